From an optimization exercise on the open Yosys and OpenROAD flow, aimed at small area, a short achievable clock period and few clock cycles per item; shortcuts taken in it are not production practice. Where RTL was checked, it was by simulation tests only, not by an equivalence proof against the original. Order is by start time. A run may have started before the one above it ended, and the first run may already hold edits. The series may have gaps, and a smaller design here may also do less where the tests do not look. For runs 6 to 9, 12, 13, 15 to 18, 20 and 21, only the layout was checked, not whether the RTL still works.

## design.v

```verilog
package ors_pkg;
    localparam int unsigned DATA_W      = 64;
    localparam int unsigned CNT_W       = 5;
    localparam logic [CNT_W-1:0] BATCH_CAP     = 5'd16;
    localparam logic [CNT_W-1:0] MAX_BATCH_RST = 5'd4;
    localparam logic OP_PUSH  = 1'b0;
    localparam logic OP_DRAIN = 1'b1;
    typedef enum logic [1:0] {
        ST_IDLE,
        ST_POP,
        ST_LOAD
    } t_state;
    typedef struct packed {
        logic push;
        logic start;
        logic pop;
        logic load_rec;
        logic load_hdr;
    } t_cmd;
    typedef struct packed {
        logic more;
        logic out_free;
    } t_sts;
endpackage
module ors_ram #(
    parameter int WIDTH = 64,
    parameter int DEPTH = 16
) (
    input  logic                     i_clk,
    input  logic                     i_we,
    input  logic [$clog2(DEPTH)-1:0] i_waddr,
    input  logic [WIDTH-1:0]         i_wdata,
    input  logic [$clog2(DEPTH)-1:0] i_raddr,
    output logic [WIDTH-1:0]         o_rdata
);
    logic [WIDTH-1:0] r_mem [DEPTH];
    always_ff @(posedge i_clk) begin
        if (i_we) begin
            r_mem[i_waddr] <= i_wdata;
        end
        o_rdata <= r_mem[i_raddr];
    end
endmodule
module ors_ctrl (
    input  logic          i_clk,
    input  logic          i_rst_n,
    input  logic          i_in_valid,
    input  logic          i_opcode,
    input  ors_pkg::t_sts i_sts,
    output logic          o_in_ready,
    output ors_pkg::t_cmd o_cmd
);
    ors_pkg::t_state r_state, n_state;
    always_ff @(posedge i_clk) begin
        if (!i_rst_n) begin
            r_state <= ors_pkg::ST_IDLE;
        end else begin
            r_state <= n_state;
        end
    end
    always_comb begin
        n_state    = r_state;
        o_cmd      = '0;
        o_in_ready = 1'b0;
        case (r_state)
            ors_pkg::ST_IDLE: begin
                o_in_ready = 1'b1;
                if (i_in_valid) begin
                    if (i_opcode == ors_pkg::OP_PUSH) begin
                        o_cmd.push = 1'b1;
                    end else begin
                        o_cmd.start = 1'b1;
                        n_state     = ors_pkg::ST_POP;
                    end
                end
            end
            ors_pkg::ST_POP: begin
                if (i_sts.out_free) begin
                    if (i_sts.more) begin
                        o_cmd.pop = 1'b1;
                        n_state   = ors_pkg::ST_LOAD;
                    end else begin
                        o_cmd.load_hdr = 1'b1;
                        n_state        = ors_pkg::ST_IDLE;
                    end
                end
            end
            ors_pkg::ST_LOAD: begin
                o_cmd.load_rec = 1'b1;
                n_state        = ors_pkg::ST_POP;
            end
            default: begin
                n_state = ors_pkg::ST_IDLE;
            end
        endcase
    end
endmodule
module ors_dp #(
    parameter int DEPTH        = 16,
    parameter int RECORD_BYTES = 8
) (
    input  logic                        i_clk,
    input  logic                        i_rst_n,
    input  ors_pkg::t_cmd               i_cmd,
    output ors_pkg::t_sts               o_sts,
    input  logic [ors_pkg::DATA_W-1:0]  i_entry_data,
    input  logic                        i_reserve_slot,
    input  logic                        i_cfg_valid,
    input  logic [ors_pkg::CNT_W-1:0]   i_cfg_data,
    input  logic                        i_out_ready,
    output logic                        o_out_valid,
    output logic                        o_is_header,
    output logic [ors_pkg::DATA_W-1:0]  o_record_data,
    output logic [ors_pkg::CNT_W-1:0]   o_header_count,
    output logic [ors_pkg::CNT_W-1:0]   o_popped,
    output logic                        o_last
);
    localparam int PW = $clog2(DEPTH);
    localparam int FW = $clog2(DEPTH + 1);
    localparam int RW = 8 * RECORD_BYTES;
    logic [PW-1:0]                r_head;
    logic [FW-1:0]                r_fill;
    logic [ors_pkg::CNT_W-1:0]    r_max_batch;
    logic [ors_pkg::CNT_W-1:0]    r_limit;
    logic [ors_pkg::CNT_W-1:0]    r_popped;
    logic                         r_reserve;
    logic [PW-1:0]                n_head_inc;
    logic [PW-1:0]                n_head_dec;
    logic [ors_pkg::CNT_W-1:0]    n_cap;
    logic [ors_pkg::CNT_W-1:0]    n_limit;
    logic [RW-1:0]                w_rdata;
    assign n_head_inc = (r_head == PW'(DEPTH - 1)) ? '0 : r_head + 1'b1;
    assign n_head_dec = (r_head == '0) ? PW'(DEPTH - 1) : r_head - 1'b1;
    assign n_cap      = (r_max_batch > ors_pkg::BATCH_CAP) ? ors_pkg::BATCH_CAP : r_max_batch;
    assign n_limit    = (n_cap > ors_pkg::CNT_W'(i_reserve_slot))
                        ? n_cap - ors_pkg::CNT_W'(i_reserve_slot) : '0;
    assign o_sts.more     = (r_popped < r_limit) && (r_fill != '0);
    assign o_sts.out_free = !o_out_valid || i_out_ready;
    ors_ram #(
        .WIDTH (RW),
        .DEPTH (DEPTH)
    ) u_ram (
        .i_clk   (i_clk),
        .i_we    (i_cmd.push),
        .i_waddr (r_head),
        .i_wdata (i_entry_data[RW-1:0]),
        .i_raddr (n_head_dec),
        .o_rdata (w_rdata)
    );
    always_ff @(posedge i_clk) begin
        if (!i_rst_n) begin
            r_head      <= '0;
            r_fill      <= '0;
            r_max_batch <= ors_pkg::MAX_BATCH_RST;
            o_out_valid <= 1'b0;
        end else begin
            if (i_cfg_valid) begin
                r_max_batch <= i_cfg_data;
            end
            if (i_cmd.push) begin
                r_head <= n_head_inc;
                if (r_fill != FW'(DEPTH)) begin
                    r_fill <= r_fill + 1'b1;
                end
            end else if (i_cmd.pop) begin
                r_head <= n_head_dec;
                r_fill <= r_fill - 1'b1;
            end
            if (i_cmd.load_rec || i_cmd.load_hdr) begin
                o_out_valid <= 1'b1;
            end else if (i_out_ready) begin
                o_out_valid <= 1'b0;
            end
        end
    end
    always_ff @(posedge i_clk) begin
        if (i_cmd.start) begin
            r_reserve <= i_reserve_slot;
            r_limit   <= n_limit;
            r_popped  <= '0;
        end else if (i_cmd.pop) begin
            r_popped <= r_popped + 1'b1;
        end
        if (i_cmd.load_rec) begin
            o_is_header    <= 1'b0;
            o_record_data  <= ors_pkg::DATA_W'(w_rdata);
            o_header_count <= '0;
            o_popped       <= '0;
            o_last         <= 1'b0;
        end else if (i_cmd.load_hdr) begin
            o_is_header    <= 1'b1;
            o_record_data  <= '0;
            o_header_count <= r_popped + ors_pkg::CNT_W'(r_reserve);
            o_popped       <= r_popped;
            o_last         <= 1'b1;
        end
    end
endmodule
module overwriting_record_stack_drain_unit #(
    parameter int DEPTH        = 16,
    parameter int RECORD_BYTES = 8
) (
    input  logic        i_clk,
    input  logic        i_rst_n,
    input  logic        in_valid,
    output logic        in_ready,
    input  logic        in_opcode,
    input  logic [63:0] in_entry_data,
    input  logic        in_reserve_slot,
    output logic        out_valid,
    input  logic        out_ready,
    output logic        out_is_header,
    output logic [63:0] out_record_data,
    output logic [4:0]  out_header_count,
    output logic [4:0]  out_popped,
    output logic        out_last,
    input  logic        cfg_valid,
    output logic        cfg_ready,
    input  logic [4:0]  cfg_data
);
    ors_pkg::t_cmd w_cmd;
    ors_pkg::t_sts w_sts;
    assign cfg_ready = 1'b1;
    ors_ctrl u_ctrl (
        .i_clk      (i_clk),
        .i_rst_n    (i_rst_n),
        .i_in_valid (in_valid),
        .i_opcode   (in_opcode),
        .i_sts      (w_sts),
        .o_in_ready (in_ready),
        .o_cmd      (w_cmd)
    );
    ors_dp #(
        .DEPTH        (DEPTH),
        .RECORD_BYTES (RECORD_BYTES)
    ) u_dp (
        .i_clk          (i_clk),
        .i_rst_n        (i_rst_n),
        .i_cmd          (w_cmd),
        .o_sts          (w_sts),
        .i_entry_data   (in_entry_data),
        .i_reserve_slot (in_reserve_slot),
        .i_cfg_valid    (cfg_valid),
        .i_cfg_data     (cfg_data),
        .i_out_ready    (out_ready),
        .o_out_valid    (out_valid),
        .o_is_header    (out_is_header),
        .o_record_data  (out_record_data),
        .o_header_count (out_header_count),
        .o_popped       (out_popped),
        .o_last         (out_last)
    );
endmodule
```

## run.sh

```bash
#!/bin/bash
# synth_recipe.tcl (not shown) runs the flow's synth.tcl, then flattens the netlist and writes it again
# the make line also repeats each setting of config.mk as NAME=value (left out here)
make -C /OpenROAD-flow-scripts/flow DESIGN_CONFIG=/design/flow/config.mk WORK_HOME=/design/flow/orfs CLKGATE_MAP_FILE= SYNTH_SCRIPT=/design/flow/synth_recipe.tcl finish
```

## config.mk

```make
export PLATFORM = sky130hd
export DESIGN_NAME = overwriting_record_stack_drain_unit
export DESIGN_NICKNAME = overwriting_record_stack_drain_unit
export VERILOG_FILES = /design/flow/design.v
export SDC_FILE = /design/flow/constraint.sdc
export NUM_CORES = 4
export LEC_CHECK = 0
export CAP_MARGIN = 20
export CORE_MARGIN = 2
export CORE_UTILIZATION = 40
export SLEW_MARGIN = 20
```

## constraint.sdc

```tcl
create_clock -name core_clock -period 4.0 [get_ports {i_clk}]
set_input_delay 0.8000 -clock core_clock [delete_from_list [all_inputs] [get_ports {i_clk}]]
set_output_delay 0.8000 -clock core_clock [all_outputs]
set_load 0.01 [all_outputs]
```

==> impl_metrics.sql, run 1 <==
INSERT INTO impl_metrics (metric_group, metric, value, unit) VALUES
('global_routing', 'number_of_global_route_vias_before_repair', '21772', ''),
('yosys', 'ys_dominant_reg_cell', 'edfxtp_1', ''),
('yosys', 'synthCells', '2019', ''),
('yosys', 'ys_top_cells_by_area', 'edfxtp_1 (73%), mux4_2 (11%), mux2i_1 (4.5%), dfxtp_1 (4.3%), mux4_1 (1.6%)', ''),
('run_status', 'run_status', 'complete, no violations', ''),
('sta', 'final_hold_viol_count', '0', ''),
('yosys', 'mapped_avg_cell_area', '22.3', 'µm²'),
('yosys', 'synth_cell_type_count', '56', ''),
('worst_setup_path', 'critPathKind', 'register to register', ''),
('cts', 'numCtsBuffers', '115', ''),
('worst_setup_path', 'r2r_setup_slk', '940', 'ps'),
('yosys', 'synth_commonest_cells', 'edfxtp_1 (1094), mux4_2 (229), mux2i_1 (202)', ''),
('floorplanning', 'die-height', '340', 'µm'),
('cells_and_area', 'finalNetCount', '2353', ''),
('global_routing', 'global_route_congestion_overflow_total', '0', ''),
('floorplanning', 'floorplan.initialDensity', '0.402', ''),
('min_path', 'worst_hold_path_type', 'register to register', ''),
('cts', 'post_cts_resize_count', '0', ''),
('floorplanning', 'core.rowCount', '123', ''),
('cts', 'cts_hold_buffers', '0', ''),
('yosys', 'asyncSetResetFlopFracSynth', '0', ''),
('min_path', 'hold_path_depth', '2', ''),
('sta', 'finalCritPeriodShare', '0.766', ''),
('cts', 'clkTransAtPathRegs', '60', 'ps'),
('floorplanning', 'fp.dieArea', '0.116', 'mm²'),
('place', 'dp.final_hpwl', '52100', 'µm'),
('sta', 'fmax', '327', 'MHz'),
('yosys', 'yosys_register_bits', '1191', ''),
('cells_and_area', 'post_route_cells_drive_above_1_share', '0.219', ''),
('global_routing', 'grt_start_max_net_pins', '77', ''),
('global_routing', 'gr-usage-all-layers', '0.162', ''),
('sta', 'final.setup_skew', '28.9', 'ps'),
('global_routing', 'grt_first_pass_wirelength', '140000', 'µm'),
('worst_setup_path', 'critical_path_peak_fanout', '73', ''),
('yosys', 'synth-warning-count', '3', ''),
('drt', 'via_total_after_detailed_routing', '20210', ''),
('sta', 'drv_slew', '0', ''),
('job', 'maxCapViolations', '0', ''),
('yosys', 'synth_seq_area_share', '0.771', ''),
('drt', 'route.detailed.vias_per_inst', '5.23', ''),
('sta', 'final_period_minus_worst_setup_slack', '3060', 'ps'),
('floorplanning', 'io_pins', '155', ''),
('drt', 'drt-wirelength-per-cell', '24.0', 'µm'),
('sta', 'timing.slew.headroom', '0.421', ''),
('yosys', 'yosysTopAreaCellShare', '0.728', ''),
('global_routing', 'antenna_violations_before_repair', '7', ''),
('worst_setup_path', 'timing.critical_path.arrival', '3620', 'ps'),
('cts', 'cts_setup_buffers', '0', ''),
('worst_setup_path', 'req_time_crit_path', '4560', 'ps'),
('drt', 'detailed_route_iter0_violations', '1371', ''),
('cts', 'cts_sinks', '1191', ''),
('place', 'gpl.final_weighted_congestion', '0.755', ''),
('cells_and_area', 'diodes', '0', ''),
('floorplanning', 'die_width', '340', 'µm'),
('cts', 'ctsRootBufferMaster', 'clkbuf_16', ''),
('yosys', 'synth-edff-count', '1094', ''),
('drt', 'antenna_violating_nets_post_route', '0', ''),
('drt', 'detailedRoute.firstPassIterationCount', '5', ''),
('worst_setup_path', 'r2r.worst_path.cells', '8', ''),
('worst_setup_path', 'critical_path.startpoint_type', 'register', ''),
('sta', 'total_neg_setup_slack', '0', 'ps'),
('cts', 'htree_levels', '3', ''),
('yosys', 'post-synth-top-area-cell', 'edfxtp_1', ''),
('drt', 'detailed_route_wire_length', '92700', 'µm'),
('sta', 'finalHoldWorstSlack', '492', 'ps'),
('sta', 'setup_viol', '0', ''),
('floorplanning', 'floorplan.core_area', '0.112', 'mm²'),
('sta', 'grt_setup_unrepaired', 'false', ''),
('place', 'port_buffers', '153', ''),
('cts', 'clk-insertion-delay-late', '690', 'ps'),
('yosys', 'mappedNetlistArea', '0.0451', 'mm²'),
('cells_and_area', 'final_util', '0.473', ''),
('drt', 'drt_drc_violations_left', '0', ''),
('worst_setup_path', 'crit_path_end_kind', 'register', ''),
('cells_and_area', 'area.growth.synth_to_final', '17.5', '%'),
('yosys', 'yosys.cell_count.top_type', 'edfxtp_1', ''),
('sta', 'timing_worst_slew_pin_value', '869', 'ps'),
('cts', 'ctsLongestPathBuffers', '3', ''),
('cts', 'cts_tree', 'done', '');
-- routing by layer --
metal	global-route usage	vias up	share of wire
met5	0	-	0.00062
met4	0.0455	8	0.019
met2	0.276	462	0.51
met3	0.0283	127	0.046
met1	0.214	10780	0.43
li1	-	8833	-
-- worst max-delay path, cell delays in order (launching register included) --
cell	delay, ps
dfxtp_1	520
inv_1	250
ha_4	250
a21oi_4	120
buf_4	200
buf_12	440
mux4_1	640
mux2i_1	250
mux2i_1	140
-- stage by stage --
| stage | setup WS [ps] | instance area [µm²] | instances |
|---|---|---|---|
| after global routing | 746 | 53000 | 3862 |
| after CTS | 893 | 53000 | 3862 |
| after detailed placement | 452 | 48900 | 3642 |
| final | 938 | 53000 | 3862 |
| after global placement | 546 | 48900 | 3642 |
| after floorplan | -686 | 45200 | 2019 |
-- area by class of cell --
cell class | instances | area (µm²)
clock buffers | 151 | 3220
clock inverters | 69 | 926
fillers | 9044 | 59200
inverters | 14 | 52.6
multi-input cells | 715 | 9680
flip-flops and latches | 1191 | 34800
well taps | 1500 | 1880
repair buffers | 222 | 2490
-- logic make-up (layout without fill, tap and decap cells) --
logic type      after synthesis  after routing  share of synthesized area
compound gates               57             57                    0.00835
buf+inv                     113            456                     0.0182
other cells                   1              1                  0.0000831
mux                         459            459                      0.175
xor+xnor                      7              7                    0.00136
fa+ha+maj                    18             18                    0.00516
flops                      1191           1191                      0.771
simple gates                173            173                     0.0206
-- path summary, 6_finish.rpt --
kind,from,end
setup / recovery,u_dp.r_head[0],u_dp.u_ram.o_rdata[17]
hold reg to reg,u_dp.o_popped[3],u_dp.o_popped[3]
hold / removal,u_dp.o_popped[3],u_dp.o_popped[3]
setup reg to reg,u_dp.r_head[0],u_dp.u_ram.o_rdata[17]
-- flip-flops by register name (all words and copies together) (netlist names) --
register / cells
u_ctrl.r_state: 2
u_dp.o_is_header: 1
u_dp.r_max_batch: 5
u_dp.r_popped: 5
u_dp.r_fill: 5
u_dp.u_ram.o_rdata: 64
u_dp.r_head: 4
u_dp.o_header_count: 5
u_dp.o_popped: 5
u_dp.o_out_valid: 1
u_dp.o_record_data: 64
u_dp.r_limit: 5
u_dp.u_ram.r_mem: 1024
u_dp.r_reserve: 1
-- placed cells by master, fill, tap and decap left out, drive strengths merged, types with 18 or more instances in the layout --
cell,n
nor2,31
bufinv,21
clkdlybuf4s50,153
mux2i,202
nand3,18
dfxtp,97
clkinv,37
a21oi,23
edfxtp,1094
nand2,28
inv,20
clkbuf,151
and2,65
mux4,256
buf,69
Testbench counts, summed over its fixed seeds: cycles 9,856, items 3,840.
Power of run 1 is not shown: the default activity estimate is doubtful for this run.
==> run 2, diff against run 1 <==
==> design.v (replaced) <==
package ors_pkg;
    localparam int unsigned DATA_W      = 64;
    localparam int unsigned CNT_W       = 5;
    localparam int unsigned DEPTH       = 16;
    localparam int unsigned SLOT_W      = 4;
    localparam logic [CNT_W-1:0] BATCH_CAP     = 5'd16;
    localparam logic [CNT_W-1:0] MAX_BATCH_RST = 5'd4;
    localparam logic OP_PUSH  = 1'b0;
    localparam logic OP_DRAIN = 1'b1;
endpackage
module ors_ram #(
    parameter int WIDTH = 64,
    parameter int DEPTH = 16
) (
    input  logic                     i_clk,
    input  logic [DEPTH-1:0]         i_we,
    input  logic [WIDTH-1:0]         i_wdata,
    input  logic [$clog2(DEPTH)-1:0] i_raddr,
    output logic [WIDTH-1:0]         o_rdata
);
    logic [WIDTH-1:0] r_mem [DEPTH];
    always_ff @(posedge i_clk) begin
        for (int i = 0; i < DEPTH; i++) begin
            if (i_we[i]) begin
                r_mem[i] <= i_wdata;
            end
        end
    end
    assign o_rdata = r_mem[i_raddr];
endmodule
module ors_ctrl #(
    parameter int NQ = 8   
) (
    input  logic                          i_clk,
    input  logic                          i_rst_n,
    input  logic                          i_in_valid,
    input  logic                          i_opcode,
    input  logic                          i_reserve_slot,
    input  logic                          i_cfg_valid,
    input  logic [ors_pkg::CNT_W-1:0]     i_cfg_data,
    input  logic                          i_out_ready,
    output logic                          o_in_ready,
    output logic                          o_out_valid,
    output logic [ors_pkg::DEPTH-1:0]     o_we,
    output logic [ors_pkg::SLOT_W-1:0]    o_rslot,
    output logic                          o_ld_rec,
    output logic                          o_ld_hdr,
    output logic [ors_pkg::CNT_W-1:0]     o_hdr_popped,
    output logic                          o_hdr_rsv
);
    localparam int D  = ors_pkg::DEPTH;
    localparam int SW = ors_pkg::SLOT_W;
    localparam int CW = ors_pkg::CNT_W;
    localparam int QW = (NQ > 2) ? $clog2(NQ - 1) : 1;
    localparam int NF = NQ - 1;   
    logic [CW-1:0] r_max_batch;
    logic [SW-1:0] r_head;
    logic [CW-1:0] r_fill;
    logic [SW-1:0] r_ptr  [D];
    logic [SW-1:0] r_link [D];
    logic [D-1:0]  r_busy;
    logic          r_in_ready;
    logic          r_out_valid;
    logic [SW-1:0] r_q_start [NF];
    logic [CW-1:0] r_q_k     [NF];
    logic          r_q_rsv   [NF];
    logic [QW-1:0] r_q_rd, r_q_wr;
    logic [QW:0]   r_q_cnt;
    logic          r_e_act;
    logic [SW-1:0] r_e_cur;
    logic [CW-1:0] r_e_rem;
    logic [CW-1:0] r_e_k;
    logic          r_e_rsv;
    logic          w_acc, w_push, w_drain;
    logic [SW-1:0] w_top, w_old;
    logic [SW-1:0] w_free;
    logic          w_any_free;
    logic [SW-1:0] w_wslot;
    logic [CW-1:0] w_cap, w_cap1, w_k0, w_k1, w_k;
    logic          w_full;
    assign w_acc   = i_in_valid && r_in_ready;
    assign w_push  = w_acc && (i_opcode == ors_pkg::OP_PUSH);
    assign w_drain = w_acc && (i_opcode == ors_pkg::OP_DRAIN);
    assign w_full  = (r_fill == CW'(D));
    assign w_top   = r_ptr[r_head - 1'b1];
    assign w_old   = r_ptr[r_head];
    always_comb begin
        w_free     = '0;
        w_any_free = 1'b0;
        for (int i = D - 1; i >= 0; i--) begin
            if (!r_busy[i]) begin
                w_free     = SW'(i);
                w_any_free = 1'b1;
            end
        end
    end
    assign w_wslot = w_full ? w_old : w_free;
    assign w_cap  = (r_max_batch > ors_pkg::BATCH_CAP) ? ors_pkg::BATCH_CAP : r_max_batch;
    assign w_cap1 = (w_cap != '0) ? w_cap - 1'b1 : '0;
    assign w_k0   = (w_cap < r_fill) ? w_cap : r_fill;
    assign w_k1   = (w_cap1 < r_fill) ? w_cap1 : r_fill;
    assign w_k    = i_reserve_slot ? w_k1 : w_k0;
    always_comb begin
        o_we = '0;
        if (w_push) o_we[w_wslot] = 1'b1;
    end
    logic w_out_free;
    logic w_e_done;      
    logic w_e_take;      
    logic w_from_q;
    logic w_q_push, w_q_pop;
    assign w_out_free = !r_out_valid || i_out_ready;
    assign o_ld_rec   = r_e_act && w_out_free && (r_e_rem != '0);
    assign o_ld_hdr   = r_e_act && w_out_free && (r_e_rem == '0);
    assign w_e_done   = o_ld_hdr;
    assign w_from_q   = (r_q_cnt != '0);
    assign w_e_take   = (!r_e_act || w_e_done) && (w_from_q || w_drain);
    assign w_q_pop    = w_e_take && w_from_q;
    assign w_q_push   = w_drain && !(w_e_take && !w_from_q);
    assign o_rslot    = r_e_cur;
    assign o_hdr_popped = r_e_k;
    assign o_hdr_rsv    = r_e_rsv;
    assign o_out_valid  = r_out_valid;
    assign o_in_ready   = r_in_ready;
    logic [CW-1:0] n_fill;
    logic [D-1:0]  n_busy;
    logic [QW:0]   n_q_cnt;
    always_comb begin
        n_fill = r_fill;
        if (w_push) begin
            if (!w_full) n_fill = r_fill + 1'b1;
        end else if (w_drain) begin
            n_fill = r_fill - w_k;
        end
        n_busy = r_busy;
        if (o_ld_rec) n_busy[r_e_cur] = 1'b0;
        if (w_push)   n_busy[w_wslot] = 1'b1;
        n_q_cnt = r_q_cnt + (QW+1)'(w_q_push) - (QW+1)'(w_q_pop);
    end
    always_ff @(posedge i_clk) begin
        if (!i_rst_n) begin
            r_max_batch <= ors_pkg::MAX_BATCH_RST;
            r_head      <= '0;
            r_fill      <= '0;
            r_busy      <= '0;
            r_in_ready  <= 1'b1;
            r_out_valid <= 1'b0;
            r_q_rd      <= '0;
            r_q_wr      <= '0;
            r_q_cnt     <= '0;
            r_e_act     <= 1'b0;
        end else begin
            if (i_cfg_valid) begin
                r_max_batch <= i_cfg_data;
            end
            r_fill <= n_fill;
            r_busy <= n_busy;
            if (w_push) begin
                r_head <= r_head + 1'b1;
            end else if (w_drain) begin
                r_head <= r_head - SW'(w_k);
            end
            r_in_ready <= (n_q_cnt != (QW+1)'(NF)) && ((n_fill == CW'(D)) || (n_busy != '1));
            if (o_ld_rec || o_ld_hdr) begin
                r_out_valid <= 1'b1;
            end else if (i_out_ready) begin
                r_out_valid <= 1'b0;
            end
            if (w_q_push) r_q_wr <= (r_q_wr == QW'(NF - 1)) ? '0 : r_q_wr + 1'b1;
            if (w_q_pop)  r_q_rd <= (r_q_rd == QW'(NF - 1)) ? '0 : r_q_rd + 1'b1;
            r_q_cnt <= n_q_cnt;
            if (w_e_take)      r_e_act <= 1'b1;
            else if (w_e_done) r_e_act <= 1'b0;
        end
    end
    always_ff @(posedge i_clk) begin
        if (w_push) begin
            r_ptr[r_head]   <= w_wslot;
            r_link[w_wslot] <= w_top;
        end
        if (w_q_push) begin
            r_q_start[r_q_wr] <= w_top;
            r_q_k[r_q_wr]     <= w_k;
            r_q_rsv[r_q_wr]   <= i_reserve_slot;
        end
        if (w_e_take) begin
            if (w_from_q) begin
                r_e_cur <= r_q_start[r_q_rd];
                r_e_rem <= r_q_k[r_q_rd];
                r_e_k   <= r_q_k[r_q_rd];
                r_e_rsv <= r_q_rsv[r_q_rd];
            end else begin
                r_e_cur <= w_top;
                r_e_rem <= w_k;
                r_e_k   <= w_k;
                r_e_rsv <= i_reserve_slot;
            end
        end else if (o_ld_rec) begin
            r_e_cur <= r_link[r_e_cur];
            r_e_rem <= r_e_rem - 1'b1;
        end
    end
endmodule
module ors_dp (
    input  logic                        i_clk,
    input  logic                        i_ld_rec,
    input  logic                        i_ld_hdr,
    input  logic [ors_pkg::DATA_W-1:0]  i_rdata,
    input  logic [ors_pkg::CNT_W-1:0]   i_hdr_popped,
    input  logic                        i_hdr_rsv,
    output logic                        o_is_header,
    output logic [ors_pkg::DATA_W-1:0]  o_record_data,
    output logic [ors_pkg::CNT_W-1:0]   o_header_count,
    output logic [ors_pkg::CNT_W-1:0]   o_popped,
    output logic                        o_last
);
    always_ff @(posedge i_clk) begin
        if (i_ld_rec) begin
            o_is_header    <= 1'b0;
            o_record_data  <= i_rdata;
            o_header_count <= '0;
            o_popped       <= '0;
            o_last         <= 1'b0;
        end else if (i_ld_hdr) begin
            o_is_header    <= 1'b1;
            o_record_data  <= '0;
            o_header_count <= i_hdr_popped + ors_pkg::CNT_W'(i_hdr_rsv);
            o_popped       <= i_hdr_popped;
            o_last         <= 1'b1;
        end
    end
endmodule
module overwriting_record_stack_drain_unit #(
    parameter int DEPTH        = 16,
    parameter int RECORD_BYTES = 8
) (
    input  logic        i_clk,
    input  logic        i_rst_n,
    input  logic        in_valid,
    output logic        in_ready,
    input  logic        in_opcode,
    input  logic [63:0] in_entry_data,
    input  logic        in_reserve_slot,
    output logic        out_valid,
    input  logic        out_ready,
    output logic        out_is_header,
    output logic [63:0] out_record_data,
    output logic [4:0]  out_header_count,
    output logic [4:0]  out_popped,
    output logic        out_last,
    input  logic        cfg_valid,
    output logic        cfg_ready,
    input  logic [4:0]  cfg_data
);
    logic [ors_pkg::DEPTH-1:0]  w_we;
    logic [ors_pkg::SLOT_W-1:0] w_rslot;
    logic [63:0]                w_rdata;
    logic                       w_ld_rec;
    logic                       w_ld_hdr;
    logic [4:0]                 w_hdr_popped;
    logic                       w_hdr_rsv;
    assign cfg_ready = 1'b1;
    ors_ctrl u_ctrl (
        .i_clk          (i_clk),
        .i_rst_n        (i_rst_n),
        .i_in_valid     (in_valid),
        .i_opcode       (in_opcode),
        .i_reserve_slot (in_reserve_slot),
        .i_cfg_valid    (cfg_valid),
        .i_cfg_data     (cfg_data),
        .i_out_ready    (out_ready),
        .o_in_ready     (in_ready),
        .o_out_valid    (out_valid),
        .o_we           (w_we),
        .o_rslot        (w_rslot),
        .o_ld_rec       (w_ld_rec),
        .o_ld_hdr       (w_ld_hdr),
        .o_hdr_popped   (w_hdr_popped),
        .o_hdr_rsv      (w_hdr_rsv)
    );
    ors_ram #(
        .WIDTH (8 * RECORD_BYTES),
        .DEPTH (ors_pkg::DEPTH)
    ) u_ram (
        .i_clk   (i_clk),
        .i_we    (w_we),
        .i_wdata (in_entry_data),
        .i_raddr (w_rslot),
        .o_rdata (w_rdata)
    );
    ors_dp u_dp (
        .i_clk          (i_clk),
        .i_ld_rec       (w_ld_rec),
        .i_ld_hdr       (w_ld_hdr),
        .i_rdata        (w_rdata),
        .i_hdr_popped   (w_hdr_popped),
        .i_hdr_rsv      (w_hdr_rsv),
        .o_is_header    (out_is_header),
        .o_record_data  (out_record_data),
        .o_header_count (out_header_count),
        .o_popped       (out_popped),
        .o_last         (out_last)
    );
endmodule
==> impl_metrics.sql, run 2 <==
INSERT INTO impl_metrics (metric_group, metric, value, unit) VALUES
('global_routing', 'global_route_congestion_overflow_total', '0', ''),
('floorplanning', 'io_pins', '155', ''),
('cts', 'cts_hold_buffers', '0', ''),
('drt', 'route.detailed.vias_per_inst', '5.88', ''),
('yosys', 'synth_cell_type_count', '86', ''),
('run_status', 'run_status', 'finished with violations', ''),
('sta', 'timing.slew.headroom', '0.323', ''),
('place', 'post-place-ws', '-585', 'ps'),
('yosys', 'yosysTopAreaCellShare', '0.749', ''),
('drt', 'detailed_route_wire_length', '146000', 'µm'),
('drt', 'via_total_after_detailed_routing', '30360', ''),
('yosys', 'asyncSetResetFlopFracSynth', '0', ''),
('cells_and_area', 'top_register', 'u_ram.r_mem', ''),
('yosys', 'yosys.cell_count.top_type', 'edfxtp_1', ''),
('worst_setup_path', 'family_of_cells_with_the_greatest_summed_delay_on_the_critical_path', 'simple AND/OR/NAND/NOR gates', ''),
('sta', 'grt_setup_unrepaired', 'true', ''),
('global_routing', 'grt_start_max_net_pins', '66', ''),
('sta', 'final_hold_viol_count', '0', ''),
('global_routing', 'gr-usage-all-layers', '0.218', ''),
('min_path', 'worst_hold_path_type', 'register to register', ''),
('floorplanning', 'die-height', '365', 'µm'),
('sta', 'timing_worst_slew_pin_value', '1020', 'ps'),
('sta', 'final_period_minus_worst_setup_slack', '4280', 'ps'),
('place', 'dp.cells', '4886', ''),
('yosys', 'synth-warning-count', '4', ''),
('cts', 'clkTransAtPathRegs', '70', 'ps'),
('cells_and_area', 'layout_common_cells', 'edfxtp_1 (1301), a22oi_1 (318), clkdlybuf4s50_1 (153)', ''),
('cells_and_area', 'number_of_flip_flops_in_the_largest_register', '1024', ''),
('floorplanning', 'fp.dieArea', '0.133', 'mm²'),
('sta', 'finalCritPeriodShare', '1.07', ''),
('worst_setup_path', 'worst_path_most_repeated_cell', 'buf_4', ''),
('cells_and_area', 'area.growth.synth_to_final', '19.4', '%'),
('yosys', 'mapped_avg_cell_area', '17.4', 'µm²'),
('place', 'dp.final_hpwl', '80300', 'µm'),
('cts', 'numCtsBuffers', '141', ''),
('sta', 'finalHoldWorstSlack', '451', 'ps'),
('cts', 'cts_tree', 'done', ''),
('worst_setup_path', 'crit_path_end_kind', 'register', ''),
('worst_setup_path', 'worstSetupStartpoint', 'u_ctrl.r_max_batch[4]', ''),
('cts', 'clk-insertion-delay-late', '810', 'ps'),
('global_routing', 'number_of_global_route_vias_before_repair', '29796', ''),
('yosys', 'synth-edff-count', '1301', ''),
('floorplanning', 'floorplan.core_area', '0.129', 'mm²'),
('global_routing', 'grt_first_pass_wirelength', '210000', 'µm'),
('drt', 'detailed_route_iter0_violations', '3670', ''),
('worst_setup_path', 'critical_path.startpoint_type', 'register', ''),
('worst_setup_path', 'regToRegStartpoint', 'u_ctrl.r_max_batch[4]', ''),
('run_status', 'violations', 'setup timing', ''),
('worst_setup_path', 'critPathKind', 'register to register', ''),
('cells_and_area', 'filler_cell_count', '10832', ''),
('drt', 'drt_drc_violations_left', '0', ''),
('floorplanning', 'floorplan.initialDensity', '0.403', ''),
('cts', 'htree_levels', '4', ''),
('sta', 'drv_slew', '0', ''),
('yosys', 'ys_dominant_reg_cell', 'edfxtp_1', ''),
('place', 'port_buffers', '153', ''),
('worst_setup_path', 'critical_path_peak_fanout', '4', ''),
('cells_and_area', 'layout_commonest_cell', 'edfxtp_1', ''),
('cts', 'cts_sinks', '1366', ''),
('drt', 'detailedRoute.firstPassIterationCount', '6', ''),
('sta', 'setup_viol', '1', ''),
('cells_and_area', 'post_route_cells_drive_above_1_share', '0.187', ''),
('yosys', 'yosys_register_bits', '1366', ''),
('cells_and_area', 'final_util', '0.481', ''),
('job', 'maxCapViolations', '0', ''),
('drt', 'antenna_violating_nets_post_route', '0', ''),
('yosys', 'synth_seq_area_share', '0.774', ''),
('yosys', 'synthCells', '2993', ''),
('min_path', 'min-delay-start', 'u_dp.o_header_count[2]', ''),
('floorplanning', 'die_width', '365', 'µm'),
('worst_setup_path', 'req_time_crit_path', '4740', 'ps'),
('cts', 'ctsLongestPathBuffers', '3', ''),
('yosys', 'ys_top_cells_by_area', 'edfxtp_1 (75%), a22oi_1 (4.6%), dfxtp_1 (2.5%), mux4_2 (2.3%), o221a_2 (1.3%)', ''),
('worst_setup_path', 'cpMaxStageDelayCell', 'fa_1', ''),
('place', 'gpl.final_weighted_congestion', '0.878', ''),
('yosys', 'mappedNetlistArea', '0.0522', 'mm²'),
('yosys', 'post-synth-top-area-cell', 'edfxtp_1', ''),
('sta', 'final.setup_skew', '44.9', 'ps'),
('worst_setup_path', 'max_stage_delay', '480', 'ps'),
('drt', 'drt-wirelength-per-cell', '28.3', 'µm'),
('sta', 'fmax', '234', 'MHz'),
('cts', 'ctsRootBufferMaster', 'clkbuf_16', ''),
('sta', 'fin_ws', '-282', 'ps'),
('global_routing', 'antenna_violations_before_repair', '15', ''),
('yosys', 'synth_commonest_cells', 'edfxtp_1 (1301), a22oi_1 (318), clkbuf_1 (135)', ''),
('cells_and_area', 'layoutNonFillerInstCount', '5161', ''),
('cells_and_area', 'finalNetCount', '3418', ''),
('worst_setup_path', 'critPathBufInv', '7', ''),
('worst_setup_path', 'path_cells', 'nand2b_4 -> ha_4 -> or3b_4 -> nor2_4 -> nor2_2 -> buf_4 -> buf_4 -> buf_4 -> buf_4 -> buf_4 -> buf_4 -> mux2i_2 -> mux2i_4 -> buf_6 -> fa_1 -> nand2b_4 -> a31oi_4 -> a221oi_2 -> nand3_1 -> nor4bb_2 -> nand3_1 -> mux2i_1 -> a211oi_2 -> a21oi_1', ''),
('worst_setup_path', 'timing.critical_path.arrival', '5020', 'ps'),
('floorplanning', 'core.rowCount', '132', '');
run 2: changes by cell type after synthesis, sizes merged, moves of 64 or more:
| cell | before | now |
|---|---|---|
| nand3 | 18 | 90 |
| a22o | 0 | 68 |
| a221oi | 0 | 68 |
| nand4 | 3 | 73 |
| nand2 | 28 | 92 |
| mux2i | 202 | 55 |
| edfxtp | 1094 | 1301 |
| a21oi | 23 | 96 |
| clkbuf | 44 | 135 |
| a22oi | 0 | 318 |
| mux4 | 256 | 54 |
run 2: per-stage QoR:
step | instance area, µm² | setup TNS [ps]
finish | 62300 | -282
global route | 62300 | -1610
CTS | 62200 | -748
detailed placement | 57400 | -1090
global placement | 57400 | -892
floorplan | 52400 | -45170
run 2: routing by layer:
metal	GRT usage	part of all wire	up-vias
met2	0.350	0.48	1395
li1	-	-	12965
met3	0.0439	0.082	189
met4	0.0621	0.020	10
met5	0	0.00051	-
met1	0.303	0.42	15801
run 2: final timing paths:
check	cells after the start	end	slack, ps
setup / recovery	24	u_ctrl.r_in_ready	-280
hold reg to reg	2	u_dp.o_header_count[2]	450
hold / removal	2	u_dp.o_header_count[2]	450
setup reg to reg	24	u_ctrl.r_in_ready	-280
run 2: what timing repair did:
action | in CTS | in global routing
endpoints found under the setup margin | 6 | 72
gates resized for setup | 17 | 16
pin swaps | 18 | 17
setup buffers | 9 | 4
run 2: cell type report:
cell class	instances	area (µm²)	share of cell area
inverters	49	199	0.00319
clock buffers	173	3710	0.0596
diodes	4	10.0	0.000161
repair buffers	345	3530	0.0567
clock inverters	85	906	0.0145
well taps	1742	2180	0.0350
flip-flops and latches	1366	40400	0.648
multi-input cells	1397	11400	0.183
run 2: cell families after synthesis:
group                    Yosys count  synth area share
AO/OA/AOI/OAI                    751             0.111
XOR/XNOR                          19           0.00319
adder cells (fa/ha/maj)           42            0.0105
buffers and inverters            230            0.0175
flip-flops                      1366             0.774
multiplexers                     125            0.0374
other                              1         0.0000719
AND/OR/NAND/NOR                  459            0.0469
run 2: worst reg2reg max path: stages (launching register included):
cell      delay (ps)
dfxtp_4          370
nand2b_4         140
ha_4             140
or3b_4           390
nor2_4            90
nor2_2            60
buf_4            120
buf_4            120
buf_4            110
buf_4            120
buf_4            120
buf_4            120
mux2i_2          210
mux2i_4          120
buf_6            130
fa_1             480
nand2b_4         130
a31oi_4          100
a221oi_2         180
nand3_1          150
nor4bb_2         350
nand3_1          110
mux2i_1          200
a211oi_2          50
a21oi_1          130
Testbench counts for the RTL of run 2, summed over its fixed seeds: cycles 4,014, items 3,840.
Power of run 2 is not shown: the default activity estimate is doubtful for this run.
==> run 3, diff against run 2 <==
--- a/design.v
+++ b/design.v
@@ -53,7 +53,8 @@
     localparam int CW = ors_pkg::CNT_W;
     localparam int QW = (NQ > 2) ? $clog2(NQ - 1) : 1;
     localparam int NF = NQ - 1;   
-    logic [CW-1:0] r_max_batch;
+    logic [CW-1:0] r_cap;    
+    logic [CW-1:0] r_cap1;   
     logic [SW-1:0] r_head;
     logic [CW-1:0] r_fill;
     logic [SW-1:0] r_ptr  [D];
@@ -95,10 +96,10 @@
         end
     end
     assign w_wslot = w_full ? w_old : w_free;
-    assign w_cap  = (r_max_batch > ors_pkg::BATCH_CAP) ? ors_pkg::BATCH_CAP : r_max_batch;
+    assign w_cap  = (i_cfg_data > ors_pkg::BATCH_CAP) ? ors_pkg::BATCH_CAP : i_cfg_data;
     assign w_cap1 = (w_cap != '0) ? w_cap - 1'b1 : '0;
-    assign w_k0   = (w_cap < r_fill) ? w_cap : r_fill;
-    assign w_k1   = (w_cap1 < r_fill) ? w_cap1 : r_fill;
+    assign w_k0   = (r_cap < r_fill) ? r_cap : r_fill;
+    assign w_k1   = (r_cap1 < r_fill) ? r_cap1 : r_fill;
     assign w_k    = i_reserve_slot ? w_k1 : w_k0;
     always_comb begin
         o_we = '0;
@@ -125,6 +126,21 @@
     logic [CW-1:0] n_fill;
     logic [D-1:0]  n_busy;
     logic [QW:0]   n_q_cnt;
+    logic       w_free_ge1, w_free_ge2;
+    logic       w_slot_ok, w_q_ok;
+    logic [4:0] w_nfree;
+    always_comb begin
+        w_nfree = '0;
+        for (int i = 0; i < D; i++) w_nfree = w_nfree + 5'(!r_busy[i]);
+    end
+    assign w_free_ge1 = (w_nfree != '0);
+    assign w_free_ge2 = (w_nfree[4:1] != '0);
+    assign w_slot_ok = w_free_ge2 || (w_free_ge1 && !w_push) || o_ld_rec
+                    || ((r_fill == CW'(D)) && !w_drain)
+                    || ((r_fill == CW'(D - 1)) && w_push);
+    assign w_q_ok    = (r_q_cnt < (QW+1)'(NF - 1))
+                    || ((r_q_cnt == (QW+1)'(NF - 1)) && (!w_drain || w_q_pop))
+                    || w_q_pop;
     always_comb begin
         n_fill = r_fill;
         if (w_push) begin
@@ -139,7 +155,8 @@
     end
     always_ff @(posedge i_clk) begin
         if (!i_rst_n) begin
-            r_max_batch <= ors_pkg::MAX_BATCH_RST;
+            r_cap       <= ors_pkg::MAX_BATCH_RST;
+            r_cap1      <= ors_pkg::MAX_BATCH_RST - 1'b1;
             r_head      <= '0;
             r_fill      <= '0;
             r_busy      <= '0;
@@ -151,7 +168,8 @@
             r_e_act     <= 1'b0;
         end else begin
             if (i_cfg_valid) begin
-                r_max_batch <= i_cfg_data;
+                r_cap  <= w_cap;
+                r_cap1 <= w_cap1;
             end
             r_fill <= n_fill;
             r_busy <= n_busy;
@@ -160,7 +178,7 @@
             end else if (w_drain) begin
                 r_head <= r_head - SW'(w_k);
             end
-            r_in_ready <= (n_q_cnt != (QW+1)'(NF)) && ((n_fill == CW'(D)) || (n_busy != '1));
+            r_in_ready <= w_slot_ok && w_q_ok;
             if (o_ld_rec || o_ld_hdr) begin
                 r_out_valid <= 1'b1;
             end else if (i_out_ready) begin
==> impl_metrics.sql, run 3 <==
INSERT INTO impl_metrics (metric_group, metric, value, unit) VALUES
('run_status', 'run_status', 'complete, no violations', ''),
('worst_setup_path', 'cpMaxStageDelayCell', 'fa_1', ''),
('yosys', 'synthCells', '2955', ''),
('cells_and_area', 'finalNetCount', '3379', ''),
('yosys', 'synth_commonest_cells', 'edfxtp_1 (1301), a22oi_1 (315), clkbuf_1 (130)', ''),
('worst_setup_path', 'timing.critical_path.arrival', '4550', 'ps'),
('cells_and_area', 'post_route_cells_drive_above_1_share', '0.167', ''),
('global_routing', 'grt_start_max_net_pins', '65', ''),
('yosys', 'mappedNetlistArea', '0.0523', 'mm²'),
('cts', 'ctsRootBufferMaster', 'clkbuf_16', ''),
('cells_and_area', 'filler_cell_count', '10754', ''),
('global_routing', 'global_route_congestion_overflow_total', '0', ''),
('yosys', 'yosys.area_share.xor_xnor', '0.00330', ''),
('drt', 'detailed_route_wire_length', '142000', 'µm'),
('worst_setup_path', 'critical_path.startpoint_type', 'register', ''),
('cells_and_area', 'layout_commonest_cell', 'edfxtp_1', ''),
('worst_setup_path', 'critical_path_peak_fanout', '2', ''),
('cts', 'clkTransAtPathRegs', '60', 'ps'),
('place', 'dp.final_hpwl', '79500', 'µm'),
('drt', 'detailed_route_iter0_violations', '3354', ''),
('drt', 'via_total_after_detailed_routing', '29833', ''),
('sta', 'timing_worst_slew_pin_value', '1170', 'ps'),
('sta', 'final_period_minus_worst_setup_slack', '3910', 'ps'),
('place', 'gpl.final_weighted_congestion', '0.813', ''),
('yosys', 'post_synthesis_share_of_cell_area_spent_on_and_or_nand_and_nor_gates', '0.0426', ''),
('yosys', 'ys_top_cells_by_area', 'edfxtp_1 (75%), a22oi_1 (4.5%), dfxtp_1 (2.7%), mux4_2 (2.5%), o221a_2 (1.3%)', ''),
('yosys', 'ys_dominant_reg_cell', 'edfxtp_1', ''),
('yosys', 'synth-edff-count', '1301', ''),
('job', 'maxCapViolations', '0', ''),
('cts', 'htree_levels', '4', ''),
('sta', 'setup_viol', '0', ''),
('yosys', 'synth-warning-count', '4', ''),
('yosys', 'synth_cell_type_count', '78', ''),
('worst_setup_path', 'crit_path_end_kind', 'register', ''),
('yosys', 'mapped_avg_cell_area', '17.7', 'µm²'),
('worst_setup_path', 'req_time_crit_path', '4640', 'ps'),
('cells_and_area', 'top_register', 'u_ram.r_mem', ''),
('cts', 'cts_tree', 'done', ''),
('yosys', 'post-synth-top-area-cell', 'edfxtp_1', ''),
('cells_and_area', 'number_of_flip_flops_in_the_largest_register', '1024', ''),
('place', 'port_buffers', '153', ''),
('cells_and_area', 'final_util', '0.478', ''),
('sta', 'timing.slew.headroom', '0.218', ''),
('drt', 'antenna_violating_nets_post_route', '0', ''),
('drt', 'route.detailed.vias_per_inst', '5.85', ''),
('cells_and_area', 'area.growth.synth_to_final', '18.7', '%'),
('yosys', 'yosys.area_share.adder', '0.0153', ''),
('cts', 'numCtsBuffers', '140', ''),
('sta', 'grt_setup_unrepaired', 'true', ''),
('global_routing', 'grt_first_pass_wirelength', '206000', 'µm'),
('global_routing', 'number_of_global_route_vias_before_repair', '29686', ''),
('yosys', 'multiplexer_share_of_the_synthesized_area', '0.0348', ''),
('worst_setup_path', 'critPathKind', 'register to register', ''),
('worst_setup_path', 'family_of_cells_with_the_greatest_summed_delay_on_the_critical_path', 'adder cells', ''),
('sta', 'fmax', '256', 'MHz'),
('floorplanning', 'fp.dieArea', '0.134', 'mm²'),
('yosys', 'synth_comb_area_leader', 'compound AO/OA/AOI/OAI gates', ''),
('min_path', 'worst_hold_path_type', 'primary input to register', ''),
('cells_and_area', 'area.sequential', '0.0405', 'mm²'),
('sta', 'drv_slew', '0', ''),
('floorplanning', 'floorplan.core_area', '0.130', 'mm²'),
('cts', 'cts_setup_buffers', '0', ''),
('global_routing', 'gr-usage-all-layers', '0.212', ''),
('worst_setup_path', 'critPathBufInv', '3', ''),
('floorplanning', 'die-height', '365', 'µm'),
('yosys', 'synth_seq_area_share', '0.774', ''),
('sta', 'finalCritPeriodShare', '0.978', ''),
('drt', 'drt_drc_violations_left', '0', ''),
('sta', 'final_hold_viol_count', '0', ''),
('sta', 'finalHoldWorstSlack', '389', 'ps'),
('yosys', 'asyncSetResetFlopFracSynth', '0', ''),
('floorplanning', 'floorplan.initialDensity', '0.403', ''),
('floorplanning', 'io_pins', '155', ''),
('floorplanning', 'die_width', '365', 'µm'),
('yosys', 'synth_compound_gate_area_share', '0.111', ''),
('sta', 'final.setup_skew', '42.6', 'ps'),
('worst_setup_path', 'max_stage_delay', '550', 'ps'),
('worst_setup_path', 'worst_path_most_repeated_cell', 'fa_1', ''),
('worst_setup_path', 'path_cells', 'fa_1 -> inv_2 -> fa_1 -> fa_1 -> fa_1 -> inv_1 -> fa_2 -> inv_2 -> fa_1 -> nor3_2 -> nand2_1 -> a2111oi_2 -> o21ai_1', ''),
('drt', 'detailedRoute.firstPassIterationCount', '7', ''),
('cells_and_area', 'multiInputGateArea', '0.0111', 'mm²'),
('yosys', 'yosys_register_bits', '1371', ''),
('global_routing', 'antenna_violations_before_repair', '14', ''),
('cts', 'ctsLongestPathBuffers', '3', ''),
('floorplanning', 'core.rowCount', '132', ''),
('yosys', 'yosys.cell_count.top_type', 'edfxtp_1', ''),
('cells_and_area', 'layout_common_cells', 'edfxtp_1 (1301), a22oi_1 (315), clkdlybuf4s50_1 (152)', ''),
('cts', 'cts_sinks', '1371', ''),
('drt', 'drt-wirelength-per-cell', '27.8', 'µm'),
('cts', 'clk-insertion-delay-late', '780', 'ps'),
('yosys', 'yosysTopAreaCellShare', '0.747', '');
run 3: cell count changes after synthesis, moves of 8 or more:
| cell | previous run | this run |
|---|---|---|
| a22o_1 | 68 | 76 |
| and3_1 | 16 | 25 |
| buf_1 | 29 | 20 |
| fa_1 | 3 | 13 |
| inv_1 | 45 | 69 |
| mux2i_1 | 54 | 24 |
| nand2_1 | 91 | 74 |
| nand3_1 | 88 | 80 |
| nor2_1 | 56 | 27 |
run 3: timing repair:
item                                    CTS  global route
cloned                                    0             0
resized for setup                         1             8
endpoints found under the setup margin    1             2
hold buffers                              0             0
pin swaps                                 0             4
run 3: final cells by class:
type / instances / share of cell area
Antenna cell: 2 / 0.0000807
Clock buffer: 169 / 0.0593
Clock inverter: 84 / 0.0121
Inverter: 72 / 0.00448
Multi-Input combinational cell: 1341 / 0.179
Sequential cell: 1371 / 0.653
Tap cell: 1742 / 0.0351
Timing Repair Buffer: 321 / 0.0577
run 3: layer usage:
layer	GRT usage	part of all wire	up-vias
li1	-	-	12790
met4	0.0626	0.022	20
met1	0.296	0.43	15496
met2	0.338	0.47	1311
met5	0	0.00087	-
met3	0.0411	0.078	216
run 3: through the flow:
stage               worst slack (ps)  std cells  instance area, µm²  setup TNS (ps)
floorplan                       -855       2955               52300         -101440
global placement               -83.1       4847               57600           -83.1
detailed placement             -71.7       4847               57600            -156
CTS                             21.8       5100               62000               0
global route                   -73.2       5102               62000           -73.2
finish                          86.9       5102               62000               0
run 3: final timing paths:
path	start	cells after the start	to	slack [ps]
min reg2reg	u_dp.o_header_count[3]	2	u_dp.o_header_count[3]	450
max reg2reg	u_ctrl.r_busy[9]	13	u_ctrl.r_in_ready	90
min	i_rst_n	2	u_ctrl.r_cap[2]	390
max	u_ctrl.r_busy[9]	13	u_ctrl.r_in_ready	90
run 3: cells by family after synthesis:
family	after synthesis
AOI/OAI and AO/OA	761
xor gates and xnor gates	18
adders and majority gates	56
buffers and inverters	243
DFF	1371
muxes	100
other	1
and+or+nand+nor	405
Testbench counts for the RTL of run 3, summed over its fixed seeds: cycles 4,018, items 3,840.
Power of run 3 is not shown: the default activity estimate is doubtful for this run.
==> run 4, diff against run 3 <==
==> design.v (replaced) <==
package ors_pkg;
    localparam int unsigned DATA_W      = 64;
    localparam int unsigned CNT_W       = 5;
    localparam int unsigned DEPTH       = 16;
    localparam int unsigned SLOT_W      = 4;
    localparam logic [CNT_W-1:0] BATCH_CAP     = 5'd16;
    localparam logic [CNT_W-1:0] MAX_BATCH_RST = 5'd4;
    localparam logic OP_PUSH  = 1'b0;
    localparam logic OP_DRAIN = 1'b1;
endpackage
module ors_ram #(
    parameter int WIDTH = 64,
    parameter int DEPTH = 16
) (
    input  logic               i_clk,
    input  logic [DEPTH-1:0]   i_we,
    input  logic [WIDTH-1:0]   i_wdata,
    input  logic [DEPTH-1:0]   i_rsel,
    output logic [WIDTH-1:0]   o_rdata
);
    logic [WIDTH-1:0] r_mem [DEPTH];
    always_ff @(posedge i_clk) begin
        for (int i = 0; i < DEPTH; i++) begin
            if (i_we[i]) begin
                r_mem[i] <= i_wdata;
            end
        end
    end
    always_comb begin
        o_rdata = '0;
        for (int i = 0; i < DEPTH; i++) begin
            o_rdata = o_rdata | (r_mem[i] & {WIDTH{i_rsel[i]}});
        end
    end
endmodule
module ors_ctrl #(
    parameter int NQ = 8   
) (
    input  logic                          i_clk,
    input  logic                          i_rst_n,
    input  logic                          i_in_valid,
    input  logic                          i_opcode,
    input  logic                          i_reserve_slot,
    input  logic                          i_cfg_valid,
    input  logic [ors_pkg::CNT_W-1:0]     i_cfg_data,
    input  logic                          i_out_ready,
    output logic                          o_in_ready,
    output logic                          o_out_valid,
    output logic [ors_pkg::DEPTH-1:0]     o_we,
    output logic [ors_pkg::DEPTH-1:0]     o_rsel,
    output logic                          o_ld_rec,
    output logic                          o_ld_hdr,
    output logic [ors_pkg::CNT_W-1:0]     o_hdr_popped,
    output logic                          o_hdr_rsv
);
    localparam int D  = ors_pkg::DEPTH;
    localparam int SW = ors_pkg::SLOT_W;
    localparam int CW = ors_pkg::CNT_W;
    localparam int NF = NQ - 1;   
    localparam int QW = (NF > 1) ? $clog2(NF) : 1;
    function automatic logic [D-1:0] onehot(input logic [SW-1:0] s);
        onehot    = '0;
        onehot[s] = 1'b1;
    endfunction
    function automatic logic [SW-1:0] lowest(input logic [D-1:0] m);
        lowest = '0;
        for (int i = D - 1; i >= 0; i--) begin
            if (m[i]) lowest = SW'(i);
        end
    endfunction
    logic [CW-1:0] r_cap;    
    logic [CW-1:0] r_cap1;   
    logic [SW-1:0] r_head;
    logic [CW-1:0] r_fill;
    logic [SW-1:0] r_ptr  [D];
    logic [SW-1:0] r_link [D];
    logic [D-1:0]  r_busy;
    logic [SW-1:0] r_wsel;
    logic [D-1:0]  r_wsel_oh;
    logic          r_in_ready;
    logic          r_out_valid;
    logic [SW-1:0] r_q_start [NF];
    logic [CW-1:0] r_q_k     [NF];
    logic          r_q_rsv   [NF];
    logic [QW-1:0] r_q_rd, r_q_wr;
    logic [QW:0]   r_q_cnt;
    logic          r_e_act;
    logic [D-1:0]  r_e_oh;
    logic [CW-1:0] r_e_rem;
    logic [CW-1:0] r_e_k;
    logic          r_e_rsv;
    logic          w_acc, w_push, w_drain;
    logic          w_full, w_full_m1;
    logic [SW-1:0] w_top, w_old, w_old_nx;
    assign w_acc     = i_in_valid && r_in_ready;
    assign w_push    = w_acc && (i_opcode == ors_pkg::OP_PUSH);
    assign w_drain   = w_acc && (i_opcode == ors_pkg::OP_DRAIN);
    assign w_full    = (r_fill == CW'(D));
    assign w_full_m1 = (r_fill == CW'(D - 1));
    assign w_top     = r_ptr[r_head - 1'b1];
    assign w_old     = r_ptr[r_head];
    assign w_old_nx  = r_ptr[r_head + 1'b1];
    logic [CW-1:0] w_c   [2];
    logic          w_ge  [2];
    logic [CW-1:0] w_kk  [2];
    logic [CW-1:0] w_fn  [2];
    logic [SW-1:0] w_hn  [2];
    logic [SW-1:0] w_tail;
    assign w_tail = r_head - SW'(r_fill);
    always_comb begin
        w_c[0] = r_cap;
        w_c[1] = r_cap1;
        for (int j = 0; j < 2; j++) begin
            w_ge[j] = (r_fill >= w_c[j]);
            w_kk[j] = w_ge[j] ? w_c[j] : r_fill;
            w_fn[j] = w_ge[j] ? r_fill - w_c[j] : '0;
            w_hn[j] = w_ge[j] ? r_head - SW'(w_c[j]) : w_tail;
        end
    end
    logic [CW-1:0] w_k;
    assign w_k = w_kk[i_reserve_slot];
    assign o_we = w_push ? r_wsel_oh : '0;
    logic w_out_free;
    logic w_e_take;      
    logic w_from_q;
    logic w_q_push, w_q_pop;
    logic [SW-1:0] w_e_next;
    assign w_out_free = !r_out_valid || i_out_ready;
    assign o_ld_rec   = r_e_act && w_out_free && (r_e_rem != '0);
    assign o_ld_hdr   = r_e_act && w_out_free && (r_e_rem == '0);
    assign w_from_q   = (r_q_cnt != '0);
    assign w_e_take   = (!r_e_act || o_ld_hdr) && (w_from_q || w_drain);
    assign w_q_pop    = w_e_take && w_from_q;
    assign w_q_push   = w_drain && !(w_e_take && !w_from_q);
    assign o_rsel     = r_e_oh;
    assign o_hdr_popped = r_e_k;
    assign o_hdr_rsv    = r_e_rsv;
    assign o_out_valid  = r_out_valid;
    assign o_in_ready   = r_in_ready;
    always_comb begin
        w_e_next = '0;
        for (int i = 0; i < D; i++) begin
            w_e_next = w_e_next | (r_link[i] & {SW{r_e_oh[i]}});
        end
    end
    logic [D-1:0]  n_busy;
    logic          n_full;
    logic [D-1:0]  w_free_in, w_free_ex;
    logic [SW-1:0] n_wsel;
    logic          w_slot_ok, w_q_ok;
    assign w_free_in = ~r_busy;
    assign w_free_ex = ~r_busy & ~r_wsel_oh;
    assign n_full = (w_full && !(w_drain && (w_c[i_reserve_slot] != '0)))
                 || (w_full_m1 && w_push);
    always_comb begin
        if (n_full) begin
            n_wsel = w_push ? w_old_nx : w_old;
        end else begin
            n_wsel = w_push ? lowest(w_free_ex) : lowest(w_free_in);
        end
    end
    assign w_slot_ok = n_full || (w_push ? (w_free_ex != '0) : (w_free_in != '0));
    assign w_q_ok    = (r_q_cnt < (QW+1)'(NF - 1))
                    || ((r_q_cnt == (QW+1)'(NF - 1)) && (!w_drain || w_q_pop))
                    || w_q_pop;
    assign n_busy = (r_busy & ~(o_ld_rec ? r_e_oh : '0)) | (w_push ? r_wsel_oh : '0);
    always_ff @(posedge i_clk) begin
        if (!i_rst_n) begin
            r_cap       <= ors_pkg::MAX_BATCH_RST;
            r_cap1      <= ors_pkg::MAX_BATCH_RST - 1'b1;
            r_head      <= '0;
            r_fill      <= '0;
            r_busy      <= '0;
            r_wsel      <= '0;
            r_wsel_oh   <= D'(1);
            r_in_ready  <= 1'b1;
            r_out_valid <= 1'b0;
            r_q_rd      <= '0;
            r_q_wr      <= '0;
            r_q_cnt     <= '0;
            r_e_act     <= 1'b0;
        end else begin
            if (i_cfg_valid) begin
                r_cap  <= (i_cfg_data > ors_pkg::BATCH_CAP) ? ors_pkg::BATCH_CAP : i_cfg_data;
                r_cap1 <= (i_cfg_data > ors_pkg::BATCH_CAP) ? ors_pkg::BATCH_CAP - 1'b1
                        : (i_cfg_data != '0) ? i_cfg_data - 1'b1 : '0;
            end
            if (w_push) begin
                r_head <= r_head + 1'b1;
                if (!w_full) r_fill <= r_fill + 1'b1;
            end else if (w_drain) begin
                r_head <= w_hn[i_reserve_slot];
                r_fill <= w_fn[i_reserve_slot];
            end
            r_busy     <= n_busy;
            r_wsel     <= n_wsel;
            r_wsel_oh  <= onehot(n_wsel);
            r_in_ready <= w_slot_ok && w_q_ok;
            if (o_ld_rec || o_ld_hdr) begin
                r_out_valid <= 1'b1;
            end else if (i_out_ready) begin
                r_out_valid <= 1'b0;
            end
            if (w_q_push) r_q_wr <= (r_q_wr == QW'(NF - 1)) ? '0 : r_q_wr + 1'b1;
            if (w_q_pop)  r_q_rd <= (r_q_rd == QW'(NF - 1)) ? '0 : r_q_rd + 1'b1;
            r_q_cnt <= r_q_cnt + (QW+1)'(w_q_push) - (QW+1)'(w_q_pop);
            if (w_e_take)      r_e_act <= 1'b1;
            else if (o_ld_hdr) r_e_act <= 1'b0;
        end
    end
    always_ff @(posedge i_clk) begin
        if (w_push) begin
            r_ptr[r_head] <= r_wsel;
        end
        for (int i = 0; i < D; i++) begin
            if (w_push && r_wsel_oh[i]) r_link[i] <= w_top;
        end
        if (w_q_push) begin
            r_q_start[r_q_wr] <= w_top;
            r_q_k[r_q_wr]     <= w_k;
            r_q_rsv[r_q_wr]   <= i_reserve_slot;
        end
        if (w_e_take) begin
            if (w_from_q) begin
                r_e_oh  <= (r_q_k[r_q_rd] != '0) ? onehot(r_q_start[r_q_rd]) : '0;
                r_e_rem <= r_q_k[r_q_rd];
                r_e_k   <= r_q_k[r_q_rd];
                r_e_rsv <= r_q_rsv[r_q_rd];
            end else begin
                r_e_oh  <= (w_k != '0) ? onehot(w_top) : '0;
                r_e_rem <= w_k;
                r_e_k   <= w_k;
                r_e_rsv <= i_reserve_slot;
            end
        end else if (o_ld_rec) begin
            r_e_oh  <= (r_e_rem == CW'(1)) ? '0 : onehot(w_e_next);
            r_e_rem <= r_e_rem - 1'b1;
        end
    end
endmodule
module ors_dp (
    input  logic                        i_clk,
    input  logic                        i_ld_rec,
    input  logic                        i_ld_hdr,
    input  logic [ors_pkg::DATA_W-1:0]  i_rdata,
    input  logic [ors_pkg::CNT_W-1:0]   i_hdr_popped,
    input  logic                        i_hdr_rsv,
    output logic                        o_is_header,
    output logic [ors_pkg::DATA_W-1:0]  o_record_data,
    output logic [ors_pkg::CNT_W-1:0]   o_header_count,
    output logic [ors_pkg::CNT_W-1:0]   o_popped,
    output logic                        o_last
);
    always_ff @(posedge i_clk) begin
        if (i_ld_rec || i_ld_hdr) begin
            o_record_data <= i_rdata;
        end
        if (i_ld_rec) begin
            o_is_header    <= 1'b0;
            o_header_count <= '0;
            o_popped       <= '0;
            o_last         <= 1'b0;
        end else if (i_ld_hdr) begin
            o_is_header    <= 1'b1;
            o_header_count <= i_hdr_popped + ors_pkg::CNT_W'(i_hdr_rsv);
            o_popped       <= i_hdr_popped;
            o_last         <= 1'b1;
        end
    end
endmodule
module overwriting_record_stack_drain_unit #(
    parameter int DEPTH        = 16,
    parameter int RECORD_BYTES = 8
) (
    input  logic        i_clk,
    input  logic        i_rst_n,
    input  logic        in_valid,
    output logic        in_ready,
    input  logic        in_opcode,
    input  logic [63:0] in_entry_data,
    input  logic        in_reserve_slot,
    output logic        out_valid,
    input  logic        out_ready,
    output logic        out_is_header,
    output logic [63:0] out_record_data,
    output logic [4:0]  out_header_count,
    output logic [4:0]  out_popped,
    output logic        out_last,
    input  logic        cfg_valid,
    output logic        cfg_ready,
    input  logic [4:0]  cfg_data
);
    logic [ors_pkg::DEPTH-1:0]  w_we;
    logic [ors_pkg::DEPTH-1:0]  w_rsel;
    logic [63:0]                w_rdata;
    logic                       w_ld_rec;
    logic                       w_ld_hdr;
    logic [4:0]                 w_hdr_popped;
    logic                       w_hdr_rsv;
    assign cfg_ready = 1'b1;
    ors_ctrl u_ctrl (
        .i_clk          (i_clk),
        .i_rst_n        (i_rst_n),
        .i_in_valid     (in_valid),
        .i_opcode       (in_opcode),
        .i_reserve_slot (in_reserve_slot),
        .i_cfg_valid    (cfg_valid),
        .i_cfg_data     (cfg_data),
        .i_out_ready    (out_ready),
        .o_in_ready     (in_ready),
        .o_out_valid    (out_valid),
        .o_we           (w_we),
        .o_rsel         (w_rsel),
        .o_ld_rec       (w_ld_rec),
        .o_ld_hdr       (w_ld_hdr),
        .o_hdr_popped   (w_hdr_popped),
        .o_hdr_rsv      (w_hdr_rsv)
    );
    ors_ram #(
        .WIDTH (8 * RECORD_BYTES),
        .DEPTH (ors_pkg::DEPTH)
    ) u_ram (
        .i_clk   (i_clk),
        .i_we    (w_we),
        .i_wdata (in_entry_data),
        .i_rsel  (w_rsel),
        .o_rdata (w_rdata)
    );
    ors_dp u_dp (
        .i_clk          (i_clk),
        .i_ld_rec       (w_ld_rec),
        .i_ld_hdr       (w_ld_hdr),
        .i_rdata        (w_rdata),
        .i_hdr_popped   (w_hdr_popped),
        .i_hdr_rsv      (w_hdr_rsv),
        .o_is_header    (out_is_header),
        .o_record_data  (out_record_data),
        .o_header_count (out_header_count),
        .o_popped       (out_popped),
        .o_last         (out_last)
    );
endmodule
==> impl_metrics.sql, run 4 <==
INSERT INTO impl_metrics (metric_group, metric, value, unit) VALUES
('run_status', 'run_status', 'complete, no violations', ''),
('worst_setup_path', 'timing.critical_path.arrival', '4190', 'ps'),
('cells_and_area', 'number_of_flip_flops_in_the_largest_register', '1024', ''),
('floorplanning', 'floorplan.core_area', '0.132', 'mm²'),
('cts', 'post_cts_resize_count', '0', ''),
('floorplanning', 'fp.dieArea', '0.136', 'mm²'),
('cells_and_area', 'layout_commonest_cell', 'edfxtp_1', ''),
('cells_and_area', 'area.growth.synth_to_final', '16.9', '%'),
('cells_and_area', 'top_register', 'u_ram.r_mem', ''),
('worst_setup_path', 'critical_path_depth', '8', ''),
('cells_and_area', 'multiInputGateArea', '0.0113', 'mm²'),
('worst_setup_path', 'critical_path_peak_fanout', '10', ''),
('worst_setup_path', 'critPathKind', 'register to register', ''),
('drt', 'drt-wirelength-per-cell', '28.4', 'µm'),
('yosys', 'synth-edff-count', '1313', ''),
('floorplanning', 'core.rowCount', '133', ''),
('global_routing', 'antenna_violations_before_repair', '12', ''),
('drt', 'route.detailed.vias_per_inst', '6.02', ''),
('cells_and_area', 'area.sequential', '0.0412', 'mm²'),
('sta', 'final.setup_skew', '21.2', 'ps'),
('yosys', 'mapped_avg_cell_area', '17.7', 'µm²'),
('worst_setup_path', 'critical_path.startpoint_type', 'register', ''),
('floorplanning', 'die-height', '369', 'µm'),
('min_path', 'hold_path_depth', '2', ''),
('yosys', 'post_synthesis_share_of_cell_area_spent_on_and_or_nand_and_nor_gates', '0.0421', ''),
('floorplanning', 'io_pins', '155', ''),
('drt', 'detailedRoute.firstPassIterationCount', '6', ''),
('yosys', 'yosys.cell_count.top_type', 'edfxtp_1', ''),
('cts', 'clkTransAtPathRegs', '60', 'ps'),
('worst_setup_path', 'critPathBufInv', '0', ''),
('yosys', 'multiplexer_share_of_the_synthesized_area', '0.0320', ''),
('worst_setup_path', 'req_time_crit_path', '4500', 'ps'),
('worst_setup_path', 'path_cells', 'ha_1 -> and4_1 -> or3_1 -> o221a_2 -> a222oi_1 -> nand4_1 -> nor2_1 -> o31ai_1', ''),
('yosys', 'yosys.area_share.adder', '0.0128', ''),
('cts', 'ctsRootBufferMaster', 'clkbuf_16', ''),
('sta', 'total_neg_setup_slack', '0', 'ps'),
('yosys', 'synth_compound_gate_area_share', '0.120', ''),
('floorplanning', 'floorplan.initialDensity', '0.404', ''),
('yosys', 'yosys.area_share.xor_xnor', '0.00474', ''),
('sta', 'drv_slew', '0', ''),
('drt', 'detailed_route_wire_length', '146000', 'µm'),
('drt', 'via_total_after_detailed_routing', '30963', ''),
('cts', 'cts_hold_buffers', '0', ''),
('drt', 'drt_drc_violations_left', '0', ''),
('min_path', 'worst_hold_path_type', 'register to register', ''),
('drt', 'antenna_violating_nets_post_route', '0', ''),
('worst_setup_path', 'r2r_setup_slk', '310', 'ps'),
('yosys', 'yosysTopAreaCellShare', '0.740', ''),
('yosys', 'synth_seq_area_share', '0.772', ''),
('worst_setup_path', 'max_stage_delay', '590', 'ps'),
('job', 'maxCapViolations', '0', ''),
('worst_setup_path', 'cpMaxStageDelayCell', 'dfxtp_1', ''),
('sta', 'fmax', '271', 'MHz'),
('yosys', 'synth_commonest_cells', 'edfxtp_1 (1313), a221oi_1 (273), a22o_1 (271)', ''),
('cells_and_area', 'finalNetCount', '3399', ''),
('yosys', 'yosys_register_bits', '1399', ''),
('worst_setup_path', 'family_of_cells_with_the_greatest_summed_delay_on_the_critical_path', 'simple AND/OR/NAND/NOR gates', ''),
('cts', 'htree_levels', '4', ''),
('cts', 'cts_tree', 'done', ''),
('sta', 'final_period_minus_worst_setup_slack', '3690', 'ps'),
('place', 'dp.final_hpwl', '79200', 'µm'),
('yosys', 'synth_cell_type_count', '79', ''),
('worst_setup_path', 'crit_path_end_kind', 'register', ''),
('global_routing', 'global_route_congestion_overflow_total', '0', ''),
('yosys', 'synth-warning-count', '10', ''),
('sta', 'setup_viol', '0', ''),
('sta', 'timing_worst_slew_pin_value', '1040', 'ps'),
('yosys', 'asyncSetResetFlopFracSynth', '0', ''),
('yosys', 'ys_dominant_reg_cell', 'edfxtp_1', ''),
('place', 'gpl.final_weighted_congestion', '0.877', ''),
('global_routing', 'grt_start_max_net_pins', '70', ''),
('cts', 'cts_setup_buffers', '0', ''),
('sta', 'finalCritPeriodShare', '0.922', ''),
('cts', 'cts_sinks', '1399', ''),
('sta', 'finalHoldWorstSlack', '458', 'ps'),
('place', 'port_buffers', '153', ''),
('yosys', 'mappedNetlistArea', '0.0533', 'mm²'),
('yosys', 'synthCells', '3015', ''),
('cts', 'ctsLongestPathBuffers', '3', ''),
('global_routing', 'number_of_global_route_vias_before_repair', '30038', ''),
('cells_and_area', 'layoutNonFillerInstCount', '5142', ''),
('yosys', 'post-synth-top-area-cell', 'edfxtp_1', ''),
('cells_and_area', 'post_route_cells_drive_above_1_share', '0.124', ''),
('global_routing', 'gr-usage-all-layers', '0.211', ''),
('sta', 'final_hold_viol_count', '0', ''),
('worst_setup_path', 'r2r.worst_path.cells', '8', ''),
('yosys', 'ys_top_cells_by_area', 'edfxtp_1 (74%), a221oi_1 (4.5%), a22o_1 (4.5%), dfxtp_1 (3.2%), mux4_2 (2.5%)', ''),
('global_routing', 'grt_first_pass_wirelength', '210000', 'µm'),
('cts', 'clk-insertion-delay-late', '780', 'ps'),
('cells_and_area', 'layout_common_cells', 'edfxtp_1 (1313), a221oi_1 (273), a22o_1 (271)', ''),
('sta', 'timing.slew.headroom', '0.310', ''),
('floorplanning', 'die_width', '369', 'µm'),
('cts', 'numCtsBuffers', '145', ''),
('yosys', 'synth_comb_area_leader', 'compound AO/OA/AOI/OAI gates', ''),
('cells_and_area', 'filler_cell_count', '11110', ''),
('drt', 'detailed_route_iter0_violations', '3835', ''),
('sta', 'grt_setup_unrepaired', 'false', ''),
('place', 'dp.cells', '4880', '');
[run 4: cell count changes after synthesis, moves of 58 or more]
cell      delta
a22oi_1    -298
a221oi_1   +208
a22o_1     +195
nor2_1      +76
o221a_2     -59
nand3_1     -58
[run 4: worst paths after layout]
path                    start               end
min reg2reg  u_dp.o_popped[3]  u_dp.o_popped[3]
max reg2reg  u_ctrl.r_fill[2]  u_ctrl.r_e_oh[3]
max          u_ctrl.r_fill[2]  u_ctrl.r_e_oh[3]
min          u_dp.o_popped[3]  u_dp.o_popped[3]
[run 4: cell families after synthesis]
group,after synthesis
flip-flops,1399
AO/OA/AOI/OAI,788
AND/OR/NAND/NOR,437
buffers and inverters,219
multiplexers,92
adder cells (fa/ha/maj),51
XOR/XNOR,28
other,1
[run 4: worst register-to-register path, cell delays in order, from the launching register on]
cell and delay (ps):
dfxtp_1 590, ha_1 370, and4_1 240, or3_1 300, o221a_2 330, a222oi_1 550, nand4_1 300, nor2_1 540
o31ai_1 180
[run 4: layer usage]
layer	track usage	vias to the layer above	wire length, µm
li1	-	13191	-
met1	0.297	16187	62000
met2	0.333	1379	69000
met3	0.0488	186	12600
met4	0.0471	20	2180
met5	0	-	122
[run 4: layout make-up]
type	count	area share
antenna	3	0.000120
clock buffer	187	0.0614
multi-input combinational	1397	0.182
tap	1755	0.0352
clock inverter	72	0.0119
timing repair buffer	272	0.0451
sequential	1399	0.661
inverter	57	0.00351
[run 4: stage by stage]
step                instance area [µm²]  utilization  setup WS (ps)
finish                            62300        0.473            312
global placement                  57700        0.438            266
floorplan                         53300            -           31.0
detailed placement                57700        0.438            205
global route                      62300        0.473           56.0
CTS                               62300        0.473            330
Testbench counts for the RTL of run 4, summed over its fixed seeds: cycles 4,021, items 3,840.
Power of run 4 is not shown: the default activity estimate is doubtful for this run.
==> run 5, diff against run 4 <==
--- a/config.mk
+++ b/config.mk
@@ -8,4 +8,5 @@
 export CAP_MARGIN = 20
 export CORE_MARGIN = 2
 export CORE_UTILIZATION = 40
+export SETUP_SLACK_MARGIN = 1.8
 export SLEW_MARGIN = 20
==> impl_metrics.sql, run 5 <==
INSERT INTO impl_metrics (metric_group, metric, value, unit) VALUES
('run_status', 'run_status', 'complete, no violations', ''),
('floorplanning', 'fp.dieArea', '0.136', 'mm²'),
('yosys', 'mapped_avg_cell_area', '17.7', 'µm²'),
('worst_setup_path', 'r2r_setup_slk', '840', 'ps'),
('cells_and_area', 'top_register', 'u_ram.r_mem', ''),
('sta', 'final.setup_skew', '49.3', 'ps'),
('worst_setup_path', 'r2r.worst_path.cells', '13', ''),
('global_routing', 'antenna_violations_before_repair', '15', ''),
('cts', 'ctsRootBufferMaster', 'clkbuf_16', ''),
('drt', 'detailedRoute.firstPassIterationCount', '5', ''),
('worst_setup_path', 'critical_path.startpoint_type', 'register', ''),
('yosys', 'yosysTopAreaCellShare', '0.740', ''),
('job', 'maxCapViolations', '0', ''),
('drt', 'antenna_violating_nets_post_route', '0', ''),
('cells_and_area', 'post_route_cells_drive_above_1_share', '0.241', ''),
('worst_setup_path', 'critPathKind', 'register to register', ''),
('cts', 'clk-insertion-delay-late', '790', 'ps'),
('yosys', 'synth_cell_type_count', '79', ''),
('yosys', 'synth_seq_area_share', '0.772', ''),
('yosys', 'yosys_register_bits', '1399', ''),
('cells_and_area', 'number_of_flip_flops_in_the_largest_register', '1024', ''),
('drt', 'detailed_route_iter0_violations', '3876', ''),
('yosys', 'yosys.cell_count.top_type', 'edfxtp_1', ''),
('drt', 'detailed_route_wire_length', '154000', 'µm'),
('worst_setup_path', 'reg2reg_capture_point', 'u_ctrl.r_e_oh[8]', ''),
('cells_and_area', 'filler_cell_count', '10812', ''),
('sta', 'grt_setup_unrepaired', 'true', ''),
('worst_setup_path', 'req_time_crit_path', '4490', 'ps'),
('drt', 'route.detailed.vias_per_inst', '6.02', ''),
('worst_setup_path', 'crit_path_end_kind', 'register', ''),
('sta', 'final_period_minus_worst_setup_slack', '3160', 'ps'),
('global_routing', 'grt_start_max_net_pins', '70', ''),
('cells_and_area', 'layout_commonest_cell', 'edfxtp_1', ''),
('min_path', 'worst_hold_path_type', 'register to register', ''),
('sta', 'total_neg_setup_slack', '0', 'ps'),
('cts', 'cts_hold_buffers', '0', ''),
('yosys', 'synthCells', '3015', ''),
('drt', 'drt-wirelength-per-cell', '28.9', 'µm'),
('global_routing', 'met2_usage', '0.357', ''),
('cells_and_area', 'area.growth.synth_to_final', '22.5', '%'),
('yosys', 'mappedNetlistArea', '0.0533', 'mm²'),
('global_routing', 'grt_first_pass_wirelength', '218000', 'µm'),
('floorplanning', 'die_width', '369', 'µm'),
('drt', 'via_total_after_detailed_routing', '32059', ''),
('cts', 'htree_levels', '4', ''),
('yosys', 'asyncSetResetFlopFracSynth', '0', ''),
('cells_and_area', 'finalNetCount', '3572', ''),
('sta', 'setup_viol', '0', ''),
('worst_setup_path', 'timing.critical_path.arrival', '3650', 'ps'),
('worst_setup_path', 'max_stage_delay', '600', 'ps'),
('global_routing', 'gr-usage-all-layers', '0.219', ''),
('place', 'gpl.final_weighted_congestion', '0.849', ''),
('floorplanning', 'die-height', '369', 'µm'),
('cells_and_area', 'layout_common_cells', 'edfxtp_1 (1313), a22o_1 (271), a221oi_1 (269)', ''),
('cts', 'cts_tree', 'done', ''),
('floorplanning', 'floorplan.initialDensity', '0.404', ''),
('cells_and_area', 'area.sequential', '0.0412', 'mm²'),
('cts', 'ctsLongestPathBuffers', '3', ''),
('floorplanning', 'floorplan.core_area', '0.132', 'mm²'),
('sta', 'timing.slew.headroom', '0.368', ''),
('yosys', 'synth-warning-count', '10', ''),
('cts', 'clkTransAtPathRegs', '60', 'ps'),
('global_routing', 'grt.met3_usage', '0.0408', ''),
('cts', 'numCtsBuffers', '143', ''),
('sta', 'final_hold_viol_count', '0', ''),
('yosys', 'synth_commonest_cells', 'edfxtp_1 (1313), a221oi_1 (273), a22o_1 (271)', ''),
('cells_and_area', 'multiInputGateArea', '0.0126', 'mm²'),
('sta', 'fmax', '316', 'MHz'),
('sta', 'finalCritPeriodShare', '0.790', ''),
('sta', 'drv_slew', '0', ''),
('worst_setup_path', 'cpMaxStageDelayCell', 'mux4_2', ''),
('place', 'postPlaceCellArea', '0.0580', 'mm²'),
('global_routing', 'global_route_congestion_overflow_total', '0', ''),
('worst_setup_path', 'path_cells', 'clkinv_8 -> ha_4 -> buf_6 -> buf_6 -> mux4_2 -> mux4_2 -> inv_2 -> ha_4 -> xnor2_4 -> inv_2 -> buf_4 -> o21ai_4 -> o221ai_1', ''),
('floorplanning', 'core.rowCount', '133', ''),
('worst_setup_path', 'worstSetupStartpoint', 'u_ctrl.r_head[0]', ''),
('cells_and_area', 'finalInstanceArea', '0.0653', 'mm²'),
('yosys', 'ys_dominant_reg_cell', 'edfxtp_1', ''),
('drt', 'drt_drc_violations_left', '0', ''),
('worst_setup_path', 'regToRegStartpoint', 'u_ctrl.r_head[0]', ''),
('floorplanning', 'io_pins', '155', ''),
('cts', 'cts_sinks', '1399', ''),
('global_routing', 'number_of_global_route_vias_before_repair', '31543', ''),
('place', 'dp.final_hpwl', '79800', 'µm'),
('yosys', 'post-synth-top-area-cell', 'edfxtp_1', ''),
('yosys', 'synth-edff-count', '1313', ''),
('worst_setup_path', 'critical_path_peak_fanout', '6', ''),
('place', 'port_buffers', '153', ''),
('yosys', 'ys_top_cells_by_area', 'edfxtp_1 (74%), a221oi_1 (4.5%), a22o_1 (4.5%), dfxtp_1 (3.2%), mux4_2 (2.5%)', ''),
('worst_setup_path', 'cp-endpoint', 'u_ctrl.r_e_oh[8]', ''),
('global_routing', 'top_usage_layer', 'met2', ''),
('sta', 'timing_worst_slew_pin_value', '948', 'ps'),
('global_routing', 'routing_usage_on_met1', '0.303', '');
[run 5: how the worst min path moves through the flow]
stage,startpoint,to,slack (ps),depth (start not counted)
4_1_cts,u_dp.o_header_count[1],u_dp.o_header_count[1],470,2
6_report,u_dp.o_header_count[1],u_dp.o_header_count[1],460,2
3_3_place_gp,u_dp.o_header_count[1],u_dp.o_header_count[1],440,2
2_1_floorplan,u_ctrl.r_cap1[4],u_ctrl.r_cap1[4],450,2
3_5_place_dp,u_dp.o_header_count[1],u_dp.o_header_count[1],450,2
5_1_grt,u_dp.o_last,u_dp.o_last,480,2
[run 5: layout make-up]
type	instances	area share
sequential	1399	0.631
multi-input combinational	1411	0.193
timing repair buffer	433	0.0656
clock buffer	184	0.0586
tap	1755	0.0336
clock inverter	83	0.0141
inverter	57	0.00385
antenna	4	0.000153
[run 5: routing by layer]
metal  up-vias  wire [µm]
li1      13559          -
met1     16709      63500
met2      1519      74000
met3       250      12800
met4        22       3240
met5         -        122
[run 5: per-stage QoR]
stage | util | setup slack (ps) | hold WS, ps | instances
6_report | 0.495 | 839 | 461 | 5326
5_1_grt | 0.495 | 764 | 485 | 5324
4_1_cts | 0.489 | 855 | 467 | 5270
3_5_place_dp | 0.440 | 222 | 452 | 4881
3_3_place_gp | 0.440 | 322 | 442 | 4881
2_1_floorplan | - | 887 | 452 | 3015
[run 5: cell families after synthesis]
group           after synthesis  synth area share
xor+xnor                     28           0.00474
flops                      1399             0.772
buf+inv                     219            0.0161
other cells                   1         0.0000704
fa+ha+maj                    51            0.0128
mux                          92            0.0320
compound gates              788             0.120
simple gates                437            0.0421
[run 5: worst max-delay path, delay by kind of cell, from the launching register on]
kind                     cells  cell delay (ps)
XOR/XNOR                     1              150
flip-flops                   1              410
adder cells (fa/ha/maj)      2              500
buffers and inverters        6              690
AO/OA/AOI/OAI                2              220
multiplexers                 2              890
[run 5: repair_timing]
action,4_1_cts,5_1_grt
setup buffers,107,42
gates cloned,15,10
endpoints found under the setup margin,1348,318
pin swaps,73,47
resized for setup,496,115
Power of run 5 is not shown: the default activity estimate is doubtful for this run.
==> run 6, diff against run 5 <==
--- a/design.v
+++ b/design.v
@@ -57,21 +57,32 @@
     localparam int SW = ors_pkg::SLOT_W;
     localparam int CW = ors_pkg::CNT_W;
     localparam int NF = NQ - 1;   
-    localparam int QW = (NF > 1) ? $clog2(NF) : 1;
+    localparam int QW = $clog2(NF + 1);
     function automatic logic [D-1:0] onehot(input logic [SW-1:0] s);
         onehot    = '0;
         onehot[s] = 1'b1;
     endfunction
-    function automatic logic [SW-1:0] lowest(input logic [D-1:0] m);
-        lowest = '0;
-        for (int i = D - 1; i >= 0; i--) begin
-            if (m[i]) lowest = SW'(i);
+    function automatic logic [D-1:0] lowest(input logic [D-1:0] m);
+        logic [D-1:0] below;
+        below[0] = 1'b0;
+        for (int i = 1; i < D; i++) below[i] = below[i-1] | m[i-1];
+        lowest = m & ~below;
+    endfunction
+    function automatic logic [SW-1:0] encode(input logic [D-1:0] oh);
+        encode = '0;
+        for (int i = 0; i < D; i++) begin
+            if (oh[i]) encode = encode | SW'(i);
         end
     endfunction
-    logic [CW-1:0] r_cap;    
-    logic [CW-1:0] r_cap1;   
-    logic [SW-1:0] r_head;
+    logic [CW-1:0] r_cap;     
+    logic [CW-1:0] r_cap1;    
+    logic [SW-1:0] r_head;    
+    logic [SW-1:0] r_headm1;  
+    logic [SW-1:0] r_tail;    
+    logic [SW-1:0] r_tail2;   
     logic [CW-1:0] r_fill;
+    logic [SW-1:0] r_t0;      
+    logic [SW-1:0] r_t1;      
     logic [SW-1:0] r_ptr  [D];
     logic [SW-1:0] r_link [D];
     logic [D-1:0]  r_busy;
@@ -82,8 +93,7 @@
     logic [SW-1:0] r_q_start [NF];
     logic [CW-1:0] r_q_k     [NF];
     logic          r_q_rsv   [NF];
-    logic [QW-1:0] r_q_rd, r_q_wr;
-    logic [QW:0]   r_q_cnt;
+    logic [QW-1:0] r_q_cnt;
     logic          r_e_act;
     logic [D-1:0]  r_e_oh;
     logic [CW-1:0] r_e_rem;
@@ -91,22 +101,19 @@
     logic          r_e_rsv;
     logic          w_acc, w_push, w_drain;
     logic          w_full, w_full_m1;
-    logic [SW-1:0] w_top, w_old, w_old_nx;
+    logic [SW-1:0] w_top;
     assign w_acc     = i_in_valid && r_in_ready;
     assign w_push    = w_acc && (i_opcode == ors_pkg::OP_PUSH);
     assign w_drain   = w_acc && (i_opcode == ors_pkg::OP_DRAIN);
     assign w_full    = (r_fill == CW'(D));
     assign w_full_m1 = (r_fill == CW'(D - 1));
-    assign w_top     = r_ptr[r_head - 1'b1];
-    assign w_old     = r_ptr[r_head];
-    assign w_old_nx  = r_ptr[r_head + 1'b1];
+    assign w_top     = r_ptr[r_headm1];
     logic [CW-1:0] w_c   [2];
     logic          w_ge  [2];
     logic [CW-1:0] w_kk  [2];
     logic [CW-1:0] w_fn  [2];
     logic [SW-1:0] w_hn  [2];
-    logic [SW-1:0] w_tail;
-    assign w_tail = r_head - SW'(r_fill);
+    logic [SW-1:0] w_hm  [2];
     always_comb begin
         w_c[0] = r_cap;
         w_c[1] = r_cap1;
@@ -114,7 +121,8 @@
             w_ge[j] = (r_fill >= w_c[j]);
             w_kk[j] = w_ge[j] ? w_c[j] : r_fill;
             w_fn[j] = w_ge[j] ? r_fill - w_c[j] : '0;
-            w_hn[j] = w_ge[j] ? r_head - SW'(w_c[j]) : w_tail;
+            w_hn[j] = w_ge[j] ? r_head - SW'(w_c[j]) : r_tail;
+            w_hm[j] = w_ge[j] ? r_headm1 - SW'(w_c[j]) : r_tail - 1'b1;
         end
     end
     logic [CW-1:0] w_k;
@@ -122,16 +130,11 @@
     assign o_we = w_push ? r_wsel_oh : '0;
     logic w_out_free;
     logic w_e_take;      
-    logic w_from_q;
-    logic w_q_push, w_q_pop;
     logic [SW-1:0] w_e_next;
     assign w_out_free = !r_out_valid || i_out_ready;
     assign o_ld_rec   = r_e_act && w_out_free && (r_e_rem != '0);
     assign o_ld_hdr   = r_e_act && w_out_free && (r_e_rem == '0);
-    assign w_from_q   = (r_q_cnt != '0);
-    assign w_e_take   = (!r_e_act || o_ld_hdr) && (w_from_q || w_drain);
-    assign w_q_pop    = w_e_take && w_from_q;
-    assign w_q_push   = w_drain && !(w_e_take && !w_from_q);
+    assign w_e_take   = (!r_e_act || o_ld_hdr) && (r_q_cnt != '0);
     assign o_rsel     = r_e_oh;
     assign o_hdr_popped = r_e_k;
     assign o_hdr_rsv    = r_e_rsv;
@@ -146,37 +149,40 @@
     logic [D-1:0]  n_busy;
     logic          n_full;
     logic [D-1:0]  w_free_in, w_free_ex;
-    logic [SW-1:0] n_wsel;
+    logic [D-1:0]  n_wsel_oh;
     logic          w_slot_ok, w_q_ok;
+    logic [QW-1:0] w_q_wpos;
     assign w_free_in = ~r_busy;
     assign w_free_ex = ~r_busy & ~r_wsel_oh;
     assign n_full = (w_full && !(w_drain && (w_c[i_reserve_slot] != '0)))
                  || (w_full_m1 && w_push);
     always_comb begin
         if (n_full) begin
-            n_wsel = w_push ? w_old_nx : w_old;
+            n_wsel_oh = (w_full && w_push) ? onehot(r_t1) : onehot(r_t0);
         end else begin
-            n_wsel = w_push ? lowest(w_free_ex) : lowest(w_free_in);
+            n_wsel_oh = w_push ? lowest(w_free_ex) : lowest(w_free_in);
         end
     end
     assign w_slot_ok = n_full || (w_push ? (w_free_ex != '0) : (w_free_in != '0));
-    assign w_q_ok    = (r_q_cnt < (QW+1)'(NF - 1))
-                    || ((r_q_cnt == (QW+1)'(NF - 1)) && (!w_drain || w_q_pop))
-                    || w_q_pop;
+    assign w_q_ok    = (r_q_cnt < QW'(NF - 1))
+                    || ((r_q_cnt == QW'(NF - 1)) && (!w_drain || w_e_take))
+                    || w_e_take;
+    assign w_q_wpos  = w_e_take ? r_q_cnt - 1'b1 : r_q_cnt;
     assign n_busy = (r_busy & ~(o_ld_rec ? r_e_oh : '0)) | (w_push ? r_wsel_oh : '0);
     always_ff @(posedge i_clk) begin
         if (!i_rst_n) begin
             r_cap       <= ors_pkg::MAX_BATCH_RST;
             r_cap1      <= ors_pkg::MAX_BATCH_RST - 1'b1;
             r_head      <= '0;
+            r_headm1    <= '1;
+            r_tail      <= '0;
+            r_tail2     <= SW'(2);
             r_fill      <= '0;
             r_busy      <= '0;
             r_wsel      <= '0;
             r_wsel_oh   <= D'(1);
             r_in_ready  <= 1'b1;
             r_out_valid <= 1'b0;
-            r_q_rd      <= '0;
-            r_q_wr      <= '0;
             r_q_cnt     <= '0;
             r_e_act     <= 1'b0;
         end else begin
@@ -186,24 +192,29 @@
                         : (i_cfg_data != '0) ? i_cfg_data - 1'b1 : '0;
             end
             if (w_push) begin
-                r_head <= r_head + 1'b1;
-                if (!w_full) r_fill <= r_fill + 1'b1;
+                r_head   <= r_head + 1'b1;
+                r_headm1 <= r_head;
+                if (w_full) begin
+                    r_tail  <= r_tail + 1'b1;
+                    r_tail2 <= r_tail2 + 1'b1;
+                end else begin
+                    r_fill <= r_fill + 1'b1;
+                end
             end else if (w_drain) begin
-                r_head <= w_hn[i_reserve_slot];
-                r_fill <= w_fn[i_reserve_slot];
+                r_head   <= w_hn[i_reserve_slot];
+                r_headm1 <= w_hm[i_reserve_slot];
+                r_fill   <= w_fn[i_reserve_slot];
             end
             r_busy     <= n_busy;
-            r_wsel     <= n_wsel;
-            r_wsel_oh  <= onehot(n_wsel);
+            r_wsel     <= encode(n_wsel_oh);
+            r_wsel_oh  <= n_wsel_oh;
             r_in_ready <= w_slot_ok && w_q_ok;
             if (o_ld_rec || o_ld_hdr) begin
                 r_out_valid <= 1'b1;
             end else if (i_out_ready) begin
                 r_out_valid <= 1'b0;
             end
-            if (w_q_push) r_q_wr <= (r_q_wr == QW'(NF - 1)) ? '0 : r_q_wr + 1'b1;
-            if (w_q_pop)  r_q_rd <= (r_q_rd == QW'(NF - 1)) ? '0 : r_q_rd + 1'b1;
-            r_q_cnt <= r_q_cnt + (QW+1)'(w_q_push) - (QW+1)'(w_q_pop);
+            r_q_cnt <= r_q_cnt + QW'(w_drain) - QW'(w_e_take);
             if (w_e_take)      r_e_act <= 1'b1;
             else if (o_ld_hdr) r_e_act <= 1'b0;
         end
@@ -211,27 +222,36 @@
     always_ff @(posedge i_clk) begin
         if (w_push) begin
             r_ptr[r_head] <= r_wsel;
+            if (w_full) begin
+                r_t0 <= r_t1;
+                r_t1 <= r_ptr[r_tail2];
+            end else if (r_fill == CW'(0)) begin
+                r_t0 <= r_wsel;
+            end else if (r_fill == CW'(1)) begin
+                r_t1 <= r_wsel;
+            end
         end
         for (int i = 0; i < D; i++) begin
             if (w_push && r_wsel_oh[i]) r_link[i] <= w_top;
         end
-        if (w_q_push) begin
-            r_q_start[r_q_wr] <= w_top;
-            r_q_k[r_q_wr]     <= w_k;
-            r_q_rsv[r_q_wr]   <= i_reserve_slot;
+        for (int i = 0; i < NF; i++) begin
+            if (w_drain && (w_q_wpos == QW'(i))) begin
+                r_q_start[i] <= w_top;
+                r_q_k[i]     <= w_k;
+                r_q_rsv[i]   <= i_reserve_slot;
+            end else if (w_e_take) begin
+                if (i < NF - 1) begin
+                    r_q_start[i] <= r_q_start[(i < NF - 1) ? i + 1 : i];
+                    r_q_k[i]     <= r_q_k[(i < NF - 1) ? i + 1 : i];
+                    r_q_rsv[i]   <= r_q_rsv[(i < NF - 1) ? i + 1 : i];
+                end
+            end
         end
         if (w_e_take) begin
-            if (w_from_q) begin
-                r_e_oh  <= (r_q_k[r_q_rd] != '0) ? onehot(r_q_start[r_q_rd]) : '0;
-                r_e_rem <= r_q_k[r_q_rd];
-                r_e_k   <= r_q_k[r_q_rd];
-                r_e_rsv <= r_q_rsv[r_q_rd];
-            end else begin
-                r_e_oh  <= (w_k != '0) ? onehot(w_top) : '0;
-                r_e_rem <= w_k;
-                r_e_k   <= w_k;
-                r_e_rsv <= i_reserve_slot;
-            end
+            r_e_oh  <= (r_q_k[0] != '0) ? onehot(r_q_start[0]) : '0;
+            r_e_rem <= r_q_k[0];
+            r_e_k   <= r_q_k[0];
+            r_e_rsv <= r_q_rsv[0];
         end else if (o_ld_rec) begin
             r_e_oh  <= (r_e_rem == CW'(1)) ? '0 : onehot(w_e_next);
             r_e_rem <= r_e_rem - 1'b1;
==> impl_metrics.sql, run 6 <==
INSERT INTO impl_metrics (metric_group, metric, value, unit) VALUES
('run_status', 'run_status', 'complete, no violations', ''),
('yosys', 'synth_comb_area_leader', 'compound AO/OA/AOI/OAI gates', ''),
('drt', 'detailed_route_wire_length', '168000', 'µm'),
('yosys', 'post-synth-top-area-cell', 'edfxtp_1', ''),
('yosys', 'yosys.cell_count.top_type', 'edfxtp_1', ''),
('worst_setup_path', 'critical_path_peak_fanout', '8', ''),
('yosys', 'post_synthesis_share_of_cell_area_spent_on_and_or_nand_and_nor_gates', '0.0424', ''),
('worst_setup_path', 'critical_path.startpoint_type', 'register', ''),
('sta', 'setup_viol', '0', ''),
('floorplanning', 'die-height', '373', 'µm'),
('sta', 'grt_setup_unrepaired', 'true', ''),
('drt', 'detailedRoute.firstPassIterationCount', '6', ''),
('sta', 'fmax', '353', 'MHz'),
('cts', 'ctsRootBufferMaster', 'clkbuf_16', ''),
('yosys', 'synth_cell_type_count', '70', ''),
('cells_and_area', 'layout_common_cells', 'edfxtp_1 (1321), a22o_1 (268), a221oi_1 (255)', ''),
('floorplanning', 'fp.dieArea', '0.139', 'mm²'),
('sta', 'final.setup_skew', '62.1', 'ps'),
('cells_and_area', 'top_register', 'u_ram.r_mem', ''),
('worst_setup_path', 'crit_path_end_kind', 'register', ''),
('yosys', 'yosys.area_share.xor_xnor', '0.00612', ''),
('worst_setup_path', 'worstSetupStartpoint', 'u_ctrl.r_e_rem[1]', ''),
('yosys', 'yosys_register_bits', '1445', ''),
('drt', 'route.detailed.vias_per_inst', '6.05', ''),
('sta', 'timing.slew.headroom', '0.330', ''),
('sta', 'final_period_minus_worst_setup_slack', '2830', 'ps'),
('worst_setup_path', 'reg2reg_capture_point', 'u_ctrl.r_q_rsv[5]', ''),
('yosys', 'asyncSetResetFlopFracSynth', '0', ''),
('sta', 'final_hold_viol_count', '0', ''),
('sta', 'drv_slew', '0', ''),
('floorplanning', 'floorplan.initialDensity', '0.402', ''),
('global_routing', 'gr-usage-all-layers', '0.232', ''),
('worst_setup_path', 'r2r.worst_path.cells', '12', ''),
('yosys', 'mapped_avg_cell_area', '17.3', 'µm²'),
('worst_setup_path', 'cpMaxStageDelayCell', 'or4b_4', ''),
('sta', 'total_neg_setup_slack', '0', 'ps'),
('cts', 'clkTransAtPathRegs', '60', 'ps'),
('yosys', 'synth_compound_gate_area_share', '0.117', ''),
('global_routing', 'antenna_violations_before_repair', '13', ''),
('yosys', 'synth-warning-count', '14', ''),
('yosys', 'ys_dominant_reg_cell', 'edfxtp_1', ''),
('cells_and_area', 'finalNetCount', '3795', ''),
('worst_setup_path', 'timing.critical_path.arrival', '3350', 'ps'),
('drt', 'drt-wirelength-per-cell', '30.1', 'µm'),
('worst_setup_path', 'critical_path_depth', '12', ''),
('worst_setup_path', 'req_time_crit_path', '4520', 'ps'),
('place', 'gpl.final_weighted_congestion', '0.837', ''),
('drt', 'via_total_after_detailed_routing', '33763', ''),
('drt', 'detailed_route_iter0_violations', '4309', ''),
('global_routing', 'grt_start_max_net_pins', '70', ''),
('job', 'maxCapViolations', '0', ''),
('place', 'port_buffers', '153', ''),
('sta', 'finalCritPeriodShare', '0.708', ''),
('global_routing', 'grt_first_pass_wirelength', '236000', 'µm'),
('yosys', 'ys_top_cells_by_area', 'edfxtp_1 (73%), dfxtp_1 (4.6%), a22o_1 (4.3%), a221oi_1 (4.2%), mux4_2 (1.7%)', ''),
('worst_setup_path', 'critPathBufInv', '4', ''),
('worst_setup_path', 'cp-endpoint', 'u_ctrl.r_q_rsv[5]', ''),
('cts', 'numCtsBuffers', '153', ''),
('worst_setup_path', 'max_stage_delay', '500', 'ps'),
('yosys', 'synth_commonest_cells', 'edfxtp_1 (1321), a22o_1 (268), a221oi_1 (262)', ''),
('cells_and_area', 'layout_commonest_cell', 'edfxtp_1', ''),
('floorplanning', 'io_pins', '155', ''),
('min_path', 'worst_hold_path_type', 'register to register', ''),
('cts', 'cts_tree', 'done', ''),
('cts', 'cts_hold_buffers', '0', ''),
('worst_setup_path', 'path_cells', 'inv_2 -> ha_4 -> or4b_4 -> o21ai_4 -> o21ai_4 -> clkinv_4 -> ha_4 -> inv_6 -> nand2_8 -> a21oi_4 -> buf_12 -> mux2_4', ''),
('place', 'dp.final_hpwl', '80400', 'µm'),
('yosys', 'multiplexer_share_of_the_synthesized_area', '0.0295', ''),
('cells_and_area', 'multiInputGateArea', '0.0136', 'mm²'),
('sta', 'timing_worst_slew_pin_value', '1000', 'ps'),
('cells_and_area', 'number_of_flip_flops_in_the_largest_register', '1024', ''),
('worst_setup_path', 'r2r_setup_slk', '1170', 'ps'),
('worst_setup_path', 'family_of_cells_with_the_greatest_summed_delay_on_the_critical_path', 'simple AND/OR/NAND/NOR gates', ''),
('floorplanning', 'core.rowCount', '135', ''),
('global_routing', 'number_of_global_route_vias_before_repair', '32785', ''),
('worst_setup_path', 'regToRegStartpoint', 'u_ctrl.r_e_rem[1]', ''),
('cells_and_area', 'post_route_cells_drive_above_1_share', '0.279', ''),
('yosys', 'yosysTopAreaCellShare', '0.729', ''),
('floorplanning', 'floorplan.core_area', '0.135', 'mm²'),
('floorplanning', 'die_width', '373', 'µm'),
('drt', 'antenna_violating_nets_post_route', '0', ''),
('yosys', 'yosys.area_share.adder', '0.0138', ''),
('drt', 'drt_drc_violations_left', '0', ''),
('yosys', 'synthCells', '3150', ''),
('cts', 'clk-insertion-delay-late', '810', 'ps'),
('worst_setup_path', 'critPathKind', 'register to register', ''),
('cells_and_area', 'area.sequential', '0.0422', 'mm²'),
('cts', 'cts_sinks', '1445', ''),
('cells_and_area', 'filler_cell_count', '10822', ''),
('yosys', 'synth_seq_area_share', '0.774', ''),
('cells_and_area', 'area.growth.synth_to_final', '26.6', '%'),
('cts', 'htree_levels', '4', ''),
('yosys', 'mappedNetlistArea', '0.0544', 'mm²'),
('global_routing', 'global_route_congestion_overflow_total', '0', ''),
('cts', 'ctsLongestPathBuffers', '3', ''),
('yosys', 'synth-edff-count', '1321', '');
==> run 6: routing by layer <==
metal / part of all wire / wire, µm / global-route usage / vias to the layer above
li1: - / - / - / 14094
met1: 0.40 / 67900 / 0.324 / 17528
met2: 0.47 / 79100 / 0.369 / 1840
met3: 0.099 / 16600 / 0.0476 / 289
met4: 0.024 / 4100 / 0.0665 / 12
met5: 0.00031 / 52 / 0 / -
==> run 6: through the flow <==
step / util / cell area, µm² / setup slack [ps] / hold slack [ps] / instances
2_1_floorplan: - / 54900 / 1190 / 400 / 3150
3_5_place_dp: 0.436 / 59000 / 414 / 419 / 5017
5_1_grt: 0.509 / 68900 / 1110 / 433 / 5576
3_3_place_gp: 0.436 / 59000 / 421 / 402 / 5017
4_1_cts: 0.499 / 67500 / 1250 / 421 / 5515
6_report: 0.509 / 68900 / 1170 / 423 / 5579
==> run 6: cell type report <==
| cell class | instances | area share |
|---|---|---|
| sequential | 1445 | 0.613 |
| multi-input combinational | 1499 | 0.197 |
| timing repair buffer | 500 | 0.0821 |
| clock buffer | 185 | 0.0581 |
| tap | 1781 | 0.0323 |
| clock inverter | 100 | 0.0137 |
| inverter | 64 | 0.00403 |
| antenna | 5 | 0.000182 |
==> run 6: how the worst min path moves through the flow <==
stage	start	endpoint	slack, ps	cells after the start
after floorplan	u_ctrl.r_q_rsv[0]	u_ctrl.r_e_rsv	400	0
after global placement	u_ctrl.r_q_rsv[0]	u_ctrl.r_e_rsv	400	0
after detailed placement	u_ctrl.r_q_rsv[0]	u_ctrl.r_e_rsv	420	0
after CTS	u_ctrl.r_q_rsv[0]	u_ctrl.r_e_rsv	420	0
after global routing	u_ctrl.r_q_rsv[0]	u_ctrl.r_e_rsv	430	0
final	u_ctrl.r_q_rsv[0]	u_ctrl.r_e_rsv	420	0
==> run 6: repair_timing <==
action,4_1_cts,5_1_grt
gates resized for setup,691,192
pin swaps,111,95
endpoints found under the setup margin,1435,621
gates cloned,37,5
setup buffers,176,54
==> run 6: worst register-to-register path: cells and delay by family (launching register included) <==
kind	cells	cell delay, ps
buffers and inverters	4	430
adders and majority gates	2	350
DFF	1	400
muxes	1	300
and+or+nand+nor	2	590
AOI/OAI and AO/OA	3	500
==> run 6: logic make-up (layout without fill, tap and decap cells) <==
group           Yosys count  in the layout
flops                  1445           1445
compound gates          796            799
simple gates            482            492
fa+ha+maj                56             56
xor+xnor                 38             38
other cells               1              6
buf+inv                 227            849
mux                     105            113
Power of run 6 is not shown: the default activity estimate is doubtful for this run.
==> run 7, diff against run 6 <==
--- a/design.v
+++ b/design.v
@@ -97,6 +97,8 @@
     logic          r_e_act;
     logic [D-1:0]  r_e_oh;
     logic [CW-1:0] r_e_rem;
+    logic          r_e_hdr;   
+    logic          r_e_one;   
     logic [CW-1:0] r_e_k;
     logic          r_e_rsv;
     logic          w_acc, w_push, w_drain;
@@ -132,8 +134,8 @@
     logic w_e_take;      
     logic [SW-1:0] w_e_next;
     assign w_out_free = !r_out_valid || i_out_ready;
-    assign o_ld_rec   = r_e_act && w_out_free && (r_e_rem != '0);
-    assign o_ld_hdr   = r_e_act && w_out_free && (r_e_rem == '0);
+    assign o_ld_rec   = r_e_act && w_out_free && !r_e_hdr;
+    assign o_ld_hdr   = r_e_act && w_out_free && r_e_hdr;
     assign w_e_take   = (!r_e_act || o_ld_hdr) && (r_q_cnt != '0);
     assign o_rsel     = r_e_oh;
     assign o_hdr_popped = r_e_k;
@@ -151,7 +153,12 @@
     logic [D-1:0]  w_free_in, w_free_ex;
     logic [D-1:0]  n_wsel_oh;
     logic          w_slot_ok, w_q_ok;
-    logic [QW-1:0] w_q_wpos;
+    logic [NF-1:0] w_q_we;
+    always_comb begin
+        for (int i = 0; i < NF; i++) begin
+            w_q_we[i] = w_drain && (w_e_take ? (r_q_cnt == QW'(i + 1)) : (r_q_cnt == QW'(i)));
+        end
+    end
     assign w_free_in = ~r_busy;
     assign w_free_ex = ~r_busy & ~r_wsel_oh;
     assign n_full = (w_full && !(w_drain && (w_c[i_reserve_slot] != '0)))
@@ -167,7 +174,6 @@
     assign w_q_ok    = (r_q_cnt < QW'(NF - 1))
                     || ((r_q_cnt == QW'(NF - 1)) && (!w_drain || w_e_take))
                     || w_e_take;
-    assign w_q_wpos  = w_e_take ? r_q_cnt - 1'b1 : r_q_cnt;
     assign n_busy = (r_busy & ~(o_ld_rec ? r_e_oh : '0)) | (w_push ? r_wsel_oh : '0);
     always_ff @(posedge i_clk) begin
         if (!i_rst_n) begin
@@ -214,7 +220,8 @@
             end else if (i_out_ready) begin
                 r_out_valid <= 1'b0;
             end
-            r_q_cnt <= r_q_cnt + QW'(w_drain) - QW'(w_e_take);
+            if (w_drain && !w_e_take)      r_q_cnt <= r_q_cnt + 1'b1;
+            else if (!w_drain && w_e_take) r_q_cnt <= r_q_cnt - 1'b1;
             if (w_e_take)      r_e_act <= 1'b1;
             else if (o_ld_hdr) r_e_act <= 1'b0;
         end
@@ -235,7 +242,7 @@
             if (w_push && r_wsel_oh[i]) r_link[i] <= w_top;
         end
         for (int i = 0; i < NF; i++) begin
-            if (w_drain && (w_q_wpos == QW'(i))) begin
+            if (w_q_we[i]) begin
                 r_q_start[i] <= w_top;
                 r_q_k[i]     <= w_k;
                 r_q_rsv[i]   <= i_reserve_slot;
@@ -250,11 +257,15 @@
         if (w_e_take) begin
             r_e_oh  <= (r_q_k[0] != '0) ? onehot(r_q_start[0]) : '0;
             r_e_rem <= r_q_k[0];
+            r_e_hdr <= (r_q_k[0] == CW'(0));
+            r_e_one <= (r_q_k[0] == CW'(1));
             r_e_k   <= r_q_k[0];
             r_e_rsv <= r_q_rsv[0];
         end else if (o_ld_rec) begin
-            r_e_oh  <= (r_e_rem == CW'(1)) ? '0 : onehot(w_e_next);
+            r_e_oh  <= r_e_one ? '0 : onehot(w_e_next);
             r_e_rem <= r_e_rem - 1'b1;
+            r_e_hdr <= r_e_one;
+            r_e_one <= (r_e_rem == CW'(2));
         end
     end
 endmodule
==> impl_metrics.sql, run 7 <==
INSERT INTO impl_metrics (metric_group, metric, value, unit) VALUES
('run_status', 'run_status', 'complete, no violations', ''),
('global_routing', 'global_route_congestion_overflow_total', '0', ''),
('sta', 'setup_viol', '0', ''),
('cells_and_area', 'post_route_cells_drive_above_1_share', '0.251', ''),
('drt', 'wirelength_met1', '67000', 'µm'),
('floorplanning', 'core.rowCount', '135', ''),
('yosys', 'asyncSetResetFlopFracSynth', '0', ''),
('cts', 'clk-insertion-delay-late', '790', 'ps'),
('cells_and_area', 'area.growth.synth_to_final', '23.9', '%'),
('drt', 'top_routing_layer_in_use', 'met5', ''),
('sta', 'grt_setup_unrepaired', 'true', ''),
('sta', 'finalCritPeriodShare', '0.636', ''),
('sta', 'fmax', '393', 'MHz'),
('cells_and_area', 'finalNetCount', '3791', ''),
('yosys', 'synth_commonest_cells', 'edfxtp_1 (1323), a221oi_1 (269), a22o_1 (267)', ''),
('place', 'dp.cells', '5067', ''),
('yosys', 'ys_top_cells_by_area', 'edfxtp_1 (73%), dfxtp_1 (4.6%), a221oi_1 (4.3%), a22o_1 (4.3%), ha_1 (1.2%)', ''),
('drt', 'drt_drc_violations_left', '0', ''),
('cts', 'cts_sinks', '1447', ''),
('global_routing', 'number_of_global_route_vias_before_repair', '32835', ''),
('yosys', 'yosys_register_bits', '1447', ''),
('sta', 'final_hold_viol_count', '0', ''),
('drt', 'antenna_violating_nets_post_route', '0', ''),
('floorplanning', 'fp.dieArea', '0.139', 'mm²'),
('sta', 'final.setup_skew', '54.9', 'ps'),
('cells_and_area', 'number_of_flip_flops_in_the_largest_register', '1024', ''),
('sta', 'timing_worst_slew_pin_value', '1030', 'ps'),
('floorplanning', 'die-height', '373', 'µm'),
('drt', 'detailed_route_wire_length', '165000', 'µm'),
('global_routing', 'antenna_violations_before_repair', '15', ''),
('global_routing', 'gr-usage-all-layers', '0.230', ''),
('cts', 'cts_hold_buffers', '0', ''),
('drt', 'route.detailed.vias_per_inst', '6.06', ''),
('global_routing', 'grt_start_max_net_pins', '50', ''),
('cells_and_area', 'final_util', '0.499', ''),
('yosys', 'synthCells', '3191', ''),
('worst_setup_path', 'critical_path.startpoint_type', 'register', ''),
('sta', 'timing.slew.headroom', '0.311', ''),
('drt', 'detailedRoute.firstPassIterationCount', '6', ''),
('floorplanning', 'die_width', '373', 'µm'),
('yosys', 'synth-warning-count', '14', ''),
('sta', 'final_period_minus_worst_setup_slack', '2540', 'ps'),
('yosys', 'ys_dominant_reg_cell', 'edfxtp_1', ''),
('floorplanning', 'io_pins', '155', ''),
('drt', 'wl_met2', '79100', 'µm'),
('cells_and_area', 'layout_common_cells', 'edfxtp_1 (1323), a22o_1 (266), a221oi_1 (257)', ''),
('cts', 'ctsRootBufferMaster', 'clkbuf_16', ''),
('cells_and_area', 'filler_cell_count', '10998', ''),
('min_path', 'worst_hold_path_type', 'register to register', ''),
('yosys', 'synth_seq_area_share', '0.774', ''),
('place', 'dp.final_hpwl', '80800', 'µm'),
('yosys', 'synth_cell_type_count', '76', ''),
('cells_and_area', 'layoutNonFillerInstCount', '5555', ''),
('place', 'gpl.final_weighted_congestion', '0.871', ''),
('floorplanning', 'floorplan.core_area', '0.135', 'mm²'),
('yosys', 'yosys.cell_count.top_type', 'edfxtp_1', ''),
('cts', 'clkTransAtPathRegs', '60', 'ps'),
('yosys', 'mapped_avg_cell_area', '17.1', 'µm²'),
('global_routing', 'grt_first_pass_wirelength', '233000', 'µm'),
('worst_setup_path', 'crit_path_end_kind', 'register', ''),
('worst_setup_path', 'req_time_crit_path', '4610', 'ps'),
('sta', 'total_neg_setup_slack', '0', 'ps'),
('cells_and_area', 'layout_commonest_cell', 'edfxtp_1', ''),
('cells_and_area', 'top_register', 'u_ram.r_mem', ''),
('job', 'maxCapViolations', '0', ''),
('cts', 'cts_tree', 'done', ''),
('yosys', 'mappedNetlistArea', '0.0545', 'mm²'),
('cts', 'numCtsBuffers', '149', ''),
('yosys', 'yosysTopAreaCellShare', '0.728', ''),
('sta', 'drv_slew', '0', ''),
('drt', 'detailed_route_iter0_violations', '3942', ''),
('worst_setup_path', 'critical_path_peak_fanout', '20', ''),
('cts', 'htree_levels', '4', ''),
('worst_setup_path', 'critPathKind', 'register to register', ''),
('place', 'port_buffers', '153', ''),
('yosys', 'post-synth-top-area-cell', 'edfxtp_1', ''),
('cts', 'ctsLongestPathBuffers', '3', ''),
('sta', 'finalHoldWorstSlack', '417', 'ps'),
('drt', 'via_total_after_detailed_routing', '33675', ''),
('yosys', 'synth-edff-count', '1323', ''),
('drt', 'wl_met3', '14700', 'µm'),
('worst_setup_path', 'timing.critical_path.arrival', '3150', 'ps'),
('floorplanning', 'floorplan.initialDensity', '0.403', ''),
('drt', 'drt-wirelength-per-cell', '29.8', 'µm');
run 7: cell count changes in the layout (fill, tap and decap cells not counted), moves of 14 or more:
cell	change
buf_12	-17
buf_6	-24
nand2_1	+54
nor2_4	-23
nor2_2	-14
buf_4	+20
a21oi_2	+14
nor2_1	+34
run 7: logic make-up after synthesis:
group | count (synthesis) | synth area share
xor+xnor | 39 | 0.00626
mux | 85 | 0.0264
flops | 1447 | 0.774
simple gates | 505 | 0.0437
other cells | 1 | 0.0000687
compound gates | 823 | 0.119
fa+ha+maj | 57 | 0.0139
buf+inv | 234 | 0.0170
run 7: worst paths after layout:
path / from / end / slack, ps / cells after the start
worst max-delay path: u_ctrl.r_e_oh[2] / u_ctrl.r_e_oh[6] / 1460 / 9
worst min-delay path: u_ctrl.r_q_rsv[0] / u_ctrl.r_e_rsv / 420 / 0
worst max register to register: u_ctrl.r_e_oh[2] / u_ctrl.r_e_oh[6] / 1460 / 9
worst min register to register: u_ctrl.r_q_rsv[0] / u_ctrl.r_e_rsv / 420 / 0
run 7: worst max-delay path: stages, from the launching register on:
cell and delay [ps]:
edfxtp_1 390, buf_6 230, a22o_1 270, a221oi_2 290
and4_4 320, nand3_4 100, xor2_4 200, buf_6 160
buf_6 120, o32ai_4 280
run 7: layer usage:
metal / track usage / vias to the layer above
li1: - / 14086
met1: 0.315 / 17460
met2: 0.372 / 1776
met3: 0.0475 / 337
met4: 0.0672 / 16
met5: 0 / -
run 7: layout make-up:
| cell class | instances | area (µm²) | share of cell area |
|---|---|---|---|
| flip-flops and latches | 1447 | 42300 | 0.625 |
| multi-input cells | 1527 | 13300 | 0.197 |
| repair buffers | 468 | 4940 | 0.0731 |
| clock buffers | 197 | 4010 | 0.0593 |
| well taps | 1781 | 2230 | 0.0330 |
| clock inverters | 69 | 572 | 0.00846 |
| inverters | 65 | 278 | 0.00411 |
| diodes | 1 | 2.50 | 0.0000370 |
run 7: repair_timing:
action                      CTS  global route
pin swaps                   118            75
cloned                       28             3
setup buffers               138            52
setup endpoints to repair  1295           390
gates resized for setup     623           177
run 7: per-stage QoR:
step / area, µm² / setup slack, ps
after floorplan: 54700 / 1370
after global placement: 58900 / 239
after detailed placement: 58900 / 226
after CTS: 66400 / 1550
after global routing: 67600 / 1430
final: 67600 / 1460
Power of run 7 is not shown: the default activity estimate is doubtful for this run.
==> run 8, diff against run 7 <==
--- a/config.mk
+++ b/config.mk
@@ -5,8 +5,11 @@
 export SDC_FILE = /design/flow/constraint.sdc
 export NUM_CORES = 4
 export LEC_CHECK = 0
+export ABC_CLOCK_PERIOD_IN_PS = 2200
 export CAP_MARGIN = 20
 export CORE_MARGIN = 2
 export CORE_UTILIZATION = 40
+export CTS_BUF_LIST = sky130_fd_sc_hd__clkbuf_8
+export CTS_CLUSTER_SIZE = 30
 export SETUP_SLACK_MARGIN = 1.8
 export SLEW_MARGIN = 20
==> impl_metrics.sql, run 8 <==
INSERT INTO impl_metrics (metric_group, metric, value, unit) VALUES
('global_routing', 'grt_start_max_net_pins', '70', ''),
('floorplanning', 'die-height', '373', 'µm'),
('worst_setup_path', 'family_of_cells_with_the_greatest_summed_delay_on_the_critical_path', 'simple AND/OR/NAND/NOR gates', ''),
('global_routing', 'grt_first_pass_wirelength', '234000', 'µm'),
('worst_setup_path', 'max_stage_delay', '470', 'ps'),
('yosys', 'ys_dominant_reg_cell', 'edfxtp_1', ''),
('job', 'maxCapViolations', '0', ''),
('cells_and_area', 'area.growth.synth_to_final', '23.0', '%'),
('cells_and_area', 'filler_cell_count', '11193', ''),
('sta', 'fmax', '405', 'MHz'),
('place', 'dp.final_hpwl', '80800', 'µm'),
('min_path', 'worst_hold_path_type', 'register to register', ''),
('floorplanning', 'core.rowCount', '135', ''),
('cts', 'cts_hold_buffers', '0', ''),
('sta', 'total_neg_setup_slack', '0', 'ps'),
('cells_and_area', 'layout_commonest_cell', 'edfxtp_1', ''),
('yosys', 'yosysTopAreaCellShare', '0.728', ''),
('yosys', 'mappedNetlistArea', '0.0545', 'mm²'),
('place', 'gpl.final_weighted_congestion', '0.871', ''),
('cts', 'ctsLongestPathBuffers', '3', ''),
('drt', 'via_total_after_detailed_routing', '33745', ''),
('floorplanning', 'floorplan.core_area', '0.135', 'mm²'),
('sta', 'finalHoldWorstSlack', '418', 'ps'),
('yosys', 'synth_commonest_cells', 'edfxtp_1 (1323), a221oi_1 (269), a22o_1 (267)', ''),
('worst_setup_path', 'critical_path_peak_fanout', '31', ''),
('yosys', 'asyncSetResetFlopFracSynth', '0', ''),
('yosys', 'synth-warning-count', '14', ''),
('global_routing', 'antenna_violations_before_repair', '19', ''),
('sta', 'fin_ws', '1530', 'ps'),
('drt', 'detailedRoute.firstPassIterationCount', '5', ''),
('drt', 'route.detailed.vias_per_inst', '5.92', ''),
('floorplanning', 'fp.dieArea', '0.139', 'mm²'),
('yosys', 'ys_top_cells_by_area', 'edfxtp_1 (73%), dfxtp_1 (4.6%), a221oi_1 (4.3%), a22o_1 (4.3%), ha_1 (1.2%)', ''),
('sta', 'drv_slew', '0', ''),
('sta', 'timing_worst_slew_pin_value', '1050', 'ps'),
('run_status', 'run_status', 'complete, no violations', ''),
('cells_and_area', 'post_route_cells_drive_above_1_share', '0.263', ''),
('cells_and_area', 'area.sequential', '0.0423', 'mm²'),
('sta', 'grt_setup_unrepaired', 'true', ''),
('worst_setup_path', 'req_time_crit_path', '4690', 'ps'),
('global_routing', 'global_route_congestion_overflow_total', '0', ''),
('yosys', 'synthCells', '3191', ''),
('cells_and_area', 'finalNetCount', '3857', ''),
('floorplanning', 'io_pins', '155', ''),
('cts', 'clk-insertion-delay-late', '950', 'ps'),
('worst_setup_path', 'critical_path.startpoint_type', 'register', ''),
('place', 'post-place-ws', '226', 'ps'),
('cells_and_area', 'multiInputGateArea', '0.0133', 'mm²'),
('cells_and_area', 'layout_common_cells', 'edfxtp_1 (1323), a22o_1 (267), a221oi_1 (260)', ''),
('place', 'port_buffers', '153', ''),
('worst_setup_path', 'path_cells', 'buf_4 -> buf_6 -> a22oi_1 -> nand3_1 -> nor2_4 -> xor2_4 -> or2_4 -> o22ai_2', ''),
('cts', 'ctsRootBufferMaster', 'clkbuf_8', ''),
('worst_setup_path', 'timing.critical_path.arrival', '3160', 'ps'),
('sta', 'final.setup_skew', '66.4', 'ps'),
('cts', 'cts_sinks', '1447', ''),
('worst_setup_path', 'cpMaxStageDelayCell', 'edfxtp_1', ''),
('global_routing', 'number_of_global_route_vias_before_repair', '33311', ''),
('yosys', 'yosys_register_bits', '1447', ''),
('global_routing', 'gr-usage-all-layers', '0.230', ''),
('cts', 'cts_tree', 'done', ''),
('floorplanning', 'floorplan.initialDensity', '0.403', ''),
('floorplanning', 'die_width', '373', 'µm'),
('cells_and_area', 'final_util', '0.495', ''),
('drt', 'drt_drc_violations_left', '0', ''),
('cts', 'numCtsBuffers', '221', ''),
('sta', 'final_hold_viol_count', '0', ''),
('yosys', 'mapped_avg_cell_area', '17.1', 'µm²'),
('sta', 'final_period_minus_worst_setup_slack', '2470', 'ps'),
('sta', 'finalCritPeriodShare', '0.617', ''),
('worst_setup_path', 'crit_path_end_kind', 'register', ''),
('drt', 'detailed_route_wire_length', '165000', 'µm'),
('drt', 'detailed_route_iter0_violations', '3817', ''),
('yosys', 'synth_cell_type_count', '76', ''),
('worst_setup_path', 'critPathKind', 'register to register', ''),
('sta', 'setup_viol', '0', ''),
('drt', 'drt-wirelength-per-cell', '28.9', 'µm'),
('drt', 'antenna_violating_nets_post_route', '0', ''),
('worst_setup_path', 'critPathBufInv', '2', ''),
('cells_and_area', 'number_of_flip_flops_in_the_largest_register', '1024', ''),
('cells_and_area', 'top_register', 'u_ram.r_mem', ''),
('cts', 'htree_levels', '4', ''),
('sta', 'timing.slew.headroom', '0.300', ''),
('yosys', 'yosys.cell_count.top_type', 'edfxtp_1', ''),
('yosys', 'synth_seq_area_share', '0.774', ''),
('yosys', 'post-synth-top-area-cell', 'edfxtp_1', ''),
('cts', 'clkTransAtPathRegs', '60', 'ps'),
('yosys', 'synth-edff-count', '1323', '');
[run 8: cell types whose count changed in the layout (fill, tap and decap cells not counted), moves of 21 or more]
| cell | previous run | this run |
|---|---|---|
| clkbuf_16 | 155 | 2 |
| clkbuf_1 | 41 | 0 |
| clkinv_1 | 33 | 54 |
| buf_6 | 64 | 89 |
| clkbuf_8 | 3 | 226 |
| inv_1 | 42 | 136 |
[run 8: final timing paths]
check	start	end	slack (ps)	cells past startpoint
max	u_ctrl.r_e_oh[3]	u_ctrl.r_e_oh[3]	1530	8
min	u_ctrl.r_q_rsv[0]	u_ctrl.r_e_rsv	420	0
max reg2reg	u_ctrl.r_e_oh[3]	u_ctrl.r_e_oh[3]	1530	8
min reg2reg	u_ctrl.r_q_rsv[0]	u_ctrl.r_e_rsv	420	0
[run 8: timing repair]
| item | 4_1_cts | 5_1_grt |
|---|---|---|
| cloned | 25 | 3 |
| hold endpoints to repair | 0 | 0 |
| endpoints found under the setup margin | 1272 | 401 |
| setup buffers | 134 | 53 |
| pin swaps | 119 | 75 |
| gates resized for setup | 696 | 168 |
[run 8: metrics by stage]
| stage | area [µm²] | cells |
|---|---|---|
| 2_1_floorplan | 54700 | 3191 |
| 3_3_place_gp | 58900 | 5067 |
| 3_5_place_dp | 58900 | 5067 |
| 4_1_cts | 65800 | 5639 |
| 5_1_grt | 67100 | 5701 |
| 6_report | 67100 | 5703 |
[run 8: kinds of logic after synthesis]
kind of cell	Yosys count	share of synthesized area
buffers and inverters	234	0.0170
flip-flops	1447	0.774
AND/OR/NAND/NOR	505	0.0437
AO/OA/AOI/OAI	823	0.119
adder cells (fa/ha/maj)	57	0.0139
multiplexers	85	0.0264
XOR/XNOR	39	0.00626
other	1	0.0000687
[run 8: per-layer routing]
metal	wire (µm)	track usage	vias up
li1	-	-	14259
met1	67200	0.316	17430
met2	78400	0.368	1730
met3	15000	0.0482	310
met4	4190	0.0688	16
met5	87	0	-
[run 8: layout make-up]
cell class / count / share of cell area
Sequential cell: 1447 / 0.630
Multi-Input combinational cell: 1527 / 0.199
Timing Repair Buffer: 462 / 0.0718
Clock buffer: 226 / 0.0464
Tap cell: 1781 / 0.0332
Clock inverter: 187 / 0.0149
Inverter: 65 / 0.00409
Antenna cell: 8 / 0.000298
[run 8: worst register-to-register path, delay by kind of cell, from the launching register on]
family                 cells  cell delay [ps]
buffers and inverters      2              430
AND/OR/NAND/NOR            3              650
XOR/XNOR                   1              320
AO/OA/AOI/OAI              2              360
flip-flops                 1              470
Power of run 8 is not shown: the default activity estimate is doubtful for this run.
==> run 9, diff against run 8 <==
--- a/config.mk
+++ b/config.mk
@@ -8,8 +8,6 @@
 export ABC_CLOCK_PERIOD_IN_PS = 2200
 export CAP_MARGIN = 20
 export CORE_MARGIN = 2
-export CORE_UTILIZATION = 40
-export CTS_BUF_LIST = sky130_fd_sc_hd__clkbuf_8
-export CTS_CLUSTER_SIZE = 30
+export CORE_UTILIZATION = 60
 export SETUP_SLACK_MARGIN = 1.8
 export SLEW_MARGIN = 20
==> impl_metrics.sql, run 9 <==
INSERT INTO impl_metrics (metric_group, metric, value, unit) VALUES
('run_status', 'run_status', 'complete, no violations', ''),
('floorplanning', 'die-height', '306', 'µm'),
('yosys', 'synth_seq_area_share', '0.774', ''),
('cts', 'cts_tree', 'done', ''),
('cts', 'numCtsBuffers', '142', ''),
('cells_and_area', 'filler_cell_count', '5384', ''),
('worst_setup_path', 'path_cells', 'or4_4 -> nor3_4 -> o31ai_4 -> buf_12 -> buf_16 -> o211ai_1 -> o21ai_1 -> nand2b_4 -> o41a_1', ''),
('global_routing', 'grt_start_max_net_pins', '70', ''),
('worst_setup_path', 'critical_path.startpoint_type', 'register', ''),
('cts', 'clk-insertion-delay-late', '760', 'ps'),
('cts', 'cts_hold_buffers', '0', ''),
('yosys', 'ys_top_cells_by_area', 'edfxtp_1 (73%), dfxtp_1 (4.6%), a221oi_1 (4.3%), a22o_1 (4.3%), ha_1 (1.2%)', ''),
('yosys', 'yosys_register_bits', '1447', ''),
('cts', 'clkTransAtPathRegs', '60', 'ps'),
('yosys', 'yosys.cell_count.top_type', 'edfxtp_1', ''),
('floorplanning', 'fp.dieArea', '0.0933', 'mm²'),
('floorplanning', 'floorplan.core_area', '0.0900', 'mm²'),
('yosys', 'post-synth-top-area-cell', 'edfxtp_1', ''),
('sta', 'timing.slew.headroom', '0.392', ''),
('sta', 'fmax', '400', 'MHz'),
('drt', 'detailed_route_iter0_violations', '4478', ''),
('min_path', 'hold_path_depth', '0', ''),
('floorplanning', 'die_width', '306', 'µm'),
('worst_setup_path', 'crit_path_end_kind', 'register', ''),
('worst_setup_path', 'max_stage_delay', '550', 'ps'),
('sta', 'final_hold_viol_count', '0', ''),
('cells_and_area', 'multiInputGateArea', '0.0133', 'mm²'),
('sta', 'drv_slew', '0', ''),
('cells_and_area', 'layout_common_cells', 'edfxtp_1 (1323), a22o_1 (266), a221oi_1 (255)', ''),
('sta', 'final.setup_skew', '31.0', 'ps'),
('yosys', 'synthCells', '3191', ''),
('job', 'maxCapViolations', '0', ''),
('drt', 'drt-wirelength-per-cell', '32.0', 'µm'),
('worst_setup_path', 'critical_path_peak_fanout', '6', ''),
('sta', 'grt_setup_unrepaired', 'true', ''),
('place', 'port_buffers', '153', ''),
('global_routing', 'number_of_global_route_vias_before_repair', '33169', ''),
('floorplanning', 'core.rowCount', '110', ''),
('global_routing', 'gr-usage-all-layers', '0.333', ''),
('floorplanning', 'floorplan.initialDensity', '0.606', ''),
('cts', 'ctsRootBufferMaster', 'clkbuf_16', ''),
('global_routing', 'antenna_violations_before_repair', '6', ''),
('yosys', 'synth-warning-count', '14', ''),
('drt', 'via_total_after_detailed_routing', '33806', ''),
('yosys', 'synth_cell_type_count', '76', ''),
('yosys', 'ys_dominant_reg_cell', 'edfxtp_1', ''),
('cells_and_area', 'top_register', 'u_ram.r_mem', ''),
('sta', 'timing_worst_slew_pin_value', '910', 'ps'),
('place', 'gpl.final_weighted_congestion', '0.925', ''),
('yosys', 'synth-edff-count', '1323', ''),
('sta', 'total_neg_setup_slack', '0', 'ps'),
('cells_and_area', 'final_util', '0.741', ''),
('cells_and_area', 'area.growth.synth_to_final', '22.3', '%'),
('drt', 'antenna_violating_nets_post_route', '0', ''),
('drt', 'route.detailed.vias_per_inst', '6.85', ''),
('min_path', 'worst_hold_path_type', 'register to register', ''),
('cts', 'cts_sinks', '1447', ''),
('worst_setup_path', 'cpMaxStageDelayCell', 'or4_4', ''),
('drt', 'detailedRoute.firstPassIterationCount', '6', ''),
('cells_and_area', 'finalNetCount', '3773', ''),
('global_routing', 'grt_first_pass_wirelength', '224000', 'µm'),
('place', 'postPlaceCellArea', '0.0582', 'mm²'),
('floorplanning', 'io_pins', '155', ''),
('drt', 'detailed_route_wire_length', '158000', 'µm'),
('cts', 'htree_levels', '4', ''),
('cells_and_area', 'layout_commonest_cell', 'edfxtp_1', ''),
('global_routing', 'global_route_congestion_overflow_total', '0', ''),
('worst_setup_path', 'critPathKind', 'register to register', ''),
('cells_and_area', 'area.sequential', '0.0423', 'mm²'),
('cells_and_area', 'number_of_flip_flops_in_the_largest_register', '1024', ''),
('place', 'dp.final_hpwl', '78700', 'µm'),
('worst_setup_path', 'r2r.worst_path.cells', '9', ''),
('cells_and_area', 'finalInstanceArea', '0.0667', 'mm²'),
('yosys', 'asyncSetResetFlopFracSynth', '0', ''),
('sta', 'final_period_minus_worst_setup_slack', '2500', 'ps'),
('yosys', 'mappedNetlistArea', '0.0545', 'mm²'),
('yosys', 'mapped_avg_cell_area', '17.1', 'µm²'),
('worst_setup_path', 'timing.critical_path.arrival', '3120', 'ps'),
('yosys', 'synth_commonest_cells', 'edfxtp_1 (1323), a221oi_1 (269), a22o_1 (267)', ''),
('drt', 'drt_drc_violations_left', '0', ''),
('cells_and_area', 'post_route_cells_drive_above_1_share', '0.241', ''),
('cts', 'ctsLongestPathBuffers', '3', ''),
('sta', 'finalCritPeriodShare', '0.625', ''),
('worst_setup_path', 'req_time_crit_path', '4620', 'ps'),
('yosys', 'yosysTopAreaCellShare', '0.728', ''),
('sta', 'setup_viol', '0', '');
run 9: cell counts after synthesis:
Identical to the previous run, type by type.
run 9: worst paths after layout:
| kind | startpoint | to | slack, ps |
|---|---|---|---|
| max | u_ctrl.r_cap[4] | u_ctrl.r_wsel[2] | 1500 |
| min | u_ctrl.r_q_rsv[0] | u_ctrl.r_e_rsv | 430 |
| max reg2reg | u_ctrl.r_cap[4] | u_ctrl.r_wsel[2] | 1500 |
| min reg2reg | u_ctrl.r_q_rsv[0] | u_ctrl.r_e_rsv | 430 |
run 9: worst max-delay path, delay by kind of cell (launching register included):
family	cells	cell delay, ps
AOI/OAI and AO/OA	4	810
and+or+nand+nor	3	950
buffers and inverters	2	290
DFF	1	330
run 9: stage by stage:
step / std cells / worst slack, ps / hold WS [ps]
after CTS: 4893 / 1530 / 430
after global routing: 4932 / 1450 / 438
after global placement: 4460 / 507 / 413
after detailed placement: 4460 / 389 / 416
final: 4933 / 1500 / 432
after floorplan: 3191 / 1370 / 400
run 9: layer usage:
metal  vias up  share of wire  global-route usage  routed length, µm
li1      14053              -                   -                  -
met5         -        0.00044                   0                 69
met3       334          0.099              0.0638              15600
met1     17381           0.39               0.461              60900
met4        10          0.037               0.126               5870
met2      2028           0.48               0.533              75600
run 9: logic make-up (layout without fill, tap and decap cells):
logic type / Yosys count / in the layout / synth area share
fa+ha+maj: 57 / 57 / 0.0139
other cells: 1 / 3 / 0.0000687
xor+xnor: 39 / 39 / 0.00626
buf+inv: 234 / 788 / 0.0170
flops: 1447 / 1447 / 0.774
simple gates: 505 / 507 / 0.0437
mux: 85 / 93 / 0.0264
compound gates: 823 / 823 / 0.119
run 9: cell type report:
| cell class | count | area share |
|---|---|---|
| repair buffers | 464 | 0.0753 |
| diodes | 2 | 0.0000750 |
| clock inverters | 78 | 0.00940 |
| flip-flops and latches | 1447 | 0.634 |
| inverters | 65 | 0.00415 |
| multi-input cells | 1520 | 0.199 |
| clock buffers | 181 | 0.0567 |
| well taps | 1176 | 0.0221 |
run 9: repair_timing:
action,CTS,global route
gates cloned,21,4
setup buffers,153,34
setup endpoints to repair,1339,573
gates resized for setup,583,147
pin swaps,93,61
Power of run 9 is not shown: the default activity estimate is doubtful for this run.
==> run 10, diff against run 9 <==
--- a/design.v
+++ b/design.v
@@ -163,13 +163,33 @@
     assign w_free_ex = ~r_busy & ~r_wsel_oh;
     assign n_full = (w_full && !(w_drain && (w_c[i_reserve_slot] != '0)))
                  || (w_full_m1 && w_push);
+    logic [D-1:0]  w_ws_push_oh, w_ws_idle_oh;
+    logic [SW-1:0] w_ws_push, w_ws_idle;
+    logic [D-1:0]  w_low_ex, w_low_in;
+    logic [SW-1:0] n_wsel;
+    assign w_low_ex = lowest(w_free_ex);
+    assign w_low_in = lowest(w_free_in);
     always_comb begin
-        if (n_full) begin
-            n_wsel_oh = (w_full && w_push) ? onehot(r_t1) : onehot(r_t0);
+        if (w_full) begin
+            w_ws_push_oh = onehot(r_t1);
+            w_ws_push    = r_t1;
+        end else if (w_full_m1) begin
+            w_ws_push_oh = onehot(r_t0);
+            w_ws_push    = r_t0;
         end else begin
-            n_wsel_oh = w_push ? lowest(w_free_ex) : lowest(w_free_in);
+            w_ws_push_oh = w_low_ex;
+            w_ws_push    = encode(w_low_ex);
+        end
+        if (w_full) begin
+            w_ws_idle_oh = onehot(r_t0);
+            w_ws_idle    = r_t0;
+        end else begin
+            w_ws_idle_oh = w_low_in;
+            w_ws_idle    = encode(w_low_in);
         end
     end
+    assign n_wsel_oh = w_push ? w_ws_push_oh : w_ws_idle_oh;
+    assign n_wsel    = w_push ? w_ws_push : w_ws_idle;
     assign w_slot_ok = n_full || (w_push ? (w_free_ex != '0) : (w_free_in != '0));
     assign w_q_ok    = (r_q_cnt < QW'(NF - 1))
                     || ((r_q_cnt == QW'(NF - 1)) && (!w_drain || w_e_take))
@@ -212,7 +232,7 @@
                 r_fill   <= w_fn[i_reserve_slot];
             end
             r_busy     <= n_busy;
-            r_wsel     <= encode(n_wsel_oh);
+            r_wsel     <= n_wsel;
             r_wsel_oh  <= n_wsel_oh;
             r_in_ready <= w_slot_ok && w_q_ok;
             if (o_ld_rec || o_ld_hdr) begin
--- a/config.mk
+++ b/config.mk
@@ -8,6 +8,8 @@
 export ABC_CLOCK_PERIOD_IN_PS = 2200
 export CAP_MARGIN = 20
 export CORE_MARGIN = 2
-export CORE_UTILIZATION = 60
+export CORE_UTILIZATION = 40
+export CTS_CLUSTER_DIAMETER = 70
+export CTS_CLUSTER_SIZE = 30
 export SETUP_SLACK_MARGIN = 1.8
 export SLEW_MARGIN = 20
==> impl_metrics.sql, run 10 <==
INSERT INTO impl_metrics (metric_group, metric, value, unit) VALUES
('yosys', 'synthCells', '3266', ''),
('yosys', 'synth-warning-count', '14', ''),
('yosys', 'ys_dominant_reg_cell', 'edfxtp_1', ''),
('drt', 'drt-wirelength-per-cell', '30.0', 'µm'),
('drt', 'via_total_after_detailed_routing', '33987', ''),
('sta', 'finalCritPeriodShare', '0.677', ''),
('worst_setup_path', 'r2r_setup_slk', '1290', 'ps'),
('yosys', 'yosys.area_share.adder', '0.0137', ''),
('cts', 'ctsLongestPathBuffers', '3', ''),
('yosys', 'synth-edff-count', '1323', ''),
('floorplanning', 'io_pins', '155', ''),
('sta', 'final_period_minus_worst_setup_slack', '2710', 'ps'),
('yosys', 'asyncSetResetFlopFracSynth', '0', ''),
('drt', 'drt_drc_violations_left', '0', ''),
('yosys', 'synth_cell_type_count', '84', ''),
('global_routing', 'gr-usage-all-layers', '0.228', ''),
('yosys', 'yosys_register_bits', '1447', ''),
('cells_and_area', 'layout_commonest_cell', 'edfxtp_1', ''),
('worst_setup_path', 'critical_path_peak_fanout', '4', ''),
('floorplanning', 'die_width', '375', 'µm'),
('yosys', 'mappedNetlistArea', '0.0552', 'mm²'),
('cells_and_area', 'finalNetCount', '3797', ''),
('cts', 'ctsRootBufferMaster', 'clkbuf_16', ''),
('place', 'gpl.final_weighted_congestion', '0.866', ''),
('yosys', 'post-synth-top-area-cell', 'edfxtp_1', ''),
('sta', 'fmax', '369', 'MHz'),
('min_path', 'worstHoldEndpoint', 'u_ctrl.r_e_rsv', ''),
('cts', 'cts_sinks', '1447', ''),
('yosys', 'post_synthesis_share_of_cell_area_spent_on_and_or_nand_and_nor_gates', '0.0456', ''),
('worst_setup_path', 'cpMaxStageDelayCell', 'edfxtp_1', ''),
('global_routing', 'number_of_global_route_vias_before_repair', '32547', ''),
('sta', 'setup_viol', '0', ''),
('floorplanning', 'floorplan.core_area', '0.137', 'mm²'),
('cells_and_area', 'filler_cell_count', '11280', ''),
('worst_setup_path', 'timing.critical_path.arrival', '3230', 'ps'),
('cts', 'cts_hold_buffers', '0', ''),
('cts', 'numCtsBuffers', '91', ''),
('sta', 'finalHoldWorstSlack', '436', 'ps'),
('run_status', 'run_status', 'complete, no violations', ''),
('cts', 'clk-insertion-delay-late', '740', 'ps'),
('cells_and_area', 'number_of_flip_flops_in_the_largest_register', '1024', ''),
('worst_setup_path', 'path_cells', 'buf_4 -> buf_6 -> buf_6 -> a22o_1 -> a221oi_2 -> and4_4 -> xnor2_4 -> or4b_4 -> o22ai_2', ''),
('global_routing', 'grt_first_pass_wirelength', '234000', 'µm'),
('worst_setup_path', 'req_time_crit_path', '4520', 'ps'),
('cells_and_area', 'top_register', 'u_ram.r_mem', ''),
('worst_setup_path', 'reg2reg_capture_point', 'u_ctrl.r_e_oh[13]', ''),
('floorplanning', 'core.rowCount', '136', ''),
('worst_setup_path', 'critical_path.startpoint_type', 'register', ''),
('floorplanning', 'fp.dieArea', '0.141', 'mm²'),
('drt', 'detailedRoute.firstPassIterationCount', '6', ''),
('yosys', 'synth_commonest_cells', 'edfxtp_1 (1323), a221oi_1 (275), a22o_1 (273)', ''),
('cts', 'htree_levels', '3', ''),
('cells_and_area', 'area.growth.synth_to_final', '21.7', '%'),
('place', 'port_buffers', '153', ''),
('floorplanning', 'die-height', '375', 'µm'),
('min_path', 'min-delay-start', 'u_ctrl.r_q_rsv[0]', ''),
('worst_setup_path', 'regToRegStartpoint', 'u_ctrl.r_e_oh[0]', ''),
('min_path', 'worst_hold_path_type', 'register to register', ''),
('global_routing', 'antenna_violations_before_repair', '8', ''),
('yosys', 'synth_comb_area_leader', 'compound AO/OA/AOI/OAI gates', ''),
('drt', 'route.detailed.vias_per_inst', '6.14', ''),
('worst_setup_path', 'critPathKind', 'register to register', ''),
('worst_setup_path', 'critPathBufInv', '3', ''),
('sta', 'drv_slew', '0', ''),
('worst_setup_path', 'r2r.worst_path.cells', '9', ''),
('drt', 'antenna_violating_nets_post_route', '0', ''),
('yosys', 'yosysTopAreaCellShare', '0.720', ''),
('global_routing', 'grt_start_max_net_pins', '46', ''),
('worst_setup_path', 'worst_path_most_repeated_cell', 'buf_6', ''),
('sta', 'final.setup_skew', '61.5', 'ps'),
('yosys', 'mapped_avg_cell_area', '16.9', 'µm²'),
('global_routing', 'global_route_congestion_overflow_total', '0', ''),
('cells_and_area', 'layout_common_cells', 'edfxtp_1 (1323), a22o_1 (273), a221oi_1 (246)', ''),
('sta', 'grt_setup_unrepaired', 'true', ''),
('job', 'maxCapViolations', '0', ''),
('sta', 'timing.slew.headroom', '0.283', ''),
('worst_setup_path', 'family_of_cells_with_the_greatest_summed_delay_on_the_critical_path', 'simple AND/OR/NAND/NOR gates', ''),
('cells_and_area', 'post_route_cells_drive_above_1_share', '0.248', ''),
('drt', 'detailed_route_iter0_violations', '4035', ''),
('yosys', 'synth_compound_gate_area_share', '0.123', ''),
('sta', 'total_neg_setup_slack', '0', 'ps'),
('yosys', 'multiplexer_share_of_the_synthesized_area', '0.0293', ''),
('yosys', 'ys_top_cells_by_area', 'edfxtp_1 (72%), dfxtp_1 (4.5%), a221oi_1 (4.4%), a22o_1 (4.3%), mux4_2 (1.5%)', ''),
('worst_setup_path', 'max_stage_delay', '530', 'ps'),
('cts', 'cts_tree', 'done', ''),
('cts', 'clkTransAtPathRegs', '90', 'ps'),
('yosys', 'synth_seq_area_share', '0.765', ''),
('sta', 'timing_worst_slew_pin_value', '1070', 'ps'),
('sta', 'final_hold_viol_count', '0', ''),
('yosys', 'yosys.area_share.xor_xnor', '0.00587', ''),
('yosys', 'yosys.cell_count.top_type', 'edfxtp_1', ''),
('min_path', 'hold_path_depth', '0', ''),
('floorplanning', 'floorplan.initialDensity', '0.402', ''),
('worst_setup_path', 'crit_path_end_kind', 'register', ''),
('drt', 'detailed_route_wire_length', '166000', 'µm'),
('place', 'dp.final_hpwl', '83600', 'µm');
## run 10: cell count changes after synthesis, moves of 7 or more
cell and change:
a21oi_1 -31, nor2_1 -28, mux2_2 +27, o21ai_0 +23
clkbuf_1 +20, mux4_1 -12, a211oi_1 +8, mux4_2 +8
nand2_1 +8, nor4_1 +8, o21a_1 +8, nor2b_1 +7
## run 10: repair_timing
item / CTS / global route
setup buffers: 140 / 47
setup endpoints to repair: 1094 / 446
resized for setup: 453 / 222
cloned: 30 / 7
pin swaps: 63 / 77
## run 10: metal layers
layer  wire length (µm)  vias up  GRT usage
li1                   -    14320          -
met1              67200    17661      0.315
met2              79600     1713      0.371
met3              14600      281     0.0425
met4               4930       12     0.0618
met5                 80        -          0
## run 10: logic make-up after synthesis
kind of cell	Yosys count
buffers and inverters	241
AOI/OAI and AO/OA	857
other	1
DFF	1447
and+or+nand+nor	517
adders and majority gates	57
xor gates and xnor gates	37
muxes	109
## run 10: worst register-to-register path: stages (launching register included)
cell      delay, ps
edfxtp_1        530
buf_4           200
buf_6           120
buf_6           110
a22o_1          210
a221oi_2        210
and4_4          360
xnor2_4         110
or4b_4          500
o22ai_2         150
## run 10: per-stage QoR
stage                     worst slack (ps)  cell area (µm²)  cells   util
after global routing                  1300            67200   5536  0.490
final                                 1290            67200   5537  0.490
after floorplan                       1630            55700   3266      -
after global placement                 708            59900   5141  0.437
after CTS                             1450            65900   5482  0.480
after detailed placement               653            59900   5141  0.437
## run 10: worst max-delay path by stage
stage / start / end / slack (ps) / cells past startpoint
floorplan: out_ready / u_dp.o_record_data[0] / 1630 / 3
global route: u_ctrl.r_e_oh[0] / u_ctrl.r_e_oh[13] / 1300 / 9
detailed placement: in_valid / u_ctrl.r_q_start[1][3] / 650 / 6
CTS: u_ctrl.r_e_oh[0] / u_ctrl.r_e_oh[13] / 1450 / 9
finish: u_ctrl.r_e_oh[0] / u_ctrl.r_e_oh[13] / 1290 / 9
global placement: in_valid / u_ctrl.r_q_start[1][3] / 710 / 6
## run 10: area by class of cell
type                    count  area, µm²  share of cell area
repair buffers            468       5060              0.0754
diodes                      1       2.50           0.0000373
multi-input cells        1598      13900               0.207
well taps                1794       2240              0.0334
clock inverters            77       1060              0.0159
clock buffers              94       2310              0.0344
flip-flops and latches   1447      42300               0.630
inverters                  58        250             0.00373
Testbench counts for the RTL of run 10, summed over its fixed seeds: cycles 4,048, items 3,840.
Power of run 10 is not shown: the default activity estimate is doubtful for this run.
==> run 11, diff against run 10 <==
--- a/config.mk
+++ b/config.mk
@@ -9,7 +9,7 @@
 export CAP_MARGIN = 20
 export CORE_MARGIN = 2
 export CORE_UTILIZATION = 40
-export CTS_CLUSTER_DIAMETER = 70
-export CTS_CLUSTER_SIZE = 30
+export CTS_CLUSTER_DIAMETER = 100
+export CTS_CLUSTER_SIZE = 25
 export SETUP_SLACK_MARGIN = 1.8
 export SLEW_MARGIN = 20
==> impl_metrics.sql, run 11 <==
INSERT INTO impl_metrics (metric_group, metric, value, unit) VALUES
('worst_setup_path', 'critical_path_peak_fanout', '5', ''),
('worst_setup_path', 'req_time_crit_path', '4410', 'ps'),
('yosys', 'multiplexer_share_of_the_synthesized_area', '0.0293', ''),
('floorplanning', 'die-height', '375', 'µm'),
('drt', 'route.detailed.vias_per_inst', '6.17', ''),
('cts', 'clk-insertion-delay-late', '700', 'ps'),
('floorplanning', 'floorplan.core_area', '0.137', 'mm²'),
('yosys', 'synth_seq_area_share', '0.765', ''),
('floorplanning', 'io_pins', '155', ''),
('cells_and_area', 'top_register', 'u_ram.r_mem', ''),
('floorplanning', 'floorplan.initialDensity', '0.402', ''),
('global_routing', 'antenna_violations_before_repair', '13', ''),
('yosys', 'yosysTopAreaCellShare', '0.720', ''),
('cts', 'ctsRootBufferMaster', 'clkbuf_16', ''),
('cells_and_area', 'number_of_flip_flops_in_the_largest_register', '1024', ''),
('yosys', 'ys_dominant_reg_cell', 'edfxtp_1', ''),
('yosys', 'post-synth-top-area-cell', 'edfxtp_1', ''),
('worst_setup_path', 'timing.critical_path.arrival', '2950', 'ps'),
('worst_setup_path', 'path_cells', 'buf_12 -> a22o_1 -> a221oi_2 -> and4_4 -> ha_4 -> inv_4 -> xnor2_4 -> buf_4 -> buf_6 -> nand2b_4 -> o22ai_1', ''),
('sta', 'final_period_minus_worst_setup_slack', '2540', 'ps'),
('drt', 'antenna_violating_nets_post_route', '0', ''),
('worst_setup_path', 'family_of_cells_with_the_greatest_summed_delay_on_the_critical_path', 'flip-flops', ''),
('floorplanning', 'core.rowCount', '136', ''),
('worst_setup_path', 'cpMaxStageDelayCell', 'edfxtp_1', ''),
('worst_setup_path', 'r2r.worst_path.cells', '11', ''),
('cells_and_area', 'layout_common_cells', 'edfxtp_1 (1323), a22o_1 (273), a221oi_1 (248)', ''),
('yosys', 'synth-warning-count', '14', ''),
('run_status', 'run_status', 'complete, no violations', ''),
('yosys', 'yosys_register_bits', '1447', ''),
('global_routing', 'grt_start_max_net_pins', '46', ''),
('worst_setup_path', 'critical_path.startpoint_type', 'register', ''),
('yosys', 'synthCells', '3266', ''),
('sta', 'final_hold_viol_count', '0', ''),
('cells_and_area', 'finalNetCount', '3777', ''),
('yosys', 'synth_cell_type_count', '84', ''),
('yosys', 'synth_commonest_cells', 'edfxtp_1 (1323), a221oi_1 (275), a22o_1 (273)', ''),
('min_path', 'hold_path_depth', '0', ''),
('cells_and_area', 'area.growth.synth_to_final', '19.8', '%'),
('job', 'maxCapViolations', '0', ''),
('floorplanning', 'fp.dieArea', '0.141', 'mm²'),
('yosys', 'post_synthesis_share_of_cell_area_spent_on_and_or_nand_and_nor_gates', '0.0456', ''),
('cts', 'cts_sinks', '1447', ''),
('sta', 'fmax', '394', 'MHz'),
('sta', 'total_neg_setup_slack', '0', 'ps'),
('place', 'dp.final_hpwl', '83600', 'µm'),
('place', 'port_buffers', '153', ''),
('cells_and_area', 'post_route_cells_drive_above_1_share', '0.230', ''),
('sta', 'setup_viol', '0', ''),
('min_path', 'worst_hold_path_type', 'register to register', ''),
('yosys', 'mappedNetlistArea', '0.0552', 'mm²'),
('sta', 'finalCritPeriodShare', '0.635', ''),
('global_routing', 'number_of_global_route_vias_before_repair', '32141', ''),
('drt', 'wirelength_met1', '67500', 'µm'),
('cells_and_area', 'layout_commonest_cell', 'edfxtp_1', ''),
('drt', 'detailedRoute.firstPassIterationCount', '5', ''),
('yosys', 'mapped_avg_cell_area', '16.9', 'µm²'),
('cts', 'numCtsBuffers', '70', ''),
('yosys', 'yosys.area_share.xor_xnor', '0.00587', ''),
('worst_setup_path', 'r2r_setup_slk', '1460', 'ps'),
('min_path', 'min-delay-start', 'u_ctrl.r_q_rsv[0]', ''),
('place', 'gpl.final_weighted_congestion', '0.866', ''),
('worst_setup_path', 'max_stage_delay', '540', 'ps'),
('cts', 'ctsLongestPathBuffers', '3', ''),
('global_routing', 'global_route_congestion_overflow_total', '0', ''),
('drt', 'drt_drc_violations_left', '0', ''),
('sta', 'final.setup_skew', '32.0', 'ps'),
('yosys', 'synth-edff-count', '1323', ''),
('sta', 'timing_worst_slew_pin_value', '1030', 'ps'),
('worst_setup_path', 'crit_path_end_kind', 'register', ''),
('drt', 'wl_met2', '78200', 'µm'),
('worst_setup_path', 'regToRegStartpoint', 'u_ctrl.r_e_oh[0]', ''),
('global_routing', 'gr-usage-all-layers', '0.227', ''),
('yosys', 'asyncSetResetFlopFracSynth', '0', ''),
('global_routing', 'grt_first_pass_wirelength', '233000', 'µm'),
('cts', 'cts_hold_buffers', '0', ''),
('cells_and_area', 'filler_cell_count', '11353', ''),
('yosys', 'synth_compound_gate_area_share', '0.123', ''),
('drt', 'drt-wirelength-per-cell', '30.2', 'µm'),
('sta', 'drv_slew', '0', ''),
('worst_setup_path', 'critPathKind', 'register to register', ''),
('yosys', 'yosys.cell_count.top_type', 'edfxtp_1', ''),
('cts', 'htree_levels', '3', ''),
('yosys', 'yosys.area_share.adder', '0.0137', ''),
('yosys', 'synth_comb_area_leader', 'compound AO/OA/AOI/OAI gates', ''),
('yosys', 'ys_top_cells_by_area', 'edfxtp_1 (72%), dfxtp_1 (4.5%), a221oi_1 (4.4%), a22o_1 (4.3%), mux4_2 (1.5%)', ''),
('sta', 'grt_setup_unrepaired', 'true', ''),
('cts', 'clkTransAtPathRegs', '110', 'ps'),
('worst_setup_path', 'critPathBufInv', '4', ''),
('floorplanning', 'die_width', '375', 'µm'),
('cts', 'cts_tree', 'done', ''),
('worst_setup_path', 'reg2reg_capture_point', 'u_ctrl.r_e_oh[15]', ''),
('min_path', 'worstHoldEndpoint', 'u_ctrl.r_e_rsv', ''),
('drt', 'detailed_route_wire_length', '165000', 'µm'),
('sta', 'timing.slew.headroom', '0.310', ''),
('drt', 'detailed_route_iter0_violations', '4084', ''),
('drt', 'wl_met3', '14300', 'µm'),
('drt', 'via_total_after_detailed_routing', '33819', ''),
('drt', 'top_routing_layer_in_use', 'met5', '');
==> run 11: final cells by class <==
class	instances	area [µm²]	share of cell area
flip-flops and latches	1447	42300	0.640
multi-input cells	1597	14000	0.212
repair buffers	470	5240	0.0793
well taps	1794	2240	0.0339
clock buffers	101	1890	0.0286
inverters	58	248	0.00375
clock inverters	13	195	0.00295
diodes	2	5.00	0.0000757
==> run 11: repair_timing <==
item | CTS | global route
gates resized for setup | 392 | 248
endpoints found under the hold margin | 0 | 0
pin swaps | 66 | 82
endpoints found under the setup margin | 1193 | 469
setup buffers | 134 | 54
cloned | 32 | 5
==> run 11: worst max-delay path by stage <==
stage / from / cells past startpoint / endpoint / slack, ps
6_report: u_ctrl.r_e_oh[0] / 11 / u_ctrl.r_e_oh[15] / 1460
5_1_grt: u_ctrl.r_e_oh[0] / 9 / u_ctrl.r_e_oh[13] / 1410
4_1_cts: u_ctrl.r_e_oh[0] / 9 / u_ctrl.r_e_oh[13] / 1490
3_5_place_dp: in_valid / 6 / u_ctrl.r_q_start[1][3] / 650
3_3_place_gp: in_valid / 6 / u_ctrl.r_q_start[1][3] / 710
2_1_floorplan: out_ready / 3 / u_dp.o_record_data[0] / 1630
==> run 11: per-stage QoR <==
step           setup WS, ps  hold slack (ps)  std cells  utilization  area, µm²
6_report               1460              419       5482        0.482      66100
5_1_grt                1410              433       5480        0.482      66100
4_1_cts                1490              425       5421        0.472      64700
3_5_place_dp            653              420       5141        0.437      59900
3_3_place_gp            708              422       5141        0.437      59900
2_1_floorplan          1630              400       3266            -      55700
==> run 11: per-layer routing <==
| layer | vias to the layer above | track usage |
|---|---|---|
| met5 | - | 0 |
| met4 | 18 | 0.0694 |
| met3 | 279 | 0.0375 |
| met2 | 1698 | 0.366 |
| met1 | 17630 | 0.316 |
| li1 | 14194 | - |
==> run 11: logic make-up after synthesis <==
| kind of cell | after synthesis |
|---|---|
| buffers and inverters | 241 |
| XOR/XNOR | 37 |
| adder cells (fa/ha/maj) | 57 |
| other | 1 |
| AO/OA/AOI/OAI | 857 |
| AND/OR/NAND/NOR | 517 |
| multiplexers | 109 |
| flip-flops | 1447 |
Power of run 11 is not shown: the default activity estimate is doubtful for this run.
==> run 12, diff against run 11 <==
--- a/design.v
+++ b/design.v
@@ -59,8 +59,7 @@
     localparam int NF = NQ - 1;   
     localparam int QW = $clog2(NF + 1);
     function automatic logic [D-1:0] onehot(input logic [SW-1:0] s);
-        onehot    = '0;
-        onehot[s] = 1'b1;
+        for (int i = 0; i < D; i++) onehot[i] = (s == SW'(i));
     endfunction
     function automatic logic [D-1:0] lowest(input logic [D-1:0] m);
         logic [D-1:0] below;
@@ -76,6 +75,10 @@
     endfunction
     logic [CW-1:0] r_cap;     
     logic [CW-1:0] r_cap1;    
+    logic          r_ge  [2];    
+    logic [CW-1:0] r_kk  [2];    
+    logic [CW:0]   r_sum [3];    
+    logic          r_stale;      
     logic [SW-1:0] r_head;    
     logic [SW-1:0] r_headm1;  
     logic [SW-1:0] r_tail;    
@@ -120,8 +123,8 @@
         w_c[0] = r_cap;
         w_c[1] = r_cap1;
         for (int j = 0; j < 2; j++) begin
-            w_ge[j] = (r_fill >= w_c[j]);
-            w_kk[j] = w_ge[j] ? w_c[j] : r_fill;
+            w_ge[j] = r_ge[j];
+            w_kk[j] = r_kk[j];
             w_fn[j] = w_ge[j] ? r_fill - w_c[j] : '0;
             w_hn[j] = w_ge[j] ? r_head - SW'(w_c[j]) : r_tail;
             w_hm[j] = w_ge[j] ? r_headm1 - SW'(w_c[j]) : r_tail - 1'b1;
@@ -195,6 +198,67 @@
                     || ((r_q_cnt == QW'(NF - 1)) && (!w_drain || w_e_take))
                     || w_e_take;
     assign n_busy = (r_busy & ~(o_ld_rec ? r_e_oh : '0)) | (w_push ? r_wsel_oh : '0);
+    logic [CW-1:0] w_cfg_c [2];
+    logic [CW-1:0] w_fill_nx;     
+    logic          n_ge [2];
+    logic [CW-1:0] n_kk [2];
+    logic          n_stale;
+    assign w_cfg_c[0] = (i_cfg_data > ors_pkg::BATCH_CAP) ? ors_pkg::BATCH_CAP : i_cfg_data;
+    assign w_cfg_c[1] = (i_cfg_data > ors_pkg::BATCH_CAP) ? ors_pkg::BATCH_CAP - 1'b1
+                      : (i_cfg_data != '0) ? i_cfg_data - 1'b1 : '0;
+    assign w_fill_nx  = (w_push && !w_full) ? r_fill + 1'b1 : r_fill;
+    assign n_stale    = i_cfg_valid && w_drain;
+    always_comb begin
+        logic          gs;
+        logic [CW-1:0] kd [2];
+        logic          gd [2];
+        for (int i = 0; i < 2; i++) begin
+            for (int j = 0; j < 2; j++) begin
+                gs    = ({1'b0, r_fill} >= r_sum[i + j]);
+                kd[j] = r_ge[j] ? (gs ? w_c[i] : r_fill - w_c[j]) : '0;
+                gd[j] = r_ge[j] ? gs : (w_c[i] == '0);
+            end
+            if (i_cfg_valid) begin
+                n_ge[i] = (w_fill_nx >= w_cfg_c[i]);
+                n_kk[i] = (w_fill_nx >= w_cfg_c[i]) ? w_cfg_c[i] : w_fill_nx;
+            end else if (r_stale) begin
+                n_ge[i] = (r_fill >= w_c[i]);
+                n_kk[i] = (r_fill >= w_c[i]) ? w_c[i] : r_fill;
+            end else if (w_push) begin
+                n_ge[i] = r_ge[i] || ((r_fill + 1'b1) == w_c[i]);
+                n_kk[i] = r_ge[i] ? w_c[i] : r_fill + 1'b1;
+            end else if (w_drain) begin
+                n_ge[i] = gd[i_reserve_slot];
+                n_kk[i] = kd[i_reserve_slot];
+            end else begin
+                n_ge[i] = r_ge[i];
+                n_kk[i] = r_kk[i];
+            end
+        end
+    end
+    always_ff @(posedge i_clk) begin
+        if (!i_rst_n) begin
+            r_ge[0]     <= 1'b0;
+            r_ge[1]     <= 1'b0;
+            r_kk[0]     <= '0;
+            r_kk[1]     <= '0;
+            r_sum[0]    <= (CW+1)'(2 * ors_pkg::MAX_BATCH_RST);
+            r_sum[1]    <= (CW+1)'(2 * ors_pkg::MAX_BATCH_RST - 1);
+            r_sum[2]    <= (CW+1)'(2 * ors_pkg::MAX_BATCH_RST - 2);
+            r_stale     <= 1'b0;
+        end else begin
+            r_ge[0]  <= n_ge[0];
+            r_ge[1]  <= n_ge[1];
+            r_kk[0]  <= n_kk[0];
+            r_kk[1]  <= n_kk[1];
+            r_stale  <= n_stale;
+            if (i_cfg_valid) begin
+                r_sum[0] <= {1'b0, w_cfg_c[0]} + {1'b0, w_cfg_c[0]};
+                r_sum[1] <= {1'b0, w_cfg_c[0]} + {1'b0, w_cfg_c[1]};
+                r_sum[2] <= {1'b0, w_cfg_c[1]} + {1'b0, w_cfg_c[1]};
+            end
+        end
+    end
     always_ff @(posedge i_clk) begin
         if (!i_rst_n) begin
             r_cap       <= ors_pkg::MAX_BATCH_RST;
@@ -213,9 +277,8 @@
             r_e_act     <= 1'b0;
         end else begin
             if (i_cfg_valid) begin
-                r_cap  <= (i_cfg_data > ors_pkg::BATCH_CAP) ? ors_pkg::BATCH_CAP : i_cfg_data;
-                r_cap1 <= (i_cfg_data > ors_pkg::BATCH_CAP) ? ors_pkg::BATCH_CAP - 1'b1
-                        : (i_cfg_data != '0) ? i_cfg_data - 1'b1 : '0;
+                r_cap  <= w_cfg_c[0];
+                r_cap1 <= w_cfg_c[1];
             end
             if (w_push) begin
                 r_head   <= r_head + 1'b1;
@@ -234,7 +297,7 @@
             r_busy     <= n_busy;
             r_wsel     <= n_wsel;
             r_wsel_oh  <= n_wsel_oh;
-            r_in_ready <= w_slot_ok && w_q_ok;
+            r_in_ready <= w_slot_ok && w_q_ok && !n_stale;
             if (o_ld_rec || o_ld_hdr) begin
                 r_out_valid <= 1'b1;
             end else if (i_out_ready) begin
==> impl_metrics.sql, run 12 <==
INSERT INTO impl_metrics (metric_group, metric, value, unit) VALUES
('cts', 'clkTransAtPathRegs', '110', 'ps'),
('sta', 'timing.slew.headroom', '0.434', ''),
('yosys', 'post-synth-top-area-cell', 'edfxtp_1', ''),
('cts', 'clk-insertion-delay-late', '720', 'ps'),
('worst_setup_path', 'r2r.worst_path.cells', '14', ''),
('drt', 'wirelength_met1', '70000', 'µm'),
('cells_and_area', 'top_register', 'u_ram.r_mem', ''),
('sta', 'grt_setup_unrepaired', 'true', ''),
('yosys', 'yosys.cell_count.top_type', 'edfxtp_1', ''),
('drt', 'antenna_violating_nets_post_route', '0', ''),
('yosys', 'asyncSetResetFlopFracSynth', '0', ''),
('floorplanning', 'io_pins', '155', ''),
('yosys', 'synth-warning-count', '22', ''),
('worst_setup_path', 'family_of_cells_with_the_greatest_summed_delay_on_the_critical_path', 'multiplexers', ''),
('global_routing', 'number_of_global_route_vias_before_repair', '33592', ''),
('yosys', 'synth_commonest_cells', 'edfxtp_1 (1323), a221oi_1 (275), a22o_1 (269)', ''),
('sta', 'timing_worst_slew_pin_value', '849', 'ps'),
('global_routing', 'grt_start_max_net_pins', '59', ''),
('cells_and_area', 'area.sequential', '0.0420', 'mm²'),
('worst_setup_path', 'critical_path_peak_fanout', '5', ''),
('sta', 'final_period_minus_worst_setup_slack', '2830', 'ps'),
('run_status', 'run_status', 'complete, no violations', ''),
('min_path', 'worst_hold_path_type', 'register to register', ''),
('cells_and_area', 'finalNetCount', '3908', ''),
('floorplanning', 'floorplan.core_area', '0.141', 'mm²'),
('floorplanning', 'die_width', '380', 'µm'),
('sta', 'setup_viol', '0', ''),
('floorplanning', 'die-height', '380', 'µm'),
('drt', 'detailed_route_iter0_violations', '3890', ''),
('drt', 'via_total_after_detailed_routing', '34913', ''),
('yosys', 'synthCells', '3449', ''),
('global_routing', 'antenna_violations_before_repair', '11', ''),
('min_path', 'min-delay-start', 'u_ctrl.r_q_rsv[0]', ''),
('cts', 'htree_levels', '3', ''),
('min_path', 'hold_path_depth', '0', ''),
('place', 'port_buffers', '153', ''),
('cts', 'cts_sinks', '1434', ''),
('sta', 'drv_slew', '0', ''),
('worst_setup_path', 'cpMaxStageDelayCell', 'dfxtp_4', ''),
('cells_and_area', 'filler_cell_count', '12087', ''),
('yosys', 'ys_dominant_reg_cell', 'edfxtp_1', ''),
('cts', 'ctsRootBufferMaster', 'clkbuf_16', ''),
('yosys', 'synth_seq_area_share', '0.741', ''),
('sta', 'finalCritPeriodShare', '0.706', ''),
('yosys', 'synth_cell_type_count', '97', ''),
('yosys', 'yosysTopAreaCellShare', '0.702', ''),
('sta', 'final.setup_skew', '52.7', 'ps'),
('floorplanning', 'core.rowCount', '138', ''),
('cells_and_area', 'multiInputGateArea', '0.0149', 'mm²'),
('cells_and_area', 'post_route_cells_drive_above_1_share', '0.190', ''),
('yosys', 'mappedNetlistArea', '0.0566', 'mm²'),
('cells_and_area', 'layout_common_cells', 'edfxtp_1 (1323), a22o_1 (269), a221oi_1 (268)', ''),
('cts', 'numCtsBuffers', '70', ''),
('drt', 'detailedRoute.firstPassIterationCount', '8', ''),
('cells_and_area', 'area.growth.synth_to_final', '16.8', '%'),
('worst_setup_path', 'critical_path.startpoint_type', 'register', ''),
('cts', 'ctsLongestPathBuffers', '3', ''),
('yosys', 'mapped_avg_cell_area', '16.4', 'µm²'),
('worst_setup_path', 'max_stage_delay', '400', 'ps'),
('worst_setup_path', 'r2r_setup_slk', '1170', 'ps'),
('sta', 'fmax', '354', 'MHz'),
('drt', 'wl_met3', '13900', 'µm'),
('drt', 'wl_met2', '80500', 'µm'),
('sta', 'final_hold_viol_count', '0', ''),
('sta', 'total_neg_setup_slack', '0', 'ps'),
('drt', 'top_routing_layer_in_use', 'met5', ''),
('floorplanning', 'floorplan.initialDensity', '0.401', ''),
('yosys', 'ys_top_cells_by_area', 'edfxtp_1 (70%), a221oi_1 (4.3%), a22o_1 (4.2%), dfxtp_1 (3.9%), ha_1 (1.6%)', ''),
('worst_setup_path', 'critPathBufInv', '3', ''),
('global_routing', 'global_route_congestion_overflow_total', '0', ''),
('min_path', 'worstHoldEndpoint', 'u_ctrl.r_e_rsv', ''),
('job', 'maxCapViolations', '0', ''),
('global_routing', 'gr-usage-all-layers', '0.227', ''),
('cts', 'cts_tree', 'done', ''),
('worst_setup_path', 'regToRegStartpoint', 'u_ctrl.r_fill[1]', ''),
('place', 'gpl.final_weighted_congestion', '0.913', ''),
('drt', 'route.detailed.vias_per_inst', '6.16', ''),
('yosys', 'yosys_register_bits', '1434', ''),
('cts', 'cts_hold_buffers', '0', ''),
('cells_and_area', 'layout_commonest_cell', 'edfxtp_1', ''),
('floorplanning', 'fp.dieArea', '0.145', 'mm²'),
('yosys', 'synth-edff-count', '1323', ''),
('cells_and_area', 'number_of_flip_flops_in_the_largest_register', '1024', ''),
('global_routing', 'grt_first_pass_wirelength', '241000', 'µm'),
('drt', 'drt-wirelength-per-cell', '30.0', 'µm'),
('drt', 'detailed_route_wire_length', '170000', 'µm'),
('worst_setup_path', 'path_cells', 'clkinvlp_4 -> ha_4 -> nor4bb_4 -> buf_4 -> nor2_4 -> mux2i_4 -> inv_2 -> ha_4 -> nand2_2 -> o21ai_2 -> a31oi_4 -> mux2_4 -> o221ai_2 -> a21oi_1', ''),
('worst_setup_path', 'req_time_crit_path', '4590', 'ps'),
('worst_setup_path', 'critPathKind', 'register to register', ''),
('worst_setup_path', 'worst_path_most_repeated_cell', 'ha_4', ''),
('worst_setup_path', 'crit_path_end_kind', 'register', ''),
('worst_setup_path', 'timing.critical_path.arrival', '3410', 'ps'),
('worst_setup_path', 'reg2reg_capture_point', 'u_ctrl.r_kk[0][4]', ''),
('drt', 'drt_drc_violations_left', '0', ''),
('place', 'dp.final_hpwl', '88700', 'µm');
-- run 12: cell count changes after synthesis, moves of 14 or more --
cell / delta
mux2_2: -27
mux2_4: +24
mux2i_1: +24
ha_1: +22
o21ai_0: +18
mux2_1: +14
-- run 12: cell type report --
class,instances,share of cell area
well taps,1890,0.0358
repair buffers,419,0.0681
clock buffers,86,0.0284
multi-input cells,1763,0.225
clock inverters,11,0.00237
flip-flops and latches,1434,0.636
inverters,64,0.00441
diodes,1,0.0000379
-- run 12: cells by family (layout without fill, tap and decap cells) --
| group | Yosys count | after routing | share of synthesized area |
|---|---|---|---|
| AOI/OAI and AO/OA | 907 | 907 | 0.126 |
| xor gates and xnor gates | 45 | 45 | 0.00696 |
| adders and majority gates | 80 | 80 | 0.0186 |
| buffers and inverters | 267 | 580 | 0.0191 |
| DFF | 1434 | 1434 | 0.741 |
| muxes | 148 | 156 | 0.0386 |
| other | 1 | 3 | 0.0000663 |
| and+or+nand+nor | 567 | 573 | 0.0496 |
-- run 12: worst reg2reg max path, cell delays in order (launching register included) --
cell,delay [ps]
dfxtp_4,400
clkinvlp_4,120
ha_4,190
nor4bb_4,140
buf_4,160
nor2_4,150
mux2i_4,290
inv_2,100
ha_4,270
nand2_2,50
o21ai_2,170
a31oi_4,140
mux2_4,320
o221ai_2,150
a21oi_1,60
-- run 12: repair_timing --
action,in CTS,in global routing
setup buffers,89,46
gates cloned,18,6
setup endpoints to repair,1542,706
pin swaps,56,47
gates resized for setup,315,162
-- run 12: worst max-delay path by stage --
stage,startpoint,end,slack [ps],cells past startpoint
finish,u_ctrl.r_fill[1],u_ctrl.r_kk[0][4],1170,14
global route,u_ctrl.r_fill[1],u_ctrl.r_kk[0][2],1070,15
CTS,u_ctrl.r_fill[1],u_ctrl.r_kk[0][2],1190,15
detailed placement,cfg_data[0],u_ctrl.r_kk[1][2],120,13
global placement,cfg_data[0],u_ctrl.r_kk[1][2],130,13
floorplan,cfg_data[0],u_ctrl.r_kk[0][4],1120,11
-- run 12: metal layers --
layer | track usage | vias to the layer above
li1 | - | 14754
met1 | 0.312 | 18214
met2 | 0.368 | 1647
met3 | 0.0396 | 282
met4 | 0.0698 | 16
met5 | 0 | -
-- run 12: metrics by stage --
stage / std cells / setup slack [ps] / hold WS (ps) / utilization / area, µm²
detailed placement: 5411 / 116 / 432 / 0.435 / 61400
finish: 5668 / 1170 / 456 / 0.469 / 66100
global placement: 5411 / 134 / 439 / 0.435 / 61400
CTS: 5615 / 1190 / 465 / 0.460 / 64900
global route: 5667 / 1070 / 480 / 0.469 / 66100
floorplan: 3450 / 1120 / 400 / - / 57100
Power of run 12 is not shown: the default activity estimate is doubtful for this run.
==> run 13, diff against run 12 <==
--- a/design.v
+++ b/design.v
@@ -75,10 +75,6 @@
     endfunction
     logic [CW-1:0] r_cap;     
     logic [CW-1:0] r_cap1;    
-    logic          r_ge  [2];    
-    logic [CW-1:0] r_kk  [2];    
-    logic [CW:0]   r_sum [3];    
-    logic          r_stale;      
     logic [SW-1:0] r_head;    
     logic [SW-1:0] r_headm1;  
     logic [SW-1:0] r_tail;    
@@ -88,6 +84,9 @@
     logic [SW-1:0] r_t1;      
     logic [SW-1:0] r_ptr  [D];
     logic [SW-1:0] r_link [D];
+    logic          r_lw_v;
+    logic [D-1:0]  r_lw_oh;
+    logic [SW-1:0] r_lw_pos;
     logic [D-1:0]  r_busy;
     logic [SW-1:0] r_wsel;
     logic [D-1:0]  r_wsel_oh;
@@ -123,8 +122,8 @@
         w_c[0] = r_cap;
         w_c[1] = r_cap1;
         for (int j = 0; j < 2; j++) begin
-            w_ge[j] = r_ge[j];
-            w_kk[j] = r_kk[j];
+            w_ge[j] = (r_fill >= w_c[j]);
+            w_kk[j] = w_ge[j] ? w_c[j] : r_fill;
             w_fn[j] = w_ge[j] ? r_fill - w_c[j] : '0;
             w_hn[j] = w_ge[j] ? r_head - SW'(w_c[j]) : r_tail;
             w_hm[j] = w_ge[j] ? r_headm1 - SW'(w_c[j]) : r_tail - 1'b1;
@@ -198,67 +197,6 @@
                     || ((r_q_cnt == QW'(NF - 1)) && (!w_drain || w_e_take))
                     || w_e_take;
     assign n_busy = (r_busy & ~(o_ld_rec ? r_e_oh : '0)) | (w_push ? r_wsel_oh : '0);
-    logic [CW-1:0] w_cfg_c [2];
-    logic [CW-1:0] w_fill_nx;     
-    logic          n_ge [2];
-    logic [CW-1:0] n_kk [2];
-    logic          n_stale;
-    assign w_cfg_c[0] = (i_cfg_data > ors_pkg::BATCH_CAP) ? ors_pkg::BATCH_CAP : i_cfg_data;
-    assign w_cfg_c[1] = (i_cfg_data > ors_pkg::BATCH_CAP) ? ors_pkg::BATCH_CAP - 1'b1
-                      : (i_cfg_data != '0) ? i_cfg_data - 1'b1 : '0;
-    assign w_fill_nx  = (w_push && !w_full) ? r_fill + 1'b1 : r_fill;
-    assign n_stale    = i_cfg_valid && w_drain;
-    always_comb begin
-        logic          gs;
-        logic [CW-1:0] kd [2];
-        logic          gd [2];
-        for (int i = 0; i < 2; i++) begin
-            for (int j = 0; j < 2; j++) begin
-                gs    = ({1'b0, r_fill} >= r_sum[i + j]);
-                kd[j] = r_ge[j] ? (gs ? w_c[i] : r_fill - w_c[j]) : '0;
-                gd[j] = r_ge[j] ? gs : (w_c[i] == '0);
-            end
-            if (i_cfg_valid) begin
-                n_ge[i] = (w_fill_nx >= w_cfg_c[i]);
-                n_kk[i] = (w_fill_nx >= w_cfg_c[i]) ? w_cfg_c[i] : w_fill_nx;
-            end else if (r_stale) begin
-                n_ge[i] = (r_fill >= w_c[i]);
-                n_kk[i] = (r_fill >= w_c[i]) ? w_c[i] : r_fill;
-            end else if (w_push) begin
-                n_ge[i] = r_ge[i] || ((r_fill + 1'b1) == w_c[i]);
-                n_kk[i] = r_ge[i] ? w_c[i] : r_fill + 1'b1;
-            end else if (w_drain) begin
-                n_ge[i] = gd[i_reserve_slot];
-                n_kk[i] = kd[i_reserve_slot];
-            end else begin
-                n_ge[i] = r_ge[i];
-                n_kk[i] = r_kk[i];
-            end
-        end
-    end
-    always_ff @(posedge i_clk) begin
-        if (!i_rst_n) begin
-            r_ge[0]     <= 1'b0;
-            r_ge[1]     <= 1'b0;
-            r_kk[0]     <= '0;
-            r_kk[1]     <= '0;
-            r_sum[0]    <= (CW+1)'(2 * ors_pkg::MAX_BATCH_RST);
-            r_sum[1]    <= (CW+1)'(2 * ors_pkg::MAX_BATCH_RST - 1);
-            r_sum[2]    <= (CW+1)'(2 * ors_pkg::MAX_BATCH_RST - 2);
-            r_stale     <= 1'b0;
-        end else begin
-            r_ge[0]  <= n_ge[0];
-            r_ge[1]  <= n_ge[1];
-            r_kk[0]  <= n_kk[0];
-            r_kk[1]  <= n_kk[1];
-            r_stale  <= n_stale;
-            if (i_cfg_valid) begin
-                r_sum[0] <= {1'b0, w_cfg_c[0]} + {1'b0, w_cfg_c[0]};
-                r_sum[1] <= {1'b0, w_cfg_c[0]} + {1'b0, w_cfg_c[1]};
-                r_sum[2] <= {1'b0, w_cfg_c[1]} + {1'b0, w_cfg_c[1]};
-            end
-        end
-    end
     always_ff @(posedge i_clk) begin
         if (!i_rst_n) begin
             r_cap       <= ors_pkg::MAX_BATCH_RST;
@@ -275,10 +213,13 @@
             r_out_valid <= 1'b0;
             r_q_cnt     <= '0;
             r_e_act     <= 1'b0;
+            r_lw_v      <= 1'b0;
         end else begin
+            r_lw_v      <= w_push;
             if (i_cfg_valid) begin
-                r_cap  <= w_cfg_c[0];
-                r_cap1 <= w_cfg_c[1];
+                r_cap  <= (i_cfg_data > ors_pkg::BATCH_CAP) ? ors_pkg::BATCH_CAP : i_cfg_data;
+                r_cap1 <= (i_cfg_data > ors_pkg::BATCH_CAP) ? ors_pkg::BATCH_CAP - 1'b1
+                        : (i_cfg_data != '0) ? i_cfg_data - 1'b1 : '0;
             end
             if (w_push) begin
                 r_head   <= r_head + 1'b1;
@@ -297,7 +238,7 @@
             r_busy     <= n_busy;
             r_wsel     <= n_wsel;
             r_wsel_oh  <= n_wsel_oh;
-            r_in_ready <= w_slot_ok && w_q_ok && !n_stale;
+            r_in_ready <= w_slot_ok && w_q_ok;
             if (o_ld_rec || o_ld_hdr) begin
                 r_out_valid <= 1'b1;
             end else if (i_out_ready) begin
@@ -311,6 +252,10 @@
     end
     always_ff @(posedge i_clk) begin
         if (w_push) begin
+            r_lw_oh  <= r_wsel_oh;
+            r_lw_pos <= r_headm1;
+        end
+        if (w_push) begin
             r_ptr[r_head] <= r_wsel;
             if (w_full) begin
                 r_t0 <= r_t1;
@@ -322,7 +267,7 @@
             end
         end
         for (int i = 0; i < D; i++) begin
-            if (w_push && r_wsel_oh[i]) r_link[i] <= w_top;
+            if (r_lw_v && r_lw_oh[i]) r_link[i] <= r_ptr[r_lw_pos];
         end
         for (int i = 0; i < NF; i++) begin
             if (w_q_we[i]) begin
==> impl_metrics.sql, run 13 <==
INSERT INTO impl_metrics (metric_group, metric, value, unit) VALUES
('sta', 'timing.slew.headroom', '0.446', ''),
('floorplanning', 'floorplan.core_area', '0.138', 'mm²'),
('place', 'postPlaceCellArea', '0.0602', 'mm²'),
('cts', 'cts_tree', 'done', ''),
('yosys', 'asyncSetResetFlopFracSynth', '0', ''),
('cells_and_area', 'area.growth.synth_to_final', '16.0', '%'),
('worst_setup_path', 'crit_path_end_kind', 'register', ''),
('sta', 'grt_setup_unrepaired', 'true', ''),
('global_routing', 'number_of_global_route_vias_before_repair', '31447', ''),
('yosys', 'ys_top_cells_by_area', 'edfxtp_1 (73%), a221oi_1 (4.4%), a22o_1 (4.2%), dfxtp_1 (3.5%), mux4_2 (2.4%)', ''),
('sta', 'total_neg_setup_slack', '0', 'ps'),
('yosys', 'yosysTopAreaCellShare', '0.727', ''),
('drt', 'via_total_after_detailed_routing', '32589', ''),
('place', 'dp.final_hpwl', '88600', 'µm'),
('cts', 'ctsLongestPathBuffers', '3', ''),
('cts', 'clkTransAtPathRegs', '90', 'ps'),
('floorplanning', 'fp.dieArea', '0.142', 'mm²'),
('drt', 'detailed_route_wire_length', '156000', 'µm'),
('cells_and_area', 'layout_commonest_cell', 'edfxtp_1', ''),
('cells_and_area', 'area.sequential', '0.0423', 'mm²'),
('drt', 'detailedRoute.firstPassIterationCount', '6', ''),
('worst_setup_path', 'r2r.worst_path.cells', '5', ''),
('cells_and_area', 'filler_cell_count', '11594', ''),
('yosys', 'synth_commonest_cells', 'edfxtp_1 (1343), a221oi_1 (278), a22o_1 (266)', ''),
('yosys', 'synthCells', '3221', ''),
('worst_setup_path', 'req_time_crit_path', '4430', 'ps'),
('cts', 'ctsRootBufferMaster', 'clkbuf_16', ''),
('sta', 'finalHoldWorstSlack', '426', 'ps'),
('cts', 'numCtsBuffers', '70', ''),
('sta', 'finalCritPeriodShare', '0.583', ''),
('cts', 'cts_sinks', '1440', ''),
('global_routing', 'antenna_violations_before_repair', '6', ''),
('sta', 'drv_slew', '0', ''),
('yosys', 'mapped_avg_cell_area', '17.2', 'µm²'),
('floorplanning', 'die-height', '376', 'µm'),
('yosys', 'synth-edff-count', '1343', ''),
('min_path', 'worst_hold_path_type', 'register to register', ''),
('place', 'gpl.final_weighted_congestion', '0.874', ''),
('cts', 'clk-insertion-delay-late', '690', 'ps'),
('sta', 'final_period_minus_worst_setup_slack', '2330', 'ps'),
('drt', 'drt-wirelength-per-cell', '29.4', 'µm'),
('global_routing', 'grt_first_pass_wirelength', '221000', 'µm'),
('drt', 'detailed_route_iter0_violations', '3970', ''),
('cells_and_area', 'top_register', 'u_ram.r_mem', ''),
('yosys', 'mappedNetlistArea', '0.0555', 'mm²'),
('yosys', 'ys_dominant_reg_cell', 'edfxtp_1', ''),
('drt', 'drt_drc_violations_left', '0', ''),
('place', 'port_buffers', '153', ''),
('floorplanning', 'die_width', '376', 'µm'),
('cells_and_area', 'multiInputGateArea', '0.0134', 'mm²'),
('worst_setup_path', 'critical_path_peak_fanout', '8', ''),
('sta', 'final_hold_viol_count', '0', ''),
('sta', 'setup_viol', '0', ''),
('yosys', 'post-synth-top-area-cell', 'edfxtp_1', ''),
('cells_and_area', 'number_of_flip_flops_in_the_largest_register', '1024', ''),
('worst_setup_path', 'reg2reg_capture_point', 'u_ctrl.r_q_start[3][3]', ''),
('job', 'maxCapViolations', '0', ''),
('floorplanning', 'io_pins', '155', ''),
('worst_setup_path', 'cp-endpoint', 'u_ctrl.r_q_start[3][3]', ''),
('yosys', 'synth_seq_area_share', '0.762', ''),
('drt', 'route.detailed.vias_per_inst', '6.13', ''),
('drt', 'antenna_violating_nets_post_route', '0', ''),
('yosys', 'yosys_register_bits', '1440', ''),
('sta', 'final.setup_skew', '34.0', 'ps'),
('yosys', 'synth_cell_type_count', '84', ''),
('worst_setup_path', 'r2r_setup_slk', '1670', 'ps'),
('worst_setup_path', 'critPathKind', 'register to register', ''),
('sta', 'timing_worst_slew_pin_value', '830', 'ps'),
('global_routing', 'grt_start_max_net_pins', '67', ''),
('global_routing', 'gr-usage-all-layers', '0.212', ''),
('worst_setup_path', 'timing.critical_path.arrival', '2770', 'ps'),
('yosys', 'synth-warning-count', '14', ''),
('sta', 'fmax', '429', 'MHz'),
('global_routing', 'global_route_congestion_overflow_total', '0', ''),
('cells_and_area', 'layout_common_cells', 'edfxtp_1 (1343), a22o_1 (266), a221oi_1 (264)', ''),
('yosys', 'yosys.cell_count.top_type', 'edfxtp_1', ''),
('floorplanning', 'core.rowCount', '136', ''),
('floorplanning', 'floorplan.initialDensity', '0.403', ''),
('cells_and_area', 'finalNetCount', '3617', ''),
('cts', 'cts_hold_buffers', '0', ''),
('cells_and_area', 'finalInstanceArea', '0.0644', 'mm²'),
('run_status', 'run_status', 'complete, no violations', ''),
('cts', 'htree_levels', '3', ''),
('worst_setup_path', 'critical_path.startpoint_type', 'register', ''),
('cells_and_area', 'post_route_cells_drive_above_1_share', '0.181', '');
==> run 13: changes by cell type after synthesis, moves of 25 or more <==
cell / before / now
nor2_1: 150 / 77
a21oi_1: 91 / 54
mux2i_1: 35 / 6
ha_1: 73 / 46
mux4_2: 34 / 60
and2_1: 23 / 48
==> run 13: layer usage <==
layer,wire length [µm],up-vias,track usage,share of wire
met2,74300,1469,0.342,0.48
met1,65900,17066,0.301,0.42
met4,3280,10,0.0500,0.021
met3,12800,204,0.0355,0.082
met5,52,-,0,0.00033
li1,-,13840,-,-
==> run 13: worst min path at each step <==
stage,depth (start not counted),endpoint,startpoint
CTS,0,u_ctrl.r_e_rsv,u_ctrl.r_q_rsv[0]
finish,0,u_ctrl.r_e_rsv,u_ctrl.r_q_rsv[0]
global route,0,u_ctrl.r_e_rsv,u_ctrl.r_q_rsv[0]
global placement,0,u_ctrl.r_e_rsv,u_ctrl.r_q_rsv[0]
detailed placement,0,u_ctrl.r_lw_pos[0],u_ctrl.r_headm1[0]
floorplan,0,u_ctrl.r_e_rsv,u_ctrl.r_q_rsv[0]
==> run 13: area by class of cell <==
cell class / instances / area share
clock inverter: 12 / 0.00293
sequential: 1440 / 0.658
multi-input combinational: 1553 / 0.208
timing repair inverter: 1 / 0.0000972
antenna: 2 / 0.0000777
tap: 1794 / 0.0349
inverter: 46 / 0.00336
clock buffer: 95 / 0.0295
timing repair buffer: 377 / 0.0634
==> run 13: through the flow <==
step / utilization / cells / setup WS [ps]
5_1_grt: 0.468 / 5318 / 1650
4_1_cts: 0.461 / 5273 / 1670
6_report: 0.468 / 5320 / 1670
2_1_floorplan: - / 3221 / 1600
3_3_place_gp: 0.437 / 5082 / 741
3_5_place_dp: 0.437 / 5082 / 705
==> run 13: worst max-delay path, stage by stage, from the launching register on <==
cell and delay [ps]:
dfxtp_4 420, buf_12 160, mux4_2 530, mux4_2 540
buf_12 170, mux2_4 260
==> run 13: kinds of logic (layout without fill, tap and decap cells) <==
logic type | after synthesis | after routing | share of synthesized area
flops | 1440 | 1440 | 0.762
compound gates | 813 | 814 | 0.117
simple gates | 523 | 524 | 0.0486
other cells | 1 | 3 | 0.0000676
mux | 128 | 130 | 0.0381
xor+xnor | 32 | 32 | 0.00505
buf+inv | 232 | 531 | 0.0164
fa+ha+maj | 52 | 52 | 0.0125
==> run 13: what timing repair did <==
item,4_1_cts,5_1_grt
setup buffers,79,36
gates cloned,5,9
endpoints found under the setup margin,1494,269
gates resized for setup,260,136
pin swaps,41,36
Power of run 13 is not shown: the default activity estimate is doubtful for this run.
==> run 14, diff against run 13 <==
--- a/design.v
+++ b/design.v
@@ -84,9 +84,6 @@
     logic [SW-1:0] r_t1;      
     logic [SW-1:0] r_ptr  [D];
     logic [SW-1:0] r_link [D];
-    logic          r_lw_v;
-    logic [D-1:0]  r_lw_oh;
-    logic [SW-1:0] r_lw_pos;
     logic [D-1:0]  r_busy;
     logic [SW-1:0] r_wsel;
     logic [D-1:0]  r_wsel_oh;
@@ -213,9 +210,7 @@
             r_out_valid <= 1'b0;
             r_q_cnt     <= '0;
             r_e_act     <= 1'b0;
-            r_lw_v      <= 1'b0;
         end else begin
-            r_lw_v      <= w_push;
             if (i_cfg_valid) begin
                 r_cap  <= (i_cfg_data > ors_pkg::BATCH_CAP) ? ors_pkg::BATCH_CAP : i_cfg_data;
                 r_cap1 <= (i_cfg_data > ors_pkg::BATCH_CAP) ? ors_pkg::BATCH_CAP - 1'b1
@@ -252,10 +247,6 @@
     end
     always_ff @(posedge i_clk) begin
         if (w_push) begin
-            r_lw_oh  <= r_wsel_oh;
-            r_lw_pos <= r_headm1;
-        end
-        if (w_push) begin
             r_ptr[r_head] <= r_wsel;
             if (w_full) begin
                 r_t0 <= r_t1;
@@ -267,7 +258,7 @@
             end
         end
         for (int i = 0; i < D; i++) begin
-            if (r_lw_v && r_lw_oh[i]) r_link[i] <= r_ptr[r_lw_pos];
+            if (w_push && r_wsel_oh[i]) r_link[i] <= w_top;
         end
         for (int i = 0; i < NF; i++) begin
             if (w_q_we[i]) begin
==> impl_metrics.sql, run 14 <==
INSERT INTO impl_metrics (metric_group, metric, value, unit) VALUES
('run_status', 'run_status', 'complete, no violations', ''),
('yosys', 'ys_top_cells_by_area', 'edfxtp_1 (73%), a221oi_1 (4.4%), a22o_1 (4.3%), dfxtp_1 (3.4%), mux4_2 (1.4%)', ''),
('job', 'maxCapViolations', '0', ''),
('cells_and_area', 'finalInstanceArea', '0.0629', 'mm²'),
('global_routing', 'number_of_global_route_vias_before_repair', '31035', ''),
('cells_and_area', 'area.sequential', '0.0416', 'mm²'),
('cts', 'clk-insertion-delay-late', '680', 'ps'),
('worst_setup_path', 'critical_path.startpoint_type', 'register', ''),
('cells_and_area', 'area.growth.synth_to_final', '16.2', '%'),
('sta', 'grt_setup_unrepaired', 'true', ''),
('sta', 'setup_viol', '0', ''),
('cts', 'numCtsBuffers', '68', ''),
('yosys', 'synth-warning-count', '14', ''),
('yosys', 'synth_cell_type_count', '77', ''),
('drt', 'detailed_route_iter0_violations', '4295', ''),
('yosys', 'post-synth-top-area-cell', 'edfxtp_1', ''),
('sta', 'finalHoldWorstSlack', '452', 'ps'),
('yosys', 'synthCells', '3166', ''),
('drt', 'detailed_route_wire_length', '158000', 'µm'),
('worst_setup_path', 'timing.critical_path.arrival', '2820', 'ps'),
('drt', 'drt-wirelength-per-cell', '30.2', 'µm'),
('cells_and_area', 'finalNetCount', '3564', ''),
('floorplanning', 'fp.dieArea', '0.138', 'mm²'),
('cts', 'ctsRootBufferMaster', 'clkbuf_16', ''),
('sta', 'total_neg_setup_slack', '0', 'ps'),
('sta', 'drv_slew', '0', ''),
('cells_and_area', 'number_of_flip_flops_in_the_largest_register', '1024', ''),
('global_routing', 'antenna_violations_before_repair', '13', ''),
('cells_and_area', 'filler_cell_count', '11277', ''),
('drt', 'drt_drc_violations_left', '0', ''),
('cells_and_area', 'layout_commonest_cell', 'edfxtp_1', ''),
('global_routing', 'gr-usage-all-layers', '0.218', ''),
('place', 'postPlaceCellArea', '0.0585', 'mm²'),
('worst_setup_path', 'critPathKind', 'register to register', ''),
('yosys', 'yosysTopAreaCellShare', '0.734', ''),
('sta', 'finalCritPeriodShare', '0.603', ''),
('yosys', 'synth_commonest_cells', 'edfxtp_1 (1323), a221oi_1 (272), a22o_1 (266)', ''),
('place', 'gpl.final_weighted_congestion', '0.906', ''),
('yosys', 'synth_seq_area_share', '0.768', ''),
('floorplanning', 'io_pins', '155', ''),
('floorplanning', 'die_width', '372', 'µm'),
('drt', 'detailedRoute.firstPassIterationCount', '6', ''),
('cts', 'htree_levels', '3', ''),
('worst_setup_path', 'critical_path_peak_fanout', '7', ''),
('min_path', 'worst_hold_path_type', 'register to register', ''),
('floorplanning', 'floorplan.core_area', '0.134', 'mm²'),
('cts', 'cts_hold_buffers', '0', ''),
('global_routing', 'grt_first_pass_wirelength', '221000', 'µm'),
('cells_and_area', 'final_util', '0.470', ''),
('yosys', 'mappedNetlistArea', '0.0541', 'mm²'),
('place', 'port_buffers', '153', ''),
('cts', 'cts_sinks', '1415', ''),
('worst_setup_path', 'req_time_crit_path', '4410', 'ps'),
('sta', 'timing_worst_slew_pin_value', '811', 'ps'),
('sta', 'fmax', '414', 'MHz'),
('cts', 'ctsLongestPathBuffers', '3', ''),
('floorplanning', 'core.rowCount', '134', ''),
('yosys', 'yosys_register_bits', '1415', ''),
('sta', 'final_hold_viol_count', '0', ''),
('floorplanning', 'floorplan.initialDensity', '0.404', ''),
('sta', 'final_period_minus_worst_setup_slack', '2410', 'ps'),
('place', 'dp.final_hpwl', '79400', 'µm'),
('global_routing', 'grt_start_max_net_pins', '70', ''),
('yosys', 'synth-edff-count', '1323', ''),
('floorplanning', 'die-height', '372', 'µm'),
('cts', 'clkTransAtPathRegs', '100', 'ps'),
('drt', 'via_total_after_detailed_routing', '32200', ''),
('cts', 'cts_tree', 'done', ''),
('yosys', 'ys_dominant_reg_cell', 'edfxtp_1', ''),
('sta', 'final.setup_skew', '44.0', 'ps'),
('cells_and_area', 'post_route_cells_drive_above_1_share', '0.174', ''),
('cells_and_area', 'multiInputGateArea', '0.0129', 'mm²'),
('sta', 'timing.slew.headroom', '0.458', ''),
('drt', 'antenna_violating_nets_post_route', '0', ''),
('global_routing', 'global_route_congestion_overflow_total', '0', ''),
('cells_and_area', 'top_register', 'u_ram.r_mem', ''),
('yosys', 'yosys.cell_count.top_type', 'edfxtp_1', ''),
('yosys', 'mapped_avg_cell_area', '17.1', 'µm²'),
('cells_and_area', 'layout_common_cells', 'edfxtp_1 (1323), a22o_1 (266), a221oi_1 (257)', ''),
('yosys', 'asyncSetResetFlopFracSynth', '0', ''),
('worst_setup_path', 'crit_path_end_kind', 'register', ''),
('drt', 'route.detailed.vias_per_inst', '6.16', '');
-- run 14: path summary, 6_finish.rpt --
path | cells after the start | from | to | slack [ps]
max | 5 | register | u_ctrl.r_q_start[4][0] | 1590
max reg2reg | 5 | register | u_ctrl.r_q_start[4][0] | 1590
min | 2 | u_dp.o_header_count[4] | u_dp.o_header_count[4] | 450
min reg2reg | 2 | u_dp.o_header_count[4] | u_dp.o_header_count[4] | 450
-- run 14: per-layer routing --
layer,global-route usage,routed length [µm]
met3,0.0355,13900
met1,0.308,65100
met5,0,96
met2,0.357,74300
met4,0.0477,4450
-- run 14: area by class of cell --
type,instances,share of cell area
antenna,2,0.0000795
clock buffer,83,0.0283
clock inverter,9,0.00203
inverter,52,0.00362
multi-input combinational,1523,0.205
sequential,1415,0.662
tap,1768,0.0352
timing repair buffer,376,0.0645
-- run 14: cell families (layout without fill, tap and decap cells) --
| kind of cell | Yosys count | in the layout | synth area share |
|---|---|---|---|
| compound gates | 830 | 832 | 0.121 |
| xor+xnor | 31 | 31 | 0.00502 |
| fa+ha+maj | 52 | 52 | 0.0129 |
| buf+inv | 238 | 520 | 0.0175 |
| flops | 1415 | 1415 | 0.768 |
| mux | 105 | 109 | 0.0312 |
| other cells | 1 | 3 | 0.0000693 |
| simple gates | 494 | 498 | 0.0447 |
-- run 14: stage by stage --
stage | worst slack (ps) | std cells
2_1_floorplan | 1590 | 3166
3_3_place_gp | 700 | 4990
3_5_place_dp | 695 | 4990
4_1_cts | 1570 | 5173
5_1_grt | 1560 | 5226
6_report | 1590 | 5228
-- run 14: critical path, cell delays in order (launching register included) --
cell,delay (ps)
dfxtp_4,390
buf_12,140
buf_12,110
mux4_2,540
mux4_2,660
mux2_4,320
-- run 14: timing repair --
action                      CTS  global route
gates cloned                 14             8
pin swaps                    20            33
gates resized for setup     261           134
setup buffers                77            45
setup endpoints to repair  1342           340
hold endpoints to repair      0             0
Testbench counts for the RTL of run 14, summed over its fixed seeds: cycles 4,048, items 3,840.
Power of run 14 is not shown: the default activity estimate is doubtful for this run.
==> run 15, diff against run 14 <==
--- a/design.v
+++ b/design.v
@@ -84,6 +84,9 @@
     logic [SW-1:0] r_t1;      
     logic [SW-1:0] r_ptr  [D];
     logic [SW-1:0] r_link [D];
+    logic          r_lw_v;
+    logic [D-1:0]  r_lw_oh;
+    logic [SW-1:0] r_lw_pos;
     logic [D-1:0]  r_busy;
     logic [SW-1:0] r_wsel;
     logic [D-1:0]  r_wsel_oh;
@@ -210,7 +213,9 @@
             r_out_valid <= 1'b0;
             r_q_cnt     <= '0;
             r_e_act     <= 1'b0;
+            r_lw_v      <= 1'b0;
         end else begin
+            r_lw_v      <= w_push;
             if (i_cfg_valid) begin
                 r_cap  <= (i_cfg_data > ors_pkg::BATCH_CAP) ? ors_pkg::BATCH_CAP : i_cfg_data;
                 r_cap1 <= (i_cfg_data > ors_pkg::BATCH_CAP) ? ors_pkg::BATCH_CAP - 1'b1
@@ -247,6 +252,10 @@
     end
     always_ff @(posedge i_clk) begin
         if (w_push) begin
+            r_lw_oh  <= r_wsel_oh;
+            r_lw_pos <= r_headm1;
+        end
+        if (w_push) begin
             r_ptr[r_head] <= r_wsel;
             if (w_full) begin
                 r_t0 <= r_t1;
@@ -258,7 +267,7 @@
             end
         end
         for (int i = 0; i < D; i++) begin
-            if (w_push && r_wsel_oh[i]) r_link[i] <= w_top;
+            if (r_lw_v && r_lw_oh[i]) r_link[i] <= r_ptr[r_lw_pos];
         end
         for (int i = 0; i < NF; i++) begin
             if (w_q_we[i]) begin
--- a/config.mk
+++ b/config.mk
@@ -13,3 +13,4 @@
 export CTS_CLUSTER_SIZE = 25
 export SETUP_SLACK_MARGIN = 1.8
 export SLEW_MARGIN = 20
+export TNS_END_PERCENT = 10
==> impl_metrics.sql, run 15 <==
INSERT INTO impl_metrics (metric_group, metric, value, unit) VALUES
('run_status', 'run_status', 'complete, no violations', ''),
('worst_setup_path', 'critPathBufInv', '1', ''),
('drt', 'antenna_violating_nets_post_route', '0', ''),
('worst_setup_path', 'path_cells', 'clkdlybuf4s50_1', ''),
('cts', 'ctsLongestPathBuffers', '3', ''),
('worst_setup_path', 'family_of_cells_with_the_greatest_summed_delay_on_the_critical_path', 'buffers and inverters', ''),
('floorplanning', 'floorplan.initialDensity', '0.403', ''),
('global_routing', 'gr-usage-all-layers', '0.210', ''),
('sta', 'final.setup_skew', '44.7', 'ps'),
('worst_setup_path', 'cp-endpoint', 'out_record_data[28]', ''),
('job', 'maxCapViolations', '0', ''),
('yosys', 'yosysTopAreaCellShare', '0.727', ''),
('cells_and_area', 'finalNetCount', '3586', ''),
('yosys', 'ys_top_cells_by_area', 'edfxtp_1 (73%), a221oi_1 (4.4%), a22o_1 (4.2%), dfxtp_1 (3.5%), mux4_2 (2.4%)', ''),
('yosys', 'post-synth-top-area-cell', 'edfxtp_1', ''),
('cells_and_area', 'post_route_cells_drive_above_1_share', '0.153', ''),
('worst_setup_path', 'cpMaxStageDelayCell', 'clkdlybuf4s50_1', ''),
('sta', 'fmax', '416', 'MHz'),
('worst_setup_path', 'crit_path_end_kind', 'primary output', ''),
('drt', 'route.detailed.vias_per_inst', '6.11', ''),
('min_path', 'worst_hold_path_type', 'register to register', ''),
('global_routing', 'grt_first_pass_wirelength', '218000', 'µm'),
('sta', 'setup_viol', '0', ''),
('cts', 'cts_tree', 'done', ''),
('cts', 'clk-insertion-delay-late', '710', 'ps'),
('sta', 'timing_worst_slew_pin_value', '882', 'ps'),
('worst_setup_path', 'worstSetupStartpoint', 'u_dp.o_record_data[28]', ''),
('worst_setup_path', 'timing.critical_path.arrival', '1600', 'ps'),
('place', 'dp.final_hpwl', '88200', 'µm'),
('sta', 'drv_slew', '0', ''),
('global_routing', 'antenna_violations_before_repair', '9', ''),
('place', 'gpl.final_weighted_congestion', '0.885', ''),
('worst_setup_path', 'req_time_crit_path', '3200', 'ps'),
('worst_setup_path', 'critPathKind', 'register to primary output', ''),
('yosys', 'ys_dominant_reg_cell', 'edfxtp_1', ''),
('yosys', 'synth-edff-count', '1343', ''),
('sta', 'grt_setup_unrepaired', 'true', ''),
('floorplanning', 'io_pins', '155', ''),
('drt', 'detailed_route_wire_length', '155000', 'µm'),
('yosys', 'yosys_register_bits', '1440', ''),
('yosys', 'asyncSetResetFlopFracSynth', '0', ''),
('cts', 'ctsRootBufferMaster', 'clkbuf_16', ''),
('cells_and_area', 'diodes', '0', ''),
('yosys', 'mapped_avg_cell_area', '17.2', 'µm²'),
('yosys', 'yosys.cell_count.top_type', 'edfxtp_1', ''),
('drt', 'detailedRoute.firstPassIterationCount', '5', ''),
('yosys', 'synth_commonest_cells', 'edfxtp_1 (1343), a221oi_1 (278), a22o_1 (266)', ''),
('sta', 'final_period_minus_worst_setup_slack', '2400', 'ps'),
('sta', 'finalCritPeriodShare', '0.601', ''),
('cells_and_area', 'layout_common_cells', 'edfxtp_1 (1343), a221oi_1 (274), a22o_1 (266)', ''),
('worst_setup_path', 'r2r.worst_path.cells', '4', ''),
('global_routing', 'number_of_global_route_vias_before_repair', '31090', ''),
('floorplanning', 'floorplan.core_area', '0.138', 'mm²'),
('cells_and_area', 'area.growth.synth_to_final', '14.5', '%'),
('worst_setup_path', 'critical_path_peak_fanout', '1', ''),
('yosys', 'synth_seq_area_share', '0.762', ''),
('drt', 'drt-wirelength-per-cell', '29.3', 'µm'),
('yosys', 'synth-warning-count', '14', ''),
('global_routing', 'global_route_congestion_overflow_total', '0', ''),
('drt', 'detailed_route_iter0_violations', '3978', ''),
('sta', 'final_hold_viol_count', '0', ''),
('floorplanning', 'core.rowCount', '136', ''),
('yosys', 'mappedNetlistArea', '0.0555', 'mm²'),
('floorplanning', 'fp.dieArea', '0.142', 'mm²'),
('place', 'port_buffers', '153', ''),
('yosys', 'synth_cell_type_count', '84', ''),
('cts', 'htree_levels', '3', ''),
('worst_setup_path', 'critical_path.startpoint_type', 'register', ''),
('floorplanning', 'die_width', '376', 'µm'),
('worst_setup_path', 'max_stage_delay', '540', 'ps'),
('sta', 'timing.slew.headroom', '0.411', ''),
('yosys', 'synthCells', '3221', ''),
('worst_setup_path', 'reg2reg_capture_point', 'u_ctrl.r_q_start[5][1]', ''),
('cts', 'cts_sinks', '1440', ''),
('floorplanning', 'die-height', '376', 'µm'),
('drt', 'drt_drc_violations_left', '0', ''),
('worst_setup_path', 'critical_path_depth', '1', ''),
('drt', 'via_total_after_detailed_routing', '32298', ''),
('cells_and_area', 'top_register', 'u_ram.r_mem', ''),
('cts', 'numCtsBuffers', '69', ''),
('cells_and_area', 'layout_commonest_cell', 'edfxtp_1', ''),
('cts', 'clkTransAtPathRegs', '110', 'ps'),
('sta', 'total_neg_setup_slack', '0', 'ps'),
('global_routing', 'grt_start_max_net_pins', '70', ''),
('cells_and_area', 'number_of_flip_flops_in_the_largest_register', '1024', ''),
('worst_setup_path', 'r2r_setup_slk', '1630', 'ps');
[run 15: logic make-up after synthesis]
group | count (synthesis) | synth area share
multiplexers | 128 | 0.0381
adder cells (fa/ha/maj) | 52 | 0.0125
flip-flops | 1440 | 0.762
other | 1 | 0.0000676
XOR/XNOR | 32 | 0.00505
AO/OA/AOI/OAI | 813 | 0.117
buffers and inverters | 232 | 0.0164
AND/OR/NAND/NOR | 523 | 0.0486
[run 15: per-layer routing]
metal | routed length, µm | track usage
met1 | 66000 | 0.301
met2 | 74500 | 0.342
met3 | 11800 | 0.0336
met4 | 2540 | 0.0358
met5 | 76 | 0
[run 15: how the worst min path moves through the flow]
stage,cells after the start,to,from
after floorplan,0,u_ctrl.r_e_rsv,u_ctrl.r_q_rsv[0]
after global placement,0,u_ctrl.r_lw_pos[0],u_ctrl.r_headm1[0]
after detailed placement,0,u_ctrl.r_lw_pos[0],u_ctrl.r_headm1[0]
after CTS,0,u_ctrl.r_lw_pos[0],u_ctrl.r_headm1[0]
after global routing,0,u_ctrl.r_lw_pos[0],u_ctrl.r_headm1[0]
final,0,u_ctrl.r_lw_pos[0],u_ctrl.r_headm1[0]
[run 15: stage by stage]
stage	hold slack, ps	utilization	area, µm²	instances	setup WS [ps]
final	443	0.461	63500	5286	1600
after global routing	468	0.461	63500	5286	1550
after CTS	442	0.457	62900	5247	1530
after detailed placement	415	0.437	60100	5095	739
after global placement	409	0.437	60100	5095	722
after floorplan	400	-	55700	3221	1600
[run 15: final cells by class]
type	instances	area [µm²]
fill	11570	74100
timing repair buffer	349	3760
sequential	1440	42300
clock buffer	95	1870
timing repair inverter	1	6.26
tap	1794	2240
inverter	46	208
multi-input combinational	1551	12900
clock inverter	10	170
[run 15: repair_timing]
item / 4_1_cts / 5_1_grt
pin swaps: 23 / 9
setup buffers: 45 / 32
cloned: 2 / 7
gates resized for setup: 125 / 68
hold buffers: 0 / 0
setup endpoints to repair: 653 / 837
Power of run 15 is not shown: the default activity estimate is doubtful for this run.
==> run 16, diff against run 15 <==
--- a/config.mk
+++ b/config.mk
@@ -5,12 +5,12 @@
 export SDC_FILE = /design/flow/constraint.sdc
 export NUM_CORES = 4
 export LEC_CHECK = 0
-export ABC_CLOCK_PERIOD_IN_PS = 2200
+export ABC_CLOCK_PERIOD_IN_PS = 2000
 export CAP_MARGIN = 20
 export CORE_MARGIN = 2
 export CORE_UTILIZATION = 40
 export CTS_CLUSTER_DIAMETER = 100
 export CTS_CLUSTER_SIZE = 25
-export SETUP_SLACK_MARGIN = 1.8
+export SETUP_SLACK_MARGIN = 2.0
 export SLEW_MARGIN = 20
 export TNS_END_PERCENT = 10
==> impl_metrics.sql, run 16 <==
INSERT INTO impl_metrics (metric_group, metric, value, unit) VALUES
('floorplanning', 'fp.dieArea', '0.142', 'mm²'),
('yosys', 'mapped_avg_cell_area', '17.2', 'µm²'),
('cells_and_area', 'number_of_flip_flops_in_the_largest_register', '1024', ''),
('yosys', 'yosysTopAreaCellShare', '0.727', ''),
('cells_and_area', 'filler_cell_count', '11453', ''),
('cts', 'ctsRootBufferMaster', 'clkbuf_16', ''),
('worst_setup_path', 'req_time_crit_path', '4460', 'ps'),
('global_routing', 'antenna_violations_before_repair', '11', ''),
('cts', 'cts_tree', 'done', ''),
('cts', 'cts_sinks', '1440', ''),
('run_status', 'run_status', 'complete, no violations', ''),
('cts', 'htree_levels', '3', ''),
('worst_setup_path', 'critPathKind', 'register to register', ''),
('floorplanning', 'floorplan.core_area', '0.138', 'mm²'),
('worst_setup_path', 'r2r.worst_path.cells', '4', ''),
('sta', 'drv_slew', '0', ''),
('cells_and_area', 'area.growth.synth_to_final', '17.1', '%'),
('sta', 'timing_worst_slew_pin_value', '825', 'ps'),
('yosys', 'yosys.area_share.adder', '0.0125', ''),
('global_routing', 'gr-usage-all-layers', '0.215', ''),
('drt', 'drt_drc_violations_left', '0', ''),
('sta', 'total_neg_setup_slack', '0', 'ps'),
('cts', 'numCtsBuffers', '69', ''),
('sta', 'timing.slew.headroom', '0.445', ''),
('job', 'maxCapViolations', '0', ''),
('yosys', 'asyncSetResetFlopFracSynth', '0', ''),
('yosys', 'synthCells', '3221', ''),
('yosys', 'synth_seq_area_share', '0.762', ''),
('yosys', 'synth-edff-count', '1343', ''),
('worst_setup_path', 'reg2reg_capture_point', 'u_ctrl.r_q_start[5][1]', ''),
('cts', 'ctsLongestPathBuffers', '3', ''),
('floorplanning', 'io_pins', '155', ''),
('global_routing', 'number_of_global_route_vias_before_repair', '31618', ''),
('drt', 'antenna_violating_nets_post_route', '0', ''),
('floorplanning', 'die_width', '376', 'µm'),
('global_routing', 'global_route_congestion_overflow_total', '0', ''),
('worst_setup_path', 'r2r_setup_slk', '1640', 'ps'),
('yosys', 'mappedNetlistArea', '0.0555', 'mm²'),
('cells_and_area', 'layout_commonest_cell', 'edfxtp_1', ''),
('yosys', 'yosys_register_bits', '1440', ''),
('yosys', 'synth_commonest_cells', 'edfxtp_1 (1343), a221oi_1 (278), a22o_1 (266)', ''),
('drt', 'route.detailed.vias_per_inst', '6.13', ''),
('place', 'post-place-ws', '739', 'ps'),
('min_path', 'worstHoldEndpoint', 'u_ctrl.r_lw_pos[0]', ''),
('place', 'port_buffers', '153', ''),
('drt', 'detailed_route_iter0_violations', '4361', ''),
('worst_setup_path', 'timing.critical_path.arrival', '2830', 'ps'),
('cells_and_area', 'post_route_cells_drive_above_1_share', '0.200', ''),
('sta', 'fmax', '423', 'MHz'),
('yosys', 'post-synth-top-area-cell', 'edfxtp_1', ''),
('yosys', 'synth_cell_type_count', '84', ''),
('worst_setup_path', 'critical_path.startpoint_type', 'register', ''),
('drt', 'detailedRoute.firstPassIterationCount', '6', ''),
('global_routing', 'grt_start_max_net_pins', '67', ''),
('worst_setup_path', 'critical_path_peak_fanout', '8', ''),
('yosys', 'multiplexer_share_of_the_synthesized_area', '0.0381', ''),
('yosys', 'post_synthesis_share_of_cell_area_spent_on_and_or_nand_and_nor_gates', '0.0486', ''),
('cts', 'clk-insertion-delay-late', '720', 'ps'),
('drt', 'detailed_route_wire_length', '161000', 'µm'),
('sta', 'final_period_minus_worst_setup_slack', '2360', 'ps'),
('cells_and_area', 'top_register', 'u_ram.r_mem', ''),
('sta', 'setup_viol', '0', ''),
('floorplanning', 'floorplan.initialDensity', '0.403', ''),
('sta', 'fin_ws', '1640', 'ps'),
('min_path', 'hold_path_depth', '0', ''),
('global_routing', 'grt_first_pass_wirelength', '224000', 'µm'),
('cts', 'clkTransAtPathRegs', '110', 'ps'),
('cells_and_area', 'finalNetCount', '3655', ''),
('yosys', 'synth_compound_gate_area_share', '0.117', ''),
('cells_and_area', 'layout_common_cells', 'edfxtp_1 (1343), a22o_1 (266), a221oi_1 (248)', ''),
('worst_setup_path', 'crit_path_end_kind', 'register', ''),
('cells_and_area', 'multiInputGateArea', '0.0134', 'mm²'),
('sta', 'grt_setup_unrepaired', 'true', ''),
('min_path', 'min-delay-start', 'u_ctrl.r_headm1[0]', ''),
('yosys', 'ys_top_cells_by_area', 'edfxtp_1 (73%), a221oi_1 (4.4%), a22o_1 (4.2%), dfxtp_1 (3.5%), mux4_2 (2.4%)', ''),
('place', 'dp.final_hpwl', '88200', 'µm'),
('yosys', 'yosys.area_share.xor_xnor', '0.00505', ''),
('drt', 'drt-wirelength-per-cell', '30.0', 'µm'),
('yosys', 'synth_comb_area_leader', 'compound AO/OA/AOI/OAI gates', ''),
('cells_and_area', 'area.sequential', '0.0424', 'mm²'),
('sta', 'finalCritPeriodShare', '0.590', ''),
('floorplanning', 'core.rowCount', '136', ''),
('place', 'gpl.final_weighted_congestion', '0.885', ''),
('sta', 'final_hold_viol_count', '0', ''),
('cells_and_area', 'finalInstanceArea', '0.0650', 'mm²'),
('floorplanning', 'die-height', '376', 'µm'),
('yosys', 'yosys.cell_count.top_type', 'edfxtp_1', ''),
('yosys', 'synth-warning-count', '14', ''),
('min_path', 'worst_hold_path_type', 'register to register', ''),
('drt', 'via_total_after_detailed_routing', '32828', ''),
('place', 'postPlaceCellArea', '0.0601', 'mm²'),
('sta', 'final.setup_skew', '49.7', 'ps'),
('yosys', 'ys_dominant_reg_cell', 'edfxtp_1', '');
[run 16: cell counts after synthesis]
No cell type changed its count.
[run 16: cell families after synthesis]
logic type | Yosys count
other | 1
AO/OA/AOI/OAI | 813
multiplexers | 128
XOR/XNOR | 32
flip-flops | 1440
AND/OR/NAND/NOR | 523
buffers and inverters | 232
adder cells (fa/ha/maj) | 52
[run 16: worst max-delay path, cell delays in order (launching register included)]
cell,delay (ps)
dfxtp_4,410
buf_12,150
mux4_2,550
mux4_2,650
mux2_4,320
[run 16: area by class of cell]
class,count,share of cell area
inverters,46,0.00316
clock buffers,95,0.0287
repair buffers,417,0.0725
flip-flops and latches,1440,0.652
multi-input cells,1552,0.206
repair inverters,1,0.0000963
well taps,1794,0.0346
clock inverters,10,0.00262
diodes,1,0.0000385
[run 16: layer usage]
layer | part of all wire | vias to the layer above | track usage
met2 | 0.48 | 1489 | 0.352
met4 | 0.019 | 18 | 0.0400
met5 | 0.00065 | - | 0
li1 | - | 13896 | -
met1 | 0.42 | 17227 | 0.306
met3 | 0.078 | 198 | 0.0339
[run 16: per-stage QoR]
step,hold slack (ps),util,cells
3_3_place_gp,409,0.437,5095
5_1_grt,468,0.472,5355
4_1_cts,442,0.465,5307
2_1_floorplan,400,-,3221
6_report,442,0.472,5356
3_5_place_dp,415,0.437,5095
[run 16: what timing repair did]
| item | 4_1_cts | 5_1_grt |
|---|---|---|
| setup buffers | 97 | 36 |
| pin swaps | 51 | 17 |
| cloned | 10 | 12 |
| setup endpoints to repair | 1479 | 1280 |
| hold buffers | 0 | 0 |
| resized for setup | 421 | 98 |
[run 16: worst max-delay path by stage]
stage	from	end	slack, ps	cells after the start
finish	register	u_ctrl.r_q_start[5][1]	1640	4
global route	register	u_ctrl.r_q_start[4][1]	1600	4
CTS	register	u_ctrl.r_q_start[5][1]	1610	4
detailed placement	in_valid	u_ctrl.r_q_k[4][1]	740	8
global placement	in_valid	u_ctrl.r_q_start[4][3]	720	8
floorplan	out_ready	u_ctrl.r_q_k[2][0]	1600	8
Power of run 16 is not shown: the default activity estimate is doubtful for this run.
==> run 17, diff against run 16 <==
--- a/config.mk
+++ b/config.mk
@@ -5,12 +5,12 @@
 export SDC_FILE = /design/flow/constraint.sdc
 export NUM_CORES = 4
 export LEC_CHECK = 0
-export ABC_CLOCK_PERIOD_IN_PS = 2000
+export ABC_CLOCK_PERIOD_IN_PS = 2200
 export CAP_MARGIN = 20
 export CORE_MARGIN = 2
-export CORE_UTILIZATION = 40
+export CORE_UTILIZATION = 60
 export CTS_CLUSTER_DIAMETER = 100
 export CTS_CLUSTER_SIZE = 25
-export SETUP_SLACK_MARGIN = 2.0
+export SETUP_SLACK_MARGIN = 1.8
 export SLEW_MARGIN = 20
 export TNS_END_PERCENT = 10
==> impl_metrics.sql, run 17 <==
INSERT INTO impl_metrics (metric_group, metric, value, unit) VALUES
('place', 'gpl.final_weighted_congestion', '0.970', ''),
('worst_setup_path', 'crit_path_end_kind', 'register', ''),
('yosys', 'yosys_register_bits', '1440', ''),
('global_routing', 'gr-usage-all-layers', '0.311', ''),
('sta', 'final_hold_viol_count', '0', ''),
('sta', 'grt_setup_unrepaired', 'true', ''),
('yosys', 'synth-edff-count', '1343', ''),
('cts', 'ctsRootBufferMaster', 'clkbuf_16', ''),
('yosys', 'post-synth-top-area-cell', 'edfxtp_1', ''),
('drt', 'drt-wirelength-per-cell', '32.0', 'µm'),
('worst_setup_path', 'cpMaxStageDelayCell', 'dfxtp_4', ''),
('cts', 'htree_levels', '3', ''),
('cells_and_area', 'top_register', 'u_ram.r_mem', ''),
('floorplanning', 'die-height', '308', 'µm'),
('run_status', 'run_status', 'complete, no violations', ''),
('global_routing', 'grt_first_pass_wirelength', '215000', 'µm'),
('yosys', 'yosys.cell_count.top_type', 'edfxtp_1', ''),
('sta', 'total_neg_setup_slack', '0', 'ps'),
('floorplanning', 'floorplan.core_area', '0.0917', 'mm²'),
('yosys', 'synth_cell_type_count', '84', ''),
('yosys', 'ys_dominant_reg_cell', 'edfxtp_1', ''),
('place', 'dp.cells', '4473', ''),
('place', 'dp.final_hpwl', '85800', 'µm'),
('drt', 'detailed_route_wire_length', '150000', 'µm'),
('cts', 'cts_hold_buffers', '0', ''),
('cells_and_area', 'diodes', '0', ''),
('cells_and_area', 'layout_common_cells', 'edfxtp_1 (1343), a221oi_1 (274), a22o_1 (266)', ''),
('worst_setup_path', 'critical_path.startpoint_type', 'register', ''),
('cts', 'cts_sinks', '1440', ''),
('drt', 'antenna_violating_nets_post_route', '0', ''),
('sta', 'fmax', '419', 'MHz'),
('cts', 'cts_tree', 'done', ''),
('yosys', 'synthCells', '3221', ''),
('cells_and_area', 'post_route_cells_drive_above_1_share', '0.158', ''),
('drt', 'detailed_route_iter0_violations', '4126', ''),
('job', 'maxCapViolations', '0', ''),
('cells_and_area', 'number_of_flip_flops_in_the_largest_register', '1024', ''),
('sta', 'final.setup_skew', '19.5', 'ps'),
('place', 'port_buffers', '153', ''),
('floorplanning', 'fp.dieArea', '0.0949', 'mm²'),
('sta', 'timing.slew.headroom', '0.345', ''),
('sta', 'finalHoldWorstSlack', '435', 'ps'),
('cts', 'numCtsBuffers', '68', ''),
('yosys', 'synth-warning-count', '14', ''),
('worst_setup_path', 'timing.critical_path.arrival', '2790', 'ps'),
('floorplanning', 'floorplan.initialDensity', '0.605', ''),
('worst_setup_path', 'critical_path_peak_fanout', '7', ''),
('drt', 'detailedRoute.firstPassIterationCount', '7', ''),
('yosys', 'synth_seq_area_share', '0.762', ''),
('cells_and_area', 'finalNetCount', '3587', ''),
('drt', 'drt_drc_violations_left', '0', ''),
('sta', 'drv_slew', '0', ''),
('drt', 'route.detailed.vias_per_inst', '6.99', ''),
('global_routing', 'number_of_global_route_vias_before_repair', '32025', ''),
('floorplanning', 'core.rowCount', '111', ''),
('yosys', 'yosysTopAreaCellShare', '0.727', ''),
('cts', 'clkTransAtPathRegs', '100', 'ps'),
('sta', 'finalCritPeriodShare', '0.596', ''),
('worst_setup_path', 'max_stage_delay', '380', 'ps'),
('cells_and_area', 'area.growth.synth_to_final', '13.5', '%'),
('worst_setup_path', 'req_time_crit_path', '4410', 'ps'),
('place', 'postPlaceCellArea', '0.0592', 'mm²'),
('floorplanning', 'io_pins', '155', ''),
('sta', 'setup_viol', '0', ''),
('sta', 'timing_worst_slew_pin_value', '973', 'ps'),
('yosys', 'synth_commonest_cells', 'edfxtp_1 (1343), a221oi_1 (278), a22o_1 (266)', ''),
('global_routing', 'global_route_congestion_overflow_total', '0', ''),
('cells_and_area', 'finalInstanceArea', '0.0630', 'mm²'),
('cts', 'ctsLongestPathBuffers', '3', ''),
('yosys', 'ys_top_cells_by_area', 'edfxtp_1 (73%), a221oi_1 (4.4%), a22o_1 (4.2%), dfxtp_1 (3.5%), mux4_2 (2.4%)', ''),
('worst_setup_path', 'critPathBufInv', '2', ''),
('sta', 'final_period_minus_worst_setup_slack', '2380', 'ps'),
('global_routing', 'antenna_violations_before_repair', '4', ''),
('drt', 'via_total_after_detailed_routing', '32699', ''),
('floorplanning', 'die_width', '308', 'µm'),
('yosys', 'asyncSetResetFlopFracSynth', '0', ''),
('cells_and_area', 'layout_commonest_cell', 'edfxtp_1', ''),
('worst_setup_path', 'path_cells', 'buf_6 -> ha_4 -> a21o_1 -> a31oi_4 -> o21ai_4 -> mux2i_4 -> a222oi_1 -> buf_4 -> mux2_4', ''),
('cts', 'clk-insertion-delay-late', '670', 'ps'),
('global_routing', 'grt_start_max_net_pins', '70', ''),
('worst_setup_path', 'critPathKind', 'register to register', ''),
('min_path', 'worst_hold_path_type', 'register to register', ''),
('worst_setup_path', 'family_of_cells_with_the_greatest_summed_delay_on_the_critical_path', 'compound AO/OA/AOI/OAI gates', ''),
('yosys', 'mapped_avg_cell_area', '17.2', 'µm²'),
('yosys', 'mappedNetlistArea', '0.0555', 'mm²'),
('cells_and_area', 'layoutNonFillerInstCount', '4678', '');
## run 17: cell count changes in the layout (fill, tap and decap cells not counted), moves of 10 or more
| cell | delta |
|---|---|
| clkdlybuf4s50_1 | +68 |
| dlygate4sd2_1 | -51 |
| a221oi_2 | -26 |
| buf_6 | -33 |
| a221oi_1 | +26 |
| buf_2 | -10 |
| buf_4 | -25 |
## run 17: cell type report
class / instances / area [µm²]
repair buffers: 352 / 3920
fillers: 6009 / 28700
repair inverters: 1 / 6.26
flip-flops and latches: 1440 / 42300
multi-input cells: 1550 / 13100
clock buffers: 95 / 1850
well taps: 1186 / 1480
inverters: 46 / 205
clock inverters: 8 / 96.3
## run 17: timing repair
item	CTS	global route
gates cloned	5	3
setup endpoints to repair	1493	1419
pin swaps	23	15
setup buffers	49	45
gates resized for setup	172	79
## run 17: final timing paths
check,from,to,slack (ps),cells past startpoint
max,u_ctrl.r_fill[2],u_ctrl.r_q_k[1][3],1620,9
min reg2reg,u_ctrl.r_q_rsv[0],u_ctrl.r_e_rsv,440,0
max reg2reg,u_ctrl.r_fill[2],u_ctrl.r_q_k[1][3],1620,9
min,u_ctrl.r_q_rsv[0],u_ctrl.r_e_rsv,440,0
## run 17: stage by stage
step | utilization | worst slack (ps)
2_1_floorplan | - | 1600
3_3_place_gp | 0.646 | 804
3_5_place_dp | 0.646 | 756
4_1_cts | 0.679 | 1550
5_1_grt | 0.687 | 1560
6_report | 0.687 | 1620
## run 17: cells by family (layout without fill, tap and decap cells)
| family | after synthesis | after routing | share of synthesized area |
|---|---|---|---|
| compound gates | 813 | 813 | 0.117 |
| xor+xnor | 32 | 32 | 0.00505 |
| simple gates | 523 | 524 | 0.0486 |
| buf+inv | 232 | 502 | 0.0164 |
| mux | 128 | 128 | 0.0381 |
| fa+ha+maj | 52 | 52 | 0.0125 |
| flops | 1440 | 1440 | 0.762 |
| other cells | 1 | 1 | 0.0000676 |
## run 17: metal layers
metal / track usage / vias up / routed length, µm
li1: - / 13750 / -
met1: 0.429 / 16979 / 58800
met2: 0.527 / 1694 / 74700
met3: 0.0416 / 268 / 11700
met4: 0.0841 / 8 / 4460
met5: 0 / - / 46
Power of run 17 is not shown: the default activity estimate is doubtful for this run.
==> run 18, diff against run 17 <==
--- a/config.mk
+++ b/config.mk
@@ -8,9 +8,9 @@
 export ABC_CLOCK_PERIOD_IN_PS = 2200
 export CAP_MARGIN = 20
 export CORE_MARGIN = 2
-export CORE_UTILIZATION = 60
-export CTS_CLUSTER_DIAMETER = 100
-export CTS_CLUSTER_SIZE = 25
+export CORE_UTILIZATION = 40
+export CTS_CLUSTER_DIAMETER = 80
+export CTS_CLUSTER_SIZE = 20
 export SETUP_SLACK_MARGIN = 1.8
 export SLEW_MARGIN = 20
 export TNS_END_PERCENT = 10
==> impl_metrics.sql, run 18 <==
INSERT INTO impl_metrics (metric_group, metric, value, unit) VALUES
('global_routing', 'grt_start_max_net_pins', '70', ''),
('yosys', 'synth_commonest_cells', 'edfxtp_1 (1343), a221oi_1 (278), a22o_1 (266)', ''),
('cts', 'cts_tree', 'done', ''),
('sta', 'drv_slew', '0', ''),
('sta', 'finalCritPeriodShare', '0.599', ''),
('sta', 'final_period_minus_worst_setup_slack', '2400', 'ps'),
('sta', 'setup_viol', '0', ''),
('worst_setup_path', 'max_stage_delay', '530', 'ps'),
('sta', 'final_hold_viol_count', '0', ''),
('global_routing', 'antenna_violations_before_repair', '10', ''),
('worst_setup_path', 'family_of_cells_with_the_greatest_summed_delay_on_the_critical_path', 'buffers and inverters', ''),
('global_routing', 'grt_first_pass_wirelength', '219000', 'µm'),
('cts', 'cts_hold_buffers', '0', ''),
('drt', 'drt-wirelength-per-cell', '29.1', 'µm'),
('yosys', 'synth-warning-count', '14', ''),
('drt', 'via_total_after_detailed_routing', '32393', ''),
('yosys', 'synthCells', '3221', ''),
('cts', 'clk-insertion-delay-late', '750', 'ps'),
('yosys', 'synth_seq_area_share', '0.762', ''),
('cts', 'numCtsBuffers', '85', ''),
('yosys', 'asyncSetResetFlopFracSynth', '0', ''),
('cells_and_area', 'post_route_cells_drive_above_1_share', '0.156', ''),
('cts', 'htree_levels', '3', ''),
('cells_and_area', 'layout_common_cells', 'edfxtp_1 (1343), a221oi_1 (273), a22o_1 (266)', ''),
('floorplanning', 'die_width', '376', 'µm'),
('drt', 'antenna_violating_nets_post_route', '0', ''),
('global_routing', 'gr-usage-all-layers', '0.210', ''),
('place', 'port_buffers', '153', ''),
('yosys', 'yosys.cell_count.top_type', 'edfxtp_1', ''),
('yosys', 'yosysTopAreaCellShare', '0.727', ''),
('floorplanning', 'floorplan.core_area', '0.138', 'mm²'),
('yosys', 'mappedNetlistArea', '0.0555', 'mm²'),
('worst_setup_path', 'critPathKind', 'register to primary output', ''),
('worst_setup_path', 'path_cells', 'clkdlybuf4s50_1', ''),
('worst_setup_path', 'cpMaxStageDelayCell', 'clkdlybuf4s50_1', ''),
('sta', 'final.setup_skew', '54.5', 'ps'),
('floorplanning', 'io_pins', '155', ''),
('cts', 'ctsLongestPathBuffers', '3', ''),
('floorplanning', 'fp.dieArea', '0.142', 'mm²'),
('sta', 'grt_setup_unrepaired', 'true', ''),
('yosys', 'mapped_avg_cell_area', '17.2', 'µm²'),
('min_path', 'worst_hold_path_type', 'register to register', ''),
('floorplanning', 'floorplan.initialDensity', '0.403', ''),
('yosys', 'ys_top_cells_by_area', 'edfxtp_1 (73%), a221oi_1 (4.4%), a22o_1 (4.2%), dfxtp_1 (3.5%), mux4_2 (2.4%)', ''),
('cells_and_area', 'top_register', 'u_ram.r_mem', ''),
('job', 'maxCapViolations', '0', ''),
('worst_setup_path', 'crit_path_end_kind', 'primary output', ''),
('floorplanning', 'die-height', '376', 'µm'),
('yosys', 'ys_dominant_reg_cell', 'edfxtp_1', ''),
('sta', 'timing_worst_slew_pin_value', '934', 'ps'),
('floorplanning', 'core.rowCount', '136', ''),
('place', 'dp.final_hpwl', '88200', 'µm'),
('drt', 'drt_drc_violations_left', '0', ''),
('drt', 'route.detailed.vias_per_inst', '6.10', ''),
('cells_and_area', 'layout_commonest_cell', 'edfxtp_1', ''),
('sta', 'timing.slew.headroom', '0.376', ''),
('yosys', 'synth-edff-count', '1343', ''),
('yosys', 'yosys_register_bits', '1440', ''),
('run_status', 'run_status', 'complete, no violations', ''),
('cells_and_area', 'finalNetCount', '3593', ''),
('cells_and_area', 'number_of_flip_flops_in_the_largest_register', '1024', ''),
('cts', 'clkTransAtPathRegs', '80', 'ps'),
('worst_setup_path', 'timing.critical_path.arrival', '1600', 'ps'),
('worst_setup_path', 'critPathBufInv', '1', ''),
('yosys', 'post-synth-top-area-cell', 'edfxtp_1', ''),
('place', 'dp.cells', '5095', ''),
('drt', 'detailed_route_wire_length', '155000', 'µm'),
('worst_setup_path', 'critical_path.startpoint_type', 'register', ''),
('cells_and_area', 'area.growth.synth_to_final', '15.3', '%'),
('sta', 'total_neg_setup_slack', '0', 'ps'),
('cts', 'ctsRootBufferMaster', 'clkbuf_16', ''),
('cells_and_area', 'layoutNonFillerInstCount', '5306', ''),
('cts', 'cts_sinks', '1440', ''),
('place', 'gpl.final_weighted_congestion', '0.885', ''),
('worst_setup_path', 'critical_path_peak_fanout', '1', ''),
('yosys', 'synth_cell_type_count', '84', ''),
('drt', 'detailed_route_iter0_violations', '3693', ''),
('worst_setup_path', 'req_time_crit_path', '3200', 'ps'),
('global_routing', 'number_of_global_route_vias_before_repair', '31245', ''),
('global_routing', 'global_route_congestion_overflow_total', '0', ''),
('drt', 'detailedRoute.firstPassIterationCount', '6', ''),
('sta', 'fmax', '418', 'MHz');
run 18: kinds of logic after synthesis:
logic type	Yosys count	share of synthesized area
fa+ha+maj	52	0.0125
xor+xnor	32	0.00505
buf+inv	232	0.0164
mux	128	0.0381
compound gates	813	0.117
other cells	1	0.0000676
simple gates	523	0.0486
flops	1440	0.762
run 18: what timing repair did:
item | 4_1_cts | 5_1_grt
setup endpoints to repair | 458 | 625
setup buffers | 45 | 26
resized for setup | 126 | 84
pin swaps | 20 | 12
cloned | 2 | 4
run 18: metrics by stage:
stage / hold WS, ps / area [µm²] / utilization / setup WS (ps)
floorplan: 400 / 55700 / - / 1600
global placement: 409 / 60100 / 0.437 / 722
detailed placement: 415 / 60100 / 0.437 / 739
CTS: 435 / 63500 / 0.461 / 1530
global route: 460 / 64000 / 0.465 / 1560
finish: 436 / 64000 / 0.465 / 1600
run 18: layout make-up:
type | instances | area [µm²]
antenna | 1 | 2.50
clock buffer | 113 | 2230
clock inverter | 20 | 373
fill | 11546 | 73700
inverter | 46 | 205
multi-input combinational | 1549 | 12900
sequential | 1440 | 42300
tap | 1794 | 2240
timing repair buffer | 342 | 3720
timing repair inverter | 1 | 6.26
run 18: path summary, 6_finish.rpt:
check             slack, ps  cells after the start                  end                  start
hold reg to reg         440                      0   u_ctrl.r_lw_pos[0]     u_ctrl.r_headm1[0]
hold / removal          440                      0   u_ctrl.r_lw_pos[0]     u_ctrl.r_headm1[0]
setup reg to reg       1630                      2  u_ctrl.r_link[4][2]               register
setup / recovery       1600                      1   out_record_data[9]  u_dp.o_record_data[9]
run 18: metal layers:
layer | vias to the layer above | track usage | wire length (µm)
met3 | 193 | 0.0348 | 12400
met4 | 16 | 0.0389 | 2570
met5 | - | 0 | 101
li1 | 13784 | - | -
met2 | 1464 | 0.342 | 73900
met1 | 16936 | 0.301 | 65500
Power of run 18 is not shown: the default activity estimate is doubtful for this run.
==> run 19, diff against run 18 <==
--- a/design.v
+++ b/design.v
@@ -84,9 +84,6 @@
     logic [SW-1:0] r_t1;      
     logic [SW-1:0] r_ptr  [D];
     logic [SW-1:0] r_link [D];
-    logic          r_lw_v;
-    logic [D-1:0]  r_lw_oh;
-    logic [SW-1:0] r_lw_pos;
     logic [D-1:0]  r_busy;
     logic [SW-1:0] r_wsel;
     logic [D-1:0]  r_wsel_oh;
@@ -213,9 +210,7 @@
             r_out_valid <= 1'b0;
             r_q_cnt     <= '0;
             r_e_act     <= 1'b0;
-            r_lw_v      <= 1'b0;
         end else begin
-            r_lw_v      <= w_push;
             if (i_cfg_valid) begin
                 r_cap  <= (i_cfg_data > ors_pkg::BATCH_CAP) ? ors_pkg::BATCH_CAP : i_cfg_data;
                 r_cap1 <= (i_cfg_data > ors_pkg::BATCH_CAP) ? ors_pkg::BATCH_CAP - 1'b1
@@ -252,10 +247,6 @@
     end
     always_ff @(posedge i_clk) begin
         if (w_push) begin
-            r_lw_oh  <= r_wsel_oh;
-            r_lw_pos <= r_headm1;
-        end
-        if (w_push) begin
             r_ptr[r_head] <= r_wsel;
             if (w_full) begin
                 r_t0 <= r_t1;
@@ -267,7 +258,7 @@
             end
         end
         for (int i = 0; i < D; i++) begin
-            if (r_lw_v && r_lw_oh[i]) r_link[i] <= r_ptr[r_lw_pos];
+            if (w_push && r_wsel_oh[i]) r_link[i] <= w_top;
         end
         for (int i = 0; i < NF; i++) begin
             if (w_q_we[i]) begin
--- a/config.mk
+++ b/config.mk
@@ -9,8 +9,7 @@
 export CAP_MARGIN = 20
 export CORE_MARGIN = 2
 export CORE_UTILIZATION = 40
-export CTS_CLUSTER_DIAMETER = 80
-export CTS_CLUSTER_SIZE = 20
-export SETUP_SLACK_MARGIN = 1.8
+export CTS_CLUSTER_DIAMETER = 100
+export CTS_CLUSTER_SIZE = 25
+export SETUP_SLACK_MARGIN = 1.6
 export SLEW_MARGIN = 20
-export TNS_END_PERCENT = 10
==> impl_metrics.sql, run 19 <==
INSERT INTO impl_metrics (metric_group, metric, value, unit) VALUES
('worst_setup_path', 'critical_path_peak_fanout', '32', ''),
('floorplanning', 'die_width', '372', 'µm'),
('yosys', 'synth_cell_type_count', '77', ''),
('sta', 'final_hold_viol_count', '0', ''),
('yosys', 'ys_top_cells_by_area', 'edfxtp_1 (73%), a221oi_1 (4.4%), a22o_1 (4.3%), dfxtp_1 (3.4%), mux4_2 (1.4%)', ''),
('cts', 'numCtsBuffers', '68', ''),
('cells_and_area', 'layout_commonest_cell', 'edfxtp_1', ''),
('yosys', 'mappedNetlistArea', '0.0541', 'mm²'),
('place', 'gpl.final_weighted_congestion', '0.877', ''),
('sta', 'finalHoldWorstSlack', '460', 'ps'),
('cts', 'cts_hold_buffers', '0', ''),
('sta', 'timing_worst_slew_pin_value', '855', 'ps'),
('cts', 'ctsLongestPathBuffers', '3', ''),
('cts', 'htree_levels', '3', ''),
('sta', 'drv_slew', '0', ''),
('global_routing', 'grt_first_pass_wirelength', '217000', 'µm'),
('worst_setup_path', 'r2r.worst_path.cells', '4', ''),
('cells_and_area', 'number_of_flip_flops_in_the_largest_register', '1024', ''),
('worst_setup_path', 'r2r_setup_slk', '1580', 'ps'),
('drt', 'via_total_after_detailed_routing', '31633', ''),
('global_routing', 'global_route_congestion_overflow_total', '0', ''),
('cts', 'cts_sinks', '1415', ''),
('drt', 'route.detailed.vias_per_inst', '6.12', ''),
('yosys', 'yosys_register_bits', '1415', ''),
('cts', 'clk-insertion-delay-late', '710', 'ps'),
('worst_setup_path', 'timing.critical_path.arrival', '3030', 'ps'),
('job', 'maxCapViolations', '0', ''),
('min_path', 'worstHoldEndpoint', 'u_ctrl.r_e_rsv', ''),
('global_routing', 'number_of_global_route_vias_before_repair', '30435', ''),
('min_path', 'hold_path_depth', '0', ''),
('yosys', 'post-synth-top-area-cell', 'edfxtp_1', ''),
('global_routing', 'gr-usage-all-layers', '0.215', ''),
('sta', 'final_period_minus_worst_setup_slack', '2430', 'ps'),
('cells_and_area', 'final_util', '0.459', ''),
('cells_and_area', 'filler_cell_count', '11414', ''),
('worst_setup_path', 'req_time_crit_path', '4600', 'ps'),
('yosys', 'synth-warning-count', '14', ''),
('sta', 'fmax', '412', 'MHz'),
('min_path', 'min-delay-start', 'u_ctrl.r_q_rsv[0]', ''),
('yosys', 'synthCells', '3166', ''),
('yosys', 'yosysTopAreaCellShare', '0.734', ''),
('cells_and_area', 'finalNetCount', '3500', ''),
('worst_setup_path', 'cpMaxStageDelayCell', 'clkdlybuf4s50_1', ''),
('sta', 'setup_viol', '0', ''),
('sta', 'total_neg_setup_slack', '0', 'ps'),
('global_routing', 'met2_usage', '0.351', ''),
('worst_setup_path', 'critPathKind', 'primary input to register', ''),
('run_status', 'run_status', 'complete, no violations', ''),
('sta', 'finalCritPeriodShare', '0.607', ''),
('yosys', 'yosys.cell_count.top_type', 'edfxtp_1', ''),
('worst_setup_path', 'critical_path.startpoint_type', 'primary input', ''),
('drt', 'detailed_route_wire_length', '154000', 'µm'),
('floorplanning', 'floorplan.initialDensity', '0.404', ''),
('drt', 'detailed_route_iter0_violations', '4104', ''),
('sta', 'grt_setup_unrepaired', 'true', ''),
('cells_and_area', 'top_register', 'u_ram.r_mem', ''),
('floorplanning', 'core.rowCount', '134', ''),
('global_routing', 'top_usage_layer', 'met2', ''),
('worst_setup_path', 'reg2reg_capture_point', 'u_ctrl.r_q_start[0][2]', ''),
('sta', 'timing.slew.headroom', '0.429', ''),
('drt', 'drt-wirelength-per-cell', '29.8', 'µm'),
('sta', 'final.setup_skew', '33.8', 'ps'),
('yosys', 'asyncSetResetFlopFracSynth', '0', ''),
('floorplanning', 'io_pins', '155', ''),
('yosys', 'synth_commonest_cells', 'edfxtp_1 (1323), a221oi_1 (272), a22o_1 (266)', ''),
('yosys', 'ys_dominant_reg_cell', 'edfxtp_1', ''),
('worst_setup_path', 'max_stage_delay', '530', 'ps'),
('cells_and_area', 'post_route_cells_drive_above_1_share', '0.132', ''),
('global_routing', 'antenna_violations_before_repair', '16', ''),
('global_routing', 'grt_start_max_net_pins', '70', ''),
('global_routing', 'grt.met3_usage', '0.0336', ''),
('floorplanning', 'floorplan.core_area', '0.134', 'mm²'),
('floorplanning', 'die-height', '372', 'µm'),
('cells_and_area', 'layout_common_cells', 'edfxtp_1 (1323), a221oi_1 (272), a22o_1 (266)', ''),
('cts', 'ctsRootBufferMaster', 'clkbuf_16', ''),
('place', 'port_buffers', '153', ''),
('floorplanning', 'fp.dieArea', '0.138', 'mm²'),
('drt', 'antenna_violating_nets_post_route', '0', ''),
('worst_setup_path', 'crit_path_end_kind', 'register', ''),
('drt', 'drt_drc_violations_left', '0', ''),
('yosys', 'mapped_avg_cell_area', '17.1', 'µm²'),
('cts', 'cts_tree', 'done', ''),
('yosys', 'synth_seq_area_share', '0.768', ''),
('global_routing', 'routing_usage_on_met1', '0.307', ''),
('min_path', 'worst_hold_path_type', 'register to register', ''),
('worst_setup_path', 'path_cells', 'clkdlybuf4s50_1 -> and2_1 -> buf_6 -> nand2_1 -> buf_4 -> nor2_2 -> o21ai_0 -> a21oi_1 -> and4b_1', ''),
('cells_and_area', 'area.growth.synth_to_final', '13.5', '%'),
('cts', 'clkTransAtPathRegs', '110', 'ps'),
('yosys', 'synth-edff-count', '1323', ''),
('drt', 'detailedRoute.firstPassIterationCount', '6', ''),
('place', 'dp.final_hpwl', '80600', 'µm');
==> run 19: final cells by class <==
cell class | instances | area, µm² | area share
sequential | 1415 | 41600 | 0.677
inverter | 52 | 218 | 0.00354
timing repair buffer | 311 | 3260 | 0.0530
antenna | 3 | 7.51 | 0.000122
tap | 1768 | 2210 | 0.0360
clock buffer | 83 | 1780 | 0.0290
clock inverter | 14 | 183 | 0.00297
multi-input combinational | 1524 | 12200 | 0.198
==> run 19: cell families (layout without fill, tap and decap cells) <==
logic type / after synthesis / after routing / share of synthesized area
flip-flops: 1415 / 1415 / 0.768
AO/OA/AOI/OAI: 830 / 830 / 0.121
AND/OR/NAND/NOR: 494 / 501 / 0.0447
buffers and inverters: 238 / 460 / 0.0175
multiplexers: 105 / 109 / 0.0312
adder cells (fa/ha/maj): 52 / 52 / 0.0129
XOR/XNOR: 31 / 31 / 0.00502
other: 1 / 4 / 0.0000693
==> run 19: repair_timing <==
item / in CTS / in global routing
endpoints found under the setup margin: 315 / 465
resized for setup: 141 / 70
gates cloned: 6 / 8
pin swaps: 7 / 14
setup buffers: 28 / 31
==> run 19: worst max-delay path by stage <==
stage                      start                      to  slack [ps]  depth (start not counted)
2_1_floorplan          in_opcode    u_ctrl.r_link[12][0]        1330                          4
3_3_place_gp           out_ready  u_ctrl.r_q_start[2][0]         730                          8
3_5_place_dp           out_ready  u_ctrl.r_q_start[2][1]         720                          8
4_1_cts                in_opcode     u_ram.r_mem[13][42]        1550                          4
5_1_grt        u_ctrl.r_q_cnt[1]       u_ctrl.r_in_ready        1490                          9
6_report                in_valid    u_ctrl.r_wsel_oh[10]        1570                          9
==> run 19: layer usage <==
layer  part of all wire  routed length [µm]
met5            0.00041                  63
met1               0.42               64600
met2               0.47               73100
met4              0.020                3020
met3              0.087               13400
==> run 19: metrics by stage <==
step	instance area, µm²	std cells	setup WS (ps)
after floorplan	54200	3166	1330
after global placement	58400	4997	735
after detailed placement	58400	4997	723
after CTS	60900	5128	1550
after global routing	61400	5167	1490
final	61400	5170	1570
==> run 19: worst max-delay path: cells and delay by family <==
| kind | cells | cell delay, ps |
|---|---|---|
| compound gates | 2 | 290 |
| simple gates | 4 | 810 |
| buf+inv | 3 | 1110 |
Testbench counts for the RTL of run 19, summed over its fixed seeds: cycles 4,048, items 3,840.
Power of run 19 is not shown: the default activity estimate is doubtful for this run.
==> run 20, diff against run 19 <==
--- a/design.v
+++ b/design.v
@@ -84,6 +84,9 @@
     logic [SW-1:0] r_t1;      
     logic [SW-1:0] r_ptr  [D];
     logic [SW-1:0] r_link [D];
+    logic          r_lw_v;
+    logic [D-1:0]  r_lw_oh;
+    logic [SW-1:0] r_lw_pos;
     logic [D-1:0]  r_busy;
     logic [SW-1:0] r_wsel;
     logic [D-1:0]  r_wsel_oh;
@@ -210,7 +213,9 @@
             r_out_valid <= 1'b0;
             r_q_cnt     <= '0;
             r_e_act     <= 1'b0;
+            r_lw_v      <= 1'b0;
         end else begin
+            r_lw_v      <= w_push;
             if (i_cfg_valid) begin
                 r_cap  <= (i_cfg_data > ors_pkg::BATCH_CAP) ? ors_pkg::BATCH_CAP : i_cfg_data;
                 r_cap1 <= (i_cfg_data > ors_pkg::BATCH_CAP) ? ors_pkg::BATCH_CAP - 1'b1
@@ -247,6 +252,10 @@
     end
     always_ff @(posedge i_clk) begin
         if (w_push) begin
+            r_lw_oh  <= r_wsel_oh;
+            r_lw_pos <= r_headm1;
+        end
+        if (w_push) begin
             r_ptr[r_head] <= r_wsel;
             if (w_full) begin
                 r_t0 <= r_t1;
@@ -258,7 +267,7 @@
             end
         end
         for (int i = 0; i < D; i++) begin
-            if (w_push && r_wsel_oh[i]) r_link[i] <= w_top;
+            if (r_lw_v && r_lw_oh[i]) r_link[i] <= r_ptr[r_lw_pos];
         end
         for (int i = 0; i < NF; i++) begin
             if (w_q_we[i]) begin
--- a/config.mk
+++ b/config.mk
@@ -5,11 +5,12 @@
 export SDC_FILE = /design/flow/constraint.sdc
 export NUM_CORES = 4
 export LEC_CHECK = 0
+export ABC_AREA = 1
 export ABC_CLOCK_PERIOD_IN_PS = 2200
 export CAP_MARGIN = 20
 export CORE_MARGIN = 2
 export CORE_UTILIZATION = 40
 export CTS_CLUSTER_DIAMETER = 100
 export CTS_CLUSTER_SIZE = 25
-export SETUP_SLACK_MARGIN = 1.6
+export SETUP_SLACK_MARGIN = 1.8
 export SLEW_MARGIN = 20
==> impl_metrics.sql, run 20 <==
INSERT INTO impl_metrics (metric_group, metric, value, unit) VALUES
('sta', 'final_hold_viol_count', '0', ''),
('yosys', 'synth_seq_area_share', '0.744', ''),
('yosys', 'yosys_register_bits', '1440', ''),
('cells_and_area', 'layout_commonest_cell', 'edfxtp_1', ''),
('global_routing', 'routing_usage_on_met1', '0.281', ''),
('yosys', 'synthCells', '4414', ''),
('cts', 'ctsLongestPathBuffers', '3', ''),
('yosys', 'yosys.area_share.adder', '0.0122', ''),
('floorplanning', 'die-height', '381', 'µm'),
('place', 'port_buffers', '153', ''),
('yosys', 'synth_compound_gate_area_share', '0.0829', ''),
('cells_and_area', 'layout_common_cells', 'edfxtp_1 (1343), nand2_1 (1160), inv_1 (219)', ''),
('sta', 'final.setup_skew', '58.2', 'ps'),
('cts', 'cts_sinks', '1440', ''),
('cts', 'numCtsBuffers', '70', ''),
('yosys', 'synth-warning-count', '14', ''),
('cts', 'clk-insertion-delay-late', '710', 'ps'),
('yosys', 'ys_top_cells_by_area', 'edfxtp_1 (71%), nand2_1 (7.8%), dfxtp_1 (3.4%), o21ai_0 (2.1%), a221oi_1 (2.0%)', ''),
('job', 'maxCapViolations', '0', ''),
('global_routing', 'grt.met3_usage', '0.0290', ''),
('sta', 'total_neg_setup_slack', '0', 'ps'),
('cts', 'htree_levels', '3', ''),
('yosys', 'yosys.area_share.xor_xnor', '0.00401', ''),
('worst_setup_path', 'critPathKind', 'register to primary output', ''),
('min_path', 'min-delay-start', 'u_ctrl.r_lw_pos[2]', ''),
('cts', 'cts_tree', 'done', ''),
('drt', 'antenna_violating_nets_post_route', '0', ''),
('drt', 'detailed_route_iter0_violations', '3681', ''),
('drt', 'drt_drc_violations_left', '0', ''),
('global_routing', 'grt_first_pass_wirelength', '221000', 'µm'),
('global_routing', 'global_route_congestion_overflow_total', '0', ''),
('worst_setup_path', 'path_cells', 'buf_2', ''),
('cts', 'ctsRootBufferMaster', 'clkbuf_16', ''),
('floorplanning', 'fp.dieArea', '0.145', 'mm²'),
('global_routing', 'top_usage_layer', 'met2', ''),
('cts', 'clkTransAtPathRegs', '100', 'ps'),
('yosys', 'yosysTopAreaCellShare', '0.710', ''),
('worst_setup_path', 'critical_path.startpoint_type', 'register', ''),
('cells_and_area', 'top_register', 'u_ram.r_mem', ''),
('cells_and_area', 'number_of_flip_flops_in_the_largest_register', '1024', ''),
('worst_setup_path', 'r2r_setup_slk', '1880', 'ps'),
('sta', 'timing_worst_slew_pin_value', '927', 'ps'),
('worst_setup_path', 'max_stage_delay', '590', 'ps'),
('place', 'dp.final_hpwl', '82600', 'µm'),
('min_path', 'worst_hold_path_type', 'register to register', ''),
('sta', 'grt_setup_unrepaired', 'true', ''),
('worst_setup_path', 'critPathBufInv', '1', ''),
('global_routing', 'met2_usage', '0.334', ''),
('sta', 'final_period_minus_worst_setup_slack', '2300', 'ps'),
('yosys', 'post_synthesis_share_of_cell_area_spent_on_and_or_nand_and_nor_gates', '0.126', ''),
('yosys', 'synth_commonest_cells', 'edfxtp_1 (1343), nand2_1 (1178), inv_1 (242)', ''),
('global_routing', 'number_of_global_route_vias_before_repair', '33598', ''),
('yosys', 'mappedNetlistArea', '0.0568', 'mm²'),
('drt', 'drt-wirelength-per-cell', '23.3', 'µm'),
('sta', 'timing.slew.headroom', '0.382', ''),
('yosys', 'post-synth-top-area-cell', 'edfxtp_1', ''),
('drt', 'detailed_route_wire_length', '152000', 'µm'),
('drt', 'detailedRoute.firstPassIterationCount', '5', ''),
('cells_and_area', 'area.growth.synth_to_final', '13.7', '%'),
('global_routing', 'grt_start_max_net_pins', '70', ''),
('drt', 'route.detailed.vias_per_inst', '5.44', ''),
('sta', 'drv_slew', '0', ''),
('yosys', 'synth-edff-count', '1343', ''),
('yosys', 'yosys.cell_count.top_type', 'edfxtp_1', ''),
('yosys', 'ys_dominant_reg_cell', 'edfxtp_1', ''),
('yosys', 'synth_comb_area_leader', 'simple AND/OR/NAND/NOR gates', ''),
('yosys', 'synth_cell_type_count', '56', ''),
('cells_and_area', 'filler_cell_count', '12587', ''),
('cells_and_area', 'post_route_cells_drive_above_1_share', '0.0857', ''),
('sta', 'fmax', '436', 'MHz'),
('yosys', 'asyncSetResetFlopFracSynth', '0', ''),
('yosys', 'multiplexer_share_of_the_synthesized_area', '0', ''),
('worst_setup_path', 'crit_path_end_kind', 'primary output', ''),
('worst_setup_path', 'cpMaxStageDelayCell', 'edfxtp_1', ''),
('sta', 'setup_viol', '0', ''),
('floorplanning', 'die_width', '381', 'µm'),
('worst_setup_path', 'regToRegStartpoint', 'u_ctrl.r_cap1[0]', ''),
('worst_setup_path', 'family_of_cells_with_the_greatest_summed_delay_on_the_critical_path', 'flip-flops', ''),
('floorplanning', 'floorplan.initialDensity', '0.402', ''),
('yosys', 'mapped_avg_cell_area', '12.9', 'µm²'),
('drt', 'via_total_after_detailed_routing', '35519', ''),
('sta', 'finalCritPeriodShare', '0.574', ''),
('worst_setup_path', 'reg2reg_capture_point', 'u_ctrl.r_fill[4]', ''),
('worst_setup_path', 'r2r.worst_path.cells', '10', ''),
('min_path', 'hold_path_depth', '2', ''),
('global_routing', 'antenna_violations_before_repair', '7', ''),
('worst_setup_path', 'timing.critical_path.arrival', '1500', 'ps'),
('floorplanning', 'core.rowCount', '138', ''),
('worst_setup_path', 'req_time_crit_path', '3200', 'ps'),
('floorplanning', 'io_pins', '155', ''),
('place', 'gpl.final_weighted_congestion', '0.898', ''),
('cells_and_area', 'finalNetCount', '4735', ''),
('global_routing', 'gr-usage-all-layers', '0.203', ''),
('floorplanning', 'floorplan.core_area', '0.141', 'mm²'),
('worst_setup_path', 'critical_path_peak_fanout', '1', ''),
('run_status', 'run_status', 'complete, no violations', '');
## run 20: cell count changes in the layout (fill, tap and decap cells not counted), sizes merged, moves of 32 or more
cell           delta
mux2             -57
a21oi            +85
a221oi          -144
nand2          +1047
mux4             -44
nand4            +64
nor2             +76
and3             -33
a22o            -206
o21ai           +162
o211ai           +57
nand3           +119
clkdlybuf4s15    +32
inv             +192
## run 20: worst max path at each step
stage                          endpoint              startpoint  cells after the start
CTS                 out_record_data[52]  u_dp.o_record_data[52]                      1
floorplan             u_ram.r_mem[7][0]                in_valid                      7
global placement     u_ctrl.r_q_k[4][2]               out_ready                     12
global route        out_record_data[52]  u_dp.o_record_data[52]                      1
detailed placement   u_ctrl.r_q_k[5][4]               out_ready                     12
finish              out_record_data[52]  u_dp.o_record_data[52]                      1
## run 20: repair_timing
action,4_1_cts,5_1_grt
endpoints found under the setup margin,1325,311
hold buffers,0,0
pin swaps,13,23
setup buffers,33,24
cloned,15,8
gates resized for setup,236,104
## run 20: metal layers
metal | up-vias | routed length [µm]
li1 | 16389 | -
met1 | 17644 | 65300
met2 | 1279 | 72800
met3 | 197 | 10800
met4 | 10 | 3290
met5 | - | 53
## run 20: cell type report
type / count / area, µm² / share of cell area
well taps: 1890 / 2360 / 0.0366
flip-flops and latches: 1440 / 42300 / 0.655
multi-input cells: 2529 / 13400 / 0.207
repair inverters: 4 / 25.0 / 0.000387
clock inverters: 13 / 145 / 0.00225
clock buffers: 86 / 1880 / 0.0290
inverters: 249 / 995 / 0.0154
diodes: 2 / 5.00 / 0.0000775
repair buffers: 313 / 3510 / 0.0544
## run 20: kinds of logic (layout without fill, tap and decap cells)
family          after synthesis  in the layout
simple gates               1713           1716
flops                      1440           1440
compound gates              734            734
buf+inv                     448            665
fa+ha+maj                    52             52
xor+xnor                     26             26
other cells                   1              3
## run 20: worst reg2reg max path, delay by kind of cell, from the launching register on
family | cells | cell delay [ps]
fa+ha+maj | 2 | 590
compound gates | 3 | 570
flops | 1 | 500
simple gates | 3 | 250
xor+xnor | 1 | 90
buf+inv | 1 | 70
## run 20: per-stage QoR
step | setup WS (ps) | std cells | area [µm²] | hold WS [ps] | util
floorplan | 1380 | 4414 | 57100 | 400 | -
global placement | 493 | 6345 | 61000 | 418 | 0.432
detailed placement | 449 | 6345 | 61000 | 434 | 0.432
CTS | 1680 | 6492 | 64000 | 454 | 0.453
global route | 1690 | 6525 | 64600 | 474 | 0.457
finish | 1700 | 6526 | 64600 | 448 | 0.457
Power of run 20 is not shown: the default activity estimate is doubtful for this run.
==> run 21, diff against run 20 <==
--- a/config.mk
+++ b/config.mk
@@ -6,11 +6,11 @@
 export NUM_CORES = 4
 export LEC_CHECK = 0
 export ABC_AREA = 1
-export ABC_CLOCK_PERIOD_IN_PS = 2200
+export ABC_CLOCK_PERIOD_IN_PS = 2000
 export CAP_MARGIN = 20
 export CORE_MARGIN = 2
 export CORE_UTILIZATION = 40
 export CTS_CLUSTER_DIAMETER = 100
 export CTS_CLUSTER_SIZE = 25
-export SETUP_SLACK_MARGIN = 1.8
+export SETUP_SLACK_MARGIN = 2.0
 export SLEW_MARGIN = 20
==> impl_metrics.sql, run 21 <==
INSERT INTO impl_metrics (metric_group, metric, value, unit) VALUES
('cells_and_area', 'filler_cell_count', '12371', ''),
('drt', 'detailedRoute.firstPassIterationCount', '5', ''),
('yosys', 'synth_commonest_cells', 'edfxtp_1 (1343), nand2_1 (1178), inv_1 (242)', ''),
('sta', 'drv_slew', '0', ''),
('sta', 'total_neg_setup_slack', '0', 'ps'),
('worst_setup_path', 'critical_path.startpoint_type', 'register', ''),
('cts', 'ctsRootBufferMaster', 'clkbuf_16', ''),
('run_status', 'run_status', 'complete, no violations', ''),
('yosys', 'synth_comb_area_leader', 'simple AND/OR/NAND/NOR gates', ''),
('cts', 'cts_sinks', '1440', ''),
('cells_and_area', 'finalNetCount', '4843', ''),
('drt', 'detailed_route_wire_length', '160000', 'µm'),
('cells_and_area', 'layout_commonest_cell', 'edfxtp_1', ''),
('floorplanning', 'floorplan.core_area', '0.141', 'mm²'),
('global_routing', 'number_of_global_route_vias_before_repair', '34130', ''),
('cts', 'cts_tree', 'done', ''),
('drt', 'drt_drc_violations_left', '0', ''),
('drt', 'via_total_after_detailed_routing', '36545', ''),
('floorplanning', 'die-height', '381', 'µm'),
('cts', 'htree_levels', '3', ''),
('global_routing', 'grt_first_pass_wirelength', '228000', 'µm'),
('cells_and_area', 'number_of_flip_flops_in_the_largest_register', '1024', ''),
('global_routing', 'global_route_congestion_overflow_total', '0', ''),
('yosys', 'multiplexer_share_of_the_synthesized_area', '0', ''),
('yosys', 'synth_compound_gate_area_share', '0.0829', ''),
('cts', 'numCtsBuffers', '70', ''),
('sta', 'final_period_minus_worst_setup_slack', '2320', 'ps'),
('cells_and_area', 'layout_common_cells', 'edfxtp_1 (1343), nand2_1 (1131), inv_1 (204)', ''),
('drt', 'drt-wirelength-per-cell', '24.1', 'µm'),
('sta', 'timing.slew.headroom', '0.426', ''),
('job', 'maxCapViolations', '0', ''),
('place', 'port_buffers', '153', ''),
('place', 'dp.final_hpwl', '82600', 'µm'),
('worst_setup_path', 'cpMaxStageDelayCell', 'edfxtp_1', ''),
('sta', 'final_hold_viol_count', '0', ''),
('cts', 'ctsLongestPathBuffers', '3', ''),
('floorplanning', 'die_width', '381', 'µm'),
('yosys', 'synthCells', '4414', ''),
('cells_and_area', 'area.growth.synth_to_final', '17.3', '%'),
('yosys', 'synth-edff-count', '1343', ''),
('worst_setup_path', 'critPathBufInv', '1', ''),
('yosys', 'synth_cell_type_count', '56', ''),
('yosys', 'ys_top_cells_by_area', 'edfxtp_1 (71%), nand2_1 (7.8%), dfxtp_1 (3.4%), o21ai_0 (2.1%), a221oi_1 (2.0%)', ''),
('cts', 'clk-insertion-delay-late', '720', 'ps'),
('yosys', 'yosys.cell_count.top_type', 'edfxtp_1', ''),
('worst_setup_path', 'critPathKind', 'register to primary output', ''),
('yosys', 'mappedNetlistArea', '0.0568', 'mm²'),
('yosys', 'yosys.area_share.adder', '0.0122', ''),
('floorplanning', 'io_pins', '155', ''),
('drt', 'detailed_route_iter0_violations', '3799', ''),
('global_routing', 'grt_start_max_net_pins', '70', ''),
('yosys', 'yosysTopAreaCellShare', '0.710', ''),
('cells_and_area', 'top_register', 'u_ram.r_mem', ''),
('cts', 'cts_hold_buffers', '0', ''),
('yosys', 'synth-warning-count', '14', ''),
('floorplanning', 'core.rowCount', '138', ''),
('worst_setup_path', 'crit_path_end_kind', 'primary output', ''),
('yosys', 'ys_dominant_reg_cell', 'edfxtp_1', ''),
('yosys', 'mapped_avg_cell_area', '12.9', 'µm²'),
('cells_and_area', 'post_route_cells_drive_above_1_share', '0.151', ''),
('yosys', 'asyncSetResetFlopFracSynth', '0', ''),
('place', 'gpl.final_weighted_congestion', '0.898', ''),
('floorplanning', 'floorplan.initialDensity', '0.402', ''),
('min_path', 'worst_hold_path_type', 'register to register', ''),
('worst_setup_path', 'max_stage_delay', '620', 'ps'),
('worst_setup_path', 'req_time_crit_path', '3200', 'ps'),
('yosys', 'post_synthesis_share_of_cell_area_spent_on_and_or_nand_and_nor_gates', '0.126', ''),
('worst_setup_path', 'path_cells', 'buf_2', ''),
('sta', 'grt_setup_unrepaired', 'true', ''),
('sta', 'setup_viol', '0', ''),
('yosys', 'post-synth-top-area-cell', 'edfxtp_1', ''),
('yosys', 'synth_seq_area_share', '0.744', ''),
('worst_setup_path', 'timing.critical_path.arrival', '1520', 'ps'),
('sta', 'finalCritPeriodShare', '0.581', ''),
('global_routing', 'gr-usage-all-layers', '0.211', ''),
('worst_setup_path', 'critical_path_peak_fanout', '1', ''),
('global_routing', 'antenna_violations_before_repair', '7', ''),
('floorplanning', 'fp.dieArea', '0.145', 'mm²'),
('yosys', 'yosys_register_bits', '1440', ''),
('worst_setup_path', 'family_of_cells_with_the_greatest_summed_delay_on_the_critical_path', 'flip-flops', ''),
('cts', 'clkTransAtPathRegs', '100', 'ps'),
('sta', 'final.setup_skew', '65.7', 'ps'),
('yosys', 'yosys.area_share.xor_xnor', '0.00401', ''),
('drt', 'antenna_violating_nets_post_route', '0', ''),
('sta', 'timing_worst_slew_pin_value', '859', 'ps'),
('sta', 'fmax', '431', 'MHz'),
('drt', 'route.detailed.vias_per_inst', '5.51', '');
run 21: cell counts after synthesis:
No cell type changed its count.
run 21: what timing repair did:
item / in CTS / in global routing
resized for setup: 548 / 302
pin swaps: 23 / 78
hold endpoints to repair: 0 / 0
setup buffers: 71 / 65
cloned: 31 / 21
setup endpoints to repair: 1512 / 798
run 21: per-layer routing:
layer	vias up	share of wire	track usage
li1	16660	-	-
met1	18232	0.42	0.290
met2	1403	0.48	0.347
met3	240	0.070	0.0309
met4	10	0.025	0.0594
met5	-	0.00031	0
run 21: logic make-up (layout without fill, tap and decap cells):
kind of cell / count (synthesis) / after routing
simple gates: 1713 / 1717
flops: 1440 / 1440
compound gates: 734 / 734
buf+inv: 448 / 772
fa+ha+maj: 52 / 52
xor+xnor: 26 / 26
other cells: 1 / 3
run 21: path summary, 6_finish.rpt:
path	start	to	slack, ps	depth (start not counted)
max	u_dp.o_record_data[52]	out_record_data[52]	1680	1
min	u_ctrl.r_lw_pos[2]	register	450	2
max reg2reg	u_ctrl.r_fill[2]	u_ctrl.r_q_k[4][3]	1860	8
min reg2reg	u_ctrl.r_lw_pos[2]	register	450	2
run 21: stage by stage:
| stage | cells | setup slack [ps] | hold WS, ps | utilization | instance area (µm²) |
|---|---|---|---|---|---|
| 2_1_floorplan | 4414 | 1380 | 400 | - | 57100 |
| 3_3_place_gp | 6345 | 493 | 418 | 0.432 | 61000 |
| 3_5_place_dp | 6345 | 449 | 434 | 0.432 | 61000 |
| 4_1_cts | 6546 | 1680 | 454 | 0.460 | 65000 |
| 5_1_grt | 6633 | 1690 | 474 | 0.472 | 66600 |
| 6_report | 6634 | 1680 | 450 | 0.472 | 66600 |
run 21: final cells by class:
type                    count  area, µm²  share of cell area
clock inverters            13        145             0.00218
multi-input cells        2530      14000               0.210
diodes                      2       5.00           0.0000751
clock buffers              86       1880              0.0281
well taps                1890       2360              0.0355
inverters                 249       1050              0.0158
repair inverters           12       78.8             0.00118
flip-flops and latches   1440      42400               0.636
repair buffers            412       4740              0.0711
Power of run 21 is not shown: the default activity estimate is doubtful for this run.
==> run 22, diff against run 21 <==
--- a/design.v
+++ b/design.v
@@ -84,9 +84,6 @@
     logic [SW-1:0] r_t1;      
     logic [SW-1:0] r_ptr  [D];
     logic [SW-1:0] r_link [D];
-    logic          r_lw_v;
-    logic [D-1:0]  r_lw_oh;
-    logic [SW-1:0] r_lw_pos;
     logic [D-1:0]  r_busy;
     logic [SW-1:0] r_wsel;
     logic [D-1:0]  r_wsel_oh;
@@ -213,9 +210,7 @@
             r_out_valid <= 1'b0;
             r_q_cnt     <= '0;
             r_e_act     <= 1'b0;
-            r_lw_v      <= 1'b0;
         end else begin
-            r_lw_v      <= w_push;
             if (i_cfg_valid) begin
                 r_cap  <= (i_cfg_data > ors_pkg::BATCH_CAP) ? ors_pkg::BATCH_CAP : i_cfg_data;
                 r_cap1 <= (i_cfg_data > ors_pkg::BATCH_CAP) ? ors_pkg::BATCH_CAP - 1'b1
@@ -252,10 +247,6 @@
     end
     always_ff @(posedge i_clk) begin
         if (w_push) begin
-            r_lw_oh  <= r_wsel_oh;
-            r_lw_pos <= r_headm1;
-        end
-        if (w_push) begin
             r_ptr[r_head] <= r_wsel;
             if (w_full) begin
                 r_t0 <= r_t1;
@@ -267,7 +258,7 @@
             end
         end
         for (int i = 0; i < D; i++) begin
-            if (r_lw_v && r_lw_oh[i]) r_link[i] <= r_ptr[r_lw_pos];
+            if (w_push && r_wsel_oh[i]) r_link[i] <= w_top;
         end
         for (int i = 0; i < NF; i++) begin
             if (w_q_we[i]) begin
--- a/config.mk
+++ b/config.mk
@@ -6,11 +6,11 @@
 export NUM_CORES = 4
 export LEC_CHECK = 0
 export ABC_AREA = 1
-export ABC_CLOCK_PERIOD_IN_PS = 2000
+export ABC_CLOCK_PERIOD_IN_PS = 2200
 export CAP_MARGIN = 20
 export CORE_MARGIN = 2
 export CORE_UTILIZATION = 40
 export CTS_CLUSTER_DIAMETER = 100
 export CTS_CLUSTER_SIZE = 25
-export SETUP_SLACK_MARGIN = 2.0
+export SETUP_SLACK_MARGIN = 1.8
 export SLEW_MARGIN = 20
==> impl_metrics.sql, run 22 <==
INSERT INTO impl_metrics (metric_group, metric, value, unit) VALUES
('run_status', 'run_status', 'complete, no violations', ''),
('yosys', 'synth_comb_area_leader', 'simple AND/OR/NAND/NOR gates', ''),
('worst_setup_path', 'critical_path_peak_fanout', '1', ''),
('floorplanning', 'floorplan.core_area', '0.138', 'mm²'),
('yosys', 'yosys.cell_count.top_type', 'edfxtp_1', ''),
('drt', 'drt-wirelength-per-cell', '23.6', 'µm'),
('drt', 'detailedRoute.firstPassIterationCount', '6', ''),
('sta', 'final.setup_skew', '26.8', 'ps'),
('sta', 'fmax', '463', 'MHz'),
('cts', 'ctsRootBufferMaster', 'clkbuf_16', ''),
('global_routing', 'gr-usage-all-layers', '0.203', ''),
('drt', 'via_total_after_detailed_routing', '34912', ''),
('sta', 'timing_worst_slew_pin_value', '1140', 'ps'),
('cells_and_area', 'layout_common_cells', 'edfxtp_1 (1323), nand2_1 (1142), inv_1 (177)', ''),
('worst_setup_path', 'req_time_crit_path', '3200', 'ps'),
('cts', 'htree_levels', '3', ''),
('sta', 'drv_slew', '0', ''),
('yosys', 'mappedNetlistArea', '0.0555', 'mm²'),
('drt', 'route.detailed.vias_per_inst', '5.51', ''),
('cts', 'clk-insertion-delay-late', '680', 'ps'),
('drt', 'detailed_route_wire_length', '149000', 'µm'),
('cells_and_area', 'filler_cell_count', '12009', ''),
('yosys', 'synth_compound_gate_area_share', '0.0731', ''),
('yosys', 'yosys.area_share.adder', '0.0125', ''),
('sta', 'grt_setup_unrepaired', 'true', ''),
('global_routing', 'met2_usage', '0.332', ''),
('worst_setup_path', 'critPathKind', 'register to primary output', ''),
('job', 'maxCapViolations', '0', ''),
('yosys', 'synthCells', '4273', ''),
('floorplanning', 'fp.dieArea', '0.142', 'mm²'),
('global_routing', 'routing_usage_on_met1', '0.283', ''),
('sta', 'total_neg_setup_slack', '0', 'ps'),
('global_routing', 'top_usage_layer', 'met2', ''),
('yosys', 'synth_commonest_cells', 'edfxtp_1 (1323), nand2_1 (1156), inv_1 (190)', ''),
('global_routing', 'global_route_congestion_overflow_total', '0', ''),
('yosys', 'mapped_avg_cell_area', '13.0', 'µm²'),
('floorplanning', 'floorplan.initialDensity', '0.403', ''),
('yosys', 'multiplexer_share_of_the_synthesized_area', '0', ''),
('worst_setup_path', 'path_cells', 'buf_6', ''),
('global_routing', 'grt_start_max_net_pins', '70', ''),
('cts', 'cts_sinks', '1415', ''),
('worst_setup_path', 'timing.critical_path.arrival', '1360', 'ps'),
('floorplanning', 'core.rowCount', '136', ''),
('yosys', 'asyncSetResetFlopFracSynth', '0', ''),
('yosys', 'post-synth-top-area-cell', 'edfxtp_1', ''),
('worst_setup_path', 'critical_path.startpoint_type', 'register', ''),
('place', 'port_buffers', '153', ''),
('global_routing', 'number_of_global_route_vias_before_repair', '32903', ''),
('yosys', 'post_synthesis_share_of_cell_area_spent_on_and_or_nand_and_nor_gates', '0.133', ''),
('yosys', 'synth_seq_area_share', '0.748', ''),
('min_path', 'worst_hold_path_type', 'register to register', ''),
('floorplanning', 'die-height', '377', 'µm'),
('cts', 'cts_hold_buffers', '0', ''),
('cells_and_area', 'layout_commonest_cell', 'edfxtp_1', ''),
('cts', 'ctsLongestPathBuffers', '3', ''),
('worst_setup_path', 'family_of_cells_with_the_greatest_summed_delay_on_the_critical_path', 'flip-flops', ''),
('floorplanning', 'io_pins', '155', ''),
('worst_setup_path', 'critical_path_depth', '1', ''),
('worst_setup_path', 'critPathBufInv', '1', ''),
('cts', 'cts_tree', 'done', ''),
('yosys', 'synth_cell_type_count', '55', ''),
('global_routing', 'antenna_violations_before_repair', '8', ''),
('cells_and_area', 'top_register', 'u_ram.r_mem', ''),
('worst_setup_path', 'r2r.worst_path.cells', '5', ''),
('place', 'gpl.final_weighted_congestion', '0.876', ''),
('global_routing', 'grt.met3_usage', '0.0363', ''),
('cts', 'clkTransAtPathRegs', '100', 'ps'),
('cells_and_area', 'finalNetCount', '4645', ''),
('cells_and_area', 'area.growth.synth_to_final', '14.0', '%'),
('place', 'dp.final_hpwl', '86000', 'µm'),
('worst_setup_path', 'crit_path_end_kind', 'primary output', ''),
('yosys', 'synth-edff-count', '1323', ''),
('sta', 'timing.slew.headroom', '0.243', ''),
('drt', 'antenna_violating_nets_post_route', '0', ''),
('worst_setup_path', 'cpMaxStageDelayCell', 'edfxtp_1', ''),
('yosys', 'synth-warning-count', '14', ''),
('cts', 'numCtsBuffers', '68', ''),
('min_path', 'hold_path_depth', '2', ''),
('cells_and_area', 'post_route_cells_drive_above_1_share', '0.104', ''),
('sta', 'final_period_minus_worst_setup_slack', '2160', 'ps'),
('global_routing', 'grt_first_pass_wirelength', '215000', 'µm'),
('yosys', 'yosys_register_bits', '1415', ''),
('cells_and_area', 'number_of_flip_flops_in_the_largest_register', '1024', ''),
('worst_setup_path', 'max_stage_delay', '500', 'ps'),
('yosys', 'yosys.area_share.xor_xnor', '0.00394', ''),
('sta', 'final_hold_viol_count', '0', ''),
('drt', 'drt_drc_violations_left', '0', ''),
('yosys', 'yosysTopAreaCellShare', '0.715', ''),
('yosys', 'ys_dominant_reg_cell', 'edfxtp_1', ''),
('drt', 'detailed_route_iter0_violations', '3556', ''),
('floorplanning', 'die_width', '377', 'µm'),
('sta', 'finalCritPeriodShare', '0.540', ''),
('yosys', 'ys_top_cells_by_area', 'edfxtp_1 (72%), nand2_1 (7.8%), dfxtp_1 (3.3%), nand4_1 (1.7%), nand3_1 (1.5%)', ''),
('sta', 'setup_viol', '0', '');
## run 22: cell count changes after synthesis, moves of 22 or more
cell      delta
a22o_1      +24
o21ai_1     +62
inv_1       -52
a221oi_1    -51
o21ai_0     -90
nand2_1     -22
## run 22: stage by stage
step                hold WS (ps)   util  setup slack, ps  instances  instance area, µm²
finish                       471  0.460             1840       6331               63300
global route                 479  0.460             1730       6330               63300
CTS                          475  0.455             1770       6297               62600
detailed placement           453  0.436              460       6152               60000
global placement             452  0.436              496       6152               60000
floorplan                    400      -             1250       4273               55800
## run 22: cells by family after synthesis
logic type / after synthesis
and+or+nand+nor: 1741
adders and majority gates: 52
other: 1
DFF: 1415
AOI/OAI and AO/OA: 635
buffers and inverters: 404
xor gates and xnor gates: 25
## run 22: cell type report
type	count	area [µm²]	share of cell area
Sequential cell	1415	41600	0.658
Clock inverter	11	161	0.00255
Inverter	208	861	0.0136
Antenna cell	1	2.50	0.0000395
Timing Repair Buffer	366	3680	0.0581
Tap cell	1794	2240	0.0355
Multi-Input combinational cell	2458	13000	0.205
Clock buffer	78	1760	0.0278
## run 22: worst paths after layout
check | from | slack, ps | to
setup / recovery | u_dp.o_record_data[12] | 1840 | out_record_data[12]
hold / removal | u_dp.o_header_count[1] | 470 | u_dp.o_header_count[1]
setup reg to reg | u_ctrl.r_e_oh[9] | 1840 | u_dp.o_record_data[22]
hold reg to reg | u_dp.o_header_count[1] | 470 | u_dp.o_header_count[1]
## run 22: routing by layer
metal | vias to the layer above | wire length [µm]
met5 | - | 68
met4 | 8 | 3160
met3 | 182 | 11300
met2 | 1288 | 71000
met1 | 17487 | 63800
li1 | 15947 | -
## run 22: what timing repair did
item	CTS	global route
setup buffers	51	27
pin swaps	13	23
endpoints found under the setup margin	1077	873
cloned	5	6
resized for setup	237	132
Testbench counts for the RTL of run 22, summed over its fixed seeds: cycles 4,048, items 3,840.
Power of run 22 is not shown: the default activity estimate is doubtful for this run.
==> run 23, diff against run 22 <==
--- a/config.mk
+++ b/config.mk
@@ -12,5 +12,5 @@
 export CORE_UTILIZATION = 40
 export CTS_CLUSTER_DIAMETER = 100
 export CTS_CLUSTER_SIZE = 25
-export SETUP_SLACK_MARGIN = 1.8
+export SETUP_SLACK_MARGIN = 1.7
 export SLEW_MARGIN = 20
==> impl_metrics.sql, run 23 <==
INSERT INTO impl_metrics (metric_group, metric, value, unit) VALUES
('yosys', 'synth_commonest_cells', 'edfxtp_1 (1323), nand2_1 (1156), inv_1 (190)', ''),
('cells_and_area', 'filler_cell_count', '12100', ''),
('cells_and_area', 'layout_common_cells', 'edfxtp_1 (1323), nand2_1 (1143), inv_1 (182)', ''),
('yosys', 'synthCells', '4273', ''),
('min_path', 'worst_hold_path_type', 'register to register', ''),
('worst_setup_path', 'critical_path_peak_fanout', '12', ''),
('sta', 'fmax', '434', 'MHz'),
('cts', 'cts_tree', 'done', ''),
('floorplanning', 'core.rowCount', '136', ''),
('sta', 'final.setup_skew', '33.1', 'ps'),
('cts', 'clkTransAtPathRegs', '90', 'ps'),
('place', 'port_buffers', '153', ''),
('floorplanning', 'floorplan.core_area', '0.138', 'mm²'),
('place', 'gpl.final_weighted_congestion', '0.876', ''),
('worst_setup_path', 'reg2reg_capture_point', 'u_dp.o_record_data[22]', ''),
('floorplanning', 'io_pins', '155', ''),
('drt', 'drt-wirelength-per-cell', '23.3', 'µm'),
('worst_setup_path', 'max_stage_delay', '560', 'ps'),
('drt', 'route.detailed.vias_per_inst', '5.51', ''),
('cts', 'cts_sinks', '1415', ''),
('worst_setup_path', 'worst_path_most_repeated_cell', 'nor2_4', ''),
('yosys', 'mappedNetlistArea', '0.0555', 'mm²'),
('global_routing', 'antenna_violations_before_repair', '6', ''),
('sta', 'setup_viol', '0', ''),
('drt', 'detailed_route_wire_length', '147000', 'µm'),
('global_routing', 'gr-usage-all-layers', '0.203', ''),
('global_routing', 'number_of_global_route_vias_before_repair', '32744', ''),
('cells_and_area', 'finalInstanceArea', '0.0626', 'mm²'),
('yosys', 'synth_cell_type_count', '55', ''),
('cells_and_area', 'top_register', 'u_ram.r_mem', ''),
('yosys', 'yosys_register_bits', '1415', ''),
('sta', 'final_hold_viol_count', '0', ''),
('drt', 'drt_drc_violations_left', '0', ''),
('cts', 'cts_hold_buffers', '0', ''),
('drt', 'antenna_violating_nets_post_route', '0', ''),
('worst_setup_path', 'r2r.worst_path.cells', '5', ''),
('cts', 'htree_levels', '3', ''),
('yosys', 'synth-edff-count', '1323', ''),
('floorplanning', 'floorplan.initialDensity', '0.403', ''),
('global_routing', 'global_route_congestion_overflow_total', '0', ''),
('min_path', 'min-delay-start', 'u_ctrl.r_q_rsv[0]', ''),
('yosys', 'synth_seq_area_share', '0.748', ''),
('worst_setup_path', 'family_of_cells_with_the_greatest_summed_delay_on_the_critical_path', 'buffers and inverters', ''),
('drt', 'detailed_route_iter0_violations', '3664', ''),
('sta', 'drv_slew', '0', ''),
('worst_setup_path', 'crit_path_end_kind', 'register', ''),
('cts', 'numCtsBuffers', '68', ''),
('worst_setup_path', 'cpMaxStageDelayCell', 'clkdlybuf4s50_1', ''),
('worst_setup_path', 'critical_path.startpoint_type', 'primary input', ''),
('min_path', 'hold_path_depth', '0', ''),
('cts', 'ctsLongestPathBuffers', '3', ''),
('worst_setup_path', 'regToRegStartpoint', 'u_ctrl.r_e_oh[9]', ''),
('floorplanning', 'die_width', '377', 'µm'),
('global_routing', 'grt_start_max_net_pins', '70', ''),
('sta', 'finalCritPeriodShare', '0.576', ''),
('worst_setup_path', 'critPathKind', 'primary input to register', ''),
('sta', 'timing.slew.headroom', '0.254', ''),
('drt', 'detailedRoute.firstPassIterationCount', '8', ''),
('cts', 'clk-insertion-delay-late', '680', 'ps'),
('sta', 'total_neg_setup_slack', '0', 'ps'),
('floorplanning', 'fp.dieArea', '0.142', 'mm²'),
('yosys', 'ys_top_cells_by_area', 'edfxtp_1 (72%), nand2_1 (7.8%), dfxtp_1 (3.3%), nand4_1 (1.7%), nand3_1 (1.5%)', ''),
('yosys', 'asyncSetResetFlopFracSynth', '0', ''),
('run_status', 'run_status', 'complete, no violations', ''),
('worst_setup_path', 'timing.critical_path.arrival', '2670', 'ps'),
('worst_setup_path', 'path_cells', 'clkdlybuf4s50_1 -> nand2_8 -> nor2_4 -> inv_4 -> nor2_4 -> buf_4', ''),
('worst_setup_path', 'req_time_crit_path', '4370', 'ps'),
('yosys', 'yosys.cell_count.top_type', 'edfxtp_1', ''),
('job', 'maxCapViolations', '0', ''),
('drt', 'via_total_after_detailed_routing', '34675', ''),
('cells_and_area', 'number_of_flip_flops_in_the_largest_register', '1024', ''),
('yosys', 'mapped_avg_cell_area', '13.0', 'µm²'),
('yosys', 'post-synth-top-area-cell', 'edfxtp_1', ''),
('cells_and_area', 'finalNetCount', '4607', ''),
('cells_and_area', 'post_route_cells_drive_above_1_share', '0.0851', ''),
('yosys', 'synth-warning-count', '14', ''),
('worst_setup_path', 'critPathBufInv', '3', ''),
('place', 'dp.final_hpwl', '86000', 'µm'),
('yosys', 'yosysTopAreaCellShare', '0.715', ''),
('sta', 'final_period_minus_worst_setup_slack', '2300', 'ps'),
('yosys', 'ys_dominant_reg_cell', 'edfxtp_1', ''),
('cts', 'ctsRootBufferMaster', 'clkbuf_16', ''),
('cells_and_area', 'layout_commonest_cell', 'edfxtp_1', ''),
('sta', 'timing_worst_slew_pin_value', '1120', 'ps'),
('floorplanning', 'die-height', '377', 'µm'),
('sta', 'grt_setup_unrepaired', 'true', ''),
('global_routing', 'grt_first_pass_wirelength', '214000', 'µm'),
('worst_setup_path', 'r2r_setup_slk', '1760', 'ps'),
('cells_and_area', 'area.growth.synth_to_final', '12.7', '%'),
('place', 'postPlaceCellArea', '0.0600', 'mm²'),
('min_path', 'worstHoldEndpoint', 'u_ctrl.r_e_rsv', '');
## run 23: repair_timing
action	4_1_cts	5_1_grt
setup buffers	30	16
cloned	2	3
endpoints found under the setup margin	457	193
pin swaps	4	13
resized for setup	146	53
endpoints found under the hold margin	0	0
## run 23: worst max-delay path by stage
stage	from	endpoint	slack, ps	cells after the start
floorplan	in_valid	u_ctrl.r_link[10][0]	1250	5
global placement	out_ready	u_ctrl.r_q_k[5][2]	500	12
detailed placement	out_ready	u_ctrl.r_q_k[5][0]	460	12
CTS	u_ctrl.r_cap[3]	u_ctrl.r_q_k[0][3]	1700	9
global route	in_valid	u_ctrl.r_ptr[10][2]	1650	6
finish	in_valid	u_ram.r_mem[11][63]	1700	6
## run 23: kinds of logic (layout without fill, tap and decap cells)
group / count (synthesis) / count (layout) / synth area share
buf+inv: 404 / 625 / 0.0286
compound gates: 635 / 635 / 0.0731
fa+ha+maj: 52 / 52 / 0.0125
other cells: 1 / 3 / 0.0000675
xor+xnor: 25 / 25 / 0.00394
simple gates: 1741 / 1745 / 0.133
flops: 1415 / 1415 / 0.748
## run 23: cell type report
class	instances	area, µm²	area share
Clock buffer	78	1760	0.0281
Sequential cell	1415	41600	0.665
Antenna cell	2	5.00	0.0000799
Inverter	208	837	0.0134
Timing Repair Buffer	328	3210	0.0512
Tap cell	1794	2240	0.0359
Multi-Input combinational cell	2458	12800	0.204
Clock inverter	11	161	0.00258
## run 23: worst register-to-register path, cell delays in order (launching register included)
cell	delay [ps]
edfxtp_1	550
buf_4	360
nand2_1	150
nand2_1	50
nor3_1	700
nand4_1	160
## run 23: per-layer routing
metal  up-vias  share of wire  global-route usage
li1      15864              -                   -
met1     17424           0.43               0.283
met2      1218           0.47               0.331
met3       165          0.070              0.0352
met4         4          0.021              0.0463
met5         -        0.00018                   0
## run 23: stage by stage
stage | cells | setup slack [ps] | hold slack, ps | util
CTS | 6273 | 1700 | 472 | 0.452
finish | 6294 | 1700 | 458 | 0.455
detailed placement | 6152 | 460 | 453 | 0.436
global placement | 6152 | 496 | 452 | 0.436
global route | 6292 | 1650 | 479 | 0.455
floorplan | 4273 | 1250 | 400 | -
Power of run 23 is not shown: the default activity estimate is doubtful for this run.
==> run 24, diff against run 23 <==
--- a/config.mk
+++ b/config.mk
@@ -12,5 +12,5 @@
 export CORE_UTILIZATION = 40
 export CTS_CLUSTER_DIAMETER = 100
 export CTS_CLUSTER_SIZE = 25
-export SETUP_SLACK_MARGIN = 1.7
+export SETUP_SLACK_MARGIN = 1.9
 export SLEW_MARGIN = 20
==> impl_metrics.sql, run 24 <==
INSERT INTO impl_metrics (metric_group, metric, value, unit) VALUES
('yosys', 'synth_seq_area_share', '0.748', ''),
('yosys', 'synth-warning-count', '14', ''),
('worst_setup_path', 'reg2reg_capture_point', 'u_ram.r_mem[7][53]', ''),
('worst_setup_path', 'critical_path_peak_fanout', '1', ''),
('yosys', 'ys_dominant_reg_cell', 'edfxtp_1', ''),
('global_routing', 'number_of_global_route_vias_before_repair', '33038', ''),
('worst_setup_path', 'worstSetupStartpoint', 'u_dp.o_record_data[14]', ''),
('cts', 'cts_sinks', '1415', ''),
('yosys', 'yosys_register_bits', '1415', ''),
('cells_and_area', 'finalInstanceArea', '0.0640', 'mm²'),
('floorplanning', 'fp.dieArea', '0.142', 'mm²'),
('cells_and_area', 'filler_cell_count', '11958', ''),
('sta', 'drv_slew', '0', ''),
('sta', 'fmax', '462', 'MHz'),
('floorplanning', 'die_width', '377', 'µm'),
('job', 'maxCapViolations', '0', ''),
('drt', 'via_total_after_detailed_routing', '35430', ''),
('cells_and_area', 'area.growth.synth_to_final', '15.2', '%'),
('floorplanning', 'io_pins', '155', ''),
('min_path', 'hold_path_depth', '0', ''),
('cts', 'ctsRootBufferMaster', 'clkbuf_16', ''),
('cts', 'cts_tree', 'done', ''),
('place', 'postPlaceCellArea', '0.0600', 'mm²'),
('yosys', 'yosys.cell_count.top_type', 'edfxtp_1', ''),
('global_routing', 'grt.met3_usage', '0.0366', ''),
('cells_and_area', 'finalNetCount', '4690', ''),
('cts', 'numCtsBuffers', '68', ''),
('worst_setup_path', 'cpMaxStageDelayCell', 'edfxtp_1', ''),
('cts', 'htree_levels', '3', ''),
('sta', 'timing.slew.headroom', '0.272', ''),
('global_routing', 'grt_start_max_net_pins', '70', ''),
('run_status', 'run_status', 'complete, no violations', ''),
('global_routing', 'global_route_congestion_overflow_total', '0', ''),
('worst_setup_path', 'critical_path.startpoint_type', 'register', ''),
('sta', 'setup_viol', '0', ''),
('place', 'dp.final_hpwl', '86000', 'µm'),
('yosys', 'synth_cell_type_count', '55', ''),
('yosys', 'mapped_avg_cell_area', '13.0', 'µm²'),
('drt', 'antenna_violating_nets_post_route', '0', ''),
('cts', 'ctsLongestPathBuffers', '3', ''),
('floorplanning', 'floorplan.initialDensity', '0.403', ''),
('global_routing', 'top_usage_layer', 'met2', ''),
('cells_and_area', 'layout_common_cells', 'edfxtp_1 (1323), nand2_1 (1135), buf_4 (174)', ''),
('floorplanning', 'die-height', '377', 'µm'),
('sta', 'timing_worst_slew_pin_value', '1090', 'ps'),
('drt', 'drt-wirelength-per-cell', '24.0', 'µm'),
('yosys', 'asyncSetResetFlopFracSynth', '0', ''),
('drt', 'detailed_route_wire_length', '153000', 'µm'),
('worst_setup_path', 'req_time_crit_path', '3200', 'ps'),
('worst_setup_path', 'max_stage_delay', '490', 'ps'),
('global_routing', 'antenna_violations_before_repair', '7', ''),
('global_routing', 'met2_usage', '0.336', ''),
('worst_setup_path', 'timing.critical_path.arrival', '1360', 'ps'),
('min_path', 'worstHoldEndpoint', 'u_ctrl.r_e_rsv', ''),
('yosys', 'synth_commonest_cells', 'edfxtp_1 (1323), nand2_1 (1156), inv_1 (190)', ''),
('cts', 'clk-insertion-delay-late', '680', 'ps'),
('drt', 'route.detailed.vias_per_inst', '5.56', ''),
('worst_setup_path', 'critPathBufInv', '1', ''),
('floorplanning', 'floorplan.core_area', '0.138', 'mm²'),
('cells_and_area', 'number_of_flip_flops_in_the_largest_register', '1024', ''),
('worst_setup_path', 'path_cells', 'buf_2', ''),
('yosys', 'yosysTopAreaCellShare', '0.715', ''),
('drt', 'drt_drc_violations_left', '0', ''),
('worst_setup_path', 'r2r_setup_slk', '1910', 'ps'),
('min_path', 'worst_hold_path_type', 'register to register', ''),
('place', 'gpl.final_weighted_congestion', '0.876', ''),
('global_routing', 'routing_usage_on_met1', '0.288', ''),
('cts', 'cts_hold_buffers', '0', ''),
('sta', 'grt_setup_unrepaired', 'true', ''),
('global_routing', 'gr-usage-all-layers', '0.206', ''),
('sta', 'total_neg_setup_slack', '0', 'ps'),
('cts', 'clkTransAtPathRegs', '100', 'ps'),
('sta', 'finalCritPeriodShare', '0.541', ''),
('drt', 'detailed_route_iter0_violations', '3827', ''),
('worst_setup_path', 'critPathKind', 'register to primary output', ''),
('drt', 'detailedRoute.firstPassIterationCount', '5', ''),
('cells_and_area', 'post_route_cells_drive_above_1_share', '0.136', ''),
('yosys', 'synthCells', '4273', ''),
('sta', 'final_hold_viol_count', '0', ''),
('worst_setup_path', 'r2r.worst_path.cells', '7', ''),
('sta', 'final.setup_skew', '30.0', 'ps'),
('worst_setup_path', 'regToRegStartpoint', 'u_ctrl.r_in_ready', ''),
('place', 'port_buffers', '153', ''),
('yosys', 'post-synth-top-area-cell', 'edfxtp_1', ''),
('floorplanning', 'core.rowCount', '136', ''),
('sta', 'final_period_minus_worst_setup_slack', '2160', 'ps'),
('worst_setup_path', 'family_of_cells_with_the_greatest_summed_delay_on_the_critical_path', 'flip-flops', ''),
('worst_setup_path', 'crit_path_end_kind', 'primary output', ''),
('min_path', 'min-delay-start', 'u_ctrl.r_q_rsv[0]', ''),
('cells_and_area', 'top_register', 'u_ram.r_mem', ''),
('cells_and_area', 'layout_commonest_cell', 'edfxtp_1', ''),
('yosys', 'mappedNetlistArea', '0.0555', 'mm²'),
('global_routing', 'grt_first_pass_wirelength', '217000', 'µm'),
('yosys', 'synth-edff-count', '1323', ''),
('yosys', 'ys_top_cells_by_area', 'edfxtp_1 (72%), nand2_1 (7.8%), dfxtp_1 (3.3%), nand4_1 (1.7%), nand3_1 (1.5%)', '');
==> run 24: cell counts after synthesis <==
No cell type changed its count.
==> run 24: logic make-up (layout without fill, tap and decap cells) <==
logic type               after synthesis  after routing  synth area share
AND/OR/NAND/NOR                     1741           1746             0.133
flip-flops                          1415           1415             0.748
other                                  1              3         0.0000675
AO/OA/AOI/OAI                        635            635            0.0731
adder cells (fa/ha/maj)               52             52            0.0125
buffers and inverters                404            707            0.0286
XOR/XNOR                              25             25           0.00394
==> run 24: layout make-up <==
cell class,count,area [µm²],share of cell area
sequential,1415,41600,0.651
multi-input combinational,2459,13300,0.208
timing repair buffer,404,3960,0.0618
tap,1794,2240,0.0351
clock buffer,78,1760,0.0275
inverter,208,888,0.0139
clock inverter,11,161,0.00252
timing repair inverter,6,47.5,0.000743
antenna,2,5.00,0.0000782
==> run 24: metal layers <==
metal  vias to the layer above  part of all wire  routed length [µm]
met5                         -           0.00024                  36
met4                         6             0.022                3390
met3                       200             0.077               11800
met2                      1406              0.48               72900
met1                     17777              0.42               65000
li1                      16041                 -                   -
==> run 24: worst max path at each step <==
stage | slack, ps | cells past startpoint | end
2_1_floorplan | 1250 | 5 | u_ctrl.r_link[10][0]
3_3_place_gp | 500 | 12 | u_ctrl.r_q_k[5][2]
3_5_place_dp | 460 | 12 | u_ctrl.r_q_k[5][0]
4_1_cts | 1770 | 1 | out_record_data[9]
5_1_grt | 1770 | 10 | u_ctrl.r_fill[4]
6_report | 1840 | 1 | out_record_data[14]
==> run 24: repair_timing <==
action	CTS	global route
resized for setup	463	165
setup buffers	63	45
cloned	10	16
setup endpoints to repair	1344	687
pin swaps	21	35
==> run 24: metrics by stage <==
stage               utilization  setup WS, ps  hold WS, ps  instances
floorplan                     -          1250          400       4273
global placement          0.436           496          452       6152
detailed placement        0.436           460          453       6152
CTS                       0.457          1770          472       6314
global route              0.465          1770          479       6376
finish                    0.465          1840          468       6377
Power of run 24 is not shown: the default activity estimate is doubtful for this run.
==> run 25, diff against run 24 <==
--- a/config.mk
+++ b/config.mk
@@ -14,3 +14,4 @@
 export CTS_CLUSTER_SIZE = 25
 export SETUP_SLACK_MARGIN = 1.9
 export SLEW_MARGIN = 20
+export TNS_END_PERCENT = 10
==> impl_metrics.sql, run 25 <==
INSERT INTO impl_metrics (metric_group, metric, value, unit) VALUES
('yosys', 'yosys.cell_count.top_type', 'edfxtp_1', ''),
('worst_setup_path', 'timing.critical_path.arrival', '1410', 'ps'),
('cts', 'numCtsBuffers', '69', ''),
('drt', 'detailed_route_iter0_violations', '3822', ''),
('sta', 'final_period_minus_worst_setup_slack', '2210', 'ps'),
('yosys', 'synth_seq_area_share', '0.748', ''),
('cells_and_area', 'number_of_flip_flops_in_the_largest_register', '1024', ''),
('worst_setup_path', 'r2r.worst_path.cells', '7', ''),
('worst_setup_path', 'family_of_cells_with_the_greatest_summed_delay_on_the_critical_path', 'flip-flops', ''),
('floorplanning', 'io_pins', '155', ''),
('floorplanning', 'fp.dieArea', '0.142', 'mm²'),
('yosys', 'post-synth-top-area-cell', 'edfxtp_1', ''),
('cts', 'clkTransAtPathRegs', '100', 'ps'),
('sta', 'final_hold_viol_count', '0', ''),
('drt', 'drt_drc_violations_left', '0', ''),
('worst_setup_path', 'critical_path_depth', '1', ''),
('sta', 'timing.slew.headroom', '0.439', ''),
('place', 'dp.final_hpwl', '87000', 'µm'),
('worst_setup_path', 'r2r_setup_slk', '1820', 'ps'),
('drt', 'detailed_route_wire_length', '150000', 'µm'),
('worst_setup_path', 'critical_path.startpoint_type', 'register', ''),
('sta', 'fmax', '452', 'MHz'),
('floorplanning', 'die_width', '377', 'µm'),
('drt', 'drt-wirelength-per-cell', '23.7', 'µm'),
('cts', 'htree_levels', '3', ''),
('drt', 'via_total_after_detailed_routing', '35084', ''),
('worst_setup_path', 'crit_path_end_kind', 'primary output', ''),
('worst_setup_path', 'reg2reg_capture_point', 'u_dp.o_record_data[3]', ''),
('global_routing', 'grt_start_max_net_pins', '70', ''),
('yosys', 'synth-edff-count', '1323', ''),
('yosys', 'yosysTopAreaCellShare', '0.715', ''),
('cells_and_area', 'layout_common_cells', 'edfxtp_1 (1323), nand2_1 (1139), inv_1 (178)', ''),
('cts', 'ctsLongestPathBuffers', '3', ''),
('sta', 'finalCritPeriodShare', '0.553', ''),
('worst_setup_path', 'req_time_crit_path', '3200', 'ps'),
('drt', 'antenna_violating_nets_post_route', '0', ''),
('job', 'maxCapViolations', '0', ''),
('sta', 'setup_viol', '0', ''),
('cells_and_area', 'post_route_cells_drive_above_1_share', '0.104', ''),
('cts', 'ctsRootBufferMaster', 'clkbuf_16', ''),
('floorplanning', 'floorplan.core_area', '0.138', 'mm²'),
('floorplanning', 'core.rowCount', '136', ''),
('run_status', 'run_status', 'complete, no violations', ''),
('yosys', 'asyncSetResetFlopFracSynth', '0', ''),
('drt', 'detailedRoute.firstPassIterationCount', '7', ''),
('min_path', 'worst_hold_path_type', 'register to register', ''),
('yosys', 'ys_dominant_reg_cell', 'edfxtp_1', ''),
('yosys', 'synth_commonest_cells', 'edfxtp_1 (1323), nand2_1 (1156), inv_1 (190)', ''),
('sta', 'total_neg_setup_slack', '0', 'ps'),
('yosys', 'yosys_register_bits', '1415', ''),
('yosys', 'mapped_avg_cell_area', '13.0', 'µm²'),
('yosys', 'mappedNetlistArea', '0.0555', 'mm²'),
('sta', 'timing_worst_slew_pin_value', '820', 'ps'),
('cells_and_area', 'area.growth.synth_to_final', '14.0', '%'),
('global_routing', 'gr-usage-all-layers', '0.206', ''),
('cells_and_area', 'layout_commonest_cell', 'edfxtp_1', ''),
('global_routing', 'global_route_congestion_overflow_total', '0', ''),
('worst_setup_path', 'critPathKind', 'register to primary output', ''),
('worst_setup_path', 'max_stage_delay', '530', 'ps'),
('worst_setup_path', 'cpMaxStageDelayCell', 'edfxtp_1', ''),
('sta', 'drv_slew', '0', ''),
('cts', 'clk-insertion-delay-late', '700', 'ps'),
('yosys', 'synth_cell_type_count', '55', ''),
('place', 'port_buffers', '153', ''),
('global_routing', 'grt_first_pass_wirelength', '218000', 'µm'),
('worst_setup_path', 'path_cells', 'buf_6', ''),
('cts', 'cts_hold_buffers', '0', ''),
('cells_and_area', 'top_register', 'u_ram.r_mem', ''),
('yosys', 'synthCells', '4273', ''),
('yosys', 'synth-warning-count', '14', ''),
('sta', 'final.setup_skew', '24.1', 'ps'),
('worst_setup_path', 'regToRegStartpoint', 'u_ctrl.r_e_oh[12]', ''),
('place', 'gpl.final_weighted_congestion', '0.871', ''),
('drt', 'route.detailed.vias_per_inst', '5.55', ''),
('global_routing', 'antenna_violations_before_repair', '4', ''),
('cts', 'cts_sinks', '1415', ''),
('cells_and_area', 'finalNetCount', '4639', ''),
('sta', 'grt_setup_unrepaired', 'true', ''),
('worst_setup_path', 'cp-endpoint', 'out_record_data[12]', ''),
('worst_setup_path', 'critical_path_peak_fanout', '1', ''),
('floorplanning', 'floorplan.initialDensity', '0.403', ''),
('global_routing', 'number_of_global_route_vias_before_repair', '33338', ''),
('cts', 'cts_tree', 'done', ''),
('floorplanning', 'die-height', '377', 'µm'),
('worst_setup_path', 'worstSetupStartpoint', 'u_dp.o_record_data[12]', ''),
('yosys', 'ys_top_cells_by_area', 'edfxtp_1 (72%), nand2_1 (7.8%), dfxtp_1 (3.3%), nand4_1 (1.7%), nand3_1 (1.5%)', ''),
('worst_setup_path', 'critPathBufInv', '1', '');
run 25: cell families after synthesis:
group           count (synthesis)  share of synthesized area
simple gates                 1741                      0.133
flops                        1415                      0.748
buf+inv                       404                     0.0286
xor+xnor                       25                    0.00394
other cells                     1                  0.0000675
fa+ha+maj                      52                     0.0125
compound gates                635                     0.0731
run 25: worst min path at each step:
stage	slack, ps	cells after the start	to	startpoint
floorplan	400	0	u_ctrl.r_e_rsv	u_ctrl.r_q_rsv[0]
detailed placement	410	0	u_ctrl.r_e_rsv	u_ctrl.r_q_rsv[0]
global placement	450	0	u_ctrl.r_e_rsv	u_ctrl.r_q_rsv[0]
finish	450	0	u_ctrl.r_e_rsv	u_ctrl.r_q_rsv[0]
CTS	440	0	u_ctrl.r_e_rsv	u_ctrl.r_q_rsv[0]
global route	450	0	u_ctrl.r_e_rsv	u_ctrl.r_q_rsv[0]
run 25: area by class of cell:
cell class                 instances  area, µm²
antenna                            2       5.00
timing repair buffer             357       3650
inverter                         208        838
clock buffer                      75       1790
clock inverter                    14        183
sequential                      1415      41600
timing repair inverter             2       10.0
fill                           12115      74400
tap                             1794       2240
multi-input combinational       2458      13000
run 25: timing repair:
item	CTS	global route
setup buffers	59	15
endpoints found under the setup margin	1447	1471
resized for setup	248	110
pin swaps	16	16
gates cloned	5	8
run 25: per-stage QoR:
step / hold WS, ps / std cells / area, µm² / utilization / setup WS [ps]
3_3_place_gp: 452 / 6145 / 59900 / 0.435 / 728
2_1_floorplan: 400 / 4273 / 55700 / - / 1250
4_1_cts: 439 / 6300 / 62800 / 0.456 / 1580
6_report: 450 / 6325 / 63300 / 0.460 / 1790
5_1_grt: 446 / 6324 / 63300 / 0.460 / 1620
3_5_place_dp: 407 / 6147 / 60000 / 0.436 / 660
run 25: routing by layer:
layer	wire, µm	up-vias	global-route usage	part of all wire
met5	12	-	0	0.000080
met4	2480	2	0.0388	0.017
met3	9910	142	0.0262	0.066
met2	71300	1205	0.339	0.48
met1	66000	17816	0.294	0.44
li1	-	15919	-	-
Power of run 25 is not shown: the default activity estimate is doubtful for this run.

[re-timing with driven ports]
The flow's constraints put no driver on any port. The routed layouts listed below were extracted and timed again, unchanged, in two steps.
Step 1: set_driving_cell puts a clkbuf_16 on i_clk and a buf_2 on each other input, an assumption about the parent block.
Step 2 moves the port delays by t, midway between the first and last clock arrival at a register: inputs arrive t later, outputs are due t later. That takes back most of the time a late clock gives input paths.
Slacks: ideal ports / drivers / drivers and shift; pairs: ideal ports / drivers.
run | t, ns | setup slack, ns | hold WS [ns] | latest minus earliest clock arrival (ns) | pins driven straight from the clock port
run 1 | 0.747 | 0.938 / 0.938 / 0.349 | 0.492 / 0.492 / 0.492 | 0.034 / 0.034 | 1
run 2 | 0.857 | -0.282 / -0.282 / -0.282 | 0.451 / 0.451 / 0.451 | 0.045 / 0.045 | 1
run 3 | 0.839 | 0.087 / 0.087 / 0.007 | 0.389 / 0.346 / 0.453 | 0.047 / 0.047 | 1
run 4 | 0.847 | 0.312 / 0.312 / 0.178 | 0.458 / 0.458 / 0.458 | 0.029 / 0.029 | 1
run 5 | 0.836 | 0.839 / 0.839 / 0.292 | 0.461 / 0.461 / 0.461 | 0.053 / 0.053 | 1
run 6 | 0.853 | 1.168 / 1.168 / 0.565 | 0.423 / 0.409 / 0.423 | 0.063 / 0.063 | 1
run 7 | 0.840 | 1.457 / 1.457 / 0.926 | 0.417 / 0.417 / 0.417 | 0.056 / 0.057 | 1
run 8 | 0.989 | 1.530 / 1.473 / 0.609 | 0.418 / 0.418 / 0.418 | 0.069 / 0.070 | 1
run 9 | 0.818 | 1.499 / 1.499 / 0.943 | 0.432 / 0.427 / 0.432 | 0.032 / 0.032 | 1
run 10 | 0.776 | 1.292 / 1.292 / 0.994 | 0.436 / 0.436 / 0.436 | 0.072 / 0.072 | 1
run 11 | 0.756 | 1.461 / 1.461 / 0.995 | 0.419 / 0.419 / 0.419 | 0.034 / 0.034 | 1
run 12 | 0.771 | 1.174 / 1.174 / 0.636 | 0.456 / 0.456 / 0.456 | 0.054 / 0.054 | 1
run 13 | 0.746 | 1.667 / 1.667 / 1.001 | 0.426 / 0.426 / 0.426 | 0.039 / 0.039 | 1
run 14 | 0.730 | 1.587 / 1.587 / 1.048 | 0.452 / 0.452 / 0.452 | 0.044 / 0.044 | 1
run 15 | 0.760 | 1.597 / 1.527 / 0.966 | 0.443 / 0.443 / 0.443 | 0.053 / 0.053 | 1
run 16 | 0.765 | 1.638 / 1.638 / 1.231 | 0.442 / 0.442 / 0.442 | 0.056 / 0.056 | 1
run 17 | 0.725 | 1.616 / 1.571 / 0.955 | 0.435 / 0.435 / 0.435 | 0.028 / 0.028 | 1
run 18 | 0.790 | 1.605 / 1.534 / 0.961 | 0.436 / 0.436 / 0.436 | 0.065 / 0.066 | 1
run 19 | 0.769 | 1.570 / 1.562 / 0.848 | 0.460 / 0.460 / 0.460 | 0.036 / 0.036 | 1
run 20 | 0.758 | 1.704 / 1.628 / 1.101 | 0.448 / 0.434 / 0.448 | 0.059 / 0.059 | 1
run 21 | 0.762 | 1.678 / 1.600 / 1.357 | 0.450 / 0.406 / 0.450 | 0.067 / 0.067 | 1
run 22 | 0.748 | 1.839 / 1.764 / 1.277 | 0.471 / 0.462 / 0.471 | 0.041 / 0.041 | 1
run 23 | 0.748 | 1.698 / 1.729 / 0.999 | 0.458 / 0.458 / 0.458 | 0.043 / 0.043 | 1
run 24 | 0.750 | 1.835 / 1.759 / 1.216 | 0.468 / 0.468 / 0.468 | 0.046 / 0.046 | 1
run 25 | 0.762 | 1.789 / 1.714 / 1.150 | 0.450 / 0.450 / 0.450 | 0.029 / 0.029 | 1
The setup slack of run 8, which loses most, moves by -0.057 ns with the drivers and by -0.921 ns with both steps.
